Context: an optimization exercise on an open-source flow, tuned for a short achievable clock period, few clock cycles per item and low power. The choices shown serve that exercise and are no tape-out recipe. Where RTL was checked, it was by simulation tests only, not by an equivalence proof against the original. Order is by start time. A run may have started before the one above it ended, and the first run may already hold edits. The series may have gaps, and a smaller design here may also do less where the tests do not look. For runs 2 to 9, 11 to 13 and 21, only the layout was checked, not whether the RTL still works. Power figures rest on the tool's default switching activity, not on a simulated workload.

File: flow/design.v
package fp_pkg;
    localparam int NFLAGS  = 5;
    localparam int FLAG_NV = 4;
    localparam int FLAG_DZ = 3;
    localparam int FLAG_OF = 2;
    localparam int FLAG_UF = 1;
    localparam int FLAG_NX = 0;
    typedef enum logic [1:0] {
        RM_RNE = 2'b00,
        RM_RTZ = 2'b01,
        RM_RDN = 2'b10,
        RM_RUP = 2'b11
    } rm_e;
    localparam int QNAN_MAXW = 128;
    function automatic logic [QNAN_MAXW-1:0] fp_qnan(input int exp_w, input int frac_w);
        fp_qnan = '0;
        for (int k = 0; k < exp_w + 1; k++) begin
            fp_qnan[frac_w - 1 + k] = 1'b1;
        end
    endfunction
endpackage
import fp_pkg::*;
module fp_round
#(
    parameter int EXP   = 8,
    parameter int FRAC  = 23,
    parameter int WIDTH = EXP + FRAC + 1
) (
    input  logic                  i_sign,
    input  logic signed [EXP+1:0] i_exp,
    input  logic [2*FRAC+1:0]     i_prod,
    input  logic [1:0]            i_rm,
    output logic [WIDTH-1:0]      o_res,
    output logic [NFLAGS-1:0]     o_flags
);
    localparam int EW  = EXP + 2;
    localparam int PW  = 2 * FRAC + 2;
    localparam int LZW = $clog2(PW + 1);
    localparam logic [EW-1:0] EXP_MAX = EW'((1 << EXP) - 1);
    logic [LZW-1:0]       w_lz;
    logic [PW-1:0]        w_norm;
    logic [FRAC:0]        w_mant;
    logic                 w_g;
    logic                 w_r;
    logic                 w_s;
    logic                 w_inexact;
    logic                 w_round_up;
    logic [FRAC+1:0]      w_mant_rnd;
    logic signed [EW-1:0] w_exp_norm;
    logic signed [EW-1:0] w_exp_rnd;
    logic                 w_uf;
    logic                 w_of;
    logic                 w_zero;
    logic                 w_to_inf;
    always_comb begin
        w_lz = '0;
        for (int k = 0; k < PW; k++) begin
            if (i_prod[k]) begin
                w_lz = LZW'(PW - 1 - k);
            end
        end
    end
    assign w_norm     = i_prod << w_lz;
    assign w_mant     = w_norm[PW-1 -: FRAC+1];
    assign w_g        = w_norm[FRAC];
    assign w_r        = w_norm[FRAC-1];
    assign w_s        = |w_norm[FRAC-2:0];
    assign w_inexact  = w_g | w_r | w_s;
    assign w_exp_norm = i_exp + EW'(1) - EW'(w_lz);
    always_comb begin
        w_round_up = 1'b0;
        case (i_rm)
            RM_RNE:  w_round_up = w_g & (w_r | w_s | w_mant[0]);
            RM_RTZ:  w_round_up = 1'b0;
            RM_RDN:  w_round_up = w_inexact & i_sign;
            RM_RUP:  w_round_up = w_inexact & ~i_sign;
            default: w_round_up = 1'b0;
        endcase
    end
    assign w_mant_rnd = {1'b0, w_mant} + (FRAC+2)'(w_round_up);
    assign w_exp_rnd  = w_exp_norm + EW'(w_mant_rnd[FRAC+1]);
    assign w_zero     = ~w_mant_rnd[FRAC+1] & ~w_mant_rnd[FRAC];
    assign w_uf       = w_exp_norm[EW-1] | (w_exp_norm == '0);
    assign w_of       = ~w_exp_rnd[EW-1] & (w_exp_rnd >= EXP_MAX);
    assign w_to_inf   = (i_rm == RM_RNE) | ((i_rm == RM_RUP) & ~i_sign) |
                        ((i_rm == RM_RDN) & i_sign);
    always_comb begin
        o_res   = '0;
        o_flags = '0;
        if (w_zero) begin
            o_res = {i_sign, {(WIDTH-1){1'b0}}};
        end else if (w_uf) begin
            o_res            = {i_sign, {(WIDTH-1){1'b0}}};
            o_flags[FLAG_UF] = 1'b1;
            o_flags[FLAG_NX] = 1'b1;
        end else if (w_of) begin
            o_res = w_to_inf ? {i_sign, {EXP{1'b1}}, {FRAC{1'b0}}}
                             : {i_sign, {(EXP-1){1'b1}}, 1'b0, {FRAC{1'b1}}};
            o_flags[FLAG_OF] = 1'b1;
            o_flags[FLAG_NX] = 1'b1;
        end else begin
            o_res            = {i_sign, w_exp_rnd[EXP-1:0], w_mant_rnd[FRAC-1:0]};
            o_flags[FLAG_NX] = w_inexact;
        end
    end
endmodule
import fp_pkg::*;
module fmul_pipe
#(
    parameter int EXP   = 8,
    parameter int FRAC  = 23,
    parameter int WIDTH = EXP + FRAC + 1
) (
    input  logic              clk,
    input  logic              rst,
    input  logic              in_valid,
    output logic              in_ready,
    input  logic [WIDTH-1:0]  a,
    input  logic [WIDTH-1:0]  b,
    input  logic [1:0]        round_mode,
    output logic              out_valid,
    input  logic              out_ready,
    output logic [WIDTH-1:0]  r,
    output logic [NFLAGS-1:0] flags
);
    localparam int EW   = EXP + 2;
    localparam int PW   = 2 * FRAC + 2;
    localparam int BIAS = (1 << (EXP - 1)) - 1;
    localparam logic [WIDTH-1:0]     QNAN      = {1'b0, {EXP{1'b1}}, 1'b1, {(FRAC-1){1'b0}}};
    logic [WIDTH-1:0] w_op      [2];
    logic [EXP-1:0]   w_eff_exp [2];
    logic [FRAC:0]    w_mant    [2];
    logic [1:0]       w_is_zero;
    logic [1:0]       w_is_inf;
    logic [1:0]       w_is_nan;
    assign w_op[0] = a;
    assign w_op[1] = b;
    genvar gi;
    generate
        for (gi = 0; gi < 2; gi++) begin : g_unpack
            logic [EXP-1:0]  w_e;
            logic [FRAC-1:0] w_f;
            assign w_e            = w_op[gi][WIDTH-2:FRAC];
            assign w_f            = w_op[gi][FRAC-1:0];
            assign w_is_zero[gi]  = (w_e == '0) & (w_f == '0);
            assign w_is_inf[gi]   = (&w_e) & (w_f == '0);
            assign w_is_nan[gi]   = (&w_e) & (|w_f);
            assign w_mant[gi]     = {|w_e, w_f};
            assign w_eff_exp[gi]  = (w_e == '0) ? EXP'(1) : w_e;
        end
    endgenerate
    logic                 w_sign;
    logic signed [EW-1:0] w_exp_sum;
    logic                 w_special;
    logic                 w_spec_nv;
    logic [WIDTH-1:0]     w_spec_res;
    assign w_sign    = w_op[0][WIDTH-1] ^ w_op[1][WIDTH-1];
    assign w_exp_sum = EW'(w_eff_exp[0]) + EW'(w_eff_exp[1]) - EW'(BIAS);
    always_comb begin
        w_special  = 1'b1;
        w_spec_nv  = 1'b0;
        w_spec_res = '0;
        if ((|w_is_nan) | ((|w_is_inf) & (|w_is_zero))) begin
            w_spec_res = QNAN;
            w_spec_nv  = 1'b1;
        end else if (|w_is_inf) begin
            w_spec_res = {w_sign, {EXP{1'b1}}, {FRAC{1'b0}}};
        end else if (|w_is_zero) begin
            w_spec_res = {w_sign, {(WIDTH-1){1'b0}}};
        end else begin
            w_special = 1'b0;
        end
    end
    logic r_s1_valid, r_s2_valid, r_s3_valid;
    logic w_ld_s1, w_ld_s2, w_ld_s3;
    assign w_ld_s3   = ~r_s3_valid | out_ready;
    assign w_ld_s2   = ~r_s2_valid | w_ld_s3;
    assign w_ld_s1   = ~r_s1_valid | w_ld_s2;
    assign in_ready  = w_ld_s1;
    assign out_valid = r_s3_valid;
    always_ff @(posedge clk or posedge rst) begin
        if (rst) begin
            r_s1_valid <= 1'b0;
            r_s2_valid <= 1'b0;
            r_s3_valid <= 1'b0;
        end else begin
            if (w_ld_s1) r_s1_valid <= in_valid;
            if (w_ld_s2) r_s2_valid <= r_s1_valid;
            if (w_ld_s3) r_s3_valid <= r_s2_valid;
        end
    end
    logic                 r_s1_sign;
    logic signed [EW-1:0] r_s1_exp;
    logic [FRAC:0]        r_s1_ma;
    logic [FRAC:0]        r_s1_mb;
    logic [1:0]           r_s1_rm;
    logic                 r_s1_special;
    logic                 r_s1_spec_nv;
    logic [WIDTH-1:0]     r_s1_spec_res;
    always_ff @(posedge clk or posedge rst) begin
        if (rst) begin
            r_s1_sign     <= 1'b0;
            r_s1_exp      <= '0;
            r_s1_ma       <= '0;
            r_s1_mb       <= '0;
            r_s1_rm       <= RM_RNE;
            r_s1_special  <= 1'b0;
            r_s1_spec_nv  <= 1'b0;
            r_s1_spec_res <= '0;
        end else if (w_ld_s1 && in_valid) begin
            r_s1_sign     <= w_sign;
            r_s1_exp      <= w_exp_sum;
            r_s1_ma       <= w_mant[0];
            r_s1_mb       <= w_mant[1];
            r_s1_rm       <= round_mode;
            r_s1_special  <= w_special;
            r_s1_spec_nv  <= w_spec_nv;
            r_s1_spec_res <= w_spec_res;
        end
    end
    logic                 r_s2_sign;
    logic signed [EW-1:0] r_s2_exp;
    logic [PW-1:0]        r_s2_prod;
    logic [1:0]           r_s2_rm;
    logic                 r_s2_special;
    logic                 r_s2_spec_nv;
    logic [WIDTH-1:0]     r_s2_spec_res;
    always_ff @(posedge clk or posedge rst) begin
        if (rst) begin
            r_s2_sign     <= 1'b0;
            r_s2_exp      <= '0;
            r_s2_prod     <= '0;
            r_s2_rm       <= RM_RNE;
            r_s2_special  <= 1'b0;
            r_s2_spec_nv  <= 1'b0;
            r_s2_spec_res <= '0;
        end else if (w_ld_s2 && r_s1_valid) begin
            r_s2_sign     <= r_s1_sign;
            r_s2_exp      <= r_s1_exp;
            r_s2_prod     <= {{(FRAC+1){1'b0}}, r_s1_ma} * {{(FRAC+1){1'b0}}, r_s1_mb};
            r_s2_rm       <= r_s1_rm;
            r_s2_special  <= r_s1_special;
            r_s2_spec_nv  <= r_s1_spec_nv;
            r_s2_spec_res <= r_s1_spec_res;
        end
    end
    logic [WIDTH-1:0]  w_rnd_res;
    logic [NFLAGS-1:0] w_rnd_flags;
    logic [NFLAGS-1:0] w_spec_flags;
    logic [WIDTH-1:0]  r_res;
    logic [NFLAGS-1:0] r_flags;
    fp_round #(
        .EXP   (EXP),
        .FRAC  (FRAC),
        .WIDTH (WIDTH)
    ) u_round (
        .i_sign  (r_s2_sign),
        .i_exp   (r_s2_exp),
        .i_prod  (r_s2_prod),
        .i_rm    (r_s2_rm),
        .o_res   (w_rnd_res),
        .o_flags (w_rnd_flags)
    );
    always_comb begin
        w_spec_flags          = '0;
        w_spec_flags[FLAG_NV] = r_s2_spec_nv;
    end
    always_ff @(posedge clk or posedge rst) begin
        if (rst) begin
            r_res   <= '0;
            r_flags <= '0;
        end else if (w_ld_s3 && r_s2_valid) begin
            r_res   <= r_s2_special ? r_s2_spec_res : w_rnd_res;
            r_flags <= r_s2_special ? w_spec_flags  : w_rnd_flags;
        end
    end
    assign r     = r_res;
    assign flags = r_flags;
endmodule
File: flow/run.sh
#!/bin/bash
# synth_recipe.tcl (not shown) runs the flow's synth.tcl, then flattens the netlist and writes it again
# the make line also repeats each setting of config.mk as NAME=value (left out here)
make -C /OpenROAD-flow-scripts/flow DESIGN_CONFIG=/design/flow/config.mk WORK_HOME=/design/flow/orfs CLKGATE_MAP_FILE= SYNTH_SCRIPT=/design/flow/synth_recipe.tcl finish
File: flow/config.mk
export PLATFORM = sky130hd
export DESIGN_NAME = fmul_pipe
export DESIGN_NICKNAME = fmul_pipe
export VERILOG_FILES = /design/flow/design.v
export SDC_FILE = /design/flow/constraint.sdc
export NUM_CORES = 4
export LEC_CHECK = 0
export CAP_MARGIN = 20
export CORE_MARGIN = 2
export CORE_UTILIZATION = 40
export SLEW_MARGIN = 20
File: flow/constraint.sdc
create_clock -name core_clock -period 8.0 [get_ports {clk}]
set_input_delay 1.6000 -clock core_clock [delete_from_list [all_inputs] [get_ports {clk}]]
set_output_delay 1.6000 -clock core_clock [all_outputs]
set_load 0.01 [all_outputs]
==> results of run 1 <==
-- layout make-up --
| type | count | area (µm²) |
|---|---|---|
| Fill cell | 7550 | 41600 |
| Multi-Input combinational cell | 2566 | 23700 |
| Sequential cell | 169 | 4250 |
| Timing Repair Buffer | 308 | 2660 |
| Inverter | 525 | 1980 |
| Tap cell | 1030 | 1290 |
| Clock buffer | 17 | 425 |
| Clock inverter | 15 | 153 |
-- worst min path at each step --
| stage | from | endpoint | slack, ps | depth (start not counted) |
|---|---|---|---|---|
| global route | r_s1_sign | r_s1_sign | 490 | 1 |
| detailed placement | r_s1_sign | r_s1_sign | 470 | 1 |
| finish | r_s1_sign | r_s1_sign | 480 | 1 |
| CTS | r_s1_sign | r_s1_sign | 480 | 1 |
| global placement | r_s1_sign | r_s1_sign | 460 | 1 |
| floorplan | r_s1_exp[9] | r_s1_exp[9] | 440 | 2 |
-- repair_timing --
action                                 CTS  global route
gates resized for setup                  0            50
endpoints found under the hold margin    0             0
setup buffers                            0             3
hold buffers                             0             0
setup endpoints to repair                0            39
-- metal layers --
layer,share of wire,vias up,GRT usage
li1,-,11600,-
met4,0.024,0,0.0679
met3,0.053,121,0.0311
met1,0.45,12700,0.320
met5,0,-,0
met2,0.47,774,0.376
-- cells in the final DEF, fill, tap and decap left out, drive strengths merged, types with 9 or more instances in the layout --
cell type,n
a2111oi,9
a211oi,51
a21o,27
a21oi,106
a221oi,11
a22o,24
a31oi,13
and2,211
and3,15
buf,201
clkbuf,17
clkdlybuf4s50,107
dfrtp,169
fa,484
ha,208
inv,531
mux2,84
mux2i,29
nand2,519
nand2b,18
nand3,61
nand4,13
nor2,127
nor2b,13
nor3,46
nor4,32
o2111ai,9
o211ai,65
o21a,16
o21ai,112
o21bai,13
o22ai,12
o31ai,15
or4,22
xnor2,51
xor2,28
-- sequential cells by signal, summed over array words and instances, names as in the netlist, 4 cells and up --
register   cells
r_s1_exp      10
r_res         32
r_s2_exp      10
r_s1_mb       24
r_s1_ma       24
r_s2_prod     48
r_flags        4
-- cells by family after synthesis --
| group | after synthesis | synth area share |
|---|---|---|
| other | 1 | 0.000122 |
| and+or+nand+nor | 1108 | 0.173 |
| AOI/OAI and AO/OA | 573 | 0.131 |
| adders and majority gates | 692 | 0.399 |
| xor gates and xnor gates | 79 | 0.0225 |
| DFF | 169 | 0.137 |
| muxes | 113 | 0.0407 |
| buffers and inverters | 756 | 0.0962 |
-- stage by stage --
step	setup WS (ps)	util	hold slack (ps)	setup TNS, ps
finish	291	0.454	480	0
global route	-69.0	0.454	488	-149
CTS	28.7	0.451	484	0
detailed placement	54.4	0.444	467	0
global placement	116	0.444	460	0
floorplan	261	-	439	0
==> results.ini, run 1 <==
[route]
via_per_inst=5.43
vias=25100
wl_um=89300
dr.pass1.iters=6
routedWlPerCell_um=19.3
drc=0
drtIter0Drc=1765
ant_nets=0

[timing]
maxSlewViolCount=0
period_minus_slack_ps=7710
rsz0062_at_grt=yes
hold_violations=0
setup_viol=0
slew_headroom=0.329
tightest_slew_ps=994
layout_worst_path_cycle_share=0.964
clock_skew_ps=18.3
clock.fmax_mhz=130

[synth]
yosys.area.top_type=fa_1
avgSynthCellArea_um2=8.82
ys_warn_count=5
synth_ff_type=dfrtp_1
yosysUniqueCellTypes=100
synth_nets=4253
yosys-top-cells-area=fa_1 31%, dfrtp_1 14%, ha_1 8.4%
synthCells=3491
synth_edf_count=0
async_reset_ff_frac=1.00
ys_seq_area_frac=0.137
ys_ff_latch=169
synth_top_area_share=0.315
yosys-top-cells-count=521 x inv_1, 519 x nand2_1, 484 x fa_1, 211 x and2_1, 208 x ha_1
syn-cell-area_mm2=0.0308
yosysMostFrequentCell=inv_1

[layout]
finalNonFillerCells=4630
drive_above_1_share=0.111
area_growth_pct=12.0
nNetsFinal=4349
diodes=0
fin_area_mm2=0.0345

[critical_path]
worstSetupEndpointType=flip-flop
ff2ff_setup_slack_ps=290
worstPathRequired_ps=8340
critical_path_buf_inv_count=7
critPathKind=flip-flop to flip-flop
crit_path_frequent_cell=fa_1
endpoint=r_s2_prod[45]
critical_path.reg2reg.endpoint=r_s2_prod[45]
critPathLaunch=r_s1_ma[20]
max_stage_delay_ps=550
rr_worst_depth=28
cp.arrival_ps=8050
startpoint_type=flip-flop
r2r_start=r_s1_ma[20]
cp_top_family=adder cells
cp.depth=28
cp_slowest_cell=fa_1
path_max_fanout=22

[cts]
insertion_delay_ps=490
clock_sink_count=169
cts.path.max_buffers=2
clk_pin_slew_ps=80
htree_levels=4
cts_tree=done
cts_root_buf=clkbuf_16
numCtsBuffers=17

[place]
place.gp.congestion=0.956
place_area_mm2=0.0337
port_buffers=107
dp.final_hpwl_um=74200
dp.cells=4595

[run_status]
status=finished clean

[global_route]
grt_max_degree=89
antenna_found_initial=0
grt_pass1_vias=25700
overflow=0
grt_pass1_wl_um=143000
grtUsageTotal=0.231

[floorplanning]
die_area_mm2=0.0792
initial_core_util=0.405
rows=101
core_area_mm2=0.0761
die_w_um=281
io_pins=109
dieHeight_um=281

[job]
cap_violations=0

[min_path]
hp-class=flip-flop to flip-flop

Testbench counts, summed over its fixed seeds: cycles 32,024, items 32,000.
Power of run 1 is left out: the tool's default activity adds up to more than one toggle a clock period on the data nets, which glitch-free logic cannot reach.
==> run 2: too many edits to list; what changed since run 1 <==
flow/design.v: 279 -> 2416 lines; modules unchanged: 0
  fp_round: edited, 84 -> 57 lines
  fmul_pipe: edited, 172 -> 2336 lines, shown in part
==> module fp_round as of run 2 <==
module fp_round (
    input  logic        i_sign,
    input  logic        i_rne,      
    input  logic        i_dirup,    
    input  logic        i_spec,     
    input  logic        i_nan,
    input  logic        i_inf,
    input  logic [9:0]  i_e0,
    input  logic [26:0] i_p,
    input  logic        i_stl,
    output logic [31:0] o_res,
    output logic [4:0]  o_flags
);
    logic        hi;
    logic [23:0] mant;
    logic        g, rr, s, inexact, up;
    logic [24:0] mrnd;
    logic [1:0]  k;
    logic signed [9:0] e0, erf;
    logic        uf, of;
    assign hi      = i_p[26];
    assign mant    = hi ? i_p[26:3] : i_p[25:2];
    assign g       = hi ? i_p[2] : i_p[1];
    assign rr      = hi ? i_p[1] : i_p[0];
    assign s       = hi ? (i_p[0] | i_stl) : i_stl;
    assign inexact = g | rr | s;
    assign up      = i_rne ? (g & (rr | s | mant[0])) : (i_dirup & inexact);
    assign mrnd    = {1'b0, mant} + 25'(up);
    assign e0      = i_e0;
    assign erf     = e0 + 10'(hi) + 10'(mrnd[24]);
    assign uf      = hi ? (e0 < 0) : (e0 <= 0);
    assign of      = (erf >= 10'sd255);
    always_comb begin
        o_flags = 5'd0;
        if (i_spec) begin
            if (i_nan) begin
                o_res = 32'h7FC00000;
                o_flags[FLAG_NV] = 1'b1;
            end else if (i_inf) begin
                o_res = {i_sign, 8'hFF, 23'd0};
            end else begin
                o_res = {i_sign, 31'd0};
            end
        end else if (uf) begin
            o_res = {i_sign, 31'd0};
            o_flags[FLAG_UF] = 1'b1;
            o_flags[FLAG_NX] = 1'b1;
        end else if (of) begin
            o_res = (i_rne | i_dirup) ? {i_sign, 8'hFF, 23'd0} : {i_sign, 8'hFE, 23'h7FFFFF};
            o_flags[FLAG_OF] = 1'b1;
            o_flags[FLAG_NX] = 1'b1;
        end else begin
            o_res = {i_sign, erf[7:0], mrnd[22:0]};
            o_flags[FLAG_NX] = inexact;
        end
    end
endmodule
==> module fmul_pipe, changes in run 2, first 44 of 2464 lines <==
@@ -18,155 +18,2319 @@
 );
-    localparam int EW   = EXP + 2;
-    localparam int PW   = 2 * FRAC + 2;
-    localparam int BIAS = (1 << (EXP - 1)) - 1;
-    localparam logic [WIDTH-1:0]     QNAN      = {1'b0, {EXP{1'b1}}, 1'b1, {(FRAC-1){1'b0}}};
-    logic [WIDTH-1:0] w_op      [2];
-    logic [EXP-1:0]   w_eff_exp [2];
-    logic [FRAC:0]    w_mant    [2];
-    logic [1:0]       w_is_zero;
-    logic [1:0]       w_is_inf;
-    logic [1:0]       w_is_nan;
-    assign w_op[0] = a;
-    assign w_op[1] = b;
-    genvar gi;
-    generate
-        for (gi = 0; gi < 2; gi++) begin : g_unpack
-            logic [EXP-1:0]  w_e;
-            logic [FRAC-1:0] w_f;
-            assign w_e            = w_op[gi][WIDTH-2:FRAC];
-            assign w_f            = w_op[gi][FRAC-1:0];
-            assign w_is_zero[gi]  = (w_e == '0) & (w_f == '0);
-            assign w_is_inf[gi]   = (&w_e) & (w_f == '0);
-            assign w_is_nan[gi]   = (&w_e) & (|w_f);
-            assign w_mant[gi]     = {|w_e, w_f};
-            assign w_eff_exp[gi]  = (w_e == '0) ? EXP'(1) : w_e;
-        end
-    endgenerate
-    logic                 w_sign;
-    logic signed [EW-1:0] w_exp_sum;
-    logic                 w_special;
-    logic                 w_spec_nv;
-    logic [WIDTH-1:0]     w_spec_res;
-    assign w_sign    = w_op[0][WIDTH-1] ^ w_op[1][WIDTH-1];
-    assign w_exp_sum = EW'(w_eff_exp[0]) + EW'(w_eff_exp[1]) - EW'(BIAS);
+    logic acc;
+    assign acc = in_valid & in_ready;
+    logic [7:0]  ea, eb;
+    logic [22:0] fa, fb;
+    assign ea = a[30:23]; assign fa = a[22:0];
+    assign eb = b[30:23]; assign fb = b[22:0];
+    logic za, zb, ia, ib, na, nb;
+    assign za = (ea == 8'd0) & (fa == 23'd0);
+    assign zb = (eb == 8'd0) & (fb == 23'd0);
==> run 2 against run 1 <==
Synthesized area rose by 43%. Synthesized cell count increased by 14%. Clock skew grew 5.1 ps. Flip-flop and latch count rose by 656. Via count increased by 11%. Maximum frequency is 16% higher. Wire length grew 20%. Clock-buffer cell count increased by 98. Critical path type unchanged. Critical endpoint is now h_q[11]. Largest cell class unchanged.
==> results.ini, run 2 <==
[run_status]
status=finished clean

[synth]
yosys-top-cells-area=dfxtp_1 25%, fa_1 22%, edfxtp_1 17%
yosysUniqueCellTypes=92
ys_warn_count=3
synthCells=3973
ys_seq_area_frac=0.434
avgSynthCellArea_um2=11.1
yosysMostFrequentCell=inv_1
ys_ff_latch=825
yosys-top-cells-count=620 x inv_1, 554 x dfxtp_1, 493 x fa_1, 371 x and2_1, 343 x nand2_1
synth_edf_count=252
async_reset_ff_frac=0.0230
synth_top_area_share=0.251
syn-cell-area_mm2=0.0441
synth_nets=4636
yosys.area.top_type=dfxtp_1
synth_ff_type=dfxtp_1

[timing]
layout_worst_path_cycle_share=0.830
period_minus_slack_ps=6640
setup_viol=0
tns_ps=0
fin_hold_ws_ps=318
clock.fmax_mhz=151
slew_headroom=0.408
maxSlewViolCount=0
hold_violations=0
clock_skew_ps=23.4
tightest_slew_ps=886
fin_ws_ps=1360
rsz0062_at_grt=no

[floorplanning]
die_w_um=336
die_area_mm2=0.113
initial_core_util=0.404
io_pins=109
rows=121
dieHeight_um=336
core_area_mm2=0.109

[critical_path]
critPathKind=flip-flop to flip-flop
max_stage_delay_ps=760
cp_top_family=compound AO/OA/AOI/OAI gates
startpoint_type=flip-flop
crit_path_frequent_cell=ha_1
critical_path_buf_inv_count=1
cp_slowest_cell=o41a_2
path_max_fanout=57
cp_cell_sequence=buf_4, a2111oi_0, nor2_1, ha_1, ha_1, nand2_1, a2111oi_4, o2111a_2, and2_4, nand4_4, nor2_1, fa_1, ha_1, and3_1, and2_1, nand2_1, nor3_2, a21oi_1, o41a_2, o21ai_4, a21oi_1, o21a_1
worstPathRequired_ps=8410
cp.arrival_ps=7060
worstSetupEndpointType=flip-flop

[route]
vias=27900
drc=0
dr.pass1.iters=7
via_per_inst=4.98
drtIter0Drc=1955
ant_nets=0
wl_um=107000
routedWlPerCell_um=19.0

[cts]
numCtsBuffers=91
insertion_delay_ps=660
clock_sink_count=825
cts_tree=done
ctsResizeCount=0
clk_pin_slew_ps=70
htree_levels=3
cts.path.max_buffers=3
holdBufCountCts=0
post_cts_buffers=0
cts_root_buf=clkbuf_16

[place]
port_buffers=107
dp.final_hpwl_um=71400
dp.cells=5432
place.gp.congestion=0.844
place_ws_ps=1330

[power]
power_density_mw_per_mm2=352
power.leakage_nw=21.2
power_mw=17.6
peakVddDrop_mv=0.202

[global_route]
grt_pass1_wl_um=167000
antenna_found_initial=4
grt_pass1_vias=28900
grtUsageTotal=0.193
grt_max_degree=58
overflow=0

[layout]
nNetsFinal=4713
final.fill_count=10100
layout_commonest_cell=inv_1
area_growth_pct=13.2
top_register=bq
reg.largest.list=bq x216, r0_E x47, r1_E x45
drive_above_1_share=0.0720
largest_reg_flops=216
finalNonFillerCells=5603
final_cell_mix=620 x inv_1, 551 x dfxtp_1, 493 x fa_1, 371 x and2_1, 343 x nand2_1

[min_path]
hp-class=flip-flop to flip-flop

[job]
cap_violations=0

## run 2: cell types whose count changed in the layout (fill, tap and decap cells not counted), moves of 56 or more
cell       before  now
mux2i_1        28   98
mux2_2         83   19
o211ai_1       64    5
ha_1          206  100
and2_1        211  371
edfxtp_1        0  252
dfxtp_1         0  551
buf_4         188   67
nand2_1       517  343
inv_1         520  620
clkbuf_16      17   94
a21oi_1       105  161
dfrtp_1       155   17
## run 2: layer usage
layer | GRT usage | wire length, µm
met1 | 0.255 | 46400
met2 | 0.324 | 50800
met3 | 0.0328 | 6530
met4 | 0.0584 | 2940
met5 | 0 | 0
## run 2: final timing paths
check | from | end | slack, ps | depth (start not counted)
worst min register to register | e0_E[5] | e0_F[5] | 320 | 0
min in group asynchronous | rst | rp[1] | 1370 | 2
worst max register to register | p_F[26] | h_q[11] | 1360 | 22
max in group asynchronous | rst | rp[0] | 6120 | 2
worst max-delay path | p_F[26] | h_q[11] | 1360 | 22
worst min-delay path | e0_E[5] | e0_F[5] | 320 | 0
## run 2: power by group
part	internal, mW	switching (mW)
Sequential	5.79	0.578
Clock	2.49	1.75
Combinational	2.84	4.12
## run 2: kinds of logic after synthesis
family,Yosys count,synth area share
other cells,1,0.0000850
compound gates,515,0.0785
mux,130,0.0336
simple gates,1021,0.117
buf+inv,813,0.0698
fa+ha+maj,593,0.252
xor+xnor,75,0.0149
flops,825,0.434
## run 2: per-stage QoR
stage / cell area (µm²) / utilization
after floorplan: 44100 / -
after global placement: 46800 / 0.429
after detailed placement: 46800 / 0.429
after CTS: 49900 / 0.457
after global routing: 49900 / 0.457
final: 49900 / 0.457
## run 2: worst reg2reg max path, cell delays in order (launching register included)
cell	delay [ps]
dfxtp_2	330
buf_4	470
a2111oi_0	270
nor2_1	180
ha_1	230
ha_1	200
nand2_1	110
a2111oi_4	410
o2111a_2	350
and2_4	200
nand4_4	110
nor2_1	300
fa_1	290
ha_1	190
and3_1	200
and2_1	170
nand2_1	110
nor3_2	130
a21oi_1	80
o41a_2	760
o21ai_4	750
a21oi_1	320
o21a_1	270
## run 2: final cells by class
cell class | count | area (µm²) | share of cell area
Clock buffer | 115 | 2490 | 0.0499
Inverter | 623 | 2340 | 0.0468
Sequential cell | 825 | 19100 | 0.383
Tap cell | 1476 | 1850 | 0.0370
Clock inverter | 54 | 579 | 0.0116
Multi-Input combinational cell | 2335 | 22000 | 0.440
Timing Repair Buffer | 174 | 1570 | 0.0315
Antenna cell | 1 | 2.50 | 0.0000501
--- run 3: outline of the changes from run 2 ---
flow/design.v: 2416 -> 2242 lines; modules unchanged: 1
  fmul_pipe: edited, 2336 -> 2162 lines, shown in part
==> module fmul_pipe, changes in run 3, first 27 of 1594 lines <==
@@ -1131,2 +1131,236 @@
     assign t684 = ((xa_B[19] & xb_B[22]) & (xa_B[20] & xb_B[21])) | ((xa_B[19] & xb_B[22]) & (xa_B[21] & xb_B[20])) | ((xa_B[20] & xb_B[21]) & (xa_B[21] & xb_B[20]));
+    logic t685, t686;
+    assign t685 = (xa_B[0] & xb_B[4]) ^ (xa_B[1] & xb_B[3]);
+    assign t686 = (xa_B[0] & xb_B[4]) & (xa_B[1] & xb_B[3]);
+    logic t687, t688;
+    assign t687 = (xa_B[0] & xb_B[5]) ^ (xa_B[1] & xb_B[4]) ^ (xa_B[2] & xb_B[3]);
+    assign t688 = ((xa_B[0] & xb_B[5]) & (xa_B[1] & xb_B[4])) | ((xa_B[0] & xb_B[5]) & (xa_B[2] & xb_B[3])) | ((xa_B[1] & xb_B[4]) & (xa_B[2] & xb_B[3]));
+    logic t689, t690;
+    assign t689 = (xa_B[3] & xb_B[2]) ^ (xa_B[4] & xb_B[1]);
+    assign t690 = (xa_B[3] & xb_B[2]) & (xa_B[4] & xb_B[1]);
+    logic t691, t692;
+    assign t691 = t481 ^ (xa_B[2] & xb_B[4]) ^ (xa_B[3] & xb_B[3]);
+    assign t692 = (t481 & (xa_B[2] & xb_B[4])) | (t481 & (xa_B[3] & xb_B[3])) | ((xa_B[2] & xb_B[4]) & (xa_B[3] & xb_B[3]));
+    logic t693, t694;
+    assign t693 = (xa_B[4] & xb_B[2]) ^ (xa_B[5] & xb_B[1]) ^ (xa_B[6] & xb_B[0]);
+    assign t694 = ((xa_B[4] & xb_B[2]) & (xa_B[5] & xb_B[1])) | ((xa_B[4] & xb_B[2]) & (xa_B[6] & xb_B[0])) | ((xa_B[5] & xb_B[1]) & (xa_B[6] & xb_B[0]));
+    logic t695, t696;
+    assign t695 = t482 ^ t483 ^ t485;
+    assign t696 = (t482 & t483) | (t482 & t485) | (t483 & t485);
+    logic t697, t698;
+    assign t697 = (xa_B[5] & xb_B[2]) ^ (xa_B[6] & xb_B[1]) ^ (xa_B[7] & xb_B[0]);
+    assign t698 = ((xa_B[5] & xb_B[2]) & (xa_B[6] & xb_B[1])) | ((xa_B[5] & xb_B[2]) & (xa_B[7] & xb_B[0])) | ((xa_B[6] & xb_B[1]) & (xa_B[7] & xb_B[0]));
+    logic t699, t700;
+    assign t699 = t484 ^ t486 ^ t487;
+    assign t700 = (t484 & t486) | (t484 & t487) | (t486 & t487);
+    logic t701, t702;
==> run 3 against run 2 <==
Largest cell class unchanged. Still clean on timing, DRC and antenna. Global-route usage up 1.1 points. Synthesized area down 13%. Maximum frequency increased by 19%. Largest power group unchanged. Final area down 14%. Setup slack better by 1100 ps. Clock power is 24% lower.
==> results.ini, run 3 <==
[global_route]
grt_pass1_vias=26600
grt_max_degree=51
grtUsageTotal=0.204
overflow=0
antenna_found_initial=1
grt_pass1_wl_um=155000

[cts]
htree_levels=3
numCtsBuffers=69
clock_sink_count=604
cts_tree=done
cts_root_buf=clkbuf_16
cts.path.max_buffers=3
clk_pin_slew_ps=60
ctsResizeCount=0
post_cts_buffers=0
insertion_delay_ps=630
holdBufCountCts=0

[layout]
diodes=0
area_growth_pct=12.7
final_core_util=0.454
reg.largest.list=bq x180, h_q x36, p_F x27
final.fill_count=8820
nNetsFinal=4234
top_register=bq
final_cell_mix=493 x fa_1, 393 x inv_1, 383 x and2_1, 368 x dfxtp_1, 316 x nand2_1
largest_reg_flops=180
drive_above_1_share=0.0683
multiInputGateArea_mm2=0.0217
finalNonFillerCells=4881
layout_commonest_cell=fa_1
ff_latch_area_mm2=0.0143

[critical_path]
cp_cell_sequence=buf_4, nand2_1, nand2_1, ha_1, nand2_1, a2111oi_4, and4_1, nor4b_4, nand3_1, nor2_1, fa_1, ha_1, xnor2_1, nor2_1, nand2_1, o31ai_1, nand2_1, or2_1, buf_4, o21ai_2, buf_4, nor2_1
worstPathRequired_ps=8340
critPathKind=flip-flop to flip-flop
ff2ff_setup_slack_ps=2430
cp.arrival_ps=5910
crit_path_frequent_cell=nand2_1
worstSetupEndpointType=flip-flop
critical_path.reg2reg.endpoint=bq[3][21]
cp_slowest_cell=buf_4
max_stage_delay_ps=430
cp_top_family=simple AND/OR/NAND/NOR gates
startpoint_type=flip-flop
r2r_start=p_F[26]
critical_path_buf_inv_count=3
path_max_fanout=49
rr_worst_depth=22

[synth]
async_reset_ff_frac=0.0298
synth_nets=4174
synth_xor_area_frac=0.0170
yosys-top-cells-area=fa_1 26%, dfxtp_1 19%, edfxtp_1 17%
yosysUniqueCellTypes=85
syn-cell-area_mm2=0.0382
avgSynthCellArea_um2=10.9
synthAdderAreaFrac=0.294
synthCells=3503
synth_compound_area_frac=0.0898
muxShareOfSynthArea=0.0250
ys_warn_count=3
yosys.area.top_type=fa_1
yosysMostFrequentCell=fa_1
synth_top_area_share=0.258
ys_seq_area_frac=0.375
synth_comb_area_leader=adder cells
yosys-top-cells-count=493 x fa_1, 393 x inv_1, 383 x and2_1, 370 x dfxtp_1, 316 x nand2_1
ys_ff_latch=604
synth_edf_count=216
synth_ff_type=dfxtp_1
yosys.area_share.simple=0.141

[timing]
hold_violations=0
fin_hold_ws_ps=326
clock_skew_ps=28.5
period_minus_slack_ps=5570
tns_ps=0
tightest_slew_ps=1160
layout_worst_path_cycle_share=0.696
maxSlewViolCount=0
rsz0062_at_grt=no
setup_viol=0
fin_ws_ps=2430
slew_headroom=0.226
clock.fmax_mhz=180

[power]
power_density_mw_per_mm2=396
power.leakage_nw=17.8
peakVddDrop_mv=0.400

[place]
dp.final_hpwl_um=67100
port_buffers=107
dp.cells=4757
place.gp.congestion=0.821
place_ws_ps=2400

[floorplanning]
die_w_um=313
die_area_mm2=0.0980
initial_core_util=0.403
io_pins=109
dieHeight_um=313
rows=113
core_area_mm2=0.0949

[min_path]
hold_start=nan_B
hp-class=flip-flop to flip-flop
hold_depth=0
hold_path_end=nan_C

[route]
via_per_inst=5.16
wl_um=97300
routedWlPerCell_um=19.9
vias=25200
ant_nets=0
dr.pass1.iters=5
drc=0
drtIter0Drc=1642

[run_status]
status=finished clean

[job]
cap_violations=0

-- run 3: cell types whose count changed after synthesis, sizes merged, moves of 21 or more --
cell | previous run | this run
nand2 | 344 | 316
mux2i | 98 | 47
dfxtp | 554 | 370
edfxtp | 252 | 216
inv | 621 | 396
a22oi | 36 | 59
o21ai | 62 | 83
nand3 | 18 | 50
-- run 3: worst reg2reg max path, cell delays in order (launching register included) --
cell and delay [ps]:
dfxtp_2 400, buf_4 430, nand2_1 100, nand2_1 90, ha_1 180, nand2_1 120
a2111oi_4 370, and4_1 320, nor4b_4 370, nand3_1 170, nor2_1 240, fa_1 300
ha_1 280, xnor2_1 130, nor2_1 120, nand2_1 60, o31ai_1 230, nand2_1 100
or2_1 230, buf_4 180, o21ai_2 290, buf_4 390, nor2_1 180
-- run 3: worst max path at each step --
stage | start | end | slack, ps | cells past startpoint
2_1_floorplan | p_F[26] | h_q[10] | 2260 | 28
3_3_place_gp | p_F[26] | bq[1][21] | 2360 | 22
3_5_place_dp | p_F[26] | bq[3][21] | 2400 | 22
4_1_cts | p_F[2] | bq[3][21] | 2370 | 24
5_1_grt | p_F[2] | bq[0][5] | 1850 | 24
6_report | p_F[26] | bq[3][21] | 2430 | 22
-- run 3: through the flow --
| stage | area, µm² | total power, mW |
|---|---|---|
| floorplan | 38200 | 11.1 |
| global placement | 40700 | 13.8 |
| detailed placement | 40700 | 13.8 |
| CTS | 43000 | 17.1 |
| global route | 43000 | 18.5 |
| finish | 43000 | 17.0 |
-- run 3: layout make-up --
cell class | instances | share of cell area
sequential | 604 | 0.333
multi-input combinational | 2316 | 0.504
tap | 1265 | 0.0368
inverter | 398 | 0.0347
clock inverter | 33 | 0.00945
timing repair buffer | 174 | 0.0366
clock buffer | 91 | 0.0451
-- run 3: power breakdown --
part           switching (mW)  internal [mW]  leakage, nW
combinational            5.46           3.85         11.3
clock                    1.30           1.93         1.15
sequential              0.409           4.09         5.38
-- run 3: kinds of logic (layout without fill, tap and decap cells) --
logic type,Yosys count,after routing
simple gates,1052,1052
compound gates,516,516
xor+xnor,74,74
mux,72,72
other cells,1,1
fa+ha+maj,601,601
flops,604,604
buf+inv,583,696
-- run 3: per-layer routing --
layer | track usage | part of all wire | vias up
met1 | 0.281 | 0.45 | 12700
met4 | 0.0533 | 0.024 | 0
met3 | 0.0367 | 0.057 | 163
li1 | - | - | 11600
met2 | 0.332 | 0.47 | 713
met5 | 0 | 0 | -
==> run 4: changes to the inputs <==
--- a/flow/design.v
+++ b/flow/design.v
@@ -29,3 +29,10 @@
     input  logic        i_inf,
-    input  logic [9:0]  i_e0,
+    input  logic [7:0]  i_ex0,
+    input  logic [7:0]  i_ex1,
+    input  logic [7:0]  i_ex2,
+    input  logic        i_uf0,
+    input  logic        i_uf1,
+    input  logic        i_of0,
+    input  logic        i_of1,
+    input  logic        i_of2,
     input  logic [26:0] i_p,
@@ -36,20 +43,42 @@
     logic        hi;
-    logic [23:0] mant;
-    logic        g, rr, s, inexact, up;
-    logic [24:0] mrnd;
-    logic [1:0]  k;
-    logic signed [9:0] e0, erf;
-    logic        uf, of;
-    assign hi      = i_p[26];
-    assign mant    = hi ? i_p[26:3] : i_p[25:2];
-    assign g       = hi ? i_p[2] : i_p[1];
-    assign rr      = hi ? i_p[1] : i_p[0];
-    assign s       = hi ? (i_p[0] | i_stl) : i_stl;
-    assign inexact = g | rr | s;
-    assign up      = i_rne ? (g & (rr | s | mant[0])) : (i_dirup & inexact);
-    assign mrnd    = {1'b0, mant} + 25'(up);
-    assign e0      = i_e0;
-    assign erf     = e0 + 10'(hi) + 10'(mrnd[24]);
-    assign uf      = hi ? (e0 < 0) : (e0 <= 0);
-    assign of      = (erf >= 10'sd255);
+    logic [22:0] m1, m0, inc1, inc0, mr1, mr0;
+    logic        g1, r1, s1, g0, r0, s0, nx1, nx0, up1, up0, all1, all0, cy1, cy0;
+    assign hi  = i_p[26];
+    assign m1  = i_p[25:3];
+    assign g1  = i_p[2];
+    assign r1  = i_p[1];
+    assign s1  = i_p[0] | i_stl;
+    assign m0  = i_p[24:2];
+    assign g0  = i_p[1];
+    assign r0  = i_p[0];
+    assign s0  = i_stl;
+    assign nx1 = g1 | r1 | s1;
+    assign nx0 = g0 | r0 | s0;
+    assign up1 = i_rne ? (g1 & (r1 | s1 | m1[0])) : (i_dirup & nx1);
+    assign up0 = i_rne ? (g0 & (r0 | s0 | m0[0])) : (i_dirup & nx0);
+    always_comb begin
+        for (int k = 0; k < 23; k++) begin
+            inc1[k] = m1[k] ^ (&(m1 | ~((23'd1 << k) - 23'd1)));
+            inc0[k] = m0[k] ^ (&(m0 | ~((23'd1 << k) - 23'd1)));
+        end
+    end
+    assign all1 = &m1;
+    assign all0 = &m0;
+    assign cy1  = up1 & all1;
+    assign cy0  = up0 & all0;
+    assign mr1  = up1 ? inc1 : m1;
+    assign mr0  = up0 ? inc0 : m0;
+    logic        nx, uf, of;
+    logic [7:0]  ex;
+    logic [22:0] fr;
+    assign nx = hi ? nx1 : nx0;
+    assign fr = hi ? mr1 : mr0;
+    assign uf = hi ? i_uf1 : i_uf0;
+    always_comb begin
+        case ({hi, hi ? cy1 : cy0})
+            2'b00:   begin ex = i_ex0; of = i_of0; end
+            2'b11:   begin ex = i_ex2; of = i_of2; end
+            default: begin ex = i_ex1; of = i_of1; end
+        endcase
+    end
     always_comb begin
@@ -74,4 +103,4 @@
         end else begin
-            o_res = {i_sign, erf[7:0], mrnd[22:0]};
-            o_flags[FLAG_NX] = inexact;
+            o_res = {i_sign, ex, fr};
+            o_flags[FLAG_NX] = nx;
         end
@@ -2172,2 +2201,8 @@
     assign prod = row0 + row1;
+    logic [20:0] zx, zo;
+    assign zx = row0[20:0] ^ row1[20:0];
+    assign zo = {row0[19:0] | row1[19:0], 1'b0};
+    logic [9:0] e0p1, e0p2;
+    assign e0p1 = e0_C + 10'd1;
+    assign e0p2 = e0_C + 10'd2;
     logic v3;
@@ -2188,4 +2223,18 @@
     always_ff @(posedge clk) inf_F <= inf_C;
-    logic [9:0] e0_F;
-    always_ff @(posedge clk) e0_F <= e0_C;
+    logic [7:0] ex0_F;
+    always_ff @(posedge clk) ex0_F <= e0_C[7:0];
+    logic [7:0] ex1_F;
+    always_ff @(posedge clk) ex1_F <= e0p1[7:0];
+    logic [7:0] ex2_F;
+    always_ff @(posedge clk) ex2_F <= e0p2[7:0];
+    logic uf0_F;
+    always_ff @(posedge clk) uf0_F <= $signed(e0_C) <= 0;
+    logic uf1_F;
+    always_ff @(posedge clk) uf1_F <= $signed(e0_C) < 0;
+    logic of0_F;
+    always_ff @(posedge clk) of0_F <= $signed(e0_C) >= 255;
+    logic of1_F;
+    always_ff @(posedge clk) of1_F <= $signed(e0_C) >= 254;
+    logic of2_F;
+    always_ff @(posedge clk) of2_F <= $signed(e0_C) >= 253;
     logic [26:0] p_F;
@@ -2193,3 +2242,3 @@
     logic stl_F;
-    always_ff @(posedge clk) stl_F <= |prod[20:0];
+    always_ff @(posedge clk) stl_F <= |(zx ^ zo);
     logic [31:0] x_r;
@@ -2199,3 +2248,5 @@
         .i_spec(spec_F), .i_nan(nan_F), .i_inf(inf_F),
-        .i_e0(e0_F), .i_p(p_F), .i_stl(stl_F),
+        .i_ex0(ex0_F), .i_ex1(ex1_F), .i_ex2(ex2_F),
+        .i_uf0(uf0_F), .i_uf1(uf1_F), .i_of0(of0_F), .i_of1(of1_F), .i_of2(of2_F),
+        .i_p(p_F), .i_stl(stl_F),
         .o_res(x_r), .o_flags(x_f));
==> run 4 against run 3 <==
Wire length fell by 0.18%. Combinational power rose by 6.6%. Clock-buffer cell count fell by 3. Non-clock buffer count fell by 7. Synthesized area rose by 2.5%. Maximum frequency rose by 27%. Register-to-register slack improved by 1200 ps. Die area rose by 2.5%. Cell count rose by 2.1%. Total power rose by 7.1%. Setup slack improved by 1200 ps. Critical path type unchanged.
==> results.ini, run 4 <==
[run_status]
status=finished clean

[floorplanning]
rows=114
io_pins=109
initial_core_util=0.404
core_area_mm2=0.0969
die_w_um=317
dieHeight_um=317
die_area_mm2=0.100

[layout]
final.fill_count=9040
largest_reg_flops=180
area_growth_pct=12.3
finalNonFillerCells=4985
top_register=bq
nNetsFinal=4352
layout_commonest_cell=fa_1
final_cell_mix=491 x fa_1, 471 x inv_1, 386 x and2_1, 384 x dfxtp_1, 323 x nand2_1
drive_above_1_share=0.0618
reg.largest.list=bq x180, h_q x36, p_F x27

[synth]
avgSynthCellArea_um2=10.9
synth_top_area_share=0.251
synth_ff_type=dfxtp_1
yosysMostFrequentCell=fa_1
yosys.area.top_type=fa_1
yosysUniqueCellTypes=79
yosys-top-cells-area=fa_1 25%, dfxtp_1 20%, edfxtp_1 17%
ys_warn_count=3
yosys-top-cells-count=491 x fa_1, 471 x inv_1, 388 x dfxtp_1, 386 x and2_1, 323 x nand2_1
synth_edf_count=216
syn-cell-area_mm2=0.0392
async_reset_ff_frac=0.0289
yosys.area_share.simple=0.135
synth_compound_area_frac=0.0829
ys_seq_area_frac=0.375
ys_ff_latch=622
synthAdderAreaFrac=0.295
muxShareOfSynthArea=0.0255
synth_xor_area_frac=0.0217
synthCells=3598
synth_comb_area_leader=adder cells
synth_nets=4298

[cts]
cts.path.max_buffers=3
cts_root_buf=clkbuf_16
numCtsBuffers=70
clock_sink_count=622
cts_tree=done
holdBufCountCts=0
post_cts_buffers=0
clk_pin_slew_ps=60
ctsResizeCount=0
insertion_delay_ps=640
htree_levels=3

[place]
place.gp.congestion=0.876
dp.cells=4855
dp.final_hpwl_um=65300
port_buffers=107

[power]
power.share.clock=0.178
pwr-share-seq=0.279
peakVddDrop_mv=0.341
swShare=0.428
power.switching_mw=7.81
power.leakage_nw=18.6
internal-power_mw=10.4
p_comb_frac=0.543
power_density_mw_per_mm2=415

[global_route]
grtUsageTotal=0.199
antenna_found_initial=3
grt_pass1_vias=26800
grt_max_degree=57
overflow=0
grt_pass1_wl_um=154000

[route]
drtIter0Drc=1617
dr.pass1.iters=5
wl_um=97100
drc=0
vias=25700
via_per_inst=5.15
routedWlPerCell_um=19.5
ant_nets=0

[critical_path]
cp_cell_sequence=fa_1, fa_1, ha_1, a211oi_1, o21bai_1, or3_1, a211oi_1, o41ai_1, o31a_1, a311oi_1, a221o_1
rr_worst_depth=11
path_max_fanout=6
critical_path_buf_inv_count=0
r2r_start=qC_18_0
critPathKind=flip-flop to flip-flop
max_stage_delay_ps=680
critical_path.reg2reg.endpoint=p_F[25]
ff2ff_setup_slack_ps=3610
cp.arrival_ps=4970
worstPathRequired_ps=8580
startpoint_type=flip-flop
cp_top_family=compound AO/OA/AOI/OAI gates
worstSetupEndpointType=flip-flop
cp_slowest_cell=a211oi_1

[timing]
tns_ps=0
rsz0062_at_grt=no
fin_hold_ws_ps=306
period_minus_slack_ps=4390
maxSlewViolCount=0
tightest_slew_ps=1120
hold_violations=0
clock_skew_ps=29.3
setup_viol=0
layout_worst_path_cycle_share=0.549
slew_headroom=0.252
clock.fmax_mhz=228

[min_path]
hold_depth=0
hold_path_end=inf_F
hold_start=inf_C
hp-class=flip-flop to flip-flop

[job]
cap_violations=0

run 4: changes by cell type after synthesis, moves of 10 or more:
cell / delta
a211oi_1: -12
xor2_1: +10
a22oi_1: +18
o21a_1: +11
nand4_1: +13
xnor2_1: +13
a21o_1: +12
a31oi_1: -13
nor2_1: -34
ha_1: +31
dfxtp_1: +18
a21oi_1: -42
nor2b_1: -10
inv_1: +78
run 4: cells by family after synthesis:
| kind of cell | Yosys count |
|---|---|
| AND/OR/NAND/NOR | 1031 |
| buffers and inverters | 661 |
| other | 1 |
| flip-flops | 622 |
| adder cells (fa/ha/maj) | 630 |
| AO/OA/AOI/OAI | 480 |
| XOR/XNOR | 97 |
| multiplexers | 76 |
run 4: how the worst max path moves through the flow:
stage / from / endpoint / slack (ps) / cells after the start
5_1_grt: qC_18_0 / p_F[25] / 3390 / 11
6_report: qC_18_0 / p_F[25] / 3610 / 11
3_3_place_gp: a[23] / esum_A[9] / 3570 / 16
3_5_place_dp: a[24] / esum_A[9] / 3560 / 16
2_1_floorplan: out_ready / bq[0][0] / 2720 / 4
4_1_cts: qC_18_0 / p_F[25] / 3560 / 11
run 4: stage by stage:
step / setup WS (ps) / cell area (µm²) / util / power (mW)
floorplan: 2720 / 39200 / - / 11.9
global placement: 3570 / 41600 / 0.430 / 15.0
detailed placement: 3560 / 41600 / 0.430 / 15.1
CTS: 3560 / 44000 / 0.454 / 18.4
global route: 3390 / 44000 / 0.454 / 19.8
finish: 3610 / 44000 / 0.454 / 18.3
run 4: cell type report:
cell class	count	area, µm²	area share
multi-input combinational	2315	22000	0.501
sequential	622	14700	0.334
clock buffer	88	1870	0.0425
inverter	476	1790	0.0406
tap	1276	1600	0.0363
timing repair buffer	167	1520	0.0346
clock inverter	39	473	0.0108
antenna	2	5.00	0.000114
run 4: worst register-to-register path, stage by stage, from the launching register on:
cell      delay, ps
dfxtp_1         320
fa_1            560
fa_1            450
ha_1            380
a211oi_1        260
o21bai_1        190
or3_1           370
a211oi_1        680
o41ai_1         230
o31a_1          400
a311oi_1        360
a221o_1         150
run 4: power by group through the flow:
stage	sequential [mW]	combinational, mW	clock, mW
global placement	5.15	9.83	0
detailed placement	5.17	9.90	0
finish	5.10	9.92	3.25
floorplan	5.02	6.93	0
CTS	5.11	9.97	3.33
global route	5.20	11.1	3.46
run 4: layer usage:
layer / global-route usage / vias up / share of wire
li1: - / 11800 / -
met5: 0 / - / 0
met1: 0.273 / 12900 / 0.44
met2: 0.320 / 799 / 0.46
met4: 0.0665 / 0 / 0.032
met3: 0.0331 / 167 / 0.061
==> run 5: changes to the inputs <==
--- a/flow/config.mk
+++ b/flow/config.mk
@@ -7,2 +7,3 @@
 export LEC_CHECK = 0
+export ABC_CLOCK_PERIOD_IN_PS = 3000
 export CAP_MARGIN = 20
@@ -10,2 +11,3 @@
 export CORE_UTILIZATION = 40
+export SETUP_SLACK_MARGIN = 4.6
 export SLEW_MARGIN = 20
==> run 5 against run 4 <==
Synthesized area unchanged. Wire length increased by 4.3%. Final area increased by 5.9%. Register-to-register slack improved by 760 ps. Clock skew increased by 9.1 ps. Sequential share of layout area decreased by 1.7 points. Clock-buffer cell count increased by 4. Highest routed layer is now met5.
==> results.ini, run 5 <==
[route]
drtIter0Drc=1873
vias=26100
via_per_inst=5.12
drc=0
routedWlPerCell_um=19.9
wl_um=101000
dr.pass1.iters=5
ant_nets=0

[cts]
htree_levels=3
cts_root_buf=clkbuf_16
clk_pin_slew_ps=60
clock_sink_count=622
cts.path.max_buffers=3
numCtsBuffers=70
holdBufCountCts=0
cts_tree=done
insertion_delay_ps=640

[timing]
clock_skew_ps=38.4
tightest_slew_ps=1070
setup_viol=0
hold_violations=0
tns_ps=0
layout_worst_path_cycle_share=0.454
slew_headroom=0.288
clock.fmax_mhz=275
maxSlewViolCount=0
rsz0062_at_grt=yes
period_minus_slack_ps=3630

[synth]
synthCells=3598
synth_nets=4298
synth_edf_count=216
syn-cell-area_mm2=0.0392
yosys.area_share.simple=0.135
avgSynthCellArea_um2=10.9
ys_seq_area_frac=0.375
synth_top_area_share=0.251
ys_warn_count=3
yosys-top-cells-count=491 x fa_1, 471 x inv_1, 388 x dfxtp_1, 386 x and2_1, 323 x nand2_1
synth_comb_area_leader=adder cells
yosysUniqueCellTypes=79
synth_ff_type=dfxtp_1
yosys.area.top_type=fa_1
yosysMostFrequentCell=fa_1
yosys-top-cells-area=fa_1 25%, dfxtp_1 20%, edfxtp_1 17%
async_reset_ff_frac=0.0289
synth_xor_area_frac=0.0217
synthAdderAreaFrac=0.295
synth_compound_area_frac=0.0829
muxShareOfSynthArea=0.0255
ys_ff_latch=622

[layout]
area_growth_pct=18.9
final_cell_mix=476 x fa_1, 438 x inv_1, 374 x and2_1, 352 x dfxtp_1, 304 x nand2_1
largest_reg_flops=180
nNetsFinal=4455
drive_above_1_share=0.141
layout_commonest_cell=fa_1
reg.largest.list=bq x180, h_q x36, p_F x27
top_register=bq

[critical_path]
cp_top_family=compound AO/OA/AOI/OAI gates
critPathKind=flip-flop to flip-flop
cp_slowest_cell=fa_2
path_max_fanout=4
startpoint_type=flip-flop
worstSetupEndpointType=flip-flop
cp.arrival_ps=4160
worstPathRequired_ps=8530
cp.depth=14
critical_path_buf_inv_count=4
cp_cell_sequence=inv_2, fa_1, fa_2, inv_2, ha_4, a2111o_1, o21a_1, a211oi_4, buf_6, o41ai_4, o31a_1, buf_6, a311oi_2, nor2b_1
max_stage_delay_ps=580
rr_worst_depth=14

[global_route]
grtUsageTotal=0.203
antenna_found_initial=3
grt_pass1_wl_um=156000
overflow=0
grt_pass1_vias=27200
grt_max_degree=56

[floorplanning]
dieHeight_um=317
core_area_mm2=0.0969
die_area_mm2=0.100
die_w_um=317
io_pins=109
initial_core_util=0.404
rows=114

[min_path]
hp-class=flip-flop to flip-flop
hold_depth=0

[place]
place.gp.congestion=0.845
port_buffers=107
dp.final_hpwl_um=65700

[job]
cap_violations=0

[run_status]
status=finished clean

==> run 5: changes by cell type in the layout (fill, tap and decap cells not counted), sizes merged <==
cell | before | now
buf | 60 | 146
bufbuf | 0 | 10
clkbuf | 88 | 98
clkdlybuf4s50 | 107 | 91
clkinv | 29 | 24
clkinvlp | 2 | 9
dlymetal6s2s | 0 | 16
inv | 478 | 475
==> run 5: final cells by class <==
type,count,area (µm²)
tap,1276,1600
fill,8755,50300
clock inverter,37,477
timing repair inverter,1,7.51
clock buffer,92,1920
sequential,622,14800
multi-input combinational,2315,22900
timing repair buffer,269,3080
inverter,476,1800
antenna,2,5.00
==> run 5: worst paths after layout <==
check,start,end,slack (ps)
max,qC_7_2,p_F[24],4370
min,e0_B[6],e0_C[6],330
max reg2reg,qC_7_2,p_F[24],4370
min reg2reg,e0_B[6],e0_C[6],330
max in group asynchronous,rst,bcnt[0],6170
min in group asynchronous,rst,cnt[2],1370
==> run 5: metrics by stage <==
stage | std cells | setup WS (ps) | hold WS, ps | util | area (µm²)
floorplan | 3598 | 4440 | 310 | - | 39400
global placement | 4859 | 3470 | 313 | 0.431 | 41800
detailed placement | 4859 | 3470 | 312 | 0.431 | 41800
CTS | 5045 | 4350 | 326 | 0.470 | 45600
global route | 5088 | 4260 | 333 | 0.481 | 46600
finish | 5090 | 4370 | 327 | 0.481 | 46600
==> run 5: kinds of logic after synthesis <==
group / after synthesis
AOI/OAI and AO/OA: 480
xor gates and xnor gates: 97
adders and majority gates: 630
buffers and inverters: 661
DFF: 622
muxes: 76
other: 1
and+or+nand+nor: 1031
==> run 5: what timing repair did <==
action / 4_1_cts / 5_1_grt
pin swaps: 77 / 111
resized for setup: 175 / 172
endpoints found under the setup margin: 231 / 157
endpoints found under the hold margin: 0 / 0
cloned: 13 / 6
setup buffers: 44 / 37
==> run 5: per-layer routing <==
metal	track usage	vias up	part of all wire
met4	0.0661	2	0.031
met5	0	-	0.00013
li1	-	12000	-
met2	0.331	751	0.46
met1	0.277	13100	0.44
met3	0.0308	174	0.058
Power of run 5 is not shown: the default activity estimate is doubtful for this run.
==> run 6: changes to the inputs <==
--- a/flow/config.mk
+++ b/flow/config.mk
@@ -11,3 +11,2 @@
 export CORE_UTILIZATION = 40
-export SETUP_SLACK_MARGIN = 4.6
 export SLEW_MARGIN = 20
==> run 6 against run 5 <==
Via count shrank 1.5%. Synthesized area is the same. Maximum frequency shrank 17%. Non-clock buffer count shrank 102. Final area shrank 5.6%. Utilization shrank 2.7 points. Hold slack lost 21 ps. Die area is the same. Synthesized cell count is the same. Flip-flop and latch count is the same. Clock-buffer cell count shrank 4. Register-to-register slack lost 760 ps. Critical endpoint is now p_F[25]. Largest cell class unchanged. Highest routed layer is now met4.
==> results.ini, run 6 <==
[critical_path]
cp.arrival_ps=4970
critPathKind=flip-flop to flip-flop
startpoint_type=flip-flop
cp_cell_sequence=fa_1, fa_1, ha_1, a211oi_1, o21bai_1, or3_1, a211oi_1, o41ai_1, o31a_1, a311oi_1, a221o_1
path_max_fanout=6
worstSetupEndpointType=flip-flop
max_stage_delay_ps=680
critical_path_buf_inv_count=0
r2r_start=qC_18_0
worstPathRequired_ps=8580
critical_path.reg2reg.endpoint=p_F[25]
ff2ff_setup_slack_ps=3610
cp_top_family=compound AO/OA/AOI/OAI gates
cp_slowest_cell=a211oi_1
rr_worst_depth=11

[cts]
htree_levels=3
numCtsBuffers=70
ctsResizeCount=0
clock_sink_count=622
cts_tree=done
holdBufCountCts=0
cts.path.max_buffers=3
cts_root_buf=clkbuf_16
clk_pin_slew_ps=60
insertion_delay_ps=640
post_cts_buffers=0

[synth]
avgSynthCellArea_um2=10.9
synth_top_area_share=0.251
ys_seq_area_frac=0.375
syn-cell-area_mm2=0.0392
synthCells=3598
yosys-top-cells-count=491 x fa_1, 471 x inv_1, 388 x dfxtp_1, 386 x and2_1, 323 x nand2_1
synth_ff_type=dfxtp_1
synth_edf_count=216
yosysUniqueCellTypes=79
yosys.area.top_type=fa_1
ys_ff_latch=622
synth_nets=4298
yosysMostFrequentCell=fa_1
ys_warn_count=3
yosys-top-cells-area=fa_1 25%, dfxtp_1 20%, edfxtp_1 17%
async_reset_ff_frac=0.0289

[layout]
largest_reg_flops=180
final_cell_mix=491 x fa_1, 471 x inv_1, 386 x and2_1, 384 x dfxtp_1, 323 x nand2_1
drive_above_1_share=0.0618
final.fill_count=9040
area_growth_pct=12.3
reg.largest.list=bq x180, h_q x36, p_F x27
nNetsFinal=4352
final_core_util=0.454
layout_commonest_cell=fa_1
top_register=bq

[timing]
slew_headroom=0.252
rsz0062_at_grt=no
maxSlewViolCount=0
hold_violations=0
setup_viol=0
clock.fmax_mhz=228
fin_ws_ps=3610
tightest_slew_ps=1120
layout_worst_path_cycle_share=0.549
period_minus_slack_ps=4390
tns_ps=0
clock_skew_ps=29.3

[global_route]
grt_max_degree=57
grt_pass1_vias=26800
overflow=0
grt_pass1_wl_um=154000
grtUsageTotal=0.199
antenna_found_initial=3

[floorplanning]
dieHeight_um=317
core_area_mm2=0.0969
die_w_um=317
rows=114
die_area_mm2=0.100
initial_core_util=0.404
io_pins=109

[power]
peakVddDrop_mv=0.341
p_comb_frac=0.543
power.switching_mw=7.81
internal-power_mw=10.4
swShare=0.428
power.leakage_nw=18.6
pwr-share-seq=0.279
power_density_mw_per_mm2=415
power.share.clock=0.178

[route]
via_per_inst=5.15
vias=25700
drc=0
routedWlPerCell_um=19.5
wl_um=97100
drtIter0Drc=1617
dr.pass1.iters=5
ant_nets=0

[place]
place.gp.congestion=0.876
dp.final_hpwl_um=65300
place_ws_ps=3560
port_buffers=107

[min_path]
hold_depth=0
hold_start=inf_C
hp-class=flip-flop to flip-flop
hold_path_end=inf_F

[job]
cap_violations=0

[run_status]
status=finished clean

## run 6: kinds of logic (layout without fill, tap and decap cells)
logic type                 count (synthesis)  after routing  synth area share
buffers and inverters                    661            770            0.0639
and+or+nand+nor                         1031           1031             0.135
muxes                                     76             76            0.0255
adders and majority gates                630            630             0.295
AOI/OAI and AO/OA                        480            480            0.0829
DFF                                      622            622             0.375
other                                      1              3         0.0000957
xor gates and xnor gates                  97             97            0.0217
## run 6: final cells by class
cell class / instances / area, µm² / share of cell area
multi-input combinational: 2315 / 22000 / 0.501
antenna: 2 / 5.00 / 0.000114
clock inverter: 39 / 473 / 0.0108
clock buffer: 88 / 1870 / 0.0425
inverter: 476 / 1790 / 0.0406
tap: 1276 / 1600 / 0.0363
sequential: 622 / 14700 / 0.334
timing repair buffer: 167 / 1520 / 0.0346
## run 6: worst max path at each step
stage / startpoint / endpoint / slack (ps) / depth (start not counted)
final: qC_18_0 / p_F[25] / 3610 / 11
after global routing: qC_18_0 / p_F[25] / 3390 / 11
after CTS: qC_18_0 / p_F[25] / 3560 / 11
after detailed placement: a[24] / esum_A[9] / 3560 / 16
after global placement: a[23] / esum_A[9] / 3570 / 16
after floorplan: out_ready / bq[0][0] / 2720 / 4
## run 6: routing by layer
metal  vias up  part of all wire  wire, µm  global-route usage
li1      11800                 -         -                   -
met1     12900              0.44     43200               0.273
met2       799              0.46     44900               0.320
met3       167             0.061      5930              0.0331
met4         0             0.032      3080              0.0665
met5         -                 0         0                   0
## run 6: stage by stage
step,total power [mW],hold slack (ps),instance area (µm²),cells
global placement,15.0,310,41600,4855
detailed placement,15.1,312,41600,4855
CTS,18.4,313,44000,4982
global route,19.8,314,44000,4983
finish,18.3,306,44000,4985
floorplan,11.9,310,39200,3598
## run 6: power groups by stage
stage | clock network, mW | logic [mW] | registers, mW
detailed placement | 0 | 9.90 | 5.17
CTS | 3.33 | 9.97 | 5.11
floorplan | 0 | 6.93 | 5.02
global placement | 0 | 9.83 | 5.15
finish | 3.25 | 9.92 | 5.10
global route | 3.46 | 11.1 | 5.20
==> run 7: changes to the inputs <==
--- a/flow/design.v
+++ b/flow/design.v
@@ -161,2 +161,7 @@
     assign w_dirup = (round_mode == 2'd3 & ~(a[31] ^ b[31])) | (round_mode == 2'd2 & (a[31] ^ b[31]));
+    logic [23:0] nma, nmb;
+    assign nma = ma << lza;
+    assign nmb = mb << lzb;
+    logic [9:0] w_e0;
+    assign w_e0 = w_esum - 10'(lza) - 10'(lzb);
     logic v0;
@@ -165,45 +170,14 @@
         else v0 <= acc;
-    logic sgn_A;
-    always_ff @(posedge clk) sgn_A <= a[31] ^ b[31];
-    logic rne_A;
-    always_ff @(posedge clk) rne_A <= w_rne;
-    logic dirup_A;
-    always_ff @(posedge clk) dirup_A <= w_dirup;
-    logic spec_A;
-    always_ff @(posedge clk) spec_A <= w_spec;
-    logic nan_A;
-    always_ff @(posedge clk) nan_A <= w_nan;
-    logic inf_A;
-    always_ff @(posedge clk) inf_A <= w_inf;
-    logic [9:0] esum_A;
-    always_ff @(posedge clk) esum_A <= w_esum;
-    logic [23:0] ma_A;
-    always_ff @(posedge clk) ma_A <= ma;
-    logic [23:0] mb_A;
-    always_ff @(posedge clk) mb_A <= mb;
-    logic [4:0] lza_A;
-    always_ff @(posedge clk) lza_A <= lza;
-    logic [4:0] lzb_A;
-    always_ff @(posedge clk) lzb_A <= lzb;
-    logic [23:0] nma, nmb;
-    assign nma = ma_A << lza_A;
-    assign nmb = mb_A << lzb_A;
-    logic [9:0] w_e0;
-    assign w_e0 = esum_A - 10'(lza_A) - 10'(lzb_A);
-    logic v1;
-    always_ff @(posedge clk or posedge rst)
-        if (rst) v1 <= 1'b0;
-        else v1 <= v0;
     logic sgn_B;
-    always_ff @(posedge clk) sgn_B <= sgn_A;
+    always_ff @(posedge clk) sgn_B <= a[31] ^ b[31];
     logic rne_B;
-    always_ff @(posedge clk) rne_B <= rne_A;
+    always_ff @(posedge clk) rne_B <= w_rne;
     logic dirup_B;
-    always_ff @(posedge clk) dirup_B <= dirup_A;
+    always_ff @(posedge clk) dirup_B <= w_dirup;
     logic spec_B;
-    always_ff @(posedge clk) spec_B <= spec_A;
+    always_ff @(posedge clk) spec_B <= w_spec;
     logic nan_B;
-    always_ff @(posedge clk) nan_B <= nan_A;
+    always_ff @(posedge clk) nan_B <= w_nan;
     logic inf_B;
-    always_ff @(posedge clk) inf_B <= inf_A;
+    always_ff @(posedge clk) inf_B <= w_inf;
     logic [9:0] e0_B;
@@ -1474,637 +1448,267 @@
     assign t840 = ((xa_B[21] & xb_B[22]) & (xa_B[22] & xb_B[21])) | ((xa_B[21] & xb_B[22]) & xa_B[20]) | ((xa_B[22] & xb_B[21]) & xa_B[20]);
-    logic v2;
-    always_ff @(posedge clk or posedge rst)
-        if (rst) v2 <= 1'b0;
-        else v2 <= v1;
-    logic qC_0_0;
-    always_ff @(posedge clk) qC_0_0 <= (xa_B[0] & xb_B[0]);
-    logic qC_1_0;
-    always_ff @(posedge clk) qC_1_0 <= (xa_B[0] & xb_B[1]);
-    logic qC_1_1;
-    always_ff @(posedge clk) qC_1_1 <= (xa_B[1] & xb_B[0]);
-    logic qC_2_0;
-    always_ff @(posedge clk) qC_2_0 <= (xa_B[0] & xb_B[2]);
-    logic qC_2_1;
-    always_ff @(posedge clk) qC_2_1 <= (xa_B[1] & xb_B[1]);
-    logic qC_2_2;
-    always_ff @(posedge clk) qC_2_2 <= (xa_B[2] & xb_B[0]);
-    logic qC_3_0;
-    always_ff @(posedge clk) qC_3_0 <= (xa_B[0] & xb_B[3]);
-    logic qC_3_1;
-    always_ff @(posedge clk) qC_3_1 <= (xa_B[1] & xb_B[2]);
-    logic qC_3_2;
-    always_ff @(posedge clk) qC_3_2 <= (xa_B[2] & xb_B[1]);
-    logic qC_3_3;
-    always_ff @(posedge clk) qC_3_3 <= (xa_B[3] & xb_B[0]);
-    logic qC_4_0;
-    always_ff @(posedge clk) qC_4_0 <= t685;
-    logic qC_4_1;
-    always_ff @(posedge clk) qC_4_1 <= (xa_B[2] & xb_B[2]);
-    logic qC_4_2;
-    always_ff @(posedge clk) qC_4_2 <= (xa_B[3] & xb_B[1]);
-    logic qC_4_3;
-    always_ff @(posedge clk) qC_4_3 <= (xa_B[4] & xb_B[0]);
-    logic qC_5_0;
-    always_ff @(posedge clk) qC_5_0 <= t686;
-    logic qC_5_1;
-    always_ff @(posedge clk) qC_5_1 <= t687;
-    logic qC_5_2;
-    always_ff @(posedge clk) qC_5_2 <= t689;
-    logic qC_5_3;
-    always_ff @(posedge clk) qC_5_3 <= (xa_B[5] & xb_B[0]);
-    logic qC_6_0;
-    always_ff @(posedge clk) qC_6_0 <= t688;
-    logic qC_6_1;
-    always_ff @(posedge clk) qC_6_1 <= t690;
-    logic qC_6_2;
-    always_ff @(posedge clk) qC_6_2 <= t691;
-    logic qC_6_3;
-    always_ff @(posedge clk) qC_6_3 <= t693;
-    logic qC_7_0;
-    always_ff @(posedge clk) qC_7_0 <= t692;
-    logic qC_7_1;
-    always_ff @(posedge clk) qC_7_1 <= t694;
-    logic qC_7_2;
-    always_ff @(posedge clk) qC_7_2 <= t695;
-    logic qC_7_3;
-    always_ff @(posedge clk) qC_7_3 <= t697;
-    logic qC_8_0;
-    always_ff @(posedge clk) qC_8_0 <= t696;
-    logic qC_8_1;
-    always_ff @(posedge clk) qC_8_1 <= t698;
-    logic qC_8_2;
-    always_ff @(posedge clk) qC_8_2 <= t699;
-    logic qC_8_3;
-    always_ff @(posedge clk) qC_8_3 <= t701;
-    logic qC_9_0;
-    always_ff @(posedge clk) qC_9_0 <= t700;
-    logic qC_9_1;
-    always_ff @(posedge clk) qC_9_1 <= t702;
-    logic qC_9_2;
-    always_ff @(posedge clk) qC_9_2 <= t703;
-    logic qC_9_3;
-    always_ff @(posedge clk) qC_9_3 <= t705;
-    logic qC_10_0;
-    always_ff @(posedge clk) qC_10_0 <= t704;
-    logic qC_10_1;
-    always_ff @(posedge clk) qC_10_1 <= t706;
-    logic qC_10_2;
-    always_ff @(posedge clk) qC_10_2 <= t707;
-    logic qC_10_3;
-    always_ff @(posedge clk) qC_10_3 <= t709;
-    logic qC_11_0;
-    always_ff @(posedge clk) qC_11_0 <= t708;
-    logic qC_11_1;
-    always_ff @(posedge clk) qC_11_1 <= t710;
-    logic qC_11_2;
-    always_ff @(posedge clk) qC_11_2 <= t711;
-    logic qC_11_3;
-    always_ff @(posedge clk) qC_11_3 <= t713;
-    logic qC_12_0;
-    always_ff @(posedge clk) qC_12_0 <= t712;
-    logic qC_12_1;
-    always_ff @(posedge clk) qC_12_1 <= t714;
-    logic qC_12_2;
-    always_ff @(posedge clk) qC_12_2 <= t715;
-    logic qC_12_3;
-    always_ff @(posedge clk) qC_12_3 <= t717;
-    logic qC_13_0;
-    always_ff @(posedge clk) qC_13_0 <= t716;
-    logic qC_13_1;
-    always_ff @(posedge clk) qC_13_1 <= t718;
-    logic qC_13_2;
-    always_ff @(posedge clk) qC_13_2 <= t719;
-    logic qC_13_3;
-    always_ff @(posedge clk) qC_13_3 <= t721;
-    logic qC_14_0;
-    always_ff @(posedge clk) qC_14_0 <= t720;
-    logic qC_14_1;
-    always_ff @(posedge clk) qC_14_1 <= t722;
-    logic qC_14_2;
-    always_ff @(posedge clk) qC_14_2 <= t723;
-    logic qC_14_3;
-    always_ff @(posedge clk) qC_14_3 <= t725;
-    logic qC_15_0;
-    always_ff @(posedge clk) qC_15_0 <= t724;
-    logic qC_15_1;
-    always_ff @(posedge clk) qC_15_1 <= t726;
-    logic qC_15_2;
-    always_ff @(posedge clk) qC_15_2 <= t727;
-    logic qC_15_3;
-    always_ff @(posedge clk) qC_15_3 <= t729;
-    logic qC_16_0;
-    always_ff @(posedge clk) qC_16_0 <= t728;
-    logic qC_16_1;
-    always_ff @(posedge clk) qC_16_1 <= t730;
-    logic qC_16_2;
-    always_ff @(posedge clk) qC_16_2 <= t731;
-    logic qC_16_3;
-    always_ff @(posedge clk) qC_16_3 <= t733;
-    logic qC_17_0;
-    always_ff @(posedge clk) qC_17_0 <= t732;
-    logic qC_17_1;
-    always_ff @(posedge clk) qC_17_1 <= t734;
-    logic qC_17_2;
-    always_ff @(posedge clk) qC_17_2 <= t735;
-    logic qC_17_3;
-    always_ff @(posedge clk) qC_17_3 <= t737;
-    logic qC_18_0;
-    always_ff @(posedge clk) qC_18_0 <= t736;
-    logic qC_18_1;
-    always_ff @(posedge clk) qC_18_1 <= t738;
-    logic qC_18_2;
-    always_ff @(posedge clk) qC_18_2 <= t739;
-    logic qC_18_3;
-    always_ff @(posedge clk) qC_18_3 <= t741;
-    logic qC_19_0;
-    always_ff @(posedge clk) qC_19_0 <= t740;
-    logic qC_19_1;
-    always_ff @(posedge clk) qC_19_1 <= t742;
-    logic qC_19_2;
-    always_ff @(posedge clk) qC_19_2 <= t743;
-    logic qC_19_3;
-    always_ff @(posedge clk) qC_19_3 <= t745;
-    logic qC_20_0;
-    always_ff @(posedge clk) qC_20_0 <= t744;
-    logic qC_20_1;
-    always_ff @(posedge clk) qC_20_1 <= t746;
-    logic qC_20_2;
-    always_ff @(posedge clk) qC_20_2 <= t747;
-    logic qC_20_3;
-    always_ff @(posedge clk) qC_20_3 <= t749;
-    logic qC_21_0;
-    always_ff @(posedge clk) qC_21_0 <= t748;
-    logic qC_21_1;
-    always_ff @(posedge clk) qC_21_1 <= t750;
-    logic qC_21_2;
-    always_ff @(posedge clk) qC_21_2 <= t751;
-    logic qC_21_3;
-    always_ff @(posedge clk) qC_21_3 <= t753;
-    logic qC_22_0;
-    always_ff @(posedge clk) qC_22_0 <= t752;
-    logic qC_22_1;
-    always_ff @(posedge clk) qC_22_1 <= t754;
-    logic qC_22_2;
-    always_ff @(posedge clk) qC_22_2 <= t755;
-    logic qC_22_3;
-    always_ff @(posedge clk) qC_22_3 <= t757;
-    logic qC_23_0;
-    always_ff @(posedge clk) qC_23_0 <= t756;
-    logic qC_23_1;
-    always_ff @(posedge clk) qC_23_1 <= t758;
-    logic qC_23_2;
-    always_ff @(posedge clk) qC_23_2 <= t759;
-    logic qC_23_3;
-    always_ff @(posedge clk) qC_23_3 <= t761;
-    logic qC_24_0;
-    always_ff @(posedge clk) qC_24_0 <= t760;
-    logic qC_24_1;
-    always_ff @(posedge clk) qC_24_1 <= t762;
-    logic qC_24_2;
-    always_ff @(posedge clk) qC_24_2 <= t763;
-    logic qC_24_3;
-    always_ff @(posedge clk) qC_24_3 <= t765;
-    logic qC_25_0;
-    always_ff @(posedge clk) qC_25_0 <= t764;
-    logic qC_25_1;
-    always_ff @(posedge clk) qC_25_1 <= t766;
-    logic qC_25_2;
-    always_ff @(posedge clk) qC_25_2 <= t767;
-    logic qC_25_3;
-    always_ff @(posedge clk) qC_25_3 <= t769;
-    logic qC_26_0;
-    always_ff @(posedge clk) qC_26_0 <= t768;
-    logic qC_26_1;
-    always_ff @(posedge clk) qC_26_1 <= t770;
-    logic qC_26_2;
-    always_ff @(posedge clk) qC_26_2 <= t771;
-    logic qC_26_3;
-    always_ff @(posedge clk) qC_26_3 <= t773;
-    logic qC_27_0;
-    always_ff @(posedge clk) qC_27_0 <= t772;
-    logic qC_27_1;
-    always_ff @(posedge clk) qC_27_1 <= t774;
-    logic qC_27_2;
-    always_ff @(posedge clk) qC_27_2 <= t775;
-    logic qC_27_3;
-    always_ff @(posedge clk) qC_27_3 <= t777;
-    logic qC_28_0;
-    always_ff @(posedge clk) qC_28_0 <= t776;
-    logic qC_28_1;
-    always_ff @(posedge clk) qC_28_1 <= t778;
-    logic qC_28_2;
-    always_ff @(posedge clk) qC_28_2 <= t779;
-    logic qC_28_3;
-    always_ff @(posedge clk) qC_28_3 <= t781;
-    logic qC_29_0;
-    always_ff @(posedge clk) qC_29_0 <= t780;
-    logic qC_29_1;
-    always_ff @(posedge clk) qC_29_1 <= t782;
-    logic qC_29_2;
-    always_ff @(posedge clk) qC_29_2 <= t783;
-    logic qC_29_3;
-    always_ff @(posedge clk) qC_29_3 <= t785;
-    logic qC_30_0;
-    always_ff @(posedge clk) qC_30_0 <= t784;
-    logic qC_30_1;
-    always_ff @(posedge clk) qC_30_1 <= t786;
-    logic qC_30_2;
-    always_ff @(posedge clk) qC_30_2 <= t787;
-    logic qC_30_3;
-    always_ff @(posedge clk) qC_30_3 <= t789;
-    logic qC_31_0;
-    always_ff @(posedge clk) qC_31_0 <= t788;
-    logic qC_31_1;
-    always_ff @(posedge clk) qC_31_1 <= t790;
-    logic qC_31_2;
-    always_ff @(posedge clk) qC_31_2 <= t791;
-    logic qC_31_3;
-    always_ff @(posedge clk) qC_31_3 <= t793;
-    logic qC_32_0;
-    always_ff @(posedge clk) qC_32_0 <= t792;
-    logic qC_32_1;
-    always_ff @(posedge clk) qC_32_1 <= t794;
-    logic qC_32_2;
-    always_ff @(posedge clk) qC_32_2 <= t795;
-    logic qC_32_3;
-    always_ff @(posedge clk) qC_32_3 <= t797;
-    logic qC_33_0;
-    always_ff @(posedge clk) qC_33_0 <= t796;
-    logic qC_33_1;
-    always_ff @(posedge clk) qC_33_1 <= t798;
-    logic qC_33_2;
-    always_ff @(posedge clk) qC_33_2 <= t799;
-    logic qC_33_3;
-    always_ff @(posedge clk) qC_33_3 <= t801;
-    logic qC_34_0;
-    always_ff @(posedge clk) qC_34_0 <= t800;
-    logic qC_34_1;
-    always_ff @(posedge clk) qC_34_1 <= t802;
-    logic qC_34_2;
-    always_ff @(posedge clk) qC_34_2 <= t803;
-    logic qC_34_3;
-    always_ff @(posedge clk) qC_34_3 <= t805;
-    logic qC_35_0;
-    always_ff @(posedge clk) qC_35_0 <= t804;
-    logic qC_35_1;
-    always_ff @(posedge clk) qC_35_1 <= t806;
-    logic qC_35_2;
-    always_ff @(posedge clk) qC_35_2 <= t807;
-    logic qC_35_3;
-    always_ff @(posedge clk) qC_35_3 <= t809;
-    logic qC_36_0;
-    always_ff @(posedge clk) qC_36_0 <= t808;
-    logic qC_36_1;
-    always_ff @(posedge clk) qC_36_1 <= t810;
-    logic qC_36_2;
-    always_ff @(posedge clk) qC_36_2 <= t811;
-    logic qC_36_3;
-    always_ff @(posedge clk) qC_36_3 <= t813;
-    logic qC_37_0;
-    always_ff @(posedge clk) qC_37_0 <= t812;
-    logic qC_37_1;
-    always_ff @(posedge clk) qC_37_1 <= t814;
-    logic qC_37_2;
-    always_ff @(posedge clk) qC_37_2 <= t815;
-    logic qC_37_3;
-    always_ff @(posedge clk) qC_37_3 <= t817;
-    logic qC_38_0;
-    always_ff @(posedge clk) qC_38_0 <= t816;
-    logic qC_38_1;
-    always_ff @(posedge clk) qC_38_1 <= t818;
-    logic qC_38_2;
-    always_ff @(posedge clk) qC_38_2 <= t819;
-    logic qC_38_3;
-    always_ff @(posedge clk) qC_38_3 <= t821;
-    logic qC_39_0;
-    always_ff @(posedge clk) qC_39_0 <= t820;
-    logic qC_39_1;
-    always_ff @(posedge clk) qC_39_1 <= t822;
-    logic qC_39_2;
-    always_ff @(posedge clk) qC_39_2 <= t823;
-    logic qC_39_3;
-    always_ff @(posedge clk) qC_39_3 <= t825;
-    logic qC_40_0;
-    always_ff @(posedge clk) qC_40_0 <= t824;
-    logic qC_40_1;
-    always_ff @(posedge clk) qC_40_1 <= t826;
-    logic qC_40_2;
-    always_ff @(posedge clk) qC_40_2 <= t827;
-    logic qC_40_3;
-    always_ff @(posedge clk) qC_40_3 <= t829;
-    logic qC_41_0;
-    always_ff @(posedge clk) qC_41_0 <= t828;
-    logic qC_41_1;
-    always_ff @(posedge clk) qC_41_1 <= t830;
-    logic qC_41_2;
-    always_ff @(posedge clk) qC_41_2 <= t831;
-    logic qC_41_3;
-    always_ff @(posedge clk) qC_41_3 <= t833;
-    logic qC_42_0;
-    always_ff @(posedge clk) qC_42_0 <= t832;
-    logic qC_42_1;
-    always_ff @(posedge clk) qC_42_1 <= t834;
-    logic qC_42_2;
-    always_ff @(posedge clk) qC_42_2 <= t835;
-    logic qC_42_3;
-    always_ff @(posedge clk) qC_42_3 <= t837;
-    logic qC_43_0;
-    always_ff @(posedge clk) qC_43_0 <= t836;
-    logic qC_43_1;
-    always_ff @(posedge clk) qC_43_1 <= t838;
-    logic qC_43_2;
-    always_ff @(posedge clk) qC_43_2 <= t839;
-    logic qC_43_3;
-    always_ff @(posedge clk) qC_43_3 <= xb_B[20];
-    logic qC_44_0;
-    always_ff @(posedge clk) qC_44_0 <= t840;
-    logic qC_44_1;
-    always_ff @(posedge clk) qC_44_1 <= (xa_B[22] & xb_B[22]);
-    logic qC_44_2;
-    always_ff @(posedge clk) qC_44_2 <= xa_B[21];
-    logic qC_44_3;
-    always_ff @(posedge clk) qC_44_3 <= xb_B[21];
-    logic qC_45_0;
-    always_ff @(posedge clk) qC_45_0 <= xa_B[22];
-    logic qC_45_1;
-    always_ff @(posedge clk) qC_45_1 <= xb_B[22];
-    logic sgn_C;
-    always_ff @(posedge clk) sgn_C <= sgn_B;
-    logic rne_C;
-    always_ff @(posedge clk) rne_C <= rne_B;
-    logic dirup_C;
-    always_ff @(posedge clk) dirup_C <= dirup_B;
-    logic spec_C;
-    always_ff @(posedge clk) spec_C <= spec_B;
-    logic nan_C;
-    always_ff @(posedge clk) nan_C <= nan_B;
-    logic inf_C;
-    always_ff @(posedge clk) inf_C <= inf_B;
-    logic [9:0] e0_C;
-    always_ff @(posedge clk) e0_C <= e0_B;
     logic t841, t842;
-    assign t841 = qC_3_0 ^ qC_3_1;
-    assign t842 = qC_3_0 & qC_3_1;
+    assign t841 = (xa_B[0] & xb_B[3]) ^ (xa_B[1] & xb_B[2]);
+    assign t842 = (xa_B[0] & xb_B[3]) & (xa_B[1] & xb_B[2]);
     logic t843, t844;
-    assign t843 = qC_4_0 ^ qC_4_1 ^ qC_4_2;
-    assign t844 = (qC_4_0 & qC_4_1) | (qC_4_0 & qC_4_2) | (qC_4_1 & qC_4_2);
+    assign t843 = t685 ^ (xa_B[2] & xb_B[2]) ^ (xa_B[3] & xb_B[1]);
+    assign t844 = (t685 & (xa_B[2] & xb_B[2])) | (t685 & (xa_B[3] & xb_B[1])) | ((xa_B[2] & xb_B[2]) & (xa_B[3] & xb_B[1]));
     logic t845, t846;
-    assign t845 = qC_5_0 ^ qC_5_1 ^ qC_5_2;
-    assign t846 = (qC_5_0 & qC_5_1) | (qC_5_0 & qC_5_2) | (qC_5_1 & qC_5_2);
+    assign t845 = t686 ^ t687 ^ t689;
+    assign t846 = (t686 & t687) | (t686 & t689) | (t687 & t689);
     logic t847, t848;
-    assign t847 = qC_6_0 ^ qC_6_1 ^ qC_6_2;
-    assign t848 = (qC_6_0 & qC_6_1) | (qC_6_0 & qC_6_2) | (qC_6_1 & qC_6_2);
+    assign t847 = t688 ^ t690 ^ t691;
+    assign t848 = (t688 & t690) | (t688 & t691) | (t690 & t691);
     logic t849, t850;
-    assign t849 = qC_7_0 ^ qC_7_1 ^ qC_7_2;
-    assign t850 = (qC_7_0 & qC_7_1) | (qC_7_0 & qC_7_2) | (qC_7_1 & qC_7_2);
+    assign t849 = t692 ^ t694 ^ t695;
+    assign t850 = (t692 & t694) | (t692 & t695) | (t694 & t695);
     logic t851, t852;
-    assign t851 = qC_8_0 ^ qC_8_1 ^ qC_8_2;
-    assign t852 = (qC_8_0 & qC_8_1) | (qC_8_0 & qC_8_2) | (qC_8_1 & qC_8_2);
+    assign t851 = t696 ^ t698 ^ t699;
+    assign t852 = (t696 & t698) | (t696 & t699) | (t698 & t699);
     logic t853, t854;
-    assign t853 = qC_9_0 ^ qC_9_1 ^ qC_9_2;
-    assign t854 = (qC_9_0 & qC_9_1) | (qC_9_0 & qC_9_2) | (qC_9_1 & qC_9_2);
+    assign t853 = t700 ^ t702 ^ t703;
+    assign t854 = (t700 & t702) | (t700 & t703) | (t702 & t703);
     logic t855, t856;
-    assign t855 = qC_10_0 ^ qC_10_1 ^ qC_10_2;
-    assign t856 = (qC_10_0 & qC_10_1) | (qC_10_0 & qC_10_2) | (qC_10_1 & qC_10_2);
+    assign t855 = t704 ^ t706 ^ t707;
+    assign t856 = (t704 & t706) | (t704 & t707) | (t706 & t707);
     logic t857, t858;
-    assign t857 = qC_11_0 ^ qC_11_1 ^ qC_11_2;
-    assign t858 = (qC_11_0 & qC_11_1) | (qC_11_0 & qC_11_2) | (qC_11_1 & qC_11_2);
+    assign t857 = t708 ^ t710 ^ t711;
+    assign t858 = (t708 & t710) | (t708 & t711) | (t710 & t711);
     logic t859, t860;
-    assign t859 = qC_12_0 ^ qC_12_1 ^ qC_12_2;
-    assign t860 = (qC_12_0 & qC_12_1) | (qC_12_0 & qC_12_2) | (qC_12_1 & qC_12_2);
+    assign t859 = t712 ^ t714 ^ t715;
+    assign t860 = (t712 & t714) | (t712 & t715) | (t714 & t715);
     logic t861, t862;
-    assign t861 = qC_13_0 ^ qC_13_1 ^ qC_13_2;
-    assign t862 = (qC_13_0 & qC_13_1) | (qC_13_0 & qC_13_2) | (qC_13_1 & qC_13_2);
+    assign t861 = t716 ^ t718 ^ t719;
+    assign t862 = (t716 & t718) | (t716 & t719) | (t718 & t719);
     logic t863, t864;
-    assign t863 = qC_14_0 ^ qC_14_1 ^ qC_14_2;
-    assign t864 = (qC_14_0 & qC_14_1) | (qC_14_0 & qC_14_2) | (qC_14_1 & qC_14_2);
+    assign t863 = t720 ^ t722 ^ t723;
+    assign t864 = (t720 & t722) | (t720 & t723) | (t722 & t723);
     logic t865, t866;
-    assign t865 = qC_15_0 ^ qC_15_1 ^ qC_15_2;
-    assign t866 = (qC_15_0 & qC_15_1) | (qC_15_0 & qC_15_2) | (qC_15_1 & qC_15_2);
+    assign t865 = t724 ^ t726 ^ t727;
+    assign t866 = (t724 & t726) | (t724 & t727) | (t726 & t727);
     logic t867, t868;
-    assign t867 = qC_16_0 ^ qC_16_1 ^ qC_16_2;
-    assign t868 = (qC_16_0 & qC_16_1) | (qC_16_0 & qC_16_2) | (qC_16_1 & qC_16_2);
+    assign t867 = t728 ^ t730 ^ t731;
+    assign t868 = (t728 & t730) | (t728 & t731) | (t730 & t731);
     logic t869, t870;
-    assign t869 = qC_17_0 ^ qC_17_1 ^ qC_17_2;
-    assign t870 = (qC_17_0 & qC_17_1) | (qC_17_0 & qC_17_2) | (qC_17_1 & qC_17_2);
+    assign t869 = t732 ^ t734 ^ t735;
+    assign t870 = (t732 & t734) | (t732 & t735) | (t734 & t735);
     logic t871, t872;
-    assign t871 = qC_18_0 ^ qC_18_1 ^ qC_18_2;
-    assign t872 = (qC_18_0 & qC_18_1) | (qC_18_0 & qC_18_2) | (qC_18_1 & qC_18_2);
+    assign t871 = t736 ^ t738 ^ t739;
+    assign t872 = (t736 & t738) | (t736 & t739) | (t738 & t739);
     logic t873, t874;
-    assign t873 = qC_19_0 ^ qC_19_1 ^ qC_19_2;
-    assign t874 = (qC_19_0 & qC_19_1) | (qC_19_0 & qC_19_2) | (qC_19_1 & qC_19_2);
+    assign t873 = t740 ^ t742 ^ t743;
+    assign t874 = (t740 & t742) | (t740 & t743) | (t742 & t743);
     logic t875, t876;
-    assign t875 = qC_20_0 ^ qC_20_1 ^ qC_20_2;
-    assign t876 = (qC_20_0 & qC_20_1) | (qC_20_0 & qC_20_2) | (qC_20_1 & qC_20_2);
+    assign t875 = t744 ^ t746 ^ t747;
+    assign t876 = (t744 & t746) | (t744 & t747) | (t746 & t747);
     logic t877, t878;
-    assign t877 = qC_21_0 ^ qC_21_1 ^ qC_21_2;
-    assign t878 = (qC_21_0 & qC_21_1) | (qC_21_0 & qC_21_2) | (qC_21_1 & qC_21_2);
+    assign t877 = t748 ^ t750 ^ t751;
+    assign t878 = (t748 & t750) | (t748 & t751) | (t750 & t751);
     logic t879, t880;
-    assign t879 = qC_22_0 ^ qC_22_1 ^ qC_22_2;
-    assign t880 = (qC_22_0 & qC_22_1) | (qC_22_0 & qC_22_2) | (qC_22_1 & qC_22_2);
+    assign t879 = t752 ^ t754 ^ t755;
+    assign t880 = (t752 & t754) | (t752 & t755) | (t754 & t755);
     logic t881, t882;
-    assign t881 = qC_23_0 ^ qC_23_1 ^ qC_23_2;
-    assign t882 = (qC_23_0 & qC_23_1) | (qC_23_0 & qC_23_2) | (qC_23_1 & qC_23_2);
+    assign t881 = t756 ^ t758 ^ t759;
+    assign t882 = (t756 & t758) | (t756 & t759) | (t758 & t759);
     logic t883, t884;
-    assign t883 = qC_24_0 ^ qC_24_1 ^ qC_24_2;
-    assign t884 = (qC_24_0 & qC_24_1) | (qC_24_0 & qC_24_2) | (qC_24_1 & qC_24_2);
+    assign t883 = t760 ^ t762 ^ t763;
+    assign t884 = (t760 & t762) | (t760 & t763) | (t762 & t763);
     logic t885, t886;
-    assign t885 = qC_25_0 ^ qC_25_1 ^ qC_25_2;
-    assign t886 = (qC_25_0 & qC_25_1) | (qC_25_0 & qC_25_2) | (qC_25_1 & qC_25_2);
+    assign t885 = t764 ^ t766 ^ t767;
+    assign t886 = (t764 & t766) | (t764 & t767) | (t766 & t767);
     logic t887, t888;
-    assign t887 = qC_26_0 ^ qC_26_1 ^ qC_26_2;
-    assign t888 = (qC_26_0 & qC_26_1) | (qC_26_0 & qC_26_2) | (qC_26_1 & qC_26_2);
+    assign t887 = t768 ^ t770 ^ t771;
+    assign t888 = (t768 & t770) | (t768 & t771) | (t770 & t771);
     logic t889, t890;
-    assign t889 = qC_27_0 ^ qC_27_1 ^ qC_27_2;
-    assign t890 = (qC_27_0 & qC_27_1) | (qC_27_0 & qC_27_2) | (qC_27_1 & qC_27_2);
+    assign t889 = t772 ^ t774 ^ t775;
+    assign t890 = (t772 & t774) | (t772 & t775) | (t774 & t775);
     logic t891, t892;
-    assign t891 = qC_28_0 ^ qC_28_1 ^ qC_28_2;
-    assign t892 = (qC_28_0 & qC_28_1) | (qC_28_0 & qC_28_2) | (qC_28_1 & qC_28_2);
+    assign t891 = t776 ^ t778 ^ t779;
+    assign t892 = (t776 & t778) | (t776 & t779) | (t778 & t779);
     logic t893, t894;
-    assign t893 = qC_29_0 ^ qC_29_1 ^ qC_29_2;
-    assign t894 = (qC_29_0 & qC_29_1) | (qC_29_0 & qC_29_2) | (qC_29_1 & qC_29_2);
+    assign t893 = t780 ^ t782 ^ t783;
+    assign t894 = (t780 & t782) | (t780 & t783) | (t782 & t783);
     logic t895, t896;
-    assign t895 = qC_30_0 ^ qC_30_1 ^ qC_30_2;
-    assign t896 = (qC_30_0 & qC_30_1) | (qC_30_0 & qC_30_2) | (qC_30_1 & qC_30_2);
+    assign t895 = t784 ^ t786 ^ t787;
+    assign t896 = (t784 & t786) | (t784 & t787) | (t786 & t787);
     logic t897, t898;
-    assign t897 = qC_31_0 ^ qC_31_1 ^ qC_31_2;
-    assign t898 = (qC_31_0 & qC_31_1) | (qC_31_0 & qC_31_2) | (qC_31_1 & qC_31_2);
+    assign t897 = t788 ^ t790 ^ t791;
+    assign t898 = (t788 & t790) | (t788 & t791) | (t790 & t791);
     logic t899, t900;
-    assign t899 = qC_32_0 ^ qC_32_1 ^ qC_32_2;
-    assign t900 = (qC_32_0 & qC_32_1) | (qC_32_0 & qC_32_2) | (qC_32_1 & qC_32_2);
+    assign t899 = t792 ^ t794 ^ t795;
+    assign t900 = (t792 & t794) | (t792 & t795) | (t794 & t795);
     logic t901, t902;
-    assign t901 = qC_33_0 ^ qC_33_1 ^ qC_33_2;
-    assign t902 = (qC_33_0 & qC_33_1) | (qC_33_0 & qC_33_2) | (qC_33_1 & qC_33_2);
+    assign t901 = t796 ^ t798 ^ t799;
+    assign t902 = (t796 & t798) | (t796 & t799) | (t798 & t799);
     logic t903, t904;
-    assign t903 = qC_34_0 ^ qC_34_1 ^ qC_34_2;
-    assign t904 = (qC_34_0 & qC_34_1) | (qC_34_0 & qC_34_2) | (qC_34_1 & qC_34_2);
+    assign t903 = t800 ^ t802 ^ t803;
+    assign t904 = (t800 & t802) | (t800 & t803) | (t802 & t803);
     logic t905, t906;
-    assign t905 = qC_35_0 ^ qC_35_1 ^ qC_35_2;
-    assign t906 = (qC_35_0 & qC_35_1) | (qC_35_0 & qC_35_2) | (qC_35_1 & qC_35_2);
+    assign t905 = t804 ^ t806 ^ t807;
+    assign t906 = (t804 & t806) | (t804 & t807) | (t806 & t807);
     logic t907, t908;
-    assign t907 = qC_36_0 ^ qC_36_1 ^ qC_36_2;
-    assign t908 = (qC_36_0 & qC_36_1) | (qC_36_0 & qC_36_2) | (qC_36_1 & qC_36_2);
+    assign t907 = t808 ^ t810 ^ t811;
+    assign t908 = (t808 & t810) | (t808 & t811) | (t810 & t811);
     logic t909, t910;
-    assign t909 = qC_37_0 ^ qC_37_1 ^ qC_37_2;
-    assign t910 = (qC_37_0 & qC_37_1) | (qC_37_0 & qC_37_2) | (qC_37_1 & qC_37_2);
+    assign t909 = t812 ^ t814 ^ t815;
+    assign t910 = (t812 & t814) | (t812 & t815) | (t814 & t815);
     logic t911, t912;
-    assign t911 = qC_38_0 ^ qC_38_1 ^ qC_38_2;
-    assign t912 = (qC_38_0 & qC_38_1) | (qC_38_0 & qC_38_2) | (qC_38_1 & qC_38_2);
+    assign t911 = t816 ^ t818 ^ t819;
+    assign t912 = (t816 & t818) | (t816 & t819) | (t818 & t819);
     logic t913, t914;
-    assign t913 = qC_39_0 ^ qC_39_1 ^ qC_39_2;
-    assign t914 = (qC_39_0 & qC_39_1) | (qC_39_0 & qC_39_2) | (qC_39_1 & qC_39_2);
+    assign t913 = t820 ^ t822 ^ t823;
+    assign t914 = (t820 & t822) | (t820 & t823) | (t822 & t823);
     logic t915, t916;
-    assign t915 = qC_40_0 ^ qC_40_1 ^ qC_40_2;
-    assign t916 = (qC_40_0 & qC_40_1) | (qC_40_0 & qC_40_2) | (qC_40_1 & qC_40_2);
+    assign t915 = t824 ^ t826 ^ t827;
+    assign t916 = (t824 & t826) | (t824 & t827) | (t826 & t827);
     logic t917, t918;
-    assign t917 = qC_41_0 ^ qC_41_1 ^ qC_41_2;
-    assign t918 = (qC_41_0 & qC_41_1) | (qC_41_0 & qC_41_2) | (qC_41_1 & qC_41_2);
+    assign t917 = t828 ^ t830 ^ t831;
+    assign t918 = (t828 & t830) | (t828 & t831) | (t830 & t831);
     logic t919, t920;
-    assign t919 = qC_42_0 ^ qC_42_1 ^ qC_42_2;
-    assign t920 = (qC_42_0 & qC_42_1) | (qC_42_0 & qC_42_2) | (qC_42_1 & qC_42_2);
+    assign t919 = t832 ^ t834 ^ t835;
+    assign t920 = (t832 & t834) | (t832 & t835) | (t834 & t835);
     logic t921, t922;
-    assign t921 = qC_43_0 ^ qC_43_1 ^ qC_43_2;
-    assign t922 = (qC_43_0 & qC_43_1) | (qC_43_0 & qC_43_2) | (qC_43_1 & qC_43_2);
+    assign t921 = t836 ^ t838 ^ t839;
+    assign t922 = (t836 & t838) | (t836 & t839) | (t838 & t839);
     logic t923, t924;
-    assign t923 = qC_44_0 ^ qC_44_1 ^ qC_44_2;
-    assign t924 = (qC_44_0 & qC_44_1) | (qC_44_0 & qC_44_2) | (qC_44_1 & qC_44_2);
+    assign t923 = t840 ^ (xa_B[22] & xb_B[22]) ^ xa_B[21];
+    assign t924 = (t840 & (xa_B[22] & xb_B[22])) | (t840 & xa_B[21]) | ((xa_B[22] & xb_B[22]) & xa_B[21]);
     logic t925, t926;
-    assign t925 = qC_2_0 ^ qC_2_1;
-    assign t926 = qC_2_0 & qC_2_1;
+    assign t925 = (xa_B[0] & xb_B[2]) ^ (xa_B[1] & xb_B[1]);
+    assign t926 = (xa_B[0] & xb_B[2]) & (xa_B[1] & xb_B[1]);
     logic t927, t928;
-    assign t927 = t841 ^ qC_3_2 ^ qC_3_3;
-    assign t928 = (t841 & qC_3_2) | (t841 & qC_3_3) | (qC_3_2 & qC_3_3);
+    assign t927 = t841 ^ (xa_B[2] & xb_B[1]) ^ (xa_B[3] & xb_B[0]);
+    assign t928 = (t841 & (xa_B[2] & xb_B[1])) | (t841 & (xa_B[3] & xb_B[0])) | ((xa_B[2] & xb_B[1]) & (xa_B[3] & xb_B[0]));
     logic t929, t930;
-    assign t929 = t842 ^ t843 ^ qC_4_3;
-    assign t930 = (t842 & t843) | (t842 & qC_4_3) | (t843 & qC_4_3);
+    assign t929 = t842 ^ t843 ^ (xa_B[4] & xb_B[0]);
+    assign t930 = (t842 & t843) | (t842 & (xa_B[4] & xb_B[0])) | (t843 & (xa_B[4] & xb_B[0]));
     logic t931, t932;
-    assign t931 = t844 ^ t845 ^ qC_5_3;
-    assign t932 = (t844 & t845) | (t844 & qC_5_3) | (t845 & qC_5_3);
+    assign t931 = t844 ^ t845 ^ (xa_B[5] & xb_B[0]);
+    assign t932 = (t844 & t845) | (t844 & (xa_B[5] & xb_B[0])) | (t845 & (xa_B[5] & xb_B[0]));
     logic t933, t934;
-    assign t933 = t846 ^ t847 ^ qC_6_3;
-    assign t934 = (t846 & t847) | (t846 & qC_6_3) | (t847 & qC_6_3);
+    assign t933 = t846 ^ t847 ^ t693;
+    assign t934 = (t846 & t847) | (t846 & t693) | (t847 & t693);
     logic t935, t936;
-    assign t935 = t848 ^ t849 ^ qC_7_3;
-    assign t936 = (t848 & t849) | (t848 & qC_7_3) | (t849 & qC_7_3);
+    assign t935 = t848 ^ t849 ^ t697;
+    assign t936 = (t848 & t849) | (t848 & t697) | (t849 & t697);
     logic t937, t938;
-    assign t937 = t850 ^ t851 ^ qC_8_3;
-    assign t938 = (t850 & t851) | (t850 & qC_8_3) | (t851 & qC_8_3);
+    assign t937 = t850 ^ t851 ^ t701;
+    assign t938 = (t850 & t851) | (t850 & t701) | (t851 & t701);
     logic t939, t940;
-    assign t939 = t852 ^ t853 ^ qC_9_3;
-    assign t940 = (t852 & t853) | (t852 & qC_9_3) | (t853 & qC_9_3);
+    assign t939 = t852 ^ t853 ^ t705;
+    assign t940 = (t852 & t853) | (t852 & t705) | (t853 & t705);
     logic t941, t942;
-    assign t941 = t854 ^ t855 ^ qC_10_3;
-    assign t942 = (t854 & t855) | (t854 & qC_10_3) | (t855 & qC_10_3);
+    assign t941 = t854 ^ t855 ^ t709;
+    assign t942 = (t854 & t855) | (t854 & t709) | (t855 & t709);
     logic t943, t944;
-    assign t943 = t856 ^ t857 ^ qC_11_3;
-    assign t944 = (t856 & t857) | (t856 & qC_11_3) | (t857 & qC_11_3);
+    assign t943 = t856 ^ t857 ^ t713;
+    assign t944 = (t856 & t857) | (t856 & t713) | (t857 & t713);
     logic t945, t946;
-    assign t945 = t858 ^ t859 ^ qC_12_3;
-    assign t946 = (t858 & t859) | (t858 & qC_12_3) | (t859 & qC_12_3);
+    assign t945 = t858 ^ t859 ^ t717;
+    assign t946 = (t858 & t859) | (t858 & t717) | (t859 & t717);
     logic t947, t948;
-    assign t947 = t860 ^ t861 ^ qC_13_3;
-    assign t948 = (t860 & t861) | (t860 & qC_13_3) | (t861 & qC_13_3);
+    assign t947 = t860 ^ t861 ^ t721;
+    assign t948 = (t860 & t861) | (t860 & t721) | (t861 & t721);
     logic t949, t950;
-    assign t949 = t862 ^ t863 ^ qC_14_3;
-    assign t950 = (t862 & t863) | (t862 & qC_14_3) | (t863 & qC_14_3);
+    assign t949 = t862 ^ t863 ^ t725;
+    assign t950 = (t862 & t863) | (t862 & t725) | (t863 & t725);
     logic t951, t952;
-    assign t951 = t864 ^ t865 ^ qC_15_3;
-    assign t952 = (t864 & t865) | (t864 & qC_15_3) | (t865 & qC_15_3);
+    assign t951 = t864 ^ t865 ^ t729;
+    assign t952 = (t864 & t865) | (t864 & t729) | (t865 & t729);
     logic t953, t954;
-    assign t953 = t866 ^ t867 ^ qC_16_3;
-    assign t954 = (t866 & t867) | (t866 & qC_16_3) | (t867 & qC_16_3);
+    assign t953 = t866 ^ t867 ^ t733;
+    assign t954 = (t866 & t867) | (t866 & t733) | (t867 & t733);
     logic t955, t956;
-    assign t955 = t868 ^ t869 ^ qC_17_3;
-    assign t956 = (t868 & t869) | (t868 & qC_17_3) | (t869 & qC_17_3);
+    assign t955 = t868 ^ t869 ^ t737;
+    assign t956 = (t868 & t869) | (t868 & t737) | (t869 & t737);
     logic t957, t958;
-    assign t957 = t870 ^ t871 ^ qC_18_3;
-    assign t958 = (t870 & t871) | (t870 & qC_18_3) | (t871 & qC_18_3);
+    assign t957 = t870 ^ t871 ^ t741;
+    assign t958 = (t870 & t871) | (t870 & t741) | (t871 & t741);
     logic t959, t960;
-    assign t959 = t872 ^ t873 ^ qC_19_3;
-    assign t960 = (t872 & t873) | (t872 & qC_19_3) | (t873 & qC_19_3);
+    assign t959 = t872 ^ t873 ^ t745;
+    assign t960 = (t872 & t873) | (t872 & t745) | (t873 & t745);
     logic t961, t962;
-    assign t961 = t874 ^ t875 ^ qC_20_3;
-    assign t962 = (t874 & t875) | (t874 & qC_20_3) | (t875 & qC_20_3);
+    assign t961 = t874 ^ t875 ^ t749;
+    assign t962 = (t874 & t875) | (t874 & t749) | (t875 & t749);
     logic t963, t964;
-    assign t963 = t876 ^ t877 ^ qC_21_3;
-    assign t964 = (t876 & t877) | (t876 & qC_21_3) | (t877 & qC_21_3);
+    assign t963 = t876 ^ t877 ^ t753;
+    assign t964 = (t876 & t877) | (t876 & t753) | (t877 & t753);
     logic t965, t966;
-    assign t965 = t878 ^ t879 ^ qC_22_3;
-    assign t966 = (t878 & t879) | (t878 & qC_22_3) | (t879 & qC_22_3);
+    assign t965 = t878 ^ t879 ^ t757;
+    assign t966 = (t878 & t879) | (t878 & t757) | (t879 & t757);
     logic t967, t968;
-    assign t967 = t880 ^ t881 ^ qC_23_3;
-    assign t968 = (t880 & t881) | (t880 & qC_23_3) | (t881 & qC_23_3);
+    assign t967 = t880 ^ t881 ^ t761;
+    assign t968 = (t880 & t881) | (t880 & t761) | (t881 & t761);
     logic t969, t970;
-    assign t969 = t882 ^ t883 ^ qC_24_3;
-    assign t970 = (t882 & t883) | (t882 & qC_24_3) | (t883 & qC_24_3);
+    assign t969 = t882 ^ t883 ^ t765;
+    assign t970 = (t882 & t883) | (t882 & t765) | (t883 & t765);
     logic t971, t972;
-    assign t971 = t884 ^ t885 ^ qC_25_3;
-    assign t972 = (t884 & t885) | (t884 & qC_25_3) | (t885 & qC_25_3);
+    assign t971 = t884 ^ t885 ^ t769;
+    assign t972 = (t884 & t885) | (t884 & t769) | (t885 & t769);
     logic t973, t974;
-    assign t973 = t886 ^ t887 ^ qC_26_3;
-    assign t974 = (t886 & t887) | (t886 & qC_26_3) | (t887 & qC_26_3);
+    assign t973 = t886 ^ t887 ^ t773;
+    assign t974 = (t886 & t887) | (t886 & t773) | (t887 & t773);
     logic t975, t976;
-    assign t975 = t888 ^ t889 ^ qC_27_3;
-    assign t976 = (t888 & t889) | (t888 & qC_27_3) | (t889 & qC_27_3);
+    assign t975 = t888 ^ t889 ^ t777;
+    assign t976 = (t888 & t889) | (t888 & t777) | (t889 & t777);
     logic t977, t978;
-    assign t977 = t890 ^ t891 ^ qC_28_3;
-    assign t978 = (t890 & t891) | (t890 & qC_28_3) | (t891 & qC_28_3);
+    assign t977 = t890 ^ t891 ^ t781;
+    assign t978 = (t890 & t891) | (t890 & t781) | (t891 & t781);
     logic t979, t980;
-    assign t979 = t892 ^ t893 ^ qC_29_3;
-    assign t980 = (t892 & t893) | (t892 & qC_29_3) | (t893 & qC_29_3);
+    assign t979 = t892 ^ t893 ^ t785;
+    assign t980 = (t892 & t893) | (t892 & t785) | (t893 & t785);
     logic t981, t982;
-    assign t981 = t894 ^ t895 ^ qC_30_3;
-    assign t982 = (t894 & t895) | (t894 & qC_30_3) | (t895 & qC_30_3);
+    assign t981 = t894 ^ t895 ^ t789;
+    assign t982 = (t894 & t895) | (t894 & t789) | (t895 & t789);
     logic t983, t984;
-    assign t983 = t896 ^ t897 ^ qC_31_3;
-    assign t984 = (t896 & t897) | (t896 & qC_31_3) | (t897 & qC_31_3);
+    assign t983 = t896 ^ t897 ^ t793;
+    assign t984 = (t896 & t897) | (t896 & t793) | (t897 & t793);
     logic t985, t986;
-    assign t985 = t898 ^ t899 ^ qC_32_3;
-    assign t986 = (t898 & t899) | (t898 & qC_32_3) | (t899 & qC_32_3);
+    assign t985 = t898 ^ t899 ^ t797;
+    assign t986 = (t898 & t899) | (t898 & t797) | (t899 & t797);
     logic t987, t988;
-    assign t987 = t900 ^ t901 ^ qC_33_3;
-    assign t988 = (t900 & t901) | (t900 & qC_33_3) | (t901 & qC_33_3);
+    assign t987 = t900 ^ t901 ^ t801;
+    assign t988 = (t900 & t901) | (t900 & t801) | (t901 & t801);
     logic t989, t990;
-    assign t989 = t902 ^ t903 ^ qC_34_3;
-    assign t990 = (t902 & t903) | (t902 & qC_34_3) | (t903 & qC_34_3);
+    assign t989 = t902 ^ t903 ^ t805;
+    assign t990 = (t902 & t903) | (t902 & t805) | (t903 & t805);
     logic t991, t992;
-    assign t991 = t904 ^ t905 ^ qC_35_3;
-    assign t992 = (t904 & t905) | (t904 & qC_35_3) | (t905 & qC_35_3);
+    assign t991 = t904 ^ t905 ^ t809;
+    assign t992 = (t904 & t905) | (t904 & t809) | (t905 & t809);
     logic t993, t994;
-    assign t993 = t906 ^ t907 ^ qC_36_3;
-    assign t994 = (t906 & t907) | (t906 & qC_36_3) | (t907 & qC_36_3);
+    assign t993 = t906 ^ t907 ^ t813;
+    assign t994 = (t906 & t907) | (t906 & t813) | (t907 & t813);
     logic t995, t996;
-    assign t995 = t908 ^ t909 ^ qC_37_3;
-    assign t996 = (t908 & t909) | (t908 & qC_37_3) | (t909 & qC_37_3);
+    assign t995 = t908 ^ t909 ^ t817;
+    assign t996 = (t908 & t909) | (t908 & t817) | (t909 & t817);
     logic t997, t998;
-    assign t997 = t910 ^ t911 ^ qC_38_3;
-    assign t998 = (t910 & t911) | (t910 & qC_38_3) | (t911 & qC_38_3);
+    assign t997 = t910 ^ t911 ^ t821;
+    assign t998 = (t910 & t911) | (t910 & t821) | (t911 & t821);
     logic t999, t1000;
-    assign t999 = t912 ^ t913 ^ qC_39_3;
-    assign t1000 = (t912 & t913) | (t912 & qC_39_3) | (t913 & qC_39_3);
+    assign t999 = t912 ^ t913 ^ t825;
+    assign t1000 = (t912 & t913) | (t912 & t825) | (t913 & t825);
     logic t1001, t1002;
-    assign t1001 = t914 ^ t915 ^ qC_40_3;
-    assign t1002 = (t914 & t915) | (t914 & qC_40_3) | (t915 & qC_40_3);
+    assign t1001 = t914 ^ t915 ^ t829;
+    assign t1002 = (t914 & t915) | (t914 & t829) | (t915 & t829);
     logic t1003, t1004;
-    assign t1003 = t916 ^ t917 ^ qC_41_3;
-    assign t1004 = (t916 & t917) | (t916 & qC_41_3) | (t917 & qC_41_3);
+    assign t1003 = t916 ^ t917 ^ t833;
+    assign t1004 = (t916 & t917) | (t916 & t833) | (t917 & t833);
     logic t1005, t1006;
-    assign t1005 = t918 ^ t919 ^ qC_42_3;
-    assign t1006 = (t918 & t919) | (t918 & qC_42_3) | (t919 & qC_42_3);
+    assign t1005 = t918 ^ t919 ^ t837;
+    assign t1006 = (t918 & t919) | (t918 & t837) | (t919 & t837);
     logic t1007, t1008;
-    assign t1007 = t920 ^ t921 ^ qC_43_3;
-    assign t1008 = (t920 & t921) | (t920 & qC_43_3) | (t921 & qC_43_3);
+    assign t1007 = t920 ^ t921 ^ xb_B[20];
+    assign t1008 = (t920 & t921) | (t920 & xb_B[20]) | (t921 & xb_B[20]);
     logic t1009, t1010;
-    assign t1009 = t922 ^ t923 ^ qC_44_3;
-    assign t1010 = (t922 & t923) | (t922 & qC_44_3) | (t923 & qC_44_3);
+    assign t1009 = t922 ^ t923 ^ xb_B[21];
+    assign t1010 = (t922 & t923) | (t922 & xb_B[21]) | (t923 & xb_B[21]);
     logic t1011, t1012;
-    assign t1011 = t924 ^ qC_45_0 ^ qC_45_1;
-    assign t1012 = (t924 & qC_45_0) | (t924 & qC_45_1) | (qC_45_0 & qC_45_1);
+    assign t1011 = t924 ^ xa_B[22] ^ xb_B[22];
+    assign t1012 = (t924 & xa_B[22]) | (t924 & xb_B[22]) | (xa_B[22] & xb_B[22]);
     logic [47:0] row0, row1;
-    assign row0[0] = qC_0_0;
+    assign row0[0] = (xa_B[0] & xb_B[0]);
     assign row1[0] = 1'b0;
-    assign row0[1] = qC_1_0;
-    assign row1[1] = qC_1_1;
+    assign row0[1] = (xa_B[0] & xb_B[1]);
+    assign row1[1] = (xa_B[1] & xb_B[0]);
     assign row0[2] = t925;
-    assign row1[2] = qC_2_2;
+    assign row1[2] = (xa_B[2] & xb_B[0]);
     assign row0[3] = t926;
@@ -2199,28 +1803,50 @@
     assign row1[47] = 1'b0;
+    logic v1;
+    always_ff @(posedge clk or posedge rst)
+        if (rst) v1 <= 1'b0;
+        else v1 <= v0;
+    logic [47:0] r0_E;
+    always_ff @(posedge clk) r0_E <= row0;
+    logic [47:0] r1_E;
+    always_ff @(posedge clk) r1_E <= row1;
+    logic sgn_E;
+    always_ff @(posedge clk) sgn_E <= sgn_B;
+    logic rne_E;
+    always_ff @(posedge clk) rne_E <= rne_B;
+    logic dirup_E;
+    always_ff @(posedge clk) dirup_E <= dirup_B;
+    logic spec_E;
+    always_ff @(posedge clk) spec_E <= spec_B;
+    logic nan_E;
+    always_ff @(posedge clk) nan_E <= nan_B;
+    logic inf_E;
+    always_ff @(posedge clk) inf_E <= inf_B;
+    logic [9:0] e0_E;
+    always_ff @(posedge clk) e0_E <= e0_B;
     logic [47:0] prod;
-    assign prod = row0 + row1;
+    assign prod = r0_E + r1_E;
     logic [20:0] zx, zo;
-    assign zx = row0[20:0] ^ row1[20:0];
-    assign zo = {row0[19:0] | row1[19:0], 1'b0};
+    assign zx = r0_E[20:0] ^ r1_E[20:0];
+    assign zo = {r0_E[19:0] | r1_E[19:0], 1'b0};
     logic [9:0] e0p1, e0p2;
-    assign e0p1 = e0_C + 10'd1;
-    assign e0p2 = e0_C + 10'd2;
-    logic v3;
+    assign e0p1 = e0_E + 10'd1;
+    assign e0p2 = e0_E + 10'd2;
+    logic v2;
     always_ff @(posedge clk or posedge rst)
-        if (rst) v3 <= 1'b0;
-        else v3 <= v2;
+        if (rst) v2 <= 1'b0;
+        else v2 <= v1;
     logic sgn_F;
-    always_ff @(posedge clk) sgn_F <= sgn_C;
+    always_ff @(posedge clk) sgn_F <= sgn_E;
     logic rne_F;
-    always_ff @(posedge clk) rne_F <= rne_C;
+    always_ff @(posedge clk) rne_F <= rne_E;
     logic dirup_F;
-    always_ff @(posedge clk) dirup_F <= dirup_C;
+    always_ff @(posedge clk) dirup_F <= dirup_E;
     logic spec_F;
-    always_ff @(posedge clk) spec_F <= spec_C;
+    always_ff @(posedge clk) spec_F <= spec_E;
     logic nan_F;
-    always_ff @(posedge clk) nan_F <= nan_C;
+    always_ff @(posedge clk) nan_F <= nan_E;
     logic inf_F;
-    always_ff @(posedge clk) inf_F <= inf_C;
+    always_ff @(posedge clk) inf_F <= inf_E;
     logic [7:0] ex0_F;
-    always_ff @(posedge clk) ex0_F <= e0_C[7:0];
+    always_ff @(posedge clk) ex0_F <= e0_E[7:0];
     logic [7:0] ex1_F;
@@ -2230,11 +1856,11 @@
     logic uf0_F;
-    always_ff @(posedge clk) uf0_F <= $signed(e0_C) <= 0;
+    always_ff @(posedge clk) uf0_F <= $signed(e0_E) <= 0;
     logic uf1_F;
-    always_ff @(posedge clk) uf1_F <= $signed(e0_C) < 0;
+    always_ff @(posedge clk) uf1_F <= $signed(e0_E) < 0;
     logic of0_F;
-    always_ff @(posedge clk) of0_F <= $signed(e0_C) >= 255;
+    always_ff @(posedge clk) of0_F <= $signed(e0_E) >= 255;
     logic of1_F;
-    always_ff @(posedge clk) of1_F <= $signed(e0_C) >= 254;
+    always_ff @(posedge clk) of1_F <= $signed(e0_E) >= 254;
     logic of2_F;
-    always_ff @(posedge clk) of2_F <= $signed(e0_C) >= 253;
+    always_ff @(posedge clk) of2_F <= $signed(e0_E) >= 253;
     logic [26:0] p_F;
@@ -2252,3 +1878,3 @@
         .o_res(x_r), .o_flags(x_f));
-    localparam int NB = 5;
+    localparam int NB = 4;
     localparam int K  = NB + 1;
@@ -2261,3 +1887,3 @@
     assign pop   = hv & out_ready;
-    assign push  = v3;
+    assign push  = v2;
     assign hfree = ~hv | pop;
--- a/flow/config.mk
+++ b/flow/config.mk
@@ -7,3 +7,2 @@
 export LEC_CHECK = 0
-export ABC_CLOCK_PERIOD_IN_PS = 3000
 export CAP_MARGIN = 20
@@ -11,2 +10,3 @@
 export CORE_UTILIZATION = 40
+export SETUP_SLACK_MARGIN = 4.5
 export SLEW_MARGIN = 20
==> run 7 against run 6 <==
Flip-flop and latch count down 193. Total power down 23%. Largest cell class unchanged. Still clean. Synthesized area is 9.6% lower. Die area down 9.5%.
==> results.ini, run 7 <==
[route]
wl_um=112000
via_per_inst=5.30
dr.pass1.iters=7
routedWlPerCell_um=21.9
drc=0
ant_nets=0
vias=27000
drtIter0Drc=2385

[synth]
yosysUniqueCellTypes=90
yosysMostFrequentCell=inv_1
synthCells=3514
yosys-top-cells-area=fa_1 28%, edfxtp_1 15%, dfxtp_1 13%
ys_seq_area_frac=0.296
async_reset_ff_frac=0.0396
ys_warn_count=3
syn-cell-area_mm2=0.0354
synth_ff_type=dfxtp_1
ys_ff_latch=429
yosys-top-cells-count=706 x inv_1, 496 x fa_1, 373 x and2_1, 311 x nand2_1, 232 x dfxtp_1
yosys.area.top_type=fa_1
synth_nets=4211
synth_edf_count=180
synth_top_area_share=0.280
avgSynthCellArea_um2=10.1

[global_route]
grt_pass1_vias=27700
overflow=0
grtUsageTotal=0.243
grt_pass1_wl_um=168000
antenna_found_initial=7
grt_max_degree=73

[power]
power.share.clock=0.166
power_density_mw_per_mm2=312
power.leakage_nw=20.1
power.switching_mw=5.98
p_comb_frac=0.567
swShare=0.425
internal-power_mw=8.10
peakVddDrop_mv=0.329
pwr-share-seq=0.267

[floorplanning]
dieHeight_um=302
initial_core_util=0.402
die_w_um=302
io_pins=109
core_area_mm2=0.0881
rows=109
die_area_mm2=0.0909

[run_status]
status=finished clean

[timing]
setup_viol=0
period_minus_slack_ps=4890
maxSlewViolCount=0
layout_worst_path_cycle_share=0.611
clock.fmax_mhz=204
rsz0062_at_grt=yes
clock_skew_ps=20.0
fin_hold_ws_ps=327
tightest_slew_ps=1130
tns_ps=0
slew_headroom=0.246
hold_violations=0

[critical_path]
rr_worst_depth=13
cp_cell_sequence=buf_12, or4_4, buf_6, nor3_4, and3_4, clkinvlp_4, fa_1, fa_1, ha_4, ha_4, a21oi_4, buf_4, buf_6, buf_4, buf_4, buf_6, xnor2_1
cp_top_family=adder cells
r2r_start=xa_B[7]
worstPathRequired_ps=8480
max_stage_delay_ps=590
cp_slowest_cell=fa_1
path_max_fanout=3
critical_path_buf_inv_count=8
ff2ff_setup_slack_ps=3610
worstSetupEndpointType=flip-flop
critPathKind=input pin to flip-flop
cp.arrival_ps=5370
startpoint_type=input pin
critical_path.reg2reg.endpoint=r1_E[29]

[layout]
largest_reg_flops=144
nNetsFinal=4577
final_core_util=0.513
area_growth_pct=27.6
layout_commonest_cell=inv_1
drive_above_1_share=0.281
reg.largest.list=bq x144, r0_E x47, r1_E x45
final_cell_mix=595 x inv_1, 351 x fa_1, 314 x and2_1, 277 x nand2_1, 192 x dfxtp_1
top_register=bq

[cts]
numCtsBuffers=47
insertion_delay_ps=590
htree_levels=2
clk_pin_slew_ps=60
clock_sink_count=429
cts.path.max_buffers=3
cts_root_buf=clkbuf_16
cts_tree=done

[place]
place.gp.congestion=0.845
port_buffers=107
dp.final_hpwl_um=64000

[min_path]
hold_start=rne_B
hold_depth=0
hold_path_end=rne_E
hp-class=flip-flop to flip-flop

[job]
cap_violations=0

[run 7: layout make-up]
type	count	area, µm²
Tap cell	1165	1460
Fill cell	7801	42900
Multi-Input combinational cell	2211	23600
Clock buffer	62	1380
Inverter	710	2690
Timing Repair Buffer	481	5130
Clock inverter	26	312
Sequential cell	429	10600
Antenna cell	6	15.0
[run 7: how the worst max path moves through the flow]
stage                      from  endpoint  slack (ps)  cells past startpoint
after floorplan           b[17]   e0_B[9]        2720                     20
after global placement    b[14]   e0_B[9]        1590                     20
after detailed placement  b[25]   e0_B[9]        1570                     17
after CTS                  b[9]   e0_B[9]        3240                     20
after global routing      b[16]   e0_B[9]        3030                     20
final                     b[16]   e0_B[4]        3110                     17
[run 7: worst reg2reg max path: stages, from the launching register on]
cell and delay (ps):
dfxtp_4 480, buf_12 190, buf_12 120, nand2_4 40, fa_2 520, fa_2 440, fa_1 500, inv_2 40
fa_2 520, inv_2 40, fa_2 330, fa_2 540, inv_2 40, fa_2 530
[run 7: cells by family after synthesis]
family          count (synthesis)  synth area share
simple gates                 1002             0.147
mux                            86            0.0296
xor+xnor                       79            0.0195
compound gates                414            0.0877
other cells                     1          0.000106
buf+inv                       876            0.0938
fa+ha+maj                     627             0.327
flops                         429             0.296
[run 7: power by group through the flow]
stage          combinational (mW)  sequential, mW  clock [mW]
2_1_floorplan                5.00            3.67           0
3_3_place_gp                 7.24            3.86           0
3_5_place_dp                 7.35            3.87           0
4_1_cts                      7.78            3.76        2.37
5_1_grt                      9.01            3.84        2.47
6_report                     7.99            3.76        2.34
[run 7: through the flow]
step | power (mW) | instances | area [µm²] | setup slack, ps
floorplan | 8.67 | 3514 | 36800 | 2720
global placement | 11.1 | 4645 | 38300 | 1590
detailed placement | 11.2 | 4645 | 38300 | 1570
CTS | 13.9 | 5036 | 44100 | 3240
global route | 15.3 | 5085 | 45200 | 3030
finish | 14.1 | 5090 | 45200 | 3110
[run 7: timing repair]
action,CTS,global route
setup buffers,295,48
hold endpoints to repair,0,0
setup endpoints to repair,273,135
cloned,8,0
hold buffers,0,0
pin swaps,165,120
resized for setup,619,237
[run 7: layer usage]
layer  vias to the layer above  part of all wire  track usage
li1                      11800                 -            -
met1                     13500              0.40        0.323
met2                      1319              0.46        0.389
met3                       366             0.086       0.0478
met4                         0             0.054        0.103
met5                         -                 0            0
==> run 8: changes to the inputs <==
--- a/flow/design.v
+++ b/flow/design.v
@@ -164,4 +164,2 @@
     assign nmb = mb << lzb;
-    logic [9:0] w_e0;
-    assign w_e0 = w_esum - 10'(lza) - 10'(lzb);
     logic v0;
@@ -170,2 +168,8 @@
         else v0 <= acc;
+    logic [9:0] esum_B;
+    always_ff @(posedge clk) esum_B <= w_esum;
+    logic [4:0] lza_B;
+    always_ff @(posedge clk) lza_B <= lza;
+    logic [4:0] lzb_B;
+    always_ff @(posedge clk) lzb_B <= lzb;
     logic sgn_B;
@@ -183,3 +187,3 @@
     logic [9:0] e0_B;
-    always_ff @(posedge clk) e0_B <= w_e0;
+    assign e0_B = esum_B - 10'(lza_B) - 10'(lzb_B);
     logic [22:0] xa_B;
==> run 8 against run 7 <==
First-iteration DRC count down 17%. Synthesized cell count up 1.0%. Critical path type is now flip-flop to flip-flop. Clock-buffer cell count down 4. Wire length down 6.9%. Setup slack better by 500 ps. Cell count down 1.9%. Hold slack better by 3.8 ps. Utilization down 1.7 points. Clock power down 6%. Combinational power down 2%.
==> results.ini, run 8 <==
[run_status]
status=finished clean

[floorplanning]
die_w_um=302
dieHeight_um=302
core_area_mm2=0.0881
io_pins=109
initial_core_util=0.403
rows=109
die_area_mm2=0.0911

[min_path]
hold_start=sgn_E
hold_path_end=sgn_F
hp-class=flip-flop to flip-flop
hold_depth=0

[power]
power_density_mw_per_mm2=318
peakVddDrop_mv=0.269
power.leakage_nw=19.2

[layout]
multiInputGateArea_mm2=0.0231
top_register=bq
layout_commonest_cell=inv_1
final.fill_count=7954
area_growth_pct=23.1
final_cell_mix=587 x inv_1, 352 x fa_1, 312 x and2_1, 227 x nand2_1, 200 x dfxtp_1
nNetsFinal=4484
reg.largest.list=bq x144, r0_E x47, r1_E x45
largest_reg_flops=144
drive_above_1_share=0.240
ff_latch_area_mm2=0.0108

[route]
wl_um=104000
drtIter0Drc=1971
via_per_inst=5.19
drc=0
routedWlPerCell_um=20.8
vias=25900
ant_nets=0
dr.pass1.iters=6

[cts]
clock_sink_count=439
insertion_delay_ps=590
cts.path.max_buffers=3
cts_tree=done
numCtsBuffers=46
clk_pin_slew_ps=60
holdBufCountCts=0
htree_levels=2
cts_root_buf=clkbuf_16

[synth]
syn-cell-area_mm2=0.0355
synthCells=3550
yosys-top-cells-area=fa_1 28%, edfxtp_1 15%, dfxtp_1 14%
synth_edf_count=180
async_reset_ff_frac=0.0387
ys_warn_count=3
yosys-top-cells-count=694 x inv_1, 491 x fa_1, 374 x and2_1, 263 x nand2_1, 242 x dfxtp_1
synth_nets=4248
synth_ff_type=dfxtp_1
yosysUniqueCellTypes=88
ys_seq_area_frac=0.301
yosys.area.top_type=fa_1
avgSynthCellArea_um2=10.0
ys_ff_latch=439
yosysMostFrequentCell=inv_1
synth_top_area_share=0.277

[critical_path]
cp_cell_sequence=buf_12, nand2_4, fa_2, fa_2, fa_1, inv_2, fa_2, inv_2, fa_2, fa_2, inv_2, fa_2
path_max_fanout=6
r2r_start=xa_B[8]
worstSetupEndpointType=flip-flop
worstPathRequired_ps=8480
critPathKind=flip-flop to flip-flop
critical_path_buf_inv_count=4
cp_top_family=adder cells
crit_path_frequent_cell=fa_2
cp.arrival_ps=4880
rr_worst_depth=12
cp_slowest_cell=fa_2
ff2ff_setup_slack_ps=3610
critical_path.reg2reg.endpoint=r1_E[29]
startpoint_type=flip-flop
max_stage_delay_ps=580

[place]
place.gp.congestion=0.865
dp.final_hpwl_um=62900
port_buffers=107

[global_route]
overflow=0
grt_pass1_vias=26400
grt_pass1_wl_um=157000
grt_max_degree=75
antenna_found_initial=8
grtUsageTotal=0.226

[timing]
tns_ps=0
clock.fmax_mhz=228
period_minus_slack_ps=4390
hold_violations=0
rsz0062_at_grt=yes
setup_viol=0
layout_worst_path_cycle_share=0.549
fin_hold_ws_ps=331
tightest_slew_ps=910
slew_headroom=0.394
maxSlewViolCount=0
clock_skew_ps=54.9

[job]
cap_violations=0

-- run 8: report_power, final --
part | internal (mW) | switching (mW) | total (mW)
logic | 3.32 | 4.54 | 7.86
clock network | 1.27 | 0.939 | 2.21
registers | 3.40 | 0.435 | 3.84
-- run 8: timing repair --
item | 4_1_cts | 5_1_grt
setup buffers | 175 | 49
cloned | 11 | 2
pin swaps | 140 | 112
endpoints found under the setup margin | 358 | 154
resized for setup | 465 | 201
-- run 8: worst max-delay path by stage --
stage                           to     start  cells past startpoint
after floorplan           r1_E[25]  xa_B[10]                     13
after global placement    xb_B[20]     b[27]                     10
after detailed placement  xb_B[20]     b[27]                     10
after CTS                 r1_E[26]   xa_B[8]                     12
after global routing      r1_E[27]   xa_B[5]                     13
final                     r1_E[29]   xa_B[8]                     12
-- run 8: logic make-up after synthesis --
kind of cell	synth area share
and+or+nand+nor	0.144
buffers and inverters	0.0957
adders and majority gates	0.325
DFF	0.301
AOI/OAI and AO/OA	0.0844
xor gates and xnor gates	0.0232
muxes	0.0268
other	0.000106
-- run 8: metrics by stage --
stage          total power [mW]  worst slack (ps)  utilization  instance area [µm²]  instances
2_1_floorplan              8.62              3820            -                36600       3550
4_1_cts                    13.8              3640        0.484                42700       4938
3_3_place_gp               11.1              2500        0.432                38000       4666
3_5_place_dp               11.2              2470        0.432                38000       4666
5_1_grt                    15.1              3520        0.496                43700       4989
6_report                   13.9              3610        0.496                43700       4991
-- run 8: worst register-to-register path, stage by stage, from the launching register on --
cell and delay (ps):
dfxtp_4 460, buf_12 140, nand2_4 40, fa_2 580, fa_2 440, fa_1 510, inv_2 40, fa_2 520
inv_2 40, fa_2 360, fa_2 540, inv_2 40, fa_2 580
-- run 8: area by class of cell --
| type | count | share of cell area |
|---|---|---|
| clock inverters | 28 | 0.00621 |
| clock buffers | 58 | 0.0300 |
| multi-input cells | 2240 | 0.530 |
| repair inverters | 1 | 0.000172 |
| inverters | 698 | 0.0605 |
| repair buffers | 360 | 0.0925 |
| diodes | 2 | 0.000115 |
| well taps | 1165 | 0.0334 |
| flip-flops and latches | 439 | 0.248 |
-- run 8: metal layers --
layer,GRT usage,share of wire
met4,0.103,0.059
met1,0.296,0.41
met2,0.367,0.46
met5,0,0.00014
met3,0.0401,0.074
==> run 9: changes to the inputs <==
--- a/flow/config.mk
+++ b/flow/config.mk
@@ -9,3 +9,4 @@
 export CORE_MARGIN = 2
-export CORE_UTILIZATION = 40
+export CORE_UTILIZATION = 65
+export PLACE_DENSITY = 0.75
 export SETUP_SLACK_MARGIN = 4.5
==> run 9 against run 8 <==
Hold slack got worse by 11 ps. Synthesized area unchanged. Flip-flop and latch count unchanged. Global-route usage increased by 15 points. Clock-buffer cell count up 7. Final area shrank 1.9%. Still clean on timing, DRC and antenna. Via count is 5.2% higher.
==> results.ini, run 9 <==
[job]
cap_violations=0

[power]
power.switching_mw=5.87
power.leakage_nw=19.0
power_density_mw_per_mm2=325
swShare=0.422
power_mw=13.9
pwr-share-seq=0.280
power.share.clock=0.173
p_comb_frac=0.547
internal-power_mw=8.05
peakVddDrop_mv=0.268

[global_route]
grt_pass1_vias=28000
antenna_found_initial=7
grtUsageTotal=0.378
overflow=0
grt_pass1_wl_um=160000
grt_max_degree=75

[timing]
rsz0062_at_grt=yes
setup_viol=0
slew_headroom=0.275
maxSlewViolCount=0
period_minus_slack_ps=4440
tns_ps=0
layout_worst_path_cycle_share=0.555
tightest_slew_ps=1090
clock.fmax_mhz=225
hold_violations=0
fin_hold_ws_ps=321
clock_skew_ps=39.8

[cts]
cts_tree=done
clock_sink_count=439
insertion_delay_ps=620
cts_root_buf=clkbuf_16
htree_levels=2
cts.path.max_buffers=3
clk_pin_slew_ps=70
numCtsBuffers=47

[route]
drtIter0Drc=2425
via_per_inst=6.07
vias=27300
ant_nets=0
wl_um=108000
routedWlPerCell_um=24.1
drc=0
dr.pass1.iters=8

[synth]
ys_warn_count=3
synth_ff_type=dfxtp_1
yosysMostFrequentCell=inv_1
yosys-top-cells-count=694 x inv_1, 491 x fa_1, 374 x and2_1, 263 x nand2_1, 242 x dfxtp_1
yosys.area.top_type=fa_1
syn-cell-area_mm2=0.0355
ys_seq_area_frac=0.301
yosys-top-cells-area=fa_1 28%, edfxtp_1 15%, dfxtp_1 14%
synth_nets=4248
ys_ff_latch=439
yosysUniqueCellTypes=88
avgSynthCellArea_um2=10.0
async_reset_ff_frac=0.0387
synthCells=3550
synth_edf_count=180
synth_top_area_share=0.277

[place]
dp.cells=4196
dp.final_hpwl_um=64100
place.gp.congestion=0.902
port_buffers=107

[layout]
layout_commonest_cell=inv_1
final_cell_mix=605 x inv_1, 356 x fa_1, 308 x and2_1, 236 x nand2_1, 201 x dfxtp_1
largest_reg_flops=144
finalNonFillerCells=4488
multiInputGateArea_mm2=0.0231
final.fill_count=3297
final_core_util=0.795
reg.largest.list=bq x144, r0_E x47, r1_E x45
drive_above_1_share=0.225
nNetsFinal=4447
top_register=bq
ff_latch_area_mm2=0.0108
area_growth_pct=20.8

[floorplanning]
dieHeight_um=238
io_pins=109
core_area_mm2=0.0539
rows=85
initial_core_util=0.658
die_area_mm2=0.0565
die_w_um=238

[critical_path]
critPathKind=flip-flop to flip-flop
worstSetupEndpointType=flip-flop
max_stage_delay_ps=570
startpoint_type=flip-flop
cp_slowest_cell=fa_1
crit_path_frequent_cell=fa_1
path_max_fanout=12
cp_cell_sequence=and2_4, fa_1, fa_1, inv_2, fa_1, inv_2, fa_2, inv_2, fa_2, fa_1, inv_2, fa_1
cp.arrival_ps=4910
worstPathRequired_ps=8470

[min_path]
hp-class=flip-flop to flip-flop

[run_status]
status=finished clean

[run 9: cell counts after synthesis]
Identical to the previous run, type by type.
[run 9: power by group through the flow]
stage	combinational, mW	sequential [mW]	clock (mW)
floorplan	4.87	3.75	0
global placement	6.62	3.94	0
detailed placement	6.95	3.97	0
CTS	7.30	3.88	2.42
global route	8.40	3.96	2.52
finish	7.61	3.90	2.40
[run 9: stage by stage]
| stage | setup slack, ps | area [µm²] |
|---|---|---|
| floorplan | 3820 | 36600 |
| global placement | 2610 | 37400 |
| detailed placement | 2510 | 37400 |
| CTS | 3650 | 41800 |
| global route | 3500 | 42900 |
| finish | 3560 | 42900 |
[run 9: repair_timing]
item / 4_1_cts / 5_1_grt
setup endpoints to repair: 389 / 167
setup buffers: 144 / 44
pin swaps: 130 / 86
cloned: 10 / 2
hold buffers: 0 / 0
gates resized for setup: 409 / 194
[run 9: logic make-up (layout without fill, tap and decap cells)]
group                    Yosys count  count (layout)  share of synthesized area
AO/OA/AOI/OAI                    435             436                     0.0844
XOR/XNOR                          94              94                     0.0232
adder cells (fa/ha/maj)          628             628                      0.325
buffers and inverters            875            1110                     0.0957
flip-flops                       439             439                      0.301
multiplexers                      93              93                     0.0268
other                              1               5                   0.000106
AND/OR/NAND/NOR                  985             987                      0.144
[run 9: path summary, 6_finish.rpt]
kind,start,to,slack (ps),cells after the start
worst min register to register,inf_E,inf_F,320,0
worst max-delay path,xb_B[18],r1_E[27],3560,12
worst max register to register,xb_B[18],r1_E[27],3560,12
max in group asynchronous,rst,hv,6180,2
worst min-delay path,inf_E,inf_F,320,0
min in group asynchronous,rst,rp[1],1380,2
[run 9: cell type report]
class	count	share of cell area
sequential	439	0.253
tap	696	0.0203
timing repair buffer	323	0.0853
timing repair inverter	1	0.000175
antenna	4	0.000234
inverter	698	0.0616
clock inverter	23	0.00788
clock buffer	65	0.0336
multi-input combinational	2239	0.538
[run 9: per-layer routing]
layer	GRT usage	wire (µm)
met5	0	0
met4	0.208	7320
met3	0.0898	11600
met2	0.622	51300
met1	0.463	38000
[run 9: critical path: cells and delay by family (launching register included)]
kind | cells | cell delay (ps)
flip-flops | 1 | 520
adder cells (fa/ha/maj) | 7 | 3370
AND/OR/NAND/NOR | 1 | 200
buffers and inverters | 4 | 180
==> run 10: changes to the inputs <==
--- a/flow/design.v
+++ b/flow/design.v
@@ -29,10 +29,3 @@
     input  logic        i_inf,
-    input  logic [7:0]  i_ex0,
-    input  logic [7:0]  i_ex1,
-    input  logic [7:0]  i_ex2,
-    input  logic        i_uf0,
-    input  logic        i_uf1,
-    input  logic        i_of0,
-    input  logic        i_of1,
-    input  logic        i_of2,
+    input  logic [9:0]  i_e0,       
     input  logic [26:0] i_p,
@@ -42,2 +35,14 @@
 );
+    logic signed [9:0] e0;
+    logic [7:0]  i_ex0, i_ex1, i_ex2;
+    logic        i_uf0, i_uf1, i_of0, i_of1, i_of2;
+    assign e0    = i_e0;
+    assign i_ex0 = e0[7:0];
+    assign i_ex1 = e0[7:0] + 8'd1;
+    assign i_ex2 = e0[7:0] + 8'd2;
+    assign i_uf0 = (e0 <= 0);
+    assign i_uf1 = (e0 < 0);
+    assign i_of0 = (e0 >= 255);
+    assign i_of1 = (e0 >= 254);
+    assign i_of2 = (e0 >= 253);
     logic        hi;
@@ -1834,5 +1839,2 @@
     assign zo = {r0_E[19:0] | r1_E[19:0], 1'b0};
-    logic [9:0] e0p1, e0p2;
-    assign e0p1 = e0_E + 10'd1;
-    assign e0p2 = e0_E + 10'd2;
     logic v2;
@@ -1853,18 +1855,4 @@
     always_ff @(posedge clk) inf_F <= inf_E;
-    logic [7:0] ex0_F;
-    always_ff @(posedge clk) ex0_F <= e0_E[7:0];
-    logic [7:0] ex1_F;
-    always_ff @(posedge clk) ex1_F <= e0p1[7:0];
-    logic [7:0] ex2_F;
-    always_ff @(posedge clk) ex2_F <= e0p2[7:0];
-    logic uf0_F;
-    always_ff @(posedge clk) uf0_F <= $signed(e0_E) <= 0;
-    logic uf1_F;
-    always_ff @(posedge clk) uf1_F <= $signed(e0_E) < 0;
-    logic of0_F;
-    always_ff @(posedge clk) of0_F <= $signed(e0_E) >= 255;
-    logic of1_F;
-    always_ff @(posedge clk) of1_F <= $signed(e0_E) >= 254;
-    logic of2_F;
-    always_ff @(posedge clk) of2_F <= $signed(e0_E) >= 253;
+    logic [9:0] e0_F;
+    always_ff @(posedge clk) e0_F <= e0_E;
     logic [26:0] p_F;
@@ -1878,4 +1866,3 @@
         .i_spec(spec_F), .i_nan(nan_F), .i_inf(inf_F),
-        .i_ex0(ex0_F), .i_ex1(ex1_F), .i_ex2(ex2_F),
-        .i_uf0(uf0_F), .i_uf1(uf1_F), .i_of0(of0_F), .i_of1(of1_F), .i_of2(of2_F),
+        .i_e0(e0_F),
         .i_p(p_F), .i_stl(stl_F),
--- a/flow/config.mk
+++ b/flow/config.mk
@@ -9,4 +9,3 @@
 export CORE_MARGIN = 2
-export CORE_UTILIZATION = 65
-export PLACE_DENSITY = 0.75
+export CORE_UTILIZATION = 40
 export SETUP_SLACK_MARGIN = 4.5
==> run 10 against run 9 <==
First-iteration DRC count shrank 16%. Critical path depth rose by 1. Wire length shrank 2.5%. Via count down 4.4%. Total power down 5.5%. Utilization is 31 points lower. Global-route usage down 15 points. Synthesized area down 0.34%. Register-to-register slack better by 90 ps. Sequential power down 5%. Largest cell class unchanged. Largest power group unchanged.
==> results.ini, run 10 <==
[layout]
largest_reg_flops=144
nNetsFinal=4473
top_register=bq
area_growth_pct=20.8
reg.largest.list=bq x144, r0_E x47, r1_E x45
drive_above_1_share=0.216
final_cell_mix=649 x inv_1, 372 x fa_1, 317 x and2_1, 285 x nand2_1, 182 x dfxtp_1
final.fill_count=8034
final_core_util=0.486
layout_commonest_cell=inv_1

[route]
vias=26100
drc=0
routedWlPerCell_um=21.2
dr.pass1.iters=7
via_per_inst=5.23
ant_nets=0
wl_um=105000
drtIter0Drc=2041

[cts]
numCtsBuffers=44
clk_pin_slew_ps=70
cts.path.max_buffers=3
cts_root_buf=clkbuf_16
htree_levels=2
insertion_delay_ps=600
clock_sink_count=421
cts_tree=done

[place]
place_ws_ps=3160
port_buffers=107
dp.final_hpwl_um=66200
place.gp.congestion=0.903

[power]
peakVddDrop_mv=0.263
power_mw=13.2
pwr-share-seq=0.283
p_comb_frac=0.553
swShare=0.426
power_density_mw_per_mm2=308
internal-power_mw=7.55
power.switching_mw=5.60
power.leakage_nw=19.1
power.share.clock=0.164

[floorplanning]
rows=109
die_area_mm2=0.0908
io_pins=109
dieHeight_um=301
initial_core_util=0.402
die_w_um=301
core_area_mm2=0.0880

[timing]
tns_ps=0
clock_skew_ps=28.9
tightest_slew_ps=929
setup_viol=0
maxSlewViolCount=0
period_minus_slack_ps=4350
fin_hold_ws_ps=325
slew_headroom=0.381
fin_ws_ps=3650
layout_worst_path_cycle_share=0.543
hold_violations=0
clock.fmax_mhz=230
rsz0062_at_grt=yes

[global_route]
overflow=0
antenna_found_initial=4
grt_pass1_vias=27000
grt_pass1_wl_um=160000
grt_max_degree=46
grtUsageTotal=0.232

[synth]
ys_warn_count=3
synth_edf_count=180
synth_nets=4277
yosys-top-cells-count=701 x inv_1, 491 x fa_1, 370 x and2_1, 315 x nand2_1, 224 x dfxtp_1
yosys-top-cells-area=fa_1 28%, edfxtp_1 15%, dfxtp_1 13%
ys_ff_latch=421
synth_ff_type=dfxtp_1
ys_seq_area_frac=0.292
syn-cell-area_mm2=0.0354
synthCells=3579
avgSynthCellArea_um2=9.88
synth_top_area_share=0.278
yosys.area.top_type=fa_1
async_reset_ff_frac=0.0404
yosysUniqueCellTypes=94
yosysMostFrequentCell=inv_1

[critical_path]
cp_slowest_cell=fa_2
ff2ff_setup_slack_ps=3650
cp_top_family=adder cells
cp_cell_sequence=nand2_1, fa_1, inv_1, fa_1, inv_1, fa_1, inv_1, fa_2, inv_2, fa_2, fa_1, inv_1, fa_2
path_max_fanout=9
startpoint_type=flip-flop
critPathKind=flip-flop to flip-flop
critical_path_buf_inv_count=5
cp.arrival_ps=4870
rr_worst_depth=13
critPathLaunch=xa_B[3]
max_stage_delay_ps=530
worstPathRequired_ps=8520
critical_path.reg2reg.endpoint=r1_E[24]
worstSetupEndpointType=flip-flop
r2r_start=xa_B[3]

[job]
cap_violations=0

[min_path]
hold_start=spec_E
hold_depth=0
hp-class=flip-flop to flip-flop
hold_path_end=spec_F

[run_status]
status=finished clean

## run 10: changes by cell type in the layout (fill, tap and decap cells not counted), moves of 18 or more
cell / before / now
clkdlybuf4s50_1: 66 / 45
buf_6: 56 / 25
buf_4: 105 / 143
o21ai_0: 53 / 71
nor2_1: 156 / 104
inv_1: 605 / 649
inv_2: 86 / 52
clkbuf_2: 5 / 25
o211a_1: 0 / 33
a211oi_1: 43 / 6
dfxtp_1: 201 / 182
mux2i_4: 30 / 8
nand2_1: 236 / 285
## run 10: kinds of logic after synthesis
logic type,share of synthesized area
AOI/OAI and AO/OA,0.0966
xor gates and xnor gates,0.0211
adders and majority gates,0.326
buffers and inverters,0.0954
DFF,0.292
muxes,0.0230
other,0.000106
and+or+nand+nor,0.146
## run 10: layer usage
layer	GRT usage	routed length, µm	share of wire	up-vias
met1	0.308	44800	0.42	13000
li1	-	-	-	11700
met3	0.0502	8180	0.078	227
met5	0	83	0.00079	-
met2	0.374	48100	0.46	1060
met4	0.0848	4360	0.041	6
## run 10: timing repair
item | CTS | global route
cloned | 9 | 2
hold buffers | 0 | 0
setup buffers | 130 | 57
setup endpoints to repair | 341 | 205
resized for setup | 342 | 207
pin swaps | 111 | 70
## run 10: area by class of cell
cell class                 count  area (µm²)  share of cell area
timing repair buffer         324        3300              0.0773
inverter                     708        2700              0.0632
clock inverter                20         210             0.00492
antenna                        1        2.50           0.0000586
multi-input combinational   2274       23200               0.544
sequential                   421       10500               0.245
clock buffer                  62        1320              0.0310
tap                         1165        1460              0.0341
timing repair inverter         2        25.0            0.000586
## run 10: power groups by stage
stage | Sequential [mW] | Combinational (mW) | Clock (mW)
finish | 3.72 | 7.28 | 2.16
global placement | 3.79 | 6.70 | 0
floorplan | 3.59 | 4.88 | 0
global route | 3.77 | 8.33 | 2.28
detailed placement | 3.80 | 6.83 | 0
CTS | 3.71 | 7.12 | 2.20
## run 10: through the flow
stage	std cells	area, µm²
after floorplan	3579	36700
after global placement	4696	38100
after detailed placement	4696	38100
after CTS	4917	41800
after global routing	4976	42700
final	4977	42700
## run 10: how the worst max path moves through the flow
stage,to,slack [ps],cells after the start
after detailed placement,xb_B[15],3160,10
after floorplan,r1_E[25],3820,13
after global routing,r1_E[24],3570,13
after global placement,xb_B[15],3210,10
final,r1_E[24],3650,13
after CTS,r1_E[24],3720,13
Testbench counts for the RTL of run 10, summed over its fixed seeds: cycles 32,032, items 32,000.
==> run 11: changes to the inputs <==
--- a/flow/design.v
+++ b/flow/design.v
@@ -1457,267 +1457,637 @@
     assign t840 = ((xa_B[21] & xb_B[22]) & (xa_B[22] & xb_B[21])) | ((xa_B[21] & xb_B[22]) & xa_B[20]) | ((xa_B[22] & xb_B[21]) & xa_B[20]);
+    logic v1;
+    always_ff @(posedge clk or posedge rst)
+        if (rst) v1 <= 1'b0;
+        else v1 <= v0;
+    logic qC_0_0;
+    always_ff @(posedge clk) qC_0_0 <= (xa_B[0] & xb_B[0]);
+    logic qC_1_0;
+    always_ff @(posedge clk) qC_1_0 <= (xa_B[0] & xb_B[1]);
+    logic qC_1_1;
+    always_ff @(posedge clk) qC_1_1 <= (xa_B[1] & xb_B[0]);
+    logic qC_2_0;
+    always_ff @(posedge clk) qC_2_0 <= (xa_B[0] & xb_B[2]);
+    logic qC_2_1;
+    always_ff @(posedge clk) qC_2_1 <= (xa_B[1] & xb_B[1]);
+    logic qC_2_2;
+    always_ff @(posedge clk) qC_2_2 <= (xa_B[2] & xb_B[0]);
+    logic qC_3_0;
+    always_ff @(posedge clk) qC_3_0 <= (xa_B[0] & xb_B[3]);
+    logic qC_3_1;
+    always_ff @(posedge clk) qC_3_1 <= (xa_B[1] & xb_B[2]);
+    logic qC_3_2;
+    always_ff @(posedge clk) qC_3_2 <= (xa_B[2] & xb_B[1]);
+    logic qC_3_3;
+    always_ff @(posedge clk) qC_3_3 <= (xa_B[3] & xb_B[0]);
+    logic qC_4_0;
+    always_ff @(posedge clk) qC_4_0 <= t685;
+    logic qC_4_1;
+    always_ff @(posedge clk) qC_4_1 <= (xa_B[2] & xb_B[2]);
+    logic qC_4_2;
+    always_ff @(posedge clk) qC_4_2 <= (xa_B[3] & xb_B[1]);
+    logic qC_4_3;
+    always_ff @(posedge clk) qC_4_3 <= (xa_B[4] & xb_B[0]);
+    logic qC_5_0;
+    always_ff @(posedge clk) qC_5_0 <= t686;
+    logic qC_5_1;
+    always_ff @(posedge clk) qC_5_1 <= t687;
+    logic qC_5_2;
+    always_ff @(posedge clk) qC_5_2 <= t689;
+    logic qC_5_3;
+    always_ff @(posedge clk) qC_5_3 <= (xa_B[5] & xb_B[0]);
+    logic qC_6_0;
+    always_ff @(posedge clk) qC_6_0 <= t688;
+    logic qC_6_1;
+    always_ff @(posedge clk) qC_6_1 <= t690;
+    logic qC_6_2;
+    always_ff @(posedge clk) qC_6_2 <= t691;
+    logic qC_6_3;
+    always_ff @(posedge clk) qC_6_3 <= t693;
+    logic qC_7_0;
+    always_ff @(posedge clk) qC_7_0 <= t692;
+    logic qC_7_1;
+    always_ff @(posedge clk) qC_7_1 <= t694;
+    logic qC_7_2;
+    always_ff @(posedge clk) qC_7_2 <= t695;
+    logic qC_7_3;
+    always_ff @(posedge clk) qC_7_3 <= t697;
+    logic qC_8_0;
+    always_ff @(posedge clk) qC_8_0 <= t696;
+    logic qC_8_1;
+    always_ff @(posedge clk) qC_8_1 <= t698;
+    logic qC_8_2;
+    always_ff @(posedge clk) qC_8_2 <= t699;
+    logic qC_8_3;
+    always_ff @(posedge clk) qC_8_3 <= t701;
+    logic qC_9_0;
+    always_ff @(posedge clk) qC_9_0 <= t700;
+    logic qC_9_1;
+    always_ff @(posedge clk) qC_9_1 <= t702;
+    logic qC_9_2;
+    always_ff @(posedge clk) qC_9_2 <= t703;
+    logic qC_9_3;
+    always_ff @(posedge clk) qC_9_3 <= t705;
+    logic qC_10_0;
+    always_ff @(posedge clk) qC_10_0 <= t704;
+    logic qC_10_1;
+    always_ff @(posedge clk) qC_10_1 <= t706;
+    logic qC_10_2;
+    always_ff @(posedge clk) qC_10_2 <= t707;
+    logic qC_10_3;
+    always_ff @(posedge clk) qC_10_3 <= t709;
+    logic qC_11_0;
+    always_ff @(posedge clk) qC_11_0 <= t708;
+    logic qC_11_1;
+    always_ff @(posedge clk) qC_11_1 <= t710;
+    logic qC_11_2;
+    always_ff @(posedge clk) qC_11_2 <= t711;
+    logic qC_11_3;
+    always_ff @(posedge clk) qC_11_3 <= t713;
+    logic qC_12_0;
+    always_ff @(posedge clk) qC_12_0 <= t712;
+    logic qC_12_1;
+    always_ff @(posedge clk) qC_12_1 <= t714;
+    logic qC_12_2;
+    always_ff @(posedge clk) qC_12_2 <= t715;
+    logic qC_12_3;
+    always_ff @(posedge clk) qC_12_3 <= t717;
+    logic qC_13_0;
+    always_ff @(posedge clk) qC_13_0 <= t716;
+    logic qC_13_1;
+    always_ff @(posedge clk) qC_13_1 <= t718;
+    logic qC_13_2;
+    always_ff @(posedge clk) qC_13_2 <= t719;
+    logic qC_13_3;
+    always_ff @(posedge clk) qC_13_3 <= t721;
+    logic qC_14_0;
+    always_ff @(posedge clk) qC_14_0 <= t720;
+    logic qC_14_1;
+    always_ff @(posedge clk) qC_14_1 <= t722;
+    logic qC_14_2;
+    always_ff @(posedge clk) qC_14_2 <= t723;
+    logic qC_14_3;
+    always_ff @(posedge clk) qC_14_3 <= t725;
+    logic qC_15_0;
+    always_ff @(posedge clk) qC_15_0 <= t724;
+    logic qC_15_1;
+    always_ff @(posedge clk) qC_15_1 <= t726;
+    logic qC_15_2;
+    always_ff @(posedge clk) qC_15_2 <= t727;
+    logic qC_15_3;
+    always_ff @(posedge clk) qC_15_3 <= t729;
+    logic qC_16_0;
+    always_ff @(posedge clk) qC_16_0 <= t728;
+    logic qC_16_1;
+    always_ff @(posedge clk) qC_16_1 <= t730;
+    logic qC_16_2;
+    always_ff @(posedge clk) qC_16_2 <= t731;
+    logic qC_16_3;
+    always_ff @(posedge clk) qC_16_3 <= t733;
+    logic qC_17_0;
+    always_ff @(posedge clk) qC_17_0 <= t732;
+    logic qC_17_1;
+    always_ff @(posedge clk) qC_17_1 <= t734;
+    logic qC_17_2;
+    always_ff @(posedge clk) qC_17_2 <= t735;
+    logic qC_17_3;
+    always_ff @(posedge clk) qC_17_3 <= t737;
+    logic qC_18_0;
+    always_ff @(posedge clk) qC_18_0 <= t736;
+    logic qC_18_1;
+    always_ff @(posedge clk) qC_18_1 <= t738;
+    logic qC_18_2;
+    always_ff @(posedge clk) qC_18_2 <= t739;
+    logic qC_18_3;
+    always_ff @(posedge clk) qC_18_3 <= t741;
+    logic qC_19_0;
+    always_ff @(posedge clk) qC_19_0 <= t740;
+    logic qC_19_1;
+    always_ff @(posedge clk) qC_19_1 <= t742;
+    logic qC_19_2;
+    always_ff @(posedge clk) qC_19_2 <= t743;
+    logic qC_19_3;
+    always_ff @(posedge clk) qC_19_3 <= t745;
+    logic qC_20_0;
+    always_ff @(posedge clk) qC_20_0 <= t744;
+    logic qC_20_1;
+    always_ff @(posedge clk) qC_20_1 <= t746;
+    logic qC_20_2;
+    always_ff @(posedge clk) qC_20_2 <= t747;
+    logic qC_20_3;
+    always_ff @(posedge clk) qC_20_3 <= t749;
+    logic qC_21_0;
+    always_ff @(posedge clk) qC_21_0 <= t748;
+    logic qC_21_1;
+    always_ff @(posedge clk) qC_21_1 <= t750;
+    logic qC_21_2;
+    always_ff @(posedge clk) qC_21_2 <= t751;
+    logic qC_21_3;
+    always_ff @(posedge clk) qC_21_3 <= t753;
+    logic qC_22_0;
+    always_ff @(posedge clk) qC_22_0 <= t752;
+    logic qC_22_1;
+    always_ff @(posedge clk) qC_22_1 <= t754;
+    logic qC_22_2;
+    always_ff @(posedge clk) qC_22_2 <= t755;
+    logic qC_22_3;
+    always_ff @(posedge clk) qC_22_3 <= t757;
+    logic qC_23_0;
+    always_ff @(posedge clk) qC_23_0 <= t756;
+    logic qC_23_1;
+    always_ff @(posedge clk) qC_23_1 <= t758;
+    logic qC_23_2;
+    always_ff @(posedge clk) qC_23_2 <= t759;
+    logic qC_23_3;
+    always_ff @(posedge clk) qC_23_3 <= t761;
+    logic qC_24_0;
+    always_ff @(posedge clk) qC_24_0 <= t760;
+    logic qC_24_1;
+    always_ff @(posedge clk) qC_24_1 <= t762;
+    logic qC_24_2;
+    always_ff @(posedge clk) qC_24_2 <= t763;
+    logic qC_24_3;
+    always_ff @(posedge clk) qC_24_3 <= t765;
+    logic qC_25_0;
+    always_ff @(posedge clk) qC_25_0 <= t764;
+    logic qC_25_1;
+    always_ff @(posedge clk) qC_25_1 <= t766;
+    logic qC_25_2;
+    always_ff @(posedge clk) qC_25_2 <= t767;
+    logic qC_25_3;
+    always_ff @(posedge clk) qC_25_3 <= t769;
+    logic qC_26_0;
+    always_ff @(posedge clk) qC_26_0 <= t768;
+    logic qC_26_1;
+    always_ff @(posedge clk) qC_26_1 <= t770;
+    logic qC_26_2;
+    always_ff @(posedge clk) qC_26_2 <= t771;
+    logic qC_26_3;
+    always_ff @(posedge clk) qC_26_3 <= t773;
+    logic qC_27_0;
+    always_ff @(posedge clk) qC_27_0 <= t772;
+    logic qC_27_1;
+    always_ff @(posedge clk) qC_27_1 <= t774;
+    logic qC_27_2;
+    always_ff @(posedge clk) qC_27_2 <= t775;
+    logic qC_27_3;
+    always_ff @(posedge clk) qC_27_3 <= t777;
+    logic qC_28_0;
+    always_ff @(posedge clk) qC_28_0 <= t776;
+    logic qC_28_1;
+    always_ff @(posedge clk) qC_28_1 <= t778;
+    logic qC_28_2;
+    always_ff @(posedge clk) qC_28_2 <= t779;
+    logic qC_28_3;
+    always_ff @(posedge clk) qC_28_3 <= t781;
+    logic qC_29_0;
+    always_ff @(posedge clk) qC_29_0 <= t780;
+    logic qC_29_1;
+    always_ff @(posedge clk) qC_29_1 <= t782;
+    logic qC_29_2;
+    always_ff @(posedge clk) qC_29_2 <= t783;
+    logic qC_29_3;
+    always_ff @(posedge clk) qC_29_3 <= t785;
+    logic qC_30_0;
+    always_ff @(posedge clk) qC_30_0 <= t784;
+    logic qC_30_1;
+    always_ff @(posedge clk) qC_30_1 <= t786;
+    logic qC_30_2;
+    always_ff @(posedge clk) qC_30_2 <= t787;
+    logic qC_30_3;
+    always_ff @(posedge clk) qC_30_3 <= t789;
+    logic qC_31_0;
+    always_ff @(posedge clk) qC_31_0 <= t788;
+    logic qC_31_1;
+    always_ff @(posedge clk) qC_31_1 <= t790;
+    logic qC_31_2;
+    always_ff @(posedge clk) qC_31_2 <= t791;
+    logic qC_31_3;
+    always_ff @(posedge clk) qC_31_3 <= t793;
+    logic qC_32_0;
+    always_ff @(posedge clk) qC_32_0 <= t792;
+    logic qC_32_1;
+    always_ff @(posedge clk) qC_32_1 <= t794;
+    logic qC_32_2;
+    always_ff @(posedge clk) qC_32_2 <= t795;
+    logic qC_32_3;
+    always_ff @(posedge clk) qC_32_3 <= t797;
+    logic qC_33_0;
+    always_ff @(posedge clk) qC_33_0 <= t796;
+    logic qC_33_1;
+    always_ff @(posedge clk) qC_33_1 <= t798;
+    logic qC_33_2;
+    always_ff @(posedge clk) qC_33_2 <= t799;
+    logic qC_33_3;
+    always_ff @(posedge clk) qC_33_3 <= t801;
+    logic qC_34_0;
+    always_ff @(posedge clk) qC_34_0 <= t800;
+    logic qC_34_1;
+    always_ff @(posedge clk) qC_34_1 <= t802;
+    logic qC_34_2;
+    always_ff @(posedge clk) qC_34_2 <= t803;
+    logic qC_34_3;
+    always_ff @(posedge clk) qC_34_3 <= t805;
+    logic qC_35_0;
+    always_ff @(posedge clk) qC_35_0 <= t804;
+    logic qC_35_1;
+    always_ff @(posedge clk) qC_35_1 <= t806;
+    logic qC_35_2;
+    always_ff @(posedge clk) qC_35_2 <= t807;
+    logic qC_35_3;
+    always_ff @(posedge clk) qC_35_3 <= t809;
+    logic qC_36_0;
+    always_ff @(posedge clk) qC_36_0 <= t808;
+    logic qC_36_1;
+    always_ff @(posedge clk) qC_36_1 <= t810;
+    logic qC_36_2;
+    always_ff @(posedge clk) qC_36_2 <= t811;
+    logic qC_36_3;
+    always_ff @(posedge clk) qC_36_3 <= t813;
+    logic qC_37_0;
+    always_ff @(posedge clk) qC_37_0 <= t812;
+    logic qC_37_1;
+    always_ff @(posedge clk) qC_37_1 <= t814;
+    logic qC_37_2;
+    always_ff @(posedge clk) qC_37_2 <= t815;
+    logic qC_37_3;
+    always_ff @(posedge clk) qC_37_3 <= t817;
+    logic qC_38_0;
+    always_ff @(posedge clk) qC_38_0 <= t816;
+    logic qC_38_1;
+    always_ff @(posedge clk) qC_38_1 <= t818;
+    logic qC_38_2;
+    always_ff @(posedge clk) qC_38_2 <= t819;
+    logic qC_38_3;
+    always_ff @(posedge clk) qC_38_3 <= t821;
+    logic qC_39_0;
+    always_ff @(posedge clk) qC_39_0 <= t820;
+    logic qC_39_1;
+    always_ff @(posedge clk) qC_39_1 <= t822;
+    logic qC_39_2;
+    always_ff @(posedge clk) qC_39_2 <= t823;
+    logic qC_39_3;
+    always_ff @(posedge clk) qC_39_3 <= t825;
+    logic qC_40_0;
+    always_ff @(posedge clk) qC_40_0 <= t824;
+    logic qC_40_1;
+    always_ff @(posedge clk) qC_40_1 <= t826;
+    logic qC_40_2;
+    always_ff @(posedge clk) qC_40_2 <= t827;
+    logic qC_40_3;
+    always_ff @(posedge clk) qC_40_3 <= t829;
+    logic qC_41_0;
+    always_ff @(posedge clk) qC_41_0 <= t828;
+    logic qC_41_1;
+    always_ff @(posedge clk) qC_41_1 <= t830;
+    logic qC_41_2;
+    always_ff @(posedge clk) qC_41_2 <= t831;
+    logic qC_41_3;
+    always_ff @(posedge clk) qC_41_3 <= t833;
+    logic qC_42_0;
+    always_ff @(posedge clk) qC_42_0 <= t832;
+    logic qC_42_1;
+    always_ff @(posedge clk) qC_42_1 <= t834;
+    logic qC_42_2;
+    always_ff @(posedge clk) qC_42_2 <= t835;
+    logic qC_42_3;
+    always_ff @(posedge clk) qC_42_3 <= t837;
+    logic qC_43_0;
+    always_ff @(posedge clk) qC_43_0 <= t836;
+    logic qC_43_1;
+    always_ff @(posedge clk) qC_43_1 <= t838;
+    logic qC_43_2;
+    always_ff @(posedge clk) qC_43_2 <= t839;
+    logic qC_43_3;
+    always_ff @(posedge clk) qC_43_3 <= xb_B[20];
+    logic qC_44_0;
+    always_ff @(posedge clk) qC_44_0 <= t840;
+    logic qC_44_1;
+    always_ff @(posedge clk) qC_44_1 <= (xa_B[22] & xb_B[22]);
+    logic qC_44_2;
+    always_ff @(posedge clk) qC_44_2 <= xa_B[21];
+    logic qC_44_3;
+    always_ff @(posedge clk) qC_44_3 <= xb_B[21];
+    logic qC_45_0;
+    always_ff @(posedge clk) qC_45_0 <= xa_B[22];
+    logic qC_45_1;
+    always_ff @(posedge clk) qC_45_1 <= xb_B[22];
+    logic sgn_C;
+    always_ff @(posedge clk) sgn_C <= sgn_B;
+    logic rne_C;
+    always_ff @(posedge clk) rne_C <= rne_B;
+    logic dirup_C;
+    always_ff @(posedge clk) dirup_C <= dirup_B;
+    logic spec_C;
+    always_ff @(posedge clk) spec_C <= spec_B;
+    logic nan_C;
+    always_ff @(posedge clk) nan_C <= nan_B;
+    logic inf_C;
+    always_ff @(posedge clk) inf_C <= inf_B;
+    logic [9:0] e0_C;
+    always_ff @(posedge clk) e0_C <= e0_B;
     logic t841, t842;
-    assign t841 = (xa_B[0] & xb_B[3]) ^ (xa_B[1] & xb_B[2]);
-    assign t842 = (xa_B[0] & xb_B[3]) & (xa_B[1] & xb_B[2]);
+    assign t841 = qC_3_0 ^ qC_3_1;
+    assign t842 = qC_3_0 & qC_3_1;
     logic t843, t844;
-    assign t843 = t685 ^ (xa_B[2] & xb_B[2]) ^ (xa_B[3] & xb_B[1]);
-    assign t844 = (t685 & (xa_B[2] & xb_B[2])) | (t685 & (xa_B[3] & xb_B[1])) | ((xa_B[2] & xb_B[2]) & (xa_B[3] & xb_B[1]));
+    assign t843 = qC_4_0 ^ qC_4_1 ^ qC_4_2;
+    assign t844 = (qC_4_0 & qC_4_1) | (qC_4_0 & qC_4_2) | (qC_4_1 & qC_4_2);
     logic t845, t846;
-    assign t845 = t686 ^ t687 ^ t689;
-    assign t846 = (t686 & t687) | (t686 & t689) | (t687 & t689);
+    assign t845 = qC_5_0 ^ qC_5_1 ^ qC_5_2;
+    assign t846 = (qC_5_0 & qC_5_1) | (qC_5_0 & qC_5_2) | (qC_5_1 & qC_5_2);
     logic t847, t848;
-    assign t847 = t688 ^ t690 ^ t691;
-    assign t848 = (t688 & t690) | (t688 & t691) | (t690 & t691);
+    assign t847 = qC_6_0 ^ qC_6_1 ^ qC_6_2;
+    assign t848 = (qC_6_0 & qC_6_1) | (qC_6_0 & qC_6_2) | (qC_6_1 & qC_6_2);
     logic t849, t850;
-    assign t849 = t692 ^ t694 ^ t695;
-    assign t850 = (t692 & t694) | (t692 & t695) | (t694 & t695);
+    assign t849 = qC_7_0 ^ qC_7_1 ^ qC_7_2;
+    assign t850 = (qC_7_0 & qC_7_1) | (qC_7_0 & qC_7_2) | (qC_7_1 & qC_7_2);
     logic t851, t852;
-    assign t851 = t696 ^ t698 ^ t699;
-    assign t852 = (t696 & t698) | (t696 & t699) | (t698 & t699);
+    assign t851 = qC_8_0 ^ qC_8_1 ^ qC_8_2;
+    assign t852 = (qC_8_0 & qC_8_1) | (qC_8_0 & qC_8_2) | (qC_8_1 & qC_8_2);
     logic t853, t854;
-    assign t853 = t700 ^ t702 ^ t703;
-    assign t854 = (t700 & t702) | (t700 & t703) | (t702 & t703);
+    assign t853 = qC_9_0 ^ qC_9_1 ^ qC_9_2;
+    assign t854 = (qC_9_0 & qC_9_1) | (qC_9_0 & qC_9_2) | (qC_9_1 & qC_9_2);
     logic t855, t856;
-    assign t855 = t704 ^ t706 ^ t707;
-    assign t856 = (t704 & t706) | (t704 & t707) | (t706 & t707);
+    assign t855 = qC_10_0 ^ qC_10_1 ^ qC_10_2;
+    assign t856 = (qC_10_0 & qC_10_1) | (qC_10_0 & qC_10_2) | (qC_10_1 & qC_10_2);
     logic t857, t858;
-    assign t857 = t708 ^ t710 ^ t711;
-    assign t858 = (t708 & t710) | (t708 & t711) | (t710 & t711);
+    assign t857 = qC_11_0 ^ qC_11_1 ^ qC_11_2;
+    assign t858 = (qC_11_0 & qC_11_1) | (qC_11_0 & qC_11_2) | (qC_11_1 & qC_11_2);
     logic t859, t860;
-    assign t859 = t712 ^ t714 ^ t715;
-    assign t860 = (t712 & t714) | (t712 & t715) | (t714 & t715);
+    assign t859 = qC_12_0 ^ qC_12_1 ^ qC_12_2;
+    assign t860 = (qC_12_0 & qC_12_1) | (qC_12_0 & qC_12_2) | (qC_12_1 & qC_12_2);
     logic t861, t862;
-    assign t861 = t716 ^ t718 ^ t719;
-    assign t862 = (t716 & t718) | (t716 & t719) | (t718 & t719);
+    assign t861 = qC_13_0 ^ qC_13_1 ^ qC_13_2;
+    assign t862 = (qC_13_0 & qC_13_1) | (qC_13_0 & qC_13_2) | (qC_13_1 & qC_13_2);
     logic t863, t864;
-    assign t863 = t720 ^ t722 ^ t723;
-    assign t864 = (t720 & t722) | (t720 & t723) | (t722 & t723);
+    assign t863 = qC_14_0 ^ qC_14_1 ^ qC_14_2;
+    assign t864 = (qC_14_0 & qC_14_1) | (qC_14_0 & qC_14_2) | (qC_14_1 & qC_14_2);
     logic t865, t866;
-    assign t865 = t724 ^ t726 ^ t727;
-    assign t866 = (t724 & t726) | (t724 & t727) | (t726 & t727);
+    assign t865 = qC_15_0 ^ qC_15_1 ^ qC_15_2;
+    assign t866 = (qC_15_0 & qC_15_1) | (qC_15_0 & qC_15_2) | (qC_15_1 & qC_15_2);
     logic t867, t868;
-    assign t867 = t728 ^ t730 ^ t731;
-    assign t868 = (t728 & t730) | (t728 & t731) | (t730 & t731);
+    assign t867 = qC_16_0 ^ qC_16_1 ^ qC_16_2;
+    assign t868 = (qC_16_0 & qC_16_1) | (qC_16_0 & qC_16_2) | (qC_16_1 & qC_16_2);
     logic t869, t870;
-    assign t869 = t732 ^ t734 ^ t735;
-    assign t870 = (t732 & t734) | (t732 & t735) | (t734 & t735);
+    assign t869 = qC_17_0 ^ qC_17_1 ^ qC_17_2;
+    assign t870 = (qC_17_0 & qC_17_1) | (qC_17_0 & qC_17_2) | (qC_17_1 & qC_17_2);
     logic t871, t872;
-    assign t871 = t736 ^ t738 ^ t739;
-    assign t872 = (t736 & t738) | (t736 & t739) | (t738 & t739);
+    assign t871 = qC_18_0 ^ qC_18_1 ^ qC_18_2;
+    assign t872 = (qC_18_0 & qC_18_1) | (qC_18_0 & qC_18_2) | (qC_18_1 & qC_18_2);
     logic t873, t874;
-    assign t873 = t740 ^ t742 ^ t743;
-    assign t874 = (t740 & t742) | (t740 & t743) | (t742 & t743);
+    assign t873 = qC_19_0 ^ qC_19_1 ^ qC_19_2;
+    assign t874 = (qC_19_0 & qC_19_1) | (qC_19_0 & qC_19_2) | (qC_19_1 & qC_19_2);
     logic t875, t876;
-    assign t875 = t744 ^ t746 ^ t747;
-    assign t876 = (t744 & t746) | (t744 & t747) | (t746 & t747);
+    assign t875 = qC_20_0 ^ qC_20_1 ^ qC_20_2;
+    assign t876 = (qC_20_0 & qC_20_1) | (qC_20_0 & qC_20_2) | (qC_20_1 & qC_20_2);
     logic t877, t878;
-    assign t877 = t748 ^ t750 ^ t751;
-    assign t878 = (t748 & t750) | (t748 & t751) | (t750 & t751);
+    assign t877 = qC_21_0 ^ qC_21_1 ^ qC_21_2;
+    assign t878 = (qC_21_0 & qC_21_1) | (qC_21_0 & qC_21_2) | (qC_21_1 & qC_21_2);
     logic t879, t880;
-    assign t879 = t752 ^ t754 ^ t755;
-    assign t880 = (t752 & t754) | (t752 & t755) | (t754 & t755);
+    assign t879 = qC_22_0 ^ qC_22_1 ^ qC_22_2;
+    assign t880 = (qC_22_0 & qC_22_1) | (qC_22_0 & qC_22_2) | (qC_22_1 & qC_22_2);
     logic t881, t882;
-    assign t881 = t756 ^ t758 ^ t759;
-    assign t882 = (t756 & t758) | (t756 & t759) | (t758 & t759);
+    assign t881 = qC_23_0 ^ qC_23_1 ^ qC_23_2;
+    assign t882 = (qC_23_0 & qC_23_1) | (qC_23_0 & qC_23_2) | (qC_23_1 & qC_23_2);
     logic t883, t884;
-    assign t883 = t760 ^ t762 ^ t763;
-    assign t884 = (t760 & t762) | (t760 & t763) | (t762 & t763);
+    assign t883 = qC_24_0 ^ qC_24_1 ^ qC_24_2;
+    assign t884 = (qC_24_0 & qC_24_1) | (qC_24_0 & qC_24_2) | (qC_24_1 & qC_24_2);
     logic t885, t886;
-    assign t885 = t764 ^ t766 ^ t767;
-    assign t886 = (t764 & t766) | (t764 & t767) | (t766 & t767);
+    assign t885 = qC_25_0 ^ qC_25_1 ^ qC_25_2;
+    assign t886 = (qC_25_0 & qC_25_1) | (qC_25_0 & qC_25_2) | (qC_25_1 & qC_25_2);
     logic t887, t888;
-    assign t887 = t768 ^ t770 ^ t771;
-    assign t888 = (t768 & t770) | (t768 & t771) | (t770 & t771);
+    assign t887 = qC_26_0 ^ qC_26_1 ^ qC_26_2;
+    assign t888 = (qC_26_0 & qC_26_1) | (qC_26_0 & qC_26_2) | (qC_26_1 & qC_26_2);
     logic t889, t890;
-    assign t889 = t772 ^ t774 ^ t775;
-    assign t890 = (t772 & t774) | (t772 & t775) | (t774 & t775);
+    assign t889 = qC_27_0 ^ qC_27_1 ^ qC_27_2;
+    assign t890 = (qC_27_0 & qC_27_1) | (qC_27_0 & qC_27_2) | (qC_27_1 & qC_27_2);
     logic t891, t892;
-    assign t891 = t776 ^ t778 ^ t779;
-    assign t892 = (t776 & t778) | (t776 & t779) | (t778 & t779);
+    assign t891 = qC_28_0 ^ qC_28_1 ^ qC_28_2;
+    assign t892 = (qC_28_0 & qC_28_1) | (qC_28_0 & qC_28_2) | (qC_28_1 & qC_28_2);
     logic t893, t894;
-    assign t893 = t780 ^ t782 ^ t783;
-    assign t894 = (t780 & t782) | (t780 & t783) | (t782 & t783);
+    assign t893 = qC_29_0 ^ qC_29_1 ^ qC_29_2;
+    assign t894 = (qC_29_0 & qC_29_1) | (qC_29_0 & qC_29_2) | (qC_29_1 & qC_29_2);
     logic t895, t896;
-    assign t895 = t784 ^ t786 ^ t787;
-    assign t896 = (t784 & t786) | (t784 & t787) | (t786 & t787);
+    assign t895 = qC_30_0 ^ qC_30_1 ^ qC_30_2;
+    assign t896 = (qC_30_0 & qC_30_1) | (qC_30_0 & qC_30_2) | (qC_30_1 & qC_30_2);
     logic t897, t898;
-    assign t897 = t788 ^ t790 ^ t791;
-    assign t898 = (t788 & t790) | (t788 & t791) | (t790 & t791);
+    assign t897 = qC_31_0 ^ qC_31_1 ^ qC_31_2;
+    assign t898 = (qC_31_0 & qC_31_1) | (qC_31_0 & qC_31_2) | (qC_31_1 & qC_31_2);
     logic t899, t900;
-    assign t899 = t792 ^ t794 ^ t795;
-    assign t900 = (t792 & t794) | (t792 & t795) | (t794 & t795);
+    assign t899 = qC_32_0 ^ qC_32_1 ^ qC_32_2;
+    assign t900 = (qC_32_0 & qC_32_1) | (qC_32_0 & qC_32_2) | (qC_32_1 & qC_32_2);
     logic t901, t902;
-    assign t901 = t796 ^ t798 ^ t799;
-    assign t902 = (t796 & t798) | (t796 & t799) | (t798 & t799);
+    assign t901 = qC_33_0 ^ qC_33_1 ^ qC_33_2;
+    assign t902 = (qC_33_0 & qC_33_1) | (qC_33_0 & qC_33_2) | (qC_33_1 & qC_33_2);
     logic t903, t904;
-    assign t903 = t800 ^ t802 ^ t803;
-    assign t904 = (t800 & t802) | (t800 & t803) | (t802 & t803);
+    assign t903 = qC_34_0 ^ qC_34_1 ^ qC_34_2;
+    assign t904 = (qC_34_0 & qC_34_1) | (qC_34_0 & qC_34_2) | (qC_34_1 & qC_34_2);
     logic t905, t906;
-    assign t905 = t804 ^ t806 ^ t807;
-    assign t906 = (t804 & t806) | (t804 & t807) | (t806 & t807);
+    assign t905 = qC_35_0 ^ qC_35_1 ^ qC_35_2;
+    assign t906 = (qC_35_0 & qC_35_1) | (qC_35_0 & qC_35_2) | (qC_35_1 & qC_35_2);
     logic t907, t908;
-    assign t907 = t808 ^ t810 ^ t811;
-    assign t908 = (t808 & t810) | (t808 & t811) | (t810 & t811);
+    assign t907 = qC_36_0 ^ qC_36_1 ^ qC_36_2;
+    assign t908 = (qC_36_0 & qC_36_1) | (qC_36_0 & qC_36_2) | (qC_36_1 & qC_36_2);
     logic t909, t910;
-    assign t909 = t812 ^ t814 ^ t815;
-    assign t910 = (t812 & t814) | (t812 & t815) | (t814 & t815);
+    assign t909 = qC_37_0 ^ qC_37_1 ^ qC_37_2;
+    assign t910 = (qC_37_0 & qC_37_1) | (qC_37_0 & qC_37_2) | (qC_37_1 & qC_37_2);
     logic t911, t912;
-    assign t911 = t816 ^ t818 ^ t819;
-    assign t912 = (t816 & t818) | (t816 & t819) | (t818 & t819);
+    assign t911 = qC_38_0 ^ qC_38_1 ^ qC_38_2;
+    assign t912 = (qC_38_0 & qC_38_1) | (qC_38_0 & qC_38_2) | (qC_38_1 & qC_38_2);
     logic t913, t914;
-    assign t913 = t820 ^ t822 ^ t823;
-    assign t914 = (t820 & t822) | (t820 & t823) | (t822 & t823);
+    assign t913 = qC_39_0 ^ qC_39_1 ^ qC_39_2;
+    assign t914 = (qC_39_0 & qC_39_1) | (qC_39_0 & qC_39_2) | (qC_39_1 & qC_39_2);
     logic t915, t916;
-    assign t915 = t824 ^ t826 ^ t827;
-    assign t916 = (t824 & t826) | (t824 & t827) | (t826 & t827);
+    assign t915 = qC_40_0 ^ qC_40_1 ^ qC_40_2;
+    assign t916 = (qC_40_0 & qC_40_1) | (qC_40_0 & qC_40_2) | (qC_40_1 & qC_40_2);
     logic t917, t918;
-    assign t917 = t828 ^ t830 ^ t831;
-    assign t918 = (t828 & t830) | (t828 & t831) | (t830 & t831);
+    assign t917 = qC_41_0 ^ qC_41_1 ^ qC_41_2;
+    assign t918 = (qC_41_0 & qC_41_1) | (qC_41_0 & qC_41_2) | (qC_41_1 & qC_41_2);
     logic t919, t920;
-    assign t919 = t832 ^ t834 ^ t835;
-    assign t920 = (t832 & t834) | (t832 & t835) | (t834 & t835);
+    assign t919 = qC_42_0 ^ qC_42_1 ^ qC_42_2;
+    assign t920 = (qC_42_0 & qC_42_1) | (qC_42_0 & qC_42_2) | (qC_42_1 & qC_42_2);
     logic t921, t922;
-    assign t921 = t836 ^ t838 ^ t839;
-    assign t922 = (t836 & t838) | (t836 & t839) | (t838 & t839);
+    assign t921 = qC_43_0 ^ qC_43_1 ^ qC_43_2;
+    assign t922 = (qC_43_0 & qC_43_1) | (qC_43_0 & qC_43_2) | (qC_43_1 & qC_43_2);
     logic t923, t924;
-    assign t923 = t840 ^ (xa_B[22] & xb_B[22]) ^ xa_B[21];
-    assign t924 = (t840 & (xa_B[22] & xb_B[22])) | (t840 & xa_B[21]) | ((xa_B[22] & xb_B[22]) & xa_B[21]);
+    assign t923 = qC_44_0 ^ qC_44_1 ^ qC_44_2;
+    assign t924 = (qC_44_0 & qC_44_1) | (qC_44_0 & qC_44_2) | (qC_44_1 & qC_44_2);
     logic t925, t926;
-    assign t925 = (xa_B[0] & xb_B[2]) ^ (xa_B[1] & xb_B[1]);
-    assign t926 = (xa_B[0] & xb_B[2]) & (xa_B[1] & xb_B[1]);
+    assign t925 = qC_2_0 ^ qC_2_1;
+    assign t926 = qC_2_0 & qC_2_1;
     logic t927, t928;
-    assign t927 = t841 ^ (xa_B[2] & xb_B[1]) ^ (xa_B[3] & xb_B[0]);
-    assign t928 = (t841 & (xa_B[2] & xb_B[1])) | (t841 & (xa_B[3] & xb_B[0])) | ((xa_B[2] & xb_B[1]) & (xa_B[3] & xb_B[0]));
+    assign t927 = t841 ^ qC_3_2 ^ qC_3_3;
+    assign t928 = (t841 & qC_3_2) | (t841 & qC_3_3) | (qC_3_2 & qC_3_3);
     logic t929, t930;
-    assign t929 = t842 ^ t843 ^ (xa_B[4] & xb_B[0]);
-    assign t930 = (t842 & t843) | (t842 & (xa_B[4] & xb_B[0])) | (t843 & (xa_B[4] & xb_B[0]));
+    assign t929 = t842 ^ t843 ^ qC_4_3;
+    assign t930 = (t842 & t843) | (t842 & qC_4_3) | (t843 & qC_4_3);
     logic t931, t932;
-    assign t931 = t844 ^ t845 ^ (xa_B[5] & xb_B[0]);
-    assign t932 = (t844 & t845) | (t844 & (xa_B[5] & xb_B[0])) | (t845 & (xa_B[5] & xb_B[0]));
+    assign t931 = t844 ^ t845 ^ qC_5_3;
+    assign t932 = (t844 & t845) | (t844 & qC_5_3) | (t845 & qC_5_3);
     logic t933, t934;
-    assign t933 = t846 ^ t847 ^ t693;
-    assign t934 = (t846 & t847) | (t846 & t693) | (t847 & t693);
+    assign t933 = t846 ^ t847 ^ qC_6_3;
+    assign t934 = (t846 & t847) | (t846 & qC_6_3) | (t847 & qC_6_3);
     logic t935, t936;
-    assign t935 = t848 ^ t849 ^ t697;
-    assign t936 = (t848 & t849) | (t848 & t697) | (t849 & t697);
+    assign t935 = t848 ^ t849 ^ qC_7_3;
+    assign t936 = (t848 & t849) | (t848 & qC_7_3) | (t849 & qC_7_3);
     logic t937, t938;
-    assign t937 = t850 ^ t851 ^ t701;
-    assign t938 = (t850 & t851) | (t850 & t701) | (t851 & t701);
+    assign t937 = t850 ^ t851 ^ qC_8_3;
+    assign t938 = (t850 & t851) | (t850 & qC_8_3) | (t851 & qC_8_3);
     logic t939, t940;
-    assign t939 = t852 ^ t853 ^ t705;
-    assign t940 = (t852 & t853) | (t852 & t705) | (t853 & t705);
+    assign t939 = t852 ^ t853 ^ qC_9_3;
+    assign t940 = (t852 & t853) | (t852 & qC_9_3) | (t853 & qC_9_3);
     logic t941, t942;
-    assign t941 = t854 ^ t855 ^ t709;
-    assign t942 = (t854 & t855) | (t854 & t709) | (t855 & t709);
+    assign t941 = t854 ^ t855 ^ qC_10_3;
+    assign t942 = (t854 & t855) | (t854 & qC_10_3) | (t855 & qC_10_3);
     logic t943, t944;
-    assign t943 = t856 ^ t857 ^ t713;
-    assign t944 = (t856 & t857) | (t856 & t713) | (t857 & t713);
+    assign t943 = t856 ^ t857 ^ qC_11_3;
+    assign t944 = (t856 & t857) | (t856 & qC_11_3) | (t857 & qC_11_3);
     logic t945, t946;
-    assign t945 = t858 ^ t859 ^ t717;
-    assign t946 = (t858 & t859) | (t858 & t717) | (t859 & t717);
+    assign t945 = t858 ^ t859 ^ qC_12_3;
+    assign t946 = (t858 & t859) | (t858 & qC_12_3) | (t859 & qC_12_3);
     logic t947, t948;
-    assign t947 = t860 ^ t861 ^ t721;
-    assign t948 = (t860 & t861) | (t860 & t721) | (t861 & t721);
+    assign t947 = t860 ^ t861 ^ qC_13_3;
+    assign t948 = (t860 & t861) | (t860 & qC_13_3) | (t861 & qC_13_3);
     logic t949, t950;
-    assign t949 = t862 ^ t863 ^ t725;
-    assign t950 = (t862 & t863) | (t862 & t725) | (t863 & t725);
+    assign t949 = t862 ^ t863 ^ qC_14_3;
+    assign t950 = (t862 & t863) | (t862 & qC_14_3) | (t863 & qC_14_3);
     logic t951, t952;
-    assign t951 = t864 ^ t865 ^ t729;
-    assign t952 = (t864 & t865) | (t864 & t729) | (t865 & t729);
+    assign t951 = t864 ^ t865 ^ qC_15_3;
+    assign t952 = (t864 & t865) | (t864 & qC_15_3) | (t865 & qC_15_3);
     logic t953, t954;
-    assign t953 = t866 ^ t867 ^ t733;
-    assign t954 = (t866 & t867) | (t866 & t733) | (t867 & t733);
+    assign t953 = t866 ^ t867 ^ qC_16_3;
+    assign t954 = (t866 & t867) | (t866 & qC_16_3) | (t867 & qC_16_3);
     logic t955, t956;
-    assign t955 = t868 ^ t869 ^ t737;
-    assign t956 = (t868 & t869) | (t868 & t737) | (t869 & t737);
+    assign t955 = t868 ^ t869 ^ qC_17_3;
+    assign t956 = (t868 & t869) | (t868 & qC_17_3) | (t869 & qC_17_3);
     logic t957, t958;
-    assign t957 = t870 ^ t871 ^ t741;
-    assign t958 = (t870 & t871) | (t870 & t741) | (t871 & t741);
+    assign t957 = t870 ^ t871 ^ qC_18_3;
+    assign t958 = (t870 & t871) | (t870 & qC_18_3) | (t871 & qC_18_3);
     logic t959, t960;
-    assign t959 = t872 ^ t873 ^ t745;
-    assign t960 = (t872 & t873) | (t872 & t745) | (t873 & t745);
+    assign t959 = t872 ^ t873 ^ qC_19_3;
+    assign t960 = (t872 & t873) | (t872 & qC_19_3) | (t873 & qC_19_3);
     logic t961, t962;
-    assign t961 = t874 ^ t875 ^ t749;
-    assign t962 = (t874 & t875) | (t874 & t749) | (t875 & t749);
+    assign t961 = t874 ^ t875 ^ qC_20_3;
+    assign t962 = (t874 & t875) | (t874 & qC_20_3) | (t875 & qC_20_3);
     logic t963, t964;
-    assign t963 = t876 ^ t877 ^ t753;
-    assign t964 = (t876 & t877) | (t876 & t753) | (t877 & t753);
+    assign t963 = t876 ^ t877 ^ qC_21_3;
+    assign t964 = (t876 & t877) | (t876 & qC_21_3) | (t877 & qC_21_3);
     logic t965, t966;
-    assign t965 = t878 ^ t879 ^ t757;
-    assign t966 = (t878 & t879) | (t878 & t757) | (t879 & t757);
+    assign t965 = t878 ^ t879 ^ qC_22_3;
+    assign t966 = (t878 & t879) | (t878 & qC_22_3) | (t879 & qC_22_3);
     logic t967, t968;
-    assign t967 = t880 ^ t881 ^ t761;
-    assign t968 = (t880 & t881) | (t880 & t761) | (t881 & t761);
+    assign t967 = t880 ^ t881 ^ qC_23_3;
+    assign t968 = (t880 & t881) | (t880 & qC_23_3) | (t881 & qC_23_3);
     logic t969, t970;
-    assign t969 = t882 ^ t883 ^ t765;
-    assign t970 = (t882 & t883) | (t882 & t765) | (t883 & t765);
+    assign t969 = t882 ^ t883 ^ qC_24_3;
+    assign t970 = (t882 & t883) | (t882 & qC_24_3) | (t883 & qC_24_3);
     logic t971, t972;
-    assign t971 = t884 ^ t885 ^ t769;
-    assign t972 = (t884 & t885) | (t884 & t769) | (t885 & t769);
+    assign t971 = t884 ^ t885 ^ qC_25_3;
+    assign t972 = (t884 & t885) | (t884 & qC_25_3) | (t885 & qC_25_3);
     logic t973, t974;
-    assign t973 = t886 ^ t887 ^ t773;
-    assign t974 = (t886 & t887) | (t886 & t773) | (t887 & t773);
+    assign t973 = t886 ^ t887 ^ qC_26_3;
+    assign t974 = (t886 & t887) | (t886 & qC_26_3) | (t887 & qC_26_3);
     logic t975, t976;
-    assign t975 = t888 ^ t889 ^ t777;
-    assign t976 = (t888 & t889) | (t888 & t777) | (t889 & t777);
+    assign t975 = t888 ^ t889 ^ qC_27_3;
+    assign t976 = (t888 & t889) | (t888 & qC_27_3) | (t889 & qC_27_3);
     logic t977, t978;
-    assign t977 = t890 ^ t891 ^ t781;
-    assign t978 = (t890 & t891) | (t890 & t781) | (t891 & t781);
+    assign t977 = t890 ^ t891 ^ qC_28_3;
+    assign t978 = (t890 & t891) | (t890 & qC_28_3) | (t891 & qC_28_3);
     logic t979, t980;
-    assign t979 = t892 ^ t893 ^ t785;
-    assign t980 = (t892 & t893) | (t892 & t785) | (t893 & t785);
+    assign t979 = t892 ^ t893 ^ qC_29_3;
+    assign t980 = (t892 & t893) | (t892 & qC_29_3) | (t893 & qC_29_3);
     logic t981, t982;
-    assign t981 = t894 ^ t895 ^ t789;
-    assign t982 = (t894 & t895) | (t894 & t789) | (t895 & t789);
+    assign t981 = t894 ^ t895 ^ qC_30_3;
+    assign t982 = (t894 & t895) | (t894 & qC_30_3) | (t895 & qC_30_3);
     logic t983, t984;
-    assign t983 = t896 ^ t897 ^ t793;
-    assign t984 = (t896 & t897) | (t896 & t793) | (t897 & t793);
+    assign t983 = t896 ^ t897 ^ qC_31_3;
+    assign t984 = (t896 & t897) | (t896 & qC_31_3) | (t897 & qC_31_3);
     logic t985, t986;
-    assign t985 = t898 ^ t899 ^ t797;
-    assign t986 = (t898 & t899) | (t898 & t797) | (t899 & t797);
+    assign t985 = t898 ^ t899 ^ qC_32_3;
+    assign t986 = (t898 & t899) | (t898 & qC_32_3) | (t899 & qC_32_3);
     logic t987, t988;
-    assign t987 = t900 ^ t901 ^ t801;
-    assign t988 = (t900 & t901) | (t900 & t801) | (t901 & t801);
+    assign t987 = t900 ^ t901 ^ qC_33_3;
+    assign t988 = (t900 & t901) | (t900 & qC_33_3) | (t901 & qC_33_3);
     logic t989, t990;
-    assign t989 = t902 ^ t903 ^ t805;
-    assign t990 = (t902 & t903) | (t902 & t805) | (t903 & t805);
+    assign t989 = t902 ^ t903 ^ qC_34_3;
+    assign t990 = (t902 & t903) | (t902 & qC_34_3) | (t903 & qC_34_3);
     logic t991, t992;
-    assign t991 = t904 ^ t905 ^ t809;
-    assign t992 = (t904 & t905) | (t904 & t809) | (t905 & t809);
+    assign t991 = t904 ^ t905 ^ qC_35_3;
+    assign t992 = (t904 & t905) | (t904 & qC_35_3) | (t905 & qC_35_3);
     logic t993, t994;
-    assign t993 = t906 ^ t907 ^ t813;
-    assign t994 = (t906 & t907) | (t906 & t813) | (t907 & t813);
+    assign t993 = t906 ^ t907 ^ qC_36_3;
+    assign t994 = (t906 & t907) | (t906 & qC_36_3) | (t907 & qC_36_3);
     logic t995, t996;
-    assign t995 = t908 ^ t909 ^ t817;
-    assign t996 = (t908 & t909) | (t908 & t817) | (t909 & t817);
+    assign t995 = t908 ^ t909 ^ qC_37_3;
+    assign t996 = (t908 & t909) | (t908 & qC_37_3) | (t909 & qC_37_3);
     logic t997, t998;
-    assign t997 = t910 ^ t911 ^ t821;
-    assign t998 = (t910 & t911) | (t910 & t821) | (t911 & t821);
+    assign t997 = t910 ^ t911 ^ qC_38_3;
+    assign t998 = (t910 & t911) | (t910 & qC_38_3) | (t911 & qC_38_3);
     logic t999, t1000;
-    assign t999 = t912 ^ t913 ^ t825;
-    assign t1000 = (t912 & t913) | (t912 & t825) | (t913 & t825);
+    assign t999 = t912 ^ t913 ^ qC_39_3;
+    assign t1000 = (t912 & t913) | (t912 & qC_39_3) | (t913 & qC_39_3);
     logic t1001, t1002;
-    assign t1001 = t914 ^ t915 ^ t829;
-    assign t1002 = (t914 & t915) | (t914 & t829) | (t915 & t829);
+    assign t1001 = t914 ^ t915 ^ qC_40_3;
+    assign t1002 = (t914 & t915) | (t914 & qC_40_3) | (t915 & qC_40_3);
     logic t1003, t1004;
-    assign t1003 = t916 ^ t917 ^ t833;
-    assign t1004 = (t916 & t917) | (t916 & t833) | (t917 & t833);
+    assign t1003 = t916 ^ t917 ^ qC_41_3;
+    assign t1004 = (t916 & t917) | (t916 & qC_41_3) | (t917 & qC_41_3);
     logic t1005, t1006;
-    assign t1005 = t918 ^ t919 ^ t837;
-    assign t1006 = (t918 & t919) | (t918 & t837) | (t919 & t837);
+    assign t1005 = t918 ^ t919 ^ qC_42_3;
+    assign t1006 = (t918 & t919) | (t918 & qC_42_3) | (t919 & qC_42_3);
     logic t1007, t1008;
-    assign t1007 = t920 ^ t921 ^ xb_B[20];
-    assign t1008 = (t920 & t921) | (t920 & xb_B[20]) | (t921 & xb_B[20]);
+    assign t1007 = t920 ^ t921 ^ qC_43_3;
+    assign t1008 = (t920 & t921) | (t920 & qC_43_3) | (t921 & qC_43_3);
     logic t1009, t1010;
-    assign t1009 = t922 ^ t923 ^ xb_B[21];
-    assign t1010 = (t922 & t923) | (t922 & xb_B[21]) | (t923 & xb_B[21]);
+    assign t1009 = t922 ^ t923 ^ qC_44_3;
+    assign t1010 = (t922 & t923) | (t922 & qC_44_3) | (t923 & qC_44_3);
     logic t1011, t1012;
-    assign t1011 = t924 ^ xa_B[22] ^ xb_B[22];
-    assign t1012 = (t924 & xa_B[22]) | (t924 & xb_B[22]) | (xa_B[22] & xb_B[22]);
+    assign t1011 = t924 ^ qC_45_0 ^ qC_45_1;
+    assign t1012 = (t924 & qC_45_0) | (t924 & qC_45_1) | (qC_45_0 & qC_45_1);
     logic [47:0] row0, row1;
-    assign row0[0] = (xa_B[0] & xb_B[0]);
+    assign row0[0] = qC_0_0;
     assign row1[0] = 1'b0;
-    assign row0[1] = (xa_B[0] & xb_B[1]);
-    assign row1[1] = (xa_B[1] & xb_B[0]);
+    assign row0[1] = qC_1_0;
+    assign row1[1] = qC_1_1;
     assign row0[2] = t925;
-    assign row1[2] = (xa_B[2] & xb_B[0]);
+    assign row1[2] = qC_2_2;
     assign row0[3] = t926;
@@ -1812,29 +2182,7 @@
     assign row1[47] = 1'b0;
-    logic v1;
-    always_ff @(posedge clk or posedge rst)
-        if (rst) v1 <= 1'b0;
-        else v1 <= v0;
-    logic [47:0] r0_E;
-    always_ff @(posedge clk) r0_E <= row0;
-    logic [47:0] r1_E;
-    always_ff @(posedge clk) r1_E <= row1;
-    logic sgn_E;
-    always_ff @(posedge clk) sgn_E <= sgn_B;
-    logic rne_E;
-    always_ff @(posedge clk) rne_E <= rne_B;
-    logic dirup_E;
-    always_ff @(posedge clk) dirup_E <= dirup_B;
-    logic spec_E;
-    always_ff @(posedge clk) spec_E <= spec_B;
-    logic nan_E;
-    always_ff @(posedge clk) nan_E <= nan_B;
-    logic inf_E;
-    always_ff @(posedge clk) inf_E <= inf_B;
-    logic [9:0] e0_E;
-    always_ff @(posedge clk) e0_E <= e0_B;
     logic [47:0] prod;
-    assign prod = r0_E + r1_E;
+    assign prod = row0 + row1;
     logic [20:0] zx, zo;
-    assign zx = r0_E[20:0] ^ r1_E[20:0];
-    assign zo = {r0_E[19:0] | r1_E[19:0], 1'b0};
+    assign zx = row0[20:0] ^ row1[20:0];
+    assign zo = {row0[19:0] | row1[19:0], 1'b0};
     logic v2;
@@ -1844,15 +2192,15 @@
     logic sgn_F;
-    always_ff @(posedge clk) sgn_F <= sgn_E;
+    always_ff @(posedge clk) sgn_F <= sgn_C;
     logic rne_F;
-    always_ff @(posedge clk) rne_F <= rne_E;
+    always_ff @(posedge clk) rne_F <= rne_C;
     logic dirup_F;
-    always_ff @(posedge clk) dirup_F <= dirup_E;
+    always_ff @(posedge clk) dirup_F <= dirup_C;
     logic spec_F;
-    always_ff @(posedge clk) spec_F <= spec_E;
+    always_ff @(posedge clk) spec_F <= spec_C;
     logic nan_F;
-    always_ff @(posedge clk) nan_F <= nan_E;
+    always_ff @(posedge clk) nan_F <= nan_C;
     logic inf_F;
-    always_ff @(posedge clk) inf_F <= inf_E;
+    always_ff @(posedge clk) inf_F <= inf_C;
     logic [9:0] e0_F;
-    always_ff @(posedge clk) e0_F <= e0_E;
+    always_ff @(posedge clk) e0_F <= e0_C;
     logic [26:0] p_F;
--- a/flow/config.mk
+++ b/flow/config.mk
@@ -10,3 +10,3 @@
 export CORE_UTILIZATION = 40
-export SETUP_SLACK_MARGIN = 4.5
+export SETUP_SLACK_MARGIN = 4.9
 export SLEW_MARGIN = 20
==> run 11 against run 10 <==
Still clean on timing, DRC and antenna. Clock-buffer cell count increased by 11. First-iteration DRC count decreased by 20%. Sequential power increased by 13%. Utilization increased by 2.8 points. Total power increased by 39%. Hold slack got worse by 3.3 ps. Global-route usage decreased by 0.56 points. Critical path depth unchanged. Maximum frequency increased by 19%. Sequential share of layout area increased by 2.1 points. Critical path type unchanged. Critical endpoint is now p_F[9].
==> results.ini, run 11 <==
[place]
dp.cells=4522
port_buffers=107
place.gp.congestion=0.852
place_ws_ps=2930
dp.final_hpwl_um=65400

[critical_path]
cp.depth=13
cp.arrival_ps=4160
critical_path_buf_inv_count=1
critPathKind=flip-flop to flip-flop
cp_top_family=adder cells
cp_cell_sequence=fa_1, fa_2, ha_4, a21oi_4, a21oi_2, a311oi_4, nand3_4, buf_4, a31o_4, a21oi_4, o221a_4, o21bai_1, xor2_1
cp_slowest_cell=fa_2
max_stage_delay_ps=630
worstPathRequired_ps=8520
rr_worst_depth=13
path_max_fanout=5
startpoint_type=flip-flop
worstSetupEndpointType=flip-flop
crit_path_frequent_cell=a21oi_4

[synth]
synth_compound_area_frac=0.0851
avgSynthCellArea_um2=10.6
synth_top_area_share=0.273
muxShareOfSynthArea=0.0308
synth_xor_area_frac=0.0212
syn-cell-area_mm2=0.0360
ys_ff_latch=505
synthCells=3384
synth_comb_area_leader=adder cells
ys_warn_count=3
synthAdderAreaFrac=0.321
synth_ff_type=dfxtp_1
synth_edf_count=180
yosysUniqueCellTypes=85
synth_nets=4082
yosysMostFrequentCell=fa_1
yosys.area_share.simple=0.142
yosys-top-cells-count=491 x fa_1, 440 x inv_1, 376 x and2_1, 308 x dfxtp_1, 288 x nand2_1
yosys-top-cells-area=fa_1 27%, dfxtp_1 17%, edfxtp_1 15%
yosys.area.top_type=fa_1
ys_seq_area_frac=0.334
async_reset_ff_frac=0.0337

[floorplanning]
rows=109
core_area_mm2=0.0888
die_area_mm2=0.0923
initial_core_util=0.405
dieHeight_um=304
die_w_um=304
io_pins=109

[power]
peakVddDrop_mv=0.376
power.leakage_nw=19.4
power_density_mw_per_mm2=402

[cts]
cts.path.max_buffers=3
numCtsBuffers=57
clk_pin_slew_ps=60
cts_tree=done
cts_root_buf=clkbuf_16
htree_levels=2
insertion_delay_ps=650
holdBufCountCts=0
clock_sink_count=505

[timing]
layout_worst_path_cycle_share=0.456
tightest_slew_ps=967
slew_headroom=0.356
clock_skew_ps=47.2
setup_viol=0
clock.fmax_mhz=274
period_minus_slack_ps=3640
hold_violations=0
tns_ps=0
maxSlewViolCount=0
fin_ws_ps=4360
rsz0062_at_grt=yes

[route]
ant_nets=0
routedWlPerCell_um=21.8
via_per_inst=5.34
vias=26100
drtIter0Drc=1632
drc=0
wl_um=106000
dr.pass1.iters=6

[min_path]
hold_depth=0
hp-class=flip-flop to flip-flop

[layout]
final.fill_count=7665
largest_reg_flops=144
final_cell_mix=418 x fa_1, 407 x inv_1, 350 x and2_1, 267 x nand2_1, 260 x dfxtp_1
reg.largest.list=bq x144, h_q x36, p_F x27
nNetsFinal=4363
area_growth_pct=26.7
layout_commonest_cell=fa_1
final_core_util=0.513
top_register=bq
drive_above_1_share=0.255
finalNonFillerCells=4883

[global_route]
antenna_found_initial=4
grtUsageTotal=0.227
grt_pass1_vias=27900
grt_pass1_wl_um=162000
overflow=0
grt_max_degree=60

[job]
cap_violations=0

[run_status]
status=finished clean

==> run 11: cell families after synthesis <==
family | Yosys count
and+or+nand+nor | 988
adders and majority gates | 628
buffers and inverters | 624
DFF | 505
AOI/OAI and AO/OA | 443
muxes | 108
xor gates and xnor gates | 87
other | 1
==> run 11: worst paths after layout <==
path	from	end	slack, ps
max	qC_19_2	p_F[9]	4360
min	e0_C[7]	e0_F[7]	320
max reg2reg	qC_19_2	p_F[9]	4360
min reg2reg	e0_C[7]	e0_F[7]	320
max in group asynchronous	rst	hv	6140
min in group asynchronous	rst	rp[0]	1370
==> run 11: worst reg2reg max path, cell delays in order, from the launching register on <==
cell and delay [ps]:
dfxtp_2 320, fa_1 540, fa_2 630, ha_4 230
a21oi_4 140, a21oi_2 90, a311oi_4 330, nand3_4 200
buf_4 190, a31o_4 250, a21oi_4 170, o221a_4 220
o21bai_1 70, xor2_1 140
==> run 11: timing repair <==
item                                    CTS  global route
endpoints found under the setup margin  518           298
setup buffers                           162            69
gates resized for setup                 695           269
cloned                                   17             1
pin swaps                               161           126
==> run 11: layer usage <==
metal	up-vias	routed length, µm	part of all wire	global-route usage
met3	302	7070	0.067	0.0401
met5	-	0	0	0
met1	13200	43300	0.41	0.287
met2	989	50600	0.48	0.379
met4	0	5360	0.050	0.106
li1	11600	-	-	-
==> run 11: per-stage QoR <==
| step | hold slack (ps) | power [mW] | cell area (µm²) |
|---|---|---|---|
| after floorplan | 310 | 11.0 | 36800 |
| after global placement | 311 | 13.7 | 38700 |
| after detailed placement | 313 | 13.8 | 38700 |
| after CTS | 321 | 17.4 | 44100 |
| after global routing | 330 | 19.7 | 45600 |
| final | 322 | 18.3 | 45600 |
==> run 11: final cells by class <==
class	count	area [µm²]	share of cell area
Inverter	445	1690	0.0371
Clock inverter	35	447	0.00980
Timing Repair Buffer	398	4240	0.0931
Antenna cell	4	10.0	0.000220
Multi-Input combinational cell	2258	24000	0.527
Sequential cell	505	12100	0.266
Clock buffer	73	1580	0.0346
Tap cell	1165	1460	0.0320
==> run 11: power by group <==
part,switching (mW),leakage [nW],total (mW),internal [mW]
Clock,1.13,0.964,2.76,1.63
Combinational,6.16,14.0,11.4,5.20
Sequential,0.458,4.45,4.20,3.74
Total,7.75,19.4,18.3,10.6
==> run 12: changes to the inputs <==
--- a/flow/design.v
+++ b/flow/design.v
@@ -1457,637 +1457,267 @@
     assign t840 = ((xa_B[21] & xb_B[22]) & (xa_B[22] & xb_B[21])) | ((xa_B[21] & xb_B[22]) & xa_B[20]) | ((xa_B[22] & xb_B[21]) & xa_B[20]);
-    logic v1;
-    always_ff @(posedge clk or posedge rst)
-        if (rst) v1 <= 1'b0;
-        else v1 <= v0;
-    logic qC_0_0;
-    always_ff @(posedge clk) qC_0_0 <= (xa_B[0] & xb_B[0]);
-    logic qC_1_0;
-    always_ff @(posedge clk) qC_1_0 <= (xa_B[0] & xb_B[1]);
-    logic qC_1_1;
-    always_ff @(posedge clk) qC_1_1 <= (xa_B[1] & xb_B[0]);
-    logic qC_2_0;
-    always_ff @(posedge clk) qC_2_0 <= (xa_B[0] & xb_B[2]);
-    logic qC_2_1;
-    always_ff @(posedge clk) qC_2_1 <= (xa_B[1] & xb_B[1]);
-    logic qC_2_2;
-    always_ff @(posedge clk) qC_2_2 <= (xa_B[2] & xb_B[0]);
-    logic qC_3_0;
-    always_ff @(posedge clk) qC_3_0 <= (xa_B[0] & xb_B[3]);
-    logic qC_3_1;
-    always_ff @(posedge clk) qC_3_1 <= (xa_B[1] & xb_B[2]);
-    logic qC_3_2;
-    always_ff @(posedge clk) qC_3_2 <= (xa_B[2] & xb_B[1]);
-    logic qC_3_3;
-    always_ff @(posedge clk) qC_3_3 <= (xa_B[3] & xb_B[0]);
-    logic qC_4_0;
-    always_ff @(posedge clk) qC_4_0 <= t685;
-    logic qC_4_1;
-    always_ff @(posedge clk) qC_4_1 <= (xa_B[2] & xb_B[2]);
-    logic qC_4_2;
-    always_ff @(posedge clk) qC_4_2 <= (xa_B[3] & xb_B[1]);
-    logic qC_4_3;
-    always_ff @(posedge clk) qC_4_3 <= (xa_B[4] & xb_B[0]);
-    logic qC_5_0;
-    always_ff @(posedge clk) qC_5_0 <= t686;
-    logic qC_5_1;
-    always_ff @(posedge clk) qC_5_1 <= t687;
-    logic qC_5_2;
-    always_ff @(posedge clk) qC_5_2 <= t689;
-    logic qC_5_3;
-    always_ff @(posedge clk) qC_5_3 <= (xa_B[5] & xb_B[0]);
-    logic qC_6_0;
-    always_ff @(posedge clk) qC_6_0 <= t688;
-    logic qC_6_1;
-    always_ff @(posedge clk) qC_6_1 <= t690;
-    logic qC_6_2;
-    always_ff @(posedge clk) qC_6_2 <= t691;
-    logic qC_6_3;
-    always_ff @(posedge clk) qC_6_3 <= t693;
-    logic qC_7_0;
-    always_ff @(posedge clk) qC_7_0 <= t692;
-    logic qC_7_1;
-    always_ff @(posedge clk) qC_7_1 <= t694;
-    logic qC_7_2;
-    always_ff @(posedge clk) qC_7_2 <= t695;
-    logic qC_7_3;
-    always_ff @(posedge clk) qC_7_3 <= t697;
-    logic qC_8_0;
-    always_ff @(posedge clk) qC_8_0 <= t696;
-    logic qC_8_1;
-    always_ff @(posedge clk) qC_8_1 <= t698;
-    logic qC_8_2;
-    always_ff @(posedge clk) qC_8_2 <= t699;
-    logic qC_8_3;
-    always_ff @(posedge clk) qC_8_3 <= t701;
-    logic qC_9_0;
-    always_ff @(posedge clk) qC_9_0 <= t700;
-    logic qC_9_1;
-    always_ff @(posedge clk) qC_9_1 <= t702;
-    logic qC_9_2;
-    always_ff @(posedge clk) qC_9_2 <= t703;
-    logic qC_9_3;
-    always_ff @(posedge clk) qC_9_3 <= t705;
-    logic qC_10_0;
-    always_ff @(posedge clk) qC_10_0 <= t704;
-    logic qC_10_1;
-    always_ff @(posedge clk) qC_10_1 <= t706;
-    logic qC_10_2;
-    always_ff @(posedge clk) qC_10_2 <= t707;
-    logic qC_10_3;
-    always_ff @(posedge clk) qC_10_3 <= t709;
-    logic qC_11_0;
-    always_ff @(posedge clk) qC_11_0 <= t708;
-    logic qC_11_1;
-    always_ff @(posedge clk) qC_11_1 <= t710;
-    logic qC_11_2;
-    always_ff @(posedge clk) qC_11_2 <= t711;
-    logic qC_11_3;
-    always_ff @(posedge clk) qC_11_3 <= t713;
-    logic qC_12_0;
-    always_ff @(posedge clk) qC_12_0 <= t712;
-    logic qC_12_1;
-    always_ff @(posedge clk) qC_12_1 <= t714;
-    logic qC_12_2;
-    always_ff @(posedge clk) qC_12_2 <= t715;
-    logic qC_12_3;
-    always_ff @(posedge clk) qC_12_3 <= t717;
-    logic qC_13_0;
-    always_ff @(posedge clk) qC_13_0 <= t716;
-    logic qC_13_1;
-    always_ff @(posedge clk) qC_13_1 <= t718;
-    logic qC_13_2;
-    always_ff @(posedge clk) qC_13_2 <= t719;
-    logic qC_13_3;
-    always_ff @(posedge clk) qC_13_3 <= t721;
-    logic qC_14_0;
-    always_ff @(posedge clk) qC_14_0 <= t720;
-    logic qC_14_1;
-    always_ff @(posedge clk) qC_14_1 <= t722;
-    logic qC_14_2;
-    always_ff @(posedge clk) qC_14_2 <= t723;
-    logic qC_14_3;
-    always_ff @(posedge clk) qC_14_3 <= t725;
-    logic qC_15_0;
-    always_ff @(posedge clk) qC_15_0 <= t724;
-    logic qC_15_1;
-    always_ff @(posedge clk) qC_15_1 <= t726;
-    logic qC_15_2;
-    always_ff @(posedge clk) qC_15_2 <= t727;
-    logic qC_15_3;
-    always_ff @(posedge clk) qC_15_3 <= t729;
-    logic qC_16_0;
-    always_ff @(posedge clk) qC_16_0 <= t728;
-    logic qC_16_1;
-    always_ff @(posedge clk) qC_16_1 <= t730;
-    logic qC_16_2;
-    always_ff @(posedge clk) qC_16_2 <= t731;
-    logic qC_16_3;
-    always_ff @(posedge clk) qC_16_3 <= t733;
-    logic qC_17_0;
-    always_ff @(posedge clk) qC_17_0 <= t732;
-    logic qC_17_1;
-    always_ff @(posedge clk) qC_17_1 <= t734;
-    logic qC_17_2;
-    always_ff @(posedge clk) qC_17_2 <= t735;
-    logic qC_17_3;
-    always_ff @(posedge clk) qC_17_3 <= t737;
-    logic qC_18_0;
-    always_ff @(posedge clk) qC_18_0 <= t736;
-    logic qC_18_1;
-    always_ff @(posedge clk) qC_18_1 <= t738;
-    logic qC_18_2;
-    always_ff @(posedge clk) qC_18_2 <= t739;
-    logic qC_18_3;
-    always_ff @(posedge clk) qC_18_3 <= t741;
-    logic qC_19_0;
-    always_ff @(posedge clk) qC_19_0 <= t740;
-    logic qC_19_1;
-    always_ff @(posedge clk) qC_19_1 <= t742;
-    logic qC_19_2;
-    always_ff @(posedge clk) qC_19_2 <= t743;
-    logic qC_19_3;
-    always_ff @(posedge clk) qC_19_3 <= t745;
-    logic qC_20_0;
-    always_ff @(posedge clk) qC_20_0 <= t744;
-    logic qC_20_1;
-    always_ff @(posedge clk) qC_20_1 <= t746;
-    logic qC_20_2;
-    always_ff @(posedge clk) qC_20_2 <= t747;
-    logic qC_20_3;
-    always_ff @(posedge clk) qC_20_3 <= t749;
-    logic qC_21_0;
-    always_ff @(posedge clk) qC_21_0 <= t748;
-    logic qC_21_1;
-    always_ff @(posedge clk) qC_21_1 <= t750;
-    logic qC_21_2;
-    always_ff @(posedge clk) qC_21_2 <= t751;
-    logic qC_21_3;
-    always_ff @(posedge clk) qC_21_3 <= t753;
-    logic qC_22_0;
-    always_ff @(posedge clk) qC_22_0 <= t752;
-    logic qC_22_1;
-    always_ff @(posedge clk) qC_22_1 <= t754;
-    logic qC_22_2;
-    always_ff @(posedge clk) qC_22_2 <= t755;
-    logic qC_22_3;
-    always_ff @(posedge clk) qC_22_3 <= t757;
-    logic qC_23_0;
-    always_ff @(posedge clk) qC_23_0 <= t756;
-    logic qC_23_1;
-    always_ff @(posedge clk) qC_23_1 <= t758;
-    logic qC_23_2;
-    always_ff @(posedge clk) qC_23_2 <= t759;
-    logic qC_23_3;
-    always_ff @(posedge clk) qC_23_3 <= t761;
-    logic qC_24_0;
-    always_ff @(posedge clk) qC_24_0 <= t760;
-    logic qC_24_1;
-    always_ff @(posedge clk) qC_24_1 <= t762;
-    logic qC_24_2;
-    always_ff @(posedge clk) qC_24_2 <= t763;
-    logic qC_24_3;
-    always_ff @(posedge clk) qC_24_3 <= t765;
-    logic qC_25_0;
-    always_ff @(posedge clk) qC_25_0 <= t764;
-    logic qC_25_1;
-    always_ff @(posedge clk) qC_25_1 <= t766;
-    logic qC_25_2;
-    always_ff @(posedge clk) qC_25_2 <= t767;
-    logic qC_25_3;
-    always_ff @(posedge clk) qC_25_3 <= t769;
-    logic qC_26_0;
-    always_ff @(posedge clk) qC_26_0 <= t768;
-    logic qC_26_1;
-    always_ff @(posedge clk) qC_26_1 <= t770;
-    logic qC_26_2;
-    always_ff @(posedge clk) qC_26_2 <= t771;
-    logic qC_26_3;
-    always_ff @(posedge clk) qC_26_3 <= t773;
-    logic qC_27_0;
-    always_ff @(posedge clk) qC_27_0 <= t772;
-    logic qC_27_1;
-    always_ff @(posedge clk) qC_27_1 <= t774;
-    logic qC_27_2;
-    always_ff @(posedge clk) qC_27_2 <= t775;
-    logic qC_27_3;
-    always_ff @(posedge clk) qC_27_3 <= t777;
-    logic qC_28_0;
-    always_ff @(posedge clk) qC_28_0 <= t776;
-    logic qC_28_1;
-    always_ff @(posedge clk) qC_28_1 <= t778;
-    logic qC_28_2;
-    always_ff @(posedge clk) qC_28_2 <= t779;
-    logic qC_28_3;
-    always_ff @(posedge clk) qC_28_3 <= t781;
-    logic qC_29_0;
-    always_ff @(posedge clk) qC_29_0 <= t780;
-    logic qC_29_1;
-    always_ff @(posedge clk) qC_29_1 <= t782;
-    logic qC_29_2;
-    always_ff @(posedge clk) qC_29_2 <= t783;
-    logic qC_29_3;
-    always_ff @(posedge clk) qC_29_3 <= t785;
-    logic qC_30_0;
-    always_ff @(posedge clk) qC_30_0 <= t784;
-    logic qC_30_1;
-    always_ff @(posedge clk) qC_30_1 <= t786;
-    logic qC_30_2;
-    always_ff @(posedge clk) qC_30_2 <= t787;
-    logic qC_30_3;
-    always_ff @(posedge clk) qC_30_3 <= t789;
-    logic qC_31_0;
-    always_ff @(posedge clk) qC_31_0 <= t788;
-    logic qC_31_1;
-    always_ff @(posedge clk) qC_31_1 <= t790;
-    logic qC_31_2;
-    always_ff @(posedge clk) qC_31_2 <= t791;
-    logic qC_31_3;
-    always_ff @(posedge clk) qC_31_3 <= t793;
-    logic qC_32_0;
-    always_ff @(posedge clk) qC_32_0 <= t792;
-    logic qC_32_1;
-    always_ff @(posedge clk) qC_32_1 <= t794;
-    logic qC_32_2;
-    always_ff @(posedge clk) qC_32_2 <= t795;
-    logic qC_32_3;
-    always_ff @(posedge clk) qC_32_3 <= t797;
-    logic qC_33_0;
-    always_ff @(posedge clk) qC_33_0 <= t796;
-    logic qC_33_1;
-    always_ff @(posedge clk) qC_33_1 <= t798;
-    logic qC_33_2;
-    always_ff @(posedge clk) qC_33_2 <= t799;
-    logic qC_33_3;
-    always_ff @(posedge clk) qC_33_3 <= t801;
-    logic qC_34_0;
-    always_ff @(posedge clk) qC_34_0 <= t800;
-    logic qC_34_1;
-    always_ff @(posedge clk) qC_34_1 <= t802;
-    logic qC_34_2;
-    always_ff @(posedge clk) qC_34_2 <= t803;
-    logic qC_34_3;
-    always_ff @(posedge clk) qC_34_3 <= t805;
-    logic qC_35_0;
-    always_ff @(posedge clk) qC_35_0 <= t804;
-    logic qC_35_1;
-    always_ff @(posedge clk) qC_35_1 <= t806;
-    logic qC_35_2;
-    always_ff @(posedge clk) qC_35_2 <= t807;
-    logic qC_35_3;
-    always_ff @(posedge clk) qC_35_3 <= t809;
-    logic qC_36_0;
-    always_ff @(posedge clk) qC_36_0 <= t808;
-    logic qC_36_1;
-    always_ff @(posedge clk) qC_36_1 <= t810;
-    logic qC_36_2;
-    always_ff @(posedge clk) qC_36_2 <= t811;
-    logic qC_36_3;
-    always_ff @(posedge clk) qC_36_3 <= t813;
-    logic qC_37_0;
-    always_ff @(posedge clk) qC_37_0 <= t812;
-    logic qC_37_1;
-    always_ff @(posedge clk) qC_37_1 <= t814;
-    logic qC_37_2;
-    always_ff @(posedge clk) qC_37_2 <= t815;
-    logic qC_37_3;
-    always_ff @(posedge clk) qC_37_3 <= t817;
-    logic qC_38_0;
-    always_ff @(posedge clk) qC_38_0 <= t816;
-    logic qC_38_1;
-    always_ff @(posedge clk) qC_38_1 <= t818;
-    logic qC_38_2;
-    always_ff @(posedge clk) qC_38_2 <= t819;
-    logic qC_38_3;
-    always_ff @(posedge clk) qC_38_3 <= t821;
-    logic qC_39_0;
-    always_ff @(posedge clk) qC_39_0 <= t820;
-    logic qC_39_1;
-    always_ff @(posedge clk) qC_39_1 <= t822;
-    logic qC_39_2;
-    always_ff @(posedge clk) qC_39_2 <= t823;
-    logic qC_39_3;
-    always_ff @(posedge clk) qC_39_3 <= t825;
-    logic qC_40_0;
-    always_ff @(posedge clk) qC_40_0 <= t824;
-    logic qC_40_1;
-    always_ff @(posedge clk) qC_40_1 <= t826;
-    logic qC_40_2;
-    always_ff @(posedge clk) qC_40_2 <= t827;
-    logic qC_40_3;
-    always_ff @(posedge clk) qC_40_3 <= t829;
-    logic qC_41_0;
-    always_ff @(posedge clk) qC_41_0 <= t828;
-    logic qC_41_1;
-    always_ff @(posedge clk) qC_41_1 <= t830;
-    logic qC_41_2;
-    always_ff @(posedge clk) qC_41_2 <= t831;
-    logic qC_41_3;
-    always_ff @(posedge clk) qC_41_3 <= t833;
-    logic qC_42_0;
-    always_ff @(posedge clk) qC_42_0 <= t832;
-    logic qC_42_1;
-    always_ff @(posedge clk) qC_42_1 <= t834;
-    logic qC_42_2;
-    always_ff @(posedge clk) qC_42_2 <= t835;
-    logic qC_42_3;
-    always_ff @(posedge clk) qC_42_3 <= t837;
-    logic qC_43_0;
-    always_ff @(posedge clk) qC_43_0 <= t836;
-    logic qC_43_1;
-    always_ff @(posedge clk) qC_43_1 <= t838;
-    logic qC_43_2;
-    always_ff @(posedge clk) qC_43_2 <= t839;
-    logic qC_43_3;
-    always_ff @(posedge clk) qC_43_3 <= xb_B[20];
-    logic qC_44_0;
-    always_ff @(posedge clk) qC_44_0 <= t840;
-    logic qC_44_1;
-    always_ff @(posedge clk) qC_44_1 <= (xa_B[22] & xb_B[22]);
-    logic qC_44_2;
-    always_ff @(posedge clk) qC_44_2 <= xa_B[21];
-    logic qC_44_3;
-    always_ff @(posedge clk) qC_44_3 <= xb_B[21];
-    logic qC_45_0;
-    always_ff @(posedge clk) qC_45_0 <= xa_B[22];
-    logic qC_45_1;
-    always_ff @(posedge clk) qC_45_1 <= xb_B[22];
-    logic sgn_C;
-    always_ff @(posedge clk) sgn_C <= sgn_B;
-    logic rne_C;
-    always_ff @(posedge clk) rne_C <= rne_B;
-    logic dirup_C;
-    always_ff @(posedge clk) dirup_C <= dirup_B;
-    logic spec_C;
-    always_ff @(posedge clk) spec_C <= spec_B;
-    logic nan_C;
-    always_ff @(posedge clk) nan_C <= nan_B;
-    logic inf_C;
-    always_ff @(posedge clk) inf_C <= inf_B;
-    logic [9:0] e0_C;
-    always_ff @(posedge clk) e0_C <= e0_B;
     logic t841, t842;
-    assign t841 = qC_3_0 ^ qC_3_1;
-    assign t842 = qC_3_0 & qC_3_1;
+    assign t841 = (xa_B[0] & xb_B[3]) ^ (xa_B[1] & xb_B[2]);
+    assign t842 = (xa_B[0] & xb_B[3]) & (xa_B[1] & xb_B[2]);
     logic t843, t844;
-    assign t843 = qC_4_0 ^ qC_4_1 ^ qC_4_2;
-    assign t844 = (qC_4_0 & qC_4_1) | (qC_4_0 & qC_4_2) | (qC_4_1 & qC_4_2);
+    assign t843 = t685 ^ (xa_B[2] & xb_B[2]) ^ (xa_B[3] & xb_B[1]);
+    assign t844 = (t685 & (xa_B[2] & xb_B[2])) | (t685 & (xa_B[3] & xb_B[1])) | ((xa_B[2] & xb_B[2]) & (xa_B[3] & xb_B[1]));
     logic t845, t846;
-    assign t845 = qC_5_0 ^ qC_5_1 ^ qC_5_2;
-    assign t846 = (qC_5_0 & qC_5_1) | (qC_5_0 & qC_5_2) | (qC_5_1 & qC_5_2);
+    assign t845 = t686 ^ t687 ^ t689;
+    assign t846 = (t686 & t687) | (t686 & t689) | (t687 & t689);
     logic t847, t848;
-    assign t847 = qC_6_0 ^ qC_6_1 ^ qC_6_2;
-    assign t848 = (qC_6_0 & qC_6_1) | (qC_6_0 & qC_6_2) | (qC_6_1 & qC_6_2);
+    assign t847 = t688 ^ t690 ^ t691;
+    assign t848 = (t688 & t690) | (t688 & t691) | (t690 & t691);
     logic t849, t850;
-    assign t849 = qC_7_0 ^ qC_7_1 ^ qC_7_2;
-    assign t850 = (qC_7_0 & qC_7_1) | (qC_7_0 & qC_7_2) | (qC_7_1 & qC_7_2);
+    assign t849 = t692 ^ t694 ^ t695;
+    assign t850 = (t692 & t694) | (t692 & t695) | (t694 & t695);
     logic t851, t852;
-    assign t851 = qC_8_0 ^ qC_8_1 ^ qC_8_2;
-    assign t852 = (qC_8_0 & qC_8_1) | (qC_8_0 & qC_8_2) | (qC_8_1 & qC_8_2);
+    assign t851 = t696 ^ t698 ^ t699;
+    assign t852 = (t696 & t698) | (t696 & t699) | (t698 & t699);
     logic t853, t854;
-    assign t853 = qC_9_0 ^ qC_9_1 ^ qC_9_2;
-    assign t854 = (qC_9_0 & qC_9_1) | (qC_9_0 & qC_9_2) | (qC_9_1 & qC_9_2);
+    assign t853 = t700 ^ t702 ^ t703;
+    assign t854 = (t700 & t702) | (t700 & t703) | (t702 & t703);
     logic t855, t856;
-    assign t855 = qC_10_0 ^ qC_10_1 ^ qC_10_2;
-    assign t856 = (qC_10_0 & qC_10_1) | (qC_10_0 & qC_10_2) | (qC_10_1 & qC_10_2);
+    assign t855 = t704 ^ t706 ^ t707;
+    assign t856 = (t704 & t706) | (t704 & t707) | (t706 & t707);
     logic t857, t858;
-    assign t857 = qC_11_0 ^ qC_11_1 ^ qC_11_2;
-    assign t858 = (qC_11_0 & qC_11_1) | (qC_11_0 & qC_11_2) | (qC_11_1 & qC_11_2);
+    assign t857 = t708 ^ t710 ^ t711;
+    assign t858 = (t708 & t710) | (t708 & t711) | (t710 & t711);
     logic t859, t860;
-    assign t859 = qC_12_0 ^ qC_12_1 ^ qC_12_2;
-    assign t860 = (qC_12_0 & qC_12_1) | (qC_12_0 & qC_12_2) | (qC_12_1 & qC_12_2);
+    assign t859 = t712 ^ t714 ^ t715;
+    assign t860 = (t712 & t714) | (t712 & t715) | (t714 & t715);
     logic t861, t862;
-    assign t861 = qC_13_0 ^ qC_13_1 ^ qC_13_2;
-    assign t862 = (qC_13_0 & qC_13_1) | (qC_13_0 & qC_13_2) | (qC_13_1 & qC_13_2);
+    assign t861 = t716 ^ t718 ^ t719;
+    assign t862 = (t716 & t718) | (t716 & t719) | (t718 & t719);
     logic t863, t864;
-    assign t863 = qC_14_0 ^ qC_14_1 ^ qC_14_2;
-    assign t864 = (qC_14_0 & qC_14_1) | (qC_14_0 & qC_14_2) | (qC_14_1 & qC_14_2);
+    assign t863 = t720 ^ t722 ^ t723;
+    assign t864 = (t720 & t722) | (t720 & t723) | (t722 & t723);
     logic t865, t866;
-    assign t865 = qC_15_0 ^ qC_15_1 ^ qC_15_2;
-    assign t866 = (qC_15_0 & qC_15_1) | (qC_15_0 & qC_15_2) | (qC_15_1 & qC_15_2);
+    assign t865 = t724 ^ t726 ^ t727;
+    assign t866 = (t724 & t726) | (t724 & t727) | (t726 & t727);
     logic t867, t868;
-    assign t867 = qC_16_0 ^ qC_16_1 ^ qC_16_2;
-    assign t868 = (qC_16_0 & qC_16_1) | (qC_16_0 & qC_16_2) | (qC_16_1 & qC_16_2);
+    assign t867 = t728 ^ t730 ^ t731;
+    assign t868 = (t728 & t730) | (t728 & t731) | (t730 & t731);
     logic t869, t870;
-    assign t869 = qC_17_0 ^ qC_17_1 ^ qC_17_2;
-    assign t870 = (qC_17_0 & qC_17_1) | (qC_17_0 & qC_17_2) | (qC_17_1 & qC_17_2);
+    assign t869 = t732 ^ t734 ^ t735;
+    assign t870 = (t732 & t734) | (t732 & t735) | (t734 & t735);
     logic t871, t872;
-    assign t871 = qC_18_0 ^ qC_18_1 ^ qC_18_2;
-    assign t872 = (qC_18_0 & qC_18_1) | (qC_18_0 & qC_18_2) | (qC_18_1 & qC_18_2);
+    assign t871 = t736 ^ t738 ^ t739;
+    assign t872 = (t736 & t738) | (t736 & t739) | (t738 & t739);
     logic t873, t874;
-    assign t873 = qC_19_0 ^ qC_19_1 ^ qC_19_2;
-    assign t874 = (qC_19_0 & qC_19_1) | (qC_19_0 & qC_19_2) | (qC_19_1 & qC_19_2);
+    assign t873 = t740 ^ t742 ^ t743;
+    assign t874 = (t740 & t742) | (t740 & t743) | (t742 & t743);
     logic t875, t876;
-    assign t875 = qC_20_0 ^ qC_20_1 ^ qC_20_2;
-    assign t876 = (qC_20_0 & qC_20_1) | (qC_20_0 & qC_20_2) | (qC_20_1 & qC_20_2);
+    assign t875 = t744 ^ t746 ^ t747;
+    assign t876 = (t744 & t746) | (t744 & t747) | (t746 & t747);
     logic t877, t878;
-    assign t877 = qC_21_0 ^ qC_21_1 ^ qC_21_2;
-    assign t878 = (qC_21_0 & qC_21_1) | (qC_21_0 & qC_21_2) | (qC_21_1 & qC_21_2);
+    assign t877 = t748 ^ t750 ^ t751;
+    assign t878 = (t748 & t750) | (t748 & t751) | (t750 & t751);
     logic t879, t880;
-    assign t879 = qC_22_0 ^ qC_22_1 ^ qC_22_2;
-    assign t880 = (qC_22_0 & qC_22_1) | (qC_22_0 & qC_22_2) | (qC_22_1 & qC_22_2);
+    assign t879 = t752 ^ t754 ^ t755;
+    assign t880 = (t752 & t754) | (t752 & t755) | (t754 & t755);
     logic t881, t882;
-    assign t881 = qC_23_0 ^ qC_23_1 ^ qC_23_2;
-    assign t882 = (qC_23_0 & qC_23_1) | (qC_23_0 & qC_23_2) | (qC_23_1 & qC_23_2);
+    assign t881 = t756 ^ t758 ^ t759;
+    assign t882 = (t756 & t758) | (t756 & t759) | (t758 & t759);
     logic t883, t884;
-    assign t883 = qC_24_0 ^ qC_24_1 ^ qC_24_2;
-    assign t884 = (qC_24_0 & qC_24_1) | (qC_24_0 & qC_24_2) | (qC_24_1 & qC_24_2);
+    assign t883 = t760 ^ t762 ^ t763;
+    assign t884 = (t760 & t762) | (t760 & t763) | (t762 & t763);
     logic t885, t886;
-    assign t885 = qC_25_0 ^ qC_25_1 ^ qC_25_2;
-    assign t886 = (qC_25_0 & qC_25_1) | (qC_25_0 & qC_25_2) | (qC_25_1 & qC_25_2);
+    assign t885 = t764 ^ t766 ^ t767;
+    assign t886 = (t764 & t766) | (t764 & t767) | (t766 & t767);
     logic t887, t888;
-    assign t887 = qC_26_0 ^ qC_26_1 ^ qC_26_2;
-    assign t888 = (qC_26_0 & qC_26_1) | (qC_26_0 & qC_26_2) | (qC_26_1 & qC_26_2);
+    assign t887 = t768 ^ t770 ^ t771;
+    assign t888 = (t768 & t770) | (t768 & t771) | (t770 & t771);
     logic t889, t890;
-    assign t889 = qC_27_0 ^ qC_27_1 ^ qC_27_2;
-    assign t890 = (qC_27_0 & qC_27_1) | (qC_27_0 & qC_27_2) | (qC_27_1 & qC_27_2);
+    assign t889 = t772 ^ t774 ^ t775;
+    assign t890 = (t772 & t774) | (t772 & t775) | (t774 & t775);
     logic t891, t892;
-    assign t891 = qC_28_0 ^ qC_28_1 ^ qC_28_2;
-    assign t892 = (qC_28_0 & qC_28_1) | (qC_28_0 & qC_28_2) | (qC_28_1 & qC_28_2);
+    assign t891 = t776 ^ t778 ^ t779;
+    assign t892 = (t776 & t778) | (t776 & t779) | (t778 & t779);
     logic t893, t894;
-    assign t893 = qC_29_0 ^ qC_29_1 ^ qC_29_2;
-    assign t894 = (qC_29_0 & qC_29_1) | (qC_29_0 & qC_29_2) | (qC_29_1 & qC_29_2);
+    assign t893 = t780 ^ t782 ^ t783;
+    assign t894 = (t780 & t782) | (t780 & t783) | (t782 & t783);
     logic t895, t896;
-    assign t895 = qC_30_0 ^ qC_30_1 ^ qC_30_2;
-    assign t896 = (qC_30_0 & qC_30_1) | (qC_30_0 & qC_30_2) | (qC_30_1 & qC_30_2);
+    assign t895 = t784 ^ t786 ^ t787;
+    assign t896 = (t784 & t786) | (t784 & t787) | (t786 & t787);
     logic t897, t898;
-    assign t897 = qC_31_0 ^ qC_31_1 ^ qC_31_2;
-    assign t898 = (qC_31_0 & qC_31_1) | (qC_31_0 & qC_31_2) | (qC_31_1 & qC_31_2);
+    assign t897 = t788 ^ t790 ^ t791;
+    assign t898 = (t788 & t790) | (t788 & t791) | (t790 & t791);
     logic t899, t900;
-    assign t899 = qC_32_0 ^ qC_32_1 ^ qC_32_2;
-    assign t900 = (qC_32_0 & qC_32_1) | (qC_32_0 & qC_32_2) | (qC_32_1 & qC_32_2);
+    assign t899 = t792 ^ t794 ^ t795;
+    assign t900 = (t792 & t794) | (t792 & t795) | (t794 & t795);
     logic t901, t902;
-    assign t901 = qC_33_0 ^ qC_33_1 ^ qC_33_2;
-    assign t902 = (qC_33_0 & qC_33_1) | (qC_33_0 & qC_33_2) | (qC_33_1 & qC_33_2);
+    assign t901 = t796 ^ t798 ^ t799;
+    assign t902 = (t796 & t798) | (t796 & t799) | (t798 & t799);
     logic t903, t904;
-    assign t903 = qC_34_0 ^ qC_34_1 ^ qC_34_2;
-    assign t904 = (qC_34_0 & qC_34_1) | (qC_34_0 & qC_34_2) | (qC_34_1 & qC_34_2);
+    assign t903 = t800 ^ t802 ^ t803;
+    assign t904 = (t800 & t802) | (t800 & t803) | (t802 & t803);
     logic t905, t906;
-    assign t905 = qC_35_0 ^ qC_35_1 ^ qC_35_2;
-    assign t906 = (qC_35_0 & qC_35_1) | (qC_35_0 & qC_35_2) | (qC_35_1 & qC_35_2);
+    assign t905 = t804 ^ t806 ^ t807;
+    assign t906 = (t804 & t806) | (t804 & t807) | (t806 & t807);
     logic t907, t908;
-    assign t907 = qC_36_0 ^ qC_36_1 ^ qC_36_2;
-    assign t908 = (qC_36_0 & qC_36_1) | (qC_36_0 & qC_36_2) | (qC_36_1 & qC_36_2);
+    assign t907 = t808 ^ t810 ^ t811;
+    assign t908 = (t808 & t810) | (t808 & t811) | (t810 & t811);
     logic t909, t910;
-    assign t909 = qC_37_0 ^ qC_37_1 ^ qC_37_2;
-    assign t910 = (qC_37_0 & qC_37_1) | (qC_37_0 & qC_37_2) | (qC_37_1 & qC_37_2);
+    assign t909 = t812 ^ t814 ^ t815;
+    assign t910 = (t812 & t814) | (t812 & t815) | (t814 & t815);
     logic t911, t912;
-    assign t911 = qC_38_0 ^ qC_38_1 ^ qC_38_2;
-    assign t912 = (qC_38_0 & qC_38_1) | (qC_38_0 & qC_38_2) | (qC_38_1 & qC_38_2);
+    assign t911 = t816 ^ t818 ^ t819;
+    assign t912 = (t816 & t818) | (t816 & t819) | (t818 & t819);
     logic t913, t914;
-    assign t913 = qC_39_0 ^ qC_39_1 ^ qC_39_2;
-    assign t914 = (qC_39_0 & qC_39_1) | (qC_39_0 & qC_39_2) | (qC_39_1 & qC_39_2);
+    assign t913 = t820 ^ t822 ^ t823;
+    assign t914 = (t820 & t822) | (t820 & t823) | (t822 & t823);
     logic t915, t916;
-    assign t915 = qC_40_0 ^ qC_40_1 ^ qC_40_2;
-    assign t916 = (qC_40_0 & qC_40_1) | (qC_40_0 & qC_40_2) | (qC_40_1 & qC_40_2);
+    assign t915 = t824 ^ t826 ^ t827;
+    assign t916 = (t824 & t826) | (t824 & t827) | (t826 & t827);
     logic t917, t918;
-    assign t917 = qC_41_0 ^ qC_41_1 ^ qC_41_2;
-    assign t918 = (qC_41_0 & qC_41_1) | (qC_41_0 & qC_41_2) | (qC_41_1 & qC_41_2);
+    assign t917 = t828 ^ t830 ^ t831;
+    assign t918 = (t828 & t830) | (t828 & t831) | (t830 & t831);
     logic t919, t920;
-    assign t919 = qC_42_0 ^ qC_42_1 ^ qC_42_2;
-    assign t920 = (qC_42_0 & qC_42_1) | (qC_42_0 & qC_42_2) | (qC_42_1 & qC_42_2);
+    assign t919 = t832 ^ t834 ^ t835;
+    assign t920 = (t832 & t834) | (t832 & t835) | (t834 & t835);
     logic t921, t922;
-    assign t921 = qC_43_0 ^ qC_43_1 ^ qC_43_2;
-    assign t922 = (qC_43_0 & qC_43_1) | (qC_43_0 & qC_43_2) | (qC_43_1 & qC_43_2);
+    assign t921 = t836 ^ t838 ^ t839;
+    assign t922 = (t836 & t838) | (t836 & t839) | (t838 & t839);
     logic t923, t924;
-    assign t923 = qC_44_0 ^ qC_44_1 ^ qC_44_2;
-    assign t924 = (qC_44_0 & qC_44_1) | (qC_44_0 & qC_44_2) | (qC_44_1 & qC_44_2);
+    assign t923 = t840 ^ (xa_B[22] & xb_B[22]) ^ xa_B[21];
+    assign t924 = (t840 & (xa_B[22] & xb_B[22])) | (t840 & xa_B[21]) | ((xa_B[22] & xb_B[22]) & xa_B[21]);
     logic t925, t926;
-    assign t925 = qC_2_0 ^ qC_2_1;
-    assign t926 = qC_2_0 & qC_2_1;
+    assign t925 = (xa_B[0] & xb_B[2]) ^ (xa_B[1] & xb_B[1]);
+    assign t926 = (xa_B[0] & xb_B[2]) & (xa_B[1] & xb_B[1]);
     logic t927, t928;
-    assign t927 = t841 ^ qC_3_2 ^ qC_3_3;
-    assign t928 = (t841 & qC_3_2) | (t841 & qC_3_3) | (qC_3_2 & qC_3_3);
+    assign t927 = t841 ^ (xa_B[2] & xb_B[1]) ^ (xa_B[3] & xb_B[0]);
+    assign t928 = (t841 & (xa_B[2] & xb_B[1])) | (t841 & (xa_B[3] & xb_B[0])) | ((xa_B[2] & xb_B[1]) & (xa_B[3] & xb_B[0]));
     logic t929, t930;
-    assign t929 = t842 ^ t843 ^ qC_4_3;
-    assign t930 = (t842 & t843) | (t842 & qC_4_3) | (t843 & qC_4_3);
+    assign t929 = t842 ^ t843 ^ (xa_B[4] & xb_B[0]);
+    assign t930 = (t842 & t843) | (t842 & (xa_B[4] & xb_B[0])) | (t843 & (xa_B[4] & xb_B[0]));
     logic t931, t932;
-    assign t931 = t844 ^ t845 ^ qC_5_3;
-    assign t932 = (t844 & t845) | (t844 & qC_5_3) | (t845 & qC_5_3);
+    assign t931 = t844 ^ t845 ^ (xa_B[5] & xb_B[0]);
+    assign t932 = (t844 & t845) | (t844 & (xa_B[5] & xb_B[0])) | (t845 & (xa_B[5] & xb_B[0]));
     logic t933, t934;
-    assign t933 = t846 ^ t847 ^ qC_6_3;
-    assign t934 = (t846 & t847) | (t846 & qC_6_3) | (t847 & qC_6_3);
+    assign t933 = t846 ^ t847 ^ t693;
+    assign t934 = (t846 & t847) | (t846 & t693) | (t847 & t693);
     logic t935, t936;
-    assign t935 = t848 ^ t849 ^ qC_7_3;
-    assign t936 = (t848 & t849) | (t848 & qC_7_3) | (t849 & qC_7_3);
+    assign t935 = t848 ^ t849 ^ t697;
+    assign t936 = (t848 & t849) | (t848 & t697) | (t849 & t697);
     logic t937, t938;
-    assign t937 = t850 ^ t851 ^ qC_8_3;
-    assign t938 = (t850 & t851) | (t850 & qC_8_3) | (t851 & qC_8_3);
+    assign t937 = t850 ^ t851 ^ t701;
+    assign t938 = (t850 & t851) | (t850 & t701) | (t851 & t701);
     logic t939, t940;
-    assign t939 = t852 ^ t853 ^ qC_9_3;
-    assign t940 = (t852 & t853) | (t852 & qC_9_3) | (t853 & qC_9_3);
+    assign t939 = t852 ^ t853 ^ t705;
+    assign t940 = (t852 & t853) | (t852 & t705) | (t853 & t705);
     logic t941, t942;
-    assign t941 = t854 ^ t855 ^ qC_10_3;
-    assign t942 = (t854 & t855) | (t854 & qC_10_3) | (t855 & qC_10_3);
+    assign t941 = t854 ^ t855 ^ t709;
+    assign t942 = (t854 & t855) | (t854 & t709) | (t855 & t709);
     logic t943, t944;
-    assign t943 = t856 ^ t857 ^ qC_11_3;
-    assign t944 = (t856 & t857) | (t856 & qC_11_3) | (t857 & qC_11_3);
+    assign t943 = t856 ^ t857 ^ t713;
+    assign t944 = (t856 & t857) | (t856 & t713) | (t857 & t713);
     logic t945, t946;
-    assign t945 = t858 ^ t859 ^ qC_12_3;
-    assign t946 = (t858 & t859) | (t858 & qC_12_3) | (t859 & qC_12_3);
+    assign t945 = t858 ^ t859 ^ t717;
+    assign t946 = (t858 & t859) | (t858 & t717) | (t859 & t717);
     logic t947, t948;
-    assign t947 = t860 ^ t861 ^ qC_13_3;
-    assign t948 = (t860 & t861) | (t860 & qC_13_3) | (t861 & qC_13_3);
+    assign t947 = t860 ^ t861 ^ t721;
+    assign t948 = (t860 & t861) | (t860 & t721) | (t861 & t721);
     logic t949, t950;
-    assign t949 = t862 ^ t863 ^ qC_14_3;
-    assign t950 = (t862 & t863) | (t862 & qC_14_3) | (t863 & qC_14_3);
+    assign t949 = t862 ^ t863 ^ t725;
+    assign t950 = (t862 & t863) | (t862 & t725) | (t863 & t725);
     logic t951, t952;
-    assign t951 = t864 ^ t865 ^ qC_15_3;
-    assign t952 = (t864 & t865) | (t864 & qC_15_3) | (t865 & qC_15_3);
+    assign t951 = t864 ^ t865 ^ t729;
+    assign t952 = (t864 & t865) | (t864 & t729) | (t865 & t729);
     logic t953, t954;
-    assign t953 = t866 ^ t867 ^ qC_16_3;
-    assign t954 = (t866 & t867) | (t866 & qC_16_3) | (t867 & qC_16_3);
+    assign t953 = t866 ^ t867 ^ t733;
+    assign t954 = (t866 & t867) | (t866 & t733) | (t867 & t733);
     logic t955, t956;
-    assign t955 = t868 ^ t869 ^ qC_17_3;
-    assign t956 = (t868 & t869) | (t868 & qC_17_3) | (t869 & qC_17_3);
+    assign t955 = t868 ^ t869 ^ t737;
+    assign t956 = (t868 & t869) | (t868 & t737) | (t869 & t737);
     logic t957, t958;
-    assign t957 = t870 ^ t871 ^ qC_18_3;
-    assign t958 = (t870 & t871) | (t870 & qC_18_3) | (t871 & qC_18_3);
+    assign t957 = t870 ^ t871 ^ t741;
+    assign t958 = (t870 & t871) | (t870 & t741) | (t871 & t741);
     logic t959, t960;
-    assign t959 = t872 ^ t873 ^ qC_19_3;
-    assign t960 = (t872 & t873) | (t872 & qC_19_3) | (t873 & qC_19_3);
+    assign t959 = t872 ^ t873 ^ t745;
+    assign t960 = (t872 & t873) | (t872 & t745) | (t873 & t745);
     logic t961, t962;
-    assign t961 = t874 ^ t875 ^ qC_20_3;
-    assign t962 = (t874 & t875) | (t874 & qC_20_3) | (t875 & qC_20_3);
+    assign t961 = t874 ^ t875 ^ t749;
+    assign t962 = (t874 & t875) | (t874 & t749) | (t875 & t749);
     logic t963, t964;
-    assign t963 = t876 ^ t877 ^ qC_21_3;
-    assign t964 = (t876 & t877) | (t876 & qC_21_3) | (t877 & qC_21_3);
+    assign t963 = t876 ^ t877 ^ t753;
+    assign t964 = (t876 & t877) | (t876 & t753) | (t877 & t753);
     logic t965, t966;
-    assign t965 = t878 ^ t879 ^ qC_22_3;
-    assign t966 = (t878 & t879) | (t878 & qC_22_3) | (t879 & qC_22_3);
+    assign t965 = t878 ^ t879 ^ t757;
+    assign t966 = (t878 & t879) | (t878 & t757) | (t879 & t757);
     logic t967, t968;
-    assign t967 = t880 ^ t881 ^ qC_23_3;
-    assign t968 = (t880 & t881) | (t880 & qC_23_3) | (t881 & qC_23_3);
+    assign t967 = t880 ^ t881 ^ t761;
+    assign t968 = (t880 & t881) | (t880 & t761) | (t881 & t761);
     logic t969, t970;
-    assign t969 = t882 ^ t883 ^ qC_24_3;
-    assign t970 = (t882 & t883) | (t882 & qC_24_3) | (t883 & qC_24_3);
+    assign t969 = t882 ^ t883 ^ t765;
+    assign t970 = (t882 & t883) | (t882 & t765) | (t883 & t765);
     logic t971, t972;
-    assign t971 = t884 ^ t885 ^ qC_25_3;
-    assign t972 = (t884 & t885) | (t884 & qC_25_3) | (t885 & qC_25_3);
+    assign t971 = t884 ^ t885 ^ t769;
+    assign t972 = (t884 & t885) | (t884 & t769) | (t885 & t769);
     logic t973, t974;
-    assign t973 = t886 ^ t887 ^ qC_26_3;
-    assign t974 = (t886 & t887) | (t886 & qC_26_3) | (t887 & qC_26_3);
+    assign t973 = t886 ^ t887 ^ t773;
+    assign t974 = (t886 & t887) | (t886 & t773) | (t887 & t773);
     logic t975, t976;
-    assign t975 = t888 ^ t889 ^ qC_27_3;
-    assign t976 = (t888 & t889) | (t888 & qC_27_3) | (t889 & qC_27_3);
+    assign t975 = t888 ^ t889 ^ t777;
+    assign t976 = (t888 & t889) | (t888 & t777) | (t889 & t777);
     logic t977, t978;
-    assign t977 = t890 ^ t891 ^ qC_28_3;
-    assign t978 = (t890 & t891) | (t890 & qC_28_3) | (t891 & qC_28_3);
+    assign t977 = t890 ^ t891 ^ t781;
+    assign t978 = (t890 & t891) | (t890 & t781) | (t891 & t781);
     logic t979, t980;
-    assign t979 = t892 ^ t893 ^ qC_29_3;
-    assign t980 = (t892 & t893) | (t892 & qC_29_3) | (t893 & qC_29_3);
+    assign t979 = t892 ^ t893 ^ t785;
+    assign t980 = (t892 & t893) | (t892 & t785) | (t893 & t785);
     logic t981, t982;
-    assign t981 = t894 ^ t895 ^ qC_30_3;
-    assign t982 = (t894 & t895) | (t894 & qC_30_3) | (t895 & qC_30_3);
+    assign t981 = t894 ^ t895 ^ t789;
+    assign t982 = (t894 & t895) | (t894 & t789) | (t895 & t789);
     logic t983, t984;
-    assign t983 = t896 ^ t897 ^ qC_31_3;
-    assign t984 = (t896 & t897) | (t896 & qC_31_3) | (t897 & qC_31_3);
+    assign t983 = t896 ^ t897 ^ t793;
+    assign t984 = (t896 & t897) | (t896 & t793) | (t897 & t793);
     logic t985, t986;
-    assign t985 = t898 ^ t899 ^ qC_32_3;
-    assign t986 = (t898 & t899) | (t898 & qC_32_3) | (t899 & qC_32_3);
+    assign t985 = t898 ^ t899 ^ t797;
+    assign t986 = (t898 & t899) | (t898 & t797) | (t899 & t797);
     logic t987, t988;
-    assign t987 = t900 ^ t901 ^ qC_33_3;
-    assign t988 = (t900 & t901) | (t900 & qC_33_3) | (t901 & qC_33_3);
+    assign t987 = t900 ^ t901 ^ t801;
+    assign t988 = (t900 & t901) | (t900 & t801) | (t901 & t801);
     logic t989, t990;
-    assign t989 = t902 ^ t903 ^ qC_34_3;
-    assign t990 = (t902 & t903) | (t902 & qC_34_3) | (t903 & qC_34_3);
+    assign t989 = t902 ^ t903 ^ t805;
+    assign t990 = (t902 & t903) | (t902 & t805) | (t903 & t805);
     logic t991, t992;
-    assign t991 = t904 ^ t905 ^ qC_35_3;
-    assign t992 = (t904 & t905) | (t904 & qC_35_3) | (t905 & qC_35_3);
+    assign t991 = t904 ^ t905 ^ t809;
+    assign t992 = (t904 & t905) | (t904 & t809) | (t905 & t809);
     logic t993, t994;
-    assign t993 = t906 ^ t907 ^ qC_36_3;
-    assign t994 = (t906 & t907) | (t906 & qC_36_3) | (t907 & qC_36_3);
+    assign t993 = t906 ^ t907 ^ t813;
+    assign t994 = (t906 & t907) | (t906 & t813) | (t907 & t813);
     logic t995, t996;
-    assign t995 = t908 ^ t909 ^ qC_37_3;
-    assign t996 = (t908 & t909) | (t908 & qC_37_3) | (t909 & qC_37_3);
+    assign t995 = t908 ^ t909 ^ t817;
+    assign t996 = (t908 & t909) | (t908 & t817) | (t909 & t817);
     logic t997, t998;
-    assign t997 = t910 ^ t911 ^ qC_38_3;
-    assign t998 = (t910 & t911) | (t910 & qC_38_3) | (t911 & qC_38_3);
+    assign t997 = t910 ^ t911 ^ t821;
+    assign t998 = (t910 & t911) | (t910 & t821) | (t911 & t821);
     logic t999, t1000;
-    assign t999 = t912 ^ t913 ^ qC_39_3;
-    assign t1000 = (t912 & t913) | (t912 & qC_39_3) | (t913 & qC_39_3);
+    assign t999 = t912 ^ t913 ^ t825;
+    assign t1000 = (t912 & t913) | (t912 & t825) | (t913 & t825);
     logic t1001, t1002;
-    assign t1001 = t914 ^ t915 ^ qC_40_3;
-    assign t1002 = (t914 & t915) | (t914 & qC_40_3) | (t915 & qC_40_3);
+    assign t1001 = t914 ^ t915 ^ t829;
+    assign t1002 = (t914 & t915) | (t914 & t829) | (t915 & t829);
     logic t1003, t1004;
-    assign t1003 = t916 ^ t917 ^ qC_41_3;
-    assign t1004 = (t916 & t917) | (t916 & qC_41_3) | (t917 & qC_41_3);
+    assign t1003 = t916 ^ t917 ^ t833;
+    assign t1004 = (t916 & t917) | (t916 & t833) | (t917 & t833);
     logic t1005, t1006;
-    assign t1005 = t918 ^ t919 ^ qC_42_3;
-    assign t1006 = (t918 & t919) | (t918 & qC_42_3) | (t919 & qC_42_3);
+    assign t1005 = t918 ^ t919 ^ t837;
+    assign t1006 = (t918 & t919) | (t918 & t837) | (t919 & t837);
     logic t1007, t1008;
-    assign t1007 = t920 ^ t921 ^ qC_43_3;
-    assign t1008 = (t920 & t921) | (t920 & qC_43_3) | (t921 & qC_43_3);
+    assign t1007 = t920 ^ t921 ^ xb_B[20];
+    assign t1008 = (t920 & t921) | (t920 & xb_B[20]) | (t921 & xb_B[20]);
     logic t1009, t1010;
-    assign t1009 = t922 ^ t923 ^ qC_44_3;
-    assign t1010 = (t922 & t923) | (t922 & qC_44_3) | (t923 & qC_44_3);
+    assign t1009 = t922 ^ t923 ^ xb_B[21];
+    assign t1010 = (t922 & t923) | (t922 & xb_B[21]) | (t923 & xb_B[21]);
     logic t1011, t1012;
-    assign t1011 = t924 ^ qC_45_0 ^ qC_45_1;
-    assign t1012 = (t924 & qC_45_0) | (t924 & qC_45_1) | (qC_45_0 & qC_45_1);
+    assign t1011 = t924 ^ xa_B[22] ^ xb_B[22];
+    assign t1012 = (t924 & xa_B[22]) | (t924 & xb_B[22]) | (xa_B[22] & xb_B[22]);
     logic [47:0] row0, row1;
-    assign row0[0] = qC_0_0;
+    assign row0[0] = (xa_B[0] & xb_B[0]);
     assign row1[0] = 1'b0;
-    assign row0[1] = qC_1_0;
-    assign row1[1] = qC_1_1;
+    assign row0[1] = (xa_B[0] & xb_B[1]);
+    assign row1[1] = (xa_B[1] & xb_B[0]);
     assign row0[2] = t925;
-    assign row1[2] = qC_2_2;
+    assign row1[2] = (xa_B[2] & xb_B[0]);
     assign row0[3] = t926;
@@ -2182,7 +1812,328 @@
     assign row1[47] = 1'b0;
+    logic v1;
+    always_ff @(posedge clk or posedge rst)
+        if (rst) v1 <= 1'b0;
+        else v1 <= v0;
+    logic [47:0] r0_E;
+    always_ff @(posedge clk) r0_E <= row0;
+    logic [47:0] r1_E;
+    always_ff @(posedge clk) r1_E <= row1;
+    logic sgn_E;
+    always_ff @(posedge clk) sgn_E <= sgn_B;
+    logic rne_E;
+    always_ff @(posedge clk) rne_E <= rne_B;
+    logic dirup_E;
+    always_ff @(posedge clk) dirup_E <= dirup_B;
+    logic spec_E;
+    always_ff @(posedge clk) spec_E <= spec_B;
+    logic nan_E;
+    always_ff @(posedge clk) nan_E <= nan_B;
+    logic inf_E;
+    always_ff @(posedge clk) inf_E <= inf_B;
+    logic [9:0] e0_E;
+    always_ff @(posedge clk) e0_E <= e0_B;
+    logic [47:0] bg0, bp0;
+    assign bg0 = r0_E & r1_E;
+    assign bp0 = r0_E ^ r1_E;
+    logic bkg1, bkp1;
+    assign bkg1 = bg0[1] | (bp0[1] & bg0[0]);
+    assign bkp1 = bp0[1] & bp0[0];
+    logic bkg2, bkp2;
+    assign bkg2 = bg0[3] | (bp0[3] & bg0[2]);
+    assign bkp2 = bp0[3] & bp0[2];
+    logic bkg3, bkp3;
+    assign bkg3 = bg0[5] | (bp0[5] & bg0[4]);
+    assign bkp3 = bp0[5] & bp0[4];
+    logic bkg4, bkp4;
+    assign bkg4 = bg0[7] | (bp0[7] & bg0[6]);
+    assign bkp4 = bp0[7] & bp0[6];
+    logic bkg5, bkp5;
+    assign bkg5 = bg0[9] | (bp0[9] & bg0[8]);
+    assign bkp5 = bp0[9] & bp0[8];
+    logic bkg6, bkp6;
+    assign bkg6 = bg0[11] | (bp0[11] & bg0[10]);
+    assign bkp6 = bp0[11] & bp0[10];
+    logic bkg7, bkp7;
+    assign bkg7 = bg0[13] | (bp0[13] & bg0[12]);
+    assign bkp7 = bp0[13] & bp0[12];
+    logic bkg8, bkp8;
+    assign bkg8 = bg0[15] | (bp0[15] & bg0[14]);
+    assign bkp8 = bp0[15] & bp0[14];
+    logic bkg9, bkp9;
+    assign bkg9 = bg0[17] | (bp0[17] & bg0[16]);
+    assign bkp9 = bp0[17] & bp0[16];
+    logic bkg10, bkp10;
+    assign bkg10 = bg0[19] | (bp0[19] & bg0[18]);
+    assign bkp10 = bp0[19] & bp0[18];
+    logic bkg11, bkp11;
+    assign bkg11 = bg0[21] | (bp0[21] & bg0[20]);
+    assign bkp11 = bp0[21] & bp0[20];
+    logic bkg12, bkp12;
+    assign bkg12 = bg0[23] | (bp0[23] & bg0[22]);
+    assign bkp12 = bp0[23] & bp0[22];
+    logic bkg13, bkp13;
+    assign bkg13 = bg0[25] | (bp0[25] & bg0[24]);
+    assign bkp13 = bp0[25] & bp0[24];
+    logic bkg14, bkp14;
+    assign bkg14 = bg0[27] | (bp0[27] & bg0[26]);
+    assign bkp14 = bp0[27] & bp0[26];
+    logic bkg15, bkp15;
+    assign bkg15 = bg0[29] | (bp0[29] & bg0[28]);
+    assign bkp15 = bp0[29] & bp0[28];
+    logic bkg16, bkp16;
+    assign bkg16 = bg0[31] | (bp0[31] & bg0[30]);
+    assign bkp16 = bp0[31] & bp0[30];
+    logic bkg17, bkp17;
+    assign bkg17 = bg0[33] | (bp0[33] & bg0[32]);
+    assign bkp17 = bp0[33] & bp0[32];
+    logic bkg18, bkp18;
+    assign bkg18 = bg0[35] | (bp0[35] & bg0[34]);
+    assign bkp18 = bp0[35] & bp0[34];
+    logic bkg19, bkp19;
+    assign bkg19 = bg0[37] | (bp0[37] & bg0[36]);
+    assign bkp19 = bp0[37] & bp0[36];
+    logic bkg20, bkp20;
+    assign bkg20 = bg0[39] | (bp0[39] & bg0[38]);
+    assign bkp20 = bp0[39] & bp0[38];
+    logic bkg21, bkp21;
+    assign bkg21 = bg0[41] | (bp0[41] & bg0[40]);
+    assign bkp21 = bp0[41] & bp0[40];
+    logic bkg22, bkp22;
+    assign bkg22 = bg0[43] | (bp0[43] & bg0[42]);
+    assign bkp22 = bp0[43] & bp0[42];
+    logic bkg23, bkp23;
+    assign bkg23 = bg0[45] | (bp0[45] & bg0[44]);
+    assign bkp23 = bp0[45] & bp0[44];
+    logic bkg24, bkp24;
+    assign bkg24 = bkg2 | (bkp2 & bkg1);
+    assign bkp24 = bkp2 & bkp1;
+    logic bkg25, bkp25;
+    assign bkg25 = bkg4 | (bkp4 & bkg3);
+    assign bkp25 = bkp4 & bkp3;
+    logic bkg26, bkp26;
+    assign bkg26 = bkg6 | (bkp6 & bkg5);
+    assign bkp26 = bkp6 & bkp5;
+    logic bkg27, bkp27;
+    assign bkg27 = bkg8 | (bkp8 & bkg7);
+    assign bkp27 = bkp8 & bkp7;
+    logic bkg28, bkp28;
+    assign bkg28 = bkg10 | (bkp10 & bkg9);
+    assign bkp28 = bkp10 & bkp9;
+    logic bkg29, bkp29;
+    assign bkg29 = bkg12 | (bkp12 & bkg11);
+    assign bkp29 = bkp12 & bkp11;
+    logic bkg30, bkp30;
+    assign bkg30 = bkg14 | (bkp14 & bkg13);
+    assign bkp30 = bkp14 & bkp13;
+    logic bkg31, bkp31;
+    assign bkg31 = bkg16 | (bkp16 & bkg15);
+    assign bkp31 = bkp16 & bkp15;
+    logic bkg32, bkp32;
+    assign bkg32 = bkg18 | (bkp18 & bkg17);
+    assign bkp32 = bkp18 & bkp17;
+    logic bkg33, bkp33;
+    assign bkg33 = bkg20 | (bkp20 & bkg19);
+    assign bkp33 = bkp20 & bkp19;
+    logic bkg34, bkp34;
+    assign bkg34 = bkg22 | (bkp22 & bkg21);
+    assign bkp34 = bkp22 & bkp21;
+    logic bkg35, bkp35;
+    assign bkg35 = bkg25 | (bkp25 & bkg24);
+    assign bkp35 = bkp25 & bkp24;
+    logic bkg36, bkp36;
+    assign bkg36 = bkg27 | (bkp27 & bkg26);
+    assign bkp36 = bkp27 & bkp26;
+    logic bkg37, bkp37;
+    assign bkg37 = bkg29 | (bkp29 & bkg28);
+    assign bkp37 = bkp29 & bkp28;
+    logic bkg38, bkp38;
+    assign bkg38 = bkg31 | (bkp31 & bkg30);
+    assign bkp38 = bkp31 & bkp30;
+    logic bkg39, bkp39;
+    assign bkg39 = bkg33 | (bkp33 & bkg32);
+    assign bkp39 = bkp33 & bkp32;
+    logic bkg40, bkp40;
+    assign bkg40 = bkg36 | (bkp36 & bkg35);
+    assign bkp40 = bkp36 & bkp35;
+    logic bkg41, bkp41;
+    assign bkg41 = bkg38 | (bkp38 & bkg37);
+    assign bkp41 = bkp38 & bkp37;
+    logic bkg42, bkp42;
+    assign bkg42 = bkg41 | (bkp41 & bkg40);
+    assign bkp42 = bkp41 & bkp40;
+    logic bkg43, bkp43;
+    assign bkg43 = bkg37 | (bkp37 & bkg40);
+    assign bkp43 = bkp37 & bkp40;
+    logic bkg44, bkp44;
+    assign bkg44 = bkg39 | (bkp39 & bkg42);
+    assign bkp44 = bkp39 & bkp42;
+    logic bkg45, bkp45;
+    assign bkg45 = bkg26 | (bkp26 & bkg35);
+    assign bkp45 = bkp26 & bkp35;
+    logic bkg46, bkp46;
+    assign bkg46 = bkg28 | (bkp28 & bkg40);
+    assign bkp46 = bkp28 & bkp40;
+    logic bkg47, bkp47;
+    assign bkg47 = bkg30 | (bkp30 & bkg43);
+    assign bkp47 = bkp30 & bkp43;
+    logic bkg48, bkp48;
+    assign bkg48 = bkg32 | (bkp32 & bkg42);
+    assign bkp48 = bkp32 & bkp42;
+    logic bkg49, bkp49;
+    assign bkg49 = bkg34 | (bkp34 & bkg44);
+    assign bkp49 = bkp34 & bkp44;
+    logic bkg50, bkp50;
+    assign bkg50 = bkg3 | (bkp3 & bkg24);
+    assign bkp50 = bkp3 & bkp24;
+    logic bkg51, bkp51;
+    assign bkg51 = bkg5 | (bkp5 & bkg35);
+    assign bkp51 = bkp5 & bkp35;
+    logic bkg52, bkp52;
+    assign bkg52 = bkg7 | (bkp7 & bkg45);
+    assign bkp52 = bkp7 & bkp45;
+    logic bkg53, bkp53;
+    assign bkg53 = bkg9 | (bkp9 & bkg40);
+    assign bkp53 = bkp9 & bkp40;
+    logic bkg54, bkp54;
+    assign bkg54 = bkg11 | (bkp11 & bkg46);
+    assign bkp54 = bkp11 & bkp46;
+    logic bkg55, bkp55;
+    assign bkg55 = bkg13 | (bkp13 & bkg43);
+    assign bkp55 = bkp13 & bkp43;
+    logic bkg56, bkp56;
+    assign bkg56 = bkg15 | (bkp15 & bkg47);
+    assign bkp56 = bkp15 & bkp47;
+    logic bkg57, bkp57;
+    assign bkg57 = bkg17 | (bkp17 & bkg42);
+    assign bkp57 = bkp17 & bkp42;
+    logic bkg58, bkp58;
+    assign bkg58 = bkg19 | (bkp19 & bkg48);
+    assign bkp58 = bkp19 & bkp48;
+    logic bkg59, bkp59;
+    assign bkg59 = bkg21 | (bkp21 & bkg44);
+    assign bkp59 = bkp21 & bkp44;
+    logic bkg60, bkp60;
+    assign bkg60 = bkg23 | (bkp23 & bkg49);
+    assign bkp60 = bkp23 & bkp49;
+    logic bkg61, bkp61;
+    assign bkg61 = bg0[2] | (bp0[2] & bkg1);
+    assign bkp61 = bp0[2] & bkp1;
+    logic bkg62, bkp62;
+    assign bkg62 = bg0[4] | (bp0[4] & bkg24);
+    assign bkp62 = bp0[4] & bkp24;
+    logic bkg63, bkp63;
+    assign bkg63 = bg0[6] | (bp0[6] & bkg50);
+    assign bkp63 = bp0[6] & bkp50;
+    logic bkg64, bkp64;
+    assign bkg64 = bg0[8] | (bp0[8] & bkg35);
+    assign bkp64 = bp0[8] & bkp35;
+    logic bkg65, bkp65;
+    assign bkg65 = bg0[10] | (bp0[10] & bkg51);
+    assign bkp65 = bp0[10] & bkp51;
+    logic bkg66, bkp66;
+    assign bkg66 = bg0[12] | (bp0[12] & bkg45);
+    assign bkp66 = bp0[12] & bkp45;
+    logic bkg67, bkp67;
+    assign bkg67 = bg0[14] | (bp0[14] & bkg52);
+    assign bkp67 = bp0[14] & bkp52;
+    logic bkg68, bkp68;
+    assign bkg68 = bg0[16] | (bp0[16] & bkg40);
+    assign bkp68 = bp0[16] & bkp40;
+    logic bkg69, bkp69;
+    assign bkg69 = bg0[18] | (bp0[18] & bkg53);
+    assign bkp69 = bp0[18] & bkp53;
+    logic bkg70, bkp70;
+    assign bkg70 = bg0[20] | (bp0[20] & bkg46);
+    assign bkp70 = bp0[20] & bkp46;
+    logic bkg71, bkp71;
+    assign bkg71 = bg0[22] | (bp0[22] & bkg54);
+    assign bkp71 = bp0[22] & bkp54;
+    logic bkg72, bkp72;
+    assign bkg72 = bg0[24] | (bp0[24] & bkg43);
+    assign bkp72 = bp0[24] & bkp43;
+    logic bkg73, bkp73;
+    assign bkg73 = bg0[26] | (bp0[26] & bkg55);
+    assign bkp73 = bp0[26] & bkp55;
+    logic bkg74, bkp74;
+    assign bkg74 = bg0[28] | (bp0[28] & bkg47);
+    assign bkp74 = bp0[28] & bkp47;
+    logic bkg75, bkp75;
+    assign bkg75 = bg0[30] | (bp0[30] & bkg56);
+    assign bkp75 = bp0[30] & bkp56;
+    logic bkg76, bkp76;
+    assign bkg76 = bg0[32] | (bp0[32] & bkg42);
+    assign bkp76 = bp0[32] & bkp42;
+    logic bkg77, bkp77;
+    assign bkg77 = bg0[34] | (bp0[34] & bkg57);
+    assign bkp77 = bp0[34] & bkp57;
+    logic bkg78, bkp78;
+    assign bkg78 = bg0[36] | (bp0[36] & bkg48);
+    assign bkp78 = bp0[36] & bkp48;
+    logic bkg79, bkp79;
+    assign bkg79 = bg0[38] | (bp0[38] & bkg58);
+    assign bkp79 = bp0[38] & bkp58;
+    logic bkg80, bkp80;
+    assign bkg80 = bg0[40] | (bp0[40] & bkg44);
+    assign bkp80 = bp0[40] & bkp44;
+    logic bkg81, bkp81;
+    assign bkg81 = bg0[42] | (bp0[42] & bkg59);
+    assign bkp81 = bp0[42] & bkp59;
+    logic bkg82, bkp82;
+    assign bkg82 = bg0[44] | (bp0[44] & bkg49);
+    assign bkp82 = bp0[44] & bkp49;
+    logic bkg83, bkp83;
+    assign bkg83 = bg0[46] | (bp0[46] & bkg60);
+    assign bkp83 = bp0[46] & bkp60;
     logic [47:0] prod;
-    assign prod = row0 + row1;
+    assign prod[21] = bp0[21] ^ bkg70;
+    assign prod[22] = bp0[22] ^ bkg54;
+    assign prod[23] = bp0[23] ^ bkg71;
+    assign prod[24] = bp0[24] ^ bkg43;
+    assign prod[25] = bp0[25] ^ bkg72;
+    assign prod[26] = bp0[26] ^ bkg55;
+    assign prod[27] = bp0[27] ^ bkg73;
+    assign prod[28] = bp0[28] ^ bkg47;
+    assign prod[29] = bp0[29] ^ bkg74;
+    assign prod[30] = bp0[30] ^ bkg56;
+    assign prod[31] = bp0[31] ^ bkg75;
+    assign prod[32] = bp0[32] ^ bkg42;
+    assign prod[33] = bp0[33] ^ bkg76;
+    assign prod[34] = bp0[34] ^ bkg57;
+    assign prod[35] = bp0[35] ^ bkg77;
+    assign prod[36] = bp0[36] ^ bkg48;
+    assign prod[37] = bp0[37] ^ bkg78;
+    assign prod[38] = bp0[38] ^ bkg58;
+    assign prod[39] = bp0[39] ^ bkg79;
+    assign prod[40] = bp0[40] ^ bkg44;
+    assign prod[41] = bp0[41] ^ bkg80;
+    assign prod[42] = bp0[42] ^ bkg59;
+    assign prod[43] = bp0[43] ^ bkg81;
+    assign prod[44] = bp0[44] ^ bkg49;
+    assign prod[45] = bp0[45] ^ bkg82;
+    assign prod[46] = bp0[46] ^ bkg60;
+    assign prod[47] = bp0[47] ^ bkg83;
+    assign prod[0] = 1'b0;
+    assign prod[1] = 1'b0;
+    assign prod[2] = 1'b0;
+    assign prod[3] = 1'b0;
+    assign prod[4] = 1'b0;
+    assign prod[5] = 1'b0;
+    assign prod[6] = 1'b0;
+    assign prod[7] = 1'b0;
+    assign prod[8] = 1'b0;
+    assign prod[9] = 1'b0;
+    assign prod[10] = 1'b0;
+    assign prod[11] = 1'b0;
+    assign prod[12] = 1'b0;
+    assign prod[13] = 1'b0;
+    assign prod[14] = 1'b0;
+    assign prod[15] = 1'b0;
+    assign prod[16] = 1'b0;
+    assign prod[17] = 1'b0;
+    assign prod[18] = 1'b0;
+    assign prod[19] = 1'b0;
+    assign prod[20] = 1'b0;
     logic [20:0] zx, zo;
-    assign zx = row0[20:0] ^ row1[20:0];
-    assign zo = {row0[19:0] | row1[19:0], 1'b0};
+    assign zx = r0_E[20:0] ^ r1_E[20:0];
+    assign zo = {r0_E[19:0] | r1_E[19:0], 1'b0};
     logic v2;
@@ -2192,15 +2143,15 @@
     logic sgn_F;
-    always_ff @(posedge clk) sgn_F <= sgn_C;
+    always_ff @(posedge clk) sgn_F <= sgn_E;
     logic rne_F;
-    always_ff @(posedge clk) rne_F <= rne_C;
+    always_ff @(posedge clk) rne_F <= rne_E;
     logic dirup_F;
-    always_ff @(posedge clk) dirup_F <= dirup_C;
+    always_ff @(posedge clk) dirup_F <= dirup_E;
     logic spec_F;
-    always_ff @(posedge clk) spec_F <= spec_C;
+    always_ff @(posedge clk) spec_F <= spec_E;
     logic nan_F;
-    always_ff @(posedge clk) nan_F <= nan_C;
+    always_ff @(posedge clk) nan_F <= nan_E;
     logic inf_F;
-    always_ff @(posedge clk) inf_F <= inf_C;
+    always_ff @(posedge clk) inf_F <= inf_E;
     logic [9:0] e0_F;
-    always_ff @(posedge clk) e0_F <= e0_C;
+    always_ff @(posedge clk) e0_F <= e0_E;
     logic [26:0] p_F;
@@ -2220,3 +2171,3 @@
     logic        hv;
-    logic [36:0] h_q;
+    logic [36:0] h_q, xw;
     logic [36:0] bq [NB];
@@ -2232,2 +2183,3 @@
     assign cnt_n = cnt + 3'(acc) - 3'(pop);
+    assign xw    = {x_r, x_f} & {37{bwr}};
     always_ff @(posedge clk or posedge rst) begin
@@ -2252,3 +2204,3 @@
         for (int i = 0; i < NB; i++)
-            if (bwr && wp == 3'(i)) bq[i] <= {x_r, x_f};
+            if (bwr && wp == 3'(i)) bq[i] <= xw;
     end
--- a/flow/config.mk
+++ b/flow/config.mk
@@ -10,3 +10,3 @@
 export CORE_UTILIZATION = 40
-export SETUP_SLACK_MARGIN = 4.9
+export SETUP_SLACK_MARGIN = 4.5
 export SLEW_MARGIN = 20
==> run 12 against run 11 <==
Still clean. Hold slack better by 2.2 ps. Sequential share of layout area decreased by 2.1 points. Wire length down 4.3%. Cell count is 0.66% higher. Largest power group unchanged. Highest routed layer is now met5.
==> results.ini, run 12 <==
[run_status]
status=finished clean

[critical_path]
worstSetupEndpointType=flip-flop
cp.arrival_ps=4900
critical_path_buf_inv_count=6
cp_top_family=adder cells
startpoint_type=flip-flop
crit_path_frequent_cell=fa_1
worstPathRequired_ps=8530
path_max_fanout=5
cp_cell_sequence=buf_12, buf_12, and2_4, fa_1, inv_1, fa_1, fa_1, inv_2, fa_2, inv_2, fa_2, fa_1, inv_2, fa_2
critPathKind=flip-flop to flip-flop
critPathLaunch=xa_B[5]
max_stage_delay_ps=540
r2r_start=xa_B[5]
cp_slowest_cell=fa_1

[synth]
ys_warn_count=3
ys_ff_latch=421
yosys.area.top_type=fa_1
async_reset_ff_frac=0.0404
synth_edf_count=180
synth_ff_type=dfxtp_1
synthCells=3509
yosysMostFrequentCell=inv_1
syn-cell-area_mm2=0.0350
yosys.area_share.simple=0.143
synthAdderAreaFrac=0.338
muxShareOfSynthArea=0.0286
synth_nets=4221
avgSynthCellArea_um2=9.96
yosys-top-cells-count=703 x inv_1, 503 x fa_1, 371 x and2_1, 292 x nand2_1, 224 x dfxtp_1
yosys-top-cells-area=fa_1 29%, edfxtp_1 15%, dfxtp_1 13%
synth_xor_area_frac=0.0190
synth_compound_area_frac=0.0790
yosysUniqueCellTypes=85
ys_seq_area_frac=0.295
synth_comb_area_leader=adder cells
synth_top_area_share=0.288

[cts]
clock_sink_count=421
numCtsBuffers=45
cts_root_buf=clkbuf_16
htree_levels=2
cts.path.max_buffers=3
cts_tree=done
clk_pin_slew_ps=60
insertion_delay_ps=580

[global_route]
overflow=0
antenna_found_initial=9
grt_pass1_vias=26500
grtUsageTotal=0.228
grt_max_degree=59
grt_pass1_wl_um=156000

[timing]
maxSlewViolCount=0
hold_violations=0
layout_worst_path_cycle_share=0.547
fin_ws_ps=3620
slew_headroom=0.536
clock.fmax_mhz=228
setup_viol=0
clock_skew_ps=15.6
period_minus_slack_ps=4380
tns_ps=0
rsz0062_at_grt=yes
tightest_slew_ps=694

[route]
vias=25500
routedWlPerCell_um=20.7
ant_nets=0
dr.pass1.iters=7
drc=0
via_per_inst=5.19
drtIter0Drc=1973
wl_um=102000

[floorplanning]
io_pins=109
dieHeight_um=300
rows=108
initial_core_util=0.404
core_area_mm2=0.0866
die_w_um=300
die_area_mm2=0.0898

[power]
power.leakage_nw=18.8
peakVddDrop_mv=0.282
power_density_mw_per_mm2=299

[layout]
fin_area_mm2=0.0426
area_growth_pct=21.9
final_cell_mix=598 x inv_1, 371 x fa_1, 334 x and2_1, 263 x nand2_1, 188 x dfxtp_1
nNetsFinal=4434
layout_commonest_cell=inv_1
drive_above_1_share=0.225
largest_reg_flops=144
reg.largest.list=bq x144, r0_E x47, r1_E x45
top_register=bq

[job]
cap_violations=0

[place]
place_area_mm2=0.0375
dp.final_hpwl_um=62700
place_ws_ps=2770
port_buffers=107
place.gp.congestion=0.869

[min_path]
hold_start=sgn_B
hp-class=flip-flop to flip-flop

-- run 12: what timing repair did --
| action | CTS | global route |
|---|---|---|
| gates cloned | 12 | 2 |
| hold buffers | 0 | 0 |
| setup buffers | 141 | 52 |
| endpoints found under the setup margin | 262 | 266 |
| pin swaps | 82 | 126 |
| gates resized for setup | 389 | 299 |
-- run 12: area by class of cell --
cell class / instances / area, µm²
Fill cell: 7879 / 44000
Multi-Input combinational cell: 2198 / 22700
Sequential cell: 421 / 10400
Timing Repair Buffer: 347 / 3650
Inverter: 709 / 2710
Tap cell: 1155 / 1450
Clock buffer: 52 / 1220
Clock inverter: 30 / 370
Antenna cell: 3 / 7.51
-- run 12: where the power goes --
group	total (mW)	internal [mW]	switching, mW	leakage [nW]
registers	3.56	3.13	0.433	3.78
logic	6.96	2.92	4.04	14.3
clock network	2.23	1.31	0.917	0.779
-- run 12: kinds of logic (layout without fill, tap and decap cells) --
logic type                 count (synthesis)  in the layout
and+or+nand+nor                          969            970
other                                      1              4
DFF                                      421            421
xor gates and xnor gates                  76             76
AOI/OAI and AO/OA                        410            410
adders and majority gates                642            642
muxes                                     99             99
buffers and inverters                    891           1138
-- run 12: per-stage QoR --
step                utilization  instances  power (mW)  hold WS [ps]
detailed placement        0.433       4623        10.2           312
floorplan                     -       3509        7.94           310
global route              0.492       4914        14.0           330
global placement          0.433       4623        10.0           312
CTS                       0.480       4858        12.6           321
finish                    0.492       4915        12.7           324
-- run 12: worst paths after layout --
check                           end  slack (ps)  depth (start not counted)
max                        r1_E[25]        3620                         14
min                           sgn_E         320                          0
max reg2reg                r1_E[25]        3620                         14
min reg2reg                   sgn_E         320                          0
max in group asynchronous     rp[0]        6130                          2
min in group asynchronous    cnt[1]        1440                          2
-- run 12: routing by layer --
metal | up-vias | GRT usage | part of all wire
met5 | - | 0 | 0.00035
met4 | 6 | 0.0761 | 0.040
met3 | 250 | 0.0344 | 0.078
met2 | 1047 | 0.379 | 0.46
met1 | 12800 | 0.305 | 0.42
li1 | 11500 | - | -
==> run 13: changes to the inputs <==
--- a/flow/design.v
+++ b/flow/design.v
@@ -1583,141 +1583,429 @@
     assign t924 = (t840 & (xa_B[22] & xb_B[22])) | (t840 & xa_B[21]) | ((xa_B[22] & xb_B[22]) & xa_B[21]);
+    logic v1;
+    always_ff @(posedge clk or posedge rst)
+        if (rst) v1 <= 1'b0;
+        else v1 <= v0;
+    logic qC_0_0;
+    always_ff @(posedge clk) qC_0_0 <= (xa_B[0] & xb_B[0]);
+    logic qC_1_0;
+    always_ff @(posedge clk) qC_1_0 <= (xa_B[0] & xb_B[1]);
+    logic qC_1_1;
+    always_ff @(posedge clk) qC_1_1 <= (xa_B[1] & xb_B[0]);
+    logic qC_2_0;
+    always_ff @(posedge clk) qC_2_0 <= (xa_B[0] & xb_B[2]);
+    logic qC_2_1;
+    always_ff @(posedge clk) qC_2_1 <= (xa_B[1] & xb_B[1]);
+    logic qC_2_2;
+    always_ff @(posedge clk) qC_2_2 <= (xa_B[2] & xb_B[0]);
+    logic qC_3_0;
+    always_ff @(posedge clk) qC_3_0 <= t841;
+    logic qC_3_1;
+    always_ff @(posedge clk) qC_3_1 <= (xa_B[2] & xb_B[1]);
+    logic qC_3_2;
+    always_ff @(posedge clk) qC_3_2 <= (xa_B[3] & xb_B[0]);
+    logic qC_4_0;
+    always_ff @(posedge clk) qC_4_0 <= t842;
+    logic qC_4_1;
+    always_ff @(posedge clk) qC_4_1 <= t843;
+    logic qC_4_2;
+    always_ff @(posedge clk) qC_4_2 <= (xa_B[4] & xb_B[0]);
+    logic qC_5_0;
+    always_ff @(posedge clk) qC_5_0 <= t844;
+    logic qC_5_1;
+    always_ff @(posedge clk) qC_5_1 <= t845;
+    logic qC_5_2;
+    always_ff @(posedge clk) qC_5_2 <= (xa_B[5] & xb_B[0]);
+    logic qC_6_0;
+    always_ff @(posedge clk) qC_6_0 <= t846;
+    logic qC_6_1;
+    always_ff @(posedge clk) qC_6_1 <= t847;
+    logic qC_6_2;
+    always_ff @(posedge clk) qC_6_2 <= t693;
+    logic qC_7_0;
+    always_ff @(posedge clk) qC_7_0 <= t848;
+    logic qC_7_1;
+    always_ff @(posedge clk) qC_7_1 <= t849;
+    logic qC_7_2;
+    always_ff @(posedge clk) qC_7_2 <= t697;
+    logic qC_8_0;
+    always_ff @(posedge clk) qC_8_0 <= t850;
+    logic qC_8_1;
+    always_ff @(posedge clk) qC_8_1 <= t851;
+    logic qC_8_2;
+    always_ff @(posedge clk) qC_8_2 <= t701;
+    logic qC_9_0;
+    always_ff @(posedge clk) qC_9_0 <= t852;
+    logic qC_9_1;
+    always_ff @(posedge clk) qC_9_1 <= t853;
+    logic qC_9_2;
+    always_ff @(posedge clk) qC_9_2 <= t705;
+    logic qC_10_0;
+    always_ff @(posedge clk) qC_10_0 <= t854;
+    logic qC_10_1;
+    always_ff @(posedge clk) qC_10_1 <= t855;
+    logic qC_10_2;
+    always_ff @(posedge clk) qC_10_2 <= t709;
+    logic qC_11_0;
+    always_ff @(posedge clk) qC_11_0 <= t856;
+    logic qC_11_1;
+    always_ff @(posedge clk) qC_11_1 <= t857;
+    logic qC_11_2;
+    always_ff @(posedge clk) qC_11_2 <= t713;
+    logic qC_12_0;
+    always_ff @(posedge clk) qC_12_0 <= t858;
+    logic qC_12_1;
+    always_ff @(posedge clk) qC_12_1 <= t859;
+    logic qC_12_2;
+    always_ff @(posedge clk) qC_12_2 <= t717;
+    logic qC_13_0;
+    always_ff @(posedge clk) qC_13_0 <= t860;
+    logic qC_13_1;
+    always_ff @(posedge clk) qC_13_1 <= t861;
+    logic qC_13_2;
+    always_ff @(posedge clk) qC_13_2 <= t721;
+    logic qC_14_0;
+    always_ff @(posedge clk) qC_14_0 <= t862;
+    logic qC_14_1;
+    always_ff @(posedge clk) qC_14_1 <= t863;
+    logic qC_14_2;
+    always_ff @(posedge clk) qC_14_2 <= t725;
+    logic qC_15_0;
+    always_ff @(posedge clk) qC_15_0 <= t864;
+    logic qC_15_1;
+    always_ff @(posedge clk) qC_15_1 <= t865;
+    logic qC_15_2;
+    always_ff @(posedge clk) qC_15_2 <= t729;
+    logic qC_16_0;
+    always_ff @(posedge clk) qC_16_0 <= t866;
+    logic qC_16_1;
+    always_ff @(posedge clk) qC_16_1 <= t867;
+    logic qC_16_2;
+    always_ff @(posedge clk) qC_16_2 <= t733;
+    logic qC_17_0;
+    always_ff @(posedge clk) qC_17_0 <= t868;
+    logic qC_17_1;
+    always_ff @(posedge clk) qC_17_1 <= t869;
+    logic qC_17_2;
+    always_ff @(posedge clk) qC_17_2 <= t737;
+    logic qC_18_0;
+    always_ff @(posedge clk) qC_18_0 <= t870;
+    logic qC_18_1;
+    always_ff @(posedge clk) qC_18_1 <= t871;
+    logic qC_18_2;
+    always_ff @(posedge clk) qC_18_2 <= t741;
+    logic qC_19_0;
+    always_ff @(posedge clk) qC_19_0 <= t872;
+    logic qC_19_1;
+    always_ff @(posedge clk) qC_19_1 <= t873;
+    logic qC_19_2;
+    always_ff @(posedge clk) qC_19_2 <= t745;
+    logic qC_20_0;
+    always_ff @(posedge clk) qC_20_0 <= t874;
+    logic qC_20_1;
+    always_ff @(posedge clk) qC_20_1 <= t875;
+    logic qC_20_2;
+    always_ff @(posedge clk) qC_20_2 <= t749;
+    logic qC_21_0;
+    always_ff @(posedge clk) qC_21_0 <= t876;
+    logic qC_21_1;
+    always_ff @(posedge clk) qC_21_1 <= t877;
+    logic qC_21_2;
+    always_ff @(posedge clk) qC_21_2 <= t753;
+    logic qC_22_0;
+    always_ff @(posedge clk) qC_22_0 <= t878;
+    logic qC_22_1;
+    always_ff @(posedge clk) qC_22_1 <= t879;
+    logic qC_22_2;
+    always_ff @(posedge clk) qC_22_2 <= t757;
+    logic qC_23_0;
+    always_ff @(posedge clk) qC_23_0 <= t880;
+    logic qC_23_1;
+    always_ff @(posedge clk) qC_23_1 <= t881;
+    logic qC_23_2;
+    always_ff @(posedge clk) qC_23_2 <= t761;
+    logic qC_24_0;
+    always_ff @(posedge clk) qC_24_0 <= t882;
+    logic qC_24_1;
+    always_ff @(posedge clk) qC_24_1 <= t883;
+    logic qC_24_2;
+    always_ff @(posedge clk) qC_24_2 <= t765;
+    logic qC_25_0;
+    always_ff @(posedge clk) qC_25_0 <= t884;
+    logic qC_25_1;
+    always_ff @(posedge clk) qC_25_1 <= t885;
+    logic qC_25_2;
+    always_ff @(posedge clk) qC_25_2 <= t769;
+    logic qC_26_0;
+    always_ff @(posedge clk) qC_26_0 <= t886;
+    logic qC_26_1;
+    always_ff @(posedge clk) qC_26_1 <= t887;
+    logic qC_26_2;
+    always_ff @(posedge clk) qC_26_2 <= t773;
+    logic qC_27_0;
+    always_ff @(posedge clk) qC_27_0 <= t888;
+    logic qC_27_1;
+    always_ff @(posedge clk) qC_27_1 <= t889;
+    logic qC_27_2;
+    always_ff @(posedge clk) qC_27_2 <= t777;
+    logic qC_28_0;
+    always_ff @(posedge clk) qC_28_0 <= t890;
+    logic qC_28_1;
+    always_ff @(posedge clk) qC_28_1 <= t891;
+    logic qC_28_2;
+    always_ff @(posedge clk) qC_28_2 <= t781;
+    logic qC_29_0;
+    always_ff @(posedge clk) qC_29_0 <= t892;
+    logic qC_29_1;
+    always_ff @(posedge clk) qC_29_1 <= t893;
+    logic qC_29_2;
+    always_ff @(posedge clk) qC_29_2 <= t785;
+    logic qC_30_0;
+    always_ff @(posedge clk) qC_30_0 <= t894;
+    logic qC_30_1;
+    always_ff @(posedge clk) qC_30_1 <= t895;
+    logic qC_30_2;
+    always_ff @(posedge clk) qC_30_2 <= t789;
+    logic qC_31_0;
+    always_ff @(posedge clk) qC_31_0 <= t896;
+    logic qC_31_1;
+    always_ff @(posedge clk) qC_31_1 <= t897;
+    logic qC_31_2;
+    always_ff @(posedge clk) qC_31_2 <= t793;
+    logic qC_32_0;
+    always_ff @(posedge clk) qC_32_0 <= t898;
+    logic qC_32_1;
+    always_ff @(posedge clk) qC_32_1 <= t899;
+    logic qC_32_2;
+    always_ff @(posedge clk) qC_32_2 <= t797;
+    logic qC_33_0;
+    always_ff @(posedge clk) qC_33_0 <= t900;
+    logic qC_33_1;
+    always_ff @(posedge clk) qC_33_1 <= t901;
+    logic qC_33_2;
+    always_ff @(posedge clk) qC_33_2 <= t801;
+    logic qC_34_0;
+    always_ff @(posedge clk) qC_34_0 <= t902;
+    logic qC_34_1;
+    always_ff @(posedge clk) qC_34_1 <= t903;
+    logic qC_34_2;
+    always_ff @(posedge clk) qC_34_2 <= t805;
+    logic qC_35_0;
+    always_ff @(posedge clk) qC_35_0 <= t904;
+    logic qC_35_1;
+    always_ff @(posedge clk) qC_35_1 <= t905;
+    logic qC_35_2;
+    always_ff @(posedge clk) qC_35_2 <= t809;
+    logic qC_36_0;
+    always_ff @(posedge clk) qC_36_0 <= t906;
+    logic qC_36_1;
+    always_ff @(posedge clk) qC_36_1 <= t907;
+    logic qC_36_2;
+    always_ff @(posedge clk) qC_36_2 <= t813;
+    logic qC_37_0;
+    always_ff @(posedge clk) qC_37_0 <= t908;
+    logic qC_37_1;
+    always_ff @(posedge clk) qC_37_1 <= t909;
+    logic qC_37_2;
+    always_ff @(posedge clk) qC_37_2 <= t817;
+    logic qC_38_0;
+    always_ff @(posedge clk) qC_38_0 <= t910;
+    logic qC_38_1;
+    always_ff @(posedge clk) qC_38_1 <= t911;
+    logic qC_38_2;
+    always_ff @(posedge clk) qC_38_2 <= t821;
+    logic qC_39_0;
+    always_ff @(posedge clk) qC_39_0 <= t912;
+    logic qC_39_1;
+    always_ff @(posedge clk) qC_39_1 <= t913;
+    logic qC_39_2;
+    always_ff @(posedge clk) qC_39_2 <= t825;
+    logic qC_40_0;
+    always_ff @(posedge clk) qC_40_0 <= t914;
+    logic qC_40_1;
+    always_ff @(posedge clk) qC_40_1 <= t915;
+    logic qC_40_2;
+    always_ff @(posedge clk) qC_40_2 <= t829;
+    logic qC_41_0;
+    always_ff @(posedge clk) qC_41_0 <= t916;
+    logic qC_41_1;
+    always_ff @(posedge clk) qC_41_1 <= t917;
+    logic qC_41_2;
+    always_ff @(posedge clk) qC_41_2 <= t833;
+    logic qC_42_0;
+    always_ff @(posedge clk) qC_42_0 <= t918;
+    logic qC_42_1;
+    always_ff @(posedge clk) qC_42_1 <= t919;
+    logic qC_42_2;
+    always_ff @(posedge clk) qC_42_2 <= t837;
+    logic qC_43_0;
+    always_ff @(posedge clk) qC_43_0 <= t920;
+    logic qC_43_1;
+    always_ff @(posedge clk) qC_43_1 <= t921;
+    logic qC_43_2;
+    always_ff @(posedge clk) qC_43_2 <= xb_B[20];
+    logic qC_44_0;
+    always_ff @(posedge clk) qC_44_0 <= t922;
+    logic qC_44_1;
+    always_ff @(posedge clk) qC_44_1 <= t923;
+    logic qC_44_2;
+    always_ff @(posedge clk) qC_44_2 <= xb_B[21];
+    logic qC_45_0;
+    always_ff @(posedge clk) qC_45_0 <= t924;
+    logic qC_45_1;
+    always_ff @(posedge clk) qC_45_1 <= xa_B[22];
+    logic qC_45_2;
+    always_ff @(posedge clk) qC_45_2 <= xb_B[22];
+    logic sgn_C;
+    always_ff @(posedge clk) sgn_C <= sgn_B;
+    logic rne_C;
+    always_ff @(posedge clk) rne_C <= rne_B;
+    logic dirup_C;
+    always_ff @(posedge clk) dirup_C <= dirup_B;
+    logic spec_C;
+    always_ff @(posedge clk) spec_C <= spec_B;
+    logic nan_C;
+    always_ff @(posedge clk) nan_C <= nan_B;
+    logic inf_C;
+    always_ff @(posedge clk) inf_C <= inf_B;
+    logic [9:0] e0_C;
+    always_ff @(posedge clk) e0_C <= e0_B;
     logic t925, t926;
-    assign t925 = (xa_B[0] & xb_B[2]) ^ (xa_B[1] & xb_B[1]);
-    assign t926 = (xa_B[0] & xb_B[2]) & (xa_B[1] & xb_B[1]);
+    assign t925 = qC_2_0 ^ qC_2_1;
+    assign t926 = qC_2_0 & qC_2_1;
     logic t927, t928;
-    assign t927 = t841 ^ (xa_B[2] & xb_B[1]) ^ (xa_B[3] & xb_B[0]);
-    assign t928 = (t841 & (xa_B[2] & xb_B[1])) | (t841 & (xa_B[3] & xb_B[0])) | ((xa_B[2] & xb_B[1]) & (xa_B[3] & xb_B[0]));
+    assign t927 = qC_3_0 ^ qC_3_1 ^ qC_3_2;
+    assign t928 = (qC_3_0 & qC_3_1) | (qC_3_0 & qC_3_2) | (qC_3_1 & qC_3_2);
     logic t929, t930;
-    assign t929 = t842 ^ t843 ^ (xa_B[4] & xb_B[0]);
-    assign t930 = (t842 & t843) | (t842 & (xa_B[4] & xb_B[0])) | (t843 & (xa_B[4] & xb_B[0]));
+    assign t929 = qC_4_0 ^ qC_4_1 ^ qC_4_2;
+    assign t930 = (qC_4_0 & qC_4_1) | (qC_4_0 & qC_4_2) | (qC_4_1 & qC_4_2);
     logic t931, t932;
-    assign t931 = t844 ^ t845 ^ (xa_B[5] & xb_B[0]);
-    assign t932 = (t844 & t845) | (t844 & (xa_B[5] & xb_B[0])) | (t845 & (xa_B[5] & xb_B[0]));
+    assign t931 = qC_5_0 ^ qC_5_1 ^ qC_5_2;
+    assign t932 = (qC_5_0 & qC_5_1) | (qC_5_0 & qC_5_2) | (qC_5_1 & qC_5_2);
     logic t933, t934;
-    assign t933 = t846 ^ t847 ^ t693;
-    assign t934 = (t846 & t847) | (t846 & t693) | (t847 & t693);
+    assign t933 = qC_6_0 ^ qC_6_1 ^ qC_6_2;
+    assign t934 = (qC_6_0 & qC_6_1) | (qC_6_0 & qC_6_2) | (qC_6_1 & qC_6_2);
     logic t935, t936;
-    assign t935 = t848 ^ t849 ^ t697;
-    assign t936 = (t848 & t849) | (t848 & t697) | (t849 & t697);
+    assign t935 = qC_7_0 ^ qC_7_1 ^ qC_7_2;
+    assign t936 = (qC_7_0 & qC_7_1) | (qC_7_0 & qC_7_2) | (qC_7_1 & qC_7_2);
     logic t937, t938;
-    assign t937 = t850 ^ t851 ^ t701;
-    assign t938 = (t850 & t851) | (t850 & t701) | (t851 & t701);
+    assign t937 = qC_8_0 ^ qC_8_1 ^ qC_8_2;
+    assign t938 = (qC_8_0 & qC_8_1) | (qC_8_0 & qC_8_2) | (qC_8_1 & qC_8_2);
     logic t939, t940;
-    assign t939 = t852 ^ t853 ^ t705;
-    assign t940 = (t852 & t853) | (t852 & t705) | (t853 & t705);
+    assign t939 = qC_9_0 ^ qC_9_1 ^ qC_9_2;
+    assign t940 = (qC_9_0 & qC_9_1) | (qC_9_0 & qC_9_2) | (qC_9_1 & qC_9_2);
     logic t941, t942;
-    assign t941 = t854 ^ t855 ^ t709;
-    assign t942 = (t854 & t855) | (t854 & t709) | (t855 & t709);
+    assign t941 = qC_10_0 ^ qC_10_1 ^ qC_10_2;
+    assign t942 = (qC_10_0 & qC_10_1) | (qC_10_0 & qC_10_2) | (qC_10_1 & qC_10_2);
     logic t943, t944;
-    assign t943 = t856 ^ t857 ^ t713;
-    assign t944 = (t856 & t857) | (t856 & t713) | (t857 & t713);
+    assign t943 = qC_11_0 ^ qC_11_1 ^ qC_11_2;
+    assign t944 = (qC_11_0 & qC_11_1) | (qC_11_0 & qC_11_2) | (qC_11_1 & qC_11_2);
     logic t945, t946;
-    assign t945 = t858 ^ t859 ^ t717;
-    assign t946 = (t858 & t859) | (t858 & t717) | (t859 & t717);
+    assign t945 = qC_12_0 ^ qC_12_1 ^ qC_12_2;
+    assign t946 = (qC_12_0 & qC_12_1) | (qC_12_0 & qC_12_2) | (qC_12_1 & qC_12_2);
     logic t947, t948;
-    assign t947 = t860 ^ t861 ^ t721;
-    assign t948 = (t860 & t861) | (t860 & t721) | (t861 & t721);
+    assign t947 = qC_13_0 ^ qC_13_1 ^ qC_13_2;
+    assign t948 = (qC_13_0 & qC_13_1) | (qC_13_0 & qC_13_2) | (qC_13_1 & qC_13_2);
     logic t949, t950;
-    assign t949 = t862 ^ t863 ^ t725;
-    assign t950 = (t862 & t863) | (t862 & t725) | (t863 & t725);
+    assign t949 = qC_14_0 ^ qC_14_1 ^ qC_14_2;
+    assign t950 = (qC_14_0 & qC_14_1) | (qC_14_0 & qC_14_2) | (qC_14_1 & qC_14_2);
     logic t951, t952;
-    assign t951 = t864 ^ t865 ^ t729;
-    assign t952 = (t864 & t865) | (t864 & t729) | (t865 & t729);
+    assign t951 = qC_15_0 ^ qC_15_1 ^ qC_15_2;
+    assign t952 = (qC_15_0 & qC_15_1) | (qC_15_0 & qC_15_2) | (qC_15_1 & qC_15_2);
     logic t953, t954;
-    assign t953 = t866 ^ t867 ^ t733;
-    assign t954 = (t866 & t867) | (t866 & t733) | (t867 & t733);
+    assign t953 = qC_16_0 ^ qC_16_1 ^ qC_16_2;
+    assign t954 = (qC_16_0 & qC_16_1) | (qC_16_0 & qC_16_2) | (qC_16_1 & qC_16_2);
     logic t955, t956;
-    assign t955 = t868 ^ t869 ^ t737;
-    assign t956 = (t868 & t869) | (t868 & t737) | (t869 & t737);
+    assign t955 = qC_17_0 ^ qC_17_1 ^ qC_17_2;
+    assign t956 = (qC_17_0 & qC_17_1) | (qC_17_0 & qC_17_2) | (qC_17_1 & qC_17_2);
     logic t957, t958;
-    assign t957 = t870 ^ t871 ^ t741;
-    assign t958 = (t870 & t871) | (t870 & t741) | (t871 & t741);
+    assign t957 = qC_18_0 ^ qC_18_1 ^ qC_18_2;
+    assign t958 = (qC_18_0 & qC_18_1) | (qC_18_0 & qC_18_2) | (qC_18_1 & qC_18_2);
     logic t959, t960;
-    assign t959 = t872 ^ t873 ^ t745;
-    assign t960 = (t872 & t873) | (t872 & t745) | (t873 & t745);
+    assign t959 = qC_19_0 ^ qC_19_1 ^ qC_19_2;
+    assign t960 = (qC_19_0 & qC_19_1) | (qC_19_0 & qC_19_2) | (qC_19_1 & qC_19_2);
     logic t961, t962;
-    assign t961 = t874 ^ t875 ^ t749;
-    assign t962 = (t874 & t875) | (t874 & t749) | (t875 & t749);
+    assign t961 = qC_20_0 ^ qC_20_1 ^ qC_20_2;
+    assign t962 = (qC_20_0 & qC_20_1) | (qC_20_0 & qC_20_2) | (qC_20_1 & qC_20_2);
     logic t963, t964;
-    assign t963 = t876 ^ t877 ^ t753;
-    assign t964 = (t876 & t877) | (t876 & t753) | (t877 & t753);
+    assign t963 = qC_21_0 ^ qC_21_1 ^ qC_21_2;
+    assign t964 = (qC_21_0 & qC_21_1) | (qC_21_0 & qC_21_2) | (qC_21_1 & qC_21_2);
     logic t965, t966;
-    assign t965 = t878 ^ t879 ^ t757;
-    assign t966 = (t878 & t879) | (t878 & t757) | (t879 & t757);
+    assign t965 = qC_22_0 ^ qC_22_1 ^ qC_22_2;
+    assign t966 = (qC_22_0 & qC_22_1) | (qC_22_0 & qC_22_2) | (qC_22_1 & qC_22_2);
     logic t967, t968;
-    assign t967 = t880 ^ t881 ^ t761;
-    assign t968 = (t880 & t881) | (t880 & t761) | (t881 & t761);
+    assign t967 = qC_23_0 ^ qC_23_1 ^ qC_23_2;
+    assign t968 = (qC_23_0 & qC_23_1) | (qC_23_0 & qC_23_2) | (qC_23_1 & qC_23_2);
     logic t969, t970;
-    assign t969 = t882 ^ t883 ^ t765;
-    assign t970 = (t882 & t883) | (t882 & t765) | (t883 & t765);
+    assign t969 = qC_24_0 ^ qC_24_1 ^ qC_24_2;
+    assign t970 = (qC_24_0 & qC_24_1) | (qC_24_0 & qC_24_2) | (qC_24_1 & qC_24_2);
     logic t971, t972;
-    assign t971 = t884 ^ t885 ^ t769;
-    assign t972 = (t884 & t885) | (t884 & t769) | (t885 & t769);
+    assign t971 = qC_25_0 ^ qC_25_1 ^ qC_25_2;
+    assign t972 = (qC_25_0 & qC_25_1) | (qC_25_0 & qC_25_2) | (qC_25_1 & qC_25_2);
     logic t973, t974;
-    assign t973 = t886 ^ t887 ^ t773;
-    assign t974 = (t886 & t887) | (t886 & t773) | (t887 & t773);
+    assign t973 = qC_26_0 ^ qC_26_1 ^ qC_26_2;
+    assign t974 = (qC_26_0 & qC_26_1) | (qC_26_0 & qC_26_2) | (qC_26_1 & qC_26_2);
     logic t975, t976;
-    assign t975 = t888 ^ t889 ^ t777;
-    assign t976 = (t888 & t889) | (t888 & t777) | (t889 & t777);
+    assign t975 = qC_27_0 ^ qC_27_1 ^ qC_27_2;
+    assign t976 = (qC_27_0 & qC_27_1) | (qC_27_0 & qC_27_2) | (qC_27_1 & qC_27_2);
     logic t977, t978;
-    assign t977 = t890 ^ t891 ^ t781;
-    assign t978 = (t890 & t891) | (t890 & t781) | (t891 & t781);
+    assign t977 = qC_28_0 ^ qC_28_1 ^ qC_28_2;
+    assign t978 = (qC_28_0 & qC_28_1) | (qC_28_0 & qC_28_2) | (qC_28_1 & qC_28_2);
     logic t979, t980;
-    assign t979 = t892 ^ t893 ^ t785;
-    assign t980 = (t892 & t893) | (t892 & t785) | (t893 & t785);
+    assign t979 = qC_29_0 ^ qC_29_1 ^ qC_29_2;
+    assign t980 = (qC_29_0 & qC_29_1) | (qC_29_0 & qC_29_2) | (qC_29_1 & qC_29_2);
     logic t981, t982;
-    assign t981 = t894 ^ t895 ^ t789;
-    assign t982 = (t894 & t895) | (t894 & t789) | (t895 & t789);
+    assign t981 = qC_30_0 ^ qC_30_1 ^ qC_30_2;
+    assign t982 = (qC_30_0 & qC_30_1) | (qC_30_0 & qC_30_2) | (qC_30_1 & qC_30_2);
     logic t983, t984;
-    assign t983 = t896 ^ t897 ^ t793;
-    assign t984 = (t896 & t897) | (t896 & t793) | (t897 & t793);
+    assign t983 = qC_31_0 ^ qC_31_1 ^ qC_31_2;
+    assign t984 = (qC_31_0 & qC_31_1) | (qC_31_0 & qC_31_2) | (qC_31_1 & qC_31_2);
     logic t985, t986;
-    assign t985 = t898 ^ t899 ^ t797;
-    assign t986 = (t898 & t899) | (t898 & t797) | (t899 & t797);
+    assign t985 = qC_32_0 ^ qC_32_1 ^ qC_32_2;
+    assign t986 = (qC_32_0 & qC_32_1) | (qC_32_0 & qC_32_2) | (qC_32_1 & qC_32_2);
     logic t987, t988;
-    assign t987 = t900 ^ t901 ^ t801;
-    assign t988 = (t900 & t901) | (t900 & t801) | (t901 & t801);
+    assign t987 = qC_33_0 ^ qC_33_1 ^ qC_33_2;
+    assign t988 = (qC_33_0 & qC_33_1) | (qC_33_0 & qC_33_2) | (qC_33_1 & qC_33_2);
     logic t989, t990;
-    assign t989 = t902 ^ t903 ^ t805;
-    assign t990 = (t902 & t903) | (t902 & t805) | (t903 & t805);
+    assign t989 = qC_34_0 ^ qC_34_1 ^ qC_34_2;
+    assign t990 = (qC_34_0 & qC_34_1) | (qC_34_0 & qC_34_2) | (qC_34_1 & qC_34_2);
     logic t991, t992;
-    assign t991 = t904 ^ t905 ^ t809;
-    assign t992 = (t904 & t905) | (t904 & t809) | (t905 & t809);
+    assign t991 = qC_35_0 ^ qC_35_1 ^ qC_35_2;
+    assign t992 = (qC_35_0 & qC_35_1) | (qC_35_0 & qC_35_2) | (qC_35_1 & qC_35_2);
     logic t993, t994;
-    assign t993 = t906 ^ t907 ^ t813;
-    assign t994 = (t906 & t907) | (t906 & t813) | (t907 & t813);
+    assign t993 = qC_36_0 ^ qC_36_1 ^ qC_36_2;
+    assign t994 = (qC_36_0 & qC_36_1) | (qC_36_0 & qC_36_2) | (qC_36_1 & qC_36_2);
     logic t995, t996;
-    assign t995 = t908 ^ t909 ^ t817;
-    assign t996 = (t908 & t909) | (t908 & t817) | (t909 & t817);
+    assign t995 = qC_37_0 ^ qC_37_1 ^ qC_37_2;
+    assign t996 = (qC_37_0 & qC_37_1) | (qC_37_0 & qC_37_2) | (qC_37_1 & qC_37_2);
     logic t997, t998;
-    assign t997 = t910 ^ t911 ^ t821;
-    assign t998 = (t910 & t911) | (t910 & t821) | (t911 & t821);
+    assign t997 = qC_38_0 ^ qC_38_1 ^ qC_38_2;
+    assign t998 = (qC_38_0 & qC_38_1) | (qC_38_0 & qC_38_2) | (qC_38_1 & qC_38_2);
     logic t999, t1000;
-    assign t999 = t912 ^ t913 ^ t825;
-    assign t1000 = (t912 & t913) | (t912 & t825) | (t913 & t825);
+    assign t999 = qC_39_0 ^ qC_39_1 ^ qC_39_2;
+    assign t1000 = (qC_39_0 & qC_39_1) | (qC_39_0 & qC_39_2) | (qC_39_1 & qC_39_2);
     logic t1001, t1002;
-    assign t1001 = t914 ^ t915 ^ t829;
-    assign t1002 = (t914 & t915) | (t914 & t829) | (t915 & t829);
+    assign t1001 = qC_40_0 ^ qC_40_1 ^ qC_40_2;
+    assign t1002 = (qC_40_0 & qC_40_1) | (qC_40_0 & qC_40_2) | (qC_40_1 & qC_40_2);
     logic t1003, t1004;
-    assign t1003 = t916 ^ t917 ^ t833;
-    assign t1004 = (t916 & t917) | (t916 & t833) | (t917 & t833);
+    assign t1003 = qC_41_0 ^ qC_41_1 ^ qC_41_2;
+    assign t1004 = (qC_41_0 & qC_41_1) | (qC_41_0 & qC_41_2) | (qC_41_1 & qC_41_2);
     logic t1005, t1006;
-    assign t1005 = t918 ^ t919 ^ t837;
-    assign t1006 = (t918 & t919) | (t918 & t837) | (t919 & t837);
+    assign t1005 = qC_42_0 ^ qC_42_1 ^ qC_42_2;
+    assign t1006 = (qC_42_0 & qC_42_1) | (qC_42_0 & qC_42_2) | (qC_42_1 & qC_42_2);
     logic t1007, t1008;
-    assign t1007 = t920 ^ t921 ^ xb_B[20];
-    assign t1008 = (t920 & t921) | (t920 & xb_B[20]) | (t921 & xb_B[20]);
+    assign t1007 = qC_43_0 ^ qC_43_1 ^ qC_43_2;
+    assign t1008 = (qC_43_0 & qC_43_1) | (qC_43_0 & qC_43_2) | (qC_43_1 & qC_43_2);
     logic t1009, t1010;
-    assign t1009 = t922 ^ t923 ^ xb_B[21];
-    assign t1010 = (t922 & t923) | (t922 & xb_B[21]) | (t923 & xb_B[21]);
+    assign t1009 = qC_44_0 ^ qC_44_1 ^ qC_44_2;
+    assign t1010 = (qC_44_0 & qC_44_1) | (qC_44_0 & qC_44_2) | (qC_44_1 & qC_44_2);
     logic t1011, t1012;
-    assign t1011 = t924 ^ xa_B[22] ^ xb_B[22];
-    assign t1012 = (t924 & xa_B[22]) | (t924 & xb_B[22]) | (xa_B[22] & xb_B[22]);
+    assign t1011 = qC_45_0 ^ qC_45_1 ^ qC_45_2;
+    assign t1012 = (qC_45_0 & qC_45_1) | (qC_45_0 & qC_45_2) | (qC_45_1 & qC_45_2);
     logic [47:0] row0, row1;
-    assign row0[0] = (xa_B[0] & xb_B[0]);
+    assign row0[0] = qC_0_0;
     assign row1[0] = 1'b0;
-    assign row0[1] = (xa_B[0] & xb_B[1]);
-    assign row1[1] = (xa_B[1] & xb_B[0]);
+    assign row0[1] = qC_1_0;
+    assign row1[1] = qC_1_1;
     assign row0[2] = t925;
-    assign row1[2] = (xa_B[2] & xb_B[0]);
+    assign row1[2] = qC_2_2;
     assign row0[3] = t926;
@@ -1812,328 +2100,7 @@
     assign row1[47] = 1'b0;
-    logic v1;
-    always_ff @(posedge clk or posedge rst)
-        if (rst) v1 <= 1'b0;
-        else v1 <= v0;
-    logic [47:0] r0_E;
-    always_ff @(posedge clk) r0_E <= row0;
-    logic [47:0] r1_E;
-    always_ff @(posedge clk) r1_E <= row1;
-    logic sgn_E;
-    always_ff @(posedge clk) sgn_E <= sgn_B;
-    logic rne_E;
-    always_ff @(posedge clk) rne_E <= rne_B;
-    logic dirup_E;
-    always_ff @(posedge clk) dirup_E <= dirup_B;
-    logic spec_E;
-    always_ff @(posedge clk) spec_E <= spec_B;
-    logic nan_E;
-    always_ff @(posedge clk) nan_E <= nan_B;
-    logic inf_E;
-    always_ff @(posedge clk) inf_E <= inf_B;
-    logic [9:0] e0_E;
-    always_ff @(posedge clk) e0_E <= e0_B;
-    logic [47:0] bg0, bp0;
-    assign bg0 = r0_E & r1_E;
-    assign bp0 = r0_E ^ r1_E;
-    logic bkg1, bkp1;
-    assign bkg1 = bg0[1] | (bp0[1] & bg0[0]);
-    assign bkp1 = bp0[1] & bp0[0];
-    logic bkg2, bkp2;
-    assign bkg2 = bg0[3] | (bp0[3] & bg0[2]);
-    assign bkp2 = bp0[3] & bp0[2];
-    logic bkg3, bkp3;
-    assign bkg3 = bg0[5] | (bp0[5] & bg0[4]);
-    assign bkp3 = bp0[5] & bp0[4];
-    logic bkg4, bkp4;
-    assign bkg4 = bg0[7] | (bp0[7] & bg0[6]);
-    assign bkp4 = bp0[7] & bp0[6];
-    logic bkg5, bkp5;
-    assign bkg5 = bg0[9] | (bp0[9] & bg0[8]);
-    assign bkp5 = bp0[9] & bp0[8];
-    logic bkg6, bkp6;
-    assign bkg6 = bg0[11] | (bp0[11] & bg0[10]);
-    assign bkp6 = bp0[11] & bp0[10];
-    logic bkg7, bkp7;
-    assign bkg7 = bg0[13] | (bp0[13] & bg0[12]);
-    assign bkp7 = bp0[13] & bp0[12];
-    logic bkg8, bkp8;
-    assign bkg8 = bg0[15] | (bp0[15] & bg0[14]);
-    assign bkp8 = bp0[15] & bp0[14];
-    logic bkg9, bkp9;
-    assign bkg9 = bg0[17] | (bp0[17] & bg0[16]);
-    assign bkp9 = bp0[17] & bp0[16];
-    logic bkg10, bkp10;
-    assign bkg10 = bg0[19] | (bp0[19] & bg0[18]);
-    assign bkp10 = bp0[19] & bp0[18];
-    logic bkg11, bkp11;
-    assign bkg11 = bg0[21] | (bp0[21] & bg0[20]);
-    assign bkp11 = bp0[21] & bp0[20];
-    logic bkg12, bkp12;
-    assign bkg12 = bg0[23] | (bp0[23] & bg0[22]);
-    assign bkp12 = bp0[23] & bp0[22];
-    logic bkg13, bkp13;
-    assign bkg13 = bg0[25] | (bp0[25] & bg0[24]);
-    assign bkp13 = bp0[25] & bp0[24];
-    logic bkg14, bkp14;
-    assign bkg14 = bg0[27] | (bp0[27] & bg0[26]);
-    assign bkp14 = bp0[27] & bp0[26];
-    logic bkg15, bkp15;
-    assign bkg15 = bg0[29] | (bp0[29] & bg0[28]);
-    assign bkp15 = bp0[29] & bp0[28];
-    logic bkg16, bkp16;
-    assign bkg16 = bg0[31] | (bp0[31] & bg0[30]);
-    assign bkp16 = bp0[31] & bp0[30];
-    logic bkg17, bkp17;
-    assign bkg17 = bg0[33] | (bp0[33] & bg0[32]);
-    assign bkp17 = bp0[33] & bp0[32];
-    logic bkg18, bkp18;
-    assign bkg18 = bg0[35] | (bp0[35] & bg0[34]);
-    assign bkp18 = bp0[35] & bp0[34];
-    logic bkg19, bkp19;
-    assign bkg19 = bg0[37] | (bp0[37] & bg0[36]);
-    assign bkp19 = bp0[37] & bp0[36];
-    logic bkg20, bkp20;
-    assign bkg20 = bg0[39] | (bp0[39] & bg0[38]);
-    assign bkp20 = bp0[39] & bp0[38];
-    logic bkg21, bkp21;
-    assign bkg21 = bg0[41] | (bp0[41] & bg0[40]);
-    assign bkp21 = bp0[41] & bp0[40];
-    logic bkg22, bkp22;
-    assign bkg22 = bg0[43] | (bp0[43] & bg0[42]);
-    assign bkp22 = bp0[43] & bp0[42];
-    logic bkg23, bkp23;
-    assign bkg23 = bg0[45] | (bp0[45] & bg0[44]);
-    assign bkp23 = bp0[45] & bp0[44];
-    logic bkg24, bkp24;
-    assign bkg24 = bkg2 | (bkp2 & bkg1);
-    assign bkp24 = bkp2 & bkp1;
-    logic bkg25, bkp25;
-    assign bkg25 = bkg4 | (bkp4 & bkg3);
-    assign bkp25 = bkp4 & bkp3;
-    logic bkg26, bkp26;
-    assign bkg26 = bkg6 | (bkp6 & bkg5);
-    assign bkp26 = bkp6 & bkp5;
-    logic bkg27, bkp27;
-    assign bkg27 = bkg8 | (bkp8 & bkg7);
-    assign bkp27 = bkp8 & bkp7;
-    logic bkg28, bkp28;
-    assign bkg28 = bkg10 | (bkp10 & bkg9);
-    assign bkp28 = bkp10 & bkp9;
-    logic bkg29, bkp29;
-    assign bkg29 = bkg12 | (bkp12 & bkg11);
-    assign bkp29 = bkp12 & bkp11;
-    logic bkg30, bkp30;
-    assign bkg30 = bkg14 | (bkp14 & bkg13);
-    assign bkp30 = bkp14 & bkp13;
-    logic bkg31, bkp31;
-    assign bkg31 = bkg16 | (bkp16 & bkg15);
-    assign bkp31 = bkp16 & bkp15;
-    logic bkg32, bkp32;
-    assign bkg32 = bkg18 | (bkp18 & bkg17);
-    assign bkp32 = bkp18 & bkp17;
-    logic bkg33, bkp33;
-    assign bkg33 = bkg20 | (bkp20 & bkg19);
-    assign bkp33 = bkp20 & bkp19;
-    logic bkg34, bkp34;
-    assign bkg34 = bkg22 | (bkp22 & bkg21);
-    assign bkp34 = bkp22 & bkp21;
-    logic bkg35, bkp35;
-    assign bkg35 = bkg25 | (bkp25 & bkg24);
-    assign bkp35 = bkp25 & bkp24;
-    logic bkg36, bkp36;
-    assign bkg36 = bkg27 | (bkp27 & bkg26);
-    assign bkp36 = bkp27 & bkp26;
-    logic bkg37, bkp37;
-    assign bkg37 = bkg29 | (bkp29 & bkg28);
-    assign bkp37 = bkp29 & bkp28;
-    logic bkg38, bkp38;
-    assign bkg38 = bkg31 | (bkp31 & bkg30);
-    assign bkp38 = bkp31 & bkp30;
-    logic bkg39, bkp39;
-    assign bkg39 = bkg33 | (bkp33 & bkg32);
-    assign bkp39 = bkp33 & bkp32;
-    logic bkg40, bkp40;
-    assign bkg40 = bkg36 | (bkp36 & bkg35);
-    assign bkp40 = bkp36 & bkp35;
-    logic bkg41, bkp41;
-    assign bkg41 = bkg38 | (bkp38 & bkg37);
-    assign bkp41 = bkp38 & bkp37;
-    logic bkg42, bkp42;
-    assign bkg42 = bkg41 | (bkp41 & bkg40);
-    assign bkp42 = bkp41 & bkp40;
-    logic bkg43, bkp43;
-    assign bkg43 = bkg37 | (bkp37 & bkg40);
-    assign bkp43 = bkp37 & bkp40;
-    logic bkg44, bkp44;
-    assign bkg44 = bkg39 | (bkp39 & bkg42);
-    assign bkp44 = bkp39 & bkp42;
-    logic bkg45, bkp45;
-    assign bkg45 = bkg26 | (bkp26 & bkg35);
-    assign bkp45 = bkp26 & bkp35;
-    logic bkg46, bkp46;
-    assign bkg46 = bkg28 | (bkp28 & bkg40);
-    assign bkp46 = bkp28 & bkp40;
-    logic bkg47, bkp47;
-    assign bkg47 = bkg30 | (bkp30 & bkg43);
-    assign bkp47 = bkp30 & bkp43;
-    logic bkg48, bkp48;
-    assign bkg48 = bkg32 | (bkp32 & bkg42);
-    assign bkp48 = bkp32 & bkp42;
-    logic bkg49, bkp49;
-    assign bkg49 = bkg34 | (bkp34 & bkg44);
-    assign bkp49 = bkp34 & bkp44;
-    logic bkg50, bkp50;
-    assign bkg50 = bkg3 | (bkp3 & bkg24);
-    assign bkp50 = bkp3 & bkp24;
-    logic bkg51, bkp51;
-    assign bkg51 = bkg5 | (bkp5 & bkg35);
-    assign bkp51 = bkp5 & bkp35;
-    logic bkg52, bkp52;
-    assign bkg52 = bkg7 | (bkp7 & bkg45);
-    assign bkp52 = bkp7 & bkp45;
-    logic bkg53, bkp53;
-    assign bkg53 = bkg9 | (bkp9 & bkg40);
-    assign bkp53 = bkp9 & bkp40;
-    logic bkg54, bkp54;
-    assign bkg54 = bkg11 | (bkp11 & bkg46);
-    assign bkp54 = bkp11 & bkp46;
-    logic bkg55, bkp55;
-    assign bkg55 = bkg13 | (bkp13 & bkg43);
-    assign bkp55 = bkp13 & bkp43;
-    logic bkg56, bkp56;
-    assign bkg56 = bkg15 | (bkp15 & bkg47);
-    assign bkp56 = bkp15 & bkp47;
-    logic bkg57, bkp57;
-    assign bkg57 = bkg17 | (bkp17 & bkg42);
-    assign bkp57 = bkp17 & bkp42;
-    logic bkg58, bkp58;
-    assign bkg58 = bkg19 | (bkp19 & bkg48);
-    assign bkp58 = bkp19 & bkp48;
-    logic bkg59, bkp59;
-    assign bkg59 = bkg21 | (bkp21 & bkg44);
-    assign bkp59 = bkp21 & bkp44;
-    logic bkg60, bkp60;
-    assign bkg60 = bkg23 | (bkp23 & bkg49);
-    assign bkp60 = bkp23 & bkp49;
-    logic bkg61, bkp61;
-    assign bkg61 = bg0[2] | (bp0[2] & bkg1);
-    assign bkp61 = bp0[2] & bkp1;
-    logic bkg62, bkp62;
-    assign bkg62 = bg0[4] | (bp0[4] & bkg24);
-    assign bkp62 = bp0[4] & bkp24;
-    logic bkg63, bkp63;
-    assign bkg63 = bg0[6] | (bp0[6] & bkg50);
-    assign bkp63 = bp0[6] & bkp50;
-    logic bkg64, bkp64;
-    assign bkg64 = bg0[8] | (bp0[8] & bkg35);
-    assign bkp64 = bp0[8] & bkp35;
-    logic bkg65, bkp65;
-    assign bkg65 = bg0[10] | (bp0[10] & bkg51);
-    assign bkp65 = bp0[10] & bkp51;
-    logic bkg66, bkp66;
-    assign bkg66 = bg0[12] | (bp0[12] & bkg45);
-    assign bkp66 = bp0[12] & bkp45;
-    logic bkg67, bkp67;
-    assign bkg67 = bg0[14] | (bp0[14] & bkg52);
-    assign bkp67 = bp0[14] & bkp52;
-    logic bkg68, bkp68;
-    assign bkg68 = bg0[16] | (bp0[16] & bkg40);
-    assign bkp68 = bp0[16] & bkp40;
-    logic bkg69, bkp69;
-    assign bkg69 = bg0[18] | (bp0[18] & bkg53);
-    assign bkp69 = bp0[18] & bkp53;
-    logic bkg70, bkp70;
-    assign bkg70 = bg0[20] | (bp0[20] & bkg46);
-    assign bkp70 = bp0[20] & bkp46;
-    logic bkg71, bkp71;
-    assign bkg71 = bg0[22] | (bp0[22] & bkg54);
-    assign bkp71 = bp0[22] & bkp54;
-    logic bkg72, bkp72;
-    assign bkg72 = bg0[24] | (bp0[24] & bkg43);
-    assign bkp72 = bp0[24] & bkp43;
-    logic bkg73, bkp73;
-    assign bkg73 = bg0[26] | (bp0[26] & bkg55);
-    assign bkp73 = bp0[26] & bkp55;
-    logic bkg74, bkp74;
-    assign bkg74 = bg0[28] | (bp0[28] & bkg47);
-    assign bkp74 = bp0[28] & bkp47;
-    logic bkg75, bkp75;
-    assign bkg75 = bg0[30] | (bp0[30] & bkg56);
-    assign bkp75 = bp0[30] & bkp56;
-    logic bkg76, bkp76;
-    assign bkg76 = bg0[32] | (bp0[32] & bkg42);
-    assign bkp76 = bp0[32] & bkp42;
-    logic bkg77, bkp77;
-    assign bkg77 = bg0[34] | (bp0[34] & bkg57);
-    assign bkp77 = bp0[34] & bkp57;
-    logic bkg78, bkp78;
-    assign bkg78 = bg0[36] | (bp0[36] & bkg48);
-    assign bkp78 = bp0[36] & bkp48;
-    logic bkg79, bkp79;
-    assign bkg79 = bg0[38] | (bp0[38] & bkg58);
-    assign bkp79 = bp0[38] & bkp58;
-    logic bkg80, bkp80;
-    assign bkg80 = bg0[40] | (bp0[40] & bkg44);
-    assign bkp80 = bp0[40] & bkp44;
-    logic bkg81, bkp81;
-    assign bkg81 = bg0[42] | (bp0[42] & bkg59);
-    assign bkp81 = bp0[42] & bkp59;
-    logic bkg82, bkp82;
-    assign bkg82 = bg0[44] | (bp0[44] & bkg49);
-    assign bkp82 = bp0[44] & bkp49;
-    logic bkg83, bkp83;
-    assign bkg83 = bg0[46] | (bp0[46] & bkg60);
-    assign bkp83 = bp0[46] & bkp60;
     logic [47:0] prod;
-    assign prod[21] = bp0[21] ^ bkg70;
-    assign prod[22] = bp0[22] ^ bkg54;
-    assign prod[23] = bp0[23] ^ bkg71;
-    assign prod[24] = bp0[24] ^ bkg43;
-    assign prod[25] = bp0[25] ^ bkg72;
-    assign prod[26] = bp0[26] ^ bkg55;
-    assign prod[27] = bp0[27] ^ bkg73;
-    assign prod[28] = bp0[28] ^ bkg47;
-    assign prod[29] = bp0[29] ^ bkg74;
-    assign prod[30] = bp0[30] ^ bkg56;
-    assign prod[31] = bp0[31] ^ bkg75;
-    assign prod[32] = bp0[32] ^ bkg42;
-    assign prod[33] = bp0[33] ^ bkg76;
-    assign prod[34] = bp0[34] ^ bkg57;
-    assign prod[35] = bp0[35] ^ bkg77;
-    assign prod[36] = bp0[36] ^ bkg48;
-    assign prod[37] = bp0[37] ^ bkg78;
-    assign prod[38] = bp0[38] ^ bkg58;
-    assign prod[39] = bp0[39] ^ bkg79;
-    assign prod[40] = bp0[40] ^ bkg44;
-    assign prod[41] = bp0[41] ^ bkg80;
-    assign prod[42] = bp0[42] ^ bkg59;
-    assign prod[43] = bp0[43] ^ bkg81;
-    assign prod[44] = bp0[44] ^ bkg49;
-    assign prod[45] = bp0[45] ^ bkg82;
-    assign prod[46] = bp0[46] ^ bkg60;
-    assign prod[47] = bp0[47] ^ bkg83;
-    assign prod[0] = 1'b0;
-    assign prod[1] = 1'b0;
-    assign prod[2] = 1'b0;
-    assign prod[3] = 1'b0;
-    assign prod[4] = 1'b0;
-    assign prod[5] = 1'b0;
-    assign prod[6] = 1'b0;
-    assign prod[7] = 1'b0;
-    assign prod[8] = 1'b0;
-    assign prod[9] = 1'b0;
-    assign prod[10] = 1'b0;
-    assign prod[11] = 1'b0;
-    assign prod[12] = 1'b0;
-    assign prod[13] = 1'b0;
-    assign prod[14] = 1'b0;
-    assign prod[15] = 1'b0;
-    assign prod[16] = 1'b0;
-    assign prod[17] = 1'b0;
-    assign prod[18] = 1'b0;
-    assign prod[19] = 1'b0;
-    assign prod[20] = 1'b0;
+    assign prod = row0 + row1;
     logic [20:0] zx, zo;
-    assign zx = r0_E[20:0] ^ r1_E[20:0];
-    assign zo = {r0_E[19:0] | r1_E[19:0], 1'b0};
+    assign zx = row0[20:0] ^ row1[20:0];
+    assign zo = {row0[19:0] | row1[19:0], 1'b0};
     logic v2;
@@ -2143,15 +2110,15 @@
     logic sgn_F;
-    always_ff @(posedge clk) sgn_F <= sgn_E;
+    always_ff @(posedge clk) sgn_F <= sgn_C;
     logic rne_F;
-    always_ff @(posedge clk) rne_F <= rne_E;
+    always_ff @(posedge clk) rne_F <= rne_C;
     logic dirup_F;
-    always_ff @(posedge clk) dirup_F <= dirup_E;
+    always_ff @(posedge clk) dirup_F <= dirup_C;
     logic spec_F;
-    always_ff @(posedge clk) spec_F <= spec_E;
+    always_ff @(posedge clk) spec_F <= spec_C;
     logic nan_F;
-    always_ff @(posedge clk) nan_F <= nan_E;
+    always_ff @(posedge clk) nan_F <= nan_C;
     logic inf_F;
-    always_ff @(posedge clk) inf_F <= inf_E;
+    always_ff @(posedge clk) inf_F <= inf_C;
     logic [9:0] e0_F;
-    always_ff @(posedge clk) e0_F <= e0_E;
+    always_ff @(posedge clk) e0_F <= e0_C;
     logic [26:0] p_F;
--- a/flow/config.mk
+++ b/flow/config.mk
@@ -10,3 +10,3 @@
 export CORE_UTILIZATION = 40
-export SETUP_SLACK_MARGIN = 4.5
+export SETUP_SLACK_MARGIN = 4.3
 export SLEW_MARGIN = 20
==> run 13 against run 12 <==
Global-route usage down 1.1 points. Clock power up 9%. Combinational power rose by about 10%. Synthesized cell count is 1.3% lower. Sequential share of layout area rose by 2.2 points. Synthesized area up 1.2%. Hold slack hardly changed. Non-clock buffer count is 72 lower. Maximum frequency is 13% higher. Critical endpoint is now qC_27_1.
==> results.ini, run 13 <==
[critical_path]
cp_slowest_cell=fa_1
worstSetupEndpointType=flip-flop
startpoint_type=flip-flop
cp_cell_sequence=buf_12, clkinvlp_4, nor2_4, fa_1, fa_1, inv_1, fa_2, inv_2, fa_2, inv_2, fa_1, inv_2, fa_1
critPathKind=flip-flop to flip-flop
critical_path_buf_inv_count=6
path_max_fanout=5
worstPathRequired_ps=8500
crit_path_frequent_cell=fa_1
cp_top_family=adder cells
max_stage_delay_ps=530
cp.arrival_ps=4360

[layout]
diodes=0
fin_area_mm2=0.0421
area_growth_pct=18.9
top_register=bq
ff_latch_area_mm2=0.0113
drive_above_1_share=0.148
largest_reg_flops=144
multiInputGateArea_mm2=0.0223
layout_commonest_cell=inv_1
final_cell_mix=496 x inv_1, 438 x fa_1, 328 x and2_1, 288 x nand2_1, 244 x dfxtp_1
final_core_util=0.478
reg.largest.list=bq x144, h_q x36, p_F x27
final.fill_count=8091
nNetsFinal=4318

[route]
ant_nets=0
routedWlPerCell_um=20.1
drc=0
wl_um=96900
drtIter0Drc=1525
via_per_inst=5.18
dr.pass1.iters=7
vias=25000

[synth]
async_reset_ff_frac=0.0366
yosysMostFrequentCell=inv_1
yosys-top-cells-count=535 x inv_1, 491 x fa_1, 331 x and2_1, 295 x nand2_1, 267 x dfxtp_1
synthCells=3463
synth_ff_type=dfxtp_1
ys_seq_area_frac=0.316
syn-cell-area_mm2=0.0354
yosys-top-cells-area=fa_1 28%, edfxtp_1 15%, dfxtp_1 15%
ys_ff_latch=464
yosysUniqueCellTypes=89
synth_nets=4162
synth_edf_count=180
yosys.area.top_type=fa_1
synth_top_area_share=0.278
ys_warn_count=3
avgSynthCellArea_um2=10.2

[timing]
setup_viol=0
clock_skew_ps=17.9
rsz0062_at_grt=yes
clock.fmax_mhz=259
slew_headroom=0.367
hold_violations=0
period_minus_slack_ps=3860
layout_worst_path_cycle_share=0.483
tns_ps=0
tightest_slew_ps=949
maxSlewViolCount=0

[place]
place.gp.congestion=0.856
port_buffers=107
place_area_mm2=0.0378
dp.final_hpwl_um=64400

[cts]
clock_sink_count=464
numCtsBuffers=51
clk_pin_slew_ps=60
cts_tree=done
cts_root_buf=clkbuf_16
cts.path.max_buffers=3
holdBufCountCts=0
insertion_delay_ps=620
htree_levels=2

[power]
peakVddDrop_mv=0.251
power.leakage_nw=18.0
pwr-share-seq=0.274
power.switching_mw=5.84
power_density_mw_per_mm2=331
swShare=0.420
p_comb_frac=0.551
power.share.clock=0.175
internal-power_mw=8.07

[floorplanning]
rows=109
dieHeight_um=301
initial_core_util=0.402
die_area_mm2=0.0909
die_w_um=301
io_pins=109
core_area_mm2=0.0880

[global_route]
overflow=0
antenna_found_initial=6
grt_pass1_vias=25900
grt_pass1_wl_um=151000
grtUsageTotal=0.216
grt_max_degree=59

[min_path]
hp-class=flip-flop to flip-flop

[job]
cap_violations=0

[run_status]
status=finished clean

[run 13: final timing paths]
check                      startpoint      end  slack, ps  cells past startpoint
setup reg to reg              xa_B[8]  qC_27_1       4140                     13
max in group asynchronous         rst    wp[0]       6180                      2
setup / recovery              xa_B[8]  qC_27_1       4140                     13
hold / removal                e0_C[6]  e0_F[6]        320                      0
min in group asynchronous         rst   cnt[0]       1390                      2
hold reg to reg               e0_C[6]  e0_F[6]        320                      0
[run 13: per-stage QoR]
stage                     power, mW  cells  hold slack (ps)  setup WS (ps)
after CTS                      13.9   4814              326           4170
after floorplan                8.88   3463              310           4080
after global placement         11.2   4621              312           2670
after detailed placement       11.3   4621              312           2690
final                          13.9   4826              325           4140
after global routing           15.1   4826              331           4060
[run 13: power groups by stage]
| stage | clock network [mW] | logic (mW) | registers, mW |
|---|---|---|---|
| final | 2.43 | 7.66 | 3.82 |
| after CTS | 2.49 | 7.60 | 3.82 |
| after floorplan | 0 | 5.07 | 3.80 |
| after global placement | 0 | 7.30 | 3.86 |
| after global routing | 2.58 | 8.62 | 3.90 |
| after detailed placement | 0 | 7.40 | 3.87 |
[run 13: logic make-up after synthesis]
group | synth area share
AO/OA/AOI/OAI | 0.0809
XOR/XNOR | 0.0230
adder cells (fa/ha/maj) | 0.327
buffers and inverters | 0.0780
flip-flops | 0.316
multiplexers | 0.0263
other | 0.000106
AND/OR/NAND/NOR | 0.149
[run 13: cell type report]
| cell class | instances | area share |
|---|---|---|
| multi-input combinational | 2286 | 0.531 |
| timing repair buffer | 275 | 0.0746 |
| sequential | 464 | 0.267 |
| clock inverter | 23 | 0.00693 |
| inverter | 541 | 0.0499 |
| clock buffer | 72 | 0.0354 |
| tap | 1165 | 0.0347 |
[run 13: what timing repair did]
item	in CTS	in global routing
setup buffers	80	11
gates cloned	18	1
pin swaps	71	55
gates resized for setup	271	158
endpoints found under the setup margin	253	183
[run 13: worst register-to-register path, stage by stage (launching register included)]
cell and delay, ps:
dfxtp_4 360, buf_12 130, clkinvlp_4 210, nor2_4 140
fa_1 450, fa_1 530, inv_1 50, fa_2 530
inv_2 40, fa_2 320, inv_2 60, fa_1 440
inv_2 80, fa_1 400
[run 13: layer usage]
metal / track usage / part of all wire / vias to the layer above
li1: - / - / 11400
met1: 0.282 / 0.42 / 12600
met2: 0.364 / 0.48 / 767
met3: 0.0336 / 0.058 / 218
met4: 0.0813 / 0.040 / 2
met5: 0 / 0.00013 / -
==> run 14: changes to the inputs <==
--- a/flow/design.v
+++ b/flow/design.v
@@ -2100,4 +2100,303 @@
     assign row1[47] = 1'b0;
+    logic [47:0] bg0, bp0;
+    assign bg0 = row0 & row1;
+    assign bp0 = row0 ^ row1;
+    logic bkg1, bkp1;
+    assign bkg1 = bg0[1] | (bp0[1] & bg0[0]);
+    assign bkp1 = bp0[1] & bp0[0];
+    logic bkg2, bkp2;
+    assign bkg2 = bg0[3] | (bp0[3] & bg0[2]);
+    assign bkp2 = bp0[3] & bp0[2];
+    logic bkg3, bkp3;
+    assign bkg3 = bg0[5] | (bp0[5] & bg0[4]);
+    assign bkp3 = bp0[5] & bp0[4];
+    logic bkg4, bkp4;
+    assign bkg4 = bg0[7] | (bp0[7] & bg0[6]);
+    assign bkp4 = bp0[7] & bp0[6];
+    logic bkg5, bkp5;
+    assign bkg5 = bg0[9] | (bp0[9] & bg0[8]);
+    assign bkp5 = bp0[9] & bp0[8];
+    logic bkg6, bkp6;
+    assign bkg6 = bg0[11] | (bp0[11] & bg0[10]);
+    assign bkp6 = bp0[11] & bp0[10];
+    logic bkg7, bkp7;
+    assign bkg7 = bg0[13] | (bp0[13] & bg0[12]);
+    assign bkp7 = bp0[13] & bp0[12];
+    logic bkg8, bkp8;
+    assign bkg8 = bg0[15] | (bp0[15] & bg0[14]);
+    assign bkp8 = bp0[15] & bp0[14];
+    logic bkg9, bkp9;
+    assign bkg9 = bg0[17] | (bp0[17] & bg0[16]);
+    assign bkp9 = bp0[17] & bp0[16];
+    logic bkg10, bkp10;
+    assign bkg10 = bg0[19] | (bp0[19] & bg0[18]);
+    assign bkp10 = bp0[19] & bp0[18];
+    logic bkg11, bkp11;
+    assign bkg11 = bg0[21] | (bp0[21] & bg0[20]);
+    assign bkp11 = bp0[21] & bp0[20];
+    logic bkg12, bkp12;
+    assign bkg12 = bg0[23] | (bp0[23] & bg0[22]);
+    assign bkp12 = bp0[23] & bp0[22];
+    logic bkg13, bkp13;
+    assign bkg13 = bg0[25] | (bp0[25] & bg0[24]);
+    assign bkp13 = bp0[25] & bp0[24];
+    logic bkg14, bkp14;
+    assign bkg14 = bg0[27] | (bp0[27] & bg0[26]);
+    assign bkp14 = bp0[27] & bp0[26];
+    logic bkg15, bkp15;
+    assign bkg15 = bg0[29] | (bp0[29] & bg0[28]);
+    assign bkp15 = bp0[29] & bp0[28];
+    logic bkg16, bkp16;
+    assign bkg16 = bg0[31] | (bp0[31] & bg0[30]);
+    assign bkp16 = bp0[31] & bp0[30];
+    logic bkg17, bkp17;
+    assign bkg17 = bg0[33] | (bp0[33] & bg0[32]);
+    assign bkp17 = bp0[33] & bp0[32];
+    logic bkg18, bkp18;
+    assign bkg18 = bg0[35] | (bp0[35] & bg0[34]);
+    assign bkp18 = bp0[35] & bp0[34];
+    logic bkg19, bkp19;
+    assign bkg19 = bg0[37] | (bp0[37] & bg0[36]);
+    assign bkp19 = bp0[37] & bp0[36];
+    logic bkg20, bkp20;
+    assign bkg20 = bg0[39] | (bp0[39] & bg0[38]);
+    assign bkp20 = bp0[39] & bp0[38];
+    logic bkg21, bkp21;
+    assign bkg21 = bg0[41] | (bp0[41] & bg0[40]);
+    assign bkp21 = bp0[41] & bp0[40];
+    logic bkg22, bkp22;
+    assign bkg22 = bg0[43] | (bp0[43] & bg0[42]);
+    assign bkp22 = bp0[43] & bp0[42];
+    logic bkg23, bkp23;
+    assign bkg23 = bg0[45] | (bp0[45] & bg0[44]);
+    assign bkp23 = bp0[45] & bp0[44];
+    logic bkg24, bkp24;
+    assign bkg24 = bkg2 | (bkp2 & bkg1);
+    assign bkp24 = bkp2 & bkp1;
+    logic bkg25, bkp25;
+    assign bkg25 = bkg4 | (bkp4 & bkg3);
+    assign bkp25 = bkp4 & bkp3;
+    logic bkg26, bkp26;
+    assign bkg26 = bkg6 | (bkp6 & bkg5);
+    assign bkp26 = bkp6 & bkp5;
+    logic bkg27, bkp27;
+    assign bkg27 = bkg8 | (bkp8 & bkg7);
+    assign bkp27 = bkp8 & bkp7;
+    logic bkg28, bkp28;
+    assign bkg28 = bkg10 | (bkp10 & bkg9);
+    assign bkp28 = bkp10 & bkp9;
+    logic bkg29, bkp29;
+    assign bkg29 = bkg12 | (bkp12 & bkg11);
+    assign bkp29 = bkp12 & bkp11;
+    logic bkg30, bkp30;
+    assign bkg30 = bkg14 | (bkp14 & bkg13);
+    assign bkp30 = bkp14 & bkp13;
+    logic bkg31, bkp31;
+    assign bkg31 = bkg16 | (bkp16 & bkg15);
+    assign bkp31 = bkp16 & bkp15;
+    logic bkg32, bkp32;
+    assign bkg32 = bkg18 | (bkp18 & bkg17);
+    assign bkp32 = bkp18 & bkp17;
+    logic bkg33, bkp33;
+    assign bkg33 = bkg20 | (bkp20 & bkg19);
+    assign bkp33 = bkp20 & bkp19;
+    logic bkg34, bkp34;
+    assign bkg34 = bkg22 | (bkp22 & bkg21);
+    assign bkp34 = bkp22 & bkp21;
+    logic bkg35, bkp35;
+    assign bkg35 = bkg25 | (bkp25 & bkg24);
+    assign bkp35 = bkp25 & bkp24;
+    logic bkg36, bkp36;
+    assign bkg36 = bkg27 | (bkp27 & bkg26);
+    assign bkp36 = bkp27 & bkp26;
+    logic bkg37, bkp37;
+    assign bkg37 = bkg29 | (bkp29 & bkg28);
+    assign bkp37 = bkp29 & bkp28;
+    logic bkg38, bkp38;
+    assign bkg38 = bkg31 | (bkp31 & bkg30);
+    assign bkp38 = bkp31 & bkp30;
+    logic bkg39, bkp39;
+    assign bkg39 = bkg33 | (bkp33 & bkg32);
+    assign bkp39 = bkp33 & bkp32;
+    logic bkg40, bkp40;
+    assign bkg40 = bkg36 | (bkp36 & bkg35);
+    assign bkp40 = bkp36 & bkp35;
+    logic bkg41, bkp41;
+    assign bkg41 = bkg38 | (bkp38 & bkg37);
+    assign bkp41 = bkp38 & bkp37;
+    logic bkg42, bkp42;
+    assign bkg42 = bkg41 | (bkp41 & bkg40);
+    assign bkp42 = bkp41 & bkp40;
+    logic bkg43, bkp43;
+    assign bkg43 = bkg37 | (bkp37 & bkg40);
+    assign bkp43 = bkp37 & bkp40;
+    logic bkg44, bkp44;
+    assign bkg44 = bkg39 | (bkp39 & bkg42);
+    assign bkp44 = bkp39 & bkp42;
+    logic bkg45, bkp45;
+    assign bkg45 = bkg26 | (bkp26 & bkg35);
+    assign bkp45 = bkp26 & bkp35;
+    logic bkg46, bkp46;
+    assign bkg46 = bkg28 | (bkp28 & bkg40);
+    assign bkp46 = bkp28 & bkp40;
+    logic bkg47, bkp47;
+    assign bkg47 = bkg30 | (bkp30 & bkg43);
+    assign bkp47 = bkp30 & bkp43;
+    logic bkg48, bkp48;
+    assign bkg48 = bkg32 | (bkp32 & bkg42);
+    assign bkp48 = bkp32 & bkp42;
+    logic bkg49, bkp49;
+    assign bkg49 = bkg34 | (bkp34 & bkg44);
+    assign bkp49 = bkp34 & bkp44;
+    logic bkg50, bkp50;
+    assign bkg50 = bkg3 | (bkp3 & bkg24);
+    assign bkp50 = bkp3 & bkp24;
+    logic bkg51, bkp51;
+    assign bkg51 = bkg5 | (bkp5 & bkg35);
+    assign bkp51 = bkp5 & bkp35;
+    logic bkg52, bkp52;
+    assign bkg52 = bkg7 | (bkp7 & bkg45);
+    assign bkp52 = bkp7 & bkp45;
+    logic bkg53, bkp53;
+    assign bkg53 = bkg9 | (bkp9 & bkg40);
+    assign bkp53 = bkp9 & bkp40;
+    logic bkg54, bkp54;
+    assign bkg54 = bkg11 | (bkp11 & bkg46);
+    assign bkp54 = bkp11 & bkp46;
+    logic bkg55, bkp55;
+    assign bkg55 = bkg13 | (bkp13 & bkg43);
+    assign bkp55 = bkp13 & bkp43;
+    logic bkg56, bkp56;
+    assign bkg56 = bkg15 | (bkp15 & bkg47);
+    assign bkp56 = bkp15 & bkp47;
+    logic bkg57, bkp57;
+    assign bkg57 = bkg17 | (bkp17 & bkg42);
+    assign bkp57 = bkp17 & bkp42;
+    logic bkg58, bkp58;
+    assign bkg58 = bkg19 | (bkp19 & bkg48);
+    assign bkp58 = bkp19 & bkp48;
+    logic bkg59, bkp59;
+    assign bkg59 = bkg21 | (bkp21 & bkg44);
+    assign bkp59 = bkp21 & bkp44;
+    logic bkg60, bkp60;
+    assign bkg60 = bkg23 | (bkp23 & bkg49);
+    assign bkp60 = bkp23 & bkp49;
+    logic bkg61, bkp61;
+    assign bkg61 = bg0[2] | (bp0[2] & bkg1);
+    assign bkp61 = bp0[2] & bkp1;
+    logic bkg62, bkp62;
+    assign bkg62 = bg0[4] | (bp0[4] & bkg24);
+    assign bkp62 = bp0[4] & bkp24;
+    logic bkg63, bkp63;
+    assign bkg63 = bg0[6] | (bp0[6] & bkg50);
+    assign bkp63 = bp0[6] & bkp50;
+    logic bkg64, bkp64;
+    assign bkg64 = bg0[8] | (bp0[8] & bkg35);
+    assign bkp64 = bp0[8] & bkp35;
+    logic bkg65, bkp65;
+    assign bkg65 = bg0[10] | (bp0[10] & bkg51);
+    assign bkp65 = bp0[10] & bkp51;
+    logic bkg66, bkp66;
+    assign bkg66 = bg0[12] | (bp0[12] & bkg45);
+    assign bkp66 = bp0[12] & bkp45;
+    logic bkg67, bkp67;
+    assign bkg67 = bg0[14] | (bp0[14] & bkg52);
+    assign bkp67 = bp0[14] & bkp52;
+    logic bkg68, bkp68;
+    assign bkg68 = bg0[16] | (bp0[16] & bkg40);
+    assign bkp68 = bp0[16] & bkp40;
+    logic bkg69, bkp69;
+    assign bkg69 = bg0[18] | (bp0[18] & bkg53);
+    assign bkp69 = bp0[18] & bkp53;
+    logic bkg70, bkp70;
+    assign bkg70 = bg0[20] | (bp0[20] & bkg46);
+    assign bkp70 = bp0[20] & bkp46;
+    logic bkg71, bkp71;
+    assign bkg71 = bg0[22] | (bp0[22] & bkg54);
+    assign bkp71 = bp0[22] & bkp54;
+    logic bkg72, bkp72;
+    assign bkg72 = bg0[24] | (bp0[24] & bkg43);
+    assign bkp72 = bp0[24] & bkp43;
+    logic bkg73, bkp73;
+    assign bkg73 = bg0[26] | (bp0[26] & bkg55);
+    assign bkp73 = bp0[26] & bkp55;
+    logic bkg74, bkp74;
+    assign bkg74 = bg0[28] | (bp0[28] & bkg47);
+    assign bkp74 = bp0[28] & bkp47;
+    logic bkg75, bkp75;
+    assign bkg75 = bg0[30] | (bp0[30] & bkg56);
+    assign bkp75 = bp0[30] & bkp56;
+    logic bkg76, bkp76;
+    assign bkg76 = bg0[32] | (bp0[32] & bkg42);
+    assign bkp76 = bp0[32] & bkp42;
+    logic bkg77, bkp77;
+    assign bkg77 = bg0[34] | (bp0[34] & bkg57);
+    assign bkp77 = bp0[34] & bkp57;
+    logic bkg78, bkp78;
+    assign bkg78 = bg0[36] | (bp0[36] & bkg48);
+    assign bkp78 = bp0[36] & bkp48;
+    logic bkg79, bkp79;
+    assign bkg79 = bg0[38] | (bp0[38] & bkg58);
+    assign bkp79 = bp0[38] & bkp58;
+    logic bkg80, bkp80;
+    assign bkg80 = bg0[40] | (bp0[40] & bkg44);
+    assign bkp80 = bp0[40] & bkp44;
+    logic bkg81, bkp81;
+    assign bkg81 = bg0[42] | (bp0[42] & bkg59);
+    assign bkp81 = bp0[42] & bkp59;
+    logic bkg82, bkp82;
+    assign bkg82 = bg0[44] | (bp0[44] & bkg49);
+    assign bkp82 = bp0[44] & bkp49;
+    logic bkg83, bkp83;
+    assign bkg83 = bg0[46] | (bp0[46] & bkg60);
+    assign bkp83 = bp0[46] & bkp60;
     logic [47:0] prod;
-    assign prod = row0 + row1;
+    assign prod[21] = bp0[21] ^ bkg70;
+    assign prod[22] = bp0[22] ^ bkg54;
+    assign prod[23] = bp0[23] ^ bkg71;
+    assign prod[24] = bp0[24] ^ bkg43;
+    assign prod[25] = bp0[25] ^ bkg72;
+    assign prod[26] = bp0[26] ^ bkg55;
+    assign prod[27] = bp0[27] ^ bkg73;
+    assign prod[28] = bp0[28] ^ bkg47;
+    assign prod[29] = bp0[29] ^ bkg74;
+    assign prod[30] = bp0[30] ^ bkg56;
+    assign prod[31] = bp0[31] ^ bkg75;
+    assign prod[32] = bp0[32] ^ bkg42;
+    assign prod[33] = bp0[33] ^ bkg76;
+    assign prod[34] = bp0[34] ^ bkg57;
+    assign prod[35] = bp0[35] ^ bkg77;
+    assign prod[36] = bp0[36] ^ bkg48;
+    assign prod[37] = bp0[37] ^ bkg78;
+    assign prod[38] = bp0[38] ^ bkg58;
+    assign prod[39] = bp0[39] ^ bkg79;
+    assign prod[40] = bp0[40] ^ bkg44;
+    assign prod[41] = bp0[41] ^ bkg80;
+    assign prod[42] = bp0[42] ^ bkg59;
+    assign prod[43] = bp0[43] ^ bkg81;
+    assign prod[44] = bp0[44] ^ bkg49;
+    assign prod[45] = bp0[45] ^ bkg82;
+    assign prod[46] = bp0[46] ^ bkg60;
+    assign prod[47] = bp0[47] ^ bkg83;
+    assign prod[0] = 1'b0;
+    assign prod[1] = 1'b0;
+    assign prod[2] = 1'b0;
+    assign prod[3] = 1'b0;
+    assign prod[4] = 1'b0;
+    assign prod[5] = 1'b0;
+    assign prod[6] = 1'b0;
+    assign prod[7] = 1'b0;
+    assign prod[8] = 1'b0;
+    assign prod[9] = 1'b0;
+    assign prod[10] = 1'b0;
+    assign prod[11] = 1'b0;
+    assign prod[12] = 1'b0;
+    assign prod[13] = 1'b0;
+    assign prod[14] = 1'b0;
+    assign prod[15] = 1'b0;
+    assign prod[16] = 1'b0;
+    assign prod[17] = 1'b0;
+    assign prod[18] = 1'b0;
+    assign prod[19] = 1'b0;
+    assign prod[20] = 1'b0;
     logic [20:0] zx, zo;
==> run 14 against run 13 <==
First-iteration DRC count is 14% higher. Maximum frequency is 1.7% higher. Die area is 1.0% lower. Non-clock buffer count is 10 lower. Clock skew is 36 ps higher. Highest routed layer unchanged. Largest power group unchanged. Largest cell class unchanged. Still clean on timing, DRC and antenna. Via count is 2.1% lower.
==> results.ini, run 14 <==
[run_status]
status=finished clean

[layout]
final.fill_count=7973
largest_reg_flops=144
area_growth_pct=18.1
drive_above_1_share=0.150
nNetsFinal=4210
reg.largest.list=bq x144, h_q x36, p_F x27
layout_commonest_cell=inv_1
top_register=bq
final_core_util=0.477
final_cell_mix=490 x inv_1, 440 x fa_1, 329 x and2_1, 270 x nand2_1, 243 x dfxtp_1

[critical_path]
rr_worst_depth=12
max_stage_delay_ps=570
cp_top_family=adder cells
path_max_fanout=8
startpoint_type=flip-flop
critical_path_buf_inv_count=5
cp.arrival_ps=4270
worstSetupEndpointType=flip-flop
r2r_start=xb_B[19]
cp_cell_sequence=inv_12, nor2_2, fa_1, fa_1, inv_2, fa_2, inv_1, fa_2, inv_2, fa_1, inv_2, fa_1
ff2ff_setup_slack_ps=4200
cp.depth=12
cp_slowest_cell=fa_2
worstPathRequired_ps=8470
critPathLaunch=xb_B[19]
critPathKind=flip-flop to flip-flop
crit_path_frequent_cell=fa_1

[global_route]
grt_max_degree=40
grtUsageTotal=0.219
grt_pass1_wl_um=150000
antenna_found_initial=3
overflow=0
grt_pass1_vias=25500

[job]
cap_violations=0

[synth]
ys_seq_area_frac=0.319
synth_edf_count=180
yosysMostFrequentCell=inv_1
synth_ff_type=dfxtp_1
synth_top_area_share=0.288
ys_warn_count=3
avgSynthCellArea_um2=10.5
yosys.area.top_type=fa_1
synthCells=3346
async_reset_ff_frac=0.0366
synth_nets=4058
yosys-top-cells-area=fa_1 29%, edfxtp_1 15%, dfxtp_1 15%
syn-cell-area_mm2=0.0350
yosysUniqueCellTypes=79
ys_ff_latch=464
yosys-top-cells-count=535 x inv_1, 503 x fa_1, 337 x and2_1, 279 x nand2_1, 267 x dfxtp_1

[cts]
insertion_delay_ps=640
numCtsBuffers=50
clk_pin_slew_ps=70
clock_sink_count=464
cts_tree=done
cts_root_buf=clkbuf_16
htree_levels=2
cts.path.max_buffers=3

[floorplanning]
io_pins=109
core_area_mm2=0.0868
initial_core_util=0.404
die_area_mm2=0.0899
die_w_um=300
rows=108
dieHeight_um=300

[timing]
slew_headroom=0.359
period_minus_slack_ps=3800
rsz0062_at_grt=yes
setup_viol=0
tightest_slew_ps=962
layout_worst_path_cycle_share=0.475
maxSlewViolCount=0
tns_ps=0
clock_skew_ps=53.9
fin_hold_ws_ps=324
hold_violations=0
clock.fmax_mhz=263

[place]
place.gp.congestion=0.874
dp.final_hpwl_um=64600
port_buffers=107

[min_path]
hold_start=sgn_B
hp-class=flip-flop to flip-flop
hold_depth=0

[route]
routedWlPerCell_um=20.7
dr.pass1.iters=9
drc=0
drtIter0Drc=1736
ant_nets=0
wl_um=97300
via_per_inst=5.21
vias=24500

[power]
power.leakage_nw=17.8
power_density_mw_per_mm2=323
peakVddDrop_mv=0.228

==> run 14: cell types whose count changed in the layout (fill, tap and decap cells not counted), sizes merged, moves of 10 or more <==
cell and change:
nor2 -43, clkbuf -26, a21oi -22, nand2 -17, mux4 +16, a31o +15
o31ai -14, fa +12, nand3 +10, xnor2 -10
==> run 14: cell families after synthesis <==
group / Yosys count / share of synthesized area
AOI/OAI and AO/OA: 395 / 0.0766
xor gates and xnor gates: 75 / 0.0188
adders and majority gates: 642 / 0.337
buffers and inverters: 708 / 0.0766
DFF: 464 / 0.319
muxes: 96 / 0.0338
other: 1 / 0.000107
and+or+nand+nor: 965 / 0.138
==> run 14: metal layers <==
| layer | track usage | routed length (µm) | vias up |
|---|---|---|---|
| li1 | - | - | 11000 |
| met1 | 0.293 | 41500 | 12400 |
| met2 | 0.358 | 45100 | 831 |
| met3 | 0.0345 | 6380 | 220 |
| met4 | 0.0829 | 4330 | 2 |
| met5 | 0 | 16 | - |
==> run 14: path summary, 6_finish.rpt <==
path	to
setup reg to reg	qC_24_1
hold / removal	sgn_C
setup / recovery	qC_24_1
hold reg to reg	sgn_C
min in group asynchronous	rp[0]
max in group asynchronous	bcnt[0]
==> run 14: stage by stage <==
stage / area [µm²] / cells / power [mW] / setup WS (ps)
floorplan: 35300 / 3346 / 8.38 / 3870
global placement: 37500 / 4493 / 10.5 / 2610
detailed placement: 37500 / 4494 / 10.7 / 2550
CTS: 40900 / 4672 / 13.3 / 4210
global route: 41400 / 4691 / 14.5 / 4120
finish: 41400 / 4691 / 13.4 / 4200
==> run 14: final cells by class <==
type                       instances  area (µm²)  share of cell area
inverter                         539        2110              0.0511
clock buffer                      56        1270              0.0308
timing repair buffer             265        2940              0.0711
sequential                       464       11300               0.272
antenna                            1        2.50           0.0000605
multi-input combinational       2177       21900               0.530
clock inverter                    33         425              0.0103
timing repair inverter             1        5.00            0.000121
tap                             1155        1450              0.0349
==> run 14: power by group <==
group | switching, mW | internal [mW] | leakage (nW) | total, mW
sequential | 0.420 | 3.38 | 4.14 | 3.81
combinational | 4.09 | 3.05 | 12.9 | 7.15
clock | 1.02 | 1.38 | 0.810 | 2.40
==> run 14: repair_timing <==
item / 4_1_cts / 5_1_grt
cloned: 14 / 2
resized for setup: 263 / 143
setup buffers: 75 / 16
hold buffers: 0 / 0
pin swaps: 60 / 50
setup endpoints to repair: 381 / 199
Testbench counts for the RTL of run 14, summed over its fixed seeds: cycles 32,032, items 32,000.
==> run 15: changes to the inputs <==
--- a/flow/config.mk
+++ b/flow/config.mk
@@ -10,3 +10,3 @@
 export CORE_UTILIZATION = 40
-export SETUP_SLACK_MARGIN = 4.3
+export SETUP_SLACK_MARGIN = 4.7
 export SLEW_MARGIN = 20
==> run 15 against run 14 <==
Highest routed layer is now met4. Register-to-register slack worse by 50 ps. Sequential power about the same. Global-route usage up 0.73 points. Final area up 6.1%. Sequential share of layout area down 1.5 points. Still clean. Maximum frequency down 1.2%. Hold slack worse by 4.6 ps. First-iteration DRC count down 2.3%. Flip-flop and latch count unchanged. Synthesized cell count unchanged. Wire length up 4.5%. Die area unchanged.
==> results.ini, run 15 <==
[run_status]
status=finished clean

[critical_path]
r2r_start=xa_B[7]
ff2ff_setup_slack_ps=4150
cp_cell_sequence=buf_12, clkinvlp_4, nor2_4, fa_1, fa_1, inv_2, fa_2, inv_2, fa_2, inv_2, fa_1, inv_1, fa_2
worstSetupEndpointType=flip-flop
critPathKind=flip-flop to flip-flop
cp_slowest_cell=fa_1
rr_worst_depth=13
cp_top_family=adder cells
critical_path.reg2reg.endpoint=qC_27_1
critical_path_buf_inv_count=6
cp.arrival_ps=4340
worstPathRequired_ps=8490
startpoint_type=flip-flop
max_stage_delay_ps=520
path_max_fanout=5

[layout]
drive_above_1_share=0.274
final_core_util=0.506
final_cell_mix=424 x inv_1, 359 x fa_1, 314 x and2_1, 256 x nand2_1, 228 x dfxtp_1
area_growth_pct=25.4
reg.largest.list=bq x144, h_q x36, p_F x27
nNetsFinal=4316
final.fill_count=7707
layout_commonest_cell=inv_1
top_register=bq
largest_reg_flops=144

[min_path]
hold_start=rne_C
hold_path_end=rne_F
hp-class=flip-flop to flip-flop
hold_depth=0

[power]
p_comb_frac=0.548
power.switching_mw=5.85
power.leakage_nw=18.5
pwr-share-seq=0.266
power_density_mw_per_mm2=327
power.share.clock=0.186
peakVddDrop_mv=0.273
internal-power_mw=8.50
swShare=0.408

[cts]
cts.path.max_buffers=3
numCtsBuffers=53
clock_sink_count=464
cts_root_buf=clkbuf_16
htree_levels=2
clk_pin_slew_ps=60
cts_tree=done
insertion_delay_ps=640

[floorplanning]
die_area_mm2=0.0899
core_area_mm2=0.0868
die_w_um=300
initial_core_util=0.404
dieHeight_um=300
io_pins=109
rows=108

[global_route]
overflow=0
grt_pass1_vias=26200
grt_pass1_wl_um=155000
grt_max_degree=52
grtUsageTotal=0.226
antenna_found_initial=4

[timing]
tns_ps=0
hold_violations=0
clock.fmax_mhz=260
period_minus_slack_ps=3850
setup_viol=0
clock_skew_ps=40.0
tightest_slew_ps=1210
layout_worst_path_cycle_share=0.481
slew_headroom=0.191
rsz0062_at_grt=yes
maxSlewViolCount=0

[synth]
async_reset_ff_frac=0.0366
yosys-top-cells-area=fa_1 29%, edfxtp_1 15%, dfxtp_1 15%
ys_seq_area_frac=0.319
synth_nets=4058
syn-cell-area_mm2=0.0350
yosys.area.top_type=fa_1
ys_ff_latch=464
yosysUniqueCellTypes=79
ys_warn_count=3
yosys-top-cells-count=535 x inv_1, 503 x fa_1, 337 x and2_1, 279 x nand2_1, 267 x dfxtp_1
synth_ff_type=dfxtp_1
yosysMostFrequentCell=inv_1
synth_edf_count=180
synthCells=3346
synth_top_area_share=0.288
avgSynthCellArea_um2=10.5

[route]
drtIter0Drc=1696
vias=25100
drc=0
dr.pass1.iters=8
via_per_inst=5.23
wl_um=102000
ant_nets=0
routedWlPerCell_um=21.2

[place]
dp.final_hpwl_um=66000
place.gp.congestion=0.851
port_buffers=107

[job]
cap_violations=0

## run 15: cells by family (layout without fill, tap and decap cells)
logic type	Yosys count	in the layout	share of synthesized area
flip-flops	464	464	0.319
XOR/XNOR	75	75	0.0188
other	1	2	0.000107
AO/OA/AOI/OAI	395	397	0.0766
AND/OR/NAND/NOR	965	966	0.138
buffers and inverters	708	1007	0.0766
multiplexers	96	96	0.0338
adder cells (fa/ha/maj)	642	642	0.337
## run 15: layout make-up
class                           instances  area [µm²]  area share
Multi-Input combinational cell       2177       23100       0.526
Timing Repair Buffer                  368        3940      0.0896
Timing Repair inverter                  1        5.00    0.000114
Antenna cell                            1        2.50   0.0000570
Clock buffer                           63        1380      0.0315
Inverter                              539        2190      0.0498
Clock inverter                         36         542      0.0123
Tap cell                             1155        1450      0.0329
Sequential cell                       464       11300       0.257
## run 15: worst max-delay path by stage
stage,slack [ps],to,from,cells past startpoint
global route,4050,qC_26_1,xa_B[7],13
finish,4150,qC_27_1,xa_B[7],13
detailed placement,2500,bq[1][13],out_ready,8
global placement,2610,bq[1][19],out_ready,8
floorplan,3870,bq[0][0],out_ready,7
CTS,4220,qC_26_1,xa_B[7],13
## run 15: timing repair
action,CTS,global route
hold endpoints to repair,0,0
setup endpoints to repair,479,216
gates resized for setup,555,243
setup buffers,136,61
hold buffers,0,0
cloned,17,3
pin swaps,165,117
## run 15: power by group through the flow
stage	Clock, mW	Sequential, mW	Combinational (mW)
global placement	0	3.87	6.76
floorplan	0	3.78	4.71
finish	2.67	3.82	7.87
global route	2.82	3.89	8.84
detailed placement	0	3.88	6.88
CTS	2.72	3.82	7.50
## run 15: per-stage QoR
| stage | worst slack (ps) | instances | cell area [µm²] | hold WS, ps | power [mW] |
|---|---|---|---|---|---|
| 4_1_cts | 4220 | 4739 | 42800 | 322 | 14.0 |
| 3_5_place_dp | 2500 | 4487 | 37900 | 312 | 10.8 |
| 5_1_grt | 4050 | 4803 | 43900 | 330 | 15.5 |
| 3_3_place_gp | 2610 | 4486 | 37900 | 311 | 10.6 |
| 6_report | 4150 | 4804 | 43900 | 320 | 14.4 |
| 2_1_floorplan | 3870 | 3346 | 35900 | 310 | 8.49 |
## run 15: metal layers
metal	up-vias	track usage	routed length, µm
met2	985	0.382	48600
li1	11300	-	-
met1	12600	0.293	41800
met5	-	0	0
met3	242	0.0371	6720
met4	0	0.0833	4590
## run 15: worst reg2reg max path, delay by kind of cell (launching register included)
family,cells,cell delay [ps]
adders and majority gates,6,2610
and+or+nand+nor,1,170
buffers and inverters,6,560
DFF,1,360
==> run 16: too many edits to list; what changed since run 15 <==
flow/design.v: 2476 -> 2474 lines; modules unchanged: 1
  fmul_pipe: edited, 2362 -> 2360 lines, shown in part
==> module fmul_pipe, changes in run 16, first 28 of 1822 lines <==
@@ -61,6 +61,4 @@
     always_ff @(posedge clk) esum_B <= w_esum;
-    logic [4:0] lza_B;
-    always_ff @(posedge clk) lza_B <= lza;
-    logic [4:0] lzb_B;
-    always_ff @(posedge clk) lzb_B <= lzb;
+    logic [4:0] lz_B;
+    always_ff @(posedge clk) lz_B <= lza | lzb;
     logic sgn_B;
@@ -78,3 +76,3 @@
     logic [9:0] e0_B;
-    assign e0_B = esum_B - 10'(lza_B) - 10'(lzb_B);
+    assign e0_B = esum_B - 10'(lz_B);
     logic [22:0] xa_B;
@@ -237,199 +235,199 @@
     logic t103, t104;
-    assign t103 = t1 ^ (xa_B[2] & xb_B[17]) ^ (xa_B[3] & xb_B[16]);
-    assign t104 = (t1 & (xa_B[2] & xb_B[17])) | (t1 & (xa_B[3] & xb_B[16])) | ((xa_B[2] & xb_B[17]) & (xa_B[3] & xb_B[16]));
+    assign t103 = (xa_B[2] & xb_B[17]) ^ (xa_B[3] & xb_B[16]) ^ (xa_B[4] & xb_B[15]);
+    assign t104 = ((xa_B[2] & xb_B[17]) & (xa_B[3] & xb_B[16])) | ((xa_B[2] & xb_B[17]) & (xa_B[4] & xb_B[15])) | ((xa_B[3] & xb_B[16]) & (xa_B[4] & xb_B[15]));
     logic t105, t106;
-    assign t105 = (xa_B[4] & xb_B[15]) ^ (xa_B[5] & xb_B[14]) ^ (xa_B[6] & xb_B[13]);
-    assign t106 = ((xa_B[4] & xb_B[15]) & (xa_B[5] & xb_B[14])) | ((xa_B[4] & xb_B[15]) & (xa_B[6] & xb_B[13])) | ((xa_B[5] & xb_B[14]) & (xa_B[6] & xb_B[13]));
+    assign t105 = (xa_B[5] & xb_B[14]) ^ (xa_B[6] & xb_B[13]) ^ (xa_B[7] & xb_B[12]);
+    assign t106 = ((xa_B[5] & xb_B[14]) & (xa_B[6] & xb_B[13])) | ((xa_B[5] & xb_B[14]) & (xa_B[7] & xb_B[12])) | ((xa_B[6] & xb_B[13]) & (xa_B[7] & xb_B[12]));
     logic t107, t108;
-    assign t107 = (xa_B[7] & xb_B[12]) ^ (xa_B[8] & xb_B[11]) ^ (xa_B[9] & xb_B[10]);
-    assign t108 = ((xa_B[7] & xb_B[12]) & (xa_B[8] & xb_B[11])) | ((xa_B[7] & xb_B[12]) & (xa_B[9] & xb_B[10])) | ((xa_B[8] & xb_B[11]) & (xa_B[9] & xb_B[10]));
--- a/flow/config.mk
+++ b/flow/config.mk
@@ -10,3 +10,3 @@
 export CORE_UTILIZATION = 40
-export SETUP_SLACK_MARGIN = 4.7
+export SETUP_SLACK_MARGIN = 4.3
 export SLEW_MARGIN = 20
==> run 16 against run 15 <==
Still clean on timing, DRC and antenna. Clock-buffer cell count up 4. Combinational power decreased by 11%. Sequential power decreased by 1%. Die area up 0.49%. Hold slack improved by 5.3 ps. Total power fell by 8.5%. Clock skew fell by 9.3 ps. Wire length grew 0.24%. Largest cell class unchanged.
==> results.ini, run 16 <==
[run_status]
status=finished clean

[cts]
clock_sink_count=459
cts_root_buf=clkbuf_16
cts.path.max_buffers=3
insertion_delay_ps=630
numCtsBuffers=50
clk_pin_slew_ps=60
holdBufCountCts=0
htree_levels=2
cts_tree=done

[timing]
fin_hold_ws_ps=325
setup_viol=0
period_minus_slack_ps=3700
tns_ps=0
tightest_slew_ps=931
clock.fmax_mhz=270
clock_skew_ps=30.7
slew_headroom=0.378
rsz0062_at_grt=yes
layout_worst_path_cycle_share=0.462
hold_violations=0
maxSlewViolCount=0

[power]
power_density_mw_per_mm2=316
power.switching_mw=5.57
p_comb_frac=0.534
power_mw=13.1
power.leakage_nw=18.0
internal-power_mw=7.57
power.share.clock=0.178
peakVddDrop_mv=0.231
pwr-share-seq=0.288
swShare=0.424

[synth]
yosysUniqueCellTypes=97
synth_ff_type=dfxtp_1
ys_ff_latch=459
syn-cell-area_mm2=0.0352
synthCells=3390
avgSynthCellArea_um2=10.4
ys_warn_count=3
yosys-top-cells-count=535 x inv_1, 499 x fa_1, 310 x and2_1, 280 x nand2_1, 262 x dfxtp_1
synth_edf_count=180
ys_seq_area_frac=0.315
synth_nets=4103
yosysMostFrequentCell=inv_1
yosys-top-cells-area=fa_1 28%, edfxtp_1 15%, dfxtp_1 15%
synth_top_area_share=0.284
async_reset_ff_frac=0.0370
yosys.area.top_type=fa_1

[floorplanning]
rows=108
initial_core_util=0.404
die_w_um=301
core_area_mm2=0.0870
io_pins=109
dieHeight_um=301
die_area_mm2=0.0904

[layout]
area_growth_pct=18.0
final_core_util=0.477
nNetsFinal=4276
final.fill_count=8015
finalNonFillerCells=4761
top_register=bq
drive_above_1_share=0.139
largest_reg_flops=144
reg.largest.list=bq x144, h_q x36, p_F x27
layout_commonest_cell=inv_1
final_cell_mix=528 x inv_1, 465 x fa_1, 302 x and2_1, 273 x nand2_1, 241 x dfxtp_1

[critical_path]
critical_path.reg2reg.endpoint=qC_27_1
endpoint=xb_B[20]
startpoint_type=input pin
worstPathRequired_ps=8500
cp.arrival_ps=4200
r2r_start=xa_B[6]
critPathKind=input pin to flip-flop
ff2ff_setup_slack_ps=4370
worstSetupEndpointType=flip-flop
rr_worst_depth=10
critPathLaunch=b[27]
path_max_fanout=5

[place]
place.gp.congestion=0.876
dp.final_hpwl_um=67900
dp.cells=4550
port_buffers=107

[min_path]
hp-class=flip-flop to flip-flop

[route]
dr.pass1.iters=8
drtIter0Drc=1617
vias=25000
via_per_inst=5.25
drc=0
wl_um=102000
routedWlPerCell_um=21.4
ant_nets=0

[global_route]
grtUsageTotal=0.226
grt_max_degree=63
grt_pass1_vias=25900
grt_pass1_wl_um=155000
overflow=0
antenna_found_initial=4

[job]
cap_violations=0

## run 16: changes by cell type after synthesis, sizes merged, moves of 9 or more
| cell | previous run | this run |
|---|---|---|
| a31o | 18 | 5 |
| and2 | 337 | 310 |
| clkbuf | 152 | 137 |
| clkinv | 2 | 11 |
| mux2i | 69 | 97 |
| mux4 | 16 | 1 |
| nor2 | 189 | 217 |
| o21ai | 84 | 71 |
## run 16: per-layer routing
layer,vias to the layer above,track usage,part of all wire
li1,11200,-,-
met3,267,0.0470,0.076
met1,12500,0.303,0.42
met2,1009,0.357,0.46
met4,2,0.0941,0.047
met5,-,0,0.00011
## run 16: through the flow
| stage | setup WS (ps) | cell area [µm²] |
|---|---|---|
| finish | 4300 | 41500 |
| global route | 4180 | 41500 |
| CTS | 4210 | 40700 |
| global placement | 3090 | 37600 |
| detailed placement | 2940 | 37600 |
| floorplan | 4250 | 35300 |
## run 16: how the worst min path moves through the flow
stage / from / endpoint / slack, ps / depth (start not counted)
global placement: dirup_C / dirup_F / 310 / 0
finish: nan_B / nan_C / 320 / 0
CTS: inf_C / inf_F / 330 / 0
detailed placement: inf_C / inf_F / 310 / 0
global route: spec_C / spec_F / 330 / 0
floorplan: dirup_B / dirup_C / 310 / 0
## run 16: repair_timing
item | in CTS | in global routing
pin swaps | 25 | 46
resized for setup | 214 | 157
endpoints found under the setup margin | 251 | 175
setup buffers | 73 | 32
gates cloned | 7 | 4
## run 16: critical path: stages
cell,delay [ps]
dlygate4sd2_1,260
or4_4,630
a2111oi_4,290
buf_4,210
nor2_2,50
a211oi_2,300
buf_4,180
o211ai_1,110
o211ai_1,160
o22ai_1,120
a221o_1,290
## run 16: power by group through the flow
stage               Sequential, mW  Combinational [mW]  Clock (mW)
global route                  3.85                7.95        2.49
floorplan                     3.73                4.50           0
global placement              3.83                6.64           0
CTS                           3.79                6.94        2.39
finish                        3.78                7.02        2.34
detailed placement            3.84                6.78           0
## run 16: cells by family (layout without fill, tap and decap cells)
group | Yosys count | after routing | synth area share
adders and majority gates | 643 | 643 | 0.335
muxes | 102 | 102 | 0.0295
and+or+nand+nor | 1005 | 1007 | 0.144
AOI/OAI and AO/OA | 392 | 393 | 0.0793
xor gates and xnor gates | 74 | 74 | 0.0184
buffers and inverters | 714 | 923 | 0.0789
other | 1 | 5 | 0.000107
DFF | 459 | 459 | 0.315
## run 16: layout make-up
type	count	area, µm²	share of cell area
diodes	4	10.0	0.000241
clock buffers	67	1400	0.0337
clock inverters	24	268	0.00644
well taps	1155	1450	0.0348
flip-flops and latches	459	11100	0.268
inverters	555	2220	0.0535
multi-input cells	2220	22200	0.534
repair buffers	277	2860	0.0689
Testbench counts for the RTL of run 16, summed over its fixed seeds: cycles 32,032, items 32,000.
==> run 17: changes to the inputs <==
--- a/flow/config.mk
+++ b/flow/config.mk
@@ -10,3 +10,3 @@
 export CORE_UTILIZATION = 40
-export SETUP_SLACK_MARGIN = 4.3
+export SETUP_SLACK_MARGIN = 3.9
 export SLEW_MARGIN = 20
==> run 17 against run 16 <==
Critical endpoint is now qC_26_1. Wire length fell by 4.9%. Flip-flop and latch count is the same. Largest cell class unchanged. Critical path type is now flip-flop to flip-flop. Still clean on timing, DRC and antenna. Maximum frequency is 7.7% lower.
==> results.ini, run 17 <==
[run_status]
status=finished clean

[global_route]
grt_max_degree=63
gr-usage-met2=0.360
antenna_found_initial=2
grt_pass1_vias=25300
gr-usage-met1=0.285
use_met3=0.0465
overflow=0
grt-busiest-layer=met2
grt_pass1_wl_um=149000
grtUsageTotal=0.218

[synth]
yosys-top-cells-count=535 x inv_1, 499 x fa_1, 310 x and2_1, 280 x nand2_1, 262 x dfxtp_1
ys_seq_area_frac=0.315
yosys.area.top_type=fa_1
synth_nets=4103
ys_warn_count=3
async_reset_ff_frac=0.0370
ys_ff_latch=459
yosys-top-cells-area=fa_1 28%, edfxtp_1 15%, dfxtp_1 15%
synthCells=3390
yosysUniqueCellTypes=97
synth_top_area_share=0.284
syn-cell-area_mm2=0.0352
synth_edf_count=180
avgSynthCellArea_um2=10.4
yosysMostFrequentCell=inv_1
synth_ff_type=dfxtp_1

[timing]
hold_violations=0
fin_ws_ps=3990
layout_worst_path_cycle_share=0.501
maxSlewViolCount=0
slew_headroom=0.320
clock_skew_ps=28.0
period_minus_slack_ps=4010
tns_ps=0
tightest_slew_ps=1020
setup_viol=0
rsz0062_at_grt=no
clock.fmax_mhz=250

[power]
peakVddDrop_mv=0.204
power.leakage_nw=17.1
power_density_mw_per_mm2=328

[place]
dp.cells=4554
port_buffers=107
place.gp.congestion=0.869
dp.final_hpwl_um=68000
place_ws_ps=2510

[route]
dr.pass1.iters=9
routedWlPerCell_um=20.7
drtIter0Drc=1751
drc=0
via_per_inst=5.21
vias=24400
wl_um=97000
ant_nets=0

[layout]
final_cell_mix=531 x inv_1, 499 x fa_1, 310 x and2_1, 276 x nand2_1, 257 x dfxtp_1
reg.largest.list=bq x144, h_q x36, p_F x27
nNetsFinal=4194
top_register=bq
largest_reg_flops=144
area_growth_pct=12.7
final_core_util=0.456
layout_commonest_cell=inv_1
finalNonFillerCells=4675
drive_above_1_share=0.0787

[critical_path]
startpoint_type=flip-flop
critPathKind=flip-flop to flip-flop
cp.arrival_ps=4490
max_stage_delay_ps=550
path_max_fanout=15
worstPathRequired_ps=8480
cp_slowest_cell=fa_1
critical_path_buf_inv_count=4
worstSetupEndpointType=flip-flop
crit_path_frequent_cell=fa_1
cp_top_family=adder cells
cp_cell_sequence=buf_4, inv_2, nor2_1, ha_1, fa_1, fa_1, inv_1, fa_1, fa_1, inv_1, fa_1

[cts]
cts_root_buf=clkbuf_16
cts_tree=done
cts.path.max_buffers=3
clock_sink_count=459
clk_pin_slew_ps=60
numCtsBuffers=49
insertion_delay_ps=620
holdBufCountCts=0
htree_levels=2

[floorplanning]
initial_core_util=0.404
rows=108
io_pins=109
die_w_um=301
dieHeight_um=301
core_area_mm2=0.0870
die_area_mm2=0.0904

[job]
cap_violations=0

[min_path]
hp-class=flip-flop to flip-flop

==> run 17: cell counts after synthesis <==
Identical to the previous run, type by type.
==> run 17: stage by stage <==
| step | power [mW] | hold WS (ps) | area (µm²) |
|---|---|---|---|
| after floorplan | 8.21 | 310 | 35200 |
| after global placement | 10.5 | 312 | 37500 |
| after detailed placement | 10.7 | 312 | 37500 |
| after CTS | 13.1 | 325 | 39400 |
| after global routing | 14.1 | 332 | 39700 |
| final | 13.0 | 326 | 39700 |
==> run 17: metal layers <==
metal	vias up	part of all wire
met3	196	0.078
li1	11100	-
met5	-	0.000083
met1	12200	0.42
met2	896	0.47
met4	2	0.033
==> run 17: cell families after synthesis <==
| family | share of synthesized area |
|---|---|
| flops | 0.315 |
| xor+xnor | 0.0184 |
| fa+ha+maj | 0.335 |
| other cells | 0.000107 |
| simple gates | 0.144 |
| mux | 0.0295 |
| compound gates | 0.0793 |
| buf+inv | 0.0789 |
==> run 17: cell type report <==
cell class / instances / area (µm²)
Multi-Input combinational cell: 2218 / 21500
Timing Repair Buffer: 198 / 1780
Clock inverter: 26 / 314
Sequential cell: 459 / 11100
Tap cell: 1155 / 1450
Clock buffer: 62 / 1360
Antenna cell: 2 / 5.00
Fill cell: 8244 / 47400
Inverter: 555 / 2140
==> run 17: power breakdown <==
group          total, mW  internal (mW)  leakage, nW  switching [mW]
Sequential          3.75           3.34         4.11           0.409
Clock               2.32           1.34        0.804           0.977
Combinational       6.96           2.79         12.2            4.17
==> run 17: worst paths after layout <==
check / start / depth (start not counted) / slack (ps) / to
worst max-delay path: xa_B[14] / 11 / 3990 / qC_26_1
worst min register to register: e0_C[4] / 0 / 330 / e0_F[4]
worst max register to register: xa_B[14] / 11 / 3990 / qC_26_1
min in group asynchronous: rst / 2 / 1390 / hv
worst min-delay path: e0_C[4] / 0 / 330 / e0_F[4]
max in group asynchronous: rst / 2 / 6180 / cnt[2]
==> run 17: repair_timing <==
action                     4_1_cts  5_1_grt
resized for setup               30       29
gates cloned                     0        1
setup buffers                    6       24
pin swaps                        2        7
setup endpoints to repair      280       95
==> run 18: changes to the inputs <==
--- a/flow/config.mk
+++ b/flow/config.mk
@@ -10,3 +10,5 @@
 export CORE_UTILIZATION = 40
-export SETUP_SLACK_MARGIN = 3.9
+export CTS_CLUSTER_DIAMETER = 150
+export CTS_CLUSTER_SIZE = 25
+export SETUP_SLACK_MARGIN = 4.3
 export SLEW_MARGIN = 20
==> run 18 against run 17 <==
Still clean. Sequential power about the same. Clock-buffer cell count decreased by 30. Maximum frequency increased by 6.4%. Die area unchanged. Total power decreased by 6.9%. Largest power group unchanged. Highest routed layer unchanged.
==> results.ini, run 18 <==
[critical_path]
cp.arrival_ps=4300
cp_top_family=adder cells
cp_slowest_cell=fa_1
startpoint_type=flip-flop
worstPathRequired_ps=8530
critPathKind=flip-flop to flip-flop
worstSetupEndpointType=flip-flop
path_max_fanout=10
critical_path_buf_inv_count=3
max_stage_delay_ps=570
cp_cell_sequence=buf_12, and2_4, fa_2, fa_1, inv_2, fa_1, fa_1, inv_1, fa_2, fa_2

[layout]
top_register=bq
final.fill_count=8088
reg.largest.list=bq x144, h_q x36, p_F x27
largest_reg_flops=144
layout_commonest_cell=inv_1
final_cell_mix=526 x inv_1, 462 x fa_1, 301 x and2_1, 274 x nand2_1, 241 x dfxtp_1
nNetsFinal=4243
fin_area_mm2=0.0405
multiInputGateArea_mm2=0.0222
drive_above_1_share=0.127
area_growth_pct=14.9
ff_latch_area_mm2=0.0111

[cts]
cts.path.max_buffers=3
clk_pin_slew_ps=120
clock_sink_count=459
numCtsBuffers=22
insertion_delay_ps=620
holdBufCountCts=0
cts_root_buf=clkbuf_16
cts_tree=done
htree_levels=1

[synth]
synthAdderAreaFrac=0.335
yosysUniqueCellTypes=97
synth_top_area_share=0.284
synth_edf_count=180
synth_comb_area_leader=adder cells
avgSynthCellArea_um2=10.4
ys_ff_latch=459
syn-cell-area_mm2=0.0352
ys_warn_count=3
synthCells=3390
synth_compound_area_frac=0.0793
yosys.area.top_type=fa_1
muxShareOfSynthArea=0.0295
synth_xor_area_frac=0.0184
yosys-top-cells-area=fa_1 28%, edfxtp_1 15%, dfxtp_1 15%
synth_nets=4103
yosys.area_share.simple=0.144
yosys-top-cells-count=535 x inv_1, 499 x fa_1, 310 x and2_1, 280 x nand2_1, 262 x dfxtp_1
synth_ff_type=dfxtp_1
async_reset_ff_frac=0.0370
ys_seq_area_frac=0.315
yosysMostFrequentCell=inv_1

[power]
power.leakage_nw=17.5
power.share.clock=0.106
swShare=0.443
internal-power_mw=6.75
p_comb_frac=0.583
power.switching_mw=5.37
pwr-share-seq=0.311
power_density_mw_per_mm2=300
peakVddDrop_mv=0.227

[run_status]
status=finished clean

[floorplanning]
die_w_um=301
dieHeight_um=301
initial_core_util=0.404
die_area_mm2=0.0904
core_area_mm2=0.0870
io_pins=109
rows=108

[route]
drc=0
dr.pass1.iters=6
wl_um=101000
via_per_inst=5.28
drtIter0Drc=1734
vias=24800
ant_nets=0
routedWlPerCell_um=21.4

[min_path]
hp-class=flip-flop to flip-flop

[timing]
tns_ps=0
layout_worst_path_cycle_share=0.471
rsz0062_at_grt=yes
slew_headroom=0.380
maxSlewViolCount=0
clock.fmax_mhz=266
clock_skew_ps=43.7
setup_viol=0
tightest_slew_ps=929
period_minus_slack_ps=3760
hold_violations=0

[global_route]
grt_max_degree=63
grt_pass1_wl_um=152000
antenna_found_initial=4
grt_pass1_vias=25500
overflow=0
grtUsageTotal=0.220

[place]
dp.final_hpwl_um=67900
place.gp.congestion=0.876
port_buffers=107
place_area_mm2=0.0376

[job]
cap_violations=0

run 18: metal layers:
layer / vias to the layer above / track usage / part of all wire
li1: 11100 / - / -
met1: 12400 / 0.298 / 0.42
met2: 1026 / 0.357 / 0.46
met3: 234 / 0.0395 / 0.077
met4: 2 / 0.0791 / 0.044
met5: - / 0 / 0.00011
run 18: power groups by stage:
stage | clock [mW] | combinational (mW) | sequential (mW)
2_1_floorplan | 0 | 4.50 | 3.73
3_3_place_gp | 0 | 6.64 | 3.83
3_5_place_dp | 0 | 6.78 | 3.84
4_1_cts | 1.34 | 6.94 | 3.78
5_1_grt | 1.42 | 7.98 | 3.84
6_report | 1.29 | 7.06 | 3.77
run 18: layout make-up:
| cell class | instances | share of cell area |
|---|---|---|
| diodes | 2 | 0.000124 |
| clock buffers | 32 | 0.0145 |
| clock inverters | 3 | 0.000990 |
| inverters | 555 | 0.0547 |
| multi-input cells | 2221 | 0.548 |
| flip-flops and latches | 459 | 0.276 |
| well taps | 1155 | 0.0357 |
| repair buffers | 271 | 0.0699 |
run 18: cell families after synthesis:
kind of cell	count (synthesis)
flops	459
mux	102
simple gates	1005
xor+xnor	74
compound gates	392
other cells	1
buf+inv	714
fa+ha+maj	643
run 18: final timing paths:
check	from	end	slack [ps]	cells after the start
min	e0_C[8]	e0_F[8]	330	0
max in group asynchronous	rst	hv	6170	2
min reg2reg	e0_C[8]	e0_F[8]	330	0
max	xb_B[19]	qC_24_1	4240	10
max reg2reg	xb_B[19]	qC_24_1	4240	10
min in group asynchronous	rst	bcnt[0]	1410	2
run 18: timing repair:
item	4_1_cts	5_1_grt
cloned	4	9
endpoints found under the setup margin	252	171
pin swaps	18	49
gates resized for setup	191	180
setup buffers	44	54
run 18: stage by stage:
step / total power, mW / hold slack (ps) / setup slack (ps) / cells / util
after floorplan: 8.22 / 310 / 4250 / 3390 / -
after global placement: 10.5 / 311 / 3090 / 4550 / 0.432
after detailed placement: 10.6 / 312 / 2940 / 4550 / 0.432
after CTS: 12.1 / 335 / 4250 / 4633 / 0.451
after global routing: 13.2 / 340 / 4160 / 4697 / 0.465
final: 12.1 / 334 / 4240 / 4698 / 0.465
==> run 19: changes to the inputs <==
--- a/flow/config.mk
+++ b/flow/config.mk
@@ -11,3 +11,3 @@
 export CTS_CLUSTER_DIAMETER = 150
-export CTS_CLUSTER_SIZE = 25
+export CTS_CLUSTER_SIZE = 20
 export SETUP_SLACK_MARGIN = 4.3
==> run 19 against run 18 <==
Still clean. Combinational power is essentially flat. Global-route usage up 0.18 points. Maximum frequency increased by 2.2%. Via count is 0.37% higher. Sequential power about the same. Non-clock buffer count decreased by 1. Synthesized area unchanged. Setup slack gained 82 ps. Sequential share of layout area shrank 0.11 points. Total power is 0.54% higher. Critical path type is now input pin to flip-flop. Critical endpoint is now xb_B[20]. Largest cell class unchanged. Highest routed layer unchanged.
==> results.ini, run 19 <==
[place]
place_area_mm2=0.0376
dp.cells=4550
port_buffers=107
place.gp.congestion=0.876
place_ws_ps=2940
dp.final_hpwl_um=67900

[synth]
yosysMostFrequentCell=inv_1
synthCells=3390
yosys-top-cells-count=535 x inv_1, 499 x fa_1, 310 x and2_1, 280 x nand2_1, 262 x dfxtp_1
yosys.area.top_type=fa_1
synth_ff_type=dfxtp_1
synth_edf_count=180
ys_warn_count=3
ys_seq_area_frac=0.315
ys_ff_latch=459
avgSynthCellArea_um2=10.4
yosysUniqueCellTypes=97
synth_top_area_share=0.284
async_reset_ff_frac=0.0370
yosys-top-cells-area=fa_1 28%, edfxtp_1 15%, dfxtp_1 15%
synth_nets=4103
syn-cell-area_mm2=0.0352

[layout]
final.fill_count=8081
drive_above_1_share=0.127
final_core_util=0.467
largest_reg_flops=144
nNetsFinal=4245
finalNonFillerCells=4702
reg.largest.list=bq x144, h_q x36, p_F x27
layout_commonest_cell=inv_1
fin_area_mm2=0.0406
area_growth_pct=15.4
final_cell_mix=529 x inv_1, 466 x fa_1, 303 x and2_1, 273 x nand2_1, 241 x dfxtp_1
top_register=bq

[critical_path]
critical_path.reg2reg.endpoint=qC_25_1
startpoint_type=input pin
cp.arrival_ps=4180
worstSetupEndpointType=flip-flop
worstPathRequired_ps=8500
r2r_start=xb_B[13]
critPathKind=input pin to flip-flop
path_max_fanout=8
ff2ff_setup_slack_ps=4360
rr_worst_depth=11

[route]
drc=0
vias=24900
ant_nets=0
drtIter0Drc=1735
routedWlPerCell_um=21.4
dr.pass1.iters=9
via_per_inst=5.29
wl_um=101000

[floorplanning]
core_area_mm2=0.0870
die_w_um=301
rows=108
initial_core_util=0.404
io_pins=109
dieHeight_um=301
die_area_mm2=0.0904

[timing]
clock.fmax_mhz=272
hold_violations=0
fin_ws_ps=4320
layout_worst_path_cycle_share=0.460
maxSlewViolCount=0
clock_skew_ps=42.2
rsz0062_at_grt=yes
period_minus_slack_ps=3680
tns_ps=0
setup_viol=0
tightest_slew_ps=933
slew_headroom=0.376

[cts]
clock_sink_count=459
cts_tree=done
holdBufCountCts=0
numCtsBuffers=26
cts.path.max_buffers=3
clk_pin_slew_ps=80
cts_root_buf=clkbuf_16
htree_levels=1
insertion_delay_ps=630

[min_path]
hp-class=flip-flop to flip-flop
hold_path_end=inf_F
hold_depth=0
hold_start=inf_C

[power]
internal-power_mw=6.83
power.switching_mw=5.36
swShare=0.439
p_comb_frac=0.577
pwr-share-seq=0.310
power.leakage_nw=17.5
peakVddDrop_mv=0.223
power_density_mw_per_mm2=300
power.share.clock=0.113

[global_route]
grt_pass1_wl_um=153000
grtUsageTotal=0.222
overflow=0
antenna_found_initial=4
grt_max_degree=63
grt_pass1_vias=25500

[run_status]
status=finished clean

[job]
cap_violations=0

-- run 19: cell types whose count changed in the layout (fill, tap and decap cells not counted), moves of 3 or more --
cell,delta
fa_2,-4
buf_4,-8
clkdlybuf4s50_1,+6
dlymetal6s2s_1,-4
dlygate4sd2_1,-4
inv_2,-3
clkbuf_1,+4
buf_12,+3
buf_6,+4
inv_1,+3
fa_1,+4
-- run 19: power by group through the flow --
stage | combinational [mW] | clock (mW) | sequential (mW)
finish | 7.03 | 1.38 | 3.77
global placement | 6.64 | 0 | 3.83
detailed placement | 6.78 | 0 | 3.84
CTS | 6.94 | 1.42 | 3.78
floorplan | 4.50 | 0 | 3.73
global route | 7.95 | 1.50 | 3.85
-- run 19: cell families (layout without fill, tap and decap cells) --
kind of cell,count (synthesis),count (layout),share of synthesized area
flip-flops,459,459,0.315
other,1,3,0.000107
multiplexers,102,102,0.0295
AO/OA/AOI/OAI,392,393,0.0793
AND/OR/NAND/NOR,1005,1007,0.144
buffers and inverters,714,866,0.0789
XOR/XNOR,74,74,0.0184
adder cells (fa/ha/maj),643,643,0.335
-- run 19: timing repair --
action	4_1_cts	5_1_grt
gates resized for setup	215	162
setup buffers	64	34
endpoints found under the hold margin	0	0
pin swaps	21	47
setup endpoints to repair	252	174
cloned	7	4
-- run 19: per-stage QoR --
| stage | power [mW] | hold slack, ps |
|---|---|---|
| floorplan | 8.22 | 310 |
| global placement | 10.5 | 311 |
| detailed placement | 10.6 | 312 |
| CTS | 12.1 | 332 |
| global route | 13.3 | 336 |
| finish | 12.2 | 331 |
-- run 19: how the worst max path moves through the flow --
stage / slack [ps] / to / start / depth (start not counted)
floorplan: 4250 / xb_B[20] / b[28] / 7
global placement: 3090 / xa_B[15] / a[29] / 9
detailed placement: 2940 / xa_B[11] / a[29] / 9
CTS: 4260 / qC_23_1 / xb_B[18] / 10
global route: 4220 / xb_B[20] / b[26] / 12
finish: 4320 / xb_B[20] / b[26] / 12
-- run 19: critical path: stages --
cell	delay (ps)
dlygate4sd2_1	260
or4_4	610
nor2_4	190
buf_12	140
nand2_4	70
nor2_4	130
buf_12	140
buf_4	130
mux2i_2	260
mux2i_1	130
a21o_1	190
a221o_1	310
-- run 19: metal layers --
metal / GRT usage / routed length, µm / vias to the layer above
li1: - / - / 11100
met5: 0 / 23 / -
met2: 0.357 / 46200 / 989
met3: 0.0380 / 7490 / 250
met1: 0.302 / 42400 / 12500
met4: 0.0828 / 4570 / 4
-- run 19: area by class of cell --
| class | count | area [µm²] | area share |
|---|---|---|---|
| Timing Repair Buffer | 270 | 2860 | 0.0705 |
| Antenna cell | 2 | 5.00 | 0.000123 |
| Clock buffer | 40 | 703 | 0.0173 |
| Sequential cell | 459 | 11100 | 0.275 |
| Clock inverter | 1 | 16.3 | 0.000401 |
| Inverter | 555 | 2220 | 0.0547 |
| Tap cell | 1155 | 1450 | 0.0356 |
| Multi-Input combinational cell | 2220 | 22200 | 0.547 |
==> run 20: changes to the inputs <==
--- a/flow/config.mk
+++ b/flow/config.mk
@@ -12,3 +12,3 @@
 export CTS_CLUSTER_SIZE = 20
-export SETUP_SLACK_MARGIN = 4.3
+export SETUP_SLACK_MARGIN = 4.5
 export SLEW_MARGIN = 20
==> run 20 against run 19 <==
Still clean. First-iteration DRC count increased by 9.8%. Die area is the same. Critical path depth fell by 1. Clock skew shrank 14 ps. Register-to-register slack got worse by 50 ps. Flip-flop and latch count is the same. Cell count rose by 2.2%. Non-clock buffer count up 94. Critical path type is now flip-flop to flip-flop. Largest power group unchanged. Highest routed layer unchanged.
==> results.ini, run 20 <==
[run_status]
status=finished clean

[critical_path]
endpoint=qC_26_1
startpoint_type=flip-flop
r2r_start=xa_B[8]
path_max_fanout=5
critical_path.reg2reg.endpoint=qC_26_1
worstSetupEndpointType=flip-flop
cp.arrival_ps=4250
rr_worst_depth=11
worstPathRequired_ps=8550
ff2ff_setup_slack_ps=4310
critPathKind=flip-flop to flip-flop
critPathLaunch=xa_B[8]

[layout]
layout_commonest_cell=inv_1
final.fill_count=7890
final_cell_mix=497 x inv_1, 395 x fa_1, 286 x and2_1, 268 x nand2_1, 224 x dfxtp_1
drive_above_1_share=0.207
top_register=bq
multiInputGateArea_mm2=0.0230
nNetsFinal=4343
largest_reg_flops=144
finalNonFillerCells=4805
ff_latch_area_mm2=0.0112
fin_area_mm2=0.0426
reg.largest.list=bq x144, h_q x36, p_F x27
area_growth_pct=21.0

[cts]
cts.path.max_buffers=3
clk_pin_slew_ps=80
cts_root_buf=clkbuf_16
htree_levels=1
numCtsBuffers=27
holdBufCountCts=0
insertion_delay_ps=630
clock_sink_count=459
cts_tree=done

[synth]
yosys-top-cells-count=535 x inv_1, 499 x fa_1, 310 x and2_1, 280 x nand2_1, 262 x dfxtp_1
yosys-top-cells-area=fa_1 28%, edfxtp_1 15%, dfxtp_1 15%
ys_warn_count=3
async_reset_ff_frac=0.0370
yosysMostFrequentCell=inv_1
synth_top_area_share=0.284
avgSynthCellArea_um2=10.4
synthCells=3390
yosysUniqueCellTypes=97
ys_ff_latch=459
synth_edf_count=180
syn-cell-area_mm2=0.0352
ys_seq_area_frac=0.315
synth_ff_type=dfxtp_1
yosys.area.top_type=fa_1
synth_nets=4103

[route]
via_per_inst=5.33
vias=25600
wl_um=105000
dr.pass1.iters=6
routedWlPerCell_um=21.8
ant_nets=0
drtIter0Drc=1905
drc=0

[timing]
slew_headroom=0.314
fin_hold_ws_ps=330
tns_ps=0
rsz0062_at_grt=yes
clock.fmax_mhz=271
tightest_slew_ps=1030
layout_worst_path_cycle_share=0.462
maxSlewViolCount=0
period_minus_slack_ps=3690
hold_violations=0
setup_viol=0
clock_skew_ps=28.0

[floorplanning]
initial_core_util=0.404
die_area_mm2=0.0904
die_w_um=301
io_pins=109
core_area_mm2=0.0870
rows=108
dieHeight_um=301

[power]
power_mw=12.8
power.leakage_nw=18.2
peakVddDrop_mv=0.233
power_density_mw_per_mm2=300

[global_route]
grt_pass1_vias=25700
grtUsageTotal=0.227
grt_pass1_wl_um=156000
grt_max_degree=63
antenna_found_initial=10
overflow=0

[place]
dp.final_hpwl_um=68100
place.gp.congestion=0.877
port_buffers=107
dp.cells=4546
place_area_mm2=0.0377

[min_path]
hp-class=flip-flop to flip-flop

[job]
cap_violations=0

-- run 20: cell counts after synthesis --
No cell type changed its count.
-- run 20: kinds of logic after synthesis --
group	Yosys count	synth area share
buffers and inverters	714	0.0789
other	1	0.000107
DFF	459	0.315
and+or+nand+nor	1005	0.144
muxes	102	0.0295
adders and majority gates	643	0.335
xor gates and xnor gates	74	0.0184
AOI/OAI and AO/OA	392	0.0793
-- run 20: final cells by class --
type,count,area share
Clock buffer,40,0.0170
Antenna cell,5,0.000294
Clock inverter,4,0.00112
Timing Repair Buffer,364,0.0908
Multi-Input combinational cell,2223,0.540
Tap cell,1155,0.0339
Inverter,555,0.0539
Sequential cell,459,0.263
-- run 20: repair_timing --
item                                    in CTS  in global routing
gates cloned                                13                  7
endpoints found under the setup margin     333                245
pin swaps                                   63                127
setup buffers                               92                 98
resized for setup                          349                338
-- run 20: worst max-delay path, cell delays in order, from the launching register on --
cell	delay, ps
dfxtp_4	360
buf_12	150
clkinvlp_4	180
nor2_4	60
fa_2	380
fa_2	530
inv_2	40
fa_2	430
fa_1	530
inv_2	50
fa_2	330
fa_2	570
-- run 20: through the flow --
step,util,setup slack (ps)
after floorplan,-,4250
after global placement,0.433,3160
after detailed placement,0.433,3100
after CTS,0.466,4320
after global routing,0.489,4280
final,0.489,4310
-- run 20: worst min path at each step --
stage                     cells past startpoint     from       to  slack, ps
after floorplan                               0  dirup_B  dirup_C        310
after global placement                        0    inf_B    inf_C        310
after detailed placement                      0   spec_B   spec_C        310
after CTS                                     0    nan_C    nan_F        330
after global routing                          0   spec_B   spec_C        330
final                                         0   spec_B   spec_C        330
-- run 20: metal layers --
metal  part of all wire  global-route usage  vias to the layer above
li1                   -                   -                    11400
met1               0.41               0.307                    12900
met2               0.47               0.376                     1093
met3              0.080              0.0348                      264
met4              0.045              0.0721                        8
met5            0.00040                   0                        -
-- run 20: power breakdown --
group          internal [mW]  total [mW]  switching, mW  leakage [nW]
clock network          0.636        1.43          0.791         0.369
logic                   3.23        7.57           4.33          13.7
registers               3.34        3.79          0.449          4.12
==> run 21: changes to the inputs <==
--- a/flow/design.v
+++ b/flow/design.v
@@ -2447,3 +2447,3 @@
     assign cnt_n = cnt + 3'(acc) - 3'(pop);
-    assign xw    = {x_r, x_f} & {37{bwr}};
+    assign xw    = {x_r, x_f};
     always_ff @(posedge clk or posedge rst) begin
--- a/flow/config.mk
+++ b/flow/config.mk
@@ -12,3 +12,3 @@
 export CTS_CLUSTER_SIZE = 20
-export SETUP_SLACK_MARGIN = 4.5
+export SETUP_SLACK_MARGIN = 4.3
 export SLEW_MARGIN = 20
==> run 21 against run 20 <==
Synthesized cell count shrank 1.8%. Cell count shrank 3.3%. Flip-flop and latch count is the same. First-iteration DRC count shrank 9.3%. Register-to-register slack gained 20 ps. Sequential power grew 1%. Clock power shrank 3%. Die area shrank 1.1%. Total power shrank 2.6%. Maximum frequency shrank 0.67%. Final area shrank 5.3%. Critical path type is now input pin to flip-flop. Largest cell class unchanged.
==> results.ini, run 21 <==
[run_status]
status=finished clean

[timing]
slew_headroom=0.349
clock.fmax_mhz=269
tns_ps=0
period_minus_slack_ps=3720
tightest_slew_ps=970
setup_viol=0
layout_worst_path_cycle_share=0.465
hold_violations=0
maxSlewViolCount=0
rsz0062_at_grt=yes
clock_skew_ps=59.8

[cts]
cts_root_buf=clkbuf_16
holdBufCountCts=0
clk_pin_slew_ps=90
htree_levels=1
insertion_delay_ps=640
clock_sink_count=459
numCtsBuffers=26
cts.path.max_buffers=3
cts_tree=done

[critical_path]
r2r_start=qC_6_0
path_max_fanout=7
critPathKind=input pin to flip-flop
cp.arrival_ps=4240
worstSetupEndpointType=flip-flop
worstPathRequired_ps=8520
startpoint_type=input pin
critPathLaunch=b[29]

[floorplanning]
die_w_um=299
io_pins=109
dieHeight_um=299
core_area_mm2=0.0865
die_area_mm2=0.0894
rows=108
initial_core_util=0.402

[place]
dp.final_hpwl_um=64800
place.gp.congestion=0.866
port_buffers=107
dp.cells=4494

[synth]
ys_ff_latch=459
synth_top_area_share=0.287
syn-cell-area_mm2=0.0348
async_reset_ff_frac=0.0370
ys_warn_count=3
yosys.area.top_type=fa_1
synthCells=3329
avgSynthCellArea_um2=10.5
synth_edf_count=180
yosysUniqueCellTypes=83
yosysMostFrequentCell=inv_1
yosys-top-cells-area=fa_1 29%, edfxtp_1 16%, dfxtp_1 15%
synth_ff_type=dfxtp_1
ys_seq_area_frac=0.318
synth_nets=4042
yosys-top-cells-count=536 x inv_1, 499 x fa_1, 310 x and2_1, 262 x dfxtp_1, 262 x nand2_1

[route]
via_per_inst=5.23
vias=24300
routedWlPerCell_um=21.0
drc=0
dr.pass1.iters=7
ant_nets=0
wl_um=97400
drtIter0Drc=1727

[layout]
reg.largest.list=bq x144, h_q x36, p_F x27
largest_reg_flops=144
layout_commonest_cell=inv_1
finalNonFillerCells=4647
final_cell_mix=528 x inv_1, 453 x fa_1, 308 x and2_1, 258 x nand2_1, 236 x dfxtp_1
area_growth_pct=15.8
nNetsFinal=4191
drive_above_1_share=0.133
top_register=bq

[power]
swShare=0.427
p_comb_frac=0.580
peakVddDrop_mv=0.233
internal-power_mw=7.14
power.switching_mw=5.31
power.leakage_nw=17.5
power.share.clock=0.112
pwr-share-seq=0.308
power_density_mw_per_mm2=309

[global_route]
grt_pass1_vias=25100
grt_pass1_wl_um=148000
overflow=0
grtUsageTotal=0.215
antenna_found_initial=5
grt_max_degree=62

[job]
cap_violations=0

[min_path]
hp-class=flip-flop to flip-flop
hold_start=e0_C[5]

run 21: cell types whose count changed after synthesis, moves of 10 or more:
cell     change
a21o_1      +24
a21oi_1     -10
o211a_1     +25
mux2i_1     -29
xnor2_1     +11
nand2_1     -18
run 21: logic make-up after synthesis:
logic type | count (synthesis) | share of synthesized area
xor gates and xnor gates | 80 | 0.0201
muxes | 85 | 0.0265
and+or+nand+nor | 964 | 0.139
AOI/OAI and AO/OA | 392 | 0.0798
adders and majority gates | 643 | 0.339
buffers and inverters | 705 | 0.0776
DFF | 459 | 0.318
other | 1 | 0.000108
run 21: final timing paths:
path / to / slack [ps] / depth (start not counted)
setup / recovery: xb_B[21] / 4280 / 11
hold / removal: e0_F[5] / 330 / 0
setup reg to reg: p_F[18] / 4330 / 13
hold reg to reg: e0_F[5] / 330 / 0
max in group asynchronous: bcnt[0] / 6190 / 2
min in group asynchronous: cnt[1] / 1390 / 2
run 21: what timing repair did:
action | CTS | global route
setup endpoints to repair | 283 | 90
setup buffers | 51 | 49
gates resized for setup | 229 | 200
pin swaps | 23 | 59
cloned | 5 | 6
run 21: layout make-up:
type | count | area [µm²]
clock buffer | 40 | 703
sequential | 459 | 11200
timing repair buffer | 268 | 2800
antenna | 1 | 2.50
tap | 1155 | 1450
multi-input combinational | 2168 | 22000
fill | 8034 | 46200
clock inverter | 1 | 16.3
inverter | 555 | 2220
run 21: stage by stage:
stage | power, mW | hold slack (ps) | setup WS, ps | cell area [µm²] | utilization
finish | 12.4 | 328 | 4280 | 40300 | 0.466
global route | 13.5 | 336 | 4190 | 40300 | 0.466
CTS | 12.3 | 331 | 4210 | 39100 | 0.453
detailed placement | 10.5 | 312 | 2700 | 37300 | 0.431
global placement | 10.4 | 314 | 2700 | 37300 | 0.431
floorplan | 8.28 | 310 | 4050 | 35000 | -
run 21: critical path: stages:
cell       delay [ps]
buf_8              90
or4_4             540
or2_4             310
a2111oi_4         410
buf_12            190
buf_12            120
mux2i_4           240
mux2i_2           130
a21oi_2           200
nor2_1             60
or3_1             340
run 21: layer usage:
layer | vias up | wire (µm) | global-route usage
met5 | - | 0 | 0
met4 | 0 | 3840 | 0.0655
met3 | 211 | 7060 | 0.0321
met2 | 899 | 46000 | 0.361
met1 | 12300 | 40500 | 0.287
li1 | 10900 | - | -
run 21: power by group through the flow:
stage	clock network [mW]	registers [mW]	logic, mW
detailed placement	0	3.91	6.64
global route	1.50	3.92	8.12
floorplan	0	3.84	4.44
finish	1.39	3.84	7.22
global placement	0	3.89	6.53
CTS	1.43	3.85	6.98
==> run 22: changes to the inputs <==
--- a/flow/design.v
+++ b/flow/design.v
@@ -2447,3 +2447,3 @@
     assign cnt_n = cnt + 3'(acc) - 3'(pop);
-    assign xw    = {x_r, x_f};
+    assign xw    = {x_r, x_f} & {37{bwr}};
     always_ff @(posedge clk or posedge rst) begin
==> flow/flow/run.sh (new file) <==
#!/bin/bash
# The standard layout with one netlist pass between synthesis and floorplan:
# flow/polarity.py removes the inverters that synthesis leaves between full
# adders (see its header). Each tool's output goes to a log file here.
set -euo pipefail
R=orfs/results/${FLOW_PLATFORM}/fmul_pipe/base
bash standard.sh synth > synth.log 2>&1
cp $R/1_2_yosys.v 1_2_yosys.std.v
python3 flow/polarity.py $R/1_2_yosys.v > polarity.log 2>&1
bash standard.sh finish > layout.log 2>&1
==> flow/flow/polarity.py (new file) <==
#!/usr/bin/env python3
"""Remove the inverters that synthesis leaves between full adders.

A full adder is self-dual: fed the complements of its inputs it gives the
complements of its outputs. Yosys's full-adder extraction often finds an adder
with inverted inputs or outputs and adds NOT gates around it. This pass
collapses every inverter chain into (source net, parity), chooses for each
full adder whether it works on complemented signals so that as few sources as
possible need an inverted copy, and rewrites the netlist with one inverter per
such source. Registers, ports and every other cell stay as they are; the logic
function is unchanged.

usage: polarity.py NETLIST.v   (rewrites the file in place)
"""
import re
import sys

path = sys.argv[1]
text = open(path).read()

cell_re = re.compile(r"^(\s*)(sky130_fd_sc_hd__\w+)\s+(\S+)\s*\(\n(.*?)\n\s*\);\n", re.S | re.M)
pin_re = re.compile(r"\.(\w+)\((.*?)\)(?:,)?\s*$")
OUTS = {"X", "Y", "Q", "Q_N", "SUM", "COUT", "HI", "LO"}

cells = []
for m in cell_re.finditer(text):
    pins = []
    for line in m.group(4).split("\n"):
        pm = pin_re.search(line.strip())
        if pm:
            pins.append((pm.group(1), pm.group(2)))
    cells.append({"ind": m.group(1), "type": m.group(2), "name": m.group(3),
                  "pins": pins, "span": m.span()})

# module ports
ports = set()
for d in re.findall(r"^\s*(input|output)\s+(\[\d+:\d+\]\s+)?(\S+);", text, re.M):
    ports.add(d[2])
def is_port_net(n):
    base = n.strip()
    base = re.sub(r"\[\d+\]$", "", base)
    return base in ports

def is_inv(c):
    return re.fullmatch(r"sky130_fd_sc_hd__(clk)?inv_\d+", c["type"]) is not None
def is_fa(c):
    return re.fullmatch(r"sky130_fd_sc_hd__fa_\d+", c["type"]) is not None

driver = {}
for i, c in enumerate(cells):
    for p, n in c["pins"]:
        if p in OUTS:
            driver[n.strip()] = (i, p)

# resolve inverter chains; an inverter that drives a port keeps its place
removable = set()
for i, c in enumerate(cells):
    if is_inv(c):
        y = dict(c["pins"])["Y"].strip()
        if not is_port_net(y):
            removable.add(i)

memo = {}
def root(n):
    n = n.strip()
    if n in memo:
        return memo[n]
    d = driver.get(n)
    if d is not None and d[0] in removable:
        r, p = root(dict(cells[d[0]]["pins"])["A"])
        res = (r, p ^ 1)
    else:
        res = (n, 0)
    memo[n] = res
    return res

fa_idx = [i for i, c in enumerate(cells) if is_fa(c)
          and not any(p in OUTS and is_port_net(n) for p, n in c["pins"])]
flip = {i: 0 for i in fa_idx}
# consumers: (cell index, pin, root, parity)
cons = []
for i, c in enumerate(cells):
    if i in removable:
        continue
    for p, n in c["pins"]:
        if p in OUTS:
            continue
        if re.fullmatch(r"\d+'[hb][0-9a-fA-F]+", n.strip()):
            continue
        if c["type"].startswith("sky130_fd_sc_hd__df") or c["type"].startswith("sky130_fd_sc_hd__edf"):
            if p in ("CLK",):
                continue
        r, par = root(n)
        cons.append((i, p, r, par))

root_fa = {}   # root net -> fa index driving it
for i in fa_idx:
    for p, n in cells[i]["pins"]:
        if p in ("SUM", "COUT"):
            root_fa[n.strip()] = i

by_root = {}
for k, (i, p, r, par) in enumerate(cons):
    by_root.setdefault(r, []).append(k)
fa_in = {i: [] for i in fa_idx}
for k, (i, p, r, par) in enumerate(cons):
    if i in flip:
        fa_in[i].append(k)

def need(k):
    i, p, r, par = cons[k]
    v = flip[root_fa[r]] if r in root_fa else 0
    f = flip[i] if i in flip else 0
    return par ^ v ^ f

def root_cost(r):
    return 1 if any(need(k) for k in by_root.get(r, [])) else 0

def touched(i):
    rs = set(cons[k][2] for k in fa_in[i])
    for p, n in cells[i]["pins"]:
        if p in ("SUM", "COUT"):
            rs.add(n.strip())
    return rs

before = sum(root_cost(r) for r in by_root)
improved = True
rounds = 0
while improved and rounds < 50:
    improved = False
    rounds += 1
    for i in fa_idx:
        rs = touched(i)
        c0 = sum(root_cost(r) for r in rs)
        flip[i] ^= 1
        c1 = sum(root_cost(r) for r in rs)
        if c1 < c0:
            improved = True
        else:
            flip[i] ^= 1
after = sum(root_cost(r) for r in by_root)

# rewrite
newnet = {}
k_id = [0]
def inv_net(r):
    if r not in newnet:
        k_id[0] += 1
        newnet[r] = f"_pinv{k_id[0]}_"
    return newnet[r]

def fmt(n):
    # an escaped identifier ends at white space
    return n + " " if n.startswith("\\") else n

ren = {}
for i in fa_idx:
    if flip[i]:
        for p, n in cells[i]["pins"]:
            if p in ("SUM", "COUT"):
                ren[n.strip()] = f"_pflip{len(ren) + 1}_"

conn = {}   # (cell, pin) -> net
for k, (i, p, r, par) in enumerate(cons):
    conn[(i, p)] = inv_net(r) if need(k) else ren.get(r, r)
for i in fa_idx:
    if flip[i]:
        for p, n in cells[i]["pins"]:
            if p in ("SUM", "COUT"):
                conn[(i, p)] = ren[n.strip()]

out = []
pos = 0
for i, c in enumerate(cells):
    s, e = c["span"]
    out.append(text[pos:s])
    pos = e
    if i in removable:
        continue
    lines = []
    for p, n in c["pins"]:
        n2 = conn.get((i, p), n.strip())
        lines.append(f"{c['ind']}  .{p}({fmt(n2)})")
    out.append(f"{c['ind']}{c['type']} {c['name']} (\n" + ",\n".join(lines) + f"\n{c['ind']});\n")
tail = text[pos:]
extra = []
for r, nn in newnet.items():
    extra.append(f"  wire {nn};\n")
for r, nn in ren.items():
    extra.append(f"  wire {nn};\n")
for j, (r, nn) in enumerate(newnet.items()):
    extra.append(f"  sky130_fd_sc_hd__inv_1 _pinvc{j + 1}_ (\n    .A({fmt(ren.get(r, r))}),\n    .Y({nn})\n  );\n")
tail = tail.replace("endmodule", "".join(extra) + "endmodule", 1)
res = "".join(out) + tail

# drop declarations of nets nothing uses any more
used = set()
for c_ in re.finditer(r"\.\w+\((.*?)\)", res):
    used.add(c_.group(1).strip())
def keep(line):
    m = re.fullmatch(r"\s*wire\s+(\\\S+ |\S+);\s*", line)
    if not m:
        return True
    n = m.group(1).strip()
    return n in used or is_port_net(n)
res = "\n".join(l for l in res.split("\n") if keep(l))
open(path, "w").write(res)
print(f"full adders {len(fa_idx)}, flipped {sum(flip.values())}; inverters removed {len(removable)}, "
      f"added {len(newnet)} (cost {before} -> {after})")
==> flow/standard.sh (new file) <==
#!/bin/bash
# synth_recipe.tcl (not shown) runs the flow's synth.tcl, then flattens the netlist and writes it again
# the make line also repeats each setting of config.mk as NAME=value (left out here)
make -C /OpenROAD-flow-scripts/flow DESIGN_CONFIG=/design/flow/config.mk WORK_HOME=/design/flow/orfs CLKGATE_MAP_FILE= SYNTH_SCRIPT=/design/flow/synth_recipe.tcl "${@:-finish}"
removed: flow/run.sh
==> run 22 against run 21 <==
Final area shrank 1.8%. Maximum frequency shrank 1.7%. Flip-flop and latch count is the same. First-iteration DRC count grew 24%. Synthesized cell count shrank 7.7%.
==> results.ini, run 22 <==
[run_status]
status=finished clean

[timing]
setup_viol=0
period_minus_slack_ps=3780
clock_skew_ps=23.4
maxSlewViolCount=0
hold_violations=0
fin_ws_ps=4220
tightest_slew_ps=1010
clock.fmax_mhz=264
layout_worst_path_cycle_share=0.473
slew_headroom=0.327
rsz0062_at_grt=yes
tns_ps=0

[synth]
synth_nets=3787
ys_warn_count=3
synthCells=3074
syn-cell-area_mm2=0.0340
avgSynthCellArea_um2=11.1

[global_route]
grtUsageTotal=0.225
grt_pass1_wl_um=149000
grt_pass1_vias=24600
antenna_found_initial=3
overflow=0
grt_max_degree=63

[floorplanning]
core_area_mm2=0.0840
die_area_mm2=0.0874
rows=106
io_pins=109
dieHeight_um=296
initial_core_util=0.405
die_w_um=296

[critical_path]
rr_worst_depth=10
critical_path.reg2reg.endpoint=qC_26_1
cp.arrival_ps=4240
worstSetupEndpointType=flip-flop
path_max_fanout=3
critPathKind=flip-flop to flip-flop
startpoint_type=flip-flop
r2r_start=xa_B[5]
ff2ff_setup_slack_ps=4220
worstPathRequired_ps=8460

[route]
vias=23900
routedWlPerCell_um=22.4
dr.pass1.iters=6
dr_wl_met3_um=8250
ant_nets=0
wl_um=98400
drc=0
via_per_inst=5.44
highest_layer=met5
wl_met1_um=40500
drtIter0Drc=2136
dr_wl_met2_um=46000

[min_path]
hp-class=flip-flop to flip-flop
hold_start=e0_C[7]
hold_depth=0
hold_path_end=e0_F[7]

[cts]
insertion_delay_ps=610
clk_pin_slew_ps=90
htree_levels=1
cts_root_buf=clkbuf_16
clock_sink_count=459
cts.path.max_buffers=3
numCtsBuffers=26
cts_tree=done

[place]
place_area_mm2=0.0364
place.gp.congestion=0.870
dp.final_hpwl_um=65100
place_ws_ps=2840
port_buffers=107
dp.cells=4216

[layout]
fin_area_mm2=0.0396
nNetsFinal=3962
final_cell_mix=444 x fa_1, 306 x and2_1, 271 x nand2_1, 247 x dfxtp_1, 210 x inv_1
reg.largest.list=bq x144, h_q x36, p_F x27
top_register=bq
area_growth_pct=16.4
final.fill_count=7668
drive_above_1_share=0.155
finalNonFillerCells=4396
largest_reg_flops=144
diodes=0
layout_commonest_cell=fa_1

[power]
power_mw=12.3
power.leakage_nw=16.6
power_density_mw_per_mm2=311
peakVddDrop_mv=0.282

[job]
cap_violations=0

-- run 22: repair_timing --
item / in CTS / in global routing
pin swaps: 40 / 54
resized for setup: 213 / 167
hold endpoints to repair: 0 / 0
setup buffers: 96 / 30
endpoints found under the setup margin: 351 / 180
hold buffers: 0 / 0
cloned: 8 / 5
-- run 22: worst max-delay path, cell delays in order, from the launching register on --
cell and delay [ps]:
dfxtp_2 350, buf_12 110, clkinvlp_4 210, buf_6 220
nor2_2 110, fa_2 450, fa_2 360, fa_1 420
fa_2 360, fa_1 490, fa_1 540
-- run 22: worst max path at each step --
stage,cells after the start,slack (ps),endpoint,from
6_report,10,4220,qC_26_1,xa_B[5]
3_3_place_gp,7,2880,bq[0][27],out_ready
5_1_grt,10,4190,qC_26_1,xa_B[5]
2_1_floorplan,7,4250,xb_B[20],b[28]
4_1_cts,8,4190,qC_21_1,xb_B[4]
3_5_place_dp,7,2840,bq[0][27],out_ready
-- run 22: layout make-up --
cell class | instances | area (µm²) | share of cell area
tap | 1134 | 1420 | 0.0358
clock inverter | 1 | 16.3 | 0.000411
inverter | 239 | 987 | 0.0249
timing repair buffer | 300 | 3060 | 0.0773
clock buffer | 40 | 703 | 0.0178
multi-input combinational | 2222 | 22300 | 0.563
sequential | 459 | 11100 | 0.281
timing repair inverter | 1 | 5.00 | 0.000126
-- run 22: metal layers --
| layer | global-route usage | vias to the layer above |
|---|---|---|
| met5 | 0 | - |
| li1 | - | 10600 |
| met3 | 0.0413 | 232 |
| met1 | 0.302 | 12100 |
| met2 | 0.374 | 1006 |
| met4 | 0.0619 | 2 |
-- run 22: where the power goes --
| part | internal, mW | switching [mW] | total, mW |
|---|---|---|---|
| sequential | 3.33 | 0.412 | 3.75 |
| clock | 0.606 | 0.763 | 1.37 |
| combinational | 3.01 | 4.17 | 7.18 |
-- run 22: through the flow --
stage	util	hold slack, ps
2_1_floorplan	-	310
3_3_place_gp	0.433	311
3_5_place_dp	0.433	312
4_1_cts	0.461	326
5_1_grt	0.472	325
6_report	0.472	329
Testbench counts for the RTL of run 22, summed over its fixed seeds: cycles 32,032, items 32,000.
==> run 23: changes to the inputs <==
==> flow/run.sh (new file) <==
#!/bin/bash
# synth_recipe.tcl (not shown) runs the flow's synth.tcl, then flattens the netlist and writes it again
# the make line also repeats each setting of config.mk as NAME=value (left out here)
make -C /OpenROAD-flow-scripts/flow DESIGN_CONFIG=/design/flow/config.mk WORK_HOME=/design/flow/orfs CLKGATE_MAP_FILE= SYNTH_SCRIPT=/design/flow/synth_recipe.tcl finish
--- a/flow/config.mk
+++ b/flow/config.mk
@@ -14 +14,2 @@
 export SLEW_MARGIN = 20
+export TNS_END_PERCENT = 10
removed: flow/flow/run.sh
removed: flow/flow/polarity.py
removed: flow/standard.sh
==> run 23 against run 22 <==
Total power is 1.8% lower. Sequential share of layout area down 0.053 points. Hold slack improved by 5.7 ps. First-iteration DRC count is 17% lower. Critical path depth did not move. Synthesized area rose by 3.5%. Clock skew rose by 14 ps. Maximum frequency fell by 1.4%. Non-clock buffer count shrank 78. Wire length fell by 0.71%. Final area rose by 0.26%. Critical endpoint is now qC_27_1. Largest cell class unchanged. Largest power group unchanged.
==> results.ini, run 23 <==
[run_status]
status=finished clean

[global_route]
antenna_found_initial=3
grt_pass1_vias=25200
grt_max_degree=63
grt_pass1_wl_um=149000
overflow=0
grtUsageTotal=0.217

[critical_path]
cp_cell_sequence=buf_6, and2_1, fa_1, fa_1, fa_1, inv_1, fa_1, fa_1, inv_1, fa_1
critPathKind=flip-flop to flip-flop
worstSetupEndpointType=flip-flop
cp_slowest_cell=fa_1
cp.depth=10
ff2ff_setup_slack_ps=4160
critical_path.reg2reg.endpoint=qC_27_1
max_stage_delay_ps=560
critPathLaunch=xa_B[9]
r2r_start=xa_B[9]
startpoint_type=flip-flop
crit_path_frequent_cell=fa_1
critical_path_buf_inv_count=3
cp_top_family=adder cells
endpoint=qC_27_1
path_max_fanout=24
cp.arrival_ps=4340
rr_worst_depth=10
worstPathRequired_ps=8500

[cts]
holdBufCountCts=0
numCtsBuffers=26
clock_sink_count=459
clk_pin_slew_ps=90
insertion_delay_ps=630
cts_root_buf=clkbuf_16
cts_tree=done
htree_levels=1
cts.path.max_buffers=3

[timing]
clock.fmax_mhz=261
fin_ws_ps=4160
slew_headroom=0.329
maxSlewViolCount=0
layout_worst_path_cycle_share=0.480
hold_violations=0
clock_skew_ps=37.7
setup_viol=0
tns_ps=0
tightest_slew_ps=1010
rsz0062_at_grt=yes
period_minus_slack_ps=3840

[floorplanning]
die_area_mm2=0.0904
core_area_mm2=0.0870
dieHeight_um=301
die_w_um=301
rows=108
initial_core_util=0.404
io_pins=109

[synth]
yosys-top-cells-area=fa_1 28%, edfxtp_1 15%, dfxtp_1 15%
synth_ff_type=dfxtp_1
yosysMostFrequentCell=inv_1
synth_nets=4103
synth_edf_count=180
ys_seq_area_frac=0.315
yosys.area.top_type=fa_1
ys_ff_latch=459
yosysUniqueCellTypes=97
async_reset_ff_frac=0.0370
syn-cell-area_mm2=0.0352
avgSynthCellArea_um2=10.4
ys_warn_count=3
synthCells=3390
yosys-top-cells-count=535 x inv_1, 499 x fa_1, 310 x and2_1, 280 x nand2_1, 262 x dfxtp_1
synth_top_area_share=0.284

[place]
place_ws_ps=2830
dp.final_hpwl_um=68200
dp.cells=4548
port_buffers=107
place.gp.congestion=0.873

[layout]
finalNonFillerCells=4655
final_cell_mix=530 x inv_1, 489 x fa_1, 307 x and2_1, 271 x nand2_1, 249 x dfxtp_1
final.fill_count=8180
final_core_util=0.456
nNetsFinal=4197
ff_latch_area_mm2=0.0111
drive_above_1_share=0.0944
area_growth_pct=12.8
top_register=bq
layout_commonest_cell=inv_1
reg.largest.list=bq x144, h_q x36, p_F x27
multiInputGateArea_mm2=0.0220
largest_reg_flops=144

[job]
cap_violations=0

[route]
drc=0
ant_nets=0
routedWlPerCell_um=21.0
drtIter0Drc=1773
via_per_inst=5.23
vias=24400
dr.pass1.iters=8
wl_um=97700

[power]
peakVddDrop_mv=0.237
power_density_mw_per_mm2=304
power.leakage_nw=17.3

[min_path]
hold_start=nan_B
hp-class=flip-flop to flip-flop

run 23: cells by family after synthesis:
group           share of synthesized area
simple gates                        0.144
buf+inv                            0.0789
fa+ha+maj                           0.335
flops                               0.315
compound gates                     0.0793
mux                                0.0295
xor+xnor                           0.0184
other cells                      0.000107
run 23: per-layer routing:
metal,track usage,share of wire,wire length [µm],vias up
li1,-,-,-,11100
met4,0.0727,0.041,3990,0
met5,0,0,0,-
met1,0.289,0.42,41200,12100
met3,0.0433,0.076,7410,224
met2,0.355,0.46,45100,955
run 23: how the worst min path moves through the flow:
stage,slack (ps),end,cells past startpoint
2_1_floorplan,310,dirup_C,0
3_3_place_gp,310,sgn_F,0
3_5_place_dp,320,rne_F,0
4_1_cts,340,sgn_F,0
5_1_grt,340,sgn_F,0
6_report,330,nan_C,0
run 23: report_power, final:
part           total, mW  switching [mW]  internal [mW]
Sequential          3.78           0.443           3.33
Clock               1.36           0.758          0.603
Combinational       6.94            4.11           2.83
run 23: area by class of cell:
type                            count  area share
Multi-Input combinational cell   2220       0.553
Sequential cell                   459       0.280
Timing Repair Buffer              222      0.0568
Inverter                          555      0.0552
Tap cell                         1155      0.0364
Clock buffer                       39      0.0176
Clock inverter                      1    0.000410
Antenna cell                        4    0.000252
run 23: repair_timing:
| item | 4_1_cts | 5_1_grt |
|---|---|---|
| cloned | 3 | 4 |
| pin swaps | 5 | 19 |
| gates resized for setup | 113 | 137 |
| hold endpoints to repair | 0 | 0 |
| setup buffers | 30 | 26 |
| endpoints found under the setup margin | 405 | 292 |
run 23: through the flow:
stage	area (µm²)	hold slack, ps	total power, mW
after detailed placement	37500	317	10.6
after global placement	37500	311	10.5
after floorplan	35300	310	8.22
final	39700	334	12.1
after global routing	39700	341	13.2
after CTS	38900	336	12.0
==> run 24: changes to the inputs <==
--- a/flow/config.mk
+++ b/flow/config.mk
@@ -14,2 +14,2 @@
 export SLEW_MARGIN = 20
-export TNS_END_PERCENT = 10
+export TNS_END_PERCENT = 40
==> run 24 against run 23 <==
Setup slack gained 110 ps. Non-clock buffer count grew 18. Flip-flop and latch count did not move. Highest routed layer is now met5. Global-route usage barely moved. Clock-buffer cell count is the same. Sequential power about the same. Hold slack is essentially flat. Via count about the same.
==> results.ini, run 24 <==
[timing]
clock.fmax_mhz=269
hold_violations=0
tns_ps=0
slew_headroom=0.320
fin_ws_ps=4280
setup_viol=0
clock_skew_ps=39.1
rsz0062_at_grt=yes
tightest_slew_ps=1020
period_minus_slack_ps=3720
layout_worst_path_cycle_share=0.465
maxSlewViolCount=0

[layout]
top_register=bq
multiInputGateArea_mm2=0.0221
final.fill_count=8130
finalNonFillerCells=4673
largest_reg_flops=144
final_cell_mix=529 x inv_1, 477 x fa_1, 302 x and2_1, 271 x nand2_1, 242 x dfxtp_1
nNetsFinal=4216
fin_area_mm2=0.0402
area_growth_pct=14.1
reg.largest.list=bq x144, h_q x36, p_F x27
drive_above_1_share=0.108
layout_commonest_cell=inv_1
ff_latch_area_mm2=0.0111

[route]
vias=24400
drc=0
via_per_inst=5.22
drtIter0Drc=1769
wl_um=99300
dr.pass1.iters=9
ant_nets=0
routedWlPerCell_um=21.3

[synth]
ys_seq_area_frac=0.315
yosys-top-cells-count=535 x inv_1, 499 x fa_1, 310 x and2_1, 280 x nand2_1, 262 x dfxtp_1
ys_warn_count=3
yosys-top-cells-area=fa_1 28%, edfxtp_1 15%, dfxtp_1 15%
synthCells=3390
syn-cell-area_mm2=0.0352
synth_ff_type=dfxtp_1
yosysMostFrequentCell=inv_1
synth_top_area_share=0.284
async_reset_ff_frac=0.0370
yosys.area.top_type=fa_1
ys_ff_latch=459
synth_edf_count=180
avgSynthCellArea_um2=10.4
synth_nets=4103
yosysUniqueCellTypes=97

[place]
place_ws_ps=2830
place.gp.congestion=0.873
dp.final_hpwl_um=68200
dp.cells=4548
place_area_mm2=0.0375
port_buffers=107

[global_route]
grt_max_degree=63
grt_pass1_wl_um=149000
grtUsageTotal=0.217
overflow=0
antenna_found_initial=4
grt_pass1_vias=25200

[floorplanning]
die_area_mm2=0.0904
die_w_um=301
initial_core_util=0.404
rows=108
io_pins=109
dieHeight_um=301
core_area_mm2=0.0870

[critical_path]
worstPathRequired_ps=8500
startpoint_type=flip-flop
path_max_fanout=24
worstSetupEndpointType=flip-flop
critPathKind=flip-flop to flip-flop
cp.arrival_ps=4220

[run_status]
status=finished clean

[cts]
cts.path.max_buffers=3
clk_pin_slew_ps=90
clock_sink_count=459
htree_levels=1
insertion_delay_ps=630
cts_tree=done
numCtsBuffers=26
cts_root_buf=clkbuf_16

[power]
peakVddDrop_mv=0.235
power.leakage_nw=17.4
power_mw=12.2
power_density_mw_per_mm2=304

[min_path]
hp-class=flip-flop to flip-flop

[job]
cap_violations=0

==> run 24: cell counts after synthesis <==
Identical to the previous run, type by type.
==> run 24: timing repair <==
action | in CTS | in global routing
cloned | 3 | 10
endpoints found under the setup margin | 405 | 294
pin swaps | 6 | 34
setup buffers | 30 | 39
resized for setup | 132 | 183
hold buffers | 0 | 0
==> run 24: cell families after synthesis <==
family	synth area share
adders and majority gates	0.335
muxes	0.0295
other	0.000107
AOI/OAI and AO/OA	0.0793
buffers and inverters	0.0789
DFF	0.315
and+or+nand+nor	0.144
xor gates and xnor gates	0.0184
==> run 24: layout make-up <==
class | instances | area share
clock inverter | 1 | 0.000405
multi-input combinational | 2221 | 0.549
inverter | 555 | 0.0547
sequential | 459 | 0.277
tap | 1155 | 0.0360
clock buffer | 39 | 0.0174
timing repair buffer | 240 | 0.0646
antenna | 3 | 0.000187
==> run 24: stage by stage <==
stage	util	hold slack, ps
global placement	0.431	311
detailed placement	0.431	317
floorplan	-	310
finish	0.461	334
CTS	0.448	336
global route	0.461	341
==> run 24: final timing paths <==
check | startpoint | to | slack [ps] | cells after the start
hold reg to reg | nan_B | nan_C | 330 | 0
setup reg to reg | xa_B[9] | qC_27_1 | 4280 | 10
hold / removal | nan_B | nan_C | 330 | 0
max in group asynchronous | rst | rp[2] | 6190 | 2
setup / recovery | xa_B[9] | qC_27_1 | 4280 | 10
min in group asynchronous | rst | wp[1] | 1400 | 2
==> run 24: critical path, stage by stage, from the launching register on <==
cell and delay, ps:
dfxtp_1 330, buf_12 170, and2_4 180, fa_1 440
fa_2 540, inv_1 50, fa_1 480, fa_1 520
inv_1 60, fa_1 370, fa_1 440
==> run 24: per-layer routing <==
metal  vias to the layer above  GRT usage  routed length [µm]
li1                      11100          -                   -
met1                     12200      0.290               41900
met2                       915      0.354               45700
met3                       227     0.0433                7440
met4                         2     0.0730                4340
met5                         -          0                  23
==> run 24: where the power goes <==
| group | switching (mW) | internal, mW | total, mW |
|---|---|---|---|
| sequential | 0.446 | 3.33 | 3.78 |
| combinational | 4.15 | 2.90 | 7.06 |
| clock | 0.760 | 0.604 | 1.36 |
==> run 25: changes to the inputs <==
--- a/flow/config.mk
+++ b/flow/config.mk
@@ -12,4 +12,4 @@
 export CTS_CLUSTER_SIZE = 20
+export GPL_ROUTABILITY_DRIVEN = 0
 export SETUP_SLACK_MARGIN = 4.3
 export SLEW_MARGIN = 20
-export TNS_END_PERCENT = 40
==> run 25 against run 24 <==
Still clean on timing, DRC and antenna. First-iteration DRC count is 1.9% lower. Utilization up 0.52 points. Setup slack better by 41 ps. Register-to-register slack gained 80 ps. Non-clock buffer count is 30 higher. Critical path type is now input pin to flip-flop. Largest power group unchanged.
==> results.ini, run 25 <==
[cts]
cts.path.max_buffers=3
cts_tree=done
holdBufCountCts=0
insertion_delay_ps=630
clk_pin_slew_ps=80
cts_root_buf=clkbuf_16
numCtsBuffers=26
htree_levels=1
clock_sink_count=459

[timing]
clock.fmax_mhz=272
hold_violations=0
maxSlewViolCount=0
rsz0062_at_grt=yes
setup_viol=0
clock_skew_ps=42.2
layout_worst_path_cycle_share=0.460
fin_ws_ps=4320
period_minus_slack_ps=3680
tightest_slew_ps=933
slew_headroom=0.376
tns_ps=0

[synth]
yosys-top-cells-count=535 x inv_1, 499 x fa_1, 310 x and2_1, 280 x nand2_1, 262 x dfxtp_1
avgSynthCellArea_um2=10.4
ys_ff_latch=459
ys_warn_count=3
synth_nets=4103
synth_edf_count=180
ys_seq_area_frac=0.315
yosys-top-cells-area=fa_1 28%, edfxtp_1 15%, dfxtp_1 15%
synthCells=3390
yosysUniqueCellTypes=97
syn-cell-area_mm2=0.0352
async_reset_ff_frac=0.0370
synth_top_area_share=0.284
yosys.area.top_type=fa_1
synth_ff_type=dfxtp_1
yosysMostFrequentCell=inv_1

[critical_path]
critPathKind=input pin to flip-flop
cp.arrival_ps=4180
worstPathRequired_ps=8500
startpoint_type=input pin
path_max_fanout=8
worstSetupEndpointType=flip-flop

[place]
dp.final_hpwl_um=67900
port_buffers=107
place_ws_ps=2940
dp.cells=4550
place_area_mm2=0.0376

[power]
power_density_mw_per_mm2=300
power.leakage_nw=17.5
peakVddDrop_mv=0.223

[min_path]
hp-class=flip-flop to flip-flop

[route]
via_per_inst=5.29
vias=24900
ant_nets=0
wl_um=101000
drtIter0Drc=1735
drc=0
routedWlPerCell_um=21.4
dr.pass1.iters=9

[global_route]
grtUsageTotal=0.222
antenna_found_initial=4
grt_pass1_wl_um=153000
overflow=0
grt_pass1_vias=25500
grt_max_degree=63

[layout]
top_register=bq
area_growth_pct=15.4
final.fill_count=8081
finalNonFillerCells=4702
nNetsFinal=4245
layout_commonest_cell=inv_1
largest_reg_flops=144
final_cell_mix=529 x inv_1, 466 x fa_1, 303 x and2_1, 273 x nand2_1, 241 x dfxtp_1
reg.largest.list=bq x144, h_q x36, p_F x27
fin_area_mm2=0.0406
drive_above_1_share=0.127
final_core_util=0.467

[floorplanning]
io_pins=109
initial_core_util=0.404
die_area_mm2=0.0904
rows=108
core_area_mm2=0.0870
die_w_um=301
dieHeight_um=301

[job]
cap_violations=0

[run_status]
status=finished clean

## run 25: path summary, 6_finish.rpt
check / from / end / slack, ps / cells past startpoint
max: b[26] / xb_B[20] / 4320 / 12
min: inf_C / inf_F / 330 / 0
max reg2reg: xb_B[13] / qC_25_1 / 4360 / 11
min reg2reg: inf_C / inf_F / 330 / 0
max in group asynchronous: rst / v0 / 6170 / 2
min in group asynchronous: rst / hv / 1400 / 2
## run 25: power breakdown
group	switching (mW)	internal, mW	total (mW)
sequential	0.443	3.33	3.77
combinational	4.14	2.89	7.03
clock	0.776	0.606	1.38
## run 25: cells by family after synthesis
| kind of cell | share of synthesized area |
|---|---|
| AND/OR/NAND/NOR | 0.144 |
| buffers and inverters | 0.0789 |
| AO/OA/AOI/OAI | 0.0793 |
| flip-flops | 0.315 |
| XOR/XNOR | 0.0184 |
| multiplexers | 0.0295 |
| adder cells (fa/ha/maj) | 0.335 |
| other | 0.000107 |
## run 25: timing repair
item | in CTS | in global routing
setup endpoints to repair | 252 | 174
gates cloned | 7 | 4
pin swaps | 21 | 47
endpoints found under the hold margin | 0 | 0
resized for setup | 215 | 162
setup buffers | 64 | 34
## run 25: metal layers
layer	vias to the layer above	share of wire	global-route usage
met5	-	0.00023	0
met2	989	0.46	0.357
li1	11100	-	-
met1	12500	0.42	0.302
met3	250	0.074	0.0380
met4	4	0.045	0.0828
## run 25: area by class of cell
cell class	instances	area (µm²)	area share
Multi-Input combinational cell	2220	22200	0.547
Sequential cell	459	11100	0.275
Timing Repair Buffer	270	2860	0.0705
Inverter	555	2220	0.0547
Tap cell	1155	1450	0.0356
Clock buffer	40	703	0.0173
Clock inverter	1	16.3	0.000401
Antenna cell	2	5.00	0.000123
## run 25: per-stage QoR
stage | hold WS, ps | power [mW]
after floorplan | 310 | 8.22
after global placement | 311 | 10.5
after detailed placement | 312 | 10.6
after CTS | 332 | 12.1
after global routing | 336 | 13.3
final | 331 | 12.2
## run 25: critical path, cell delays in order
cell and delay, ps:
dlygate4sd2_1 260, or4_4 610, nor2_4 190, buf_12 140, nand2_4 70, nor2_4 130, buf_12 140, buf_4 130
mux2i_2 260, mux2i_1 130, a21o_1 190, a221o_1 310
==> run 26: changes to the inputs <==
--- a/flow/config.mk
+++ b/flow/config.mk
@@ -7,2 +7,3 @@
 export LEC_CHECK = 0
+export ABC_AREA = 1
 export CAP_MARGIN = 20
@@ -12,4 +13,3 @@
 export CTS_CLUSTER_SIZE = 20
-export GPL_ROUTABILITY_DRIVEN = 0
-export SETUP_SLACK_MARGIN = 4.3
+export SETUP_SLACK_MARGIN = 4.2
 export SLEW_MARGIN = 20
==> run 26 against run 25 <==
Still clean on timing, DRC and antenna. Synthesized area is 3.2% higher. Cell count is 17% higher. Die area is 3.2% higher. Critical path depth is 1 lower. Wire length is 0.20% lower. Sequential share of layout area is 0.077 points lower. Setup slack worse by 46 ps. Largest power group unchanged.
==> results.ini, run 26 <==
[synth]
synth_top_area_share=0.275
yosysUniqueCellTypes=57
yosys-top-cells-count=1,100 x inv_1, 936 x nand2_1, 499 x fa_1, 336 x nand3_1, 262 x dfxtp_1
synthCells=4266
synth_xor_area_frac=0.0111
yosysMostFrequentCell=inv_1
yosys.area_share.simple=0.175
synth_compound_area_frac=0.0506
synth_nets=4979
ys_ff_latch=459
synth_ff_type=dfxtp_1
synth_edf_count=180
synth_comb_area_leader=adder cells
muxShareOfSynthArea=0
avgSynthCellArea_um2=8.52
synthAdderAreaFrac=0.325
ys_warn_count=3
yosys-top-cells-area=fa_1 27%, edfxtp_1 15%, dfxtp_1 14%
syn-cell-area_mm2=0.0363
ys_seq_area_frac=0.305
async_reset_ff_frac=0.0370
yosys.area.top_type=fa_1

[floorplanning]
dieHeight_um=305
die_area_mm2=0.0933
initial_core_util=0.404
core_area_mm2=0.0900
io_pins=109
die_w_um=305
rows=110

[critical_path]
path_max_fanout=24
max_stage_delay_ps=570
cp_slowest_cell=fa_2
cp_top_family=adder cells
startpoint_type=flip-flop
cp.arrival_ps=4220
worstPathRequired_ps=8490
cp_cell_sequence=buf_6, nand2_1, inv_1, fa_2, fa_2, inv_1, fa_1, fa_1, inv_1, fa_2, fa_1
worstSetupEndpointType=flip-flop
critical_path_buf_inv_count=4
critPathKind=flip-flop to flip-flop

[route]
dr_wl_met3_um=6980
dr.pass1.iters=5
dr_wl_met2_um=48100
wl_um=100000
drtIter0Drc=1986
wl_met1_um=42000
via_per_inst=4.98
ant_nets=0
highest_layer=met4
drc=0
routedWlPerCell_um=18.2
vias=27500

[cts]
cts_root_buf=clkbuf_16
insertion_delay_ps=620
numCtsBuffers=27
clock_sink_count=459
htree_levels=1
cts_tree=done
clk_pin_slew_ps=90
cts.path.max_buffers=3
holdBufCountCts=0

[power]
power_density_mw_per_mm2=297
peakVddDrop_mv=0.206
power_mw=12.1
power.leakage_nw=21.0

[global_route]
overflow=0
grt_max_degree=47
grtUsageTotal=0.213
grt_pass1_wl_um=156000
grt_pass1_vias=28200
antenna_found_initial=1

[timing]
maxSlewViolCount=0
hold_violations=0
setup_viol=0
rsz0062_at_grt=yes
period_minus_slack_ps=3730
clock.fmax_mhz=268
tightest_slew_ps=798
tns_ps=0
slew_headroom=0.465
clock_skew_ps=31.7
layout_worst_path_cycle_share=0.466
fin_hold_ws_ps=323

[place]
dp.final_hpwl_um=66600
place_area_mm2=0.0386
port_buffers=107
place.gp.congestion=0.882
dp.cells=5424

[layout]
top_register=bq
layout_commonest_cell=inv_1
fin_area_mm2=0.0408
area_growth_pct=12.3
final_cell_mix=1,095 x inv_1, 920 x nand2_1, 487 x fa_1, 300 x nand3_1, 233 x dfxtp_1
largest_reg_flops=144
diodes=0
reg.largest.list=bq x144, h_q x36, p_F x27
nNetsFinal=5042
finalNonFillerCells=5519
drive_above_1_share=0.0661

[min_path]
hp-class=flip-flop to flip-flop

[job]
cap_violations=0

[run_status]
status=finished clean

## run 26: cells by family after synthesis
kind of cell | Yosys count
compound gates | 319
xor+xnor | 46
fa+ha+maj | 643
buf+inv | 1291
flops | 459
other cells | 1
simple gates | 1507
## run 26: timing repair
action	4_1_cts	5_1_grt
resized for setup	68	132
endpoints found under the setup margin	231	233
setup buffers	6	31
gates cloned	2	13
pin swaps	2	38
## run 26: metrics by stage
stage           util  setup slack [ps]
6_report       0.453              4270
4_1_cts        0.442              4190
2_1_floorplan      -              4210
3_3_place_gp   0.429              2620
5_1_grt        0.453              4120
3_5_place_dp   0.429              2620
## run 26: worst paths after layout
kind / start / to / slack (ps) / cells after the start
worst max-delay path: xa_B[4] / qC_23_1 / 4270 / 11
worst min-delay path: e0_C[5] / e0_F[5] / 320 / 0
worst max register to register: xa_B[4] / qC_23_1 / 4270 / 11
worst min register to register: e0_C[5] / e0_F[5] / 320 / 0
max in group asynchronous: rst / wp[0] / 6160 / 2
min in group asynchronous: rst / cnt[1] / 1400 / 2
## run 26: layout make-up
type                       instances  area, µm²
clock buffer                      41        738
clock inverter                     2       40.0
fill                            8809      49200
inverter                        1114       4210
multi-input combinational       2523      20900
sequential                       459      11200
tap                             1176       1470
timing repair buffer             202       2270
timing repair inverter             2       15.0
## run 26: report_power, final
group,leakage [nW],switching (mW),internal (mW)
clock,0.375,0.802,0.646
sequential,4.11,0.408,3.35
combinational,16.5,4.15,2.75
total,21.0,5.36,6.74
## run 26: layer usage
metal / vias up / global-route usage
met3: 202 / 0.0259
met2: 1001 / 0.367
met5: - / 0
met4: 0 / 0.0631
met1: 13400 / 0.281
li1: 12900 / -
==> run 27: changes to the inputs <==
--- a/flow/config.mk
+++ b/flow/config.mk
@@ -13,3 +13,3 @@
 export CTS_CLUSTER_SIZE = 20
-export SETUP_SLACK_MARGIN = 4.2
+export SETUP_SLACK_MARGIN = 4.45
 export SLEW_MARGIN = 20
==> run 27 against run 26 <==
Still clean. Register-to-register slack gained 90 ps. Setup slack gained 91 ps. Synthesized area is the same. Critical endpoint is now qC_27_1. Highest routed layer is now met5.
==> results.ini, run 27 <==
[route]
vias=28500
dr.pass1.iters=6
via_per_inst=5.06
routedWlPerCell_um=19.4
drc=0
drtIter0Drc=2141
wl_um=109000
ant_nets=0

[synth]
yosysUniqueCellTypes=57
synth_ff_type=dfxtp_1
ys_seq_area_frac=0.305
yosysMostFrequentCell=inv_1
ys_warn_count=3
synth_top_area_share=0.275
yosys-top-cells-count=1,100 x inv_1, 936 x nand2_1, 499 x fa_1, 336 x nand3_1, 262 x dfxtp_1
ys_ff_latch=459
avgSynthCellArea_um2=8.52
async_reset_ff_frac=0.0370
syn-cell-area_mm2=0.0363
yosys-top-cells-area=fa_1 27%, edfxtp_1 15%, dfxtp_1 14%
yosys.area.top_type=fa_1
synth_nets=4979
synthCells=4266
synth_edf_count=180

[critical_path]
startpoint_type=flip-flop
worstPathRequired_ps=8460
critical_path.reg2reg.endpoint=qC_27_1
cp.arrival_ps=4100
crit_path_frequent_cell=fa_2
r2r_start=xb_B[18]
critPathKind=flip-flop to flip-flop
path_max_fanout=5
cp_slowest_cell=fa_2
max_stage_delay_ps=550
rr_worst_depth=11
cp_cell_sequence=buf_4, nand2_1, inv_1, fa_2, fa_2, inv_2, fa_2, fa_1, inv_1, fa_2, fa_1
ff2ff_setup_slack_ps=4360
worstSetupEndpointType=flip-flop

[floorplanning]
io_pins=109
core_area_mm2=0.0900
dieHeight_um=305
die_w_um=305
rows=110
die_area_mm2=0.0933
initial_core_util=0.404

[cts]
cts_root_buf=clkbuf_16
cts.path.max_buffers=3
cts_tree=done
htree_levels=1
insertion_delay_ps=610
holdBufCountCts=0
clk_pin_slew_ps=110
clock_sink_count=459
numCtsBuffers=26

[place]
dp.final_hpwl_um=67700
place.gp.congestion=0.873
port_buffers=107

[power]
peakVddDrop_mv=0.232
power_density_mw_per_mm2=292
power.leakage_nw=22.0

[global_route]
grtUsageTotal=0.228
grt_pass1_vias=28700
grt_pass1_wl_um=165000
overflow=0
grt_max_degree=47
antenna_found_initial=3

[timing]
tns_ps=0
period_minus_slack_ps=3640
setup_viol=0
tightest_slew_ps=906
maxSlewViolCount=0
hold_violations=0
fin_hold_ws_ps=332
rsz0062_at_grt=yes
layout_worst_path_cycle_share=0.455
clock.fmax_mhz=275
slew_headroom=0.395
clock_skew_ps=45.6

[layout]
reg.largest.list=bq x144, h_q x36, p_F x27
nNetsFinal=5149
largest_reg_flops=144
drive_above_1_share=0.150
top_register=bq
area_growth_pct=18.8
layout_commonest_cell=inv_1
final_cell_mix=1,061 x inv_1, 868 x nand2_1, 415 x fa_1, 252 x nand3_1, 223 x dfxtp_1
final.fill_count=8486

[min_path]
hold_start=e0_C[8]
hold_depth=0
hold_path_end=e0_F[8]
hp-class=flip-flop to flip-flop

[run_status]
status=finished clean

[job]
cap_violations=0

==> run 27: cell types whose count changed in the layout (fill, tap and decap cells not counted), sizes merged <==
| cell | previous run | this run |
|---|---|---|
| buf | 88 | 188 |
| bufbuf | 1 | 9 |
| clkbuf | 47 | 43 |
| clkdlybuf4s50 | 106 | 94 |
| clkinv | 4 | 3 |
| clkinvlp | 5 | 3 |
| diode | 0 | 1 |
| dlymetal6s2s | 1 | 13 |
| nand2 | 944 | 948 |
| nand3 | 342 | 341 |
==> run 27: cell families after synthesis <==
kind of cell / synth area share
AOI/OAI and AO/OA: 0.0506
xor gates and xnor gates: 0.0111
adders and majority gates: 0.325
buffers and inverters: 0.134
DFF: 0.305
other: 0.000103
and+or+nand+nor: 0.175
==> run 27: cell type report <==
| cell class | instances | area (µm²) | share of cell area |
|---|---|---|---|
| antenna | 1 | 2.50 | 0.0000580 |
| tap | 1176 | 1470 | 0.0341 |
| multi-input combinational | 2526 | 22000 | 0.510 |
| clock buffer | 39 | 721 | 0.0167 |
| inverter | 1114 | 4220 | 0.0979 |
| timing repair buffer | 308 | 3530 | 0.0817 |
| timing repair inverter | 1 | 7.51 | 0.000174 |
| sequential | 459 | 11200 | 0.260 |
==> run 27: what timing repair did <==
| item | in CTS | in global routing |
|---|---|---|
| setup buffers | 96 | 51 |
| cloned | 15 | 9 |
| gates resized for setup | 197 | 376 |
| setup endpoints to repair | 278 | 249 |
| pin swaps | 43 | 145 |
==> run 27: worst max-delay path, delay by kind of cell, from the launching register on <==
kind                     cells  cell delay (ps)
buffers and inverters        4              360
AND/OR/NAND/NOR              1              100
flip-flops                   1              370
adder cells (fa/ha/maj)      6             2640
==> run 27: routing by layer <==
layer / share of wire / up-vias / global-route usage
li1: - / 13100 / -
met1: 0.40 / 13800 / 0.294
met2: 0.47 / 1249 / 0.388
met3: 0.078 / 333 / 0.0309
met4: 0.056 / 2 / 0.0927
met5: 0.00012 / - / 0
==> run 27: report_power, final <==
| part | internal (mW) | switching (mW) | total, mW |
|---|---|---|---|
| clock network | 0.620 | 0.763 | 1.38 |
| registers | 3.35 | 0.416 | 3.76 |
| logic | 3.04 | 4.40 | 7.44 |
| total | 7.01 | 5.58 | 12.6 |
==> run 27: metrics by stage <==
stage | utilization | instance area (µm²) | total power [mW] | instances | setup slack, ps
global route | 0.479 | 43100 | 13.8 | 5623 | 4320
detailed placement | 0.429 | 38600 | 10.6 | 5413 | 2700
CTS | 0.458 | 41200 | 12.3 | 5563 | 4360
floorplan | - | 36500 | 8.25 | 4266 | 4440
finish | 0.479 | 43100 | 12.6 | 5624 | 4360
global placement | 0.429 | 38600 | 10.5 | 5413 | 2790
==> run 27: worst max path at each step <==
stage,cells past startpoint,end,start
global route,20,bq[1][0],p_F[3]
global placement,29,xa_B[13],a[1]
floorplan,11,qC_29_1,xa_B[7]
finish,11,qC_27_1,xb_B[18]
CTS,11,qC_24_1,xb_B[20]
detailed placement,14,xb_B[10],b[27]
==> run 28: changes to the inputs <==
--- a/flow/config.mk
+++ b/flow/config.mk
@@ -13,3 +13,3 @@
 export CTS_CLUSTER_SIZE = 20
-export SETUP_SLACK_MARGIN = 4.45
+export SETUP_SLACK_MARGIN = 4.3
 export SLEW_MARGIN = 20
==> run 28 against run 27 <==
Critical path type unchanged. Critical path depth unchanged. Highest routed layer unchanged. Setup slack improved by 40 ps. Largest power group unchanged. Register-to-register slack improved by 40 ps.
==> results.ini, run 28 <==
[route]
ant_nets=0
wl_met1_um=42400
routedWlPerCell_um=18.7
dr_wl_met2_um=48500
drc=0
dr.pass1.iters=8
dr_wl_met3_um=7930
vias=27700
wl_um=103000
via_per_inst=5.00
highest_layer=met5
drtIter0Drc=2241

[cts]
cts_root_buf=clkbuf_16
insertion_delay_ps=620
clock_sink_count=459
numCtsBuffers=27
clk_pin_slew_ps=90
htree_levels=1
cts_tree=done
cts.path.max_buffers=3

[power]
peakVddDrop_mv=0.211
power_density_mw_per_mm2=294
power.leakage_nw=21.2
power_mw=12.2

[critical_path]
ff2ff_setup_slack_ps=4400
cp.arrival_ps=4100
critPathKind=flip-flop to flip-flop
cp_cell_sequence=buf_12, nand2_1, fa_1, inv_1, fa_2, inv_1, fa_2, fa_1, inv_1, fa_1, fa_1
cp_top_family=adder cells
cp_slowest_cell=fa_1
critical_path.reg2reg.endpoint=qC_26_1
path_max_fanout=12
worstPathRequired_ps=8510
rr_worst_depth=11
critical_path_buf_inv_count=4
worstSetupEndpointType=flip-flop
max_stage_delay_ps=500
startpoint_type=flip-flop
cp.depth=11
r2r_start=xa_B[5]
crit_path_frequent_cell=fa_1

[timing]
layout_worst_path_cycle_share=0.450
clock.fmax_mhz=278
clock_skew_ps=36.6
fin_ws_ps=4400
fin_hold_ws_ps=327
tns_ps=0
maxSlewViolCount=0
slew_headroom=0.461
tightest_slew_ps=807
setup_viol=0
hold_violations=0
period_minus_slack_ps=3600
rsz0062_at_grt=yes

[global_route]
grt_pass1_wl_um=158000
grtUsageTotal=0.217
grt_max_degree=47
overflow=0
grt_pass1_vias=28200
antenna_found_initial=2

[place]
port_buffers=107
place.gp.congestion=0.886
dp.final_hpwl_um=66300
place_ws_ps=2510

[synth]
synth_top_area_share=0.275
async_reset_ff_frac=0.0370
syn-cell-area_mm2=0.0363
synth_nets=4979
ys_seq_area_frac=0.305
yosys-top-cells-area=fa_1 27%, edfxtp_1 15%, dfxtp_1 14%
yosysUniqueCellTypes=57
synth_edf_count=180
yosys.area.top_type=fa_1
ys_ff_latch=459
yosys-top-cells-count=1,100 x inv_1, 936 x nand2_1, 499 x fa_1, 336 x nand3_1, 262 x dfxtp_1
synthCells=4266
yosysMostFrequentCell=inv_1
avgSynthCellArea_um2=8.52
ys_warn_count=3
synth_ff_type=dfxtp_1

[layout]
final_core_util=0.460
drive_above_1_share=0.0780
largest_reg_flops=144
area_growth_pct=14.0
reg.largest.list=bq x144, h_q x36, p_F x27
final_cell_mix=1,089 x inv_1, 904 x nand2_1, 469 x fa_1, 320 x nand3_1, 226 x dfxtp_1
nNetsFinal=5058
top_register=bq
layout_commonest_cell=inv_1
final.fill_count=8699

[floorplanning]
io_pins=109
die_area_mm2=0.0933
initial_core_util=0.404
core_area_mm2=0.0900
die_w_um=305
rows=110
dieHeight_um=305

[job]
cap_violations=0

[min_path]
hold_depth=0
hp-class=flip-flop to flip-flop
hold_start=e0_C[6]
hold_path_end=e0_F[6]

[run_status]
status=finished clean

==> run 28: cell counts after synthesis <==
Identical to the previous run, type by type.
==> run 28: routing by layer <==
metal | track usage | vias up
li1 | - | 12900
met3 | 0.0329 | 242
met2 | 0.373 | 1109
met1 | 0.281 | 13400
met4 | 0.0659 | 2
met5 | 0 | -
==> run 28: area by class of cell <==
class	count	area, µm²	share of cell area
multi-input cells	2527	21100	0.508
flip-flops and latches	459	11200	0.270
inverters	1114	4220	0.102
repair buffers	215	2690	0.0649
well taps	1176	1470	0.0355
clock buffers	39	721	0.0174
clock inverters	3	45.0	0.00109
repair inverters	1	7.51	0.000181
diodes	2	5.00	0.000121
==> run 28: where the power goes <==
part	switching (mW)	leakage, nW	internal, mW	total, mW
Combinational	4.18	16.8	2.80	6.98
Sequential	0.411	4.11	3.35	3.76
Clock	0.788	0.370	0.635	1.42
Total	5.38	21.2	6.78	12.2
==> run 28: kinds of logic (layout without fill, tap and decap cells) <==
| group | Yosys count | in the layout | synth area share |
|---|---|---|---|
| XOR/XNOR | 46 | 46 | 0.0111 |
| flip-flops | 459 | 459 | 0.305 |
| other | 1 | 3 | 0.000103 |
| buffers and inverters | 1291 | 1372 | 0.134 |
| AO/OA/AOI/OAI | 319 | 320 | 0.0506 |
| adder cells (fa/ha/maj) | 643 | 643 | 0.325 |
| AND/OR/NAND/NOR | 1507 | 1517 | 0.175 |
==> run 28: worst max-delay path by stage <==
stage	from	to	slack (ps)
after detailed placement	b[27]	xb_B[10]	2510
after global placement	b[27]	xb_B[9]	2620
after global routing	b[2]	xb_B[15]	4210
final	xa_B[5]	qC_26_1	4400
after floorplan	xb_B[16]	qC_23_1	4330
after CTS	b[27]	xb_B[10]	4300
==> run 28: through the flow <==
step / instance area [µm²] / cells
global route: 41400 / 5534
CTS: 40200 / 5482
finish: 41400 / 5536
global placement: 38600 / 5420
floorplan: 36400 / 4266
detailed placement: 38600 / 5420
==> run 28: timing repair <==
item	4_1_cts	5_1_grt
setup endpoints to repair	257	231
setup buffers	11	34
resized for setup	120	167
gates cloned	9	18
hold buffers	0	0
pin swaps	11	40
==> run 29: changes to the inputs <==
--- a/flow/config.mk
+++ b/flow/config.mk
@@ -8,3 +8,3 @@
 export ABC_AREA = 1
-export CAP_MARGIN = 20
+export CAP_MARGIN = 10
 export CORE_MARGIN = 2
@@ -14,2 +14,2 @@
 export SETUP_SLACK_MARGIN = 4.3
-export SLEW_MARGIN = 20
+export SLEW_MARGIN = 10
==> run 29 against run 28 <==
Combinational power is essentially flat. Largest cell class unchanged. Die area is the same. Flip-flop and latch count is the same. Hold slack is the same. Still clean on timing, DRC and antenna. Via count is the same. Sequential share of layout area is the same. Critical path type unchanged.
==> results.ini, run 29 <==
[run_status]
status=finished clean

[synth]
synth_edf_count=180
synth_xor_area_frac=0.0111
yosysUniqueCellTypes=57
yosys-top-cells-count=1,100 x inv_1, 936 x nand2_1, 499 x fa_1, 336 x nand3_1, 262 x dfxtp_1
muxShareOfSynthArea=0
synth_nets=4979
yosysMostFrequentCell=inv_1
ys_warn_count=3
synth_ff_type=dfxtp_1
ys_ff_latch=459
yosys-top-cells-area=fa_1 27%, edfxtp_1 15%, dfxtp_1 14%
yosys.area_share.simple=0.175
synthAdderAreaFrac=0.325
synth_top_area_share=0.275
synthCells=4266
avgSynthCellArea_um2=8.52
synth_compound_area_frac=0.0506
syn-cell-area_mm2=0.0363
ys_seq_area_frac=0.305
synth_comb_area_leader=adder cells
async_reset_ff_frac=0.0370
yosys.area.top_type=fa_1

[critical_path]
cp.depth=11
r2r_start=xa_B[5]
cp_cell_sequence=buf_12, nand2_1, fa_1, inv_1, fa_2, inv_1, fa_2, fa_1, inv_1, fa_1, fa_1
cp.arrival_ps=4100
critical_path.reg2reg.endpoint=qC_26_1
worstPathRequired_ps=8510
rr_worst_depth=11
cp_top_family=adder cells
max_stage_delay_ps=500
crit_path_frequent_cell=fa_1
ff2ff_setup_slack_ps=4400
cp_slowest_cell=fa_1
startpoint_type=flip-flop
path_max_fanout=12
worstSetupEndpointType=flip-flop
critical_path_buf_inv_count=4
critPathKind=flip-flop to flip-flop

[timing]
clock.fmax_mhz=278
rsz0062_at_grt=yes
maxSlewViolCount=0
hold_violations=0
tightest_slew_ps=807
slew_headroom=0.461
tns_ps=0
setup_viol=0
layout_worst_path_cycle_share=0.450
clock_skew_ps=36.6
period_minus_slack_ps=3600

[floorplanning]
rows=110
initial_core_util=0.404
dieHeight_um=305
core_area_mm2=0.0900
die_area_mm2=0.0933
io_pins=109
die_w_um=305

[route]
via_per_inst=5.00
drtIter0Drc=2241
vias=27700
ant_nets=0
wl_um=103000
drc=0
dr.pass1.iters=8
routedWlPerCell_um=18.7

[cts]
clock_sink_count=459
cts.path.max_buffers=3
htree_levels=1
insertion_delay_ps=620
cts_tree=done
numCtsBuffers=27
clk_pin_slew_ps=90
cts_root_buf=clkbuf_16
holdBufCountCts=0

[power]
power_density_mw_per_mm2=294
power.leakage_nw=21.2
peakVddDrop_mv=0.211
power_mw=12.2

[layout]
area_growth_pct=14.0
finalNonFillerCells=5536
layout_commonest_cell=inv_1
nNetsFinal=5058
final_cell_mix=1,089 x inv_1, 904 x nand2_1, 469 x fa_1, 320 x nand3_1, 226 x dfxtp_1
reg.largest.list=bq x144, h_q x36, p_F x27
largest_reg_flops=144
drive_above_1_share=0.0780
top_register=bq
fin_area_mm2=0.0414

[min_path]
hold_path_end=e0_F[6]
hp-class=flip-flop to flip-flop
hold_start=e0_C[6]
hold_depth=0

[place]
dp.cells=5420
place_area_mm2=0.0386
port_buffers=107
place.gp.congestion=0.886
dp.final_hpwl_um=66300

[global_route]
grt_pass1_wl_um=158000
overflow=0
antenna_found_initial=2
grt_max_degree=47
grtUsageTotal=0.217
grt_pass1_vias=28200

[job]
cap_violations=0

-- run 29: final cells by class --
class	count	area [µm²]
diodes	2	5.00
clock buffers	39	721
clock inverters	3	45.0
fillers	8699	48600
inverters	1114	4220
multi-input cells	2527	21100
flip-flops and latches	459	11200
well taps	1176	1470
repair buffers	215	2690
repair inverters	1	7.51
-- run 29: worst max-delay path by stage --
stage	from	endpoint
global route	b[2]	xb_B[15]
CTS	b[27]	xb_B[10]
detailed placement	b[27]	xb_B[10]
floorplan	xb_B[16]	qC_23_1
finish	xa_B[5]	qC_26_1
global placement	b[27]	xb_B[9]
-- run 29: logic make-up after synthesis --
kind of cell,Yosys count
and+or+nand+nor,1507
adders and majority gates,643
DFF,459
AOI/OAI and AO/OA,319
other,1
xor gates and xnor gates,46
buffers and inverters,1291
-- run 29: layer usage --
| layer | part of all wire | wire length [µm] | track usage | up-vias |
|---|---|---|---|---|
| met5 | 0.00017 | 18 | 0 | - |
| met1 | 0.41 | 42400 | 0.281 | 13400 |
| li1 | - | - | - | 12900 |
| met4 | 0.044 | 4570 | 0.0659 | 2 |
| met3 | 0.077 | 7930 | 0.0329 | 242 |
| met2 | 0.47 | 48500 | 0.373 | 1109 |
-- run 29: what timing repair did --
action	CTS	global route
gates resized for setup	120	167
setup buffers	11	34
endpoints found under the setup margin	257	231
pin swaps	11	40
gates cloned	9	18
-- run 29: through the flow --
| stage | setup slack (ps) | util | hold WS, ps |
|---|---|---|---|
| 3_5_place_dp | 2510 | 0.429 | 312 |
| 6_report | 4400 | 0.460 | 327 |
| 5_1_grt | 4210 | 0.460 | 337 |
| 2_1_floorplan | 4330 | - | 310 |
| 3_3_place_gp | 2620 | 0.429 | 311 |
| 4_1_cts | 4300 | 0.446 | 328 |
-- run 29: report_power, final --
part / switching, mW / internal, mW / leakage [nW] / total [mW]
Sequential: 0.411 / 3.35 / 4.11 / 3.76
Clock: 0.788 / 0.635 / 0.370 / 1.42
Combinational: 4.18 / 2.80 / 16.8 / 6.98
Total: 5.38 / 6.78 / 21.2 / 12.2

port drivers added, routing unchanged:
Ports are ideal in the flow. The routed layouts listed here were re-timed in OpenROAD.
Step 1 sets driving cells, clkbuf_16 on the clock port and buf_2 on the other inputs (assumed; they add their load-dependent delay and slew).
Step 2 adds t to the input delays and takes it off the output delays; t is the mean of the earliest and latest rising clock arrival at the registers after step 1. Input paths then give back, and output paths get back, about the clock's delay inside the block.
a / b / c = ideal / step 1 / step 2; a / b = the first two.
run	t (ns)	setup WS [ns]	worst setup path after step 2	latest minus earliest clock arrival (ns)	cell pins on the clock port's net
run 1	0.552	0.291 / 0.291 / 0.291	register to register	0.021 / 0.020	1
run 2	0.724	1.359 / 1.359 / 1.359	register to register	0.026 / 0.026	1
run 3	0.688	2.433 / 2.433 / 2.433	register to register	0.035 / 0.035	1
run 4	0.700	3.607 / 3.607 / 3.571	input to register	0.033 / 0.033	1
run 5	0.695	4.369 / 4.369 / 4.243	input to register	0.044 / 0.044	1
run 6	0.700	3.607 / 3.607 / 3.571	input to register	0.033 / 0.033	1
run 7	0.649	3.110 / 3.131 / 2.483	input to register	0.021 / 0.021	1
run 8	0.633	3.605 / 3.605 / 3.549	input to register	0.055 / 0.055	1
run 9	0.667	3.559 / 3.559 / 3.379	input to register	0.040 / 0.040	1
run 10	0.653	3.654 / 3.654 / 3.654	register to register	0.033 / 0.033	1
run 11	0.689	4.356 / 4.356 / 3.788	input to register	0.047 / 0.048	1
run 12	0.641	3.622 / 3.622 / 3.622	register to register	0.016 / 0.016	1
run 13	0.681	4.136 / 4.136 / 3.695	input to register	0.019 / 0.018	1
run 14	0.678	4.200 / 4.200 / 3.668	input to register	0.054 / 0.055	1
run 15	0.683	4.154 / 4.154 / 3.876	input to register	0.045 / 0.045	1
run 16	0.681	4.301 / 4.346 / 3.664	input to register	0.031 / 0.031	1
run 17	0.674	3.993 / 3.993 / 3.364	input to register	0.032 / 0.032	1
run 18	0.663	4.235 / 4.235 / 3.682	input to register	0.045 / 0.045	1
run 19	0.669	4.317 / 4.360 / 3.696	input to register	0.045 / 0.045	1
run 20	0.678	4.306 / 4.306 / 3.858	input to register	0.028 / 0.028	1
run 21	0.672	4.280 / 4.305 / 3.633	input to register	0.059 / 0.060	1
run 22	0.665	4.218 / 4.218 / 3.666	input to register	0.027 / 0.027	1
run 23	0.674	4.163 / 4.163 / 3.619	input to register	0.042 / 0.042	1
run 24	0.674	4.276 / 4.276 / 3.728	input to register	0.044 / 0.044	1
run 25	0.669	4.317 / 4.360 / 3.696	input to register	0.045 / 0.045	1
run 26	0.670	4.271 / 4.271 / 3.743	input to register	0.032 / 0.032	1
run 27	0.657	4.362 / 4.362 / 3.858	input to register	0.045 / 0.046	1
run 28	0.667	4.402 / 4.402 / 3.780	input to register	0.036 / 0.036	1
run 29	0.667	4.402 / 4.402 / 3.780	input to register	0.036 / 0.036	1
After both steps every run listed still meets setup and hold. The setup slack of run 21, which loses most, moves by +0.025 ns with the drivers and by -0.647 ns with both steps.
